Background: an optimization exercise with open tools, aiming at small area, a short achievable clock period and few clock cycles per item. Do not read the settings as production practice.
Where RTL was checked, it was by simulation tests only, not by an equivalence proof against the original.
Runs are listed by start time; runs that overlapped did not see each other's results, and the first one shown may already differ from the original design.
Not every run is shown, and edits may drop behaviour that the tests do not exercise.
No functional check of the RTL was part of runs 1 to 20, 28, 39 to 42, 47 and 48.

**design/flow/config.mk**
```make
export PLATFORM = sky130hd
export DESIGN_NAME = euclidean_integer_divider_top
export DESIGN_NICKNAME = euclidean_integer_divider_top
export VERILOG_FILES = /design/flow/design.v
export SDC_FILE = /design/flow/constraint.sdc
export NUM_CORES = 4
export LEC_CHECK = 0
export CAP_MARGIN = 20
export CORE_MARGIN = 2
export CORE_UTILIZATION = 40
export PLACE_DENSITY = 0.6
export SLEW_MARGIN = 20
```
**design/flow/constraint.sdc**
```tcl
create_clock -name core_clock -period 5.0 [get_ports {clock}]
set_input_delay 1.0000 -clock core_clock [delete_from_list [all_inputs] [get_ports {clock}]]
set_output_delay 1.0000 -clock core_clock [all_outputs]
set_load 0.01 [all_outputs]
```
**design/flow/design.v**
```verilog
`default_nettype none
package edv_pkg;
   localparam int unsigned DataWidth = 32;
   localparam int unsigned QuoWidth  = DataWidth + 1;
   localparam int unsigned NumCells  = DataWidth;
   typedef struct packed {
      logic signed [DataWidth-1:0] dividend;
      logic signed [DataWidth-1:0] divisor;
   } req_type;
   typedef struct packed {
      logic signed [QuoWidth-1:0] quotient;
      logic                       divide_by_zero;
   } rsp_type;
   typedef struct packed {
      logic [DataWidth-1:0] rem;
      logic [DataWidth-1:0] quo_dvd;
      logic [DataWidth-1:0] dvs;
      logic                 a_neg;
      logic                 b_neg;
      logic                 dbz;
   } stage_type;
endpackage
`default_nettype wire
`default_nettype none
module edv_front (
   input  wire logic              clock,
   input  wire logic              reset,
   input  wire logic              req_valid,
   output logic                   req_ready,
   input  edv_pkg::req_type  req_data,
   output logic                   valid_out,
   input  wire logic              ready_in,
   output edv_pkg::stage_type     stage_out
);
   logic                  valid_ff;
   edv_pkg::stage_type    stage_ff;
   edv_pkg::stage_type    stage_in;
   logic                  take;
   assign req_ready = !valid_ff || ready_in;
   assign take      = req_valid && req_ready;
   always_comb begin
      stage_in.a_neg   = req_data.dividend[edv_pkg::DataWidth-1];
      stage_in.b_neg   = req_data.divisor[edv_pkg::DataWidth-1];
      stage_in.quo_dvd = stage_in.a_neg ? (~req_data.dividend + 1'b1) : req_data.dividend;
      stage_in.dvs     = stage_in.b_neg ? (~req_data.divisor + 1'b1) : req_data.divisor;
      stage_in.rem     = '0;
      stage_in.dbz     = (req_data.divisor == '0);
   end
   always_ff @(posedge clock) begin
      if (reset) begin
         valid_ff <= 1'b0;
      end else if (req_ready) begin
         valid_ff <= req_valid;
      end
   end
   always_ff @(posedge clock) begin
      if (take) begin
         stage_ff <= stage_in;
      end
   end
   assign valid_out = valid_ff;
   assign stage_out = stage_ff;
endmodule
`default_nettype wire
`default_nettype none
module edv_cell (
   input  wire logic                clock,
   input  wire logic                reset,
   input  wire logic                valid_in,
   output logic                     ready_out,
   input  edv_pkg::stage_type  stage_in,
   output logic                     valid_out,
   input  wire logic                ready_in,
   output edv_pkg::stage_type       stage_out
);
   logic                       valid_ff;
   edv_pkg::stage_type         stage_ff;
   edv_pkg::stage_type         step;
   logic [edv_pkg::DataWidth:0] trial;
   logic [edv_pkg::DataWidth:0] diff;
   logic                       fits;
   assign ready_out = !valid_ff || ready_in;
   always_comb begin
      trial        = {stage_in.rem, stage_in.quo_dvd[edv_pkg::DataWidth-1]};
      diff         = trial - {1'b0, stage_in.dvs};
      fits         = (trial >= {1'b0, stage_in.dvs});
      step         = stage_in;
      step.rem     = fits ? diff[edv_pkg::DataWidth-1:0] : trial[edv_pkg::DataWidth-1:0];
      step.quo_dvd = {stage_in.quo_dvd[edv_pkg::DataWidth-2:0], fits};
   end
   always_ff @(posedge clock) begin
      if (reset) begin
         valid_ff <= 1'b0;
      end else if (ready_out) begin
         valid_ff <= valid_in;
      end
   end
   always_ff @(posedge clock) begin
      if (ready_out && valid_in) begin
         stage_ff <= step;
      end
   end
   assign valid_out = valid_ff;
   assign stage_out = stage_ff;
endmodule
`default_nettype wire
`default_nettype none
module edv_back (
   input  wire logic                clock,
   input  wire logic                reset,
   input  wire logic                valid_in,
   output logic                     ready_out,
   input  edv_pkg::stage_type  stage_in,
   output logic                     rsp_valid,
   input  wire logic                rsp_ready,
   output edv_pkg::rsp_type         rsp_data
);
   logic                             rsp_valid_ff;
   edv_pkg::rsp_type                 rsp_data_ff;
   edv_pkg::rsp_type                 rsp_data_in;
   logic [edv_pkg::QuoWidth-1:0]     ext;
   logic                             inc;
   logic                             q_neg;
   assign ready_out = !rsp_valid_ff || rsp_ready;
   always_comb begin
      ext   = {1'b0, stage_in.quo_dvd};
      inc   = stage_in.a_neg && (stage_in.rem != '0);
      q_neg = stage_in.a_neg ^ stage_in.b_neg;
      rsp_data_in.divide_by_zero = stage_in.dbz;
      if (stage_in.dbz) begin
         rsp_data_in.quotient = '0;
      end else if (q_neg) begin
         rsp_data_in.quotient = inc ? ~ext : (~ext + 1'b1);
      end else begin
         rsp_data_in.quotient = ext + {{(edv_pkg::QuoWidth-1){1'b0}}, inc};
      end
   end
   always_ff @(posedge clock) begin
      if (reset) begin
         rsp_valid_ff <= 1'b0;
      end else if (ready_out) begin
         rsp_valid_ff <= valid_in;
      end
   end
   always_ff @(posedge clock) begin
      if (ready_out && valid_in) begin
         rsp_data_ff <= rsp_data_in;
      end
   end
   assign rsp_valid = rsp_valid_ff;
   assign rsp_data  = rsp_data_ff;
endmodule
`default_nettype wire
`default_nettype none
module euclidean_integer_divider_top (
   input  wire logic              clock,
   input  wire logic              reset,
   input  wire logic              req_valid,
   output logic                   req_ready,
   input  edv_pkg::req_type  req_data,
   output logic                   rsp_valid,
   input  wire logic              rsp_ready,
   output edv_pkg::rsp_type       rsp_data
);
   logic [edv_pkg::NumCells:0]               chain_valid;
   logic [edv_pkg::NumCells:0]               chain_ready;
   localparam int unsigned StageBits = 3*edv_pkg::DataWidth + 3;
   logic [(edv_pkg::NumCells+1)*StageBits-1:0] chain_stage;
   edv_front u_front (
      .clock     (clock),
      .reset     (reset),
      .req_valid (req_valid),
      .req_ready (req_ready),
      .req_data  (req_data),
      .valid_out (chain_valid[0]),
      .ready_in  (chain_ready[0]),
      .stage_out (chain_stage[0 +: StageBits])
   );
   for (genvar k = 0; k < edv_pkg::NumCells; k++) begin : g_cell
      edv_cell u_cell (
         .clock     (clock),
         .reset     (reset),
         .valid_in  (chain_valid[k]),
         .ready_out (chain_ready[k]),
         .stage_in  (chain_stage[k*StageBits +: StageBits]),
         .valid_out (chain_valid[k+1]),
         .ready_in  (chain_ready[k+1]),
         .stage_out (chain_stage[(k+1)*StageBits +: StageBits])
      );
   end
   edv_back u_back (
      .clock     (clock),
      .reset     (reset),
      .valid_in  (chain_valid[edv_pkg::NumCells]),
      .ready_out (chain_ready[edv_pkg::NumCells]),
      .stage_in  (chain_stage[edv_pkg::NumCells*StageBits +: StageBits]),
      .rsp_valid (rsp_valid),
      .rsp_ready (rsp_ready),
      .rsp_data  (rsp_data)
   );
endmodule
`default_nettype wire
```
**design/flow/run.sh**
```bash
#!/bin/bash
# synth_recipe.tcl (not shown) runs the flow's synth.tcl, then flattens the netlist and writes it again
# the make line also repeats each setting of config.mk as NAME=value (left out here)
make -C /OpenROAD-flow-scripts/flow DESIGN_CONFIG=/design/flow/config.mk WORK_HOME=/design/flow/orfs CLKGATE_MAP_FILE= SYNTH_SCRIPT=/design/flow/synth_recipe.tcl finish
```
==> results of run 1 <==
layout make-up:
class	count	area share [%]
clock buffers	406	4.853
well taps	5451	3.687
multi-input cells	8548	32.91
clock inverters	224	1.247
diodes	6	0.008116
repair buffers	304	1.681
inverters	1331	2.701
flip-flops and latches	3271	52.92
worst register-to-register path: stages, from the launching register on:
cell and delay, ps:
edfxtp_1 390, ha_1 250, fa_1 400, nand2b_1 170
a21boi_0 230, o21ai_0 150, a2111oi_0 930, o41ai_1 300
o31ai_1 560, a31o_2 320, mux2i_1 100, a221oi_1 200
o21ai_0 110
worst paths after layout:
path | end | slack [ps] | cells past startpoint
hold / removal | g_cell[13].u_cell.stage_ff[43] | 360 | 0
setup reg to reg | g_cell[4].u_cell.stage_ff[95] | 640 | 12
setup / recovery | req_ready | 370 | 12
hold reg to reg | g_cell[13].u_cell.stage_ff[43] | 360 | 0
layer usage:
| layer | GRT usage, % | vias to the layer above |
|---|---|---|
| li1 | - | 50500 |
| met1 | 22.36 | 48850 |
| met4 | 5.837 | 0 |
| met3 | 2.017 | 614 |
| met2 | 30.52 | 2110 |
| met5 | 0 | - |
flip-flops by register name, summed over array words and instances, names as in the netlist:
signal and flops:
g_cell.u_cell.valid_ff 32, u_front.stage_ff 67, u_front.valid_ff 1, u_back.rsp_valid_ff 1, u_back.rsp_data_ff 34, g_cell.u_cell.stage_ff 3136
cells in the final DEF (no fill, tap or decap), drive strengths merged, types with 59 or more instances in the layout:
cell type,instances
a21boi,78
mux2,366
a21oi,915
ha,999
nand2b,174
a31oi,75
a211oi,96
o21bai,96
a21o,457
clkdlybuf4s50,99
nand4,169
edfxtp,3237
clkinv,163
or3,68
nand3,177
o21ai,860
and2,59
xor2,297
nor3,207
nor4,80
o31ai,121
nor2b,167
and3,85
nor2,725
nand2,894
o21a,174
inv,1344
xnor2,535
buf,203
clkbuf,406
per-stage QoR:
step / setup slack [ps] / instance area (um2) / instances
finish: 373.6 / 185000 / 19540
global route: 165.1 / 185000 / 19540
CTS: 32.04 / 184900 / 19530
detailed placement: -255.8 / 173600 / 18900
global placement: -339.4 / 173600 / 18900
floorplan: -1916 / 164300 / 13390
what timing repair did:
item | in CTS | in global routing
pin swaps | 2 | 3
setup buffers | 0 | 1
endpoints found under the setup margin | 1 | 1
resized for setup | 6 | 5
cell families after synthesis:
kind of cell    share of synthesized area [%]
compound gates                          12.73
flops                                   59.60
simple gates                            8.801
buf+inv                                 3.680
fa+ha+maj                               7.989
xor+xnor                                4.437
mux                                     2.753
==> impl_results.md, run 1 <==
* Status: finished clean
* Hold WS at 356.5 ps
* Clock Tree Root: clkbuf_16
* Filler instances at 37100
* Ratio of cells with drive above 1 in the final layout at 8.811%
* Slowest-stage cell, CP: dfxtp_2
* Drc violations at 0
* Cts bufs inserted at 344
* DR WL met3 at 15650 um
* Max frequency at 216.2 MHz
* Met2 WL post-DR at 182400 um
* Core Region at 409300 um2
* Slowest cell delay on critical path at 380 ps
* Wl on met1 at 160000 um
* I/O pin count at 104
* Tmin final at 4626 ps
* Slew Viols, Final at 0
* Mapped Area at roughly 160000 um2
* Buf/Inv on CP at 4
* Synth Instances at 13390
* Register area at 97890 um2
* Crit path required time at 4000 ps
* Gpl congestion at 0.9078
* Area leader, netlist: edfxtp_1
* Top post-synthesis cells by area: edfxtp_1 59%, ha_1 7.6%, inv_1 3.0%
* Detailed-route via count at between 100k and 150k
* Skew final at 63.20 ps
* Synthesized Nets at 14490
* Maximum clock path buffer count at 4
* Antenna-violating nets left at 0
* IO buf count at ~100
* Async SR Flop Fraction at 0%
* Sequential share of the synthesized area at 59.60%
* Tcrit/Tclk final at 92.53%
* Worst-margin pin slew at between 1000 and 1500 ps
* Gr usage total at 17.42%
* Die height at 644.8 um
* Vias in the first global route at 99280
* Vias/cell at 5.224
* Crit path max fanout at 5
* Drt pass-1 iters at 8
* Synthesized area per cell at 12.26 um2
* Worst hold start: g_cell[12].u_cell.stage_ff[42]
* Synthesized flop and latch total at 3271
* Initial Utilization at roughly two fifths
* Hold Vio Cnt, Final at 0
* Total die area at 415700 um2
* Max-cap violations at 0
* GRT overflow at 0
* Area of the multi-input gates at 60870 um2
* # setup viols final at 0
* Commonest cells post-synth: 3237 x edfxtp_1, 1326 x inv_1, 999 x ha_1, 914 x a21oi_1, 894 x nand2_1
* Die Wd at 644.8 um
* Worst skew pair latency at around 950 ps
* CP Launch Point: g_cell[29].u_cell.valid_ff
* Clk slew on worst S/H paths at 60 ps
* Crit-path leading delay family: simple AND/OR/NAND/NOR gates
* Critical-path cell list: nand4_1 > nor3b_4 > nand2_2 > nor4_4 > buf_4 > and2_1 > nand2_1 > nor4_2 > buf_4 > nand4_1 > buf_4 > dlymetal6s2s_1
* Net count, final at 14900
* Synthesis Warnings at 3
* Finished Core Util at a little under half
* WP data arrival at 3630 ps
* RSZ-0062 raised after global routing: false
* Drt first-iter violations at 7655
* WS Path Type: reg -> out
* Setup TNS at 0 ps
* CTS tree: built
* First-pass GRT wire length at around 570000 um
* Relative slew slack at 27.68%
* Most used flip-flop cell after synthesis: edfxtp_1
* Worst r2r src: g_cell[3].u_cell.stage_ff[3]
* Sink Count at 3271
* Kind of end point of the critical path: output port
* Area growth, synth to finish at 12.65%
* Synth unique cells at 105
* Highest routed layer: met4
* Hpwl dp at 285000 um
* Per-cell routed wire length at 18.96 um
* Top-area cell type share of the netlist area at 59.19%
* Post-synth EDFFs at 3237
* Initial antenna violation count at 8
* Hold_buf cts at 0
* Row cnt at 235
* CTS HTree Levels at 5
* HP Class: reg -> reg
* Largest net degree at the start of global routing at 100
* Crit path top cell by count: buf_4
* Startpoint types: register
* Total Wirelength at 370400 um
* Top-count cell post-synth: edfxtp_1
Power of run 1 is not shown: the default activity estimate is doubtful for this run.
==> run 2: changes to the inputs <==
==> design/flow/design.v (replaced) <==
`default_nettype none
package edv_pkg;
   localparam int unsigned DataWidth = 32;
   localparam int unsigned QuoWidth  = DataWidth + 1;
   typedef struct packed {
      logic signed [DataWidth-1:0] dividend;
      logic signed [DataWidth-1:0] divisor;
   } req_type;
   typedef struct packed {
      logic signed [QuoWidth-1:0] quotient;
      logic                       divide_by_zero;
   } rsp_type;
endpackage
`default_nettype wire
`default_nettype none
module edv_add #(
   parameter int N = 31
) (
   input  wire logic [N-1:0] a,
   input  wire logic [N-1:0] b,
   input  wire logic         ci,
   output logic      [N-1:0] s,
   output logic              co
);
   localparam int L = $clog2(N + 1);
   logic [(L+1)*(N+1)-1:0] g;
   logic [(L+1)*(N+1)-1:0] p;
   assign g[0] = ci;
   assign p[0] = 1'b0;
   for (genvar m = 1; m <= N; m++) begin : g_in
      assign g[m] = a[m-1] & b[m-1];
      assign p[m] = a[m-1] ^ b[m-1];
   end
   for (genvar l = 0; l < L; l++) begin : g_lvl
      for (genvar m = 0; m <= N; m++) begin : g_pos
         if (((m >> l) & 1) == 1) begin : g_op
            localparam int J = ((m >> l) << l) - 1;
            assign g[(l+1)*(N+1)+m] = g[l*(N+1)+m] | (p[l*(N+1)+m] & g[l*(N+1)+J]);
            assign p[(l+1)*(N+1)+m] = p[l*(N+1)+m] & p[l*(N+1)+J];
         end else begin : g_cp
            assign g[(l+1)*(N+1)+m] = g[l*(N+1)+m];
            assign p[(l+1)*(N+1)+m] = p[l*(N+1)+m];
         end
      end
   end
   for (genvar m = 0; m < N; m++) begin : g_sum
      assign s[m] = p[m+1] ^ g[L*(N+1)+m];
   end
   assign co = g[L*(N+1)+N];
endmodule
`default_nettype wire
`default_nettype none
module euclidean_integer_divider_top #(
   parameter int NS = 2,                    
   parameter logic [NS*5-1:0] SK = {5'd8, 5'd2}   
) (
   input  wire logic              clock,
   input  wire logic              reset,
   input  wire logic              req_valid,
   output logic                   req_ready,
   input  edv_pkg::req_type       req_data,
   output logic                   rsp_valid,
   input  wire logic              rsp_ready,
   output edv_pkg::rsp_type       rsp_data
);
   logic [30:0] r_q;      
   logic [30:0] qa_q;     
   logic [1:0]  qh_q;     
   logic        dbz_q;
   logic [4:0]  cnt_q;    
   logic        act_q;    
   logic        vld_q;
   wire [31:0] a     = req_data.dividend;
   wire [31:0] b     = req_data.divisor;
   wire        a_neg = a[31];
   wire        b_neg = b[31];
   wire [30:0] amag  = a[30:0] ^ {31{a_neg}};
   wire [30:0] dx    = b[30:0] ^ {31{~b_neg}};
   wire        cin   = ~b_neg;
   wire fix = act_q & (cnt_q == 5'd0);
   wire go  = req_valid & (!vld_q | rsp_ready);
   wire [30:0] x = act_q ? qa_q : amag;
   wire [30:0] t = {r_q[29:0], x[30]};
   wire [30:0] s;
   wire        c31;
   edv_add #(.N(31)) u_sub (.a(t), .b(dx), .ci(cin), .s(s), .co(c31));
   wire        fits = r_q[30] | c31;
   logic [NS-1:0]    sk_ok;
   logic [NS*31-1:0] sk_r;
   logic [NS*31-1:0] sk_qa;
   for (genvar i = 0; i < NS; i++) begin : g_skip
      localparam int K = SK[i*5 +: 5];
      wire [30:0] v = {r_q[30-K:0], x[30:31-K]};
      wire [30:0] unused_s;
      wire        ge;
      edv_add #(.N(31)) u_cmp (.a(v), .b(dx), .ci(cin), .s(unused_s), .co(ge));
      assign sk_ok[i] = !(|r_q[30:31-K]) && !ge && (cnt_q >= 5'(K));
      assign sk_r[i*31 +: 31]  = v;
      assign sk_qa[i*31 +: 31] = {x[30-K:0], {K{1'b0}}};
   end
   logic [30:0] r_next;
   logic [30:0] qa_next;
   logic [4:0]  cnt_next;
   always_comb begin
      r_next   = fits ? s : t;
      qa_next  = {x[29:0], fits};
      cnt_next = cnt_q - 5'd1;
      for (int i = 0; i < NS; i++) begin
         if (sk_ok[i]) begin
            r_next   = sk_r[i*31 +: 31];
            qa_next  = sk_qa[i*31 +: 31];
            cnt_next = cnt_q - SK[i*5 +: 5];
         end
      end
   end
   wire        dbz   = (b == 32'd0);
   wire        q_neg = a_neg ^ b_neg;
   wire [32:0] qx    = {2'b00, qa_q} ^ {33{q_neg}};
   wire [32:0] qf;
   wire        unused_co;
   edv_add #(.N(33)) u_inc (.a(qx), .b(33'd0), .ci(b_neg), .s(qf), .co(unused_co));
   always_ff @(posedge clock) begin
      if (reset || fix || !go) begin
         r_q   <= '0;
         cnt_q <= 5'd31;
      end else begin
         r_q   <= r_next;
         cnt_q <= cnt_next;
      end
   end
   always_ff @(posedge clock) begin
      if (fix) begin
         qa_q  <= dbz ? 31'd0 : qf[30:0];
         qh_q  <= dbz ? 2'd0 : qf[32:31];
         dbz_q <= dbz;
      end else if (go) begin
         qa_q  <= qa_next;
      end
   end
   always_ff @(posedge clock) begin
      if (reset) begin
         act_q <= 1'b0;
         vld_q <= 1'b0;
      end else begin
         act_q <= !fix && (go || act_q);
         vld_q <= fix || (vld_q && !rsp_ready);
      end
   end
   assign req_ready = fix;
   assign rsp_valid = vld_q;
   assign rsp_data  = {qh_q, qa_q, dbz_q};
endmodule
`default_nettype wire
==> run 2 against run 1 <==
  * Die area decreased by 95%
  * Area after synthesis decreased by 95%
  * Register-to-register slack gained 670 ps
  * Non-clock buffer count fell by 176
  * Setup slack improved by 66 ps
  * Largest cell class is now multi-input combinational cells
  * Clock skew is 55 ps lower
  * Still clean on timing, DRC and antenna
  * Synthesized cell count is 92% lower
  * Flip-flop and latch count down 3199
  * Maximum frequency grew 1.5%
  * Clock-buffer cell count down 391
  * Hold slack better by 180 ps
  * Via count shrank 92%
==> impl_results.md, run 2 <==
* Status: finished clean (unchanged)
* Commonest non-fill, non-tap cell in the layout: nor2_1 (was edfxtp_1)
* Net count, final at 1313 (was 14900)
* Max-cap violations at 0 (unchanged)
* Area growth, synth to finish at 20.20% (was 12.65%)
* Synth unique cells at 68 (was 105)
* Crit path max fanout at 12 (was 5)
* Largest regs: qa_q: 31 flops, r_q: 31 flops, cnt_q: 5 flops (was g_cell.u_cell.stage_ff: 3136 flops, u_front.stage_ff: 67 flops, u_back.rsp_data_ff: 34 flops)
* RSZ-0062 raised after global routing: false (unchanged)
* CTS tree: built (unchanged)
* Vias/cell at 5.795 (was 5.224)
* Area leader, netlist: ha_1 (was edfxtp_1)
* Synthesized flop and latch total at 72 (was 3271)
* Largest net degree at the start of global routing at 57 (was 100)
* Relative slew slack at 43.41% (was 27.68%)
* Commonest cells after routing, fill and taps aside: 124 x nor2_1, 113 x a21oi_1, 103 x ha_1 (was 3237 x edfxtp_1, 1326 x inv_1, 999 x ha_1)
* WS Path Type: in -> reg (was reg -> out)
* Mapped Area at 8436 um2 (was 164200 um2)
* # setup viols final at 0 (unchanged)
* Tcrit/Tclk final at 91.20% (was 92.53%)
* Setup bufs post-CTS at 0 (unchanged)
* GRT overflow at 0 (unchanged)
* PostCTS Resize Cnt at 0 (was 6)
* Post-synthesis compound-gate area fraction at 23.01% (was 12.73%)
* Synthesis Warnings at 1 (was 3)
* Filler instances at 2068 (was 37100)
* Xor-xnor portion of the synthesized cell area at 12.86% (was 4.437%)
* Setup TNS at 0 ps (unchanged)
* IO buf count at 103 (unchanged)
* Drt first-iter violations at 789 (was 7655)
* Max frequency at 219.3 MHz (was 216.2 MHz)
* Antenna-violating nets left at 0 (unchanged)
* CTS HTree Levels at 3 (was 5)
* Clk slew on worst S/H paths at 60 ps (about the same)
* Drt pass-1 iters at 5 (was 8)
* Most used flip-flop cell after synthesis: dfxtp_1 (was edfxtp_1)
* WP data arrival at 4780 ps (was 3630 ps)
* Sequential share of the synthesized area at 21.12% (was 59.60%)
* Slew Viols, Final at 0 (unchanged)
* Clock Tree Root: clkbuf_16 (unchanged)
* I/O pin count at 104 (unchanged)
* Reg2reg setup slack at 1310 ps (was 640 ps)
* Die Wd at 149.2 um (was 644.8 um)
* R2R depth at 11 (was 12)
* Async SR Flop Fraction at 0% (unchanged)
* Worst skew pair latency at 340 ps (was 950 ps)
* Largest family of logic cells by synthesized area: compound AO/OA/AOI/OAI gates (unchanged)
* First-pass GRT wire length at 41230 um (was 571300 um)
* Top-area cell type share of the netlist area at 15.28% (was 59.19%)
* Startpoint types: primary input (was register)
* Maximum clock path buffer count at 2 (was 4)
* Tmin final at 4560 ps (was 4626 ps)
* Drc violations at 0 (unchanged)
* Synthesized-area fraction occupied by adder cells at 16.35% (was 7.989%)
* Hold_buf cts at 0 (unchanged)
* HP Class: reg -> reg (unchanged)
* Initial Utilization at 40.38% (was 40.12%)
* Row cnt at 53 (was 235)
* Post-synth EDFFs at 34 (was 3237)
* Total Wirelength at 25700 um (was 370400 um)
* Worst-margin pin slew at 845.9 ps (was 1057 ps)
* Finished Core Util at 48.54% (was 45.20%)
* Top post-synthesis cells by area: ha_1 15%, edfxtp_1 12%, xnor2_1 10% (was edfxtp_1 59%, ha_1 7.6%, inv_1 3.0%)
* Crit path required time at 5220 ps (was 4000 ps)
* Synth Instances at 1058 (was 13390)
* Vias in the first global route at 7728 (was 99280)
* Synthesized area per cell at 7.973 um2 (was 12.26 um2)
* Gr usage total at 23.16% (was 17.42%)
* Cts bufs inserted at 9 (was 344)
* Skew final at 8.022 ps (was 63.20 ps)
* Detailed-route via count at 8217 (was 102100)
* Mux share of post-synthesis cell area at 4.168% (was 2.753%)
* Top-count cell post-synth: nor2_1 (was edfxtp_1)
* Per-cell routed wire length at 18.12 um (was 18.96 um)
* Die height at 149.2 um (was 644.8 um)
* Hold Vio Cnt, Final at 0 (unchanged)
* Synthesized Nets at 1233 (was 14490)
* Hpwl dp at 19150 um (was 285000 um)
* Core Region at 20890 um2 (was 409300 um2)
* Kind of end point of the critical path: register (was output port)
* Gpl congestion at 0.8621 (was 0.9078)
* Hold Path Depth at 2 (was 0)
* Commonest cells post-synth: 124 x nor2_1, 113 x a21oi_1, 103 x ha_1, 97 x xnor2_1, 51 x nand2_1 (was 3237 x edfxtp_1, 1326 x inv_1, 999 x ha_1, 914 x a21oi_1, 894 x nand2_1)
* Total die area at 22270 um2 (was 415700 um2)
* Diodes inserted at 0 (was 6)
* Simple-gate portion of the synthesized area at 17.67% (was 8.801%)
* Sink Count at 72 (was 3271)
* Ratio of cells with drive above 1 in the final layout at 5.337% (was 8.811%)
* Initial antenna violation count at 0 (was 8)
[run 2: logic make-up after synthesis]
| logic type | count (synthesis) |
|---|---|
| AO/OA/AOI/OAI | 308 |
| flip-flops | 72 |
| adder cells (fa/ha/maj) | 108 |
| buffers and inverters | 96 |
| AND/OR/NAND/NOR | 316 |
| multiplexers | 35 |
| XOR/XNOR | 123 |
[run 2: stage by stage]
step	worst slack [ps]	instances	instance area [um2]	hold WS, ps
2_1_floorplan	538.8	1058	8436	478.9
3_3_place_gp	178.0	1402	9826	523.4
3_5_place_dp	163.6	1402	9826	525.6
4_1_cts	512.3	1418	10140	535.5
5_1_grt	272.9	1418	10140	585.6
6_report	439.8	1418	10140	535.5
[run 2: critical path, stage by stage]
cell and delay (ps):
clkdlybuf4s50_1 440, xnor2_1 380, ha_1 310, and4_1 210
a21oi_1 150, a21boi_0 160, or4_1 580, a221o_2 410
inv_1 340, nand2_1 420, o221ai_1 320, a21oi_1 60
[run 2: cell type report]
cell class / count / area [um2] / area share, %
Clock buffer: 15 / 309.0 / 3.048
Clock inverter: 1 / 5.005 / 0.04936
Inverter: 37 / 138.9 / 1.370
Multi-Input combinational cell: 890 / 6289 / 62.02
Sequential cell: 72 / 1783 / 17.58
Tap cell: 275 / 344.1 / 3.393
Timing Repair Buffer: 128 / 1271 / 12.54
[run 2: path summary, 6_finish.rpt]
check | startpoint | endpoint
worst max register to register | act_q | r_q[14]
worst min-delay path | vld_q | vld_q
worst min register to register | vld_q | vld_q
worst max-delay path | req_data[6] | r_q[20]
[run 2: layer usage]
metal,GRT usage (%),up-vias,routed length (um)
met5,0,-,0
met4,6.190,0,353
met3,2.508,25,1577
li1,-,4055,-
met2,36.77,280,11560
met1,33.38,3857,12210
Power of run 2 is not shown: the default activity estimate is doubtful for this run.
==> run 3: changes to the inputs <==
--- a/design/flow/config.mk
+++ b/design/flow/config.mk
@@ -9,4 +9,5 @@
 export CORE_MARGIN = 2
 export CORE_UTILIZATION = 40
 export PLACE_DENSITY = 0.6
+export SETUP_SLACK_MARGIN = 1.5
 export SLEW_MARGIN = 20
==> run 3 against run 2 <==
  * Critical path type unchanged
  * Highest routed layer unchanged
  * Still clean
  * Clock skew up 2.6 ps
  * Critical endpoint is now r_q[13]
  * Maximum frequency up 17%
  * Die area unchanged
==> impl_results.md, run 3 <==
* Status: finished clean (unchanged)
* Slowest cell delay on critical path at 590 ps (was 580 ps)
* Buf/Inv on CP at 5 (was 2)
* Diodes inserted at 0 (unchanged)
* # setup viols final at 0 (unchanged)
* Mapped Area at 8436 um2 (unchanged)
* Top post-synthesis cells by area: ha_1 15%, edfxtp_1 12%, xnor2_1 10% (unchanged)
* Sink Count at 72 (unchanged)
* Ratio of cells with drive above 1 in the final layout at 31.05% (was 5.337%)
* Vias in the first global route at 8712 (was 7728)
* Die Wd at 149.2 um (unchanged)
* Maximum clock path buffer count at 2 (unchanged)
* Sink of the worst hold path: vld_q (unchanged)
* Die height at 149.2 um (unchanged)
* Cts bufs inserted at 9 (unchanged)
* Synth unique cells at 68 (unchanged)
* Top-count cell post-synth: nor2_1 (unchanged)
* Drc violations at 0 (unchanged)
* Total Wirelength at 32070 um (was 25700 um)
* Total die area at 22270 um2 (unchanged)
* Simple-gate portion of the synthesized area at 17.67% (unchanged)
* Post-synthesis compound-gate area fraction at 23.01% (unchanged)
* Core Region at 20890 um2 (unchanged)
* Synthesized area per cell at 7.973 um2 (unchanged)
* Hpwl dp at 19490 um (was 19150 um)
* Setup TNS at 0 ps (unchanged)
* Slowest-stage cell, CP: or4_4 (was or4_1)
* Critical-path cell list: buf_16 > buf_12 > xnor2_4 > ha_4 > a21oi_1 > nor2b_1 > o21ai_1 > o21ai_1 > or4_4 > a221o_4 > buf_12 > buf_8 > nand2_8 > buf_4 > a211oi_2 > nor3_1 (was clkdlybuf4s50_1 > xnor2_1 > ha_1 > and4_1 > a21oi_1 > a21boi_0 > or4_1 > a221o_2 > inv_1 > nand2_1 > o221ai_1 > a21oi_1)
* RSZ-0062 raised after global routing: true (was false)
* Row cnt at 53 (unchanged)
* Async SR Flop Fraction at 0% (unchanged)
* Slew Viols, Final at 0 (unchanged)
* Synthesized Nets at 1233 (unchanged)
* CTS HTree Levels at 3 (unchanged)
* Gr usage total at 27.38% (was 23.16%)
* Hold Vio Cnt, Final at 0 (unchanged)
* Tcrit/Tclk final at 78.10% (was 91.20%)
* Placed instance area at 10250 um2 (was 9826 um2)
* Tmin final at 3905 ps (was 4560 ps)
* Commonest non-fill, non-tap cell in the layout: nor2_1 (unchanged)
* Worst r2r src: act_q (unchanged)
* WP data arrival at 4140 ps (was 4780 ps)
* Initial Utilization at 40.38% (unchanged)
* Startpoint types: primary input (unchanged)
* Hold Path Depth at 2 (unchanged)
* Per-cell routed wire length at 20.94 um (was 18.12 um)
* Synthesized-area fraction occupied by adder cells at 16.35% (unchanged)
* Xor-xnor portion of the synthesized cell area at 12.86% (unchanged)
* Skew final at 10.61 ps (was 8.022 ps)
* Clk slew on worst S/H paths at 60 ps (about the same)
* Detailed-route via count at 9250 (was 8217)
* Drt first-iter violations at 888 (was 789)
* Worst hold start: vld_q (unchanged)
* Relative slew slack at 43.24% (was 43.41%)
* Finished Cell Area at 13200 um2 (was 10140 um2)
* Net count, final at 1426 (was 1313)
* Synthesis Warnings at 1 (unchanged)
* Crit path max fanout at 8 (was 12)
* IO buf count at 103 (unchanged)
* Synth Instances at 1058 (unchanged)
* Post-synth EDFFs at 34 (unchanged)
* Max-cap violations at 0 (unchanged)
* Synthesized flop and latch total at 72 (unchanged)
* Largest regs: qa_q: 31 flops, r_q: 31 flops, cnt_q: 5 flops (unchanged)
* Commonest cells after routing, fill and taps aside: 106 x nor2_1, 75 x ha_1, 75 x buf_4 (was 124 x nor2_1, 113 x a21oi_1, 103 x ha_1)
* I/O pin count at 104 (unchanged)
* Dpl cells at 1401 (was 1402)
* Vias/cell at 6.042 (was 5.795)
* Reg2reg setup slack at 1620 ps (was 1310 ps)
* R2R depth at 14 (was 11)
* WS Path Type: in -> reg (unchanged)
run 3: cell counts after synthesis:
No cell type changed its count.
run 3: cell type report:
| class | count | area, um2 |
|---|---|---|
| multi-input combinational | 892 | 7858 |
| fill | 1734 | 7691 |
| timing repair buffer | 238 | 2721 |
| sequential | 72 | 1783 |
| tap | 275 | 344.1 |
| clock buffer | 13 | 302.8 |
| inverter | 37 | 153.9 |
| clock inverter | 3 | 18.77 |
| timing repair inverter | 1 | 16.27 |
run 3: cells by family after synthesis:
logic type | Yosys count
flip-flops | 72
buffers and inverters | 96
adder cells (fa/ha/maj) | 108
AND/OR/NAND/NOR | 316
XOR/XNOR | 123
multiplexers | 35
AO/OA/AOI/OAI | 308
run 3: tightest hold or removal path: cells and delay by family, from the launching register on:
| kind | cells | cell delay [ps] |
|---|---|---|
| AND/OR/NAND/NOR | 1 | 110 |
| AO/OA/AOI/OAI | 1 | 70 |
| flip-flops | 1 | 310 |
run 3: routing by layer:
| metal | GRT usage [%] | vias to the layer above | share of wire, % |
|---|---|---|---|
| met3 | 3.945 | 73 | 7.3 |
| met2 | 44.56 | 441 | 47 |
| li1 | - | 4299 | - |
| met1 | 37.66 | 4437 | 43 |
| met5 | 0 | - | 0 |
| met4 | 8.190 | 0 | 2.9 |
run 3: worst max path at each step:
stage	end	slack, ps	cells after the start
after detailed placement	qa_q[13]	130	15
after global placement	qa_q[12]	90	15
after floorplan	qa_q[23]	1150	17
final	r_q[13]	1090	16
after global routing	cnt_q[3]	1040	17
after CTS	qa_q[30]	1220	14
run 3: timing repair:
item,in CTS,in global routing
pin swaps,99,88
hold endpoints to repair,0,0
hold buffers,0,0
gates resized for setup,229,86
gates cloned,16,3
endpoints found under the setup margin,70,69
setup buffers,76,19
run 3: metrics by stage:
step	hold WS (ps)	util (%)	worst slack [ps]
final	543.2	63.18	1095
after global routing	579.4	63.18	1042
after CTS	543.5	60.19	1219
after detailed placement	533.7	49.06	129.6
after global placement	532.5	49.06	91.04
after floorplan	487.7	-	1146
Power of run 3 is not shown: the default activity estimate is doubtful for this run.
==> run 4: changes to the inputs <==
--- a/design/flow/config.mk
+++ b/design/flow/config.mk
@@ -9,5 +9,5 @@
 export CORE_MARGIN = 2
 export CORE_UTILIZATION = 40
 export PLACE_DENSITY = 0.6
-export SETUP_SLACK_MARGIN = 1.5
+export SETUP_SLACK_MARGIN = 3.0
 export SLEW_MARGIN = 20
==> run 4 against run 3 <==
  * Die area is the same
  * Setup slack improved by 15 ps
  * Synthesized cell count stayed put
  * Clock-buffer cell count increased by 1
  * First-iteration DRC count decreased by 14%
  * Non-clock buffer count rose by 91
  * Critical endpoint is now qa_q[30]
  * Sequential share of layout area shrank 0.64 points
  * Clock skew decreased by 2.8 ps
==> impl_results.md, run 4 <==
* Status: finished clean (unchanged)
* Top post-synthesis cells by area: ha_1 15%, edfxtp_1 12%, xnor2_1 10% (unchanged)
* Max-cap violations at 0 (unchanged)
* Critical-path cell list: dlygate4sd2_1 > xnor2_4 > ha_1 > a21oi_2 > nor2b_1 > o21ai_1 > o21ai_1 > or4_4 > a221o_2 > buf_6 > buf_12 > buf_12 > mux2_4 > a21oi_2 > o22ai_1 (was buf_16 > buf_12 > xnor2_4 > ha_4 > a21oi_1 > nor2b_1 > o21ai_1 > o21ai_1 > or4_4 > a221o_4 > buf_12 > buf_8 > nand2_8 > buf_4 > a211oi_2 > nor3_1)
* Clk slew on worst S/H paths at 60 ps (about the same)
* Crit path required time at 5080 ps (was 5240 ps)
* WS Path Type: in -> reg (unchanged)
* Setup TNS at 0 ps (unchanged)
* Gr usage total at 29.91% (was 27.38%)
* Net count, final at 1518 (was 1426)
* Synthesized flop and latch total at 72 (unchanged)
* Area leader, netlist: ha_1 (unchanged)
* Post-synthesis compound-gate area fraction at 23.01% (unchanged)
* Tcrit/Tclk final at 77.81% (was 78.10%)
* Synth Instances at 1058 (unchanged)
* Most used flip-flop cell after synthesis: dfxtp_1 (unchanged)
* Detailed-route via count at 9696 (was 9250)
* Commonest cells after routing, fill and taps aside: 129 x buf_4, 119 x nor2_1, 87 x a21oi_1 (was 106 x nor2_1, 75 x ha_1, 75 x buf_4)
* Synthesized area per cell at 7.973 um2 (unchanged)
* IO buf count at 103 (unchanged)
* Commonest non-fill, non-tap cell in the layout: buf_4 (was nor2_1)
* Slowest-stage cell, CP: or4_4 (unchanged)
* Row cnt at 53 (unchanged)
* First-pass GRT wire length at 52360 um (was 48140 um)
* Tmin final at 3891 ps (was 3905 ps)
* Sequential share of the synthesized area at 21.12% (unchanged)
* Drt pass-1 iters at 7 (was 5)
* Worst-margin pin slew at 827.9 ps (was 851.4 ps)
* Drt first-iter violations at 764 (was 888)
* Filler instances at 1578 (was 1734)
* HP Class: reg -> reg (unchanged)
* Xor-xnor portion of the synthesized cell area at 12.86% (unchanged)
* Vias/cell at 5.974 (was 6.042)
* Startpoint types: primary input (unchanged)
* Relative slew slack at 44.81% (was 43.24%)
* Slew Viols, Final at 0 (unchanged)
* Largest family of logic cells by synthesized area: compound AO/OA/AOI/OAI gates (unchanged)
* Hold Vio Cnt, Final at 0 (unchanged)
* Area of the multi-input gates at 7717 um2 (was 7858 um2)
* Synth unique cells at 68 (unchanged)
* Mux share of post-synthesis cell area at 4.168% (unchanged)
* Gpl congestion at 0.8907 (was 0.8933)
* Synthesized Nets at 1233 (unchanged)
* Synthesis Warnings at 1 (unchanged)
* Skew final at 7.812 ps (was 10.61 ps)
* Hpwl dp at 19690 um (was 19490 um)
* Die Wd at 149.2 um (unchanged)
* Top-count cell post-synth: nor2_1 (unchanged)
* WP data arrival at 3970 ps (was 4140 ps)
* Drc violations at 0 (unchanged)
* Slowest cell delay on critical path at 550 ps (was 590 ps)
* Top-area cell type share of the netlist area at 15.28% (unchanged)
* Clock Tree Root: clkbuf_16 (unchanged)
* Register area at 1790 um2 (was 1783 um2)
* Async SR Flop Fraction at 0% (unchanged)
* Maximum clock path buffer count at 2 (unchanged)
* Core Region at 20890 um2 (unchanged)
* Mapped Area at 8436 um2 (unchanged)
* Largest regs: qa_q: 31 flops, r_q: 31 flops, cnt_q: 5 flops (unchanged)
* Max frequency at 257.0 MHz (was 256.1 MHz)
* Sink Count at 72 (unchanged)
* Vias in the first global route at 9462 (was 8712)
* GRT overflow at 0 (unchanged)
* CTS tree: built (unchanged)
* Initial Utilization at 40.38% (unchanged)
* Per-cell routed wire length at 21.02 um (was 20.94 um)
* Synthesized-area fraction occupied by adder cells at 16.35% (unchanged)
* Area growth, synth to finish at 64.94% (was 56.45%)
* Total die area at 22270 um2 (unchanged)
* Total Wirelength at 34110 um (was 32070 um)
* Largest net degree at the start of global routing at 35 (was 51)
==> run 4: cell count changes in the layout (fill, tap and decap cells not counted), moves of 6 or more <==
cell / before / now
o21ai_2: 12 / 6
nor2_4: 7 / 1
clkdlybuf4s50_1: 74 / 30
a21oi_2: 41 / 25
bufbuf_16: 2 / 9
buf_6: 20 / 84
buf_4: 75 / 129
nor2_2: 11 / 4
a21oi_1: 71 / 87
buf_2: 0 / 8
nor2_1: 106 / 119
==> run 4: worst max-delay path, delay by kind of cell <==
kind,cells,cell delay (ps)
AOI/OAI and AO/OA,6,990
and+or+nand+nor,2,610
muxes,1,300
adders and majority gates,1,200
xor gates and xnor gates,1,160
buffers and inverters,4,700
==> run 4: worst paths after layout <==
check	endpoint	start	slack, ps	depth (start not counted)
setup / recovery	qa_q[30]	req_data[11]	1110	15
setup reg to reg	qa_q[30]	r_q[10]	1540	13
hold reg to reg	cnt_q[2]	cnt_q[2]	560	2
hold / removal	cnt_q[2]	cnt_q[2]	560	2
==> run 4: cell type report <==
cell class	instances	share of cell area, %
inverters	37	1.061
well taps	275	2.473
multi-input cells	894	55.47
clock inverters	2	0.07194
clock buffers	14	2.050
flip-flops and latches	72	12.87
repair buffers	329	26.01
==> run 4: per-stage QoR <==
step	cell area [um2]	util, %	hold WS, ps	setup slack [ps]	std cells
global route	13910	66.61	572.0	1059	1623
CTS	13420	64.22	540.9	1265	1604
detailed placement	10280	49.21	521.5	236.5	1404
global placement	10280	49.21	523.9	246.5	1404
finish	13910	66.61	555.6	1109	1623
floorplan	9155	-	487.7	1148	1058
==> run 4: routing by layer <==
metal	vias to the layer above	share of wire [%]	global-route usage [%]	wire, um
met3	100	7.1	4.557	2415
met4	0	3.2	9.619	1090
li1	4498	-	-	-
met1	4633	42	39.16	14220
met2	465	48	50.58	16380
met5	-	0	0	0
==> run 4: what timing repair did <==
item,CTS,global route
setup buffers,161,18
cloned,23,1
hold buffers,0,0
gates resized for setup,418,87
endpoints found under the setup margin,141,111
pin swaps,114,56
==> run 4: cells by family (layout without fill, tap and decap cells) <==
family	after synthesis	in the layout
multiplexers	35	35
XOR/XNOR	123	123
buffers and inverters	96	382
adder cells (fa/ha/maj)	108	108
flip-flops	72	72
AND/OR/NAND/NOR	316	320
AO/OA/AOI/OAI	308	308
Power of run 4 is not shown: the default activity estimate is doubtful for this run.
==> run 5: changes to the inputs <==
--- a/design/flow/design.v
+++ b/design/flow/design.v
@@ -51,8 +51,8 @@
 `default_nettype wire
 `default_nettype none
 module euclidean_integer_divider_top #(
-   parameter int NS = 2,                    
-   parameter logic [NS*5-1:0] SK = {5'd8, 5'd2}   
+   parameter int NS = 2,                          
+   parameter logic [NS*5-1:0] SK = {5'd2, 5'd8}   
 ) (
    input  wire logic              clock,
    input  wire logic              reset,
@@ -63,10 +63,13 @@
    input  wire logic              rsp_ready,
    output edv_pkg::rsp_type       rsp_data
 );
-   logic [30:0] r_q;      
+   logic [31:0] r_q;      
    logic [30:0] qa_q;     
    logic [1:0]  qh_q;     
    logic        dbz_q;
+   logic [30:0] bt_q;     
+   logic        bn_q;     
+   logic        an_q;     
    logic [4:0]  cnt_q;    
    logic        act_q;    
    logic        vld_q;
@@ -75,54 +78,84 @@
    wire        a_neg = a[31];
    wire        b_neg = b[31];
    wire [30:0] amag  = a[30:0] ^ {31{a_neg}};
-   wire [30:0] dx    = b[30:0] ^ {31{~b_neg}};
-   wire        cin   = ~b_neg;
-   wire fix = act_q & (cnt_q == 5'd0);
-   wire go  = req_valid & (!vld_q | rsp_ready);
-   wire [30:0] x = act_q ? qa_q : amag;
-   wire [30:0] t = {r_q[29:0], x[30]};
-   wire [30:0] s;
-   wire        c31;
-   edv_add #(.N(31)) u_sub (.a(t), .b(dx), .ci(cin), .s(s), .co(c31));
-   wire        fits = r_q[30] | c31;
-   logic [NS-1:0]    sk_ok;
-   logic [NS*31-1:0] sk_r;
-   logic [NS*31-1:0] sk_qa;
-   for (genvar i = 0; i < NS; i++) begin : g_skip
-      localparam int K = SK[i*5 +: 5];
-      wire [30:0] v = {r_q[30-K:0], x[30:31-K]};
-      wire [30:0] unused_s;
+   wire [30:0] bt    = b[30:0] ^ {31{b_neg}};    
+   wire fix   = act_q & (cnt_q == 5'd0);
+   wire go    = req_valid & (!vld_q | rsp_ready);
+   wire first = !act_q;
+   logic [NS-1:0] f_ok;
+   for (genvar n = 0; n < NS; n++) begin : g_first
+      localparam int K = SK[n*5 +: 5];
+      logic f;
+      always_comb begin
+         f = 1'b0;
+         for (int i = 0; i <= K; i++) begin
+            f = f | (((K - i) == 0 ? 1'b1 : |(bt >> (K - i)))
+                     & (i == 0 ? 1'b1 : !(|(amag >> (31 - i)))));
+         end
+      end
+      assign f_ok[n] = f;
+   end
+   wire        b_one = b_neg ? (bt == 31'd0) : (bt == 31'd1);
+   wire        fit1  = amag[30] & b_one;
+   logic [31:0] r_first;
+   logic [30:0] qa_first;
+   logic [4:0]  cnt_first;
+   always_comb begin
+      r_first   = {31'd0, amag[30] & !fit1};
+      qa_first  = {amag[29:0], fit1};
+      cnt_first = 5'd30;
+      for (int n = NS - 1; n >= 0; n--) begin
+         if (f_ok[n]) begin
+            r_first   = 32'({amag} >> (31 - SK[n*5 +: 5]));
+            qa_first  = amag << SK[n*5 +: 5];
+            cnt_first = 5'(31 - SK[n*5 +: 5]);
+         end
+      end
+   end
+   logic [NS-1:0] l_ok;
+   for (genvar n = 0; n < NS; n++) begin : g_skip
+      localparam int K = SK[n*5 +: 5];
+      wire [31:0] v = {r_q[31-K:0], qa_q[30:31-K]};
+      wire [31:0] unused_s;
       wire        ge;
-      edv_add #(.N(31)) u_cmp (.a(v), .b(dx), .ci(cin), .s(unused_s), .co(ge));
-      assign sk_ok[i] = !(|r_q[30:31-K]) && !ge && (cnt_q >= 5'(K));
-      assign sk_r[i*31 +: 31]  = v;
-      assign sk_qa[i*31 +: 31] = {x[30-K:0], {K{1'b0}}};
+      edv_add #(.N(32)) u_cmp (.a(v), .b({1'b1, ~bt_q}), .ci(!bn_q), .s(unused_s), .co(ge));
+      assign l_ok[n] = !(|r_q[31:32-K]) && !ge && (cnt_q >= 5'(K));
    end
-   logic [30:0] r_next;
+   wire [31:0] t   = {r_q[30:0], qa_q[30]};
+   wire        sub = !r_q[31];
+   wire [31:0] s;
+   wire        unused_co;
+   edv_add #(.N(32)) u_add (.a(t), .b({sub, bt_q ^ {31{sub}}}), .ci(bn_q ^ sub), .s(s), .co(unused_co));
+   logic [31:0] r_next;
    logic [30:0] qa_next;
    logic [4:0]  cnt_next;
    always_comb begin
-      r_next   = fits ? s : t;
-      qa_next  = {x[29:0], fits};
+      r_next   = s;
+      qa_next  = {qa_q[29:0], !s[31]};
       cnt_next = cnt_q - 5'd1;
-      for (int i = 0; i < NS; i++) begin
-         if (sk_ok[i]) begin
-            r_next   = sk_r[i*31 +: 31];
-            qa_next  = sk_qa[i*31 +: 31];
-            cnt_next = cnt_q - SK[i*5 +: 5];
+      for (int n = NS - 1; n >= 0; n--) begin
+         if (l_ok[n]) begin
+            r_next   = 32'({r_q, qa_q} >> (31 - SK[n*5 +: 5]));
+            qa_next  = qa_q << SK[n*5 +: 5];
+            cnt_next = cnt_q - SK[n*5 +: 5];
          end
       end
    end
-   wire        dbz   = (b == 32'd0);
-   wire        q_neg = a_neg ^ b_neg;
+   wire        dbz   = !bn_q && (bt_q == 31'd0);
+   wire        q_neg = an_q ^ bn_q;
    wire [32:0] qx    = {2'b00, qa_q} ^ {33{q_neg}};
    wire [32:0] qf;
-   wire        unused_co;
-   edv_add #(.N(33)) u_inc (.a(qx), .b(33'd0), .ci(b_neg), .s(qf), .co(unused_co));
+   wire        unused_co2;
+   edv_add #(.N(33)) u_inc (.a(qx), .b(33'd0), .ci(bn_q), .s(qf), .co(unused_co2));
    always_ff @(posedge clock) begin
-      if (reset || fix || !go) begin
-         r_q   <= '0;
-         cnt_q <= 5'd31;
+      bt_q <= bt;
+      bn_q <= b_neg;
+      an_q <= a_neg;
+   end
+   always_ff @(posedge clock) begin
+      if (first) begin
+         r_q   <= r_first;
+         cnt_q <= cnt_first;
       end else begin
          r_q   <= r_next;
          cnt_q <= cnt_next;
@@ -134,7 +167,7 @@
          qh_q  <= dbz ? 2'd0 : qf[32:31];
          dbz_q <= dbz;
       end else if (go) begin
-         qa_q  <= qa_next;
+         qa_q  <= first ? qa_first : qa_next;
       end
    end
    always_ff @(posedge clock) begin
--- a/design/flow/config.mk
+++ b/design/flow/config.mk
@@ -9,5 +9,4 @@
 export CORE_MARGIN = 2
 export CORE_UTILIZATION = 40
 export PLACE_DENSITY = 0.6
-export SETUP_SLACK_MARGIN = 3.0
 export SLEW_MARGIN = 20
==> run 5 against run 4 <==
  * Cell count is 3.0% higher
  * Wire length is 1.0% lower
  * Critical path type unchanged
  * Non-clock buffer count is 192 lower
  * Area after synthesis up 26%
  * Synthesized cell count up 20%
  * Maximum frequency is 6.4% lower
  * Clock skew rose by 6.8 ps
==> impl_results.md, run 5 <==
* Clk slew on worst S/H paths at 80 ps (was 60 ps)
* Hold Vio Cnt, Final at 0 (unchanged)
* HP Class: reg -> reg (unchanged)
* Initial antenna violation count at 0 (unchanged)
* Sink Count at 106 (was 72)
* Hold_buf cts at 0 (unchanged)
* Gpl congestion at 0.9112 (was 0.8907)
* Relative slew slack at 28.32% (was 44.81%)
* Cts bufs inserted at 9 (unchanged)
* Largest net degree at the start of global routing at 71 (was 35)
* Placed instance area at 11990 um2 (was 10280 um2)
* I/O pin count at 104 (unchanged)
* Area leader, netlist: dfxtp_1 (was ha_1)
* CTS tree: built (unchanged)
* Slowest cell delay on critical path at 670 ps (was 550 ps)
* Dpl cells at 1656 (was 1404)
* Commonest cells after routing, fill and taps aside: 108 x a21oi_1, 105 x ha_1, 101 x clkdlybuf4s50_1 (was 129 x buf_4, 119 x nor2_1, 87 x a21oi_1)
* Register area at 2494 um2 (was 1790 um2)
* Post-synth EDFFs at 37 (was 34)
* Area of the multi-input gates at 7538 um2 (was 7717 um2)
* Synthesis Warnings at 1 (unchanged)
* Commonest non-fill, non-tap cell in the layout: a21oi_1 (was buf_4)
* PostCTS Resize Cnt at 0 (was 418)
* Maximum clock path buffer count at 2 (unchanged)
* Net count, final at 1510 (was 1518)
* Crit-path leading delay family: simple AND/OR/NAND/NOR gates (was compound AO/OA/AOI/OAI gates)
* Commonest cells post-synth: 108 x a21oi_1, 105 x ha_1, 97 x xnor2_1, 79 x nand2_1, 76 x o21ai_0 (was 124 x nor2_1, 113 x a21oi_1, 103 x ha_1, 97 x xnor2_1, 51 x nand2_1)
* IO buf count at 103 (unchanged)
* Top-area cell type share of the netlist area at 12.97% (was 15.28%)
* Synthesized Nets at 1443 (was 1233)
* Finished Cell Area at 12310 um2 (was 13910 um2)
* Clock Tree Root: clkbuf_16 (unchanged)
* Mapped Area at 10650 um2 (was 8436 um2)
* Slowest-stage cell, CP: nor2_1 (was or4_4)
* Drt first-iter violations at 878 (was 764)
* Hpwl dp at 25350 um (was 19690 um)
* # setup viols final at 0 (unchanged)
* Post-route insts no fill at 1672 (was 1623)
* Buf/Inv on CP at 1 (was 4)
* Max reg flops at 32
* RSZ-0062 raised after global routing: false (was true)
* Tmin final at 4157 ps (was 3891 ps)
* Worst skew pair latency at 360 ps (was 350 ps)
* Top post-synthesis cells by area: dfxtp_1 13%, ha_1 12%, edfxtp_1 10% (was ha_1 15%, edfxtp_1 12%, xnor2_1 10%)
* Setup TNS at 0 ps (unchanged)
* Per-cell routed wire length at 20.19 um (was 21.02 um)
* Detailed-route via count at 9850 (was 9696)
* Setup bufs post-CTS at 0 (was 161)
* Area growth, synth to finish at 15.54% (was 64.94%)
* Diodes inserted at 0 (unchanged)
* Async SR Flop Fraction at 0% (unchanged)
* Startpoint types: primary input (unchanged)
* Status: finished clean (unchanged)
* Skew final at 14.63 ps (was 7.812 ps)
* Die Wd at 167.2 um (was 149.2 um)
* CTS HTree Levels at 3 (unchanged)
* Synth Instances at 1265 (was 1058)
* Fin worst setup slack at 842.6 ps (was 1109 ps)
* Total die area at 27950 um2 (was 22270 um2)
* Ratio of cells with drive above 1 in the final layout at 6.432% (was 36.20%)
* Setup WS pre-CTS at 564.0 ps (was 236.5 ps)
* WP data arrival at 4360 ps (was 3970 ps)
* Die height at 167.2 um (was 149.2 um)
* Vias/cell at 5.891 (was 5.974)
* Antenna-violating nets left at 0 (unchanged)
* Crit path max fanout at 13 (was 7)
* Drt pass-1 iters at 16 (was 7)
* Tcrit/Tclk final at 83.15% (was 77.81%)
* Largest regs: r_q: 32 flops, bt_q: 31 flops, qa_q: 31 flops (was qa_q: 31 flops, r_q: 31 flops, cnt_q: 5 flops)
* Gr usage total at 24.23% (was 29.91%)
* Synthesized area per cell at 8.419 um2 (was 7.973 um2)
-- run 5: cell count changes after synthesis, moves of 28 or more --
cell,change
inv_1,+31
xor2_1,+37
nor2_1,-65
mux2i_1,+39
nand2_1,+28
o21ai_0,+44
dfxtp_1,+31
-- run 5: cell type report --
class	count	share of cell area, %
sequential	106	20.26
clock buffer	11	2.054
timing repair buffer	137	10.47
tap	335	3.406
multi-input combinational	1011	61.26
clock inverter	5	0.4982
inverter	67	2.044
-- run 5: final timing paths --
| check | from | end | slack [ps] | depth (start not counted) |
|---|---|---|---|---|
| hold / removal | vld_q | vld_q | 550 | 2 |
| setup / recovery | req_data[18] | qa_q[30] | 840 | 10 |
| hold reg to reg | vld_q | vld_q | 550 | 2 |
| setup reg to reg | r_q[31] | r_q[31] | 970 | 13 |
-- run 5: cells by family (layout without fill, tap and decap cells) --
group	after synthesis	after routing	share of synthesized area [%]
buffers and inverters	148	220	6.015
muxes	91	91	9.081
DFF	106	106	23.40
and+or+nand+nor	306	306	14.63
AOI/OAI and AO/OA	345	345	20.52
xor gates and xnor gates	159	159	13.08
adders and majority gates	110	110	13.28
-- run 5: worst reg2reg max path, stage by stage (launching register included) --
cell      delay [ps]
dfxtp_2          740
xor2_1           190
fa_1             470
nand2b_1         180
a21o_1           180
a32oi_1          200
buf_4            180
a21oi_1          160
nor4_1           480
buf_4            220
o21ai_0          200
a211oi_1         390
o21ai_0          130
a21oi_1          210
-- run 5: layer usage --
layer	up-vias	routed length [um]	global-route usage [%]
li1	4768	-	-
met1	4721	16290	36.29
met2	334	14720	37.25
met3	27	2337	2.931
met4	0	401	5.217
met5	-	0	0
-- run 5: through the flow --
step                      util [%]  hold slack [ps]
final                        47.09            546.2
after global routing         47.09            584.4
after CTS                    47.09            549.4
after detailed placement     45.89            532.8
after global placement       45.89            553.0
after floorplan                  -            520.4
Power of run 5 is not shown: the default activity estimate is doubtful for this run.
==> run 6: changes to the inputs <==
==> design/flow/design.v (replaced) <==
`default_nettype none
package edv_pkg;
   localparam int unsigned DataWidth = 32;
   localparam int unsigned QuoWidth  = DataWidth + 1;
   typedef struct packed {
      logic signed [DataWidth-1:0] dividend;
      logic signed [DataWidth-1:0] divisor;
   } req_type;
   typedef struct packed {
      logic signed [QuoWidth-1:0] quotient;
      logic                       divide_by_zero;
   } rsp_type;
endpackage
`default_nettype wire
`default_nettype none
module edv_add #(
   parameter int N = 31
) (
   input  wire logic [N-1:0] a,
   input  wire logic [N-1:0] b,
   input  wire logic         ci,
   output logic      [N-1:0] s,
   output logic              co
);
   localparam int L = $clog2(N + 1);
   logic [(L+1)*(N+1)-1:0] g;
   logic [(L+1)*(N+1)-1:0] p;
   assign g[0] = ci;
   assign p[0] = 1'b0;
   for (genvar m = 1; m <= N; m++) begin : g_in
      assign g[m] = a[m-1] & b[m-1];
      assign p[m] = a[m-1] ^ b[m-1];
   end
   for (genvar l = 0; l < L; l++) begin : g_lvl
      for (genvar m = 0; m <= N; m++) begin : g_pos
         if (((m >> l) & 1) == 1) begin : g_op
            localparam int J = ((m >> l) << l) - 1;
            assign g[(l+1)*(N+1)+m] = g[l*(N+1)+m] | (p[l*(N+1)+m] & g[l*(N+1)+J]);
            assign p[(l+1)*(N+1)+m] = p[l*(N+1)+m] & p[l*(N+1)+J];
         end else begin : g_cp
            assign g[(l+1)*(N+1)+m] = g[l*(N+1)+m];
            assign p[(l+1)*(N+1)+m] = p[l*(N+1)+m];
         end
      end
   end
   for (genvar m = 0; m < N; m++) begin : g_sum
      assign s[m] = p[m+1] ^ g[L*(N+1)+m];
   end
   assign co = g[L*(N+1)+N];
endmodule
`default_nettype wire
`default_nettype none
module edv_lzc (
   input  wire logic [31:0] x,
   output logic             v,
   output logic [4:0]       c
);
   logic [15:0] v0;  logic [15:0]   c0;
   logic [7:0]  v1;  logic [7:0][1:0] c1;
   logic [3:0]  v2;  logic [3:0][2:0] c2;
   logic [1:0]  v3;  logic [1:0][3:0] c3;
   for (genvar i = 0; i < 16; i++) begin : g_l0
      assign v0[i] = x[2*i+1] | x[2*i];
      assign c0[i] = !x[2*i+1];
   end
   for (genvar i = 0; i < 8; i++) begin : g_l1
      assign v1[i] = v0[2*i+1] | v0[2*i];
      assign c1[i] = v0[2*i+1] ? {1'b0, c0[2*i+1]} : {1'b1, c0[2*i]};
   end
   for (genvar i = 0; i < 4; i++) begin : g_l2
      assign v2[i] = v1[2*i+1] | v1[2*i];
      assign c2[i] = v1[2*i+1] ? {1'b0, c1[2*i+1]} : {1'b1, c1[2*i]};
   end
   for (genvar i = 0; i < 2; i++) begin : g_l3
      assign v3[i] = v2[2*i+1] | v2[2*i];
      assign c3[i] = v2[2*i+1] ? {1'b0, c2[2*i+1]} : {1'b1, c2[2*i]};
   end
   assign v = v3[1] | v3[0];
   assign c = v3[1] ? {1'b0, c3[1]} : {1'b1, c3[0]};
endmodule
`default_nettype wire
`default_nettype none
module euclidean_integer_divider_top #(
   parameter int K1 = 10,     
   parameter int K2 = 4
) (
   input  wire logic              clock,
   input  wire logic              reset,
   input  wire logic              req_valid,
   output logic                   req_ready,
   input  edv_pkg::req_type       req_data,
   output logic                   rsp_valid,
   input  wire logic              rsp_ready,
   output edv_pkg::rsp_type       rsp_data
);
   logic [31:0]   r_q;      
   logic          rh_q;     
   logic          dbz_q;
   logic [30:0]   qa_q;     
   logic [30:0]   bt_q;     
   logic          bn_q;     
   logic          an_q;     
   logic [4:0]    cnt_q;    
   logic [4:0]    lim_q;    
   logic          fst_q;    
   logic          act_q;    
   logic          vld_q;
   wire [31:0] a     = req_data.dividend;
   wire [31:0] b     = req_data.divisor;
   wire        a_neg = a[31];
   wire        b_neg = b[31];
   wire [30:0] amag  = a[30:0] ^ {31{a_neg}};
   wire [30:0] bt    = b[30:0] ^ {31{b_neg}};    
   wire fix  = act_q && (cnt_q == 5'd0);
   wire step = act_q && (cnt_q != 5'd0) && (!vld_q || rsp_ready);
   wire load = req_valid && (!act_q || fix);
   wire last = step && (cnt_q == 5'd1);
   logic       va, vb;
   logic [4:0] ca, cb;
   edv_lzc u_lza (.x({1'b0, amag}), .v(va), .c(ca));
   edv_lzc u_lzb (.x({1'b0, bt}),   .v(vb), .c(cb));
   wire [5:0] za  = va ? {1'b0, ca} : 6'd32;
   wire [5:0] zb  = vb ? {1'b0, cb} : 6'd32;
   wire [6:0] dz  = {1'b0, zb} - {1'b0, za};
   wire [4:0] lim_new = dz[6] ? 5'd1 : (dz[5:0] >= 6'd30) ? 5'd31 : 5'(dz[5:0] + 6'd1);
   wire q_neg = an_q ^ bn_q;
   wire skip1 = ({1'b0, cnt_q} >= {1'b0, lim_q} + 6'(K1));
   wire skip2 = ({1'b0, cnt_q} >= {1'b0, lim_q} + 6'(K2));
   wire [31:0] r_sk = fst_q ? 32'd0 : r_q;
   wire bt_zero = (bt_q == 31'd0);
   wire b_one   = bn_q ? bt_zero : (bt_q == 31'd1);
   wire fit1    = qa_q[30] & b_one;
   wire [31:0] t   = {r_q[30:0], qa_q[30]};
   wire        sub = !r_q[31];
   wire [31:0] s;
   wire        unused_co;
   edv_add #(.N(32)) u_add (.a(t), .b({sub, bt_q ^ {31{sub}}}), .ci(bn_q ^ sub), .s(s), .co(unused_co));
   wire        dbz = !bn_q && bt_zero;
   wire [32:0] qf;
   wire        unused_co2;
   edv_add #(.N(33)) u_inc (.a({q_neg, q_neg, qa_q}), .b(33'd0), .ci(bn_q), .s(qf), .co(unused_co2));
   logic [31:0]   r_next;
   logic [30:0]   qa_next;
   logic [4:0]    cnt_next;
   always_comb begin
      if (skip1) begin
         r_next   = {r_sk[31-K1:0], qa_q[30:31-K1]};
         qa_next  = {qa_q[30-K1:0], {K1{q_neg}}};
         cnt_next = cnt_q - 5'(K1);
      end else if (skip2) begin
         r_next   = {r_sk[31-K2:0], qa_q[30:31-K2]};
         qa_next  = {qa_q[30-K2:0], {K2{q_neg}}};
         cnt_next = cnt_q - 5'(K2);
      end else if (fst_q) begin
         r_next   = {31'd0, qa_q[30] & !fit1};
         qa_next  = {qa_q[29:0], fit1 ^ q_neg};
         cnt_next = cnt_q - 5'd1;
      end else begin
         r_next   = s;
         qa_next  = {qa_q[29:0], !s[31] ^ q_neg};
         cnt_next = cnt_q - 5'd1;
      end
   end
   always_ff @(posedge clock) begin
      bt_q <= bt;
      bn_q <= b_neg;
      an_q <= a_neg;
   end
   always_ff @(posedge clock) begin
      if (fix) begin
         r_q   <= dbz ? 32'd0 : qf[31:0];
         rh_q  <= dbz ? 1'b0 : qf[32];
         dbz_q <= dbz;
      end else if (step) begin
         r_q   <= r_next;
      end
   end
   always_ff @(posedge clock) begin
      if (load) begin
         qa_q  <= amag;
         cnt_q <= 5'd31;
         lim_q <= lim_new;
         fst_q <= 1'b1;
      end else if (step) begin
         qa_q  <= qa_next;
         cnt_q <= cnt_next;
         fst_q <= 1'b0;
      end
   end
   always_ff @(posedge clock) begin
      if (reset) begin
         act_q <= 1'b0;
         vld_q <= 1'b0;
      end else begin
         act_q <= load || (act_q && !fix);
         vld_q <= fix || (vld_q && !rsp_ready);
      end
   end
   assign req_ready = last;
   assign rsp_valid = vld_q;
   assign rsp_data  = {rh_q, r_q, dbz_q};
endmodule
`default_nettype wire
==> run 6 against run 5 <==
  * Still clean
  * Setup slack got worse by 560 ps
  * Wire length decreased by 15%
  * First-iteration DRC count decreased by 27%
  * Sequential share of layout area increased by 5.5 points
  * Critical endpoint is now lim_q[4]
  * Die area decreased by 11%
  * Core utilization increased by 1.4 points
  * Highest routed layer unchanged
  * Register-to-register slack got worse by 200 ps
  * Via count decreased by 12%
  * Synthesized cell count decreased by 11%
  * Non-clock buffer count increased by 12
  * Maximum frequency decreased by 12%
==> impl_results.md, run 6 <==
* Status: finished clean (unchanged)
* Total die area at 24970 um2 (was 27950 um2)
* Crit path required time at 5100 ps (was 5200 ps)
* Tmin final at 4719 ps (was 4157 ps)
* Commonest cells after routing, fill and taps aside: 133 x nand2_1, 101 x clkdlybuf4s50_1, 99 x xnor2_1 (was 108 x a21oi_1, 105 x ha_1, 101 x clkdlybuf4s50_1)
* GRT overflow at 0 (unchanged)
* Setup bufs post-CTS at 0 (unchanged)
* Synthesized area per cell at 8.419 um2 (about the same)
* Synthesis Warnings at 1 (unchanged)
* Vias in the first global route at 8281 (was 9622)
* Reg2reg setup slack at 770 ps (was 970 ps)
* Drt pass-1 iters at 5 (was 16)
* Hold WS at 507.4 ps (was 546.2 ps)
* Fin worst setup slack at 280.9 ps (was 842.6 ps)
* Maximum clock path buffer count at 2 (unchanged)
* Drt first-iter violations at 644 (was 878)
* Top reg by flops: r_q (unchanged)
* Worst skew pair latency at 360 ps (about the same)
* Hpwl dp at 22360 um (was 25350 um)
* Initial Utilization at 40.54% (was 40.75%)
* Synthesized Nets at 1264 (was 1443)
* Synth Instances at 1127 (was 1265)
* Buf/Inv on CP at 1 (unchanged)
* Row cnt at 56 (was 59)
* Post-route insts no fill at 1548 (was 1672)
* Setup WS pre-CTS at -191.5 ps (was 564.0 ps)
* Synthesized flop and latch total at 111 (was 106)
* Most used flip-flop cell after synthesis: edfxtp_1 (was dfxtp_1)
* CTS tree: built (unchanged)
* PostCTS Resize Cnt at 0 (unchanged)
* Slew Viols, Final at 0 (unchanged)
* Gr usage total at 23.25% (was 24.23%)
* Max-cap violations at 0 (unchanged)
* Mapped Area at 9488 um2 (was 10650 um2)
* Sequential share of the synthesized area at 30.81% (was 23.40%)
* Dpl cells at 1532 (was 1656)
* Detailed-route via count at 8715 (was 9850)
* Commonest non-fill, non-tap cell in the layout: nand2_1 (was a21oi_1)
* WS Path Type: in -> reg (unchanged)
* Diodes inserted at 0 (unchanged)
* Async SR Flop Fraction at 0% (unchanged)
* IO buf count at 103 (unchanged)
* Max reg flops at 32 (unchanged)
* Skew final at 7.220 ps (was 14.63 ps)
* Relative slew slack at 27.43% (was 28.32%)
* Slowest cell delay on critical path at 570 ps (was 670 ps)
* Total Wirelength at 28800 um (was 33760 um)
* Kind of end point of the critical path: register (unchanged)
* Max frequency at 211.9 MHz (was 240.5 MHz)
* Gpl congestion at 0.9295 (was 0.9112)
* # setup viols final at 0 (unchanged)
* Top-count cell post-synth: nand2_1 (was a21oi_1)
* Top post-synthesis cells by area: edfxtp_1 22%, xnor2_1 9.1%, dfxtp_1 8.7% (was dfxtp_1 13%, ha_1 12%, edfxtp_1 10%)
* HP Class: reg -> reg (unchanged)
* Tcrit/Tclk final at 94.38% (was 83.15%)
* Startpoint types: primary input (unchanged)
* Cts bufs inserted at 9 (unchanged)
* Synth unique cells at 72 (was 77)
* Crit-path leading delay family: compound AO/OA/AOI/OAI gates (was simple AND/OR/NAND/NOR gates)
* Post-synth EDFFs at 70 (was 37)
* Sink Count at 111 (was 106)
* Per-cell routed wire length at 18.60 um (was 20.19 um)
* Worst-margin pin slew at 1084 ps (was 1060 ps)
* WP data arrival at 4820 ps (was 4360 ps)
* Drc violations at 0 (unchanged)
* RSZ-0062 raised after global routing: false (unchanged)
* Vias/cell at 5.630 (was 5.891)
* Largest regs: r_q: 32 flops, bt_q: 31 flops, qa_q: 31 flops (unchanged)
* Crit path top cell by count: a21oi_1
* Clock Tree Root: clkbuf_16 (unchanged)
* Slowest-stage cell, CP: or4_1 (was nor2_1)
==> run 6: cells by family after synthesis <==
| group | after synthesis | synth area share [%] |
|---|---|---|
| AO/OA/AOI/OAI | 319 | 21.98 |
| XOR/XNOR | 156 | 14.40 |
| adder cells (fa/ha/maj) | 69 | 9.574 |
| buffers and inverters | 102 | 4.259 |
| flip-flops | 111 | 30.81 |
| multiplexers | 5 | 0.5275 |
| AND/OR/NAND/NOR | 365 | 18.45 |
==> run 6: layout make-up <==
| cell class | instances | area (um2) |
|---|---|---|
| clock buffers | 11 | 242.7 |
| clock inverters | 5 | 40.04 |
| fillers | 2308 | 12050 |
| inverters | 39 | 146.4 |
| multi-input cells | 914 | 6195 |
| flip-flops and latches | 111 | 2923 |
| well taps | 319 | 399.1 |
| repair buffers | 149 | 1404 |
==> run 6: worst min-delay path: cells and delay by family (launching register included) <==
family | cells | cell delay [ps]
AND/OR/NAND/NOR | 1 | 90
flip-flops | 1 | 310
AO/OA/AOI/OAI | 1 | 70
==> run 6: through the flow <==
step | instance area [um2] | utilization (%) | setup TNS, ps
3_5_place_dp | 11050 | 47.23 | -834.6
4_1_cts | 11330 | 48.43 | 0
6_report | 11350 | 48.50 | 0
2_1_floorplan | 9488 | - | 0
3_3_place_gp | 11050 | 47.23 | -37.73
5_1_grt | 11350 | 48.50 | 0
==> run 6: per-layer routing <==
layer | track usage, % | share of wire (%) | vias to the layer above
met5 | 0 | 0 | -
met1 | 31.02 | 45 | 4069
li1 | - | - | 4302
met4 | 9.138 | 3.0 | 0
met3 | 2.874 | 5.9 | 53
met2 | 38.34 | 46 | 291
==> run 6: path summary, 6_finish.rpt <==
kind,from,end,cells past startpoint
setup / recovery,req_data[14],lim_q[4],17
setup reg to reg,r_q[31],r_q[26],12
hold / removal,vld_q,vld_q,2
hold reg to reg,vld_q,vld_q,2
Power of run 6 is not shown: the default activity estimate is doubtful for this run.
==> run 7: changes to the inputs <==
--- a/design/flow/config.mk
+++ b/design/flow/config.mk
@@ -9,4 +9,5 @@
 export CORE_MARGIN = 2
 export CORE_UTILIZATION = 40
 export PLACE_DENSITY = 0.6
+export SETUP_SLACK_MARGIN = 1.6
 export SLEW_MARGIN = 20
==> run 7 against run 6 <==
  * Hold slack gained 46 ps
  * First-iteration DRC count rose by 4.8%
  * Non-clock buffer count increased by 36
  * Area after synthesis unchanged
  * Register-to-register slack improved by 840 ps
  * Die area unchanged
  * Still clean
  * Wire length increased by 5.4%
  * Clock-buffer cell count down 2
  * Synthesized cell count is the same
  * Critical endpoint unchanged
  * Critical path depth rose by 1
  * Flip-flop and latch count unchanged
==> impl_results.md, run 7 <==
* Status: finished clean (unchanged)
* Most used flip-flop cell after synthesis: edfxtp_1 (unchanged)
* Synthesized area per cell at 8.419 um2 (unchanged)
* Antenna-violating nets left at 0 (unchanged)
* Clk slew on worst S/H paths at 80 ps (was 70 ps)
* Relative slew slack at 32.72% (was 27.43%)
* Startpoint types: primary input (unchanged)
* Met2 WL post-DR at 13770 um (was 13380 um)
* Async SR Flop Fraction at 0% (unchanged)
* Top post-synthesis cells by area: edfxtp_1 22%, xnor2_1 9.1%, dfxtp_1 8.7% (unchanged)
* Commonest cells after routing, fill and taps aside: 132 x nand2_1, 88 x xnor2_1, 83 x nor2_1 (was 133 x nand2_1, 101 x clkdlybuf4s50_1, 99 x xnor2_1)
* First-pass GRT wire length at 45620 um (was 44620 um)
* Crit path top cell by count: buf_4 (was a21oi_1)
* Synthesized flop and latch total at 111 (unchanged)
* Hold WS at 553.3 ps (was 507.4 ps)
* Filler instances at 2194 (was 2308)
* Post-route insts no fill at 1584 (was 1548)
* Synthesis Warnings at 1 (unchanged)
* Slew Viols, Final at 0 (unchanged)
* Buf/Inv on CP at 6 (was 1)
* Die Wd at 158.0 um (unchanged)
* Max frequency at 239.0 MHz (was 211.9 MHz)
* HP Class: reg -> reg (unchanged)
* Worst skew pair latency at 370 ps (was 360 ps)
* # setup viols final at 0 (unchanged)
* Top-count cell post-synth: nand2_1 (unchanged)
* Total die area at 24970 um2 (unchanged)
* Total Wirelength at 30360 um (was 28800 um)
* Crit path required time at 5120 ps (was 5100 ps)
* Mapped Area at 9488 um2 (unchanged)
* CTS HTree Levels at 3 (unchanged)
* Post-synth EDFFs at 70 (unchanged)
* Tmin final at 4184 ps (was 4719 ps)
* DR WL met3 at 2309 um (was 1700 um)
* Largest regs: r_q: 32 flops, bt_q: 31 flops, qa_q: 31 flops (unchanged)
* Drt pass-1 iters at 5 (unchanged)
* Hpwl dp at 22060 um (was 22360 um)
* Detailed-route via count at 9048 (was 8715)
* RSZ-0062 raised after global routing: true (was false)
* Area leader, netlist: edfxtp_1 (unchanged)
* Ratio of cells with drive above 1 in the final layout at 17.94% (was 6.428%)
* Tcrit/Tclk final at 83.67% (was 94.38%)
* Core Region at 23400 um2 (unchanged)
* Per-cell routed wire length at 19.17 um (was 18.60 um)
* Largest net degree at the start of global routing at 59 (was 66)
* IO buf count at 103 (unchanged)
* Top-area cell type share of the netlist area at 22.15% (unchanged)
* Sink Count at 111 (unchanged)
* Sequential share of the synthesized area at 30.81% (unchanged)
* Crit path max fanout at 5 (unchanged)
* Clock Tree Root: clkbuf_16 (unchanged)
* Critical-path cell list: clkdlybuf4s50_1 > nand3_1 > o22ai_4 > buf_4 > buf_4 > buf_4 > buf_4 > buf_4 > o21ai_0 > nor2_1 > a21oi_1 > ha_1 > a21o_1 > a21oi_2 > xnor2_2 > o21a_1 > a31oi_4 > a21oi_1 (was clkdlybuf4s50_1 > xor2_1 > or4_1 > nor2b_1 > o31ai_1 > a21oi_1 > o41ai_1 > and2_1 > o31ai_1 > a21oi_1 > fa_1 > a21o_1 > a21oi_1 > xnor2_1 > o21a_1 > a31oi_4 > a21oi_1)
* Drc violations at 0 (unchanged)
* I/O pin count at 104 (unchanged)
* Kind of end point of the critical path: register (unchanged)
* Diodes inserted at 0 (unchanged)
* Max-cap violations at 0 (unchanged)
* Gr usage total at 23.77% (was 23.25%)
* Slowest cell delay on critical path at 560 ps (was 570 ps)
* Drt first-iter violations at 675 (was 644)
* Area growth, synth to finish at 30.29% (was 19.62%)
* GRT overflow at 0 (unchanged)
* Row cnt at 56 (unchanged)
* Vias in the first global route at 8251 (was 8281)
* Die height at 158.0 um (unchanged)
* Synthesized Nets at 1264 (unchanged)
* Commonest non-fill, non-tap cell in the layout: nand2_1 (unchanged)
* Skew final at 10.78 ps (was 7.220 ps)
* Synth unique cells at 72 (unchanged)
* Initial antenna violation count at 0 (unchanged)
* Register area at 2927 um2 (was 2923 um2)
==> run 7: cell families (layout without fill, tap and decap cells) <==
kind of cell,count (synthesis),in the layout,share of synthesized area (%)
AND/OR/NAND/NOR,365,365,18.45
buffers and inverters,102,240,4.259
flip-flops,111,111,30.81
XOR/XNOR,156,156,14.40
multiplexers,5,5,0.5275
AO/OA/AOI/OAI,319,319,21.98
adder cells (fa/ha/maj),69,69,9.574
==> run 7: worst paths after layout <==
kind | endpoint | cells past startpoint | start | slack [ps]
setup / recovery | lim_q[4] | 18 | req_data[36] | 820
hold reg to reg | cnt_q[0] | 2 | cnt_q[0] | 550
hold / removal | cnt_q[0] | 2 | cnt_q[0] | 550
setup reg to reg | r_q[15] | 14 | r_q[31] | 1610
==> run 7: through the flow <==
step	worst slack [ps]	utilization, %	cell area [um2]
after floorplan	755.9	-	9599
after global placement	171.5	46.87	10970
after detailed placement	58.01	46.87	10970
after CTS	929.0	50.88	11910
after global routing	722.7	52.82	12360
final	816.4	52.82	12360
==> run 7: cell type report <==
cell class,instances,area share (%)
clock buffer,9,1.822
tap,319,3.229
clock inverter,7,0.6579
timing repair buffer,185,14.01
multi-input combinational,914,55.42
inverter,39,1.184
sequential,111,23.67
==> run 7: per-layer routing <==
layer  up-vias  GRT usage [%]
met5         -              0
met4         0          7.937
met3        61          3.039
met2       369          36.60
met1      4256          34.34
li1       4362              -
==> run 7: tightest hold or removal path, cell delays in order, from the launching register on <==
cell and delay, ps:
dfxtp_1 350, o21ai_0 80, nand3_1 70
==> run 7: what timing repair did <==
action | in CTS | in global routing
gates resized for setup | 129 | 70
endpoints found under the setup margin | 17 | 36
pin swaps | 43 | 38
hold buffers | 0 | 0
setup buffers | 42 | 15
gates cloned | 1 | 1
Power of run 7 is not shown: the default activity estimate is doubtful for this run.
==> run 8: changes to the inputs <==
--- a/design/flow/config.mk
+++ b/design/flow/config.mk
@@ -9,5 +9,5 @@
 export CORE_MARGIN = 2
 export CORE_UTILIZATION = 40
 export PLACE_DENSITY = 0.6
-export SETUP_SLACK_MARGIN = 1.6
+export SETUP_SLACK_MARGIN = 0.8
 export SLEW_MARGIN = 20
==> run 8 against run 7 <==
  * Still clean on timing, DRC and antenna
  * Sequential share of layout area grew 0.94 points
  * Critical path depth up 2
  * Cell count fell by 2.0%
  * Critical endpoint is now lim_q[1]
==> impl_results.md, run 8 <==
* Status: finished clean (unchanged)
* Crit path required time at 5120 ps (about the same)
* Vias/cell at 5.680 (was 5.712)
* Relative slew slack at 26.69% (was 32.72%)
* Max frequency at 236.9 MHz (was 239.0 MHz)
* Kind of end point of the critical path: register (unchanged)
* Synthesis Warnings at 1 (unchanged)
* Sink of the worst hold path: vld_q (was cnt_q[0])
* Area growth, synth to finish at 25.13% (was 30.29%)
* # setup viols final at 0 (unchanged)
* Worst skew pair latency at 370 ps (about the same)
* R2R depth at 13 (was 14)
* Cts bufs inserted at 9 (unchanged)
* Mapped Area at 9488 um2 (unchanged)
* Largest regs: r_q: 32 flops, bt_q: 31 flops, qa_q: 31 flops (unchanged)
* Gr usage total at 23.12% (was 23.77%)
* RR Endpoint: r_q[26] (was r_q[15])
* First-pass GRT wire length at 44410 um (was 45620 um)
* Post-synth EDFFs at 70 (unchanged)
* Worst hold start: vld_q (was cnt_q[0])
* Register area at 2923 um2 (was 2927 um2)
* Commonest cells post-synth: 134 x nand2_1, 99 x xnor2_1, 85 x nor2_1, 75 x a21oi_1, 70 x edfxtp_1 (unchanged)
* Crit-path leading delay family: compound AO/OA/AOI/OAI gates (unchanged)
* RSZ-0062 raised after global routing: true (unchanged)
* WS Path Type: in -> reg (unchanged)
* Initial Utilization at 40.54% (unchanged)
* Synthesized area per cell at 8.419 um2 (unchanged)
* Critical-path cell list: buf_16 > buf_8 > buf_12 > xor2_1 > nor2_1 > nor3_1 > nor3_1 > a21oi_2 > o41ai_1 > and2_1 > o211ai_1 > a21oi_2 > ha_1 > a21o_1 > a21o_1 > a21o_1 > a21oi_2 > xnor2_2 > a31oi_4 > a21oi_2 (was clkdlybuf4s50_1 > nand3_1 > o22ai_4 > buf_4 > buf_4 > buf_4 > buf_4 > buf_4 > o21ai_0 > nor2_1 > a21oi_1 > ha_1 > a21o_1 > a21oi_2 > xnor2_2 > o21a_1 > a31oi_4 > a21oi_1)
* Reg2reg setup slack at 1140 ps (was 1610 ps)
* Die height at 158.0 um (unchanged)
* Synthesized Nets at 1264 (unchanged)
* Hold_buf cts at 0 (unchanged)
* Initial antenna violation count at 0 (unchanged)
* Antenna-violating nets left at 0 (unchanged)
* Largest net degree at the start of global routing at 59 (unchanged)
* Sequential share of the synthesized area at 30.81% (unchanged)
* Ratio of cells with drive above 1 in the final layout at 12.65% (was 17.94%)
* Maximum clock path buffer count at 2 (unchanged)
* GRT overflow at 0 (unchanged)
* Synthesized flop and latch total at 111 (unchanged)
* Slew Viols, Final at 0 (unchanged)
* I/O pin count at 104 (unchanged)
* Top reg by flops: r_q (unchanged)
* Core Region at 23400 um2 (unchanged)
* Net count, final at 1365 (was 1397)
* Diodes inserted at 0 (unchanged)
* Top-area cell type share of the netlist area at 22.15% (unchanged)
* Max-cap violations at 0 (unchanged)
* Area of the multi-input gates at 6628 um2 (was 6852 um2)
* HP Class: reg -> reg (unchanged)
* Hpwl dp at 22310 um (was 22060 um)
* Max reg flops at 32 (unchanged)
* Xor-xnor portion of the synthesized cell area at 14.40% (unchanged)
* Crit path top cell by count: a21oi_2 (was buf_4)
* Area leader, netlist: edfxtp_1 (unchanged)
* Hold Path Depth at 2 (unchanged)
* Largest family of logic cells by synthesized area: compound AO/OA/AOI/OAI gates (unchanged)
* Synthesized-area fraction occupied by adder cells at 9.574% (unchanged)
* Setup TNS at 0 ps (unchanged)
* Vias in the first global route at 8165 (was 8251)
* Total die area at 24970 um2 (unchanged)
* Worst-margin pin slew at 1090 ps (was 1008 ps)
* IO buf count at 103 (unchanged)
* Mux share of post-synthesis cell area at 0.5275% (unchanged)
* Drc violations at 0 (unchanged)
* Post-synthesis compound-gate area fraction at 21.98% (unchanged)
* CTS tree: built (unchanged)
* Sink Count at 111 (unchanged)
* Drt first-iter violations at 585 (was 675)
* Startpoint types: primary input (unchanged)
* WP data arrival at 4340 ps (was 4300 ps)
-- run 8: cell counts after synthesis --
No cell type changed its count.
-- run 8: kinds of logic after synthesis --
logic type / count (synthesis)
fa+ha+maj: 69
xor+xnor: 156
compound gates: 319
mux: 5
flops: 111
simple gates: 365
buf+inv: 102
-- run 8: layout make-up --
class | instances | area share [%]
multi-input combinational | 914 | 55.82
sequential | 111 | 24.62
timing repair buffer | 153 | 12.45
tap | 319 | 3.362
clock buffer | 9 | 1.897
inverter | 39 | 1.233
clock inverter | 7 | 0.6218
-- run 8: stage by stage --
step           instance area (um2)  worst slack (ps)  hold WS (ps)  util (%)  instances
2_1_floorplan                 9565             755.9         495.6         -       1127
3_3_place_gp                 10940             175.0         503.3     46.75       1511
3_5_place_dp                 10940             81.76         506.7     46.75       1511
4_1_cts                      11420             800.7         518.3     48.82       1541
5_1_grt                      11870             622.5         549.3     50.73       1552
6_report                     11870             779.6         510.1     50.73       1552
-- run 8: layer usage --
| metal | GRT usage (%) | part of all wire [%] |
|---|---|---|
| met1 | 32.75 | 45 |
| met2 | 36.50 | 45 |
| met3 | 3.066 | 6.7 |
| met4 | 7.379 | 2.6 |
| met5 | 0 | 0 |
-- run 8: worst max-delay path by stage --
stage,start,to,slack (ps),cells past startpoint
floorplan,req_data[31],lim_q[1],760,18
global placement,req_data[12],lim_q[4],180,18
detailed placement,req_data[5],lim_q[4],80,17
CTS,req_data[7],lim_q[4],800,18
global route,req_data[31],lim_q[1],620,20
finish,req_data[31],lim_q[1],780,20
-- run 8: worst reg2reg max path, delay by kind of cell (launching register included) --
kind,cells,cell delay (ps)
AND/OR/NAND/NOR,3,490
AO/OA/AOI/OAI,6,1850
flip-flops,1,370
adder cells (fa/ha/maj),1,350
XOR/XNOR,1,150
buffers and inverters,2,380
-- run 8: timing repair --
action / 4_1_cts / 5_1_grt
pin swaps: 15 / 34
gates resized for setup: 44 / 98
endpoints found under the setup margin: 5 / 7
setup buffers: 14 / 11
hold endpoints to repair: 0 / 0
Power of run 8 is not shown: the default activity estimate is doubtful for this run.
==> run 9: changes to the inputs <==
--- a/design/flow/design.v
+++ b/design/flow/design.v
@@ -101,7 +101,8 @@
    logic          bn_q;     
    logic          an_q;     
    logic [4:0]    cnt_q;    
-   logic [4:0]    lim_q;    
+   logic [5:0]    za_q;     
+   logic [5:0]    zb_q;     
    logic          fst_q;    
    logic          act_q;    
    logic          vld_q;
@@ -121,11 +122,10 @@
    edv_lzc u_lzb (.x({1'b0, bt}),   .v(vb), .c(cb));
    wire [5:0] za  = va ? {1'b0, ca} : 6'd32;
    wire [5:0] zb  = vb ? {1'b0, cb} : 6'd32;
-   wire [6:0] dz  = {1'b0, zb} - {1'b0, za};
-   wire [4:0] lim_new = dz[6] ? 5'd1 : (dz[5:0] >= 6'd30) ? 5'd31 : 5'(dz[5:0] + 6'd1);
+   wire [6:0] cz  = {2'b00, cnt_q} + {1'b0, za_q} - {1'b0, zb_q};
    wire q_neg = an_q ^ bn_q;
-   wire skip1 = ({1'b0, cnt_q} >= {1'b0, lim_q} + 6'(K1));
-   wire skip2 = ({1'b0, cnt_q} >= {1'b0, lim_q} + 6'(K2));
+   wire skip1 = (cnt_q >= 5'(K1 + 1)) && !cz[6] && (cz[5:0] >= 6'(K1 + 1));
+   wire skip2 = (cnt_q >= 5'(K2 + 1)) && !cz[6] && (cz[5:0] >= 6'(K2 + 1));
    wire [31:0] r_sk = fst_q ? 32'd0 : r_q;
    wire bt_zero = (bt_q == 31'd0);
    wire b_one   = bn_q ? bt_zero : (bt_q == 31'd1);
@@ -164,6 +164,8 @@
    always_ff @(posedge clock) begin
       bt_q <= bt;
       bn_q <= b_neg;
+      za_q <= za;
+      zb_q <= zb;
       an_q <= a_neg;
    end
    always_ff @(posedge clock) begin
@@ -179,7 +181,6 @@
       if (load) begin
          qa_q  <= amag;
          cnt_q <= 5'd31;
-         lim_q <= lim_new;
          fst_q <= 1'b1;
       end else if (step) begin
          qa_q  <= qa_next;
--- a/design/flow/config.mk
+++ b/design/flow/config.mk
@@ -9,5 +9,5 @@
 export CORE_MARGIN = 2
 export CORE_UTILIZATION = 40
 export PLACE_DENSITY = 0.6
-export SETUP_SLACK_MARGIN = 0.8
+export SETUP_SLACK_MARGIN = 0
 export SLEW_MARGIN = 20
==> run 9 against run 8 <==
  * First-iteration DRC count up 36%
  * Global-route usage down 0.34 points
  * Hold slack better by 23 ps
  * Sequential share of layout area up 1.6 points
  * Non-clock buffer count down 32
  * Area after synthesis up 0.90%
  * Critical endpoint is now r_q[20]
==> impl_results.md, run 9 <==
* Setup bufs post-CTS at 0 (was 14)
* Cts bufs inserted at 17 (was 9)
* # setup viols final at 0 (unchanged)
* Slew Viols, Final at 0 (unchanged)
* Clock Tree Root: clkbuf_16 (unchanged)
* Hold_buf cts at 0 (unchanged)
* Per-cell routed wire length at 18.67 um (was 19.05 um)
* Clk slew on worst S/H paths at 60 ps (was 80 ps)
* Initial antenna violation count at 0 (unchanged)
* Post-synth EDFFs at 65 (was 70)
* Diodes inserted at 0 (unchanged)
* Net count, final at 1342 (was 1365)
* Status: finished clean (unchanged)
* Top-count cell post-synth: nand2_1 (unchanged)
* Worst-margin pin slew at 899.4 ps (was 1090 ps)
* Top post-synthesis cells by area: edfxtp_1 20%, dfxtp_1 11%, xnor2_1 8.8% (was edfxtp_1 22%, xnor2_1 9.1%, dfxtp_1 8.7%)
* Drt pass-1 iters at 5 (was 6)
* Gr usage total at 22.79% (was 23.12%)
* Gpl congestion at 0.9109 (was 0.9262)
* Ratio of cells with drive above 1 in the final layout at 5.574% (was 12.65%)
* HP Class: reg -> reg (unchanged)
* Mux share of post-synthesis cell area at 0.4575% (was 0.5275%)
* Mapped Area at 9573 um2 (was 9488 um2)
* Tmin final at 4377 ps (was 4220 ps)
* Worst hold start: vld_q (unchanged)
* Area growth, synth to finish at 19.92% (was 25.13%)
* Worst skew pair latency at 420 ps (was 370 ps)
* First-pass GRT wire length at 45380 um (was 44410 um)
* Relative slew slack at 39.82% (was 26.69%)
* Drc violations at 0 (unchanged)
* Crit path max fanout at 26 (was 14)
* WS Path Type: reg -> reg (was in -> reg)
* Hpwl dp at 22120 um (was 22310 um)
* Xor-xnor portion of the synthesized cell area at 13.45% (was 14.40%)
* Synth unique cells at 72 (unchanged)
* I/O pin count at 104 (unchanged)
* Synthesized-area fraction occupied by adder cells at 9.541% (was 9.574%)
* Hold Vio Cnt, Final at 0 (unchanged)
* Hold Path Depth at 2 (unchanged)
* Most used flip-flop cell after synthesis: edfxtp_1 (unchanged)
* Skew final at 12.98 ps (was 12.47 ps)
* Setup TNS at 0 ps (unchanged)
* Detailed-route via count at 8627 (was 8816)
* Commonest cells post-synth: 134 x nand2_1, 96 x xnor2_1, 82 x o21ai_0, 65 x edfxtp_1, 65 x nor2_1 (was 134 x nand2_1, 99 x xnor2_1, 85 x nor2_1, 75 x a21oi_1, 70 x edfxtp_1)
* Largest net degree at the start of global routing at 67 (was 59)
* Maximum clock path buffer count at 2 (unchanged)
* Async SR Flop Fraction at 0% (unchanged)
* Area leader, netlist: edfxtp_1 (unchanged)
* Reg2reg setup slack at 620 ps (was 1140 ps)
* Antenna-violating nets left at 0 (unchanged)
* Register area at 3013 um2 (was 2923 um2)
* Synthesis Warnings at 1 (unchanged)
* Tcrit/Tclk final at 87.54% (was 84.41%)
* Top reg by flops: r_q (unchanged)
* GRT overflow at 0 (unchanged)
* CTS HTree Levels at 4 (was 3)
* Filler instances at 2256 (was 2235)
* Simple-gate portion of the synthesized area at 18.38% (was 18.45%)
* CTS tree: built (unchanged)
* Worst r2r src: cnt_q[1] (was r_q[31])
* Total die area at 25190 um2 (was 24970 um2)
* Max reg flops at 32 (unchanged)
* RSZ-0062 raised after global routing: false (was true)
* Die height at 158.7 um (was 158.0 um)
* Kind of end point of the critical path: register (unchanged)
* Die Wd at 158.7 um (was 158.0 um)
* Commonest non-fill, non-tap cell in the layout: nand2_1 (unchanged)
* WP data arrival at 4620 ps (was 4340 ps)
* Post-synthesis compound-gate area fraction at 21.72% (was 21.98%)
* RR Endpoint: r_q[20] (was r_q[26])
* Sequential share of the synthesized area at 31.47% (was 30.81%)
==> run 9: cell count changes after synthesis, sizes merged, moves of 10 or more <==
cell    change
dfxtp      +12
buf        +16
a21oi      -12
clkbuf     -14
nor2       -19
a311o      -23
o211ai     +17
inv        +10
a31oi      +10
==> run 9: how the worst max path moves through the flow <==
stage	from	endpoint	slack, ps	cells past startpoint
5_1_grt	cnt_q[1]	r_q[12]	450	14
4_1_cts	cnt_q[1]	r_q[20]	670	14
3_3_place_gp	cnt_q[1]	r_q[25]	770	13
2_1_floorplan	r_q[31]	qa_q[0]	1150	13
6_report	cnt_q[1]	r_q[20]	620	14
3_5_place_dp	cnt_q[1]	r_q[20]	670	14
==> run 9: cells by family (layout without fill, tap and decap cells) <==
logic type / count (synthesis) / after routing
AO/OA/AOI/OAI: 321 / 321
flip-flops: 118 / 118
adder cells (fa/ha/maj): 67 / 67
XOR/XNOR: 147 / 147
AND/OR/NAND/NOR: 363 / 363
multiplexers: 3 / 3
buffers and inverters: 113 / 201
==> run 9: area by class of cell <==
class	instances	area share [%]
Tap cell	319	3.477
Inverter	48	1.569
Sequential cell	118	26.25
Multi-Input combinational cell	901	53.18
Clock inverter	6	0.5232
Clock buffer	26	4.719
Timing Repair Buffer	121	10.29
==> run 9: through the flow <==
step | worst slack (ps) | cells | utilization (%) | hold WS [ps] | area [um2]
2_1_floorplan | 1154 | 1132 | - | 469.8 | 9573
3_3_place_gp | 773.6 | 1507 | 46.34 | 524.4 | 10880
3_5_place_dp | 667.6 | 1507 | 46.34 | 518.8 | 10880
4_1_cts | 666.3 | 1539 | 48.91 | 533.9 | 11480
5_1_grt | 451.7 | 1539 | 48.91 | 566.8 | 11480
6_report | 623.2 | 1539 | 48.91 | 532.6 | 11480
==> run 9: critical path, cell delays in order, from the launching register on <==
cell and delay (ps):
dfxtp_1 420, inv_1 200, fa_1 560, inv_1 60
fa_1 400, a21o_1 190, and2_4 160, o41ai_1 330
xnor2_1 310, o211a_1 680, buf_4 420, a21oi_1 70
o21ai_0 110, o211ai_1 130, o21ai_0 160
==> run 9: routing by layer <==
metal | part of all wire (%) | global-route usage (%)
met2 | 48 | 37.95
met4 | 2.5 | 7.798
met5 | 0 | 0
met1 | 44 | 30.02
met3 | 5.0 | 3.683
Power of run 9 is not shown: the default activity estimate is doubtful for this run.
==> run 10: changes to the inputs <==
--- a/design/flow/config.mk
+++ b/design/flow/config.mk
@@ -9,5 +9,5 @@
 export CORE_MARGIN = 2
 export CORE_UTILIZATION = 40
 export PLACE_DENSITY = 0.6
-export SETUP_SLACK_MARGIN = 0
+export SETUP_SLACK_MARGIN = 1.5
 export SLEW_MARGIN = 20
==> run 10 against run 9 <==
  * Non-clock buffer count grew 65
  * Still clean on timing, DRC and antenna
  * Die area is the same
  * Critical endpoint is now r_q[25]
  * Flip-flop and latch count is the same
==> impl_results.md, run 10 <==
* Top reg by flops: r_q (unchanged)
* Gpl congestion at 0.8945 (was 0.9109)
* Status: finished clean (unchanged)
* WS Path Type: reg -> reg (unchanged)
* Relative slew slack at 5.586% (was 39.82%)
* Skew final at 10.93 ps (was 12.98 ps)
* Ratio of cells with drive above 1 in the final layout at 22.41% (was 5.574%)
* CP Launch Point: cnt_q[1] (unchanged)
* Synthesis Warnings at 1 (unchanged)
* Top-count cell post-synth: nand2_1 (unchanged)
* Worst hold start: cnt_q[4] (was vld_q)
* Top post-synthesis cells by area: edfxtp_1 20%, dfxtp_1 11%, xnor2_1 8.8% (unchanged)
* Row cnt at 56 (unchanged)
* Worst Setup EP: r_q[25] (was r_q[20])
* Die height at 158.7 um (unchanged)
* Drc violations at 0 (unchanged)
* Synthesized Nets at 1267 (unchanged)
* Commonest cells post-synth: 134 x nand2_1, 96 x xnor2_1, 82 x o21ai_0, 65 x edfxtp_1, 65 x nor2_1 (unchanged)
* Worst skew pair latency at 430 ps (was 420 ps)
* RSZ-0062 raised after global routing: true (was false)
* Antenna-violating nets left at 0 (unchanged)
* Per-cell routed wire length at 21.97 um (was 18.67 um)
* Synthesized flop and latch total at 118 (unchanged)
* RR Endpoint: r_q[25] (was r_q[20])
* R2R depth at 13 (was 14)
* Most used flip-flop cell after synthesis: edfxtp_1 (unchanged)
* Total die area at 25190 um2 (unchanged)
* Worst-margin pin slew at 1401 ps (was 899.4 ps)
* Slew Viols, Final at 0 (unchanged)
* Kind of end point of the critical path: register (unchanged)
* Synth Instances at 1132 (unchanged)
* Async SR Flop Fraction at 0% (unchanged)
* Total Wirelength at 35460 um (was 28730 um)
* Hpwl dp at 21460 um (was 22120 um)
* Tcrit/Tclk final at 74.20% (was 87.54%)
* Startpoint types: register (unchanged)
* CTS HTree Levels at 4 (unchanged)
* I/O pin count at 104 (unchanged)
* Vias/cell at 6.033 (was 5.606)
* Worst r2r src: cnt_q[1] (unchanged)
* Maximum clock path buffer count at 2 (unchanged)
* CTS tree: built (unchanged)
* Sink Count at 118 (unchanged)
* Cts bufs inserted at 17 (unchanged)
* Hold Vio Cnt, Final at 0 (unchanged)
* Top-area cell type share of the netlist area at 20.39% (unchanged)
* Gr usage total at 25.98% (was 22.79%)
* Core Region at 23470 um2 (unchanged)
* Crit path required time at 5180 ps (was 5240 ps)
* Finished Core Util at 57.55% (was 48.91%)
* GRT overflow at 0 (unchanged)
* Clock Tree Root: clkbuf_16 (unchanged)
* Dpl cells at 1500 (was 1507)
* # setup viols final at 0 (unchanged)
* Commonest non-fill, non-tap cell in the layout: clkdlybuf4s50_1 (was nand2_1)
* Initial Utilization at 40.78% (unchanged)
* Net count, final at 1416 (was 1342)
* Sequential share of the synthesized area at 31.47% (unchanged)
* Filler instances at 1951 (was 2256)
* Mapped Area at 9573 um2 (unchanged)
* Largest net degree at the start of global routing at 68 (was 67)
* Synth unique cells at 72 (unchanged)
* Area leader, netlist: edfxtp_1 (unchanged)
* Clk slew on worst S/H paths at 60 ps (about the same)
* Tmin final at 3710 ps (was 4377 ps)
* HP Class: reg -> reg (unchanged)
* Drt pass-1 iters at 5 (unchanged)
* Post-route insts no fill at 1614 (was 1539)
* Initial antenna violation count at 1 (was 0)
* Synthesized area per cell at 8.457 um2 (unchanged)
* Area growth, synth to finish at 41.12% (was 19.92%)
* Max reg flops at 32 (unchanged)
* Max-cap violations at 0 (unchanged)
* Drt first-iter violations at 1015 (was 797)
* Reg2reg setup slack at 1290 ps (was 620 ps)
* Commonest cells after routing, fill and taps aside: 100 x clkdlybuf4s50_1, 92 x xnor2_1, 91 x nand2_1 (was 133 x nand2_1, 101 x clkdlybuf4s50_1, 96 x xnor2_1)
* Setup TNS at 0 ps (unchanged)
* Detailed-route via count at 9737 (was 8627)
* Largest regs: r_q: 32 flops, bt_q: 31 flops, qa_q: 31 flops (unchanged)
* Post-synth EDFFs at 65 (unchanged)
* First-pass GRT wire length at 51380 um (was 45380 um)
* Max frequency at 269.5 MHz (was 228.5 MHz)
* IO buf count at 103 (unchanged)
* Crit path max fanout at 8 (was 26)
* Vias in the first global route at 9284 (was 8258)
* Die Wd at 158.7 um (unchanged)
* WP data arrival at 3890 ps (was 4620 ps)
## run 10: timing repair
item	4_1_cts	5_1_grt
setup buffers	44	9
hold buffers	0	0
pin swaps	50	63
cloned	16	12
resized for setup	172	124
setup endpoints to repair	69	67
## run 10: cell families (layout without fill, tap and decap cells)
group                    Yosys count  in the layout  share of synthesized area [%]
adder cells (fa/ha/maj)           67             67                          9.541
AND/OR/NAND/NOR                  363            363                          18.38
AO/OA/AOI/OAI                    321            330                          21.72
multiplexers                       3              3                         0.4574
buffers and inverters            113            266                          4.980
XOR/XNOR                         147            147                          13.45
flip-flops                       118            118                          31.47
other                              0              1                              0
## run 10: worst min-delay path by stage
stage | cells after the start | to | slack (ps)
floorplan | 1 | cnt_q[4] | 470
global placement | 2 | vld_q | 520
detailed placement | 2 | vld_q | 520
CTS | 1 | cnt_q[4] | 520
global route | 1 | cnt_q[4] | 550
finish | 1 | cnt_q[4] | 520
## run 10: through the flow
| stage | hold slack, ps | cell area (um2) | worst slack, ps |
|---|---|---|---|
| final | 519.8 | 13510 | 1290 |
| after global routing | 549.8 | 13510 | 1195 |
| after CTS | 516.6 | 12710 | 1345 |
| after detailed placement | 517.4 | 10840 | 675.8 |
| after global placement | 520.3 | 10840 | 781.5 |
| after floorplan | 469.8 | 9622 | 1442 |
## run 10: area by class of cell
type	instances	area, um2	share of cell area [%]
Clock inverter	12	76.32	0.5650
Inverter	48	185.2	1.371
Antenna cell	1	2.502	0.01852
Timing Repair Buffer	186	2207	16.34
Sequential cell	118	3023	22.38
Clock buffer	20	457.9	3.390
Tap cell	319	399.1	2.955
Multi-Input combinational cell	910	7158	52.99
## run 10: worst max-delay path, stage by stage, from the launching register on
cell     delay, ps
dfxtp_4        370
inv_6           30
fa_1           490
inv_2           50
fa_2           340
buf_4          150
xnor2_1        180
nor2_2         590
o311a_4        420
nor2_8          60
buf_4          140
buf_12         130
and4_1         170
or3_1          330
## run 10: per-layer routing
layer / GRT usage, % / share of wire (%) / up-vias
met5: 0 / 0 / -
met4: 11.26 / 4.4 / 0
met3: 4.963 / 8.5 / 123
met2: 43.75 / 47 / 523
met1: 32.41 / 40 / 4624
li1: - / - / 4467
Power of run 10 is not shown: the default activity estimate is doubtful for this run.
==> run 11: changes to the inputs <==
==> design/flow/design.v (replaced) <==
`default_nettype none
package edv_pkg;
   localparam int unsigned DataWidth = 32;
   localparam int unsigned QuoWidth  = DataWidth + 1;
   typedef struct packed {
      logic signed [DataWidth-1:0] dividend;
      logic signed [DataWidth-1:0] divisor;
   } req_type;
   typedef struct packed {
      logic signed [QuoWidth-1:0] quotient;
      logic                       divide_by_zero;
   } rsp_type;
endpackage
`default_nettype wire
`default_nettype none
module edv_add #(
   parameter int N = 31
) (
   input  wire logic [N-1:0] a,
   input  wire logic [N-1:0] b,
   input  wire logic         ci,
   output logic      [N-1:0] s,
   output logic              co
);
   localparam int L = $clog2(N + 1);
   logic [(L+1)*(N+1)-1:0] g;
   logic [(L+1)*(N+1)-1:0] p;
   assign g[0] = ci;
   assign p[0] = 1'b0;
   for (genvar m = 1; m <= N; m++) begin : g_in
      assign g[m] = a[m-1] & b[m-1];
      assign p[m] = a[m-1] ^ b[m-1];
   end
   for (genvar l = 0; l < L; l++) begin : g_lvl
      for (genvar m = 0; m <= N; m++) begin : g_pos
         if (((m >> l) & 1) == 1) begin : g_op
            localparam int J = ((m >> l) << l) - 1;
            assign g[(l+1)*(N+1)+m] = g[l*(N+1)+m] | (p[l*(N+1)+m] & g[l*(N+1)+J]);
            assign p[(l+1)*(N+1)+m] = p[l*(N+1)+m] & p[l*(N+1)+J];
         end else begin : g_cp
            assign g[(l+1)*(N+1)+m] = g[l*(N+1)+m];
            assign p[(l+1)*(N+1)+m] = p[l*(N+1)+m];
         end
      end
   end
   for (genvar m = 0; m < N; m++) begin : g_sum
      assign s[m] = p[m+1] ^ g[L*(N+1)+m];
   end
   assign co = g[L*(N+1)+N];
endmodule
`default_nettype wire
`default_nettype none
module edv_lzc (
   input  wire logic [31:0] x,
   output logic             v,
   output logic [4:0]       c
);
   logic [15:0] v0;  logic [15:0]   c0;
   logic [7:0]  v1;  logic [7:0][1:0] c1;
   logic [3:0]  v2;  logic [3:0][2:0] c2;
   logic [1:0]  v3;  logic [1:0][3:0] c3;
   for (genvar i = 0; i < 16; i++) begin : g_l0
      assign v0[i] = x[2*i+1] | x[2*i];
      assign c0[i] = !x[2*i+1];
   end
   for (genvar i = 0; i < 8; i++) begin : g_l1
      assign v1[i] = v0[2*i+1] | v0[2*i];
      assign c1[i] = v0[2*i+1] ? {1'b0, c0[2*i+1]} : {1'b1, c0[2*i]};
   end
   for (genvar i = 0; i < 4; i++) begin : g_l2
      assign v2[i] = v1[2*i+1] | v1[2*i];
      assign c2[i] = v1[2*i+1] ? {1'b0, c1[2*i+1]} : {1'b1, c1[2*i]};
   end
   for (genvar i = 0; i < 2; i++) begin : g_l3
      assign v3[i] = v2[2*i+1] | v2[2*i];
      assign c3[i] = v2[2*i+1] ? {1'b0, c2[2*i+1]} : {1'b1, c2[2*i]};
   end
   assign v = v3[1] | v3[0];
   assign c = v3[1] ? {1'b0, c3[1]} : {1'b1, c3[0]};
endmodule
`default_nettype wire
`default_nettype none
module euclidean_integer_divider_top #(
   parameter int KS = 3       
) (
   input  wire logic              clock,
   input  wire logic              reset,
   input  wire logic              req_valid,
   output logic                   req_ready,
   input  edv_pkg::req_type       req_data,
   output logic                   rsp_valid,
   input  wire logic              rsp_ready,
   output edv_pkg::rsp_type       rsp_data
);
   localparam int P  = KS - 1;       
   localparam int WN = 35 + P;       
   localparam int YN = WN + 1;       
   localparam int CW = 4;            
   logic [WN-1:0] ws_q, wc_q;    
   logic [32:0]   qp_q;          
   logic [32:0]   qn_q;          
   logic [31:0]   d_q;           
   logic          bneg_q;        
   logic          bz_q;          
   logic          dbz_q;
   logic          neg_q;         
   logic [CW-1:0] cnt_q;         
   logic          fst_q;         
   logic          act_q;         
   logic          p1_q, p2_q;    
   logic          vld_q;
   wire [31:0] a = req_data.dividend;
   wire [31:0] b = req_data.divisor;
   wire [30:0] bx = b[30:0] ^ {31{b[31]}};
   logic       unused_v;
   logic [4:0] z;
   edv_lzc u_lz (.x({bx, 1'b1}), .v(unused_v), .c(z));
   wire [31:0] bn = b << z;
   logic [CW-1:0] cyc;
   logic [1:0]    pad;
   always_comb begin
      cyc = '0;
      pad = '0;
      for (int i = 0; i < 32; i++) begin
         if (z == 5'(i)) begin
            cyc = CW'((i + 2 + KS - 1) / KS);
            pad = 2'(((i + 2 + KS - 1) / KS) * KS - (i + 2));
         end
      end
   end
   logic [WN-1:0] w0;
   always_comb begin
      w0 = '0;
      for (int e = 0; e <= P; e++) begin
         if (pad == 2'(e)) w0 = WN'($signed(a)) << (P - e);
      end
   end
   wire [YN-1:0] dx = {{(YN-34-P){d_q[31]}}, d_q, {(P+2){1'b0}}};
   logic [WN-1:0] ws_n, wc_n;
   logic [KS-1:0] dp, dn;
   always_comb begin
      logic [YN-1:0] ys, yc, op, sm, cy;
      logic [3:0]    est;
      logic          ge0, m1, qpos, qneg;
      ws_n = ws_q;
      wc_n = wc_q;
      for (int j = 0; j < KS; j++) begin
         ys   = {ws_n, 1'b0};
         yc   = {wc_n, 1'b0};
         est  = ys[YN-1:YN-4] + yc[YN-1:YN-4];
         ge0  = !est[3];
         m1   = (est == 4'b1111);
         qpos = d_q[31] ? (!ge0 && !m1) : ge0;
         qneg = d_q[31] ? ge0 : (!ge0 && !m1);
         op   = ({YN{qpos}} & ~dx) | ({YN{qneg}} & dx);
         sm   = ys ^ yc ^ op;
         cy   = (ys & yc) | (ys & op) | (yc & op);
         ws_n = sm[WN-1:0];
         wc_n = {cy[WN-2:0], qpos};
         dp[KS-1-j] = qpos;
         dn[KS-1-j] = qneg;
      end
   end
   logic [WN-2:0] unused_s;
   logic          wcarry;
   edv_add #(.N(WN-1)) u_sgn (.a(ws_q[WN-2:0]), .b(wc_q[WN-2:0]), .ci(1'b0), .s(unused_s), .co(wcarry));
   wire           wneg = ws_q[WN-1] ^ wc_q[WN-1] ^ wcarry;
   logic [32:0] qm1;
   logic        unused_c1;
   edv_add #(.N(33)) u_q (.a(qp_q), .b(~qn_q), .ci(1'b0), .s(qm1), .co(unused_c1));
   wire         t1 = neg_q & bneg_q;
   wire         t0 = !neg_q;
   logic [32:0] qf;
   logic        unused_c2;
   edv_add #(.N(33)) u_fix (.a(qp_q), .b({31'd0, t1, 1'b0}), .ci(t0), .s(qf), .co(unused_c2));
   wire step = act_q && (cnt_q != '0) && (!vld_q || rsp_ready);
   wire load = req_valid && (!act_q || p2_q);
   always_ff @(posedge clock) begin
      d_q    <= bn;
      bneg_q <= b[31];
      bz_q   <= (b == 32'd0);
   end
   always_ff @(posedge clock) begin
      if (load) begin
         ws_q  <= w0;
         wc_q  <= '0;
         qn_q  <= '0;
         cnt_q <= cyc;
         fst_q <= 1'b1;
      end else if (step) begin
         ws_q  <= ws_n;
         wc_q  <= wc_n;
         qn_q  <= {qn_q[32-KS:0], dn};
         cnt_q <= cnt_q - 1'b1;
         fst_q <= 1'b0;
      end
   end
   always_ff @(posedge clock) begin
      if (step) begin
         qp_q <= {qp_q[32-KS:0] & {(33-KS){!fst_q}}, dp};
      end else if (p1_q) begin
         qp_q  <= qm1;
         neg_q <= wneg;
      end else if (p2_q) begin
         qp_q  <= bz_q ? 33'd0 : qf;
         dbz_q <= bz_q;
      end
   end
   always_ff @(posedge clock) begin
      if (reset) begin
         act_q <= 1'b0;
         p1_q  <= 1'b0;
         p2_q  <= 1'b0;
         vld_q <= 1'b0;
      end else begin
         act_q <= load || (act_q && !p2_q);
         p1_q  <= step && (cnt_q == CW'(1));
         p2_q  <= p1_q;
         vld_q <= p2_q || (vld_q && !rsp_ready);
      end
   end
   assign req_ready = p1_q;
   assign rsp_valid = vld_q;
   assign rsp_data  = {qp_q, dbz_q};
endmodule
`default_nettype wire
--- a/design/flow/config.mk
+++ b/design/flow/config.mk
@@ -9,5 +9,4 @@
 export CORE_MARGIN = 2
 export CORE_UTILIZATION = 40
 export PLACE_DENSITY = 0.6
-export SETUP_SLACK_MARGIN = 1.5
 export SLEW_MARGIN = 20
==> run 11 against run 10 <==
  * The layout now fails its checks (setup timing)
  * Non-clock buffer count increased by 67
  * Maximum frequency decreased by 47%
  * Critical path depth increased by 22
  * Via count increased by 48%
  * Clock skew decreased by 1.4 ps
  * Die area increased by 64%
  * Wire length increased by 39%
  * Sequential share of layout area about the same
  * Hold slack got worse by 63 ps
  * Critical endpoint is now ws_q[32]
==> impl_results.md, run 11 <==
* Status: complete, but fails checks (was finished clean)
* Layout check faults: setup timing
* Relative slew slack at 32.87% (was 5.586%)
* Synth unique cells at 71 (was 72)
* Drc violations at 0 (unchanged)
* Sink Count at 184 (was 118)
* Hold Vio Cnt, Final at 0 (unchanged)
* Slowest-stage cell, CP: fa_1 (was nor2_2)
* Vias in the first global route at 14300 (was 9284)
* Startpoint types: register (unchanged)
* First-pass GRT wire length at 79090 um (was 51380 um)
* Total Wirelength at 49360 um (was 35460 um)
* Drt pass-1 iters at 7 (was 5)
* Synthesis Warnings at 1 (unchanged)
* WS Path Type: reg -> reg (unchanged)
* Mapped Area at 15900 um2 (was 9573 um2)
* Fin worst setup slack at -2039 ps (was 1290 ps)
* Met2 WL post-DR at 23710 um (was 16780 um)
* HP Class: reg -> reg (unchanged)
* CTS HTree Levels at 4 (unchanged)
* Async SR Flop Fraction at 0% (unchanged)
* # setup viols final at 74 (was 0)
* Worst skew pair latency at 470 ps (was 430 ps)
* Area of the multi-input gates at 10960 um2 (was 7158 um2)
* Max frequency at 142.1 MHz (was 269.5 MHz)
* Hold WS at 457.3 ps (was 519.8 ps)
* GR Util met3 at 3.963% (was 4.963%)
* Worst hold start: qn_q[30] (was cnt_q[4])
* Top-area cell type share of the netlist area at 14.35% (was 20.39%)
* Highest routed layer: met4 (unchanged)
* Initial Utilization at 40.30% (was 40.78%)
* Ratio of cells with drive above 1 in the final layout at 17.66% (was 22.41%)
* Post-synth EDFFs at 76 (was 65)
* Area leader, netlist: edfxtp_1 (unchanged)
* Crit path max fanout at 8 (unchanged)
* Gr usage total at 24.30% (was 25.98%)
* Clock Tree Root: clkbuf_16 (unchanged)
* Finished Core Util at 50.24% (was 57.55%)
* Top post-synthesis cells by area: edfxtp_1 14%, fa_1 14%, dfxtp_1 14% (was edfxtp_1 20%, dfxtp_1 11%, xnor2_1 8.8%)
* WP data arrival at 7260 ps (was 3890 ps)
* I/O pin count at 104 (unchanged)
* Worst r2r src: ws_q[34] (was cnt_q[1])
* Synthesized area per cell at 8.512 um2 (was 8.457 um2)
* Hpwl dp at 36230 um (was 21460 um)
* Skew final at 9.503 ps (was 10.93 ps)
* RSZ-0062 raised after global routing: true (unchanged)
* Largest net degree at the start of global routing at 75 (was 68)
* Largest regs: ws_q: 37 flops, wc_q: 36 flops (was r_q: 32 flops, bt_q: 31 flops, qa_q: 31 flops)
* Die Wd at 203.4 um (was 158.7 um)
* Commonest cells post-synth: 246 x nand2_1, 204 x inv_1, 191 x a21oi_1, 158 x nor2_1, 109 x fa_1 (was 134 x nand2_1, 96 x xnor2_1, 82 x o21ai_0, 65 x edfxtp_1, 65 x nor2_1)
* Slew Viols, Final at 0 (unchanged)
* CP Launch Point: ws_q[34] (was cnt_q[1])
* Net count, final at 2303 (was 1416)
* Tcrit/Tclk final at 140.8% (was 74.20%)
* Crit path top cell by count: xnor2_2 (was buf_4)
* Detailed-route via count at 14390 (was 9737)
* Synth Instances at 1868 (was 1132)
* DR WL met3 at 2739 um (was 2999 um)
* Vias/cell at 5.574 (was 6.033)
* Initial antenna violation count at 0 (was 1)
* Antenna-violating nets left at 0 (unchanged)
* CTS tree: built (unchanged)
* Total die area at 41360 um2 (was 25190 um2)
* Buf/Inv on CP at 8 (was 5)
* Register area at 4446 um2 (was 3023 um2)
* Die height at 203.4 um (was 158.7 um)
* Per-cell routed wire length at 19.13 um (was 21.97 um)
* Global route hottest layer: met2 (unchanged)
* Tmin final at 7039 ps (was 3710 ps)
* Crit path required time at 5220 ps (was 5180 ps)
* Core Region at 39460 um2 (was 23470 um2)
run 11: cell types whose count changed in the layout (fill, tap and decap cells not counted), moves of 31 or more:
cell / previous run / this run
buf_4: 38 / 127
inv_1: 45 / 198
mux2i_1: 1 / 54
o211ai_1: 38 / 7
dfxtp_1: 49 / 107
nor2_1: 55 / 133
a21oi_1: 50 / 150
o21ai_1: 42 / 3
xnor2_1: 92 / 40
a221oi_1: 3 / 44
nand2_1: 91 / 233
o21ai_0: 32 / 86
fa_1: 8 / 83
run 11: logic make-up (layout without fill, tap and decap cells):
group	after synthesis	after routing	share of synthesized area [%]
other cells	0	1	0
fa+ha+maj	193	193	20.33
simple gates	542	542	14.95
flops	184	184	27.95
compound gates	496	496	19.90
mux	80	82	5.217
xor+xnor	69	69	3.801
buf+inv	304	489	7.845
run 11: repair_timing:
| item | in CTS | in global routing |
|---|---|---|
| resized for setup | 27 | 112 |
| endpoints found under the setup margin | 74 | 74 |
| endpoints found under the hold margin | 0 | 0 |
| setup buffers | 20 | 7 |
| pin swaps | 21 | 66 |
| hold buffers | 0 | 0 |
| cloned | 2 | 1 |
run 11: layout make-up:
| cell class | instances | area share (%) |
|---|---|---|
| multi-input cells | 1382 | 55.27 |
| flip-flops and latches | 184 | 22.42 |
| repair buffers | 253 | 11.96 |
| inverters | 204 | 3.875 |
| well taps | 525 | 3.313 |
| clock buffers | 18 | 2.165 |
| clock inverters | 14 | 0.9782 |
| diodes | 1 | 0.01262 |
run 11: tightest hold or removal path: cells and delay by family (launching register included):
kind	cells	cell delay, ps
flip-flops	1	310
AND/OR/NAND/NOR	1	50
AO/OA/AOI/OAI	1	50
run 11: through the flow:
step / std cells / worst slack (ps) / cell area [um2]
2_1_floorplan: 1868 / -2037 / 16160
3_5_place_dp: 2519 / -2398 / 18360
5_1_grt: 2580 / -2357 / 19820
6_report: 2581 / -2039 / 19830
4_1_cts: 2572 / -1946 / 19290
3_3_place_gp: 2519 / -2044 / 18360
run 11: worst paths after layout:
kind	end	slack, ps	cells after the start
worst max register to register	ws_q[32]	-2040	35
worst min register to register	qn_q[30]	460	2
worst max-delay path	ws_q[32]	-2040	35
worst min-delay path	qn_q[30]	460	2
Power of run 11 is not shown: default switching activity piles up to over one toggle a cycle in this logic, so the estimate is an artifact.
==> run 12: changes to the inputs <==
--- a/design/flow/design.v
+++ b/design/flow/design.v
@@ -95,19 +95,20 @@
    localparam int P  = KS - 1;       
    localparam int WN = 35 + P;       
    localparam int YN = WN + 1;       
-   localparam int CW = 4;            
+   localparam int CW = 5;            
    logic [WN-1:0] ws_q, wc_q;    
+   logic [3:0]    est_q;         
+   logic [32:0]   q_q;           
+   logic [32:0]   qm_q;          
    logic [32:0]   qp_q;          
-   logic [32:0]   qn_q;          
    logic [31:0]   d_q;           
    logic          bneg_q;        
    logic          bz_q;          
    logic          dbz_q;
-   logic          neg_q;         
    logic [CW-1:0] cnt_q;         
    logic          fst_q;         
    logic          act_q;         
-   logic          p1_q, p2_q;    
+   logic          pc_q;          
    logic          vld_q;
    wire [31:0] a = req_data.dividend;
    wire [31:0] b = req_data.divisor;
@@ -135,46 +136,82 @@
          if (pad == 2'(e)) w0 = WN'($signed(a)) << (P - e);
       end
    end
-   wire [YN-1:0] dx = {{(YN-34-P){d_q[31]}}, d_q, {(P+2){1'b0}}};
-   logic [WN-1:0] ws_n, wc_n;
+   wire [YN-1:0] dx   = {{(YN-34-P){d_q[31]}}, d_q, {(P+2){1'b0}}};
+   wire          dneg = d_q[31];
+   logic [WN-1:0] ws [KS+1];
+   logic [WN-1:0] wc [KS+1];
+   logic [3:0]    es [KS+1];
    logic [KS-1:0] dp, dn;
-   always_comb begin
-      logic [YN-1:0] ys, yc, op, sm, cy;
-      logic [3:0]    est;
-      logic          ge0, m1, qpos, qneg;
-      ws_n = ws_q;
-      wc_n = wc_q;
-      for (int j = 0; j < KS; j++) begin
-         ys   = {ws_n, 1'b0};
-         yc   = {wc_n, 1'b0};
-         est  = ys[YN-1:YN-4] + yc[YN-1:YN-4];
-         ge0  = !est[3];
-         m1   = (est == 4'b1111);
-         qpos = d_q[31] ? (!ge0 && !m1) : ge0;
-         qneg = d_q[31] ? ge0 : (!ge0 && !m1);
-         op   = ({YN{qpos}} & ~dx) | ({YN{qneg}} & dx);
-         sm   = ys ^ yc ^ op;
-         cy   = (ys & yc) | (ys & op) | (yc & op);
-         ws_n = sm[WN-1:0];
-         wc_n = {cy[WN-2:0], qpos};
-         dp[KS-1-j] = qpos;
-         dn[KS-1-j] = qneg;
-      end
-   end
+   assign ws[0] = ws_q;
+   assign wc[0] = wc_q;
+   assign es[0] = est_q;
+   for (genvar j = 0; j < KS; j++) begin : g_step
+      localparam int FW = (j == KS - 1) ? 0 : 6 + 2 * (KS - 2 - j);
+      wire [YN-1:0] ys = {ws[j], 1'b0};
+      wire [YN-1:0] yc = {wc[j], 1'b0};
+      wire ge0  = !es[j][3];
+      wire m1   = (es[j] == 4'b1111);
+      wire qpos = dneg ? (!ge0 && !m1) : ge0;
+      wire qneg = dneg ? ge0 : (!ge0 && !m1);
+      assign dp[KS-1-j] = qpos;
+      assign dn[KS-1-j] = qneg;
+      wire [YN-1:0] op = ({YN{qpos}} & ~dx) | ({YN{qneg}} & dx);
+      wire [YN-1:0] sm = ys ^ yc ^ op;
+      wire [YN-1:0] cy = (ys & yc) | (ys & op) | (yc & op);
+      wire [WN-1:0] wsf = sm[WN-1:0];
+      wire [WN-1:0] wcf = {cy[WN-2:0], qpos};
+      wire [YN-1:0] smp = ys ^ yc ^ ~dx;
+      wire [YN-1:0] cyp = (ys & yc) | (ys & ~dx) | (yc & ~dx);
+      wire [YN-1:0] smz = ys ^ yc;
+      wire [YN-1:0] cyz = ys & yc;
+      wire [YN-1:0] smn = ys ^ yc ^ dx;
+      wire [YN-1:0] cyn = (ys & yc) | (ys & dx) | (yc & dx);
+      wire [WN-1:0] wsp = smp[WN-1:0];
+      wire [WN-1:0] wcp = {cyp[WN-2:0], 1'b1};
+      wire [WN-1:0] wsz = smz[WN-1:0];
+      wire [WN-1:0] wcz = {cyz[WN-2:0], 1'b0};
+      wire [WN-1:0] wsn = smn[WN-1:0];
+      wire [WN-1:0] wcn = {cyn[WN-2:0], 1'b0};
+      wire [3:0] ep = wsp[WN-1:WN-4] + wcp[WN-1:WN-4];
+      wire [3:0] ez = wsz[WN-1:WN-4] + wcz[WN-1:WN-4];
+      wire [3:0] en = wsn[WN-1:WN-4] + wcn[WN-1:WN-4];
+      wire       up = qpos;
+      wire       dw = qneg;
+      assign es[j+1] = up ? ep : dw ? en : ez;
+      if (FW > 0) begin : g_win
+         wire [WN-1:0] wsw = up ? wsp : dw ? wsn : wsz;
+         wire [WN-1:0] wcw = up ? wcp : dw ? wcn : wcz;
+         assign ws[j+1] = {wsw[WN-1:WN-FW], wsf[WN-FW-1:0]};
+         assign wc[j+1] = {wcw[WN-1:WN-FW], wcf[WN-FW-1:0]};
+      end else begin : g_nowin
+         assign ws[j+1] = wsf;
+         assign wc[j+1] = wcf;
+      end
+   end
+   wire signed [KS+1:0] v = $signed({2'b00, dp}) - $signed({2'b00, dn});
+   wire [32:0] s_q  = fst_q ? 33'd0 : q_q;
+   wire [32:0] s_qm = fst_q ? {33{1'b1}} : qm_q;
+   wire [32:0] s_qp = fst_q ? 33'd1 : qp_q;
+   function automatic logic [32:0] otf(input logic signed [KS+1:0] u,
+                                       input logic [32:0] sm1, input logic [32:0] s0,
+                                       input logic [32:0] sp1);
+      logic signed [KS+1:0] h;
+      h = u >>> KS;
+      if (h < 0)       otf = {sm1[32-KS:0], u[KS-1:0]};
+      else if (h == 0) otf = {s0[32-KS:0], u[KS-1:0]};
+      else             otf = {sp1[32-KS:0], u[KS-1:0]};
+   endfunction
+   wire [32:0] q_n  = otf(v,          s_qm, s_q, s_qp);
+   wire signed [KS+1:0] one = (KS+2)'(1);
+   wire [32:0] qm_n = otf(v - one, s_qm, s_q, s_qp);
+   wire [32:0] qp_n = otf(v + one, s_qm, s_q, s_qp);
    logic [WN-2:0] unused_s;
    logic          wcarry;
    edv_add #(.N(WN-1)) u_sgn (.a(ws_q[WN-2:0]), .b(wc_q[WN-2:0]), .ci(1'b0), .s(unused_s), .co(wcarry));
-   wire           wneg = ws_q[WN-1] ^ wc_q[WN-1] ^ wcarry;
-   logic [32:0] qm1;
-   logic        unused_c1;
-   edv_add #(.N(33)) u_q (.a(qp_q), .b(~qn_q), .ci(1'b0), .s(qm1), .co(unused_c1));
-   wire         t1 = neg_q & bneg_q;
-   wire         t0 = !neg_q;
-   logic [32:0] qf;
-   logic        unused_c2;
-   edv_add #(.N(33)) u_fix (.a(qp_q), .b({31'd0, t1, 1'b0}), .ci(t0), .s(qf), .co(unused_c2));
+   wire        wneg = ws_q[WN-1] ^ wc_q[WN-1] ^ wcarry;
+   wire [32:0] qf   = bz_q ? 33'd0 : !wneg ? q_q : bneg_q ? qp_q : qm_q;
    wire step = act_q && (cnt_q != '0) && (!vld_q || rsp_ready);
-   wire load = req_valid && (!act_q || p2_q);
+   wire load = req_valid && (!act_q || pc_q);
    always_ff @(posedge clock) begin
       d_q    <= bn;
       bneg_q <= b[31];
@@ -184,43 +221,40 @@
       if (load) begin
          ws_q  <= w0;
          wc_q  <= '0;
-         qn_q  <= '0;
+         est_q <= w0[WN-1:WN-4];
          cnt_q <= cyc;
          fst_q <= 1'b1;
       end else if (step) begin
-         ws_q  <= ws_n;
-         wc_q  <= wc_n;
-         qn_q  <= {qn_q[32-KS:0], dn};
+         ws_q  <= ws[KS];
+         wc_q  <= wc[KS];
+         est_q <= es[KS];
          cnt_q <= cnt_q - 1'b1;
          fst_q <= 1'b0;
       end
    end
    always_ff @(posedge clock) begin
       if (step) begin
-         qp_q <= {qp_q[32-KS:0] & {(33-KS){!fst_q}}, dp};
-      end else if (p1_q) begin
-         qp_q  <= qm1;
-         neg_q <= wneg;
-      end else if (p2_q) begin
-         qp_q  <= bz_q ? 33'd0 : qf;
+         q_q  <= q_n;
+         qm_q <= qm_n;
+         qp_q <= qp_n;
+      end else if (pc_q) begin
+         q_q   <= qf;
          dbz_q <= bz_q;
       end
    end
    always_ff @(posedge clock) begin
       if (reset) begin
          act_q <= 1'b0;
-         p1_q  <= 1'b0;
-         p2_q  <= 1'b0;
+         pc_q  <= 1'b0;
          vld_q <= 1'b0;
       end else begin
-         act_q <= load || (act_q && !p2_q);
-         p1_q  <= step && (cnt_q == CW'(1));
-         p2_q  <= p1_q;
-         vld_q <= p2_q || (vld_q && !rsp_ready);
-      end
-   end
-   assign req_ready = p1_q;
+         act_q <= load || (act_q && !pc_q);
+         pc_q  <= step && (cnt_q == CW'(1));
+         vld_q <= pc_q || (vld_q && !rsp_ready);
+      end
+   end
+   assign req_ready = step && (cnt_q == CW'(1));
    assign rsp_valid = vld_q;
-   assign rsp_data  = {qp_q, dbz_q};
+   assign rsp_data  = {q_q, dbz_q};
 endmodule
 `default_nettype wire
==> design/flow/flow/run.sh (new file) <==
#!/bin/bash
# The standard layout (standard.sh), unchanged except that synthesis does
# not extract full/half adders into sky130 fa/ha cells before ABC maps the
# logic (ADDER_MAP_FILE empty), so the divider's carry-save and prefix logic
# is mapped by ABC as plain gates. Registers, names and all later steps are
# the standard flow's. The whole make output goes to flow.log here; ORFS's
# per-step logs stay under orfs/logs.
set -euo pipefail
bash standard.sh ADDER_MAP_FILE= finish > flow.log 2>&1
==> design/flow/standard.sh (new file) <==
#!/bin/bash
# synth_recipe.tcl (not shown) runs the flow's synth.tcl, then flattens the netlist and writes it again
# the make line also repeats each setting of config.mk as NAME=value (left out here)
make -C /OpenROAD-flow-scripts/flow DESIGN_CONFIG=/design/flow/config.mk WORK_HOME=/design/flow/orfs CLKGATE_MAP_FILE= SYNTH_SCRIPT=/design/flow/synth_recipe.tcl "${@:-finish}"
removed: design/flow/run.sh
==> run 12 against run 11 <==
  * Now clean on timing, DRC and antenna
  * Flip-flop and latch count increased by 35
  * Area after synthesis rose by 18%
  * Hold slack gained 54 ps
  * Non-clock buffer count increased by 29
  * Cell count increased by 16%
  * Design area up 13%
  * Global-route usage grew 0.14 points
  * Core utilization down 1.9 points
  * Register-to-register slack improved by 2200 ps
  * Wire length up 26%
  * Setup slack gained 2200 ps
  * Highest routed layer unchanged
==> impl_results.md, run 12 <==
* GRT overflow at 0 (unchanged)
* Relative slew slack at 42.63% (was 32.87%)
* Vias/cell at 6.002 (was 5.574)
* Per-cell routed wire length at 20.80 um (was 19.13 um)
* Hold_buf cts at 0 (unchanged)
* Synthesized Nets at 2269 (was 2129)
* Xor-xnor portion of the synthesized cell area at 12.42% (was 3.801%)
* Initial antenna violation count at 0 (unchanged)
* Worst-margin pin slew at 860.6 ps (was 1005 ps)
* I/O pin count at 104 (unchanged)
* Worst skew pair latency at 540 ps (was 470 ps)
* Vias in the first global route at 17230 (was 14300)
* Synthesis Warnings at 4 (was 1)
* Status: finished clean (was complete, but fails checks)
* Slowest cell delay on critical path at 470 ps (was 570 ps)
* Tcrit/Tclk final at 96.31% (was 140.8%)
* Detailed-route via count at 17920 (was 14390)
* Startpoint types: register (unchanged)
* WP data arrival at 5170 ps (was 7260 ps)
* Synth unique cells at 100 (was 71)
* Max-cap violations at 0 (unchanged)
* Max reg flops at 37 (unchanged)
* WS Path Type: reg -> reg (unchanged)
* Antenna-violating nets left at 0 (unchanged)
* Drt pass-1 iters at 5 (was 7)
* Largest family of logic cells by synthesized area: compound AO/OA/AOI/OAI gates (was adder cells)
* Drt first-iter violations at 1537 (was 1083)
* Top-count cell post-synth: a21oi_1 (was nand2_1)
* Kind of end point of the critical path: register (unchanged)
* Max frequency at 207.7 MHz (was 142.1 MHz)
* Die Wd at 220.9 um (was 203.4 um)
* Crit path max fanout at 8 (unchanged)
* Post-synth EDFFs at 145 (was 76)
* IO buf count at 103 (unchanged)
* Synth Instances at 2201 (was 1868)
* Hpwl dp at 45040 um (was 36230 um)
* Mapped Area at 18810 um2 (was 15900 um2)
* Ratio of cells with drive above 1 in the final layout at 13.24% (was 17.66%)
* Gr usage total at 24.43% (was 24.30%)
* Critical-path cell list: and3_1 > nor3_4 > o221ai_2 > maj3_1 > a211o_1 > a32oi_1 > mux2_2 > nand4b_1 > nor3b_2 > buf_4 > nand3_2 > buf_4 > mux2_4 > buf_4 > nor2_1 > a311oi_1 > o311ai_1
* Cts bufs inserted at 27 (was 17)
* Core Region at 46460 um2 (was 39460 um2)
* Sequential share of the synthesized area at 31.02% (was 27.95%)
* CTS HTree Levels at 1 (was 4)
* Slew Viols, Final at 0 (unchanged)
* CTS tree: built (unchanged)
* # setup viols final at 0 (was 74)
* Most used flip-flop cell after synthesis: edfxtp_1 (was dfxtp_1)
* First-pass GRT wire length at 96840 um (was 79090 um)
* Post-synthesis compound-gate area fraction at 25.49% (was 19.90%)
* Row cnt at 79 (was 73)
* Maximum clock path buffer count at 3 (was 2)
* Crit path required time at 5350 ps (was 5220 ps)
* Clock Tree Root: clkbuf_16 (unchanged)
* Die height at 220.9 um (was 203.4 um)
* Crit-path leading delay family: simple AND/OR/NAND/NOR gates (was adder cells)
* Drc violations at 0 (unchanged)
* Sink Count at 219 (was 184)
* Buf/Inv on CP at 3 (was 8)
* Total Wirelength at 62120 um (was 49360 um)
* Synthesized area per cell at 8.547 um2 (was 8.512 um2)
* Top reg by flops: ws_q (unchanged)
* Synthesized-area fraction occupied by adder cells at 4.536% (was 20.33%)
* Net count, final at 2427 (was 2303)
* Setup TNS at 0 ps (was -131860 ps)
* Synthesized flop and latch total at 219 (was 184)
* Commonest cells post-synth: 212 x a21oi_1, 191 x nand2_1, 178 x nor2_1, 174 x o21ai_0, 153 x xnor2_1 (was 246 x nand2_1, 204 x inv_1, 191 x a21oi_1, 158 x nor2_1, 109 x fa_1)
* Total die area at 48780 um2 (was 41360 um2)
* Commonest non-fill, non-tap cell in the layout: a21oi_1 (was nand2_1)
* Area leader, netlist: edfxtp_1 (unchanged)
* Largest net degree at the start of global routing at 63 (was 75)
-- run 12: kinds of logic after synthesis --
group | count (synthesis)
XOR/XNOR | 252
AO/OA/AOI/OAI | 735
flip-flops | 219
adder cells (fa/ha/maj) | 85
buffers and inverters | 175
AND/OR/NAND/NOR | 593
multiplexers | 142
-- run 12: layout make-up --
class,instances,area [um2]
fillers,4460,24020
multi-input cells,1807,12410
flip-flops and latches,219,5842
repair buffers,282,2491
well taps,607,759.5
clock buffers,34,701.9
clock inverters,15,150.1
inverters,22,85.08
-- run 12: path summary, 6_finish.rpt --
path	startpoint	to	slack, ps	depth (start not counted)
worst max-delay path	est_q[1]	est_q[3]	180	17
worst min-delay path	wc_q[36]	wc_q[36]	510	2
worst max register to register	est_q[1]	est_q[3]	180	17
worst min register to register	wc_q[36]	wc_q[36]	510	2
-- run 12: metrics by stage --
step	worst slack [ps]	hold slack, ps	area, um2	instances
after detailed placement	-180.1	503.0	21480	2936
final	184.7	511.3	22440	2986
after global routing	-20.89	564.7	22440	2986
after floorplan	171.1	443.3	18820	2201
after global placement	-166.6	495.4	21480	2936
after CTS	80.46	514.0	22330	2985
-- run 12: what timing repair did --
item	4_1_cts	5_1_grt
setup endpoints to repair	0	117
resized for setup	0	21
setup buffers	0	1
-- run 12: worst reg2reg max path, delay by kind of cell (launching register included) --
| family | cells | cell delay, ps |
|---|---|---|
| AOI/OAI and AO/OA | 5 | 1020 |
| buffers and inverters | 3 | 550 |
| muxes | 2 | 790 |
| adders and majority gates | 1 | 470 |
| and+or+nand+nor | 6 | 1400 |
| DFF | 1 | 400 |
-- run 12: layer usage --
layer | GRT usage [%] | vias up | wire (um)
met1 | 33.23 | 8642 | 27370
met5 | 0 | - | 0
met2 | 40.70 | 655 | 29260
li1 | - | 8527 | -
met3 | 2.430 | 99 | 3508
met4 | 8.032 | 0 | 1980
Power of run 12 is left out for the same reason.
==> run 13: changes to the inputs <==
--- a/design/flow/design.v
+++ b/design/flow/design.v
@@ -210,8 +210,9 @@
    edv_add #(.N(WN-1)) u_sgn (.a(ws_q[WN-2:0]), .b(wc_q[WN-2:0]), .ci(1'b0), .s(unused_s), .co(wcarry));
    wire        wneg = ws_q[WN-1] ^ wc_q[WN-1] ^ wcarry;
    wire [32:0] qf   = bz_q ? 33'd0 : !wneg ? q_q : bneg_q ? qp_q : qm_q;
-   wire step = act_q && (cnt_q != '0) && (!vld_q || rsp_ready);
-   wire load = req_valid && (!act_q || pc_q);
+   wire wait1 = fst_q && vld_q && !rsp_ready;
+   wire step  = act_q && !pc_q && !wait1;
+   wire load  = req_valid && (!act_q || pc_q || wait1);
    always_ff @(posedge clock) begin
       d_q    <= bn;
       bneg_q <= b[31];
@@ -224,7 +225,7 @@
          est_q <= w0[WN-1:WN-4];
          cnt_q <= cyc;
          fst_q <= 1'b1;
-      end else if (step) begin
+      end else begin
          ws_q  <= ws[KS];
          wc_q  <= wc[KS];
          est_q <= es[KS];
@@ -233,10 +234,12 @@
       end
    end
    always_ff @(posedge clock) begin
+      qm_q <= qm_n;
+      qp_q <= qp_n;
+   end
+   always_ff @(posedge clock) begin
       if (step) begin
-         q_q  <= q_n;
-         qm_q <= qm_n;
-         qp_q <= qp_n;
+         q_q <= q_n;
       end else if (pc_q) begin
          q_q   <= qf;
          dbz_q <= bz_q;
==> design/flow/flow/run.sh (replaced) <==
#!/bin/bash
# The standard layout (standard.sh) with two synthesis changes:
# - no extraction of full/half adders into sky130 fa/ha cells before ABC
#   (ADDER_MAP_FILE empty), so the carry-save and prefix logic maps as gates;
# - ABC maps with flow/abc_speed.script (structural choices, then delay-
#   oriented mapping) instead of ORFS's. It runs from a copy of ORFS's scripts
#   folder that differs only in that file.
# Registers, names and all later steps are the standard flow's. The whole make
# output goes to flow.log here; ORFS's per-step logs stay under orfs/logs.
set -euo pipefail
rm -rf scripts
cp -r "$FLOW_HOME/scripts" scripts
cp flow/abc_speed.script scripts/abc_speed.script
bash standard.sh SCRIPTS_DIR="$PWD/scripts" ADDER_MAP_FILE= finish > flow.log 2>&1
==> design/flow/flow/abc_speed.script (new file) <==
strash
dch -f
map {D}
topo
buffer -c
upsize -c {D}
dnsize -c {D}
==> run 13 against run 12 <==
  * First-iteration DRC count increased by 4.0%
  * Non-clock buffer count shrank 92
  * Core utilization fell by 1.1 points
  * Register-to-register slack improved by 250 ps
  * Clock skew rose by 27 ps
  * Maximum frequency is 4.1% higher
  * Die area is 6.2% lower
  * Flip-flop and latch count stayed put
  * Synthesized cell count grew 29%
  * Critical path type is now in -> reg
==> impl_results.md, run 13 <==
* Max-cap violations at 0 (unchanged)
* Slowest-stage cell, CP: clkdlybuf4s50_1 (was maj3_1)
* Synthesized flop and latch total at 219 (unchanged)
* Synthesized Nets at 2916 (was 2269)
* Cts bufs inserted at 26 (was 27)
* Hold Path Depth at 2 (unchanged)
* Detailed-route via count at 19270 (was 17920)
* Hpwl dp at 45640 um (was 45040 um)
* I/O pin count at 104 (unchanged)
* Synthesis Warnings at 4 (unchanged)
* CTS HTree Levels at 1 (unchanged)
* Hold_buf cts at 0 (unchanged)
* Most used flip-flop cell after synthesis: dfxtp_1 (was edfxtp_1)
* Ratio of cells with drive above 1 in the final layout at 7.090% (was 13.24%)
* Kind of end point of the critical path: register (unchanged)
* Top post-synthesis cells by area: dfxtp_1 21%, nand2_1 12%, o21ai_0 8.7% (was edfxtp_1 23%, dfxtp_1 7.9%, xnor2_1 7.1%)
* WS Path Type: in -> reg (was reg -> reg)
* WP data arrival at 5040 ps (was 5170 ps)
* First-pass GRT wire length at 97230 um (was 96840 um)
* Core Region at 43270 um2 (was 46460 um2)
* Startpoint types: primary input (was register)
* Synth unique cells at 71 (was 100)
* Clock Tree Root: clkbuf_16 (unchanged)
* Maximum clock path buffer count at 3 (unchanged)
* Synthesized area per cell at 6.190 um2 (was 8.547 um2)
* Max frequency at 216.3 MHz (was 207.7 MHz)
* Vias/cell at 5.455 (was 6.002)
* Largest net degree at the start of global routing at 61 (was 63)
* IO buf count at 103 (unchanged)
* Status: finished clean (unchanged)
* Tmin final at 4624 ps (was 4815 ps)
* Slowest cell delay on critical path at 510 ps (was 470 ps)
* Max reg flops at 37 (unchanged)
* Die height at 213.9 um (was 220.9 um)
* Reg2reg setup slack at 430 ps (was 180 ps)
* Diodes inserted at 0 (unchanged)
* Top reg by flops: ws_q (unchanged)
* Clk slew on worst S/H paths at 60 ps (about the same)
* Commonest cells after routing, fill and taps aside: 585 x nand2_1, 371 x nor2_1, 321 x inv_1 (was 210 x a21oi_1, 189 x nand2_1, 176 x nor2_1)
* Vias in the first global route at 17980 (was 17230)
* Commonest non-fill, non-tap cell in the layout: nand2_1 (was a21oi_1)
* Die Wd at 213.9 um (was 220.9 um)
* Worst-margin pin slew at 874.0 ps (was 860.6 ps)
* GRT overflow at 0 (unchanged)
* Largest regs: ws_q: 37 flops, wc_q: 36 flops (unchanged)
* Area leader, netlist: dfxtp_1 (was edfxtp_1)
* Post-synth EDFFs at 34 (was 145)
* Sink Count at 219 (unchanged)
* Antenna-violating nets left at 0 (unchanged)
* Top-area cell type share of the netlist area at 21.01% (was 23.15%)
* R2R depth at 19 (was 17)
* Drt pass-1 iters at 7 (was 5)
* Filler instances at 4474 (was 4460)
* Async SR Flop Fraction at 0% (unchanged)
* Crit path required time at 5410 ps (was 5350 ps)
* Skew final at 35.87 ps (was 9.347 ps)
* Row cnt at 76 (was 79)
* Critical-path cell list: clkdlybuf4s50_1 > buf_12 > inv_2 > buf_4 > nand2_1 > nor2_1 > nor2_1 > inv_1 > o211ai_1 > or2_1 > or2_0 > o21a_1 > nor2_1 > a31oi_1 > nand4_1 > nor3_1 > nand4_1 > nor2_2 > clkinvlp_4 > buf_4 > buf_4 > a211oi_1 > a31oi_1 (was and3_1 > nor3_4 > o221ai_2 > maj3_1 > a211o_1 > a32oi_1 > mux2_2 > nand4b_1 > nor3b_2 > buf_4 > nand3_2 > buf_4 > mux2_4 > buf_4 > nor2_1 > a311oi_1 > o311ai_1)
* Sequential share of the synthesized area at 26.80% (was 31.02%)
* Worst skew pair latency at 570 ps (was 540 ps)
* Top-count cell post-synth: nand2_1 (was a21oi_1)
* Crit path max fanout at 28 (was 8)
* Area growth, synth to finish at 15.97% (was 19.28%)
* Drc violations at 0 (unchanged)
* Mapped Area at 17630 um2 (was 18810 um2)
* Total die area at 45770 um2 (was 48780 um2)
* Initial antenna violation count at 1 (was 0)
* # setup viols final at 0 (unchanged)
* Net count, final at 2996 (was 2427)
* HP Class: reg -> reg (unchanged)
* Commonest cells post-synth: 585 x nand2_1, 373 x nor2_1, 323 x inv_1, 305 x o21ai_0, 185 x dfxtp_1 (was 212 x a21oi_1, 191 x nand2_1, 178 x nor2_1, 174 x o21ai_0, 153 x xnor2_1)
[run 13: cell types whose count changed in the layout (fill, tap and decap cells not counted), sizes merged, moves of 99 or more]
| cell | before | now |
|---|---|---|
| nand2 | 192 | 602 |
| xnor2 | 158 | 13 |
| dfxtp | 74 | 185 |
| inv | 22 | 331 |
| nor2 | 179 | 382 |
| o21ai | 189 | 343 |
| edfxtp | 145 | 34 |
| mux2i | 121 | 22 |
[run 13: metrics by stage]
step / hold WS [ps] / area [um2] / utilization, % / setup WS, ps / TNS, ps
final: 459.5 / 20440 / 47.25 / 376.1 / 0
after global routing: 479.7 / 20440 / 47.25 / -1.752 / -1.752
after CTS: 462.1 / 20410 / 47.17 / 44.50 / 0
after detailed placement: 451.9 / 19540 / 45.15 / -123.1 / -684.4
after global placement: 444.7 / 19540 / 45.15 / 15.37 / 0
after floorplan: 422.9 / 17630 / - / 419.3 / 0
[run 13: metal layers]
metal | GRT usage [%] | vias to the layer above | part of all wire [%]
met5 | 0 | - | 0
met4 | 7.949 | 0 | 2.9
met3 | 2.428 | 105 | 4.9
met2 | 44.85 | 539 | 47
met1 | 34.00 | 8838 | 45
li1 | - | 9789 | -
[run 13: cell type report]
| class | instances | area (um2) | area share [%] |
|---|---|---|---|
| Tap cell | 585 | 732.0 | 3.580 |
| Clock buffer | 40 | 743.2 | 3.635 |
| Multi-Input combinational cell | 2159 | 11090 | 54.24 |
| Inverter | 332 | 1250 | 6.114 |
| Timing Repair Buffer | 190 | 1772 | 8.666 |
| Clock inverter | 8 | 132.6 | 0.6488 |
| Sequential cell | 219 | 4726 | 23.12 |
[run 13: repair_timing]
action,4_1_cts,5_1_grt
setup buffers,0,2
resized for setup,0,4
setup endpoints to repair,0,143
[run 13: path summary, 6_finish.rpt]
check / startpoint / to
max reg2reg: d_q[31] / qp_q[16]
max: req_data[31] / ws_q[20]
min reg2reg: qp_q[15] / qp_q[18]
min: qp_q[15] / qp_q[18]
[run 13: critical path: cells and delay by family]
family	cells	cell delay (ps)
buffers and inverters	8	1500
AND/OR/NAND/NOR	10	1630
AO/OA/AOI/OAI	5	880
[run 13: logic make-up after synthesis]
group / Yosys count / share of synthesized area [%]
AO/OA/AOI/OAI: 767 / 25.98
XOR/XNOR: 74 / 3.677
buffers and inverters: 470 / 10.60
flip-flops: 219 / 26.80
multiplexers: 22 / 1.249
AND/OR/NAND/NOR: 1296 / 31.69
Power of run 13 is left out for the same reason.
==> run 14: changes to the inputs <==
==> design/flow/flow/run.sh (replaced) <==
#!/bin/bash
# The standard layout (standard.sh), unchanged except that synthesis does
# not extract full/half adders into sky130 fa/ha cells before ABC maps the
# logic (ADDER_MAP_FILE empty), so the divider's carry-save and prefix logic
# is mapped by ABC as plain gates. Registers, names and all later steps are
# the standard flow's. The whole make output goes to flow.log here; ORFS's
# per-step logs stay under orfs/logs.
set -euo pipefail
bash standard.sh ADDER_MAP_FILE= finish > flow.log 2>&1
removed: design/flow/flow/abc_speed.script
==> run 14 against run 13 <==
  * Flip-flop and latch count unchanged
  * Area after synthesis shrank 1.7%
  * Register-to-register slack got worse by 120 ps
  * Maximum frequency is 1.4% lower
  * Critical path depth down 6
  * Clock skew decreased by 19 ps
  * First-iteration DRC count down 29%
  * Hold slack gained 49 ps
  * Highest routed layer unchanged
  * Setup slack worse by 64 ps
  * Synthesized cell count shrank 24%
  * Via count is 15% lower
  * Critical path type is now reg -> reg
  * Wire length shrank 12%
==> impl_results.md, run 14 <==
* Max frequency at 213.3 MHz (was 216.3 MHz)
* Worst skew pair latency at 550 ps (was 570 ps)
* Placed instance area at 19390 um2 (was 19540 um2)
* Synthesized Nets at 2219 (was 2916)
* Area leader, netlist: dfxtp_1 (unchanged)
* Hpwl dp at 39160 um (was 45640 um)
* Drc violations at 0 (unchanged)
* Largest regs: ws_q: 37 flops, wc_q: 36 flops (unchanged)
* Antenna-violating nets left at 0 (unchanged)
* Slew Viols, Final at 0 (unchanged)
* Area growth, synth to finish at 17.20% (was 15.97%)
* Skew final at 16.43 ps (was 35.87 ps)
* Mapped Area at 17340 um2 (was 17630 um2)
* Synthesis Warnings at 4 (unchanged)
* Row cnt at 76 (unchanged)
* Slowest cell delay on critical path at 520 ps (was 510 ps)
* Slowest-stage cell, CP: dfxtp_1 (was clkdlybuf4s50_1)
* Max-cap violations at 0 (unchanged)
* Net count, final at 2298 (was 2996)
* Hold WS at 509.0 ps (was 459.5 ps)
* Cts bufs inserted at 27 (was 26)
* Total die area at 45020 um2 (was 45770 um2)
* Crit path top cell by count: buf_4
* Crit path required time at 5480 ps (was 5410 ps)
* R2R depth at 17 (was 19)
* WP data arrival at 5170 ps (was 5040 ps)
* Crit path max fanout at 15 (was 28)
* Detailed-route via count at 16290 (was 19270)
* Per-cell routed wire length at 19.12 um (was 17.34 um)
* Top-count cell post-synth: nor2_1 (was nand2_1)
* Ratio of cells with drive above 1 in the final layout at 9.382% (was 7.090%)
* Critical-path cell list: xor2_1 > o21ai_0 > o221ai_2 > xnor2_1 > xnor2_1 > a32oi_1 > or3_1 > a31o_2 > nor4_4 > o31ai_2 > a21oi_1 > buf_4 > o31ai_4 > buf_4 > nand2_1 > buf_4 > mux2i_1 (was clkdlybuf4s50_1 > buf_12 > inv_2 > buf_4 > nand2_1 > nor2_1 > nor2_1 > inv_1 > o211ai_1 > or2_1 > or2_0 > o21a_1 > nor2_1 > a31oi_1 > nand4_1 > nor3_1 > nand4_1 > nor2_2 > clkinvlp_4 > buf_4 > buf_4 > a211oi_1 > a31oi_1)
* Top-area cell type share of the netlist area at 21.36% (was 21.01%)
* Core Region at 42890 um2 (was 43270 um2)
* Vias/cell at 5.747 (was 5.455)
* Initial antenna violation count at 1 (unchanged)
* Initial Utilization at 40.42% (was 40.74%)
* Kind of end point of the critical path: register (unchanged)
* Most used flip-flop cell after synthesis: dfxtp_1 (unchanged)
* HP Class: reg -> reg (unchanged)
* Synthesized flop and latch total at 219 (unchanged)
* Synthesized area per cell at 8.059 um2 (was 6.190 um2)
* Die height at 212.2 um (was 213.9 um)
* Relative slew slack at 50.92% (was 41.65%)
* Hold_buf cts at 0 (unchanged)
* Max reg flops at 37 (unchanged)
* Drt first-iter violations at 1143 (was 1599)
* Hold Vio Cnt, Final at 0 (unchanged)
* CTS tree: built (unchanged)
* Post-route insts no fill at 2835 (was 3533)
* Die Wd at 212.2 um (was 213.9 um)
* Startpoint types: register (was primary input)
* Gpl congestion at 0.9231 (was 0.9629)
* Sink Count at 219 (unchanged)
* Finished Cell Area at 20320 um2 (was 20440 um2)
* Gr usage total at 23.67% (was 25.90%)
* Setup TNS at 0 ps (unchanged)
* Hold Path Depth at 0 (was 2)
* Synth Instances at 2151 (was 2848)
* Total Wirelength at 54220 um (was 61270 um)
* I/O pin count at 104 (unchanged)
* Commonest cells after routing, fill and taps aside: 213 x nor2_1, 198 x xnor2_1, 184 x nand2_1 (was 585 x nand2_1, 371 x nor2_1, 321 x inv_1)
* Status: finished clean (unchanged)
* Maximum clock path buffer count at 3 (unchanged)
* Filler instances at 4170 (was 4474)
* Tcrit/Tclk final at 93.75% (was 92.48%)
* Dpl cells at 2786 (was 3483)
* WS Path Type: reg -> reg (was in -> reg)
* Post-synth EDFFs at 34 (unchanged)
* Clock Tree Root: clkbuf_16 (unchanged)
* Vias in the first global route at 15610 (was 17980)
[run 14: cell count changes in the layout (fill, tap and decap cells not counted), moves of 82 or more]
cell	change
nand2_1	-401
maj3_1	+82
inv_1	-286
nor2_1	-158
mux2i_1	+106
nand3_1	-89
o21ai_0	-193
xnor2_1	+185
[run 14: cell type report]
type                       instances  area, um2  area share, %
timing repair buffer             200       1926          9.478
clock inverter                    10      135.1         0.6651
inverter                          36      135.1         0.6651
multi-input combinational       1746      11900          58.57
sequential                       219       4730          23.28
tap                              585      732.0          3.603
antenna                            1      2.502        0.01232
clock buffer                      38      757.0          3.726
[run 14: worst paths after layout]
path,startpoint,endpoint,slack (ps)
setup / recovery,ws_q[33],qp_q[3],310
hold / removal,pc_q,dbz_q,510
setup reg to reg,ws_q[33],qp_q[3],310
hold reg to reg,pc_q,dbz_q,510
[run 14: logic make-up after synthesis]
group | count (synthesis) | synth area share (%)
AND/OR/NAND/NOR | 604 | 15.94
XOR/XNOR | 251 | 13.03
buffers and inverters | 186 | 4.576
AO/OA/AOI/OAI | 667 | 26.14
adder cells (fa/ha/maj) | 82 | 4.735
multiplexers | 142 | 8.322
flip-flops | 219 | 27.25
[run 14: per-stage QoR]
step	utilization [%]	setup slack, ps
global placement	45.22	-30.80
floorplan	-	485.4
finish	47.37	312.3
global route	47.37	13.15
detailed placement	45.22	-28.49
CTS	47.30	216.0
[run 14: metal layers]
layer  wire length (um)  share of wire, %  track usage, %
met1              24710                46           32.01
met2              24900                46           39.40
met3               3104               5.7           2.895
met4               1508               2.8           7.091
met5                  0                 0               0
[run 14: timing repair]
item	in CTS	in global routing
setup endpoints to repair	0	24
setup buffers	0	0
gates resized for setup	0	6
[run 14: critical path, delay by kind of cell (launching register included)]
kind | cells | cell delay (ps)
multiplexers | 1 | 210
flip-flops | 1 | 520
XOR/XNOR | 3 | 1010
buffers and inverters | 3 | 640
AO/OA/AOI/OAI | 7 | 1530
AND/OR/NAND/NOR | 3 | 700
Power of run 14 is left out for the same reason.
==> run 15: changes to the inputs <==
--- a/design/flow/design.v
+++ b/design/flow/design.v
@@ -97,7 +97,7 @@
    localparam int YN = WN + 1;       
    localparam int CW = 5;            
    logic [WN-1:0] ws_q, wc_q;    
-   logic [3:0]    est_q;         
+   logic          qp0_q, qn0_q;  
    logic [32:0]   q_q;           
    logic [32:0]   qm_q;          
    logic [32:0]   qp_q;          
@@ -118,48 +118,64 @@
    edv_lzc u_lz (.x({bx, 1'b1}), .v(unused_v), .c(z));
    wire [31:0] bn = b << z;
    logic [CW-1:0] cyc;
-   logic [1:0]    pad;
    always_comb begin
       cyc = '0;
-      pad = '0;
       for (int i = 0; i < 32; i++) begin
-         if (z == 5'(i)) begin
-            cyc = CW'((i + 2 + KS - 1) / KS);
-            pad = 2'(((i + 2 + KS - 1) / KS) * KS - (i + 2));
-         end
+         if (z == 5'(i)) cyc = CW'((i + 2 + KS - 1) / KS);
+      end
+   end
+   logic [31:0] lead;
+   for (genvar i = 0; i < 31; i++) begin : g_lead
+      if (i == 0) begin : g_top
+         assign lead[i] = bx[30];
+      end else begin : g_rest
+         assign lead[i] = bx[30-i] && !(|bx[30:31-i]);
+      end
+   end
+   assign lead[31] = !(|bx);
+   logic [P:0] epad;    
+   always_comb begin
+      epad = '0;
+      for (int i = 0; i < 32; i++) begin
+         epad[((i + 2 + KS - 1) / KS) * KS - (i + 2)] |= lead[i];
       end
    end
    logic [WN-1:0] w0;
    always_comb begin
       w0 = '0;
       for (int e = 0; e <= P; e++) begin
-         if (pad == 2'(e)) w0 = WN'($signed(a)) << (P - e);
+         w0 = w0 | ({WN{epad[e]}} & (WN'($signed(a)) << (P - e)));
       end
    end
    wire [YN-1:0] dx   = {{(YN-34-P){d_q[31]}}, d_q, {(P+2){1'b0}}};
    wire          dneg = d_q[31];
+   function automatic logic [1:0] dsel(input logic [3:0] est, input logic neg);
+      logic ge0, m1;
+      ge0 = !est[3];
+      m1  = (est == 4'b1111);
+      dsel = neg ? {!ge0 && !m1, ge0} : {ge0, !ge0 && !m1};    
+   endfunction
    logic [WN-1:0] ws [KS+1];
    logic [WN-1:0] wc [KS+1];
-   logic [3:0]    es [KS+1];
+   logic [KS:0]   qp, qn;
    logic [KS-1:0] dp, dn;
    assign ws[0] = ws_q;
    assign wc[0] = wc_q;
-   assign es[0] = est_q;
+   assign qp[0] = qp0_q;
+   assign qn[0] = qn0_q;
    for (genvar j = 0; j < KS; j++) begin : g_step
       localparam int FW = (j == KS - 1) ? 0 : 6 + 2 * (KS - 2 - j);
       wire [YN-1:0] ys = {ws[j], 1'b0};
       wire [YN-1:0] yc = {wc[j], 1'b0};
-      wire ge0  = !es[j][3];
-      wire m1   = (es[j] == 4'b1111);
-      wire qpos = dneg ? (!ge0 && !m1) : ge0;
-      wire qneg = dneg ? ge0 : (!ge0 && !m1);
-      assign dp[KS-1-j] = qpos;
-      assign dn[KS-1-j] = qneg;
-      wire [YN-1:0] op = ({YN{qpos}} & ~dx) | ({YN{qneg}} & dx);
+      wire up = qp[j];
+      wire dw = qn[j];
+      assign dp[KS-1-j] = up;
+      assign dn[KS-1-j] = dw;
+      wire [YN-1:0] op = ({YN{up}} & ~dx) | ({YN{dw}} & dx);
       wire [YN-1:0] sm = ys ^ yc ^ op;
       wire [YN-1:0] cy = (ys & yc) | (ys & op) | (yc & op);
       wire [WN-1:0] wsf = sm[WN-1:0];
-      wire [WN-1:0] wcf = {cy[WN-2:0], qpos};
+      wire [WN-1:0] wcf = {cy[WN-2:0], up};
       wire [YN-1:0] smp = ys ^ yc ^ ~dx;
       wire [YN-1:0] cyp = (ys & yc) | (ys & ~dx) | (yc & ~dx);
       wire [YN-1:0] smz = ys ^ yc;
@@ -172,12 +188,12 @@
       wire [WN-1:0] wcz = {cyz[WN-2:0], 1'b0};
       wire [WN-1:0] wsn = smn[WN-1:0];
       wire [WN-1:0] wcn = {cyn[WN-2:0], 1'b0};
-      wire [3:0] ep = wsp[WN-1:WN-4] + wcp[WN-1:WN-4];
-      wire [3:0] ez = wsz[WN-1:WN-4] + wcz[WN-1:WN-4];
-      wire [3:0] en = wsn[WN-1:WN-4] + wcn[WN-1:WN-4];
-      wire       up = qpos;
-      wire       dw = qneg;
-      assign es[j+1] = up ? ep : dw ? en : ez;
+      wire [1:0] gp = dsel(wsp[WN-1:WN-4] + wcp[WN-1:WN-4], dneg);
+      wire [1:0] gz = dsel(wsz[WN-1:WN-4] + wcz[WN-1:WN-4], dneg);
+      wire [1:0] gn = dsel(wsn[WN-1:WN-4] + wcn[WN-1:WN-4], dneg);
+      wire [1:0] g  = up ? gp : dw ? gn : gz;
+      assign qp[j+1] = g[1];
+      assign qn[j+1] = g[0];
       if (FW > 0) begin : g_win
          wire [WN-1:0] wsw = up ? wsp : dw ? wsn : wsz;
          wire [WN-1:0] wcw = up ? wcp : dw ? wcn : wcz;
@@ -209,7 +225,10 @@
    logic          wcarry;
    edv_add #(.N(WN-1)) u_sgn (.a(ws_q[WN-2:0]), .b(wc_q[WN-2:0]), .ci(1'b0), .s(unused_s), .co(wcarry));
    wire        wneg = ws_q[WN-1] ^ wc_q[WN-1] ^ wcarry;
-   wire [32:0] qf   = bz_q ? 33'd0 : !wneg ? q_q : bneg_q ? qp_q : qm_q;
+   wire        k0   = !bz_q && !wneg;
+   wire        kp   = !bz_q && wneg && bneg_q;
+   wire        km   = !bz_q && wneg && !bneg_q;
+   wire [32:0] qf   = ({33{k0}} & q_q) | ({33{kp}} & qp_q) | ({33{km}} & qm_q);
    wire wait1 = fst_q && vld_q && !rsp_ready;
    wire step  = act_q && !pc_q && !wait1;
    wire load  = req_valid && (!act_q || pc_q || wait1);
@@ -222,13 +241,13 @@
       if (load) begin
          ws_q  <= w0;
          wc_q  <= '0;
-         est_q <= w0[WN-1:WN-4];
+         {qp0_q, qn0_q} <= dsel(w0[WN-1:WN-4], bn[31]);
          cnt_q <= cyc;
          fst_q <= 1'b1;
       end else begin
          ws_q  <= ws[KS];
          wc_q  <= wc[KS];
-         est_q <= es[KS];
+         {qp0_q, qn0_q} <= {qp[KS], qn[KS]};
          cnt_q <= cnt_q - 1'b1;
          fst_q <= 1'b0;
       end
==> design/flow/flow/run.sh (replaced) <==
#!/bin/bash
# The standard layout (standard.sh) with two synthesis changes:
# - no extraction of full/half adders into sky130 fa/ha cells before ABC
#   (ADDER_MAP_FILE empty), so the carry-save and prefix logic maps as gates;
# - ABC maps with flow/abc_speed.script (structural choices, then delay-
#   oriented mapping) instead of ORFS's. It runs from a copy of ORFS's scripts
#   folder that differs only in that file.
# Registers, names and all later steps are the standard flow's. The whole make
# output goes to flow.log here; ORFS's per-step logs stay under orfs/logs.
set -euo pipefail
rm -rf scripts
cp -r "$FLOW_HOME/scripts" scripts
cp flow/abc_speed.script scripts/abc_speed.script
bash standard.sh SCRIPTS_DIR="$PWD/scripts" ADDER_MAP_FILE= finish > flow.log 2>&1
==> design/flow/flow/abc_speed.script (new file) <==
strash
dch -f
map {D}
topo
buffer -c
upsize -c {D}
dnsize -c {D}
==> run 15 against run 14 <==
  * Still clean on timing, DRC and antenna
  * Maximum frequency is 3.9% higher
  * Setup slack better by 170 ps
  * Via count is 23% higher
==> impl_results.md, run 15 <==
* Status: finished clean (unchanged)
* Worst skew pair latency at 570 ps (was 550 ps)
* Vias/cell at 5.522 (was 5.747)
* Largest regs: ws_q: 37 flops, wc_q: 36 flops (unchanged)
* Setup TNS at 0 ps (unchanged)
* Hpwl dp at 45380 um (was 39160 um)
* Drc violations at 0 (unchanged)
* RSZ-0062 raised after global routing: false (unchanged)
* Total Wirelength at 62300 um (was 54220 um)
* Synthesized Nets at 3042 (was 2219)
* Commonest cells post-synth: 635 x nand2_1, 466 x nor2_1, 329 x inv_1, 249 x o21ai_0, 186 x a21oi_1 (was 215 x nor2_1, 198 x xnor2_1, 185 x dfxtp_1, 185 x nand2_1, 162 x a21oi_1)
* Slowest cell delay on critical path at 660 ps (was 520 ps)
* Initial antenna violation count at 1 (unchanged)
* Gpl congestion at 0.9204 (was 0.9231)
* Die Wd at 216.1 um (was 212.2 um)
* Row cnt at 77 (was 76)
* Commonest cells after routing, fill and taps aside: 635 x nand2_1, 454 x nor2_1, 329 x inv_1 (was 213 x nor2_1, 198 x xnor2_1, 184 x nand2_1)
* I/O pin count at 104 (unchanged)
* Initial Utilization at 40.61% (was 40.42%)
* CTS tree: built (unchanged)
* Ratio of cells with drive above 1 in the final layout at 5.873% (was 9.382%)
* Slowest-stage cell, CP: dfxtp_1 (unchanged)
* Synth Instances at 2974 (was 2151)
* Hold Vio Cnt, Final at 0 (unchanged)
* Top-area cell type share of the netlist area at 20.36% (was 21.36%)
* Synth unique cells at 71 (was 95)
* HP Class: reg -> reg (unchanged)
* Crit path top cell by count: nand3_1 (was buf_4)
* Maximum clock path buffer count at 3 (unchanged)
* Clock Tree Root: clkbuf_16 (unchanged)
* Async SR Flop Fraction at 0% (unchanged)
* Simple-gate portion of the synthesized area at 33.23% (was 15.94%)
* Hold_buf cts at 0 (unchanged)
* Crit path required time at 5410 ps (was 5480 ps)
* Slew Viols, Final at 0 (unchanged)
* Max-cap violations at 0 (unchanged)
* Post-synthesis compound-gate area fraction at 25.04% (was 26.13%)
* Skew final at 16.56 ps (was 16.43 ps)
* Core Region at 44320 um2 (was 42890 um2)
* Startpoint types: register (unchanged)
* Kind of end point of the critical path: register (unchanged)
* CTS HTree Levels at 1 (unchanged)
* Synthesized-area fraction occupied by adder cells at 0% (was 4.735%)
* Drt first-iter violations at 1772 (was 1143)
* Cts bufs inserted at 27 (unchanged)
* Critical-path cell list: inv_2 > nand3b_1 > nand3_1 > nand3_1 > nand3_1 > nand3_1 > nand4_1 > a31oi_1 > o22ai_2 > o21ai_2 > nand4_1 > nand2_1 > nand2_1 > o2111ai_1 > nand4_1 > o211ai_2 > nand3_1 > nand2_1 > o22ai_1 > a21oi_1 > o22ai_1 (was xor2_1 > o21ai_0 > o221ai_2 > xnor2_1 > xnor2_1 > a32oi_1 > or3_1 > a31o_2 > nor4_4 > o31ai_2 > a21oi_1 > buf_4 > o31ai_4 > buf_4 > nand2_1 > buf_4 > mux2i_1)
* Finished Cell Area at 20620 um2 (was 20320 um2)
* Area leader, netlist: dfxtp_1 (unchanged)
* Worst-margin pin slew at 866.5 ps (was 731.0 ps)
* Mapped Area at 18000 um2 (was 17340 um2)
* Clk slew on worst S/H paths at 70 ps (was 60 ps)
* Max reg flops at 37 (unchanged)
* Synthesized area per cell at 6.052 um2 (was 8.059 um2)
* Area of the multi-input gates at 11480 um2 (was 11900 um2)
* Synthesized flop and latch total at 217 (was 219)
* Hold WS at 472.9 ps (was 509.0 ps)
* IO buf count at 103 (unchanged)
* Antenna-violating nets left at 0 (unchanged)
* Xor-xnor portion of the synthesized cell area at 4.887% (was 13.04%)
* Tcrit/Tclk final at 90.26% (was 93.75%)
* Die height at 216.1 um (was 212.2 um)
* WS Path Type: reg -> reg (unchanged)
* Largest family of logic cells by synthesized area: simple AND/OR/NAND/NOR gates (was compound AO/OA/AOI/OAI gates)
* # setup viols final at 0 (unchanged)
* Commonest non-fill, non-tap cell in the layout: nand2_1 (was nor2_1)
* Register area at 4686 um2 (was 4730 um2)
* Crit path max fanout at 8 (was 15)
* Max frequency at 221.6 MHz (was 213.3 MHz)
* Post-synth EDFFs at 34 (unchanged)
* Most used flip-flop cell after synthesis: dfxtp_1 (unchanged)
* Top reg by flops: ws_q (unchanged)
run 15: changes by cell type in the layout (fill, tap and decap cells not counted), moves of 39 or more:
cell | previous run | this run
nand3_1 | 33 | 183
nor2_1 | 213 | 454
xnor2_1 | 198 | 48
o2bb2ai_1 | 57 | 4
inv_1 | 35 | 329
maj3_1 | 82 | 0
mux2i_1 | 128 | 5
nand2b_1 | 39 | 0
o21ai_0 | 111 | 249
nand2_1 | 184 | 635
run 15: cell families after synthesis:
| group | Yosys count |
|---|---|
| AO/OA/AOI/OAI | 747 |
| XOR/XNOR | 97 |
| buffers and inverters | 476 |
| flip-flops | 217 |
| multiplexers | 5 |
| AND/OR/NAND/NOR | 1432 |
run 15: worst paths after layout:
check	startpoint	end	slack (ps)	depth (start not counted)
min reg2reg	pc_q	dbz_q	470	0
max reg2reg	d_q[30]	qp0_q	490	21
max	d_q[30]	qp0_q	490	21
min	pc_q	dbz_q	470	0
run 15: worst max-delay path: cells and delay by family, from the launching register on:
kind / cells / cell delay, ps
and+or+nand+nor: 12 / 1920
AOI/OAI and AO/OA: 8 / 1520
DFF: 1 / 660
buffers and inverters: 1 / 240
run 15: timing repair:
| item | CTS | global route |
|---|---|---|
| setup buffers | 0 | 0 |
| gates resized for setup | 0 | 1 |
| setup endpoints to repair | 0 | 1 |
run 15: cell type report:
type | count | area share [%]
sequential | 217 | 22.72
timing repair buffer | 164 | 7.524
tap | 592 | 3.592
multi-input combinational | 2281 | 55.66
inverter | 337 | 6.135
clock buffer | 38 | 3.768
clock inverter | 11 | 0.5886
antenna | 1 | 0.01214
run 15: routing by layer:
metal  vias up  global-route usage [%]  wire length (um)  share of wire, %
li1      10090                       -                 -                 -
met1      9327                   33.65             27360                44
met2       570                   44.10             29440                47
met3       123                   3.046              3311               5.3
met4         0                   9.589              2199               3.5
met5         -                       0                 0                 0
run 15: per-stage QoR:
step                      utilization [%]  cells  setup slack (ps)
after global placement              44.48   3591            -54.26
after detailed placement            44.48   3591            -118.8
final                               46.53   3641             486.8
after global routing                46.52   3640             70.42
after floorplan                         -   2974              1065
after CTS                           46.51   3640             431.9
Power of run 15 is left out for the same reason.
==> run 16: changes to the inputs <==
--- a/design/flow/design.v
+++ b/design/flow/design.v
@@ -118,33 +118,22 @@
    edv_lzc u_lz (.x({bx, 1'b1}), .v(unused_v), .c(z));
    wire [31:0] bn = b << z;
    logic [CW-1:0] cyc;
+   logic [1:0]    pad;
    always_comb begin
       cyc = '0;
+      pad = '0;
       for (int i = 0; i < 32; i++) begin
-         if (z == 5'(i)) cyc = CW'((i + 2 + KS - 1) / KS);
-      end
-   end
-   logic [31:0] lead;
-   for (genvar i = 0; i < 31; i++) begin : g_lead
-      if (i == 0) begin : g_top
-         assign lead[i] = bx[30];
-      end else begin : g_rest
-         assign lead[i] = bx[30-i] && !(|bx[30:31-i]);
-      end
-   end
-   assign lead[31] = !(|bx);
-   logic [P:0] epad;    
-   always_comb begin
-      epad = '0;
-      for (int i = 0; i < 32; i++) begin
-         epad[((i + 2 + KS - 1) / KS) * KS - (i + 2)] |= lead[i];
+         if (z == 5'(i)) begin
+            cyc = CW'((i + 2 + KS - 1) / KS);
+            pad = 2'(((i + 2 + KS - 1) / KS) * KS - (i + 2));
+         end
       end
    end
    logic [WN-1:0] w0;
    always_comb begin
       w0 = '0;
       for (int e = 0; e <= P; e++) begin
-         w0 = w0 | ({WN{epad[e]}} & (WN'($signed(a)) << (P - e)));
+         if (pad == 2'(e)) w0 = WN'($signed(a)) << (P - e);
       end
    end
    wire [YN-1:0] dx   = {{(YN-34-P){d_q[31]}}, d_q, {(P+2){1'b0}}};
==> run 16 against run 15 <==
  * Clock-buffer cell count up 4
  * Flip-flop and latch count unchanged
  * Clock skew up 20 ps
  * Non-clock buffer count up 7
  * Cell count down 5.0%
  * First-iteration DRC count down 8.0%
  * Synthesized cell count down 6.1%
  * Critical path type unchanged
==> impl_results.md, run 16 <==
* Status: finished clean (unchanged)
* Slowest cell delay on critical path at 470 ps (was 660 ps)
* Hold Vio Cnt, Final at 0 (unchanged)
* Tcrit/Tclk final at 89.70% (was 90.26%)
* Die height at 213.4 um (was 216.1 um)
* Gr usage total at 25.94% (was 25.90%)
* Hold WS at 458.6 ps (was 472.9 ps)
* Hpwl dp at 43340 um (was 45380 um)
* Synthesized Nets at 2862 (was 3042)
* Top-count cell post-synth: nand2_1 (unchanged)
* Initial antenna violation count at 0 (was 1)
* CTS tree: built (unchanged)
* Slew Viols, Final at 0 (unchanged)
* Relative slew slack at 32.57% (was 42.23%)
* Top-area cell type share of the netlist area at 20.89% (was 20.36%)
* GRT overflow at 0 (unchanged)
* Commonest cells after routing, fill and taps aside: 492 x nand2_1, 401 x nor2_1, 309 x inv_1 (was 635 x nand2_1, 454 x nor2_1, 329 x inv_1)
* Crit path max fanout at 12 (was 8)
* Max-cap violations at 0 (unchanged)
* Most used flip-flop cell after synthesis: dfxtp_1 (unchanged)
* CTS HTree Levels at 1 (unchanged)
* Synthesized flop and latch total at 217 (unchanged)
* Vias in the first global route at 17680 (was 18700)
* Hold Path Depth at 1 (was 0)
* Drt first-iter violations at 1631 (was 1772)
* Crit path top cell by count: o21ai_0 (was nand3_1)
* Synth unique cells at 79 (was 71)
* Antenna-violating nets left at 0 (unchanged)
* Row cnt at 76 (was 77)
* Hold_buf cts at 0 (unchanged)
* Vias/cell at 5.544 (was 5.522)
* Tmin final at 4485 ps (was 4513 ps)
* Net count, final at 2923 (was 3096)
* Synthesized area per cell at 6.276 um2 (was 6.052 um2)
* Commonest cells post-synth: 492 x nand2_1, 407 x nor2_1, 311 x inv_1, 260 x o21ai_0, 183 x dfxtp_1 (was 635 x nand2_1, 466 x nor2_1, 329 x inv_1, 249 x o21ai_0, 186 x a21oi_1)
* I/O pin count at 104 (unchanged)
* Detailed-route via count at 19180 (was 20110)
* Initial Utilization at 40.62% (was 40.61%)
* Commonest non-fill, non-tap cell in the layout: nand2_1 (unchanged)
* PostCTS Resize Cnt at 0 (unchanged)
* Gpl congestion at 0.9547 (was 0.9204)
* Post-synth EDFFs at 34 (unchanged)
* Top post-synthesis cells by area: dfxtp_1 21%, nand2_1 11%, nor2_1 8.7% (was dfxtp_1 20%, nand2_1 13%, nor2_1 9.7%)
* # setup viols final at 0 (unchanged)
* Area leader, netlist: dfxtp_1 (unchanged)
* Worst skew pair latency at 580 ps (was 570 ps)
* First-pass GRT wire length at 94560 um (was 98520 um)
* Per-cell routed wire length at 17.21 um (was 17.11 um)
* Synth Instances at 2794 (was 2974)
* HP Class: reg -> reg (unchanged)
* Kind of end point of the critical path: register (unchanged)
* Clock Tree Root: clkbuf_16 (unchanged)
* Ratio of cells with drive above 1 in the final layout at 7.829% (was 5.873%)
* Core Region at 43170 um2 (was 44320 um2)
* Drt pass-1 iters at 6 (was 5)
* Finished Core Util at 46.50% (was 46.53%)
* Total Wirelength at 59510 um (was 62300 um)
* Sequential share of the synthesized area at 26.72% (was 26.03%)
* Setup bufs post-CTS at 0 (unchanged)
* R2R depth at 19 (was 21)
* Placed instance area at 19260 um2 (was 19710 um2)
* Slowest-stage cell, CP: xnor2_1 (was dfxtp_1)
* IO buf count at 103 (unchanged)
* Max reg flops at 37 (unchanged)
* Skew final at 36.56 ps (was 16.56 ps)
* Top reg by flops: ws_q (unchanged)
* Diodes inserted at 0 (was 1)
* Maximum clock path buffer count at 3 (unchanged)
* Sink Count at 217 (unchanged)
* Area growth, synth to finish at 14.49% (was 14.57%)
* RSZ-0062 raised after global routing: false (unchanged)
==> run 16: cell types whose count changed after synthesis, sizes merged, moves of 14 or more <==
cell    previous run  this run
a22oi              9        34
o21ai            311       340
nor3              39        56
a32oi             25         9
nand3            189       142
o22ai             47        13
xnor2             48        12
a221oi            12        26
nor2             469       425
a31oi             19        71
xor2              48        62
nand2            638       512
==> run 16: through the flow <==
stage | cells | setup slack [ps] | setup TNS (ps)
after floorplan | 2794 | 1105 | 0
after global placement | 3411 | -42.26 | -42.26
after detailed placement | 3411 | 40.64 | 0
after CTS | 3459 | 307.9 | 0
after global routing | 3459 | 155.8 | 0
final | 3459 | 515.1 | 0
==> run 16: worst max-delay path: cells and delay by family (launching register included) <==
kind	cells	cell delay (ps)
flip-flops	1	330
AO/OA/AOI/OAI	11	2340
XOR/XNOR	1	470
buffers and inverters	2	510
AND/OR/NAND/NOR	5	530
==> run 16: layer usage <==
layer	wire (um)	vias up	share of wire, %	track usage [%]
met3	3706	105	6.2	2.900
met2	27000	699	45	43.32
li1	-	9586	-	-
met4	1668	0	2.8	7.902
met5	0	-	0	0
met1	27140	8785	46	35.18
==> run 16: area by class of cell <==
| class | count | area (um2) |
|---|---|---|
| fillers | 4505 | 23100 |
| multi-input cells | 2110 | 10980 |
| flip-flops and latches | 217 | 4687 |
| repair buffers | 171 | 1629 |
| inverters | 328 | 1234 |
| clock buffers | 42 | 772.0 |
| well taps | 585 | 732.0 |
| clock inverters | 6 | 38.79 |
==> run 16: cell families after synthesis <==
| logic type | Yosys count | synth area share [%] |
|---|---|---|
| simple gates | 1239 | 30.76 |
| xor+xnor | 74 | 3.803 |
| mux | 7 | 0.3996 |
| buf+inv | 467 | 10.90 |
| flops | 217 | 26.72 |
| compound gates | 790 | 27.42 |
==> run 16: final timing paths <==
check                              start       end  slack (ps)
worst max-delay path             ws_q[0]   q_q[26]         520
worst min-delay path            cnt_q[4]  cnt_q[4]         460
worst max register to register   ws_q[0]   q_q[26]         520
worst min register to register  cnt_q[4]  cnt_q[4]         460
Power of run 16 is left out for the same reason.
==> run 17: changes to the inputs <==
--- a/design/flow/design.v
+++ b/design/flow/design.v
@@ -100,7 +100,6 @@
    logic          qp0_q, qn0_q;  
    logic [32:0]   q_q;           
    logic [32:0]   qm_q;          
-   logic [32:0]   qp_q;          
    logic [31:0]   d_q;           
    logic          bneg_q;        
    logic          bz_q;          
@@ -118,22 +117,35 @@
    edv_lzc u_lz (.x({bx, 1'b1}), .v(unused_v), .c(z));
    wire [31:0] bn = b << z;
    logic [CW-1:0] cyc;
-   logic [1:0]    pad;
    always_comb begin
       cyc = '0;
-      pad = '0;
       for (int i = 0; i < 32; i++) begin
-         if (z == 5'(i)) begin
-            cyc = CW'((i + 2 + KS - 1) / KS);
-            pad = 2'(((i + 2 + KS - 1) / KS) * KS - (i + 2));
-         end
-      end
-   end
-   logic [WN-1:0] w0;
+         if (z == 5'(i)) cyc = CW'((i + 2 + KS - 1) / KS);
+      end
+   end
+   logic [31:0] lead;
+   for (genvar i = 0; i < 31; i++) begin : g_lead
+      if (i == 0) begin : g_top
+         assign lead[i] = bx[30];
+      end else begin : g_rest
+         assign lead[i] = bx[30-i] && !(|bx[30:31-i]);
+      end
+   end
+   assign lead[31] = !(|bx);
+   logic [P:0] epad;    
+   always_comb begin
+      epad = '0;
+      for (int i = 0; i < 32; i++) begin
+         epad[((i + 2 + KS - 1) / KS) * KS - (i + 2)] |= lead[i];
+      end
+   end
+   logic [WN-1:0] w0, c0;
    always_comb begin
       w0 = '0;
+      c0 = '0;
       for (int e = 0; e <= P; e++) begin
-         if (pad == 2'(e)) w0 = WN'($signed(a)) << (P - e);
+         w0 = w0 | ({WN{epad[e]}} & (WN'($signed(a)) << (P - e)));
+         c0 = c0 | ({WN{epad[e] & b[31]}} & (WN'($signed(b)) << (P - e)));
       end
    end
    wire [YN-1:0] dx   = {{(YN-34-P){d_q[31]}}, d_q, {(P+2){1'b0}}};
@@ -196,28 +208,23 @@
    wire signed [KS+1:0] v = $signed({2'b00, dp}) - $signed({2'b00, dn});
    wire [32:0] s_q  = fst_q ? 33'd0 : q_q;
    wire [32:0] s_qm = fst_q ? {33{1'b1}} : qm_q;
-   wire [32:0] s_qp = fst_q ? 33'd1 : qp_q;
    function automatic logic [32:0] otf(input logic signed [KS+1:0] u,
-                                       input logic [32:0] sm1, input logic [32:0] s0,
-                                       input logic [32:0] sp1);
+                                       input logic [32:0] sm1, input logic [32:0] s0);
       logic signed [KS+1:0] h;
       h = u >>> KS;
-      if (h < 0)       otf = {sm1[32-KS:0], u[KS-1:0]};
-      else if (h == 0) otf = {s0[32-KS:0], u[KS-1:0]};
-      else             otf = {sp1[32-KS:0], u[KS-1:0]};
+      if (h < 0) otf = {sm1[32-KS:0], u[KS-1:0]};
+      else       otf = {s0[32-KS:0], u[KS-1:0]};
    endfunction
-   wire [32:0] q_n  = otf(v,          s_qm, s_q, s_qp);
    wire signed [KS+1:0] one = (KS+2)'(1);
-   wire [32:0] qm_n = otf(v - one, s_qm, s_q, s_qp);
-   wire [32:0] qp_n = otf(v + one, s_qm, s_q, s_qp);
+   wire [32:0] q_n  = otf(v,       s_qm, s_q);
+   wire [32:0] qm_n = otf(v - one, s_qm, s_q);
    logic [WN-2:0] unused_s;
    logic          wcarry;
    edv_add #(.N(WN-1)) u_sgn (.a(ws_q[WN-2:0]), .b(wc_q[WN-2:0]), .ci(1'b0), .s(unused_s), .co(wcarry));
    wire        wneg = ws_q[WN-1] ^ wc_q[WN-1] ^ wcarry;
-   wire        k0   = !bz_q && !wneg;
-   wire        kp   = !bz_q && wneg && bneg_q;
-   wire        km   = !bz_q && wneg && !bneg_q;
-   wire [32:0] qf   = ({33{k0}} & q_q) | ({33{kp}} & qp_q) | ({33{km}} & qm_q);
+   wire        k0   = !bz_q && !(wneg ^ bneg_q);
+   wire        km   = !bz_q && (wneg ^ bneg_q);
+   wire [32:0] qf   = ({33{k0}} & q_q) | ({33{km}} & qm_q);
    wire wait1 = fst_q && vld_q && !rsp_ready;
    wire step  = act_q && !pc_q && !wait1;
    wire load  = req_valid && (!act_q || pc_q || wait1);
@@ -229,8 +236,8 @@
    always_ff @(posedge clock) begin
       if (load) begin
          ws_q  <= w0;
-         wc_q  <= '0;
-         {qp0_q, qn0_q} <= dsel(w0[WN-1:WN-4], bn[31]);
+         wc_q  <= c0;
+         {qp0_q, qn0_q} <= dsel(w0[WN-1:WN-4] + c0[WN-1:WN-4], bn[31]);
          cnt_q <= cyc;
          fst_q <= 1'b1;
       end else begin
@@ -243,7 +250,6 @@
    end
    always_ff @(posedge clock) begin
       qm_q <= qm_n;
-      qp_q <= qp_n;
    end
    always_ff @(posedge clock) begin
       if (step) begin
==> run 17 against run 16 <==
  * Area after synthesis down 1.1%
  * Cell count up 3.9%
  * Wire length up 11%
  * Critical path type is now in -> reg
==> impl_results.md, run 17 <==
* R2R depth at 21 (was 19)
* Die Wd at 212.2 um (was 213.4 um)
* Simple-gate portion of the synthesized area at 33.34% (was 30.76%)
* Row cnt at 76 (unchanged)
* Post-synth EDFFs at 34 (unchanged)
* Clk slew on worst S/H paths at 80 ps (was 60 ps)
* Sink Count at 186 (was 217)
* # setup viols final at 0 (unchanged)
* Tcrit/Tclk final at 93.37% (was 89.70%)
* Cts bufs inserted at 17 (was 27)
* Worst-margin pin slew at 767.7 ps (was 1011 ps)
* Setup bufs post-CTS at 0 (unchanged)
* Per-cell routed wire length at 18.39 um (was 17.21 um)
* Reg2reg setup slack at 550 ps (was 520 ps)
* WP data arrival at 4980 ps (was 4760 ps)
* Top post-synthesis cells by area: dfxtp_1 18%, nand2_1 15%, nor2_1 8.4% (was dfxtp_1 21%, nand2_1 11%, nor2_1 8.7%)
* Area growth, synth to finish at 15.45% (was 14.49%)
* Top-count cell post-synth: nand2_1 (unchanged)
* Commonest cells post-synth: 673 x nand2_1, 386 x nor2_1, 347 x inv_1, 261 x o21ai_0, 159 x a21oi_1 (was 492 x nand2_1, 407 x nor2_1, 311 x inv_1, 260 x o21ai_0, 183 x dfxtp_1)
* RSZ-0062 raised after global routing: false (unchanged)
* Ratio of cells with drive above 1 in the final layout at 7.746% (was 7.829%)
* Synthesis Warnings at 3 (unchanged)
* WS Path Type: in -> reg (was reg -> reg)
* Worst Setup EP: wc_q[15] (was q_q[26])
* Hold_buf cts at 0 (unchanged)
* Diodes inserted at 0 (unchanged)
* Gr usage total at 29.22% (was 25.94%)
* Filler instances at 4514 (was 4505)
* Synthesized area per cell at 5.978 um2 (was 6.276 um2)
* Top-area cell type share of the netlist area at 17.55% (was 20.89%)
* Relative slew slack at 48.82% (was 32.57%)
* Area of the multi-input gates at 11340 um2 (was 10980 um2)
* Sequential share of the synthesized area at 23.43% (was 26.72%)
* Synthesized-area fraction occupied by adder cells at 0% (unchanged)
* Core Region at 42980 um2 (was 43170 um2)
* Async SR Flop Fraction at 0% (unchanged)
* Clock Tree Root: clkbuf_16 (unchanged)
* Largest net degree at the start of global routing at 82 (was 62)
* Initial Utilization at 40.35% (was 40.62%)
* Mapped Area at 17340 um2 (was 17530 um2)
* Post-synthesis compound-gate area fraction at 26.95% (was 27.42%)
* Xor-xnor portion of the synthesized cell area at 4.480% (was 3.803%)
* Commonest cells after routing, fill and taps aside: 672 x nand2_1, 382 x nor2_1, 345 x inv_1 (was 492 x nand2_1, 401 x nor2_1, 309 x inv_1)
* Max frequency at 214.2 MHz (was 223.0 MHz)
* Drt pass-1 iters at 6 (unchanged)
* Hold Vio Cnt, Final at 0 (unchanged)
* Worst r2r src: d_q[31] (was ws_q[0])
* Synthesized flop and latch total at 186 (was 217)
* Startpoint types: primary input (was register)
* Max-cap violations at 0 (unchanged)
* Status: finished clean (unchanged)
* RR Endpoint: qp0_q (was q_q[26])
* Detailed-route via count at 19910 (was 19180)
* Synth unique cells at 74 (was 79)
* IO buf count at 103 (unchanged)
* Tmin final at 4669 ps (was 4485 ps)
* Initial antenna violation count at 1 (was 0)
* Largest family of logic cells by synthesized area: simple AND/OR/NAND/NOR gates (unchanged)
* Crit path max fanout at 48 (was 12)
* First-pass GRT wire length at 102500 um (was 94560 um)
* Register area at 4065 um2 (was 4687 um2)
* Vias/cell at 5.541 (was 5.544)
* Most used flip-flop cell after synthesis: dfxtp_1 (unchanged)
* Slew Viols, Final at 0 (unchanged)
* Worst skew pair latency at 470 ps (was 580 ps)
* CTS HTree Levels at 4 (was 1)
* Total Wirelength at 66060 um (was 59510 um)
* Antenna-violating nets left at 0 (unchanged)
* CTS tree: built (unchanged)
* Synthesized Nets at 2969 (was 2862)
* Gpl congestion at 1.013 (was 0.9547)
[run 17: cell types whose count changed in the layout (fill, tap and decap cells not counted), sizes merged, moves of 23 or more]
cell | before | now
o21ai | 340 | 304
nor2 | 425 | 398
nand2 | 512 | 682
inv | 328 | 362
o22ai | 13 | 46
buf | 68 | 111
clkbuf | 42 | 18
dfxtp | 183 | 152
a22oi | 34 | 11
[run 17: final cells by class]
| type | instances | share of cell area (%) |
|---|---|---|
| multi-input cells | 2221 | 56.65 |
| flip-flops and latches | 186 | 20.30 |
| repair buffers | 213 | 9.811 |
| inverters | 356 | 6.680 |
| well taps | 585 | 3.656 |
| clock buffers | 18 | 2.143 |
| clock inverters | 14 | 0.7624 |
[run 17: worst min path at each step]
stage / from / endpoint / slack (ps) / cells after the start
after global placement: cnt_q[4] / cnt_q[4] / 430 / 1
after CTS: cnt_q[4] / cnt_q[4] / 460 / 1
after floorplan: cnt_q[4] / cnt_q[4] / 410 / 1
final: cnt_q[4] / cnt_q[4] / 460 / 1
after global routing: pc_q / dbz_q / 460 / 0
after detailed placement: pc_q / dbz_q / 440 / 0
[run 17: metal layers]
| layer | track usage (%) | routed length, um |
|---|---|---|
| met1 | 38.88 | 28700 |
| met2 | 46.82 | 29790 |
| met3 | 4.047 | 4676 |
| met4 | 13.62 | 2879 |
| met5 | 0 | 15 |
[run 17: critical path, stage by stage]
cell and delay, ps:
clkdlybuf4s50_1 440, xnor2_1 410, nand3_2 170, nor3_4 200
nand4_4 120, nor2_4 160, nand3_1 130, buf_4 180
inv_2 70, nand2_1 50, nand2_1 150, nor2_2 80
buf_4 150, a32oi_1 170, nand2_1 120, nor2_4 150
buf_12 260, nor3_1 80, a2111oi_1 590, buf_4 220
a21oi_1 70
[run 17: through the flow]
| stage | hold slack, ps | setup WS [ps] | std cells | instance area [um2] | TNS [ps] |
|---|---|---|---|---|---|
| floorplan | 414.9 | 1172 | 2901 | 17340 | 0 |
| global placement | 432.4 | -564.0 | 3561 | 19430 | -1113 |
| detailed placement | 442.4 | -410.8 | 3561 | 19430 | -1049 |
| CTS | 456.5 | 69.44 | 3593 | 20020 | 0 |
| global route | 462.3 | 49.89 | 3593 | 20020 | 0 |
| finish | 456.6 | 331.3 | 3593 | 20020 | 0 |
Power of run 17 is left out for the same reason.
==> run 18: changes to the inputs <==
--- a/design/flow/config.mk
+++ b/design/flow/config.mk
@@ -9,4 +9,5 @@
 export CORE_MARGIN = 2
 export CORE_UTILIZATION = 40
 export PLACE_DENSITY = 0.6
+export SETUP_SLACK_MARGIN = 1.0
 export SLEW_MARGIN = 20
==> run 18 against run 17 <==
  * Still clean on timing, DRC and antenna
  * Die area unchanged
  * Cell count increased by 2.3%
  * Design area increased by 9.7%
==> impl_results.md, run 18 <==
* Status: finished clean (unchanged)
* Per-cell routed wire length at 18.92 um (was 18.39 um)
* Worst skew pair latency at 480 ps (was 470 ps)
* Kind of end point of the critical path: register (unchanged)
* Hold Path Depth at 1 (unchanged)
* Hpwl dp at 50430 um (unchanged)
* Clk slew on worst S/H paths at 70 ps (was 80 ps)
* Startpoint types: register (was primary input)
* WP data arrival at 4210 ps (was 4980 ps)
* Drt pass-1 iters at 6 (unchanged)
* Synthesis Warnings at 3 (unchanged)
* HP Class: reg -> reg (unchanged)
* Clock Tree Root: clkbuf_16 (unchanged)
* CTS tree: built (unchanged)
* Detailed-route via count at 20680 (was 19910)
* Top-area cell type share of the netlist area at 17.55% (unchanged)
* Skew final at 23.95 ps (was 21.92 ps)
* Worst-margin pin slew at 775.5 ps (was 767.7 ps)
* Core Region at 42980 um2 (unchanged)
* Maximum clock path buffer count at 2 (unchanged)
* Mapped Area at 17340 um2 (unchanged)
* Crit path required time at 5310 ps (about the same)
* Most used flip-flop cell after synthesis: dfxtp_1 (unchanged)
* Slew Viols, Final at 0 (unchanged)
* Synthesized Nets at 2969 (unchanged)
* Antenna-violating nets left at 0 (unchanged)
* Die height at 212.2 um (unchanged)
* Sink of the worst hold path: cnt_q[4] (unchanged)
* Post-synth EDFFs at 34 (unchanged)
* Tmin final at 3909 ps (was 4669 ps)
* First-pass GRT wire length at 104100 um (was 102500 um)
* Async SR Flop Fraction at 0% (unchanged)
* Area growth, synth to finish at 26.69% (was 15.45%)
* RR Endpoint: qp0_q (unchanged)
* Total Wirelength at 69530 um (was 66060 um)
* Sequential share of the synthesized area at 23.43% (unchanged)
* Crit path max fanout at 6 (was 48)
* Worst r2r src: ws_q[34] (was d_q[31])
* Tcrit/Tclk final at 78.17% (was 93.37%)
* WS Path Type: reg -> reg (was in -> reg)
* Gr usage total at 29.71% (was 29.22%)
* Sink Count at 186 (unchanged)
* Largest regs: wc_q: 37 flops, ws_q: 37 flops (unchanged)
* CTS HTree Levels at 4 (unchanged)
* Initial Utilization at 40.35% (unchanged)
* Gpl congestion at 1.013 (unchanged)
* Worst hold start: cnt_q[4] (unchanged)
* Drt first-iter violations at 2136 (was 1985)
* Vias in the first global route at 18570 (was 18380)
* I/O pin count at 104 (unchanged)
* Row cnt at 76 (unchanged)
* Synthesized area per cell at 5.978 um2 (unchanged)
* Vias/cell at 5.628 (was 5.541)
* Total die area at 45040 um2 (unchanged)
* Largest net degree at the start of global routing at 82 (unchanged)
* Ratio of cells with drive above 1 in the final layout at 15.15% (was 7.746%)
* Area leader, netlist: dfxtp_1 (unchanged)
* Commonest cells after routing, fill and taps aside: 648 x nand2_1, 368 x nor2_1, 337 x inv_1 (was 672 x nand2_1, 382 x nor2_1, 345 x inv_1)
* Slowest cell delay on critical path at 360 ps (was 590 ps)
* Drc violations at 0 (unchanged)
* IO buf count at 103 (unchanged)
* Max frequency at 255.9 MHz (was 214.2 MHz)
* GRT overflow at 0 (unchanged)
* # setup viols final at 0 (unchanged)
* Reg2reg setup slack at 1090 ps (was 550 ps)
* Net count, final at 3144 (was 3063)
* Buf/Inv on CP at 4 (was 6)
* Synth unique cells at 74 (unchanged)
* Synth Instances at 2901 (unchanged)
* Crit path top cell by count: nand4_1
* RSZ-0062 raised after global routing: true (was false)
* Slowest-stage cell, CP: dfxtp_4 (was a2111oi_1)
* R2R depth at 25 (was 21)
* Synthesized flop and latch total at 186 (unchanged)
* Crit-path leading delay family: simple AND/OR/NAND/NOR gates (unchanged)
* Top post-synthesis cells by area: dfxtp_1 18%, nand2_1 15%, nor2_1 8.4% (unchanged)
* Relative slew slack at 48.30% (was 48.82%)
* Commonest cells post-synth: 673 x nand2_1, 386 x nor2_1, 347 x inv_1, 261 x o21ai_0, 159 x a21oi_1 (unchanged)
* Die Wd at 212.2 um (unchanged)
* Cts bufs inserted at 17 (unchanged)
* Hold Vio Cnt, Final at 0 (unchanged)
* Commonest non-fill, non-tap cell in the layout: nand2_1 (unchanged)
* Setup TNS at 0 ps (unchanged)
* Top-count cell post-synth: nand2_1 (unchanged)
* Diodes inserted at 0 (unchanged)
* Max-cap violations at 0 (unchanged)
* Initial antenna violation count at 1 (unchanged)
==> run 18: routing by layer <==
metal | global-route usage [%] | share of wire, %
met1 | 39.46 | 43
met2 | 48.41 | 46
met3 | 3.870 | 7.1
met4 | 12.68 | 4.3
met5 | 0 | 0.019
==> run 18: cell families after synthesis <==
logic type      share of synthesized area, %
buf+inv                                11.40
mux                                   0.4040
compound gates                         26.95
flops                                  23.43
simple gates                           33.34
xor+xnor                               4.480
==> run 18: worst max-delay path by stage <==
| stage | start | end | slack [ps] | depth (start not counted) |
|---|---|---|---|---|
| floorplan | req_data[31] | wc_q[13] | 1170 | 18 |
| global placement | req_data[30] | wc_q[25] | -560 | 20 |
| detailed placement | req_data[30] | wc_q[25] | -410 | 20 |
| CTS | req_data[20] | wc_q[25] | 920 | 22 |
| global route | wc_q[32] | qp0_q | 840 | 24 |
| finish | ws_q[34] | qp0_q | 1090 | 25 |
==> run 18: what timing repair did <==
action                                  in CTS  in global routing
pin swaps                                   15                 71
gates resized for setup                     85                244
cloned                                       3                  7
setup buffers                               13                 58
endpoints found under the setup margin     122                163
hold buffers                                 0                  0
==> run 18: stage by stage <==
| stage | worst slack, ps | hold slack, ps | util, % | instances | instance area [um2] |
|---|---|---|---|---|---|
| floorplan | 1172 | 414.9 | - | 2901 | 17340 |
| global placement | -564.0 | 432.4 | 45.21 | 3561 | 19430 |
| detailed placement | -410.8 | 442.4 | 45.22 | 3561 | 19430 |
| CTS | 918.2 | 456.5 | 47.65 | 3609 | 20480 |
| global route | 841.1 | 462.3 | 51.12 | 3674 | 21970 |
| finish | 1091 | 456.6 | 51.12 | 3674 | 21970 |
==> run 18: area by class of cell <==
type | instances | area (um2)
fill | 4357 | 21010
multi-input combinational | 2223 | 12320
sequential | 186 | 4086
timing repair buffer | 291 | 2884
inverter | 356 | 1364
tap | 585 | 732.0
clock buffer | 18 | 429.2
clock inverter | 14 | 152.6
timing repair inverter | 1 | 7.507
Power of run 18 is left out for the same reason.
==> run 19: changes to the inputs <==
--- a/design/flow/design.v
+++ b/design/flow/design.v
@@ -115,37 +115,35 @@
    logic       unused_v;
    logic [4:0] z;
    edv_lzc u_lz (.x({bx, 1'b1}), .v(unused_v), .c(z));
-   wire [31:0] bn = b << z;
    logic [CW-1:0] cyc;
+   logic [P:0]    epad;    
    always_comb begin
-      cyc = '0;
-      for (int i = 0; i < 32; i++) begin
-         if (z == 5'(i)) cyc = CW'((i + 2 + KS - 1) / KS);
-      end
-   end
-   logic [31:0] lead;
-   for (genvar i = 0; i < 31; i++) begin : g_lead
-      if (i == 0) begin : g_top
-         assign lead[i] = bx[30];
-      end else begin : g_rest
-         assign lead[i] = bx[30-i] && !(|bx[30:31-i]);
-      end
-   end
-   assign lead[31] = !(|bx);
-   logic [P:0] epad;    
-   always_comb begin
+      cyc  = '0;
       epad = '0;
       for (int i = 0; i < 32; i++) begin
-         epad[((i + 2 + KS - 1) / KS) * KS - (i + 2)] |= lead[i];
-      end
-   end
+         if (z == 5'(i)) begin
+            cyc  = CW'((i + 2 + KS - 1) / KS);
+            epad = (P+1)'(1) << (((i + 2 + KS - 1) / KS) * KS - (i + 2));
+         end
+      end
+   end
+   logic [4:0]    zf_q;
+   logic [P:0]    epf_q;
+   logic [CW-1:0] cyf_q;
+   logic          pv_q;     
+   always_ff @(posedge clock) begin
+      zf_q  <= z;
+      epf_q <= epad;
+      cyf_q <= cyc;
+   end
+   wire [31:0] bn = b << zf_q;
    logic [WN-1:0] w0, c0;
    always_comb begin
       w0 = '0;
       c0 = '0;
       for (int e = 0; e <= P; e++) begin
-         w0 = w0 | ({WN{epad[e]}} & (WN'($signed(a)) << (P - e)));
-         c0 = c0 | ({WN{epad[e] & b[31]}} & (WN'($signed(b)) << (P - e)));
+         w0 = w0 | ({WN{epf_q[e]}} & (WN'($signed(a)) << (P - e)));
+         c0 = c0 | ({WN{epf_q[e] & b[31]}} & (WN'($signed(b)) << (P - e)));
       end
    end
    wire [YN-1:0] dx   = {{(YN-34-P){d_q[31]}}, d_q, {(P+2){1'b0}}};
@@ -227,18 +225,21 @@
    wire [32:0] qf   = ({33{k0}} & q_q) | ({33{km}} & qm_q);
    wire wait1 = fst_q && vld_q && !rsp_ready;
    wire step  = act_q && !pc_q && !wait1;
-   wire load  = req_valid && (!act_q || pc_q || wait1);
-   always_ff @(posedge clock) begin
-      d_q    <= bn;
-      bneg_q <= b[31];
-      bz_q   <= (b == 32'd0);
+   wire load  = req_valid && pv_q && (!act_q || pc_q || wait1);
+   wire take  = step && fst_q;
+   always_ff @(posedge clock) begin
+      if (load) begin
+         d_q    <= bn;
+         bneg_q <= b[31];
+         bz_q   <= (b == 32'd0);
+      end
    end
    always_ff @(posedge clock) begin
       if (load) begin
          ws_q  <= w0;
          wc_q  <= c0;
-         {qp0_q, qn0_q} <= dsel(w0[WN-1:WN-4] + c0[WN-1:WN-4], bn[31]);
-         cnt_q <= cyc;
+         {qp0_q, qn0_q} <= dsel(w0[WN-1:WN-4] + c0[WN-1:WN-4], b[31]);
+         cnt_q <= cyf_q;
          fst_q <= 1'b1;
       end else begin
          ws_q  <= ws[KS];
@@ -261,16 +262,18 @@
    end
    always_ff @(posedge clock) begin
       if (reset) begin
+         pv_q  <= 1'b0;
          act_q <= 1'b0;
          pc_q  <= 1'b0;
          vld_q <= 1'b0;
       end else begin
+         pv_q  <= req_valid && !take;
          act_q <= load || (act_q && !pc_q);
          pc_q  <= step && (cnt_q == CW'(1));
          vld_q <= pc_q || (vld_q && !rsp_ready);
       end
    end
-   assign req_ready = step && (cnt_q == CW'(1));
+   assign req_ready = take;
    assign rsp_valid = vld_q;
    assign rsp_data  = {q_q, dbz_q};
 endmodule
--- a/design/flow/config.mk
+++ b/design/flow/config.mk
@@ -9,5 +9,5 @@
 export CORE_MARGIN = 2
 export CORE_UTILIZATION = 40
 export PLACE_DENSITY = 0.6
-export SETUP_SLACK_MARGIN = 1.0
+export SETUP_SLACK_MARGIN = 1.5
 export SLEW_MARGIN = 20
==> run 19 against run 18 <==
  * Setup slack better by 180 ps
  * Wire length up 6.4%
  * Clock skew up 2.7 ps
  * Core utilization up 1.6 points
  * Die area up 3.2%
  * Cell count up 0.44%
  * Register-to-register slack better by 180 ps
  * Critical endpoint is now qm_q[11]
==> impl_results.md, run 19 <==
* Finished Cell Area at 23320 um2 (was 21970 um2)
* Gpl congestion at 0.9969 (was 1.013)
* Finished Core Util at 52.73% (was 51.12%)
* Die Wd at 215.6 um (was 212.2 um)
* Drc violations at 0 (unchanged)
* Drt first-iter violations at 2185 (was 2136)
* Detailed-route via count at 21340 (was 20680)
* Max-cap violations at 0 (unchanged)
* Crit path max fanout at 15 (was 6)
* Skew final at 26.66 ps (was 23.95 ps)
* Core Region at 44220 um2 (was 42980 um2)
* Tmin final at 3726 ps (was 3909 ps)
* GR Util met2 at 49.88% (was 48.41%)
* Synthesis Warnings at 3 (unchanged)
* Total Wirelength at 73970 um (was 69530 um)
* Worst-margin pin slew at 1146 ps (was 775.5 ps)
* Hpwl dp at 50140 um (was 50430 um)
* Most used flip-flop cell after synthesis: dfxtp_1 (unchanged)
* Sink Count at 199 (was 186)
* Gr usage total at 30.17% (was 29.71%)
* Commonest cells post-synth: 643 x nand2_1, 402 x nor2_1, 315 x inv_1, 297 x o21ai_0, 171 x a21oi_1 (was 673 x nand2_1, 386 x nor2_1, 347 x inv_1, 261 x o21ai_0, 159 x a21oi_1)
* Synthesized Nets at 2978 (was 2969)
* Worst skew pair latency at 470 ps (was 480 ps)
* CTS tree: built (unchanged)
* Startpoint types: register (unchanged)
* Largest net degree at the start of global routing at 111 (was 82)
* Synth Instances at 2910 (was 2901)
* Synthesized flop and latch total at 199 (was 186)
* RSZ-0062 raised after global routing: true (unchanged)
* Vias in the first global route at 19640 (was 18570)
* Async SR Flop Fraction at 0% (unchanged)
* Per-cell routed wire length at 20.05 um (was 18.92 um)
* Area growth, synth to finish at 30.17% (was 26.69%)
* Slew Viols, Final at 0 (unchanged)
* Row cnt at 77 (was 76)
* Relative slew slack at 22.91% (was 48.30%)
* Setup WS pre-CTS at 476.4 ps (was -410.8 ps)
* WP data arrival at 4120 ps (was 4210 ps)
* Top-area cell type share of the netlist area at 14.64% (was 17.55%)
* WS Path Type: reg -> reg (unchanged)
* Dpl cells at 3512 (was 3561)
* CTS HTree Levels at 4 (unchanged)
* Synth unique cells at 75 (was 74)
* Kind of end point of the critical path: register (unchanged)
* Synthesized area per cell at 6.156 um2 (was 5.978 um2)
* Cts bufs inserted at 17 (unchanged)
* Commonest non-fill, non-tap cell in the layout: nand2_1 (unchanged)
* Antenna-violating nets left at 0 (unchanged)
* Filler instances at 4315 (was 4357)
* IO buf count at 103 (unchanged)
* Post-route insts no fill at 3690 (was 3674)
* Ratio of cells with drive above 1 in the final layout at 18.45% (was 15.15%)
* Mapped Area at 17910 um2 (was 17340 um2)
* Placed instance area at 19530 um2 (was 19430 um2)
* Global route hottest layer: met2 (unchanged)
* Clk slew on worst S/H paths at 90 ps (was 70 ps)
* Highest routed layer: met5 (unchanged)
* Net count, final at 3150 (was 3144)
* Crit path required time at 5400 ps (was 5310 ps)
* Initial antenna violation count at 3 (was 1)
* Clock Tree Root: clkbuf_16 (unchanged)
* Drt pass-1 iters at 9 (was 6)
* Maximum clock path buffer count at 2 (unchanged)
* Post-synth EDFFs at 68 (was 34)
* Hold_buf cts at 0 (unchanged)
* Vias/cell at 5.783 (was 5.628)
* DR WL met3 at 5217 um (was 4933 um)
* First-pass GRT wire length at 110400 um (was 104100 um)
* # setup viols final at 0 (unchanged)
* Reg2reg setup slack at 1270 ps (was 1090 ps)
* Status: finished clean (unchanged)
==> run 19: cell count changes after synthesis, moves of 12 or more <==
| cell | before | now |
|---|---|---|
| dfxtp_1 | 152 | 131 |
| buf_2 | 41 | 23 |
| nand2_1 | 673 | 643 |
| o21ai_1 | 38 | 60 |
| xor2_1 | 58 | 44 |
| o21ai_0 | 261 | 297 |
| a21oi_1 | 159 | 171 |
| clkbuf_1 | 76 | 96 |
| nor2_1 | 386 | 402 |
| edfxtp_1 | 34 | 68 |
| inv_1 | 347 | 315 |
| a22oi_1 | 9 | 30 |
| a31oi_1 | 70 | 31 |
| nor3_1 | 43 | 16 |
==> run 19: worst paths after layout <==
| check | from | end | cells after the start |
|---|---|---|---|
| setup reg to reg | wc_q[32] | qm_q[11] | 20 |
| hold / removal | cyf_q[2] | cnt_q[2] | 2 |
| setup / recovery | wc_q[32] | qm_q[11] | 20 |
| hold reg to reg | cyf_q[2] | cnt_q[2] | 2 |
==> run 19: critical path, cell delays in order, from the launching register on <==
cell and delay, ps:
dfxtp_4 380, nor2_4 190, buf_6 130, a21oi_4 30, nand3b_1 270, nand4_4 200, nand4_1 180, nand4_4 130
a31oi_4 140, buf_12 160, o21ai_4 250, buf_6 170, nand3_4 80, nand2_4 90, buf_12 120, xor2_1 390
a31oi_4 160, buf_6 160, buf_12 130, buf_16 150, o21ai_1 140
==> run 19: cells by family (layout without fill, tap and decap cells) <==
| group | count (synthesis) | count (layout) | synth area share (%) |
|---|---|---|---|
| AO/OA/AOI/OAI | 839 | 839 | 28.44 |
| XOR/XNOR | 80 | 80 | 4.016 |
| buffers and inverters | 471 | 652 | 10.28 |
| flip-flops | 199 | 199 | 26.04 |
| other | 0 | 3 | 0 |
| AND/OR/NAND/NOR | 1321 | 1325 | 31.22 |
==> run 19: cell type report <==
class                           count  area (um2)  share of cell area, %
Multi-Input combinational cell   2244       12860                  55.17
Clock buffer                       18       429.2                  1.841
Antenna cell                        3       7.507                0.03220
Tap cell                          592       740.7                  3.177
Sequential cell                   199        4683                  20.08
Clock inverter                     14       231.5                 0.9927
Inverter                          327        1246                  5.345
Timing Repair Buffer              293        3115                  13.36
==> run 19: what timing repair did <==
action	CTS	global route
endpoints found under the setup margin	146	144
gates resized for setup	267	213
hold endpoints to repair	0	0
pin swaps	70	77
cloned	10	10
setup buffers	97	26
Power of run 19 is left out for the same reason.
==> run 20: changes to the inputs <==
--- a/design/flow/config.mk
+++ b/design/flow/config.mk
@@ -9,5 +9,5 @@
 export CORE_MARGIN = 2
 export CORE_UTILIZATION = 40
 export PLACE_DENSITY = 0.6
-export SETUP_SLACK_MARGIN = 1.5
+export SETUP_SLACK_MARGIN = 1.0
 export SLEW_MARGIN = 20
==> run 20 against run 19 <==
  * Still clean
  * Setup slack got worse by 140 ps
  * Register-to-register slack got worse by 140 ps
  * Design area decreased by 9.1%
  * Via count decreased by 3.2%
  * First-iteration DRC count decreased by 9.8%
  * Critical path depth increased by 1
  * Sequential share of layout area increased by 1.9 points
  * Clock skew decreased by 8.9 ps
  * Hold slack got worse by 4.8 ps
  * Global-route usage decreased by 1.6 points
  * Critical path type unchanged
==> impl_results.md, run 20 <==
* Initial Utilization at 40.51% (unchanged)
* Drc violations at 0 (unchanged)
* Commonest non-fill, non-tap cell in the layout: nand2_1 (unchanged)
* Relative slew slack at 28.24% (was 22.91%)
* Synthesized Nets at 2978 (unchanged)
* Per-cell routed wire length at 19.42 um (was 20.05 um)
* Critical-path cell list: buf_6 > o21bai_1 > nand3_1 > nand2_1 > nand4_2 > o2bb2ai_1 > nand4_2 > a31oi_4 > o21ai_4 > buf_4 > o211ai_2 > nand2_1 > o21ai_0 > nand2_1 > nand3_1 > nand3_1 > nand3_1 > nand4_1 > a21oi_1 > o22ai_1 > a21oi_1 (was nor2_4 > buf_6 > a21oi_4 > nand3b_1 > nand4_4 > nand4_1 > nand4_4 > a31oi_4 > buf_12 > o21ai_4 > buf_6 > nand3_4 > nand2_4 > buf_12 > xor2_1 > a31oi_4 > buf_6 > buf_12 > buf_16 > o21ai_1)
* Commonest cells post-synth: 643 x nand2_1, 402 x nor2_1, 315 x inv_1, 297 x o21ai_0, 171 x a21oi_1 (unchanged)
* Mapped Area at 17910 um2 (unchanged)
* Synthesis Warnings at 3 (unchanged)
* Status: finished clean (unchanged)
* Fin worst setup slack at 1131 ps (was 1274 ps)
* Slew Viols, Final at 0 (unchanged)
* Skew final at 17.79 ps (was 26.66 ps)
* Crit path required time at 5440 ps (was 5400 ps)
* Ratio of cells with drive above 1 in the final layout at 9.810% (was 18.45%)
* Gpl congestion at 1.015 (was 0.9969)
* I/O pin count at 104 (unchanged)
* Antenna-violating nets left at 0 (unchanged)
* Max frequency at 258.5 MHz (was 268.4 MHz)
* Commonest cells after routing, fill and taps aside: 618 x nand2_1, 390 x nor2_1, 311 x inv_1 (was 585 x nand2_1, 366 x nor2_1, 293 x inv_1)
* Worst skew pair latency at 510 ps (was 470 ps)
* # setup viols final at 0 (unchanged)
* Slowest cell delay on critical path at 540 ps (was 390 ps)
* HP Class: reg -> reg (unchanged)
* First-pass GRT wire length at 103900 um (was 110400 um)
* Tcrit/Tclk final at 77.38% (was 74.53%)
* Tmin final at 3869 ps (was 3726 ps)
* Crit path top cell by count: nand3_1
* Synthesized area per cell at 6.156 um2 (unchanged)
* Setup WS pre-CTS at 389.2 ps (was 476.4 ps)
* Initial antenna violation count at 3 (unchanged)
* Most used flip-flop cell after synthesis: dfxtp_1 (unchanged)
* Gr usage total at 28.61% (was 30.17%)
* Kind of end point of the critical path: register (unchanged)
* Reg2reg setup slack at 1130 ps (was 1270 ps)
* CTS tree: built (unchanged)
* Startpoint types: register (unchanged)
* Dpl cells at 3508 (was 3512)
* Top post-synthesis cells by area: dfxtp_1 15%, nand2_1 13%, edfxtp_1 11% (unchanged)
* Area leader, netlist: dfxtp_1 (unchanged)
* Clk slew on worst S/H paths at 80 ps (was 90 ps)
* Synthesized flop and latch total at 199 (unchanged)
* Sequential share of the synthesized area at 26.04% (unchanged)
* Post-synth EDFFs at 68 (unchanged)
* Largest regs: wc_q: 37 flops, ws_q: 37 flops (unchanged)
* Post-route insts no fill at 3600 (was 3690)
* Drt pass-1 iters at 6 (was 9)
* Die Wd at 215.6 um (unchanged)
* CTS HTree Levels at 4 (unchanged)
* Hold WS at 434.8 ps (was 439.5 ps)
* Drt first-iter violations at 1970 (was 2185)
* GRT overflow at 0 (unchanged)
* Synth Instances at 2910 (unchanged)
* Clock Tree Root: clkbuf_16 (unchanged)
* Hpwl dp at 50450 um (was 50140 um)
* Crit path max fanout at 11 (was 15)
* Max-cap violations at 0 (unchanged)
* Synth unique cells at 75 (unchanged)
* Async SR Flop Fraction at 0% (unchanged)
* RSZ-0062 raised after global routing: true (unchanged)
* Top-count cell post-synth: nand2_1 (unchanged)
* Net count, final at 3062 (was 3150)
* Row cnt at 77 (unchanged)
* Vias/cell at 5.739 (was 5.783)
* IO buf count at 103 (unchanged)
* Sink Count at 199 (unchanged)
* WS Path Type: reg -> reg (unchanged)
* Total Wirelength at 69900 um (was 73970 um)
* Top-area cell type share of the netlist area at 14.64% (unchanged)
* Die height at 215.6 um (unchanged)
* Largest net degree at the start of global routing at 110 (was 111)
* Filler instances at 4551 (was 4315)
* Worst-margin pin slew at 1066 ps (was 1146 ps)
* Vias in the first global route at 18750 (was 19640)
* WP data arrival at 4310 ps (was 4120 ps)
* Setup TNS at 0 ps (unchanged)
* Slowest-stage cell, CP: edfxtp_1 (was xor2_1)
* Detailed-route via count at 20660 (was 21340)
* Total die area at 46490 um2 (unchanged)
* Cts bufs inserted at 17 (unchanged)
* Core Region at 44220 um2 (unchanged)
* Maximum clock path buffer count at 2 (unchanged)
* Area growth, synth to finish at 18.38% (was 30.17%)
* Hold Vio Cnt, Final at 0 (unchanged)
run 20: logic make-up after synthesis:
logic type | synth area share [%]
AND/OR/NAND/NOR | 31.22
XOR/XNOR | 4.016
flip-flops | 26.04
buffers and inverters | 10.28
AO/OA/AOI/OAI | 28.44
run 20: layer usage:
metal  vias to the layer above  share of wire, %  global-route usage [%]
li1                      10050                 -                       -
met1                      9536                43                   36.82
met3                       168               7.0                   4.538
met5                         -             0.019                       0
met2                       900                46                   46.78
met4                         2               5.0                   13.66
run 20: stage by stage:
stage,utilization [%],instance area (um2)
floorplan,-,17910
global placement,44.16,19530
detailed placement,44.16,19530
CTS,45.88,20290
global route,47.95,21200
finish,47.95,21210
run 20: cell type report:
class | instances | area (um2) | share of cell area [%]
Inverter | 327 | 1241 | 5.853
Tap cell | 592 | 740.7 | 3.493
Sequential cell | 199 | 4671 | 22.03
Clock inverter | 15 | 177.7 | 0.8379
Antenna cell | 1 | 2.502 | 0.01180
Clock buffer | 17 | 425.4 | 2.006
Timing Repair Buffer | 207 | 2073 | 9.777
Multi-Input combinational cell | 2242 | 11870 | 55.99
run 20: timing repair:
item,4_1_cts,5_1_grt
setup endpoints to repair,137,136
pin swaps,2,26
gates cloned,1,9
gates resized for setup,10,118
setup buffers,12,37
hold buffers,0,0
run 20: path summary, 6_finish.rpt:
path            start  endpoint  cells after the start
max           d_q[29]     qp0_q                     21
min          cyf_q[0]  cnt_q[0]                      2
max reg2reg   d_q[29]     qp0_q                     21
min reg2reg  cyf_q[0]  cnt_q[0]                      2
run 20: critical path, delay by kind of cell (launching register included):
kind            cells  cell delay, ps
compound gates      9            1620
buf+inv             2             440
flops               1             540
simple gates       10            1180
Power of run 20 is left out for the same reason.
==> run 21: changes to the inputs <==
--- a/design/flow/design.v
+++ b/design/flow/design.v
@@ -22,7 +22,13 @@
    output logic      [N-1:0] s,
    output logic              co
 );
-   localparam int L = $clog2(N + 1);
+   function automatic integer clog2(input integer x);
+      clog2 = 0;
+      for (integer i = 0; i < 31; i = i + 1) begin
+         if ((1 << i) < x) clog2 = i + 1;
+      end
+   endfunction
+   localparam int L = clog2(N + 1);
    logic [(L+1)*(N+1)-1:0] g;
    logic [(L+1)*(N+1)-1:0] p;
    assign g[0] = ci;
@@ -142,8 +148,8 @@
       w0 = '0;
       c0 = '0;
       for (int e = 0; e <= P; e++) begin
-         w0 = w0 | ({WN{epf_q[e]}} & (WN'($signed(a)) << (P - e)));
-         c0 = c0 | ({WN{epf_q[e] & b[31]}} & (WN'($signed(b)) << (P - e)));
+         w0 = w0 | ({WN{epf_q[e]}} & ({{(WN-32){a[31]}}, a} << (P - e)));
+         c0 = c0 | ({WN{epf_q[e] & b[31]}} & ({{(WN-32){b[31]}}, b} << (P - e)));
       end
    end
    wire [YN-1:0] dx   = {{(YN-34-P){d_q[31]}}, d_q, {(P+2){1'b0}}};
@@ -203,7 +209,9 @@
          assign wc[j+1] = wcf;
       end
    end
-   wire signed [KS+1:0] v = $signed({2'b00, dp}) - $signed({2'b00, dn});
+   wire signed [KS+1:0] dpv = {2'b00, dp};
+   wire signed [KS+1:0] dnv = {2'b00, dn};
+   wire signed [KS+1:0] v   = dpv - dnv;
    wire [32:0] s_q  = fst_q ? 33'd0 : q_q;
    wire [32:0] s_qm = fst_q ? {33{1'b1}} : qm_q;
    function automatic logic [32:0] otf(input logic signed [KS+1:0] u,
==> design/flow/flow/abc_speed.script (replaced) <==
strash
dch -f
map
topo
buffer -c
upsize -c
dnsize -c
==> run 21 against run 20 <==
  * Global-route usage did not move
  * Sequential share of layout area unchanged
  * Clock-buffer cell count unchanged
  * Clock skew stayed put
  * Synthesized cell count stayed put
  * Critical endpoint unchanged
  * Highest routed layer unchanged
==> impl_results.md, run 21 <==
* Status: finished clean (unchanged)
* Setup TNS at 0 ps (unchanged)
* Tcrit/Tclk final at 77.38% (unchanged)
* Hold Vio Cnt, Final at 0 (unchanged)
* Core Region at 44220 um2 (unchanged)
* Worst Setup EP: qp0_q (unchanged)
* Net count, final at 3062 (unchanged)
* Die height at 215.6 um (unchanged)
* Commonest cells after routing, fill and taps aside: 618 x nand2_1, 390 x nor2_1, 311 x inv_1 (unchanged)
* Synthesized area per cell at 6.156 um2 (unchanged)
* Clock Tree Root: clkbuf_16 (unchanged)
* WS Path Type: reg -> reg (unchanged)
* Critical-path cell list: buf_6 > o21bai_1 > nand3_1 > nand2_1 > nand4_2 > o2bb2ai_1 > nand4_2 > a31oi_4 > o21ai_4 > buf_4 > o211ai_2 > nand2_1 > o21ai_0 > nand2_1 > nand3_1 > nand3_1 > nand3_1 > nand4_1 > a21oi_1 > o22ai_1 > a21oi_1 (unchanged)
* RSZ-0062 raised after global routing: true (unchanged)
* Worst r2r src: d_q[29] (unchanged)
* Kind of end point of the critical path: register (unchanged)
* Tmin final at 3869 ps (unchanged)
* Area growth, synth to finish at 18.38% (unchanged)
* Cts bufs inserted at 17 (unchanged)
* GRT overflow at 0 (unchanged)
* Post-synth EDFFs at 68 (unchanged)
* Synthesized flop and latch total at 199 (unchanged)
* Relative slew slack at 28.24% (unchanged)
* Top post-synthesis cells by area: dfxtp_1 15%, nand2_1 13%, edfxtp_1 11% (unchanged)
* Sink Count at 199 (unchanged)
* Initial antenna violation count at 3 (unchanged)
* Row cnt at 77 (unchanged)
* Hpwl dp at 50450 um (unchanged)
* Filler instances at 4551 (unchanged)
* Reg2reg setup slack at 1130 ps (about the same)
* Largest regs: wc_q: 37 flops, ws_q: 37 flops (unchanged)
* Max frequency at 258.5 MHz (unchanged)
* Worst skew pair latency at 510 ps (about the same)
* First-pass GRT wire length at 103900 um (unchanged)
* Total die area at 46490 um2 (unchanged)
* CTS HTree Levels at 4 (unchanged)
* Largest net degree at the start of global routing at 110 (unchanged)
* Per-cell routed wire length at 19.42 um (unchanged)
* Top-area cell type share of the netlist area at 14.64% (unchanged)
* Slowest cell delay on critical path at 540 ps (about the same)
* Startpoint types: register (unchanged)
* CP Launch Point: d_q[29] (unchanged)
* Area leader, netlist: dfxtp_1 (unchanged)
* HP Class: reg -> reg (unchanged)
* Max-cap violations at 0 (unchanged)
* Critical Path Stages at 21 (unchanged)
* CTS tree: built (unchanged)
* Skew final at 17.79 ps (unchanged)
* Commonest cells post-synth: 643 x nand2_1, 402 x nor2_1, 315 x inv_1, 297 x o21ai_0, 171 x a21oi_1 (unchanged)
* Crit path top cell by count: nand3_1 (unchanged)
* # setup viols final at 0 (unchanged)
* Crit path max fanout at 11 (unchanged)
* I/O pin count at 104 (unchanged)
* IO buf count at 103 (unchanged)
* Commonest non-fill, non-tap cell in the layout: nand2_1 (unchanged)
* Slowest-stage cell, CP: edfxtp_1 (unchanged)
* Most used flip-flop cell after synthesis: dfxtp_1 (unchanged)
* Synthesized Nets at 2978 (unchanged)
* Synthesis Warnings at 3 (unchanged)
* Drt first-iter violations at 1970 (unchanged)
* RR Endpoint: qp0_q (unchanged)
* Sequential share of the synthesized area at 26.04% (unchanged)
* Gr usage total at 28.61% (unchanged)
* Crit-path leading delay family: compound AO/OA/AOI/OAI gates (unchanged)
* Worst-margin pin slew at 1066 ps (unchanged)
* Vias/cell at 5.739 (unchanged)
* Top-count cell post-synth: nand2_1 (unchanged)
* Slew Viols, Final at 0 (unchanged)
* Hold_buf cts at 0 (unchanged)
* Clk slew on worst S/H paths at 80 ps (about the same)
* Die Wd at 215.6 um (unchanged)
* Async SR Flop Fraction at 0% (unchanged)
* Mapped Area at 17910 um2 (unchanged)
* Synth Instances at 2910 (unchanged)
* Drc violations at 0 (unchanged)
* Area of the multi-input gates at 11870 um2 (unchanged)
* Crit path required time at 5440 ps (about the same)
* Register area at 4671 um2 (unchanged)
* Gpl congestion at 1.015 (unchanged)
* Initial Utilization at 40.51% (unchanged)
* Maximum clock path buffer count at 2 (unchanged)
* R2R depth at 21 (unchanged)
* Vias in the first global route at 18750 (unchanged)
* Total Wirelength at 69900 um (unchanged)
* WP data arrival at 4310 ps (about the same)
* Detailed-route via count at 20660 (unchanged)
* Synth unique cells at 75 (unchanged)
* Drt pass-1 iters at 6 (unchanged)
* Ratio of cells with drive above 1 in the final layout at 9.810% (unchanged)
* Buf/Inv on CP at 2 (unchanged)
* Antenna-violating nets left at 0 (unchanged)
==> run 21: cell counts after synthesis <==
Identical to the previous run, type by type.
==> run 21: cell families after synthesis <==
| group | count (synthesis) | synth area share, % |
|---|---|---|
| buffers and inverters | 471 | 10.28 |
| xor gates and xnor gates | 80 | 4.016 |
| and+or+nand+nor | 1321 | 31.22 |
| AOI/OAI and AO/OA | 839 | 28.44 |
| DFF | 199 | 26.04 |
==> run 21: per-layer routing <==
metal | global-route usage, % | vias to the layer above | part of all wire [%]
li1 | - | 10050 | -
met1 | 36.82 | 9536 | 43
met2 | 46.78 | 900 | 46
met3 | 4.538 | 168 | 7.0
met4 | 13.66 | 2 | 5.0
met5 | 0 | - | 0.019
==> run 21: area by class of cell <==
| class | instances | area share, % |
|---|---|---|
| diodes | 1 | 0.01180 |
| clock buffers | 17 | 2.006 |
| clock inverters | 15 | 0.8379 |
| inverters | 327 | 5.853 |
| multi-input cells | 2242 | 55.99 |
| flip-flops and latches | 199 | 22.03 |
| well taps | 592 | 3.493 |
| repair buffers | 207 | 9.777 |
==> run 21: tightest hold or removal path, stage by stage, from the launching register on <==
cell	delay, ps
dfxtp_1	310
nand2_1	40
o21ai_0	50
==> run 21: through the flow <==
| step | util (%) | hold slack [ps] | setup WS, ps | cells | instance area, um2 |
|---|---|---|---|---|---|
| 3_3_place_gp | 44.16 | 417.2 | 475.6 | 3508 | 19530 |
| 6_report | 47.95 | 434.8 | 1131 | 3600 | 21210 |
| 2_1_floorplan | - | 405.6 | 1340 | 2910 | 17910 |
| 5_1_grt | 47.95 | 452.1 | 848.3 | 3599 | 21200 |
| 3_5_place_dp | 44.16 | 417.0 | 389.2 | 3508 | 19530 |
| 4_1_cts | 45.88 | 439.4 | 1004 | 3553 | 20290 |
==> run 21: how the worst min path moves through the flow <==
stage,startpoint,endpoint,slack (ps),cells past startpoint
2_1_floorplan,cyf_q[0],cnt_q[0],410,2
3_3_place_gp,cyf_q[2],cnt_q[2],420,2
3_5_place_dp,cyf_q[0],cnt_q[0],420,2
4_1_cts,cyf_q[0],cnt_q[0],440,2
5_1_grt,cyf_q[0],cnt_q[0],450,2
6_report,cyf_q[0],cnt_q[0],430,2
==> run 21: repair_timing <==
action                                  in CTS  in global routing
pin swaps                                    2                 26
resized for setup                           10                118
gates cloned                                 1                  9
setup buffers                               12                 37
endpoints found under the setup margin     137                136
Testbench counts for the RTL of run 21, summed over its fixed seeds: cycles 26,613, items 3,600.
Power of run 21 is left out for the same reason.
==> run 22: changes to the inputs <==
--- a/design/flow/design.v
+++ b/design/flow/design.v
@@ -87,7 +87,7 @@
 `default_nettype wire
 `default_nettype none
 module euclidean_integer_divider_top #(
-   parameter int KS = 3       
+   parameter int KS = 2       
 ) (
    input  wire logic              clock,
    input  wire logic              reset,
--- a/design/flow/config.mk
+++ b/design/flow/config.mk
@@ -9,5 +9,5 @@
 export CORE_MARGIN = 2
 export CORE_UTILIZATION = 40
 export PLACE_DENSITY = 0.6
-export SETUP_SLACK_MARGIN = 1.0
+export SETUP_SLACK_MARGIN = 1.5
 export SLEW_MARGIN = 20
==> run 22 against run 21 <==
  * Still clean on timing, DRC and antenna
  * Hold slack got worse by 15 ps
  * Design area shrank 16%
  * Clock-buffer cell count unchanged
  * First-iteration DRC count fell by 7.3%
  * Non-clock buffer count decreased by 58
  * Area after synthesis down 12%
  * Critical path type is now in -> out
  * Critical endpoint is now req_ready
==> impl_results.md, run 22 <==
* Max-cap violations at 0 (unchanged)
* Vias in the first global route at 15740 (was 18750)
* Worst r2r src: d_q[30] (was d_q[29])
* Drc violations at 0 (unchanged)
* CTS tree: built (unchanged)
* Max frequency at 303.2 MHz (was 258.5 MHz)
* Area growth, synth to finish at 13.79% (was 18.38%)
* Die height at 202.3 um (was 215.6 um)
* Slowest cell delay on critical path at 450 ps (was 540 ps)
* Startpoint types: primary input (was register)
* GRT overflow at 0 (unchanged)
* Core Region at 38740 um2 (was 44220 um2)
* Relative slew slack at 29.40% (was 28.24%)
* Total Wirelength at 55380 um (was 69900 um)
* Clk slew on worst S/H paths at 80 ps (about the same)
* Row cnt at 72 (was 77)
* Per-cell routed wire length at 18.62 um (was 19.42 um)
* Initial Utilization at 40.62% (was 40.51%)
* Vias/cell at 5.895 (was 5.739)
* Buf/Inv on CP at 4 (was 2)
* Cts bufs inserted at 17 (unchanged)
* Tmin final at 3298 ps (was 3869 ps)
* M1 GR Usage at 35.58% (was 36.82%)
* Sequential share of the synthesized area at 29.39% (was 26.04%)
* Hold Vio Cnt, Final at 0 (unchanged)
* Detailed-route via count at 17540 (was 20660)
* RR Endpoint: wc_q[35] (was qp0_q)
* Post-route insts no fill at 2975 (was 3600)
* CTS HTree Levels at 4 (unchanged)
* Skew final at 17.24 ps (was 17.79 ps)
* Largest net degree at the start of global routing at 92 (was 110)
* Mapped Area at 15740 um2 (was 17910 um2)
* Drt first-iter violations at 1826 (was 1970)
* Slowest-stage cell, CP: clkdlybuf4s50_1 (was edfxtp_1)
* Global route hottest layer: met2 (unchanged)
* # setup viols final at 0 (unchanged)
* Dpl cells at 2935 (was 3508)
* Clock Tree Root: clkbuf_16 (unchanged)
* Largest regs: wc_q: 36 flops, ws_q: 36 flops (was wc_q: 37 flops, ws_q: 37 flops)
* Async SR Flop Fraction at 0% (unchanged)
* Slew Viols, Final at 0 (unchanged)
* Worst skew pair latency at 470 ps (was 510 ps)
* Crit path max fanout at 3 (was 11)
* Setup TNS at 0 ps (unchanged)
* Top post-synthesis cells by area: dfxtp_1 16%, edfxtp_1 13%, nand2_1 13% (was dfxtp_1 15%, nand2_1 13%, edfxtp_1 11%)
* WP data arrival at 2300 ps (was 4310 ps)
* Fin worst setup slack at 1702 ps (was 1131 ps)
* Synthesized area per cell at 6.481 um2 (was 6.156 um2)
* Most used flip-flop cell after synthesis: dfxtp_1 (unchanged)
* Crit path required time at 4000 ps (was 5440 ps)
* Total die area at 40940 um2 (was 46490 um2)
* Top-area cell type share of the netlist area at 16.41% (was 14.64%)
* Synth Instances at 2428 (was 2910)
* Reg2reg setup slack at 1790 ps (was 1130 ps)
* Gr usage total at 26.38% (was 28.61%)
* Worst-margin pin slew at 1048 ps (was 1066 ps)
* Area leader, netlist: dfxtp_1 (unchanged)
* I/O pin count at 104 (unchanged)
* HP Class: reg -> reg (unchanged)
* Status: finished clean (unchanged)
* Commonest cells post-synth: 535 x nand2_1, 248 x nor2_1, 219 x inv_1, 157 x nand3_1, 156 x o21ai_0 (was 643 x nand2_1, 402 x nor2_1, 315 x inv_1, 297 x o21ai_0, 171 x a21oi_1)
* GR Util met3 at 3.450% (was 4.538%)
* Hpwl dp at 39280 um (was 50450 um)
* Maximum clock path buffer count at 2 (unchanged)
* Crit-path leading delay family: buffers and inverters (was compound AO/OA/AOI/OAI gates)
* RSZ-0062 raised after global routing: false (was true)
* Post-synth EDFFs at 68 (unchanged)
* Tcrit/Tclk final at 65.97% (was 77.38%)
* Setup WS pre-CTS at 893.7 ps (was 389.2 ps)
* Initial antenna violation count at 0 (was 3)
* Commonest cells after routing, fill and taps aside: 531 x nand2_1, 240 x nor2_1, 217 x inv_1 (was 618 x nand2_1, 390 x nor2_1, 311 x inv_1)
run 22: what timing repair did:
action | in CTS | in global routing
pin swaps | 1 | 1
setup buffers | 2 | 5
cloned | 0 | 1
hold endpoints to repair | 0 | 0
setup endpoints to repair | 61 | 120
hold buffers | 0 | 0
gates resized for setup | 8 | 32
run 22: logic make-up (layout without fill, tap and decap cells):
group / count (synthesis) / after routing / share of synthesized area (%)
AO/OA/AOI/OAI: 653 / 653 / 26.16
XOR/XNOR: 44 / 44 / 2.497
buffers and inverters: 383 / 412 / 9.684
flip-flops: 197 / 197 / 29.39
multiplexers: 3 / 3 / 0.1908
AND/OR/NAND/NOR: 1148 / 1148 / 32.08
run 22: how the worst min path moves through the flow:
stage,depth (start not counted),startpoint,endpoint
finish,2,cyf_q[1],cnt_q[1]
CTS,2,cyf_q[1],cnt_q[1]
detailed placement,2,cyf_q[1],cnt_q[1]
global route,2,cyf_q[0],cnt_q[0]
floorplan,2,cyf_q[0],cnt_q[0]
global placement,2,cyf_q[1],cnt_q[1]
run 22: metal layers:
layer / share of wire [%] / up-vias
met2: 46 / 706
met3: 6.8 / 104
li1: - / 8569
met1: 44 / 8159
met5: 0 / -
met4: 2.9 / 0
run 22: cell type report:
| cell class | instances | area, um2 | area share, % |
|---|---|---|---|
| flip-flops and latches | 197 | 4629 | 25.85 |
| well taps | 518 | 648.1 | 3.620 |
| clock buffers | 17 | 425.4 | 2.376 |
| inverters | 231 | 883.3 | 4.933 |
| clock inverters | 15 | 165.2 | 0.9224 |
| repair buffers | 149 | 1485 | 8.294 |
| multi-input cells | 1848 | 9669 | 54.00 |
run 22: per-stage QoR:
stage               cell area [um2]  utilization (%)  hold slack, ps
floorplan                     15740                -           405.6
global placement              17110            44.17           418.8
detailed placement            17110            44.17           418.0
CTS                           17740            45.79           421.2
global route                  17910            46.22           464.3
finish                        17910            46.22           419.6
run 22: worst min-delay path, stage by stage (launching register included):
cell and delay, ps:
dfxtp_1 310, nand2_1 40, o21ai_0 50
Testbench counts for the RTL of run 22, summed over its fixed seeds: cycles 37,141, items 3,600.
Power of run 22 is not shown: the default activity estimate is doubtful for this run.
==> run 23: changes to the inputs <==
--- a/design/flow/config.mk
+++ b/design/flow/config.mk
@@ -7,7 +7,7 @@
 export LEC_CHECK = 0
 export CAP_MARGIN = 20
 export CORE_MARGIN = 2
-export CORE_UTILIZATION = 40
-export PLACE_DENSITY = 0.6
+export CORE_UTILIZATION = 60
+export PLACE_DENSITY = 0.75
 export SETUP_SLACK_MARGIN = 1.5
 export SLEW_MARGIN = 20
==> run 23 against run 22 <==
  * Register-to-register slack got worse by 210 ps
  * Flip-flop and latch count did not move
  * Critical path depth rose by 3
  * First-iteration DRC count rose by 36%
  * Sequential share of layout area rose by 0.39 points
  * Core utilization rose by 22 points
  * Area after synthesis did not move
  * Cell count fell by 6.3%
  * Non-clock buffer count fell by 4
  * Clock skew rose by 6.5 ps
==> impl_results.md, run 23 <==
* Max frequency at 292.1 MHz (was 303.2 MHz)
* Commonest non-fill, non-tap cell in the layout: nand2_1 (unchanged)
* R2R depth at 11 (was 15)
* First-pass GRT wire length at 83160 um (was 86170 um)
* CTS tree: built (unchanged)
* CP Launch Point: wc_q[6] (was rsp_ready)
* Vias in the first global route at 15880 (was 15740)
* Crit-path leading delay family: compound AO/OA/AOI/OAI gates (was buffers and inverters)
* Die Wd at 166.0 um (was 202.3 um)
* Top-area cell type share of the netlist area at 16.41% (unchanged)
* Synth Instances at 2428 (unchanged)
* WP data arrival at 3740 ps (was 2300 ps)
* Max-cap violations at 0 (unchanged)
* Die height at 166.0 um (was 202.3 um)
* Synthesized area per cell at 6.481 um2 (unchanged)
* Worst Setup EP: q_q[15] (was req_ready)
* Crit path top cell by count: a21oi_1
* Net count, final at 2509 (was 2512)
* Buf/Inv on CP at 0 (was 4)
* HP Class: reg -> reg (unchanged)
* # setup viols final at 0 (unchanged)
* Synthesized-area fraction occupied by adder cells at 0% (unchanged)
* Synthesized flop and latch total at 197 (unchanged)
* Gpl congestion at 1.002 (was 0.9496)
* Filler instances at 2327 (was 4024)
* Area leader, netlist: dfxtp_1 (unchanged)
* Cts bufs inserted at 17 (unchanged)
* Async SR Flop Fraction at 0% (unchanged)
* Worst r2r src: wc_q[6] (was d_q[30])
* Row cnt at 59 (was 72)
* Top post-synthesis cells by area: dfxtp_1 16%, edfxtp_1 13%, nand2_1 13% (unchanged)
* Largest net degree at the start of global routing at 92 (unchanged)
* Drt pass-1 iters at 6 (was 8)
* Relative slew slack at 31.58% (was 29.40%)
* CTS HTree Levels at 4 (unchanged)
* GRT overflow at 0 (unchanged)
* Detailed-route via count at 17990 (was 17540)
* Core Region at 25910 um2 (was 38740 um2)
* Critical Path Stages at 11 (was 8)
* Per-cell routed wire length at 19.16 um (was 18.62 um)
* Sink Count at 197 (unchanged)
* Crit path max fanout at 16 (was 3)
* Gr usage total at 36.92% (was 26.38%)
* Simple-gate portion of the synthesized area at 32.08% (unchanged)
* Commonest cells post-synth: 535 x nand2_1, 248 x nor2_1, 219 x inv_1, 157 x nand3_1, 156 x o21ai_0 (unchanged)
* Clock Tree Root: clkbuf_16 (unchanged)
* Antenna-violating nets left at 0 (unchanged)
* Synthesis Warnings at 3 (unchanged)
* Total die area at 27540 um2 (was 40940 um2)
* Slowest cell delay on critical path at 800 ps (was 450 ps)
* Maximum clock path buffer count at 2 (unchanged)
* Ratio of cells with drive above 1 in the final layout at 5.379% (was 5.820%)
* Critical-path cell list: or2_2 > nand2_1 > nor2_1 > a221oi_1 > a21oi_1 > o21bai_1 > a21oi_1 > o21ai_2 > nand4_1 > and3_1 > a31oi_1 (was clkdlybuf4s50_1 > inv_1 > nand2_1 > nor2_1 > nor2_2 > inv_1 > nor2_1 > dlygate4sd2_1)
* Setup TNS at 0 ps (unchanged)
* Worst-margin pin slew at 1025 ps (was 1048 ps)
* Drt first-iter violations at 2486 (was 1826)
* Startpoint types: register (was primary input)
* Largest family of logic cells by synthesized area: simple AND/OR/NAND/NOR gates (unchanged)
* RR Endpoint: q_q[15] (was wc_q[35])
* Crit path required time at 5310 ps (was 4000 ps)
* WS Path Type: reg -> reg (was in -> out)
* Xor-xnor portion of the synthesized cell area at 2.497% (unchanged)
* Reg2reg setup slack at 1580 ps (was 1790 ps)
* Slew Viols, Final at 0 (unchanged)
* Worst skew pair latency at 470 ps (about the same)
* Sequential share of the synthesized area at 29.39% (unchanged)
* I/O pin count at 104 (unchanged)
* Status: finished clean (unchanged)
* Area growth, synth to finish at 11.99% (was 13.79%)
* IO buf count at 103 (unchanged)
* Synthesized Nets at 2496 (unchanged)
[run 23: cell families after synthesis]
family,count (synthesis)
DFF,197
xor gates and xnor gates,44
buffers and inverters,383
AOI/OAI and AO/OA,653
muxes,3
and+or+nand+nor,1148
[run 23: layout make-up]
class | count | area, um2 | share of cell area (%)
multi-input cells | 1849 | 9668 | 54.86
inverters | 231 | 875.8 | 4.970
clock inverters | 15 | 202.7 | 1.150
well taps | 335 | 419.2 | 2.378
repair buffers | 145 | 1406 | 7.980
clock buffers | 17 | 425.4 | 2.414
flip-flops and latches | 197 | 4626 | 26.25
[run 23: worst min path at each step]
stage	startpoint	end	cells past startpoint
finish	cyf_q[0]	cnt_q[0]	2
global route	cyf_q[2]	cnt_q[2]	2
CTS	cyf_q[2]	cnt_q[2]	2
detailed placement	cyf_q[2]	cnt_q[2]	2
global placement	cyf_q[2]	cnt_q[2]	2
floorplan	cyf_q[0]	cnt_q[0]	2
[run 23: tightest hold or removal path: stages, from the launching register on]
cell	delay, ps
dfxtp_1	320
nand2_1	50
o21ai_0	50
[run 23: what timing repair did]
item | in CTS | in global routing
setup buffers | 2 | 8
hold buffers | 0 | 0
gates cloned | 0 | 1
pin swaps | 1 | 2
endpoints found under the setup margin | 49 | 124
gates resized for setup | 6 | 21
[run 23: stage by stage]
step | worst slack, ps | std cells | instance area [um2] | utilization (%) | hold slack, ps
after global routing | 1503 | 2789 | 17620 | 68.01 | 447.4
after floorplan | 1857 | 2428 | 15740 | - | 405.6
after CTS | 1524 | 2779 | 17470 | 67.44 | 438.4
after global placement | 813.0 | 2744 | 16800 | 64.85 | 429.2
after detailed placement | 609.0 | 2745 | 16810 | 64.88 | 432.8
final | 1576 | 2789 | 17620 | 68.01 | 439.7
[run 23: routing by layer]
| layer | track usage, % | share of wire, % | wire length [um] | up-vias |
|---|---|---|---|---|
| met2 | 61.27 | 47 | 25050 | 1008 |
| met1 | 48.41 | 40 | 21180 | 8223 |
| met5 | 0 | 0 | 0 | - |
| met4 | 16.94 | 4.8 | 2546 | 0 |
| li1 | - | - | - | 8564 |
| met3 | 4.290 | 8.7 | 4663 | 191 |
Power of run 23 is not shown: the default activity estimate is doubtful for this run.
==> run 24: changes to the inputs <==
--- a/design/flow/config.mk
+++ b/design/flow/config.mk
@@ -7,7 +7,7 @@
 export LEC_CHECK = 0
 export CAP_MARGIN = 20
 export CORE_MARGIN = 2
-export CORE_UTILIZATION = 60
-export PLACE_DENSITY = 0.75
-export SETUP_SLACK_MARGIN = 1.5
+export CORE_UTILIZATION = 40
+export PLACE_DENSITY = 0.6
+export SETUP_SLACK_MARGIN = 2.5
 export SLEW_MARGIN = 20
==> run 24 against run 23 <==
  * Still clean on timing, DRC and antenna
  * First-iteration DRC count fell by 13%
  * Design area rose by 21%
  * Sequential share of layout area fell by 4.5 points
  * Register-to-register slack improved by 570 ps
  * Cell count rose by 13%
  * Clock skew barely moved
  * Maximum frequency rose by 20%
  * Synthesized cell count did not move
  * Clock-buffer cell count rose by 1
  * Critical endpoint is now q_q[3]
==> impl_results.md, run 24 <==
* Worst r2r src: ws_q[28] (was wc_q[6])
* Crit path required time at 5310 ps (about the same)
* GRT overflow at 0 (unchanged)
* Largest net degree at the start of global routing at 92 (unchanged)
* Synthesis Warnings at 3 (unchanged)
* Skew final at 23.57 ps (was 23.77 ps)
* Vias in the first global route at 17410 (was 15880)
* Synthesized area per cell at 6.481 um2 (unchanged)
* I/O pin count at 104 (unchanged)
* Relative slew slack at 33.20% (was 31.58%)
* Post-route insts no fill at 3138 (was 2789)
* CP Launch Point: ws_q[28] (was wc_q[6])
* Core Region at 38740 um2 (was 25910 um2)
* Antenna-violating nets left at 0 (unchanged)
* Hold_buf cts at 0 (unchanged)
* Commonest non-fill, non-tap cell in the layout: nand2_1 (unchanged)
* Hold WS at 447.1 ps (was 439.7 ps)
* Maximum clock path buffer count at 2 (unchanged)
* Ratio of cells with drive above 1 in the final layout at 21.95% (was 5.379%)
* Top-count cell post-synth: nand2_1 (unchanged)
* Initial Utilization at 40.62% (was 60.73%)
* Area growth, synth to finish at 35.94% (was 11.99%)
* Drt pass-1 iters at 6 (unchanged)
* Placed instance area at 17200 um2 (was 16810 um2)
* CTS HTree Levels at 4 (unchanged)
* Total die area at 40940 um2 (was 27540 um2)
* Setup TNS at 0 ps (unchanged)
* Worst skew pair latency at 470 ps (about the same)
* Drt first-iter violations at 2173 (was 2486)
* Hold Vio Cnt, Final at 0 (unchanged)
* Clock Tree Root: clkbuf_16 (unchanged)
* Post-synth EDFFs at 68 (unchanged)
* Vias/cell at 6.082 (was 6.449)
* Total Wirelength at 65390 um (was 53440 um)
* Die height at 202.3 um (was 166.0 um)
* Tcrit/Tclk final at 57.01% (was 68.48%)
* Dpl cells at 2931 (was 2745)
* Worst-margin pin slew at 995.3 ps (was 1025 ps)
* Mapped Area at 15740 um2 (unchanged)
* Max frequency at 350.8 MHz (was 292.1 MHz)
* Finished Core Util at 55.22% (was 68.01%)
* WS Path Type: reg -> reg (unchanged)
* Detailed-route via count at 19090 (was 17990)
* Per-cell routed wire length at 20.84 um (was 19.16 um)
* Synth unique cells at 62 (unchanged)
* Commonest cells post-synth: 535 x nand2_1, 248 x nor2_1, 219 x inv_1, 157 x nand3_1, 156 x o21ai_0 (unchanged)
* Sink Count at 197 (unchanged)
* Hpwl dp at 40200 um (was 36380 um)
* Largest regs: wc_q: 36 flops, ws_q: 36 flops (unchanged)
* Diodes inserted at 0 (unchanged)
* Fin worst setup slack at 2150 ps (was 1576 ps)
* WP data arrival at 3160 ps (was 3740 ps)
* Top-area cell type share of the netlist area at 16.41% (unchanged)
* # setup viols final at 0 (unchanged)
* Row cnt at 72 (was 59)
* Top post-synthesis cells by area: dfxtp_1 16%, edfxtp_1 13%, nand2_1 13% (unchanged)
* Area leader, netlist: dfxtp_1 (unchanged)
* Synthesized flop and latch total at 197 (unchanged)
* Net count, final at 2675 (was 2509)
* Commonest cells after routing, fill and taps aside: 486 x nand2_1, 205 x nor2_1, 199 x inv_1 (was 531 x nand2_1, 242 x nor2_1, 218 x inv_1)
* HP Class: reg -> reg (unchanged)
* Most used flip-flop cell after synthesis: dfxtp_1 (unchanged)
* Die Wd at 202.3 um (was 166.0 um)
* Cts bufs inserted at 17 (unchanged)
* Initial antenna violation count at 2 (was 0)
* Tmin final at 2850 ps (was 3424 ps)
* Gr usage total at 29.62% (was 36.92%)
* Kind of end point of the critical path: register (unchanged)
* Async SR Flop Fraction at 0% (unchanged)
* CTS tree: built (unchanged)
* Slew Viols, Final at 0 (unchanged)
* Crit path max fanout at 15 (was 16)
* IO buf count at 103 (unchanged)
* Filler instances at 3617 (was 2327)
* RSZ-0062 raised after global routing: true (was false)
* Setup WS pre-CTS at 808.6 ps (was 609.0 ps)
* Synthesized Nets at 2496 (unchanged)
* Startpoint types: register (unchanged)
* R2R depth at 13 (was 11)
* Worst hold start: cyf_q[1] (was cyf_q[0])
* Sequential share of the synthesized area at 29.39% (unchanged)
* Clk slew on worst S/H paths at 90 ps (about the same)
* First-pass GRT wire length at 96530 um (was 83160 um)
* Gpl congestion at 0.9721 (was 1.002)
* Max-cap violations at 0 (unchanged)
* Drc violations at 0 (unchanged)
* Finished Cell Area at 21390 um2 (was 17620 um2)
* Status: finished clean (unchanged)
* Synth Instances at 2428 (unchanged)
* Hold Path Depth at 2 (unchanged)
==> run 24: cell count changes in the layout (fill, tap and decap cells not counted), sizes merged, moves of 2 or more <==
cell,change
nand2,+8
dlymetal6s2s,-2
clkdlybuf4s15,+11
bufbuf,+4
clkinvlp,+3
buf,+160
clkdlybuf4s50,-31
clkbuf,+9
dlygate4sd2,+4
==> run 24: logic make-up (layout without fill, tap and decap cells) <==
| kind of cell | count (synthesis) | count (layout) | share of synthesized area [%] |
|---|---|---|---|
| and+or+nand+nor | 1148 | 1157 | 32.08 |
| AOI/OAI and AO/OA | 653 | 653 | 26.16 |
| buffers and inverters | 383 | 566 | 9.684 |
| DFF | 197 | 197 | 29.39 |
| xor gates and xnor gates | 44 | 44 | 2.497 |
| muxes | 3 | 3 | 0.1908 |
==> run 24: layout make-up <==
class / count / area (um2) / share of cell area [%]
Inverter: 231 / 935.9 / 4.375
Timing Repair inverter: 3 / 20.02 / 0.09358
Multi-Input combinational cell: 1857 / 11130 / 52.03
Clock inverter: 14 / 173.9 / 0.8130
Timing Repair Buffer: 300 / 3379 / 15.80
Clock buffer: 18 / 450.4 / 2.106
Tap cell: 518 / 648.1 / 3.030
Sequential cell: 197 / 4653 / 21.75
==> run 24: layer usage <==
metal	GRT usage, %	share of wire [%]	vias to the layer above
li1	-	-	8944
met1	38.65	40	8938
met2	49.34	47	1000
met3	4.579	8.7	202
met4	11.11	3.8	2
met5	0	0.028	-
==> run 24: path summary, 6_finish.rpt <==
check	end	slack, ps
min	cnt_q[1]	450
max	q_q[3]	2150
max reg2reg	q_q[3]	2150
min reg2reg	cnt_q[1]	450
==> run 24: worst max-delay path: stages (launching register included) <==
cell	delay, ps
dfxtp_1	330
nand2_1	130
inv_1	80
nor2_1	210
nand3b_1	170
inv_1	120
nand4_1	200
o21bai_4	290
a21o_1	210
nand3_2	130
bufbuf_16	320
nand4_1	110
and3_1	230
a31oi_1	150
==> run 24: what timing repair did <==
| item | CTS | global route |
|---|---|---|
| setup buffers | 107 | 32 |
| pin swaps | 85 | 57 |
| cloned | 21 | 14 |
| resized for setup | 426 | 163 |
| endpoints found under the setup margin | 252 | 194 |
Power of run 24 is not shown: the default activity estimate is doubtful for this run.
==> run 25: changes to the inputs <==
--- a/design/flow/config.mk
+++ b/design/flow/config.mk
@@ -9,5 +9,5 @@
 export CORE_MARGIN = 2
 export CORE_UTILIZATION = 40
 export PLACE_DENSITY = 0.6
-export SETUP_SLACK_MARGIN = 2.5
+export SETUP_SLACK_MARGIN = 2.0
 export SLEW_MARGIN = 20
==> run 25 against run 24 <==
  * Setup slack got worse by 57 ps
  * Maximum frequency fell by 2.0%
  * Wire length fell by 12%
  * Core utilization fell by 7.0 points
  * Clock skew fell by 8.8 ps
  * Via count fell by 6.5%
  * Register-to-register slack got worse by 60 ps
  * Critical path type unchanged
==> impl_results.md, run 25 <==
* Slew Viols, Final at 0 (unchanged)
* Most used flip-flop cell after synthesis: dfxtp_1 (unchanged)
* Synthesized flop and latch total at 197 (unchanged)
* IO buf count at 103 (unchanged)
* Area leader, netlist: dfxtp_1 (unchanged)
* Commonest non-fill, non-tap cell in the layout: nand2_1 (unchanged)
* Gpl congestion at 0.9531 (was 0.9721)
* Relative slew slack at 27.08% (was 33.20%)
* First-pass GRT wire length at 86080 um (was 96530 um)
* Async SR Flop Fraction at 0% (unchanged)
* Commonest cells after routing, fill and taps aside: 520 x nand2_1, 234 x nor2_1, 214 x inv_1 (was 486 x nand2_1, 205 x nor2_1, 199 x inv_1)
* Commonest cells post-synth: 535 x nand2_1, 248 x nor2_1, 219 x inv_1, 157 x nand3_1, 156 x o21ai_0 (unchanged)
* Row cnt at 72 (unchanged)
* Post-synth EDFFs at 68 (unchanged)
* Skew final at 14.78 ps (was 23.57 ps)
* Mapped Area at 15740 um2 (unchanged)
* Max-cap violations at 0 (unchanged)
* Hold Vio Cnt, Final at 0 (unchanged)
* Largest regs: wc_q: 36 flops, ws_q: 36 flops (unchanged)
* Sink Count at 197 (unchanged)
* Per-cell routed wire length at 19.08 um (was 20.84 um)
* Crit path max fanout at 10 (was 15)
* Ratio of cells with drive above 1 in the final layout at 9.723% (was 21.95%)
* Kind of end point of the critical path: register (unchanged)
* Die Wd at 202.3 um (unchanged)
* Synth Instances at 2428 (unchanged)
* Status: finished clean (unchanged)
* Synthesized area per cell at 6.481 um2 (unchanged)
* Vias in the first global route at 15940 (was 17410)
* Total die area at 40940 um2 (unchanged)
* Hpwl dp at 39120 um (was 40200 um)
* Slowest cell delay on critical path at 370 ps (was 330 ps)
* Synth unique cells at 62 (unchanged)
* GRT overflow at 0 (unchanged)
* Vias/cell at 5.932 (was 6.082)
* HP Class: reg -> reg (unchanged)
* Sequential share of the synthesized area at 29.39% (unchanged)
* Top-area cell type share of the netlist area at 16.41% (unchanged)
* Net count, final at 2544 (was 2675)
* Tmin final at 2907 ps (was 2850 ps)
* Worst-margin pin slew at 1082 ps (was 995.3 ps)
* Antenna-violating nets left at 0 (unchanged)
* Detailed-route via count at 17840 (was 19090)
* Synthesis Warnings at 3 (unchanged)
* Core Region at 38740 um2 (unchanged)
* Cts bufs inserted at 17 (unchanged)
* Die height at 202.3 um (unchanged)
* I/O pin count at 104 (unchanged)
* Gr usage total at 26.22% (was 29.62%)
* CTS tree: built (unchanged)
* Hold_buf cts at 0 (unchanged)
* CTS HTree Levels at 4 (unchanged)
* Drt first-iter violations at 1750 (was 2173)
* WS Path Type: reg -> reg (unchanged)
* Total Wirelength at 57400 um (was 65390 um)
* RSZ-0062 raised after global routing: true (unchanged)
* Crit path required time at 5340 ps (was 5310 ps)
* Max frequency at 344.0 MHz (was 350.8 MHz)
* Critical-path cell list: and2_1 > nor2_1 > o2bb2ai_1 > a2111o_1 > nand4_1 > a31oi_4 > nand2_1 > nand2_2 > buf_4 > a211oi_1 > o22ai_1 (was nand2_1 > inv_1 > nor2_1 > nand3b_1 > inv_1 > nand4_1 > o21bai_4 > a21o_1 > nand3_2 > bufbuf_16 > nand4_1 > and3_1 > a31oi_1)
* Worst skew pair latency at 460 ps (was 470 ps)
* WP data arrival at 3250 ps (was 3160 ps)
* Area growth, synth to finish at 18.68% (was 35.94%)
* Drc violations at 0 (unchanged)
* Initial Utilization at 40.62% (unchanged)
* Setup TNS at 0 ps (unchanged)
* Synthesized Nets at 2496 (unchanged)
* Largest net degree at the start of global routing at 92 (unchanged)
* Slowest-stage cell, CP: a2111o_1 (was dfxtp_1)
* Startpoint types: register (unchanged)
* Initial antenna violation count at 1 (was 2)
* Tcrit/Tclk final at 58.15% (was 57.01%)
* Top post-synthesis cells by area: dfxtp_1 16%, edfxtp_1 13%, nand2_1 13% (unchanged)
* Top-count cell post-synth: nand2_1 (unchanged)
* Drt pass-1 iters at 9 (was 6)
* # setup viols final at 0 (unchanged)
* Clock Tree Root: clkbuf_16 (unchanged)
* Clk slew on worst S/H paths at 90 ps (about the same)
* Maximum clock path buffer count at 2 (unchanged)
-- run 25: repair_timing --
action,CTS,global route
cloned,2,7
setup buffers,17,16
setup endpoints to repair,149,165
pin swaps,9,18
gates resized for setup,79,123
-- run 25: logic make-up (layout without fill, tap and decap cells) --
group | count (synthesis) | after routing | share of synthesized area (%)
simple gates | 1148 | 1152 | 32.08
compound gates | 653 | 653 | 26.16
buf+inv | 383 | 440 | 9.684
flops | 197 | 197 | 29.39
xor+xnor | 44 | 44 | 2.497
mux | 3 | 3 | 0.1908
other cells | 0 | 1 | 0
-- run 25: layer usage --
layer / track usage, % / vias up / wire length, um
met1: 35.60 / 8335 / 24950
met4: 8.837 / 0 / 1492
met3: 3.209 / 92 / 4228
met2: 43.08 / 785 / 26730
li1: - / 8631 / -
met5: 0 / - / 0
-- run 25: cell type report --
class / count / area, um2
Clock inverter: 13 / 133.9
Inverter: 231 / 902.1
Fill cell: 3929 / 20060
Sequential cell: 197 / 4626
Timing Repair Buffer: 175 / 1831
Antenna cell: 1 / 2.502
Tap cell: 518 / 648.1
Clock buffer: 19 / 464.2
Timing Repair inverter: 2 / 12.51
Multi-Input combinational cell: 1852 / 10060
-- run 25: worst paths after layout --
path             from  endpoint  slack, ps  cells past startpoint
max          ws_q[32]  ws_q[13]       2090                     11
min          cyf_q[2]  cnt_q[2]        440                      2
max reg2reg  ws_q[32]  ws_q[13]       2090                     11
min reg2reg  cyf_q[2]  cnt_q[2]        440                      2
-- run 25: per-stage QoR --
step	utilization [%]	hold slack (ps)	area (um2)	std cells	worst slack (ps)
after floorplan	-	405.6	15740	2428	2009
after global placement	44.09	422.6	17080	2932	519.7
after detailed placement	44.11	428.7	17090	2933	495.6
after CTS	46.64	442.3	18070	2984	1973
after global routing	48.20	459.7	18670	3007	1971
final	48.21	437.5	18680	3008	2093
-- run 25: worst max-delay path: cells and delay by family (launching register included) --
family	cells	cell delay, ps
AO/OA/AOI/OAI	5	1050
buffers and inverters	1	250
AND/OR/NAND/NOR	5	1130
flip-flops	1	350
Power of run 25 is not shown: the default activity estimate is doubtful for this run.
==> run 26: changes to the inputs <==
--- a/design/flow/config.mk
+++ b/design/flow/config.mk
@@ -9,5 +9,5 @@
 export CORE_MARGIN = 2
 export CORE_UTILIZATION = 40
 export PLACE_DENSITY = 0.6
-export SETUP_SLACK_MARGIN = 2.0
+export SETUP_SLACK_MARGIN = 1.8
 export SLEW_MARGIN = 20
==> run 26 against run 25 <==
  * Design area shrank 2.6%
  * Cell count shrank 0.76%
  * Die area is the same
  * Clock-buffer cell count shrank 2
  * Still clean on timing, DRC and antenna
==> impl_results.md, run 26 <==
* Synthesized flop and latch total at 197 (unchanged)
* Core Region at 38740 um2 (unchanged)
* WS Path Type: in -> reg (was reg -> reg)
* Max-cap violations at 0 (unchanged)
* Synthesized Nets at 2496 (unchanged)
* Die height at 202.3 um (unchanged)
* Largest regs: wc_q: 36 flops, ws_q: 36 flops (unchanged)
* Top post-synthesis cells by area: dfxtp_1 16%, edfxtp_1 13%, nand2_1 13% (unchanged)
* Worst skew pair latency at 470 ps (was 460 ps)
* Crit path required time at 5310 ps (was 5340 ps)
* Vias in the first global route at 15850 (was 15940)
* First-pass GRT wire length at 86570 um (was 86080 um)
* Sequential share of the synthesized area at 29.39% (unchanged)
* GR Util met2 at 43.66% (was 43.08%)
* Gr usage total at 26.52% (was 26.22%)
* Detailed-route via count at 17610 (was 17840)
* M1 GR Usage at 35.69% (was 35.60%)
* Total Wirelength at 56230 um (was 57400 um)
* Top-area cell type share of the netlist area at 16.41% (unchanged)
* Post-synth EDFFs at 68 (unchanged)
* CP Launch Point: rsp_ready (was ws_q[32])
* Max frequency at 325.2 MHz (was 344.0 MHz)
* IO buf count at 103 (unchanged)
* Area growth, synth to finish at 15.54% (was 18.68%)
* Worst Setup EP: wc_q[12] (was ws_q[13])
* Relative slew slack at 29.49% (was 27.08%)
* Commonest non-fill, non-tap cell in the layout: nand2_1 (unchanged)
* Synthesis Warnings at 3 (unchanged)
* Die Wd at 202.3 um (unchanged)
* Antenna-violating nets left at 0 (unchanged)
* Crit path max fanout at 43 (was 10)
* Top-count cell post-synth: nand2_1 (unchanged)
* CTS HTree Levels at 4 (unchanged)
* Tcrit/Tclk final at 61.51% (was 58.15%)
* Initial antenna violation count at 0 (was 1)
* Synthesized area per cell at 6.481 um2 (unchanged)
* Gpl congestion at 0.9496 (was 0.9531)
* Skew final at 16.58 ps (was 14.78 ps)
* Clk slew on worst S/H paths at 80 ps (was 90 ps)
* Hold_buf cts at 0 (unchanged)
* Tmin final at 3075 ps (was 2907 ps)
* Vias/cell at 5.899 (was 5.932)
* Synth unique cells at 62 (unchanged)
* Initial Utilization at 40.62% (unchanged)
* Drt pass-1 iters at 6 (was 9)
* Area leader, netlist: dfxtp_1 (unchanged)
* Drt first-iter violations at 1743 (was 1750)
* WP data arrival at 3390 ps (was 3250 ps)
* Area of the multi-input gates at 9804 um2 (was 10060 um2)
* Worst r2r src: d_q[30] (was ws_q[32])
* RSZ-0062 raised after global routing: true (unchanged)
* GRT overflow at 0 (unchanged)
* Ratio of cells with drive above 1 in the final layout at 7.580% (was 9.723%)
* R2R depth at 13 (was 11)
* Sink Count at 197 (unchanged)
* Maximum clock path buffer count at 2 (unchanged)
* Drc violations at 0 (unchanged)
* Hold WS at 419.4 ps (was 437.5 ps)
* Async SR Flop Fraction at 0% (unchanged)
* Synth Instances at 2428 (unchanged)
* Hpwl dp at 39280 um (was 39120 um)
* Kind of end point of the critical path: register (unchanged)
* HP Class: reg -> reg (unchanged)
* Global route hottest layer: met2 (unchanged)
* Status: finished clean (unchanged)
* Cts bufs inserted at 17 (unchanged)
* Commonest cells post-synth: 535 x nand2_1, 248 x nor2_1, 219 x inv_1, 157 x nand3_1, 156 x o21ai_0 (unchanged)
* Register area at 4629 um2 (was 4626 um2)
* Per-cell routed wire length at 18.84 um (was 19.08 um)
* Reg2reg setup slack at 1950 ps (was 2090 ps)
* Most used flip-flop cell after synthesis: dfxtp_1 (unchanged)
* Commonest cells after routing, fill and taps aside: 529 x nand2_1, 234 x nor2_1, 216 x inv_1 (was 520 x nand2_1, 234 x nor2_1, 214 x inv_1)
* Filler instances at 4013 (was 3929)
* Mapped Area at 15740 um2 (unchanged)
* Slew Viols, Final at 0 (unchanged)
* GR Util met3 at 3.467% (was 3.209%)
* I/O pin count at 104 (unchanged)
* # setup viols final at 0 (unchanged)
* Row cnt at 72 (unchanged)
* Setup TNS at 0 ps (unchanged)
* Worst-margin pin slew at 1047 ps (was 1082 ps)
* Startpoint types: primary input (was register)
* Diodes inserted at 0 (was 1)
* Clock Tree Root: clkbuf_16 (unchanged)
* CTS tree: built (unchanged)
* RR Endpoint: ws_q[7] (was ws_q[13])
* Total die area at 40940 um2 (unchanged)
* Net count, final at 2522 (was 2544)
* Hold Vio Cnt, Final at 0 (unchanged)
* Largest net degree at the start of global routing at 92 (unchanged)
run 26: logic make-up (layout without fill, tap and decap cells):
group | Yosys count | in the layout | synth area share [%]
and+or+nand+nor | 1148 | 1148 | 32.08
DFF | 197 | 197 | 29.39
AOI/OAI and AO/OA | 653 | 653 | 26.16
muxes | 3 | 3 | 0.1908
xor gates and xnor gates | 44 | 44 | 2.497
buffers and inverters | 383 | 422 | 9.684
run 26: cell type report:
| type | instances | area share [%] |
|---|---|---|
| sequential | 197 | 25.46 |
| timing repair buffer | 159 | 8.870 |
| clock inverter | 15 | 0.9083 |
| tap | 518 | 3.565 |
| multi-input combinational | 1848 | 53.92 |
| inverter | 231 | 4.934 |
| clock buffer | 17 | 2.340 |
run 26: how the worst min path moves through the flow:
stage / to / from / cells after the start
2_1_floorplan: cnt_q[0] / cyf_q[0] / 2
3_3_place_gp: cnt_q[1] / cyf_q[1] / 2
3_5_place_dp: cnt_q[1] / cyf_q[1] / 2
4_1_cts: cnt_q[1] / cyf_q[1] / 2
5_1_grt: cnt_q[0] / cyf_q[0] / 2
6_report: cnt_q[1] / cyf_q[1] / 2
run 26: critical path, cell delays in order:
cell and delay [ps]:
clkdlybuf4s50_1 400, inv_1 50, nand2_1 60, nor2_1 110
nor2_2 60, buf_4 140, nor2_4 90, clkinv_2 540
a221oi_1 790, a21oi_1 110
run 26: repair_timing:
item,CTS,global route
setup buffers,9,6
pin swaps,4,3
resized for setup,30,71
setup endpoints to repair,100,145
cloned,1,2
run 26: per-stage QoR:
step	cell area [um2]	worst slack [ps]	std cells	utilization, %
6_report	18180	1925	2985	46.94
5_1_grt	18180	1752	2985	46.94
4_1_cts	17870	1801	2977	46.12
3_5_place_dp	17110	893.7	2935	44.17
3_3_place_gp	17110	926.3	2935	44.17
2_1_floorplan	15740	1857	2428	-
run 26: per-layer routing:
layer	part of all wire (%)	wire length (um)
met5	0	0
met4	2.9	1650
met3	7.0	3910
met2	46	26050
met1	44	24630
Power of run 26 is not shown: the default activity estimate is doubtful for this run.
==> run 27: changes to the inputs <==
==> design/flow/flow/run.sh (replaced) <==
#!/bin/bash
# The standard layout (standard.sh), run in three parts, with these
# changes to how the layout is made:
# - synthesis does not extract full/half adders into sky130 fa/ha cells
#   before ABC (ADDER_MAP_FILE empty), so the carry-save and prefix logic
#   maps as gates;
# - ABC maps with flow/abc_speed.script (structural choices, then delay-
#   oriented mapping) instead of ORFS's, from a copy of ORFS's scripts folder
#   that differs only in that file;
# - during placement only, the delay cells (clkdlybuf4s*, dlygate*, dlymetal*)
#   are also don't-use, so the port buffers that placement inserts on every
#   input and output are plain buffers rather than delay cells.
# Registers, names and all other steps are the standard flow's. Each part's
# make output goes to its own log here; ORFS's per-step logs stay under
# orfs/logs.
set -euo pipefail
rm -rf scripts
cp -r "$FLOW_HOME/scripts" scripts
cp flow/abc_speed.script scripts/abc_speed.script
common=(SCRIPTS_DIR="$PWD/scripts" ADDER_MAP_FILE=)
bash standard.sh "${common[@]}" synth floorplan > flow_synth_floorplan.log 2>&1
du=$(make -s -C "$FLOW_HOME" DESIGN_CONFIG="$PWD/config.mk" WORK_HOME="$PWD/orfs" print-DONT_USE_CELLS | sed -n 's/^DONT_USE_CELLS: //p')
dly="sky130_fd_sc_hd__clkdlybuf4s15_1 sky130_fd_sc_hd__clkdlybuf4s15_2 sky130_fd_sc_hd__clkdlybuf4s18_1 sky130_fd_sc_hd__clkdlybuf4s18_2 sky130_fd_sc_hd__clkdlybuf4s25_1 sky130_fd_sc_hd__clkdlybuf4s25_2 sky130_fd_sc_hd__clkdlybuf4s50_1 sky130_fd_sc_hd__clkdlybuf4s50_2 sky130_fd_sc_hd__dlygate4sd1_1 sky130_fd_sc_hd__dlygate4sd2_1 sky130_fd_sc_hd__dlygate4sd3_1 sky130_fd_sc_hd__dlymetal6s2s_1 sky130_fd_sc_hd__dlymetal6s4s_1 sky130_fd_sc_hd__dlymetal6s6s_1"
bash standard.sh "${common[@]}" DONT_USE_CELLS="$du $dly" place > flow_place.log 2>&1
bash standard.sh "${common[@]}" finish > flow_finish.log 2>&1
--- a/design/flow/config.mk
+++ b/design/flow/config.mk
@@ -9,5 +9,5 @@
 export CORE_MARGIN = 2
 export CORE_UTILIZATION = 40
 export PLACE_DENSITY = 0.6
-export SETUP_SLACK_MARGIN = 1.8
+export SETUP_SLACK_MARGIN = 2.2
 export SLEW_MARGIN = 20
==> run 27 against run 26 <==
  * Clock-buffer cell count increased by 4
  * First-iteration DRC count is 14% higher
  * Flip-flop and latch count unchanged
  * Area after synthesis stayed put
  * Design area increased by 6.3%
  * Critical path depth fell by 1
  * Via count increased by 4.9%
  * Synthesized cell count unchanged
  * Sequential share of layout area decreased by 1.4 points
  * Clock skew about the same
  * Wire length rose by 7.8%
  * Setup slack improved by 220 ps
  * Critical endpoint is now req_ready
  * Largest cell class unchanged
==> impl_results.md, run 27 <==
* Core Region at 38740 um2 (unchanged)
* Net count, final at 2601 (was 2522)
* Detailed-route via count at 18480 (was 17610)
* Worst skew pair latency at 470 ps (about the same)
* Drt first-iter violations at 1990 (was 1743)
* GRT overflow at 0 (unchanged)
* Total Wirelength at 60630 um (was 56230 um)
* Startpoint types: primary input (unchanged)
* Largest regs: wc_q: 36 flops, ws_q: 36 flops (unchanged)
* CTS HTree Levels at 4 (unchanged)
* Kind of end point of the critical path: output port (was register)
* Drt pass-1 iters at 6 (unchanged)
* Antenna-violating nets left at 0 (unchanged)
* Largest net degree at the start of global routing at 67 (was 92)
* Synthesized flop and latch total at 197 (unchanged)
* Max-cap violations at 0 (unchanged)
* Initial Utilization at 40.62% (unchanged)
* Ratio of cells with drive above 1 in the final layout at 15.24% (was 7.580%)
* Crit path required time at 4000 ps (was 5310 ps)
* Post-synth EDFFs at 68 (unchanged)
* # setup viols final at 0 (unchanged)
* Clock Tree Root: clkbuf_16 (unchanged)
* Slew Viols, Final at 0 (unchanged)
* Maximum clock path buffer count at 2 (unchanged)
* Dpl cells at 2931 (was 2935)
* Clk slew on worst S/H paths at 70 ps (was 80 ps)
* Area of the multi-input gates at 10470 um2 (was 9804 um2)
* Post-route insts no fill at 3064 (was 2985)
* I/O pin count at 104 (unchanged)
* Top-count cell post-synth: nand2_1 (unchanged)
* Crit-path leading delay family: buffers and inverters (unchanged)
* Tmin final at 2854 ps (was 3075 ps)
* Sink Count at 197 (unchanged)
* Synth Instances at 2428 (unchanged)
* Gpl congestion at 0.9830 (was 0.9496)
* Crit path max fanout at 7 (was 43)
* Vias in the first global route at 16120 (was 15850)
* Synthesized Nets at 2496 (unchanged)
* First-pass GRT wire length at 88190 um (was 86570 um)
* Critical-path cell list: buf_1 > inv_1 > nand2_2 > nor2_2 > nor2_4 > buf_12 > clkinv_16 > nor2_4 > buf_6 (was clkdlybuf4s50_1 > inv_1 > nand2_1 > nor2_1 > nor2_2 > buf_4 > nor2_4 > clkinv_2 > a221oi_1 > a21oi_1)
* Worst-margin pin slew at 1107 ps (was 1047 ps)
* Register area at 4649 um2 (was 4629 um2)
* Synth unique cells at 62 (unchanged)
* Most used flip-flop cell after synthesis: dfxtp_1 (unchanged)
* Top-area cell type share of the netlist area at 16.41% (unchanged)
* WP data arrival at 1850 ps (was 3390 ps)
* Hold Vio Cnt, Final at 0 (unchanged)
* Hpwl dp at 39480 um (was 39280 um)
* Drc violations at 0 (unchanged)
* Sequential share of the synthesized area at 29.39% (unchanged)
* Mapped Area at 15740 um2 (unchanged)
* Synthesis Warnings at 3 (unchanged)
* Buf/Inv on CP at 5 (was 4)
* WS Path Type: in -> out (was in -> reg)
* Synthesized area per cell at 6.481 um2 (unchanged)
* Die height at 202.3 um (unchanged)
* Total die area at 40940 um2 (unchanged)
* CTS tree: built (unchanged)
* Relative slew slack at 25.44% (was 29.49%)
* Commonest cells after routing, fill and taps aside: 504 x nand2_1, 224 x nor2_1, 210 x inv_1 (was 529 x nand2_1, 234 x nor2_1, 216 x inv_1)
* Status: finished clean (unchanged)
* Slowest cell delay on critical path at 180 ps (was 790 ps)
* Skew final at 16.16 ps (was 16.58 ps)
* IO buf count at 103 (unchanged)
* Cts bufs inserted at 17 (unchanged)
* RSZ-0062 raised after global routing: true (unchanged)
* Commonest cells post-synth: 535 x nand2_1, 248 x nor2_1, 219 x inv_1, 157 x nand3_1, 156 x o21ai_0 (unchanged)
* Hold_buf cts at 0 (unchanged)
* Filler instances at 3802 (was 4013)
* Vias/cell at 6.030 (was 5.899)
* Max frequency at 350.4 MHz (was 325.2 MHz)
==> run 27: cell counts after synthesis <==
No cell type changed its count.
==> run 27: per-stage QoR <==
stage / area (um2) / hold slack, ps / util, % / setup slack (ps)
6_report: 19320 / 433.3 / 49.88 / 2146
5_1_grt: 19320 / 462.2 / 49.88 / 2097
4_1_cts: 17900 / 437.0 / 46.20 / 2049
3_5_place_dp: 16430 / 417.9 / 42.40 / 836.7
3_3_place_gp: 16430 / 417.9 / 42.40 / 918.5
2_1_floorplan: 15870 / 405.6 / - / 2178
==> run 27: kinds of logic (layout without fill, tap and decap cells) <==
group / after synthesis / count (layout) / share of synthesized area (%)
AOI/OAI and AO/OA: 653 / 653 / 26.16
xor gates and xnor gates: 44 / 44 / 2.497
buffers and inverters: 383 / 498 / 9.684
DFF: 197 / 197 / 29.39
muxes: 3 / 3 / 0.1908
and+or+nand+nor: 1148 / 1151 / 32.08
==> run 27: metal layers <==
layer,up-vias,global-route usage [%],part of all wire [%]
li1,8757,-,-
met2,919,43.79,46
met4,0,9.411,2.9
met5,-,0,0
met1,8672,36.52,41
met3,127,4.531,9.7
==> run 27: path summary, 6_finish.rpt <==
path / startpoint / end / slack, ps / cells after the start
setup reg to reg: wc_q[29] / q_q[14] / 2200 / 15
setup / recovery: rsp_ready / req_ready / 2150 / 9
hold reg to reg: cyf_q[1] / cnt_q[1] / 430 / 2
hold / removal: cyf_q[1] / cnt_q[1] / 430 / 2
==> run 27: area by class of cell <==
class,instances,share of cell area (%)
Timing Repair Buffer,231,10.06
Timing Repair inverter,4,0.1619
Clock buffer,21,2.389
Clock inverter,11,0.9843
Tap cell,518,3.354
Inverter,231,4.831
Sequential cell,197,24.06
Multi-Input combinational cell,1851,54.16
==> run 27: what timing repair did <==
| action | CTS | global route |
|---|---|---|
| resized for setup | 115 | 207 |
| pin swaps | 9 | 61 |
| setup buffers | 30 | 44 |
| setup endpoints to repair | 202 | 163 |
| gates cloned | 8 | 16 |
| hold endpoints to repair | 0 | 0 |
==> run 27: worst register-to-register path, stage by stage, from the launching register on <==
cell	delay (ps)
dfxtp_2	330
nand2_2	90
inv_2	50
nor2_4	110
nand3_2	80
nand3b_1	220
inv_2	110
nand4_1	170
o21bai_4	280
buf_6	140
a21o_4	230
nand3_4	130
clkbuf_16	220
nand4_1	90
and3_1	220
a31oi_1	170
Power of run 27 is not shown: the default activity estimate is doubtful for this run.
==> run 28: changes to the inputs <==
--- a/design/flow/design.v
+++ b/design/flow/design.v
@@ -122,24 +122,26 @@
    logic [4:0] z;
    edv_lzc u_lz (.x({bx, 1'b1}), .v(unused_v), .c(z));
    logic [CW-1:0] cyc;
-   logic [P:0]    epad;    
+   logic [P+1:0]  shl;     
    always_comb begin
-      cyc  = '0;
-      epad = '0;
+      cyc = '0;
+      shl = '0;
       for (int i = 0; i < 32; i++) begin
-         if (z == 5'(i)) begin
-            cyc  = CW'((i + 2 + KS - 1) / KS);
-            epad = (P+1)'(1) << (((i + 2 + KS - 1) / KS) * KS - (i + 2));
+         for (int ng = 0; ng < 2; ng++) begin
+            if (z == 5'(i) && b[31] == ng[0]) begin
+               cyc = CW'((i + 1 + ng + KS - 1) / KS);
+               shl = (P+2)'(1) << (P + 1 - ng - (((i + 1 + ng + KS - 1) / KS) * KS - (i + 1 + ng)));
+            end
          end
       end
    end
    logic [4:0]    zf_q;
-   logic [P:0]    epf_q;
+   logic [P+1:0]  shf_q;
    logic [CW-1:0] cyf_q;
    logic          pv_q;     
    always_ff @(posedge clock) begin
       zf_q  <= z;
-      epf_q <= epad;
+      shf_q <= shl;
       cyf_q <= cyc;
    end
    wire [31:0] bn = b << zf_q;
@@ -147,9 +149,9 @@
    always_comb begin
       w0 = '0;
       c0 = '0;
-      for (int e = 0; e <= P; e++) begin
-         w0 = w0 | ({WN{epf_q[e]}} & ({{(WN-32){a[31]}}, a} << (P - e)));
-         c0 = c0 | ({WN{epf_q[e] & b[31]}} & ({{(WN-32){b[31]}}, b} << (P - e)));
+      for (int k = 0; k <= P + 1; k++) begin
+         w0 = w0 | ({WN{shf_q[k]}} & ({{(WN-32){a[31]}}, a} << k));
+         c0 = c0 | ({WN{shf_q[k] & b[31]}} & ({{(WN-32){b[31]}}, b} << k));
       end
    end
    wire [YN-1:0] dx   = {{(YN-34-P){d_q[31]}}, d_q, {(P+2){1'b0}}};
--- a/design/flow/config.mk
+++ b/design/flow/config.mk
@@ -9,5 +9,5 @@
 export CORE_MARGIN = 2
 export CORE_UTILIZATION = 40
 export PLACE_DENSITY = 0.6
-export SETUP_SLACK_MARGIN = 2.2
+export SETUP_SLACK_MARGIN = 2.0
 export SLEW_MARGIN = 20
==> run 28 against run 27 <==
  * Still clean
  * Area after synthesis is 0.81% higher
  * Maximum frequency down 9.8%
  * First-iteration DRC count is 12% lower
  * Flip-flop and latch count increased by 1
  * Register-to-register slack lost 140 ps
  * Via count shrank 1.7%
  * Critical endpoint is now cyf_q[1]
==> impl_results.md, run 28 <==
* Top-count cell post-synth: nand2_1 (unchanged)
* Drt first-iter violations at 1747 (was 1990)
* Per-cell routed wire length at 18.60 um (was 19.79 um)
* I/O pin count at 104 (unchanged)
* Ratio of cells with drive above 1 in the final layout at 15.64% (was 15.24%)
* Skew final at 22.37 ps (was 16.16 ps)
* Status: finished clean (unchanged)
* WP data arrival at 3510 ps (was 1850 ps)
* Area leader, netlist: dfxtp_1 (unchanged)
* Commonest non-fill, non-tap cell in the layout: nand2_1 (unchanged)
* Commonest cells after routing, fill and taps aside: 559 x nand2_1, 273 x nor2_1, 237 x o21ai_0 (was 504 x nand2_1, 224 x nor2_1, 210 x inv_1)
* Crit path required time at 5340 ps (was 4000 ps)
* Synth Instances at 2497 (was 2428)
* Vias/cell at 5.747 (was 6.030)
* Synthesized Nets at 2565 (was 2496)
* Clock Tree Root: clkbuf_16 (unchanged)
* Cts bufs inserted at 17 (unchanged)
* Most used flip-flop cell after synthesis: dfxtp_1 (unchanged)
* Kind of end point of the critical path: register (was output port)
* Maximum clock path buffer count at 2 (unchanged)
* Crit path max fanout at 8 (was 7)
* Antenna-violating nets left at 0 (unchanged)
* Area of the multi-input gates at 10670 um2 (was 10470 um2)
* Startpoint types: primary input (unchanged)
* Slew Viols, Final at 0 (unchanged)
* Hold Vio Cnt, Final at 0 (unchanged)
* Initial Utilization at 40.76% (was 40.62%)
* Row cnt at 72 (unchanged)
* Hpwl dp at 40280 um (was 39480 um)
* Async SR Flop Fraction at 0% (unchanged)
* Tmin final at 3164 ps (was 2854 ps)
* Worst-margin pin slew at 1156 ps (was 1107 ps)
* # setup viols final at 0 (unchanged)
* Max frequency at 316.1 MHz (was 350.4 MHz)
* Clk slew on worst S/H paths at 70 ps (about the same)
* Register area at 4671 um2 (was 4649 um2)
* Commonest cells post-synth: 604 x nand2_1, 293 x nor2_1, 258 x o21ai_0, 223 x inv_1, 130 x dfxtp_1 (was 535 x nand2_1, 248 x nor2_1, 219 x inv_1, 157 x nand3_1, 156 x o21ai_0)
* Largest net degree at the start of global routing at 89 (was 67)
* RSZ-0062 raised after global routing: true (unchanged)
* Synthesis Warnings at 3 (unchanged)
* Top post-synthesis cells by area: dfxtp_1 16%, nand2_1 14%, edfxtp_1 13% (was dfxtp_1 16%, edfxtp_1 13%, nand2_1 13%)
* Worst skew pair latency at 490 ps (was 470 ps)
* Tcrit/Tclk final at 63.28% (was 57.08%)
* IO buf count at 103 (unchanged)
* Net count, final at 2696 (was 2601)
* Die Wd at 203.1 um (was 202.3 um)
* CTS tree: built (unchanged)
* Drt pass-1 iters at 6 (unchanged)
* Largest regs: wc_q: 36 flops, ws_q: 36 flops (unchanged)
* Mapped Area at 15860 um2 (was 15740 um2)
* Total Wirelength at 58790 um (was 60630 um)
* Max-cap violations at 0 (unchanged)
* HP Class: reg -> reg (unchanged)
* Setup TNS at 0 ps (unchanged)
* Die height at 203.1 um (was 202.3 um)
* Synthesized flop and latch total at 198 (was 197)
* Area growth, synth to finish at 21.37% (was 22.79%)
* Relative slew slack at 22.96% (was 25.44%)
* Gpl congestion at 0.9285 (was 0.9830)
* Sequential share of the synthesized area at 29.28% (was 29.39%)
* Total die area at 41270 um2 (was 40940 um2)
* GRT overflow at 0 (unchanged)
* Detailed-route via count at 18160 (was 18480)
* Initial antenna violation count at 1 (was 0)
* Drc violations at 0 (unchanged)
* Core Region at 38920 um2 (was 38740 um2)
* CTS HTree Levels at 4 (unchanged)
* Sink Count at 198 (was 197)
* Gr usage total at 27.38% (was 27.09%)
* WS Path Type: in -> reg (was in -> out)
* Synth unique cells at 74 (was 62)
* Filler instances at 4036 (was 3802)
* Top-area cell type share of the netlist area at 16.41% (about the same)
* Vias in the first global route at 16420 (was 16120)
* Synthesized area per cell at 6.353 um2 (was 6.481 um2)
* Placed instance area at 16510 um2 (was 16430 um2)
* First-pass GRT wire length at 89560 um (was 88190 um)
* Post-synth EDFFs at 68 (unchanged)
* Finished Cell Area at 19250 um2 (was 19320 um2)
* Hold_buf cts at 0 (unchanged)
[run 28: changes by cell type in the layout (fill, tap and decap cells not counted), moves of 29 or more]
cell      previous run  this run
o21ai_0            143       237
a211oi_1            34         2
nor2_1             224       273
nand2_1            504       559
and3_1              32         3
o21ai_1             35        66
o211ai_1            86        12
nand4_1             98        38
[run 28: layout make-up]
type                            instances  area share (%)
Antenna cell                            1         0.01300
Clock buffer                           17           2.209
Clock inverter                         15          0.9487
Inverter                              234           4.789
Multi-Input combinational cell       1935           55.40
Sequential cell                       198           24.26
Tap cell                              518           3.366
Timing Repair Buffer                  238           8.909
Timing Repair inverter                  4          0.1040
[run 28: cell families after synthesis]
kind of cell / count (synthesis) / synth area share, %
multiplexers: 2 / 0.1262
XOR/XNOR: 45 / 2.484
flip-flops: 198 / 29.28
AO/OA/AOI/OAI: 726 / 27.87
AND/OR/NAND/NOR: 1154 / 30.91
buffers and inverters: 372 / 9.338
[run 28: per-stage QoR]
| stage | worst slack, ps | util, % | cells | hold slack [ps] |
|---|---|---|---|---|
| after CTS | 1979 | 46.62 | 3099 | 435.1 |
| final | 1836 | 49.48 | 3160 | 430.5 |
| after global routing | 1703 | 49.48 | 3160 | 462.4 |
| after floorplan | 1872 | - | 2497 | 405.6 |
| after global placement | 874.0 | 42.42 | 3008 | 412.7 |
| after detailed placement | 820.4 | 42.42 | 3008 | 416.7 |
[run 28: path summary, 6_finish.rpt]
check               startpoint       end  slack (ps)  cells past startpoint
setup / recovery  req_data[31]  cyf_q[1]        1840                     17
hold / removal        cyf_q[0]  cnt_q[0]         430                      2
setup reg to reg      wc_q[32]   q_q[32]        2060                     17
hold reg to reg       cyf_q[0]  cnt_q[0]         430                      2
[run 28: timing repair]
action,CTS,global route
gates cloned,10,10
setup endpoints to repair,147,144
pin swaps,31,73
setup buffers,49,50
hold endpoints to repair,0,0
resized for setup,125,168
[run 28: layer usage]
layer	vias up	GRT usage [%]	share of wire (%)
met3	81	4.330	6.7
met2	678	44.53	47
met4	0	7.716	2.2
li1	8825	-	-
met5	-	0	0
met1	8576	37.61	44
[run 28: critical path, stage by stage]
cell and delay [ps]:
clkbuf_16 170, buf_16 170, nor2_4 110, nand2_2 80, o2bb2ai_4 190, nor2_4 220
buf_6 130, nand4_1 150, nand4_1 180, inv_2 100, buf_6 130, a21oi_2 110
nand3_1 90, a21oi_2 160, a31oi_1 100, nor3b_1 240, o2111ai_1 160
Power of run 28 is not shown: the default activity estimate is doubtful for this run.
==> run 29: changes to the inputs <==
--- a/design/flow/design.v
+++ b/design/flow/design.v
@@ -122,26 +122,24 @@
    logic [4:0] z;
    edv_lzc u_lz (.x({bx, 1'b1}), .v(unused_v), .c(z));
    logic [CW-1:0] cyc;
-   logic [P+1:0]  shl;     
+   logic [P:0]    epad;    
    always_comb begin
-      cyc = '0;
-      shl = '0;
+      cyc  = '0;
+      epad = '0;
       for (int i = 0; i < 32; i++) begin
-         for (int ng = 0; ng < 2; ng++) begin
-            if (z == 5'(i) && b[31] == ng[0]) begin
-               cyc = CW'((i + 1 + ng + KS - 1) / KS);
-               shl = (P+2)'(1) << (P + 1 - ng - (((i + 1 + ng + KS - 1) / KS) * KS - (i + 1 + ng)));
-            end
+         if (z == 5'(i)) begin
+            cyc  = CW'((i + 2 + KS - 1) / KS);
+            epad = (P+1)'(1) << (((i + 2 + KS - 1) / KS) * KS - (i + 2));
          end
       end
    end
    logic [4:0]    zf_q;
-   logic [P+1:0]  shf_q;
+   logic [P:0]    epf_q;
    logic [CW-1:0] cyf_q;
    logic          pv_q;     
    always_ff @(posedge clock) begin
       zf_q  <= z;
-      shf_q <= shl;
+      epf_q <= epad;
       cyf_q <= cyc;
    end
    wire [31:0] bn = b << zf_q;
@@ -149,9 +147,9 @@
    always_comb begin
       w0 = '0;
       c0 = '0;
-      for (int k = 0; k <= P + 1; k++) begin
-         w0 = w0 | ({WN{shf_q[k]}} & ({{(WN-32){a[31]}}, a} << k));
-         c0 = c0 | ({WN{shf_q[k] & b[31]}} & ({{(WN-32){b[31]}}, b} << k));
+      for (int e = 0; e <= P; e++) begin
+         w0 = w0 | ({WN{epf_q[e]}} & ({{(WN-32){a[31]}}, a} << (P - e)));
+         c0 = c0 | ({WN{epf_q[e] & b[31]}} & ({{(WN-32){b[31]}}, b} << (P - e)));
       end
    end
    wire [YN-1:0] dx   = {{(YN-34-P){d_q[31]}}, d_q, {(P+2){1'b0}}};
==> run 29 against run 28 <==
  * Still clean
  * Die area is 0.79% lower
  * Critical path depth is 5 lower
  * Clock-buffer cell count up 1
  * Critical path type is now reg -> reg
==> impl_results.md, run 29 <==
* Area growth, synth to finish at 14.38% (was 21.37%)
* Top-area cell type share of the netlist area at 16.41% (about the same)
* Hold Path Depth at 2 (unchanged)
* WP data arrival at 3070 ps (was 3510 ps)
* Gr usage total at 26.78% (was 27.38%)
* Sink of the worst hold path: cnt_q[1] (was cnt_q[0])
* Synthesized-area fraction occupied by adder cells at 0% (unchanged)
* Worst hold start: cyf_q[1] (was cyf_q[0])
* Ratio of cells with drive above 1 in the final layout at 9.560% (was 15.64%)
* Worst skew pair latency at 470 ps (was 490 ps)
* Worst-margin pin slew at 1127 ps (was 1156 ps)
* Drt first-iter violations at 1759 (was 1747)
* Crit path max fanout at 15 (was 8)
* Synth Instances at 2428 (was 2497)
* Antenna-violating nets left at 0 (unchanged)
* R2R depth at 12 (was 17)
* Die Wd at 202.3 um (was 203.1 um)
* Vias in the first global route at 15980 (was 16420)
* CTS HTree Levels at 4 (unchanged)
* Largest family of logic cells by synthesized area: simple AND/OR/NAND/NOR gates (unchanged)
* Xor-xnor portion of the synthesized cell area at 2.497% (was 2.484%)
* Hpwl dp at 40130 um (was 40280 um)
* Slowest-stage cell, CP: a221oi_1 (was nor3b_1)
* IO buf count at 103 (unchanged)
* Kind of end point of the critical path: register (unchanged)
* Gpl congestion at 0.9173 (was 0.9285)
* Post-synthesis compound-gate area fraction at 26.16% (was 27.86%)
* Initial Utilization at 40.62% (was 40.76%)
* Synthesized flop and latch total at 197 (was 198)
* I/O pin count at 104 (unchanged)
* WS Path Type: reg -> reg (was in -> reg)
* Tmin final at 2897 ps (was 3164 ps)
* Max frequency at 345.1 MHz (was 316.1 MHz)
* Critical-path cell list: or2_2 > nand2_1 > nor2_1 > a221oi_1 > a21oi_2 > o21bai_4 > a21o_1 > nand3_4 > buf_6 > nand4_1 > and3_1 > a31oi_1 (was clkbuf_16 > buf_16 > nor2_4 > nand2_2 > o2bb2ai_4 > nor2_4 > buf_6 > nand4_1 > nand4_1 > inv_2 > buf_6 > a21oi_2 > nand3_1 > a21oi_2 > a31oi_1 > nor3b_1 > o2111ai_1)
* Simple-gate portion of the synthesized area at 32.08% (was 30.91%)
* # setup viols final at 0 (unchanged)
* RSZ-0062 raised after global routing: true (unchanged)
* Largest net degree at the start of global routing at 67 (was 89)
* Commonest non-fill, non-tap cell in the layout: nand2_1 (unchanged)
* Core Region at 38740 um2 (was 38920 um2)
* HP Class: reg -> reg (unchanged)
* Skew final at 18.77 ps (was 22.37 ps)
* Cts bufs inserted at 17 (unchanged)
* Total Wirelength at 56810 um (was 58790 um)
* Drc violations at 0 (unchanged)
* Mapped Area at 15740 um2 (was 15860 um2)
* Largest regs: wc_q: 36 flops, ws_q: 36 flops (unchanged)
* Startpoint types: register (was primary input)
* Slew Viols, Final at 0 (unchanged)
* Relative slew slack at 24.08% (was 22.96%)
* Maximum clock path buffer count at 2 (unchanged)
* Status: finished clean (unchanged)
* Slowest cell delay on critical path at 370 ps (was 240 ps)
* RR Endpoint: q_q[29] (was q_q[32])
* Diodes inserted at 0 (was 1)
* Synthesis Warnings at 3 (unchanged)
* Synthesized area per cell at 6.481 um2 (was 6.353 um2)
* Commonest cells after routing, fill and taps aside: 524 x nand2_1, 233 x nor2_1, 217 x inv_1 (was 559 x nand2_1, 273 x nor2_1, 237 x o21ai_0)
* Hold Vio Cnt, Final at 0 (unchanged)
* Sequential share of the synthesized area at 29.39% (was 29.28%)
* Reg2reg setup slack at 2100 ps (was 2060 ps)
* CTS tree: built (unchanged)
* Top post-synthesis cells by area: dfxtp_1 16%, edfxtp_1 13%, nand2_1 13% (was dfxtp_1 16%, nand2_1 14%, edfxtp_1 13%)
* Drt pass-1 iters at 9 (was 6)
* Mux share of post-synthesis cell area at 0.1908% (was 0.1262%)
* Per-cell routed wire length at 18.82 um (was 18.60 um)
* Setup TNS at 0 ps (unchanged)
* Initial antenna violation count at 0 (was 1)
* Async SR Flop Fraction at 0% (unchanged)
* Commonest cells post-synth: 535 x nand2_1, 248 x nor2_1, 219 x inv_1, 157 x nand3_1, 156 x o21ai_0 (was 604 x nand2_1, 293 x nor2_1, 258 x o21ai_0, 223 x inv_1, 130 x dfxtp_1)
* First-pass GRT wire length at 87500 um (was 89560 um)
[run 29: cell types whose count changed after synthesis, moves of 32 or more]
cell,delta
o211ai_1,+74
nand3_1,+32
a211oi_1,+40
nand4_1,+60
nand2_1,-69
nor2_1,-45
o21ai_0,-102
[run 29: critical path: cells and delay by family, from the launching register on]
family,cells,cell delay (ps)
simple gates,6,970
flops,1,310
compound gates,5,1070
buf+inv,1,230
[run 29: cells by family (layout without fill, tap and decap cells)]
group	count (synthesis)	in the layout
compound gates	653	654
xor+xnor	44	44
buf+inv	383	453
flops	197	197
mux	3	3
simple gates	1148	1149
[run 29: repair_timing]
action | in CTS | in global routing
pin swaps | 4 | 11
gates cloned | 2 | 3
hold buffers | 0 | 0
setup buffers | 15 | 31
setup endpoints to repair | 144 | 154
resized for setup | 60 | 107
[run 29: per-layer routing]
| metal | vias to the layer above | routed length (um) | track usage (%) |
|---|---|---|---|
| met5 | - | 0 | 0 |
| met4 | 0 | 1541 | 8.785 |
| met3 | 80 | 3806 | 2.983 |
| met2 | 734 | 26740 | 44.15 |
| met1 | 8494 | 24710 | 36.51 |
| li1 | 8663 | - | - |
[run 29: per-stage QoR]
step	cell area, um2	std cells	hold slack (ps)	worst slack (ps)	utilization, %
detailed placement	16340	2935	423.5	769.3	42.18
global route	18000	3018	474.4	1939	46.47
CTS	17360	2984	442.3	2003	44.83
finish	18000	3018	437.7	2103	46.47
floorplan	15740	2428	405.6	2009	-
global placement	16340	2935	420.3	824.3	42.18
[run 29: cell type report]
class	instances	area (um2)
clock buffers	18	450.4
clock inverters	14	186.4
fillers	3998	20740
inverters	231	895.9
multi-input cells	1850	10030
flip-flops and latches	197	4634
well taps	518	648.1
repair buffers	188	1145
repair inverters	2	12.51
[run 29: worst max-delay path by stage]
stage / start / endpoint / slack [ps] / depth (start not counted)
finish: wc_q[6] / q_q[29] / 2100 / 12
global route: ws_q[32] / qp0_q / 1940 / 15
CTS: wc_q[31] / q_q[9] / 2000 / 15
detailed placement: req_data[31] / cyf_q[0] / 770 / 15
global placement: req_data[31] / cyf_q[0] / 820 / 14
floorplan: rsp_ready / req_ready / 2010 / 7
Testbench counts for the RTL of run 29, summed over its fixed seeds: cycles 37,141, items 3,600.
Power of run 29 is not shown: the default activity estimate is doubtful for this run.
==> run 30: changes to the inputs <==
--- a/design/flow/design.v
+++ b/design/flow/design.v
@@ -87,7 +87,7 @@
 `default_nettype wire
 `default_nettype none
 module euclidean_integer_divider_top #(
-   parameter int KS = 2       
+   parameter int KS = 3       
 ) (
    input  wire logic              clock,
    input  wire logic              reset,
--- a/design/flow/config.mk
+++ b/design/flow/config.mk
@@ -9,5 +9,5 @@
 export CORE_MARGIN = 2
 export CORE_UTILIZATION = 40
 export PLACE_DENSITY = 0.6
-export SETUP_SLACK_MARGIN = 2.0
+export SETUP_SLACK_MARGIN = 1.2
 export SLEW_MARGIN = 20
==> run 30 against run 29 <==
  * Area after synthesis rose by 14%
  * Sequential share of layout area fell by 3.8 points
  * Clock-buffer cell count fell by 1
  * Cell count rose by 21%
  * Global-route usage rose by 1.2 points
  * Setup slack got worse by 1000 ps
  * Design area rose by 19%
  * Synthesized cell count rose by 20%
  * Highest routed layer is now met5
  * Largest cell class unchanged
==> impl_results.md, run 30 <==
* Status: finished clean (unchanged)
* Crit path required time at 5380 ps (was 5170 ps)
* Max frequency at 256.5 MHz (was 345.1 MHz)
* GRT overflow at 0 (unchanged)
* Clk slew on worst S/H paths at 90 ps (was 80 ps)
* Commonest cells after routing, fill and taps aside: 586 x nand2_1, 388 x nor2_1, 311 x inv_1 (was 524 x nand2_1, 233 x nor2_1, 217 x inv_1)
* Startpoint types: register (unchanged)
* M1 GR Usage at 38.21% (was 36.51%)
* Commonest cells post-synth: 643 x nand2_1, 402 x nor2_1, 315 x inv_1, 297 x o21ai_0, 171 x a21oi_1 (was 535 x nand2_1, 248 x nor2_1, 219 x inv_1, 157 x nand3_1, 156 x o21ai_0)
* Commonest non-fill, non-tap cell in the layout: nand2_1 (unchanged)
* Area leader, netlist: dfxtp_1 (unchanged)
* Clock Tree Root: clkbuf_16 (unchanged)
* Total die area at 46490 um2 (was 40940 um2)
* Relative slew slack at 21.85% (was 24.08%)
* Antenna-violating nets left at 0 (unchanged)
* Async SR Flop Fraction at 0% (unchanged)
* Worst Setup EP: qm_q[9] (was q_q[29])
* Initial Utilization at 40.51% (was 40.62%)
* Highest routed layer: met5 (was met4)
* IO buf count at 103 (unchanged)
* Detailed-route via count at 20860 (was 17970)
* Kind of end point of the critical path: register (unchanged)
* R2R depth at 20 (was 12)
* Top post-synthesis cells by area: dfxtp_1 15%, nand2_1 13%, edfxtp_1 11% (was dfxtp_1 16%, edfxtp_1 13%, nand2_1 13%)
* Max-cap violations at 0 (unchanged)
* Mapped Area at 17910 um2 (was 15740 um2)
* Area growth, synth to finish at 19.23% (was 14.38%)
* Setup TNS at 0 ps (unchanged)
* DR WL met3 at 5572 um (was 3806 um)
* Gr usage total at 27.99% (was 26.78%)
* Per-cell routed wire length at 18.88 um (was 18.82 um)
* Die height at 215.6 um (was 202.3 um)
* Critical-path cell list: buf_4 > inv_4 > a21oi_4 > nand3b_1 > nand4_4 > nand4_1 > nand4_4 > a31oi_4 > buf_4 > o21ai_2 > nand3_1 > nand2_2 > o31ai_4 > and2_4 > nor2_4 > a31oi_4 > buf_12 > clkbuf_16 > nand2_1 > o21ai_1 (was or2_2 > nand2_1 > nor2_1 > a221oi_1 > a21oi_2 > o21bai_4 > a21o_1 > nand3_4 > buf_6 > nand4_1 > and3_1 > a31oi_1)
* Synthesized Nets at 2978 (was 2496)
* Synth unique cells at 75 (was 62)
* Synth Instances at 2910 (was 2428)
* Drt first-iter violations at 2235 (was 1759)
* Largest net degree at the start of global routing at 63 (was 67)
* Filler instances at 4453 (was 3998)
* WS Path Type: reg -> reg (unchanged)
* Slowest cell delay on critical path at 450 ps (was 370 ps)
* Initial antenna violation count at 2 (was 0)
* Vias/cell at 5.723 (was 5.955)
* Hold Vio Cnt, Final at 0 (unchanged)
* Synthesized area per cell at 6.156 um2 (was 6.481 um2)
* Largest regs: wc_q: 37 flops, ws_q: 37 flops (was wc_q: 36 flops, ws_q: 36 flops)
* Hold_buf cts at 0 (unchanged)
* Ratio of cells with drive above 1 in the final layout at 13.47% (was 9.560%)
* Most used flip-flop cell after synthesis: dfxtp_1 (unchanged)
* Worst r2r src: d_q[29] (was wc_q[6])
* Reg2reg setup slack at 1100 ps (was 2100 ps)
* Hpwl dp at 49740 um (was 40130 um)
* RR Endpoint: qm_q[9] (was q_q[29])
* First-pass GRT wire length at 103500 um (was 87500 um)
* Net count, final at 3106 (was 2555)
* Wl on met1 at 29690 um (was 24710 um)
* Sink Count at 199 (was 197)
* Slew Viols, Final at 0 (unchanged)
* HP Class: reg -> reg (unchanged)
* I/O pin count at 104 (unchanged)
* Sequential share of the synthesized area at 26.04% (was 29.39%)
* CTS HTree Levels at 4 (unchanged)
* WP data arrival at 4280 ps (was 3070 ps)
* Top-count cell post-synth: nand2_1 (unchanged)
* Core Region at 44220 um2 (was 38740 um2)
* Maximum clock path buffer count at 2 (unchanged)
* Met2 WL post-DR at 31000 um (was 26740 um)
* CTS tree: built (unchanged)
* Drt pass-1 iters at 6 (was 9)
* Cts bufs inserted at 17 (unchanged)
* Worst-margin pin slew at 1161 ps (was 1127 ps)
## run 30: cell count changes after synthesis, sizes merged, moves of 22 or more
cell	before	now
inv	224	323
nand2	538	651
o211ai	86	45
a221oi	18	40
nand4	99	33
and3	32	3
nor2	250	412
and2	12	36
xor2	18	45
a31oi	63	33
a211oi	44	11
a21oi	109	173
nand3	158	130
o21ai	190	362
## run 30: layout make-up
class / count / area, um2 / share of cell area (%)
repair buffers: 251 / 1604 / 7.510
inverters: 327 / 1237 / 5.794
flip-flops and latches: 199 / 4678 / 21.90
multi-input cells: 2242 / 12450 / 58.29
diodes: 1 / 2.502 / 0.01172
well taps: 592 / 740.7 / 3.468
clock inverters: 15 / 220.2 / 1.031
clock buffers: 17 / 425.4 / 1.992
## run 30: critical path: cells and delay by family, from the launching register on
family                 cells  cell delay (ps)
and+or+nand+nor            9             1670
AOI/OAI and AO/OA          6              880
buffers and inverters      5              800
DFF                        1              450
## run 30: logic make-up (layout without fill, tap and decap cells)
logic type,count (synthesis),count (layout),share of synthesized area [%]
flip-flops,199,199,26.04
buffers and inverters,471,610,10.28
other,0,1,0
XOR/XNOR,80,80,4.016
AND/OR/NAND/NOR,1321,1321,31.22
AO/OA/AOI/OAI,839,841,28.44
## run 30: how the worst min path moves through the flow
stage / start / to / slack, ps / cells after the start
finish: cyf_q[2] / cnt_q[2] / 440 / 2
global route: cyf_q[2] / cnt_q[2] / 470 / 2
CTS: cyf_q[2] / cnt_q[2] / 440 / 2
detailed placement: cyf_q[2] / cnt_q[2] / 430 / 2
global placement: cyf_q[0] / cnt_q[0] / 420 / 2
floorplan: cyf_q[0] / cnt_q[0] / 410 / 2
## run 30: repair_timing
item | 4_1_cts | 5_1_grt
pin swaps | 11 | 92
gates cloned | 1 | 7
setup buffers | 26 | 57
gates resized for setup | 58 | 262
setup endpoints to repair | 135 | 144
## run 30: through the flow
step / setup WS, ps / util (%) / area [um2] / cells / hold slack (ps)
2_1_floorplan: 1340 / - / 17910 / 2910 / 405.6
3_3_place_gp: 336.7 / 42.36 / 18730 / 3520 / 415.6
3_5_place_dp: 279.3 / 42.37 / 18740 / 3520 / 429.2
4_1_cts: 1181 / 44.89 / 19850 / 3579 / 444.5
5_1_grt: 968.7 / 48.29 / 21360 / 3643 / 466.5
6_report: 1101 / 48.30 / 21360 / 3644 / 436.2
Testbench counts for the RTL of run 30, summed over its fixed seeds: cycles 26,613, items 3,600.
Power of run 30 is not shown: default switching activity piles up to over one toggle a cycle in this logic, so the estimate is an artifact.
==> run 31: changes to the inputs <==
--- a/design/flow/design.v
+++ b/design/flow/design.v
@@ -87,7 +87,7 @@
 `default_nettype wire
 `default_nettype none
 module euclidean_integer_divider_top #(
-   parameter int KS = 3       
+   parameter int KS = 2       
 ) (
    input  wire logic              clock,
    input  wire logic              reset,
==> design/flow/flow/run.sh (replaced) <==
#!/bin/bash
# The standard layout (standard.sh), run in three parts, with these
# changes to how the layout is made:
# - synthesis does not extract full/half adders into sky130 fa/ha cells
#   before ABC (ADDER_MAP_FILE empty), so the carry-save and prefix logic
#   maps as gates;
# - during placement only, the delay cells (clkdlybuf4s*, dlygate*, dlymetal*)
#   are also don't-use, so the port buffers that placement inserts on every
#   input and output are plain buffers rather than delay cells.
# Registers, names and all other steps are the standard flow's. Each part's
# make output goes to its own log here; ORFS's per-step logs stay under
# orfs/logs.
set -euo pipefail
common=(ADDER_MAP_FILE=)
bash standard.sh "${common[@]}" synth floorplan > flow_synth_floorplan.log 2>&1
du=$(make -s -C "$FLOW_HOME" DESIGN_CONFIG="$PWD/config.mk" WORK_HOME="$PWD/orfs" print-DONT_USE_CELLS | sed -n 's/^DONT_USE_CELLS: //p')
dly="sky130_fd_sc_hd__clkdlybuf4s15_1 sky130_fd_sc_hd__clkdlybuf4s15_2 sky130_fd_sc_hd__clkdlybuf4s18_1 sky130_fd_sc_hd__clkdlybuf4s18_2 sky130_fd_sc_hd__clkdlybuf4s25_1 sky130_fd_sc_hd__clkdlybuf4s25_2 sky130_fd_sc_hd__clkdlybuf4s50_1 sky130_fd_sc_hd__clkdlybuf4s50_2 sky130_fd_sc_hd__dlygate4sd1_1 sky130_fd_sc_hd__dlygate4sd2_1 sky130_fd_sc_hd__dlygate4sd3_1 sky130_fd_sc_hd__dlymetal6s2s_1 sky130_fd_sc_hd__dlymetal6s4s_1 sky130_fd_sc_hd__dlymetal6s6s_1"
bash standard.sh "${common[@]}" DONT_USE_CELLS="$du $dly" place > flow_place.log 2>&1
bash standard.sh "${common[@]}" finish > flow_finish.log 2>&1
--- a/design/flow/config.mk
+++ b/design/flow/config.mk
@@ -9,5 +9,5 @@
 export CORE_MARGIN = 2
 export CORE_UTILIZATION = 40
 export PLACE_DENSITY = 0.6
-export SETUP_SLACK_MARGIN = 1.2
+export SETUP_SLACK_MARGIN = 2.0
 export SLEW_MARGIN = 20
removed: design/flow/flow/abc_speed.script
==> run 31 against run 30 <==
  * Hold slack better by 6.7 ps
  * Core utilization up 2.1 points
  * Clock-buffer cell count up 2
  * Critical path depth down 5
  * Synthesized cell count down 38%
  * Cell count down 35%
  * Wire length down 27%
  * Critical endpoint is now qn0_q
  * Via count down 31%
  * Non-clock buffer count down 24
  * Setup slack better by 540 ps
  * Global-route usage down 3.2 points
==> impl_results.md, run 31 <==
* Top-area cell type share of the netlist area at 17.39% (was 14.64%)
* Crit path required time at 5370 ps (was 5380 ps)
* Core Region at 36610 um2 (was 44220 um2)
* Setup WS pre-CTS at 947.5 ps (was 279.3 ps)
* Synth Instances at 1805 (was 2910)
* Tmin final at 3357 ps (was 3899 ps)
* Worst hold start: cyf_q[4] (was cyf_q[2])
* Hold Vio Cnt, Final at 0 (unchanged)
* Per-cell routed wire length at 20.94 um (was 18.88 um)
* Gr usage total at 24.79% (was 27.99%)
* Async SR Flop Fraction at 0% (unchanged)
* Commonest non-fill, non-tap cell in the layout: nand2_1 (unchanged)
* Largest net degree at the start of global routing at 60 (was 63)
* Crit path max fanout at 7 (was 13)
* Worst r2r src: wc_q[32] (was d_q[29])
* Synthesized flop and latch total at 197 (was 199)
* I/O pin count at 104 (unchanged)
* GRT overflow at 0 (unchanged)
* CP Launch Point: wc_q[32] (was d_q[29])
* Status: finished clean (unchanged)
* Dpl cells at 2253 (was 3520)
* Top-count cell post-synth: nor2_1 (was nand2_1)
* Skew final at 18.25 ps (was 23.29 ps)
* Detailed-route via count at 14420 (was 20860)
* Clock Tree Root: clkbuf_16 (unchanged)
* Post-route insts no fill at 2383 (was 3644)
* Vias/cell at 6.049 (was 5.723)
* RSZ-0062 raised after global routing: true (unchanged)
* WS Path Type: reg -> reg (unchanged)
* Area growth, synth to finish at 24.30% (was 19.23%)
* Reg2reg setup slack at 1640 ps (was 1100 ps)
* Clk slew on worst S/H paths at 80 ps (was 90 ps)
* R2R depth at 15 (was 20)
* Tcrit/Tclk final at 67.14% (was 77.98%)
* IO buf count at 103 (unchanged)
* Synthesized area per cell at 8.229 um2 (was 6.156 um2)
* Sink of the worst hold path: cnt_q[4] (was cnt_q[2])
* Total die area at 38690 um2 (was 46490 um2)
* Initial antenna violation count at 0 (was 2)
* Ratio of cells with drive above 1 in the final layout at 22.51% (was 13.47%)
* Kind of end point of the critical path: register (unchanged)
* Max frequency at 297.9 MHz (was 256.5 MHz)
* Net count, final at 1970 (was 3106)
* RR Endpoint: qn0_q (was qm_q[9])
* Vias in the first global route at 13510 (was 18810)
* Sink Count at 197 (was 199)
* Maximum clock path buffer count at 2 (unchanged)
* Setup TNS at 0 ps (unchanged)
* Filler instances at 3347 (was 4453)
* Startpoint types: register (unchanged)
* Mapped Area at 14850 um2 (was 17910 um2)
* Antenna-violating nets left at 0 (unchanged)
* CTS HTree Levels at 4 (unchanged)
* Largest regs: wc_q: 36 flops, ws_q: 36 flops (was wc_q: 37 flops, ws_q: 37 flops)
* Synthesis Warnings at 3 (unchanged)
* Total Wirelength at 49900 um (was 68810 um)
* Area leader, netlist: dfxtp_1 (unchanged)
* Initial Utilization at 40.57% (was 40.51%)
* Die height at 196.7 um (was 215.6 um)
* Cts bufs inserted at 17 (unchanged)
* Synth unique cells at 84 (was 75)
* Gpl congestion at 0.9403 (was 1.004)
* Row cnt at 70 (was 77)
* Top post-synthesis cells by area: dfxtp_1 17%, edfxtp_1 14%, mux2i_1 6.5% (was dfxtp_1 15%, nand2_1 13%, edfxtp_1 11%)
* Worst-margin pin slew at 1138 ps (was 1161 ps)
* WP data arrival at 3730 ps (was 4280 ps)
* Most used flip-flop cell after synthesis: dfxtp_1 (unchanged)
* Max-cap violations at 0 (unchanged)
* Commonest cells post-synth: 163 x nor2_1, 157 x nand2_1, 154 x a21oi_1, 129 x dfxtp_1, 118 x o21ai_0 (was 643 x nand2_1, 402 x nor2_1, 315 x inv_1, 297 x o21ai_0, 171 x a21oi_1)
* Worst skew pair latency at 460 ps (was 490 ps)
* Drt first-iter violations at 1175 (was 2235)
* Sequential share of the synthesized area at 31.13% (was 26.04%)
* Hold Path Depth at 2 (unchanged)
* # setup viols final at 0 (unchanged)
* Slew Viols, Final at 0 (unchanged)
* Finished Core Util at 50.43% (was 48.30%)
* Drt pass-1 iters at 8 (was 6)
* Hpwl dp at 33770 um (was 49740 um)
* First-pass GRT wire length at 75380 um (was 103500 um)
* CTS tree: built (unchanged)
* Die Wd at 196.7 um (was 215.6 um)
* Diodes inserted at 0 (was 1)
* Drc violations at 0 (unchanged)
* Fin worst setup slack at 1643 ps (was 1101 ps)
* HP Class: reg -> reg (unchanged)
* Synthesized Nets at 1873 (was 2978)
* Post-synth EDFFs at 68 (unchanged)
* Relative slew slack at 24.10% (was 21.85%)
* Commonest cells after routing, fill and taps aside: 156 x nand2_1, 147 x nor2_1, 113 x a21oi_1 (was 586 x nand2_1, 388 x nor2_1, 311 x inv_1)
* Hold_buf cts at 0 (unchanged)
-- run 31: repair_timing --
action,4_1_cts,5_1_grt
setup buffers,53,30
cloned,8,7
hold endpoints to repair,0,0
pin swaps,55,62
setup endpoints to repair,169,172
resized for setup,192,177
-- run 31: metal layers --
metal  GRT usage (%)  share of wire, %  vias up
li1                -                 -     6834
met1           30.35                41     6999
met2           44.18                50      482
met3           3.713               5.2      100
met4           8.967               3.9        0
met5               0                 0        -
-- run 31: worst max path at each step --
stage / end / cells past startpoint
after floorplan: cyf_q[1] / 12
after global placement: q_q[26] / 10
after detailed placement: q_q[32] / 10
after CTS: qn0_q / 12
after global routing: qn0_q / 15
final: qn0_q / 15
-- run 31: area by class of cell --
cell class / instances / area, um2 / area share (%)
multi-input cells: 1405 / 10650 / 57.69
flip-flops and latches: 197 / 4697 / 25.44
repair buffers: 227 / 1700 / 9.210
well taps: 468 / 585.6 / 3.172
clock buffers: 19 / 432.9 / 2.345
inverters: 54 / 214.0 / 1.159
clock inverters: 13 / 181.4 / 0.9827
-- run 31: worst max-delay path, cell delays in order (launching register included) --
cell	delay, ps
dfxtp_4	400
xnor3_2	450
buf_4	150
mux2_2	220
o2111ai_1	130
a31oi_1	240
inv_2	80
buf_4	140
o211ai_1	90
buf_4	160
a21oi_4	100
or2_4	380
buf_8	160
o211a_1	110
a211o_1	240
a211oi_2	200
-- run 31: logic make-up (layout without fill, tap and decap cells) --
kind of cell / count (synthesis) / after routing / share of synthesized area [%]
compound gates: 566 / 566 / 24.88
simple gates: 498 / 502 / 15.39
buf+inv: 207 / 313 / 5.652
flops: 197 / 197 / 31.13
xor+xnor: 169 / 169 / 10.56
mux: 122 / 122 / 9.266
fa+ha+maj: 46 / 46 / 3.117
-- run 31: through the flow --
step                hold WS, ps  instance area [um2]
floorplan                 401.4                15030
global placement          423.3                15480
detailed placement        425.3                15480
CTS                       444.0                17420
global route              471.6                18460
finish                    443.0                18460
Testbench counts for the RTL of run 31, summed over its fixed seeds: cycles 37,141, items 3,600.
Power of run 31 is not shown: the default activity estimate is doubtful for this run.
==> run 32: changes to the inputs <==
--- a/design/flow/flow/run.sh
+++ b/design/flow/flow/run.sh
@@ -4,6 +4,9 @@
 # - synthesis does not extract full/half adders into sky130 fa/ha cells
 #   before ABC (ADDER_MAP_FILE empty), so the carry-save and prefix logic
 #   maps as gates;
+# - ABC maps with flow/abc_speed.script (structural choices, then delay-
+#   oriented mapping) instead of ORFS's, from a copy of ORFS's scripts folder
+#   that differs only in that file;
 # - during placement only, the delay cells (clkdlybuf4s*, dlygate*, dlymetal*)
 #   are also don't-use, so the port buffers that placement inserts on every
 #   input and output are plain buffers rather than delay cells.
@@ -11,7 +14,10 @@
 # make output goes to its own log here; ORFS's per-step logs stay under
 # orfs/logs.
 set -euo pipefail
-common=(ADDER_MAP_FILE=)
+rm -rf scripts
+cp -r "$FLOW_HOME/scripts" scripts
+cp flow/abc_speed.script scripts/abc_speed.script
+common=(SCRIPTS_DIR="$PWD/scripts" ADDER_MAP_FILE=)
 bash standard.sh "${common[@]}" synth floorplan > flow_synth_floorplan.log 2>&1
 du=$(make -s -C "$FLOW_HOME" DESIGN_CONFIG="$PWD/config.mk" WORK_HOME="$PWD/orfs" print-DONT_USE_CELLS | sed -n 's/^DONT_USE_CELLS: //p')
 dly="sky130_fd_sc_hd__clkdlybuf4s15_1 sky130_fd_sc_hd__clkdlybuf4s15_2 sky130_fd_sc_hd__clkdlybuf4s18_1 sky130_fd_sc_hd__clkdlybuf4s18_2 sky130_fd_sc_hd__clkdlybuf4s25_1 sky130_fd_sc_hd__clkdlybuf4s25_2 sky130_fd_sc_hd__clkdlybuf4s50_1 sky130_fd_sc_hd__clkdlybuf4s50_2 sky130_fd_sc_hd__dlygate4sd1_1 sky130_fd_sc_hd__dlygate4sd2_1 sky130_fd_sc_hd__dlygate4sd3_1 sky130_fd_sc_hd__dlymetal6s2s_1 sky130_fd_sc_hd__dlymetal6s4s_1 sky130_fd_sc_hd__dlymetal6s6s_1"
==> design/flow/flow/abc_speed.script (new file) <==
strash
dch -f
map
topo
buffer -c
upsize -c
dnsize -c
--- a/design/flow/config.mk
+++ b/design/flow/config.mk
@@ -8,6 +8,6 @@
 export CAP_MARGIN = 20
 export CORE_MARGIN = 2
 export CORE_UTILIZATION = 40
-export PLACE_DENSITY = 0.6
+export PLACE_DENSITY = 0.75
 export SETUP_SLACK_MARGIN = 2.0
 export SLEW_MARGIN = 20
==> run 32 against run 31 <==
  * Core utilization shrank 3.7 points
  * Maximum frequency grew 15%
  * Flip-flop and latch count is the same
  * Clock-buffer cell count shrank 1
  * Critical path depth grew 2
  * Register-to-register slack gained 440 ps
  * Design area shrank 2.1%
  * Clock skew grew 5.5 ps
  * Setup slack gained 440 ps
  * First-iteration DRC count grew 98%
  * Hold slack lost 3.8 ps
  * Via count grew 28%
==> impl_results.md, run 32 <==
* Status: finished clean (unchanged)
* Total die area at 40940 um2 (was 38690 um2)
* Top-count cell post-synth: nand2_1 (was nor2_1)
* Detailed-route via count at 18450 (was 14420)
* Worst skew pair latency at 470 ps (was 460 ps)
* Finished Cell Area at 18080 um2 (was 18460 um2)
* Hold Vio Cnt, Final at 0 (unchanged)
* IO buf count at 103 (unchanged)
* Initial antenna violation count at 0 (unchanged)
* Gpl congestion at 0.9824 (was 0.9403)
* Crit path max fanout at 7 (unchanged)
* Hold_buf cts at 0 (unchanged)
* Die height at 202.3 um (was 196.7 um)
* Async SR Flop Fraction at 0% (unchanged)
* Fin worst setup slack at 2085 ps (was 1643 ps)
* GRT overflow at 0 (unchanged)
* First-pass GRT wire length at 86170 um (was 75380 um)
* Max-cap violations at 0 (unchanged)
* Cts bufs inserted at 17 (unchanged)
* Drt first-iter violations at 2332 (was 1175)
* Setup WS pre-CTS at 552.1 ps (was 947.5 ps)
* Sink of the worst hold path: cnt_q[1] (was cnt_q[4])
* Crit path top cell by count: nand2_1 (was buf_4)
* Relative slew slack at 35.47% (was 24.10%)
* Synthesis Warnings at 3 (unchanged)
* Most used flip-flop cell after synthesis: dfxtp_1 (unchanged)
* Slowest cell delay on critical path at 470 ps (was 450 ps)
* Synthesized Nets at 2496 (was 1873)
* Diodes inserted at 0 (unchanged)
* Synthesized flop and latch total at 197 (unchanged)
* Hpwl dp at 38220 um (was 33770 um)
* Crit-path leading delay family: simple AND/OR/NAND/NOR gates (was compound AO/OA/AOI/OAI gates)
* Mux share of post-synthesis cell area at 0.1908% (was 9.266%)
* Simple-gate portion of the synthesized area at 32.08% (was 15.39%)
* Crit path required time at 5300 ps (was 5370 ps)
* Commonest non-fill, non-tap cell in the layout: nand2_1 (unchanged)
* Worst hold start: cyf_q[1] (was cyf_q[4])
* WS Path Type: reg -> reg (unchanged)
* # setup viols final at 0 (unchanged)
* I/O pin count at 104 (unchanged)
* Kind of end point of the critical path: register (unchanged)
* Largest net degree at the start of global routing at 92 (was 60)
* Skew final at 23.80 ps (was 18.25 ps)
* Mapped Area at 15740 um2 (was 14850 um2)
* Sequential share of the synthesized area at 29.39% (was 31.13%)
* Initial Utilization at 40.62% (was 40.57%)
* Startpoint types: register (unchanged)
* Slowest-stage cell, CP: dfxtp_1 (was xnor3_2)
* Xor-xnor portion of the synthesized cell area at 2.497% (was 10.56%)
* Largest family of logic cells by synthesized area: simple AND/OR/NAND/NOR gates (was compound AO/OA/AOI/OAI gates)
* Tcrit/Tclk final at 58.31% (was 67.14%)
* Die Wd at 202.3 um (was 196.7 um)
* Critical-path cell list: nand2_4 > a21oi_4 > inv_1 > nand3_1 > nand4_1 > nand2_1 > nand2_1 > nand4_1 > nand3_2 > a22oi_4 > buf_12 > nand2_8 > nand2_8 > buf_12 > buf_4 > nand2_1 > a31oi_1 (was xnor3_2 > buf_4 > mux2_2 > o2111ai_1 > a31oi_1 > inv_2 > buf_4 > o211ai_1 > buf_4 > a21oi_4 > or2_4 > buf_8 > o211a_1 > a211o_1 > a211oi_2)
* Buf/Inv on CP at 4 (was 5)
* Largest regs: wc_q: 36 flops, ws_q: 36 flops (unchanged)
* Maximum clock path buffer count at 2 (unchanged)
* Vias in the first global route at 16270 (was 13510)
* Hold WS at 439.2 ps (was 443.0 ps)
* Worst-margin pin slew at 966.9 ps (was 1138 ps)
* WP data arrival at 3220 ps (was 3730 ps)
* Commonest cells post-synth: 535 x nand2_1, 248 x nor2_1, 219 x inv_1, 157 x nand3_1, 156 x o21ai_0 (was 163 x nor2_1, 157 x nand2_1, 154 x a21oi_1, 129 x dfxtp_1, 118 x o21ai_0)
* Placed instance area at 16340 um2 (was 15480 um2)
* Antenna-violating nets left at 0 (unchanged)
* Synth Instances at 2428 (was 1805)
* Post-synthesis compound-gate area fraction at 26.16% (was 24.88%)
* Vias/cell at 6.121 (was 6.049)
* Hold Path Depth at 2 (unchanged)
* Area growth, synth to finish at 14.92% (was 24.30%)
* Reg2reg setup slack at 2080 ps (was 1640 ps)
* Sink Count at 197 (unchanged)
* CTS HTree Levels at 4 (unchanged)
## run 32: metrics by stage
stage                     std cells  util (%)
after detailed placement       2930     42.17
after global routing           3015     46.68
after floorplan                2428         -
final                          3015     46.68
after global placement         2928     42.10
after CTS                      2983     44.78
## run 32: cell families (layout without fill, tap and decap cells)
family          after synthesis  after routing
simple gates               1148           1152
mux                           3              3
compound gates              653            653
buf+inv                     383            448
flops                       197            197
xor+xnor                     44             44
## run 32: worst min-delay path: cells and delay by family (launching register included)
kind               cells  cell delay, ps
AOI/OAI and AO/OA      1              50
DFF                    1             310
and+or+nand+nor        1              50
## run 32: final cells by class
cell class,instances,area [um2]
flip-flops and latches,197,4632
repair buffers,183,1156
clock buffers,18,429.2
inverters,231,910.9
clock inverters,14,207.7
well taps,518,648.1
repair inverters,2,12.51
multi-input cells,1852,10090
fillers,3884,20650
## run 32: repair_timing
action / in CTS / in global routing
gates cloned: 3 / 5
resized for setup: 51 / 136
setup buffers: 18 / 27
setup endpoints to repair: 149 / 165
pin swaps: 6 / 19
## run 32: how the worst max path moves through the flow
stage                            start        end  slack (ps)  cells after the start
after detailed placement  req_data[31]   cyf_q[0]         550                     12
after global placement    req_data[31]   cyf_q[0]         700                     12
after global routing          ws_q[32]     q_q[3]        1920                     16
after floorplan              rsp_ready  req_ready        2010                      7
after CTS                 req_data[31]   cyf_q[3]        2010                     14
final                         ws_q[32]     q_q[6]        2080                     17
## run 32: per-layer routing
metal  global-route usage [%]  up-vias  wire, um
met5                        0        -         0
met1                    34.27     8605     22840
met3                    4.321      180      5531
li1                         -     8670         -
met4                    9.359        0      2308
met2                    41.94      999     25840
Power of run 32 is not shown: the default activity estimate is doubtful for this run.
==> run 33: changes to the inputs <==
--- a/design/flow/config.mk
+++ b/design/flow/config.mk
@@ -8,6 +8,6 @@
 export CAP_MARGIN = 20
 export CORE_MARGIN = 2
 export CORE_UTILIZATION = 40
-export PLACE_DENSITY = 0.75
+export PLACE_DENSITY = 0.5
 export SETUP_SLACK_MARGIN = 2.0
 export SLEW_MARGIN = 20
==> run 33 against run 32 <==
  * Cell count unchanged
  * Via count down 4.7%
  * Still clean
  * Highest routed layer unchanged
  * Clock-buffer cell count unchanged
  * Synthesized cell count unchanged
  * Clock skew down 6.2 ps
  * Global-route usage up 2.3 points
  * Critical path type unchanged
  * Setup slack better by 70 ps
  * Flip-flop and latch count unchanged
  * First-iteration DRC count down 34%
==> impl_results.md, run 33 <==
* Maximum clock path buffer count at 2 (unchanged)
* Commonest cells post-synth: 535 x nand2_1, 248 x nor2_1, 219 x inv_1, 157 x nand3_1, 156 x o21ai_0 (unchanged)
* Hold Vio Cnt, Final at 0 (unchanged)
* Global route hottest layer: met2 (unchanged)
* Area leader, netlist: dfxtp_1 (unchanged)
* Relative slew slack at 32.91% (was 35.47%)
* Drt first-iter violations at 1547 (was 2332)
* Met2 WL post-DR at 28690 um (was 25840 um)
* Gpl congestion at 0.8919 (was 0.9824)
* Commonest cells after routing, fill and taps aside: 523 x nand2_1, 235 x nor2_1, 213 x inv_1 (was 520 x nand2_1, 236 x nor2_1, 214 x inv_1)
* CTS HTree Levels at 4 (unchanged)
* Clock Tree Root: clkbuf_16 (unchanged)
* RR Endpoint: ws_q[16] (was q_q[6])
* Diodes inserted at 0 (unchanged)
* M1 GR Usage at 36.76% (was 34.27%)
* RSZ-0062 raised after global routing: true (unchanged)
* Most used flip-flop cell after synthesis: dfxtp_1 (unchanged)
* R2R depth at 16 (was 17)
* Vias/cell at 5.835 (was 6.121)
* Async SR Flop Fraction at 0% (unchanged)
* Ratio of cells with drive above 1 in the final layout at 9.451% (was 10.29%)
* Row cnt at 72 (unchanged)
* Kind of end point of the critical path: register (unchanged)
* Startpoint types: register (unchanged)
* Sink of the worst hold path: cnt_q[2] (was cnt_q[1])
* Synth unique cells at 62 (unchanged)
* Initial Utilization at 40.62% (unchanged)
* Setup TNS at 0 ps (unchanged)
* Vias in the first global route at 15970 (was 16270)
* Drc violations at 0 (unchanged)
* Clk slew on worst S/H paths at 90 ps (about the same)
* Mapped Area at 15740 um2 (unchanged)
* Synth Instances at 2428 (unchanged)
* Fin worst setup slack at 2154 ps (was 2085 ps)
* DR WL met3 at 3214 um (was 5531 um)
* Total die area at 40940 um2 (unchanged)
* # setup viols final at 0 (unchanged)
* Filler instances at 4101 (was 3884)
* Max-cap violations at 0 (unchanged)
* Initial antenna violation count at 0 (unchanged)
* Skew final at 17.58 ps (was 23.80 ps)
* Core Region at 38740 um2 (unchanged)
* Total Wirelength at 60200 um (was 56520 um)
* I/O pin count at 104 (unchanged)
* Die height at 202.3 um (unchanged)
* Top-area cell type share of the netlist area at 16.41% (unchanged)
* Top post-synthesis cells by area: dfxtp_1 16%, edfxtp_1 13%, nand2_1 13% (unchanged)
* CP Launch Point: d_q[30] (was ws_q[32])
* CTS tree: built (unchanged)
* Highest routed layer: met4 (unchanged)
* GRT overflow at 0 (unchanged)
* Commonest non-fill, non-tap cell in the layout: nand2_1 (unchanged)
* Die Wd at 202.3 um (unchanged)
* Synthesized Nets at 2496 (unchanged)
* Drt pass-1 iters at 6 (unchanged)
* Hold Path Depth at 2 (unchanged)
* HP Class: reg -> reg (unchanged)
* Hpwl dp at 41410 um (was 38220 um)
* Sequential share of the synthesized area at 29.39% (unchanged)
* Synthesized area per cell at 6.481 um2 (unchanged)
* Worst skew pair latency at 470 ps (about the same)
* Reg2reg setup slack at 2150 ps (was 2080 ps)
* Largest regs: wc_q: 36 flops, ws_q: 36 flops (unchanged)
* Max frequency at 351.4 MHz (was 343.0 MHz)
* Worst hold start: cyf_q[2] (was cyf_q[1])
* Net count, final at 2552 (unchanged)
* Antenna-violating nets left at 0 (unchanged)
* Largest net degree at the start of global routing at 79 (was 92)
* GR Util met3 at 2.854% (was 4.321%)
* Worst-margin pin slew at 1006 ps (was 966.9 ps)
* IO buf count at 103 (unchanged)
* Area growth, synth to finish at 14.60% (was 14.92%)
* Synthesis Warnings at 3 (unchanged)
* Slew Viols, Final at 0 (unchanged)
* Sink Count at 197 (unchanged)
* WS Path Type: reg -> reg (unchanged)
* Detailed-route via count at 17590 (was 18450)
* Per-cell routed wire length at 19.97 um (was 18.75 um)
* Synthesized flop and latch total at 197 (unchanged)
* Post-synth EDFFs at 68 (unchanged)
* Tmin final at 2846 ps (was 2915 ps)
* Tcrit/Tclk final at 56.91% (was 58.31%)
* Worst r2r src: d_q[30] (was ws_q[32])
* First-pass GRT wire length at 90490 um (was 86170 um)
* Hold WS at 429.4 ps (was 439.2 ps)
* Wl on met1 at 26250 um (was 22840 um)
* GR Util met2 at 47.46% (was 41.94%)
* Crit path max fanout at 10 (was 7)
* Cts bufs inserted at 17 (unchanged)
* Setup WS pre-CTS at 626.8 ps (was 552.1 ps)
* Crit path required time at 5310 ps (was 5300 ps)
* Gr usage total at 28.05% (was 25.75%)
* Status: finished clean (unchanged)
* WP data arrival at 3160 ps (was 3220 ps)
* Top-count cell post-synth: nand2_1 (unchanged)
==> run 33: cell types whose count changed in the layout (fill, tap and decap cells not counted), sizes merged <==
cell           before  now
clkinv             11   12
nand2             542  541
buf               166  165
nand3             158  159
clkdlybuf4s15       0    1
clkbuf             35   34
bufinv              2    1
o21ai             190  191
==> run 33: layout make-up <==
cell class                      instances  area, um2  area share (%)
Inverter                              231      907.1           5.030
Clock buffer                           18      439.2           2.435
Sequential cell                       197       4634           25.70
Multi-Input combinational cell       1853      10060           55.76
Timing Repair inverter                  2      10.01         0.05551
Clock inverter                         14      163.9          0.9089
Timing Repair Buffer                  182       1175           6.515
Tap cell                              518      648.1           3.594
==> run 33: per-stage QoR <==
| step | std cells | util (%) | cell area (um2) |
|---|---|---|---|
| floorplan | 2428 | - | 15740 |
| global placement | 2935 | 42.21 | 16350 |
| detailed placement | 2935 | 42.21 | 16350 |
| CTS | 2985 | 44.67 | 17310 |
| global route | 3015 | 46.55 | 18030 |
| finish | 3015 | 46.55 | 18030 |
==> run 33: worst max path at each step <==
stage | endpoint | slack (ps) | cells after the start
detailed placement | cyf_q[0] | 630 | 13
global placement | cyf_q[0] | 650 | 12
CTS | d_q[29] | 2000 | 4
floorplan | req_ready | 2010 | 7
finish | ws_q[16] | 2150 | 16
global route | req_ready | 1950 | 6
==> run 33: cell families (layout without fill, tap and decap cells) <==
group	Yosys count	count (layout)	share of synthesized area, %
flops	197	197	29.39
xor+xnor	44	44	2.497
compound gates	653	654	26.16
simple gates	1148	1152	32.08
mux	3	3	0.1908
buf+inv	383	447	9.684
==> run 33: what timing repair did <==
item | in CTS | in global routing
endpoints found under the hold margin | 0 | 0
cloned | 2 | 8
resized for setup | 53 | 127
setup buffers | 16 | 22
pin swaps | 4 | 13
setup endpoints to repair | 156 | 154
hold buffers | 0 | 0
==> run 33: critical path, cell delays in order, from the launching register on <==
cell      delay [ps]
edfxtp_1         530
buf_6            200
o21ai_2          190
inv_1             70
nand2_1           90
nand4_1          170
nand2_1          120
nand2_1           90
nand4_1           80
nand2_1          100
a22oi_4          200
buf_12           160
buf_6            170
buf_12           160
nor2_1            50
a211oi_1         190
o22ai_1          120
Power of run 33 is not shown: the default activity estimate is doubtful for this run.
==> run 34: changes to the inputs <==
--- a/design/flow/design.v
+++ b/design/flow/design.v
@@ -121,26 +121,22 @@
    logic       unused_v;
    logic [4:0] z;
    edv_lzc u_lz (.x({bx, 1'b1}), .v(unused_v), .c(z));
+   logic [4:0] zf_q;     
+   logic       pv_q;     
+   always_ff @(posedge clock) begin
+      zf_q <= z;
+   end
    logic [CW-1:0] cyc;
-   logic [P:0]    epad;    
+   logic [P:0]    epad;
    always_comb begin
       cyc  = '0;
       epad = '0;
       for (int i = 0; i < 32; i++) begin
-         if (z == 5'(i)) begin
+         if (zf_q == 5'(i)) begin
             cyc  = CW'((i + 2 + KS - 1) / KS);
             epad = (P+1)'(1) << (((i + 2 + KS - 1) / KS) * KS - (i + 2));
          end
       end
-   end
-   logic [4:0]    zf_q;
-   logic [P:0]    epf_q;
-   logic [CW-1:0] cyf_q;
-   logic          pv_q;     
-   always_ff @(posedge clock) begin
-      zf_q  <= z;
-      epf_q <= epad;
-      cyf_q <= cyc;
    end
    wire [31:0] bn = b << zf_q;
    logic [WN-1:0] w0, c0;
@@ -148,8 +144,8 @@
       w0 = '0;
       c0 = '0;
       for (int e = 0; e <= P; e++) begin
-         w0 = w0 | ({WN{epf_q[e]}} & ({{(WN-32){a[31]}}, a} << (P - e)));
-         c0 = c0 | ({WN{epf_q[e] & b[31]}} & ({{(WN-32){b[31]}}, b} << (P - e)));
+         w0 = w0 | ({WN{epad[e]}} & ({{(WN-32){a[31]}}, a} << (P - e)));
+         c0 = c0 | ({WN{epad[e] & b[31]}} & ({{(WN-32){b[31]}}, b} << (P - e)));
       end
    end
    wire [YN-1:0] dx   = {{(YN-34-P){d_q[31]}}, d_q, {(P+2){1'b0}}};
@@ -247,7 +243,7 @@
          ws_q  <= w0;
          wc_q  <= c0;
          {qp0_q, qn0_q} <= dsel(w0[WN-1:WN-4] + c0[WN-1:WN-4], b[31]);
-         cnt_q <= cyf_q;
+         cnt_q <= cyc;
          fst_q <= 1'b1;
       end else begin
          ws_q  <= ws[KS];
--- a/design/flow/config.mk
+++ b/design/flow/config.mk
@@ -8,6 +8,6 @@
 export CAP_MARGIN = 20
 export CORE_MARGIN = 2
 export CORE_UTILIZATION = 40
-export PLACE_DENSITY = 0.5
+export PLACE_DENSITY = 0.6
 export SETUP_SLACK_MARGIN = 2.0
 export SLEW_MARGIN = 20
==> run 34 against run 33 <==
  * Still clean on timing, DRC and antenna
  * First-iteration DRC count is 2.4% higher
  * Die area is 3.2% lower
  * Clock-buffer cell count stayed put
==> impl_results.md, run 34 <==
* GRT overflow at 0 (unchanged)
* Vias in the first global route at 15160 (was 15970)
* Top-count cell post-synth: nand2_1 (unchanged)
* Cts bufs inserted at 17 (unchanged)
* Hold Vio Cnt, Final at 0 (unchanged)
* Synth unique cells at 66 (was 62)
* Vias/cell at 5.806 (was 5.835)
* Worst skew pair latency at 470 ps (about the same)
* Maximum clock path buffer count at 2 (unchanged)
* Largest regs: wc_q: 36 flops, ws_q: 36 flops (unchanged)
* Area leader, netlist: dfxtp_1 (unchanged)
* I/O pin count at 104 (unchanged)
* Clock Tree Root: clkbuf_16 (unchanged)
* R2R depth at 12 (was 16)
* Total die area at 39630 um2 (was 40940 um2)
* Crit path top cell by count: nand3_1 (was nand2_1)
* CTS HTree Levels at 4 (unchanged)
* Buf/Inv on CP at 2 (was 5)
* # setup viols final at 0 (unchanged)
* Drt pass-1 iters at 6 (unchanged)
* GR Util met3 at 3.308% (was 2.854%)
* Max frequency at 347.0 MHz (was 351.4 MHz)
* Kind of end point of the critical path: register (unchanged)
* Drt first-iter violations at 1584 (was 1547)
* Synthesized area per cell at 6.458 um2 (was 6.481 um2)
* Commonest cells post-synth: 533 x nand2_1, 264 x inv_1, 256 x nor2_1, 190 x o21ai_0, 166 x nand3_1 (was 535 x nand2_1, 248 x nor2_1, 219 x inv_1, 157 x nand3_1, 156 x o21ai_0)
* First-pass GRT wire length at 81900 um (was 90490 um)
* Core Region at 37580 um2 (was 38740 um2)
* Hold_buf cts at 0 (unchanged)
* Max-cap violations at 0 (unchanged)
* Area growth, synth to finish at 11.53% (was 14.60%)
* Antenna-violating nets left at 0 (unchanged)
* Initial Utilization at 40.51% (was 40.62%)
* Synthesized flop and latch total at 190 (was 197)
* Row cnt at 71 (was 72)
* Most used flip-flop cell after synthesis: dfxtp_1 (unchanged)
* Critical-path cell list: inv_4 > nand3_1 > a32o_1 > o211ai_2 > o2bb2ai_2 > nand3_1 > a31oi_4 > nand2_2 > buf_8 > nand2_1 > a21oi_1 > o31ai_1 (was buf_6 > o21ai_2 > inv_1 > nand2_1 > nand4_1 > nand2_1 > nand2_1 > nand4_1 > nand2_1 > a22oi_4 > buf_12 > buf_6 > buf_12 > nor2_1 > a211oi_1 > o22ai_1)
* Tmin final at 2882 ps (was 2846 ps)
* HP Class: reg -> reg (unchanged)
* Hpwl dp at 37900 um (was 41410 um)
* Slew Viols, Final at 0 (unchanged)
* RSZ-0062 raised after global routing: true (unchanged)
* GR Util met2 at 42.74% (was 47.46%)
* Top-area cell type share of the netlist area at 16.05% (was 16.41%)
* Synth Instances at 2357 (was 2428)
* Die height at 199.1 um (was 202.3 um)
* Post-synth EDFFs at 68 (unchanged)
* Total Wirelength at 53220 um (was 60200 um)
* Sink Count at 190 (was 197)
* Setup TNS at 0 ps (unchanged)
* Mapped Area at 15220 um2 (was 15740 um2)
* WS Path Type: reg -> reg (unchanged)
* Finished Core Util at 45.18% (was 46.55%)
* Startpoint types: register (unchanged)
* Hold Path Depth at 0 (was 2)
* Gpl congestion at 0.9489 (was 0.8919)
* Tcrit/Tclk final at 57.64% (was 56.91%)
* Relative slew slack at 23.05% (was 32.91%)
* Gr usage total at 26.22% (was 28.05%)
* Per-cell routed wire length at 18.17 um (was 19.97 um)
* M1 GR Usage at 35.68% (was 36.76%)
* Async SR Flop Fraction at 0% (unchanged)
* IO buf count at 103 (unchanged)
* Worst-margin pin slew at 1154 ps (was 1006 ps)
* Commonest non-fill, non-tap cell in the layout: nand2_1 (unchanged)
* Ratio of cells with drive above 1 in the final layout at 7.778% (was 9.451%)
* Critical Path Stages at 12 (was 16)
* CTS tree: built (unchanged)
* Clk slew on worst S/H paths at 90 ps (about the same)
* Synthesized Nets at 2425 (was 2496)
* Synthesis Warnings at 3 (unchanged)
* Status: finished clean (unchanged)
* Crit-path leading delay family: compound AO/OA/AOI/OAI gates (was buffers and inverters)
* Commonest cells after routing, fill and taps aside: 526 x nand2_1, 258 x inv_1, 247 x nor2_1 (was 523 x nand2_1, 235 x nor2_1, 213 x inv_1)
* Sequential share of the synthesized area at 29.46% (was 29.39%)
* Detailed-route via count at 17010 (was 17590)
* Largest net degree at the start of global routing at 67 (was 79)
* Crit path required time at 5320 ps (was 5310 ps)
* Slowest cell delay on critical path at 530 ps (about the same)
* Slowest-stage cell, CP: edfxtp_1 (unchanged)
* Global route hottest layer: met2 (unchanged)
* Drc violations at 0 (unchanged)
* Crit path max fanout at 50 (was 10)
* Top post-synthesis cells by area: dfxtp_1 16%, edfxtp_1 13%, nand2_1 13% (unchanged)
* Net count, final at 2472 (was 2552)
* Die Wd at 199.1 um (was 202.3 um)
* Initial antenna violation count at 2 (was 0)
* Skew final at 21.70 ps (was 17.58 ps)
* WP data arrival at 3200 ps (was 3160 ps)
==> run 34: logic make-up after synthesis <==
group	Yosys count	share of synthesized area, %
buf+inv	405	10.60
xor+xnor	39	2.244
simple gates	1050	28.88
mux	10	0.6577
flops	190	29.46
compound gates	663	28.16
==> run 34: worst register-to-register path, cell delays in order (launching register included) <==
cell       delay, ps
edfxtp_1         530
inv_4            160
nand3_1          110
a32o_1           290
o211ai_2         130
o2bb2ai_2        150
nand3_1          140
a31oi_4          280
nand2_2          110
buf_8            210
nand2_1          220
a21oi_1           70
o31ai_1          330
==> run 34: path summary, 6_finish.rpt <==
check | to | slack [ps] | startpoint
worst max register to register | wc_q[33] | 2120 | d_q[30]
worst min-delay path | dbz_q | 460 | pc_q
worst max-delay path | wc_q[33] | 2120 | d_q[30]
worst min register to register | dbz_q | 460 | pc_q
==> run 34: per-layer routing <==
| metal | vias to the layer above | share of wire (%) |
|---|---|---|
| met4 | 0 | 3.3 |
| met2 | 685 | 46 |
| met3 | 107 | 6.4 |
| met1 | 7967 | 44 |
| met5 | - | 0 |
| li1 | 8248 | - |
==> run 34: metrics by stage <==
stage	hold WS, ps	instances	area, um2	worst slack, ps
detailed placement	454.0	2868	15840	1364
floorplan	426.4	2357	15220	2122
global placement	446.4	2868	15840	1365
CTS	466.4	2913	16640	1993
global route	479.9	2928	16970	1938
finish	464.5	2929	16980	2118
==> run 34: final cells by class <==
cell class | instances | area [um2]
tap | 511 | 639.4
timing repair inverter | 1 | 7.507
timing repair buffer | 159 | 858.3
inverter | 271 | 1036
clock inverter | 14 | 186.4
multi-input combinational | 1764 | 9310
fill | 3904 | 20600
antenna | 1 | 2.502
clock buffer | 18 | 429.2
sequential | 190 | 4507
==> run 34: what timing repair did <==
item,4_1_cts,5_1_grt
pin swaps,2,5
cloned,2,4
endpoints found under the setup margin,141,138
setup buffers,11,11
gates resized for setup,29,63
Testbench counts for the RTL of run 34, summed over its fixed seeds: cycles 37,141, items 3,600.
Power of run 34 is not shown: the default activity estimate is doubtful for this run.
==> run 35: changes to the inputs <==
--- a/design/flow/config.mk
+++ b/design/flow/config.mk
@@ -9,5 +9,5 @@
 export CORE_MARGIN = 2
 export CORE_UTILIZATION = 40
 export PLACE_DENSITY = 0.6
-export SETUP_SLACK_MARGIN = 2.0
+export SETUP_SLACK_MARGIN = 2.2
 export SLEW_MARGIN = 20
==> run 35 against run 34 <==
  * First-iteration DRC count up 13%
  * Core utilization up 2.3 points
  * Clock skew down 6.7 ps
  * Sequential share of layout area down 1.3 points
  * Global-route usage up 0.31 points
  * Flip-flop and latch count unchanged
  * Die area unchanged
  * Via count up 1.5%
  * Still clean
==> impl_results.md, run 35 <==
* Antenna-violating nets left at 0 (unchanged)
* Die height at 199.1 um (unchanged)
* Synthesized Nets at 2425 (unchanged)
* I/O pin count at 104 (unchanged)
* WS Path Type: reg -> reg (unchanged)
* Synthesis Warnings at 3 (unchanged)
* Commonest non-fill, non-tap cell in the layout: nand2_1 (unchanged)
* Slowest-stage cell, CP: dfxtp_4 (was edfxtp_1)
* Crit path top cell by count: nand2_1 (was nand3_1)
* Sequential share of the synthesized area at 29.46% (unchanged)
* Kind of end point of the critical path: register (unchanged)
* Net count, final at 2510 (was 2472)
* Skew final at 15.02 ps (was 21.70 ps)
* Most used flip-flop cell after synthesis: dfxtp_1 (unchanged)
* GRT overflow at 0 (unchanged)
* Largest regs: wc_q: 36 flops, ws_q: 36 flops (unchanged)
* Crit path max fanout at 15 (was 50)
* Async SR Flop Fraction at 0% (unchanged)
* Top post-synthesis cells by area: dfxtp_1 16%, edfxtp_1 13%, nand2_1 13% (unchanged)
* Setup TNS at 0 ps (unchanged)
* Top-count cell post-synth: nand2_1 (unchanged)
* First-pass GRT wire length at 82760 um (was 81900 um)
* Clock Tree Root: clkbuf_16 (unchanged)
* Clk slew on worst S/H paths at 80 ps (was 90 ps)
* Drt pass-1 iters at 7 (was 6)
* Max-cap violations at 0 (unchanged)
* Slowest cell delay on critical path at 390 ps (was 530 ps)
* Hpwl dp at 37730 um (was 37900 um)
* Drc violations at 0 (unchanged)
* Initial antenna violation count at 1 (was 2)
* Slew Viols, Final at 0 (unchanged)
* Synthesized area per cell at 6.458 um2 (unchanged)
* Critical-path cell list: and2_4 > o21ai_1 > nand3b_1 > nand2_2 > nand3_2 > nand2_1 > nand2_1 > a21oi_2 > nor2_1 > o21a_4 > o31ai_4 > buf_6 > buf_12 > nand2_1 > o21ai_2 (was inv_4 > nand3_1 > a32o_1 > o211ai_2 > o2bb2ai_2 > nand3_1 > a31oi_4 > nand2_2 > buf_8 > nand2_1 > a21oi_1 > o31ai_1)
* HP Class: reg -> reg (unchanged)
* Area growth, synth to finish at 17.21% (was 11.53%)
* Diodes inserted at 0 (was 1)
* Tmin final at 2850 ps (was 2882 ps)
* Synthesized flop and latch total at 190 (unchanged)
* Core Region at 37580 um2 (unchanged)
* Top-area cell type share of the netlist area at 16.05% (unchanged)
* Startpoint types: register (unchanged)
* IO buf count at 103 (unchanged)
* Worst skew pair latency at 460 ps (was 470 ps)
* Die Wd at 199.1 um (unchanged)
* Max frequency at 350.9 MHz (was 347.0 MHz)
* RSZ-0062 raised after global routing: true (unchanged)
* Vias in the first global route at 15140 (was 15160)
* Gpl congestion at 0.9402 (was 0.9489)
* Per-cell routed wire length at 18.98 um (was 18.17 um)
* Drt first-iter violations at 1785 (was 1584)
* Crit path required time at 5390 ps (was 5320 ps)
* Commonest cells after routing, fill and taps aside: 513 x nand2_1, 255 x inv_1, 245 x nor2_1 (was 526 x nand2_1, 258 x inv_1, 247 x nor2_1)
* Row cnt at 71 (unchanged)
* Detailed-route via count at 17260 (was 17010)
* Ratio of cells with drive above 1 in the final layout at 11.36% (was 7.778%)
* Mapped Area at 15220 um2 (unchanged)
* Hold_buf cts at 0 (unchanged)
* Gr usage total at 26.53% (was 26.22%)
* Vias/cell at 5.818 (was 5.806)
* Total die area at 39630 um2 (unchanged)
* Initial Utilization at 40.51% (unchanged)
* Maximum clock path buffer count at 2 (unchanged)
* WP data arrival at 3240 ps (was 3200 ps)
* Largest net degree at the start of global routing at 92 (was 67)
* CTS HTree Levels at 4 (unchanged)
* Post-synth EDFFs at 68 (unchanged)
* Commonest cells post-synth: 533 x nand2_1, 264 x inv_1, 256 x nor2_1, 190 x o21ai_0, 166 x nand3_1 (unchanged)
* Synth unique cells at 66 (unchanged)
* Total Wirelength at 56300 um (was 53220 um)
* CTS tree: built (unchanged)
* Area leader, netlist: dfxtp_1 (unchanged)
* Sink Count at 190 (unchanged)
* Relative slew slack at 29.48% (was 23.05%)
* # setup viols final at 0 (unchanged)
* Synth Instances at 2357 (unchanged)
* Hold Vio Cnt, Final at 0 (unchanged)
* Cts bufs inserted at 17 (unchanged)
* Status: finished clean (unchanged)
* Tcrit/Tclk final at 57.00% (was 57.64%)
* Worst-margin pin slew at 1058 ps (was 1154 ps)
-- run 35: cell types whose count changed in the layout (fill, tap and decap cells not counted), moves of 7 or more --
cell,change
buf_4,+22
nand3_1,-7
buf_12,+10
nand2_1,-13
o21ai_0,-7
nand2_2,+9
clkbuf_16,+9
-- run 35: logic make-up (layout without fill, tap and decap cells) --
| kind of cell | after synthesis | in the layout | synth area share (%) |
|---|---|---|---|
| flops | 190 | 190 | 29.46 |
| buf+inv | 405 | 502 | 10.60 |
| xor+xnor | 39 | 39 | 2.244 |
| mux | 10 | 10 | 0.6577 |
| compound gates | 663 | 663 | 28.16 |
| simple gates | 1050 | 1051 | 28.88 |
-- run 35: cell type report --
class | instances | area (um2)
fill | 3851 | 19740
multi-input combinational | 1763 | 9608
sequential | 190 | 4512
timing repair buffer | 199 | 1480
inverter | 271 | 1062
tap | 511 | 639.4
clock buffer | 17 | 425.4
clock inverter | 15 | 112.6
-- run 35: worst max-delay path, delay by kind of cell (launching register included) --
kind / cells / cell delay (ps)
buffers and inverters: 2 / 400
flip-flops: 1 / 390
AO/OA/AOI/OAI: 5 / 900
AND/OR/NAND/NOR: 8 / 1090
-- run 35: final timing paths --
| path | cells past startpoint | from | slack (ps) | end |
|---|---|---|---|---|
| setup reg to reg | 15 | ws_q[31] | 2150 | qm_q[20] |
| setup / recovery | 15 | ws_q[31] | 2150 | qm_q[20] |
| hold reg to reg | 0 | pc_q | 470 | dbz_q |
| hold / removal | 0 | pc_q | 470 | dbz_q |
-- run 35: through the flow --
step | hold slack (ps) | utilization [%] | instance area [um2] | instances | worst slack (ps)
after floorplan | 426.4 | - | 15220 | 2357 | 2228
after global placement | 463.6 | 42.12 | 15830 | 2865 | 1519
after detailed placement | 457.9 | 42.12 | 15830 | 2865 | 1418
after CTS | 475.8 | 44.37 | 16670 | 2913 | 2195
after global routing | 497.4 | 47.47 | 17840 | 2966 | 2018
final | 465.8 | 47.47 | 17840 | 2966 | 2150
-- run 35: repair_timing --
action,in CTS,in global routing
setup buffers,15,36
endpoints found under the hold margin,0,0
cloned,1,17
endpoints found under the setup margin,164,142
pin swaps,4,24
resized for setup,53,133
-- run 35: per-layer routing --
layer	track usage [%]	up-vias	share of wire, %
met3	2.920	123	6.4
met4	8.872	0	3.5
met1	36.03	8072	44
met2	43.86	721	46
li1	-	8341	-
met5	0	-	0
Power of run 35 is not shown: the default activity estimate is doubtful for this run.
==> run 36: changes to the inputs <==
--- a/design/flow/config.mk
+++ b/design/flow/config.mk
@@ -8,6 +8,6 @@
 export CAP_MARGIN = 20
 export CORE_MARGIN = 2
 export CORE_UTILIZATION = 40
-export PLACE_DENSITY = 0.6
-export SETUP_SLACK_MARGIN = 2.2
+export PLACE_DENSITY = 0.5
+export SETUP_SLACK_MARGIN = 2.0
 export SLEW_MARGIN = 20
==> run 36 against run 35 <==
  * Clock-buffer cell count is the same
  * Die area is the same
  * Design area shrank 3.6%
  * Critical path depth shrank 9
  * Cell count shrank 1.1%
  * Maximum frequency shrank 1.8%
  * Register-to-register slack is essentially flat
==> impl_results.md, run 36 <==
* Status: finished clean (unchanged)
* Ratio of cells with drive above 1 in the final layout at 8.667% (was 11.36%)
* Largest regs: wc_q: 36 flops, ws_q: 36 flops (unchanged)
* # setup viols final at 0 (unchanged)
* Largest net degree at the start of global routing at 72 (was 92)
* Core Region at 37580 um2 (unchanged)
* IO buf count at 103 (unchanged)
* Top-area cell type share of the netlist area at 16.05% (unchanged)
* Slowest cell delay on critical path at 530 ps (was 390 ps)
* CTS HTree Levels at 4 (unchanged)
* Relative slew slack at 34.49% (was 29.48%)
* Tcrit/Tclk final at 58.05% (was 57.00%)
* Area growth, synth to finish at 13.00% (was 17.21%)
* Buf/Inv on CP at 3 (was 2)
* Per-cell routed wire length at 19.39 um (was 18.98 um)
* Gr usage total at 27.93% (was 26.53%)
* Most used flip-flop cell after synthesis: dfxtp_1 (unchanged)
* Synth unique cells at 66 (unchanged)
* M1 GR Usage at 36.39% (was 36.03%)
* Mapped Area at 15220 um2 (unchanged)
* Crit-path leading delay family: flip-flops (was simple AND/OR/NAND/NOR gates)
* Drt pass-1 iters at 7 (unchanged)
* Tmin final at 2902 ps (was 2850 ps)
* Net count, final at 2478 (was 2510)
* HP Class: reg -> reg (unchanged)
* Post-synth EDFFs at 68 (unchanged)
* RSZ-0062 raised after global routing: true (unchanged)
* R2R depth at 15 (unchanged)
* I/O pin count at 104 (unchanged)
* First-pass GRT wire length at 85320 um (was 82760 um)
* Detailed-route via count at 16740 (was 17260)
* Startpoint types: register (unchanged)
* Setup WS pre-CTS at 857.3 ps (was 1418 ps)
* Filler instances at 3976 (was 3851)
* Sequential share of the synthesized area at 29.46% (unchanged)
* Synthesized area per cell at 6.458 um2 (unchanged)
* GRT overflow at 0 (unchanged)
* Clock Tree Root: clkbuf_16 (unchanged)
* Critical Path Stages at 6 (was 15)
* Sink Count at 190 (unchanged)
* Hold Path Depth at 0 (unchanged)
* GR Util met2 at 48.44% (was 43.86%)
* Synthesized flop and latch total at 190 (unchanged)
* Global route hottest layer: met2 (unchanged)
* Row cnt at 71 (unchanged)
* Hpwl dp at 39500 um (was 37730 um)
* Crit path max fanout at 22 (was 15)
* Crit path required time at 4000 ps (was 5390 ps)
* Slowest-stage cell, CP: dfxtp_4 (unchanged)
* Area of the multi-input gates at 9413 um2 (was 9608 um2)
* Slew Viols, Final at 0 (unchanged)
* Die Wd at 199.1 um (unchanged)
* Setup TNS at 0 ps (unchanged)
* CTS tree: built (unchanged)
* Area leader, netlist: dfxtp_1 (unchanged)
* Synth Instances at 2357 (unchanged)
* Commonest cells after routing, fill and taps aside: 527 x nand2_1, 258 x inv_1, 247 x nor2_1 (was 513 x nand2_1, 255 x inv_1, 245 x nor2_1)
* Drc violations at 0 (unchanged)
* Cts bufs inserted at 17 (unchanged)
* Top-count cell post-synth: nand2_1 (unchanged)
* Total Wirelength at 56900 um (was 56300 um)
* Die height at 199.1 um (unchanged)
* WS Path Type: reg -> out (was reg -> reg)
* Clk slew on worst S/H paths at 90 ps (was 80 ps)
* Fin worst setup slack at 2098 ps (was 2150 ps)
* Max frequency at 344.5 MHz (was 350.9 MHz)
* Commonest non-fill, non-tap cell in the layout: nand2_1 (unchanged)
* Async SR Flop Fraction at 0% (unchanged)
* WP data arrival at 1900 ps (was 3240 ps)
* Top post-synthesis cells by area: dfxtp_1 16%, edfxtp_1 13%, nand2_1 13% (unchanged)
* Vias in the first global route at 14990 (was 15140)
* Max-cap violations at 0 (unchanged)
* Maximum clock path buffer count at 2 (unchanged)
* Initial Utilization at 40.51% (unchanged)
* Diodes inserted at 0 (unchanged)
* Total die area at 39630 um2 (unchanged)
* Worst-margin pin slew at 982.6 ps (was 1058 ps)
* Vias/cell at 5.706 (was 5.818)
* Skew final at 21.52 ps (was 15.02 ps)
* Synthesis Warnings at 3 (unchanged)
* Commonest cells post-synth: 533 x nand2_1, 264 x inv_1, 256 x nor2_1, 190 x o21ai_0, 166 x nand3_1 (unchanged)
* Drt first-iter violations at 1368 (was 1785)
* Initial antenna violation count at 1 (unchanged)
* Register area at 4501 um2 (was 4512 um2)
* Reg2reg setup slack at 2140 ps (was 2150 ps)
* Worst skew pair latency at 470 ps (was 460 ps)
* Gpl congestion at 0.9626 (was 0.9402)
* Antenna-violating nets left at 0 (unchanged)
* Synthesized Nets at 2425 (unchanged)
* Critical-path cell list: inv_1 > nor2_4 > nor2_4 > inv_1 > nor2_1 > buf_1 (was and2_4 > o21ai_1 > nand3b_1 > nand2_2 > nand3_2 > nand2_1 > nand2_1 > a21oi_2 > nor2_1 > o21a_4 > o31ai_4 > buf_6 > buf_12 > nand2_1 > o21ai_2)
* Kind of end point of the critical path: output port (was register)
* GR Util met3 at 3.139% (was 2.920%)
* Hold Vio Cnt, Final at 0 (unchanged)
==> run 36: cell counts after synthesis <==
Identical to the previous run, type by type.
==> run 36: cells by family after synthesis <==
group,Yosys count,share of synthesized area [%]
buffers and inverters,405,10.60
XOR/XNOR,39,2.244
multiplexers,10,0.6577
flip-flops,190,29.46
AND/OR/NAND/NOR,1050,28.88
AO/OA/AOI/OAI,663,28.16
==> run 36: what timing repair did <==
action / in CTS / in global routing
hold buffers: 0 / 0
gates cloned: 2 / 4
endpoints found under the setup margin: 172 / 141
pin swaps: 4 / 12
endpoints found under the hold margin: 0 / 0
setup buffers: 16 / 15
gates resized for setup: 36 / 78
==> run 36: routing by layer <==
layer  share of wire [%]  up-vias
met5               0.023        -
met4                 2.8        2
met3                 4.4       74
met2                  48      492
met1                  44     7891
li1                    -     8283
==> run 36: worst reg2reg max path, delay by kind of cell (launching register included) <==
family                 cells  cell delay [ps]
flip-flops                 1              400
AO/OA/AOI/OAI              6             1190
buffers and inverters      4              660
AND/OR/NAND/NOR            5              500
==> run 36: worst paths after layout <==
| path | endpoint | start |
|---|---|---|
| setup / recovery | req_ready | fst_q |
| hold / removal | dbz_q | pc_q |
| setup reg to reg | qm_q[32] | d_q[29] |
| hold reg to reg | dbz_q | pc_q |
==> run 36: metrics by stage <==
stage	cell area (um2)	cells	util, %	hold slack (ps)
after floorplan	15220	2357	-	426.4
after CTS	16730	2915	44.53	477.6
final	17200	2934	45.77	477.2
after detailed placement	15830	2865	42.14	466.7
after global placement	15830	2865	42.13	461.3
after global routing	17200	2934	45.77	495.8
==> run 36: layout make-up <==
type	count	share of cell area [%]
clock buffer	17	2.473
sequential	190	26.17
tap	511	3.717
timing repair buffer	165	5.718
multi-input combinational	1764	54.73
inverter	271	6.089
clock inverter	15	1.077
timing repair inverter	1	0.02910
Power of run 36 is not shown: the default activity estimate is doubtful for this run.
==> run 37: changes to the inputs <==
==> design/flow/flow/abc_speed.script (replaced) <==
&get -n
&st
&dch -f
&nf
&put
topo
buffer -c
upsize -c
dnsize -c
--- a/design/flow/config.mk
+++ b/design/flow/config.mk
@@ -8,6 +8,6 @@
 export CAP_MARGIN = 20
 export CORE_MARGIN = 2
 export CORE_UTILIZATION = 40
-export PLACE_DENSITY = 0.5
+export PLACE_DENSITY = 0.6
 export SETUP_SLACK_MARGIN = 2.0
 export SLEW_MARGIN = 20
==> run 37 against run 36 <==
  * Still clean on timing, DRC and antenna
  * Area after synthesis down 7.8%
  * Die area down 7.6%
  * Clock-buffer cell count unchanged
  * Critical endpoint is now q_q[25]
==> impl_results.md, run 37 <==
* Detailed-route via count at 13700 (was 16740)
* Largest net degree at the start of global routing at 82 (was 72)
* Area leader, netlist: dfxtp_1 (unchanged)
* Setup TNS at 0 ps (unchanged)
* Die height at 191.3 um (was 199.1 um)
* CTS HTree Levels at 4 (unchanged)
* Synthesized flop and latch total at 190 (unchanged)
* Vias/cell at 5.924 (was 5.706)
* Vias in the first global route at 12640 (was 14990)
* Commonest cells post-synth: 205 x o21ai_0, 163 x nand2_1, 149 x nor2_1, 127 x a21oi_1, 122 x dfxtp_1 (was 533 x nand2_1, 264 x inv_1, 256 x nor2_1, 190 x o21ai_0, 166 x nand3_1)
* Hold_buf cts at 0 (unchanged)
* I/O pin count at 104 (unchanged)
* Gr usage total at 24.61% (was 27.93%)
* Post-synth EDFFs at 68 (unchanged)
* Synthesized Nets at 1803 (was 2425)
* Top post-synthesis cells by area: dfxtp_1 17%, edfxtp_1 15%, o21ai_0 7.3% (was dfxtp_1 16%, edfxtp_1 13%, nand2_1 13%)
* Top-area cell type share of the netlist area at 17.40% (was 16.05%)
* Crit path max fanout at 6 (was 22)
* Startpoint types: register (unchanged)
* Commonest cells after routing, fill and taps aside: 153 x nand2_1, 128 x nor2_1, 110 x a21oi_1 (was 527 x nand2_1, 258 x inv_1, 247 x nor2_1)
* RSZ-0062 raised after global routing: true (unchanged)
* Row cnt at 68 (was 71)
* Status: finished clean (unchanged)
* Async SR Flop Fraction at 0% (unchanged)
* WP data arrival at 3640 ps (was 1900 ps)
* Max frequency at 297.6 MHz (was 344.5 MHz)
* Initial Utilization at 40.63% (was 40.51%)
* Synthesized area per cell at 8.089 um2 (was 6.458 um2)
* Tcrit/Tclk final at 67.20% (was 58.05%)
* Cts bufs inserted at 17 (unchanged)
* Largest regs: wc_q: 36 flops, ws_q: 36 flops (unchanged)
* Synthesis Warnings at 3 (unchanged)
* Max-cap violations at 0 (unchanged)
* Gpl congestion at 0.9167 (was 0.9626)
* Commonest non-fill, non-tap cell in the layout: nand2_1 (unchanged)
* WS Path Type: reg -> reg (was reg -> out)
* Hold Vio Cnt, Final at 0 (unchanged)
* Synth Instances at 1735 (was 2357)
* HP Class: reg -> reg (unchanged)
* Diodes inserted at 0 (unchanged)
* Top-count cell post-synth: o21ai_0 (was nand2_1)
* Maximum clock path buffer count at 2 (unchanged)
* Relative slew slack at 35.99% (was 34.49%)
* CTS tree: built (unchanged)
* Initial antenna violation count at 0 (was 1)
* Worst-margin pin slew at 960.2 ps (was 982.6 ps)
* Hpwl dp at 30070 um (was 39500 um)
* Skew final at 20.84 ps (was 21.52 ps)
* Area growth, synth to finish at 25.65% (was 13.00%)
* CP Launch Point: wc_q[32] (was fst_q)
* First-pass GRT wire length at 70120 um (was 85320 um)
* Net count, final at 1912 (was 2478)
* Total die area at 36600 um2 (was 39630 um2)
* IO buf count at 103 (unchanged)
* Total Wirelength at 47600 um (was 56900 um)
* R2R depth at 13 (was 15)
* Most used flip-flop cell after synthesis: dfxtp_1 (unchanged)
* Kind of end point of the critical path: register (was output port)
* Mapped Area at 14030 um2 (was 15220 um2)
* Drc violations at 0 (unchanged)
* Tmin final at 3360 ps (was 2902 ps)
* Ratio of cells with drive above 1 in the final layout at 23.26% (was 8.667%)
* Clock Tree Root: clkbuf_16 (unchanged)
* Worst hold start: cnt_q[2] (was pc_q)
* Crit path required time at 5280 ps (was 4000 ps)
* Clk slew on worst S/H paths at 80 ps (was 90 ps)
* Hold Path Depth at 1 (was 0)
* Slew Viols, Final at 0 (unchanged)
* # setup viols final at 0 (unchanged)
* Die Wd at 191.3 um (was 199.1 um)
* Worst r2r src: wc_q[32] (was d_q[29])
* Worst skew pair latency at 470 ps (about the same)
* Drt first-iter violations at 1193 (was 1368)
* Core Region at 34540 um2 (was 37580 um2)
* Drt pass-1 iters at 5 (was 7)
* Sink Count at 190 (unchanged)
* Sequential share of the synthesized area at 31.95% (was 29.46%)
* Antenna-violating nets left at 0 (unchanged)
* Hold WS at 483.2 ps (was 477.2 ps)
* GRT overflow at 0 (unchanged)
* Synth unique cells at 79 (was 66)
* Per-cell routed wire length at 20.59 um (was 19.39 um)
==> run 37: cell types whose count changed in the layout (fill, tap and decap cells not counted), sizes merged, moves of 51 or more <==
cell	before	now
inv	271	22
mux2i	10	73
nand2	536	163
nand2b	1	52
nand3	168	28
nor2	259	149
o211ai	83	8
xnor2	24	97
xor2	15	66
==> run 37: metrics by stage <==
step | utilization [%] | worst slack (ps) | std cells | area, um2
6_report | 51.05 | 1640 | 2312 | 17630
3_5_place_dp | 42.28 | 799.4 | 2185 | 14610
3_3_place_gp | 42.28 | 948.3 | 2185 | 14610
4_1_cts | 47.50 | 1647 | 2268 | 16410
5_1_grt | 51.05 | 1542 | 2312 | 17630
2_1_floorplan | - | 1907 | 1735 | 14050
==> run 37: area by class of cell <==
cell class              instances  area, um2
clock buffers                  17      425.4
clock inverters                15      203.9
fillers                      3237      16910
inverters                      14      63.81
multi-input cells            1405      10070
flip-flops and latches        190       4541
well taps                     455      569.3
repair buffers                216       1765
==> run 37: path summary, 6_finish.rpt <==
path	end	slack, ps
setup / recovery	q_q[25]	1640
hold / removal	pc_q	480
setup reg to reg	q_q[25]	1640
hold reg to reg	pc_q	480
==> run 37: worst max-delay path, cell delays in order (launching register included) <==
cell	delay, ps
dfxtp_4	370
xor3_2	540
a22oi_4	270
o31ai_4	80
xnor2_2	140
buf_4	150
o21a_1	110
o21ai_2	190
a32oi_4	130
maj3_4	430
buf_6	140
buf_12	120
or2_4	240
a31oi_1	250
==> run 37: cell families after synthesis <==
group                    Yosys count  synth area share [%]
flip-flops                       190                 31.95
AND/OR/NAND/NOR                  528                 17.74
XOR/XNOR                         170                 11.38
buffers and inverters            147                 4.368
AO/OA/AOI/OAI                    589                 26.24
adder cells (fa/ha/maj)           10                0.7400
multiplexers                     101                 7.587
==> run 37: layer usage <==
layer / up-vias / GRT usage [%] / share of wire [%]
li1: 6552 / - / -
met1: 6546 / 31.81 / 42
met2: 502 / 41.67 / 49
met3: 97 / 3.543 / 5.9
met4: 0 / 8.876 / 3.0
met5: - / 0 / 0
==> run 37: repair_timing <==
item,4_1_cts,5_1_grt
pin swaps,81,112
endpoints found under the setup margin,147,169
setup buffers,37,32
gates resized for setup,190,252
cloned,14,12
Power of run 37 is left out: the tool's default activity adds up to more than one toggle a clock period on the data nets, which glitch-free logic cannot reach.
==> run 38: changes to the inputs <==
==> design/flow/flow/abc_speed.script (replaced) <==
strash
dch -f
map
topo
buffer -c
upsize -c
dnsize -c
--- a/design/flow/config.mk
+++ b/design/flow/config.mk
@@ -8,6 +8,7 @@
 export CAP_MARGIN = 20
 export CORE_MARGIN = 2
 export CORE_UTILIZATION = 40
+export CTS_BUF_LIST = sky130_fd_sc_hd__clkbuf_8 sky130_fd_sc_hd__clkbuf_16
 export PLACE_DENSITY = 0.6
 export SETUP_SLACK_MARGIN = 2.0
 export SLEW_MARGIN = 20
==> run 38 against run 37 <==
  * Design area down 3.7%
  * Still clean on timing, DRC and antenna
  * Clock-buffer cell count unchanged
  * Hold slack worse by 19 ps
==> impl_results.md, run 38 <==
* Synth unique cells at 66 (was 79)
* Drt pass-1 iters at 6 (was 5)
* Skew final at 23.96 ps (was 20.84 ps)
* Mux share of post-synthesis cell area at 0.6576% (was 7.587%)
* Per-cell routed wire length at 18.15 um (was 20.59 um)
* Ratio of cells with drive above 1 in the final layout at 7.778% (was 23.26%)
* Clk slew on worst S/H paths at 70 ps (was 80 ps)
* Fin worst setup slack at 2117 ps (was 1640 ps)
* Slowest-stage cell, CP: dfxtp_4 (was xor3_2)
* Crit path required time at 5310 ps (was 5280 ps)
* Setup WS pre-CTS at 1364 ps (was 799.4 ps)
* Status: finished clean (unchanged)
* Synthesized area per cell at 6.458 um2 (was 8.089 um2)
* Largest net degree at the start of global routing at 67 (was 82)
* Detailed-route via count at 17040 (was 13700)
* Hold_buf cts at 0 (unchanged)
* Largest regs: wc_q: 36 flops, ws_q: 36 flops (unchanged)
* Total Wirelength at 53170 um (was 47600 um)
* Gr usage total at 26.22% (was 24.61%)
* Core Region at 37580 um2 (was 34540 um2)
* Critical-path cell list: inv_6 > nand3_1 > a31oi_1 > nand2_1 > a21oi_1 > nand3_1 > nand2_1 > nand4_1 > o2bb2ai_1 > nand4_1 > nand2_1 > a21oi_1 > o22ai_1 (was xor3_2 > a22oi_4 > o31ai_4 > xnor2_2 > buf_4 > o21a_1 > o21ai_2 > a32oi_4 > maj3_4 > buf_6 > buf_12 > or2_4 > a31oi_1)
* Total die area at 39630 um2 (was 36600 um2)
* Vias/cell at 5.817 (was 5.924)
* Area growth, synth to finish at 11.53% (was 25.65%)
* Drt first-iter violations at 1610 (was 1193)
* Clock Tree Root: clkbuf_16 (unchanged)
* Relative slew slack at 25.16% (was 35.99%)
* Max frequency at 346.9 MHz (was 297.6 MHz)
* Tcrit/Tclk final at 57.66% (was 67.20%)
* Top post-synthesis cells by area: dfxtp_1 16%, edfxtp_1 13%, nand2_1 13% (was dfxtp_1 17%, edfxtp_1 15%, o21ai_0 7.3%)
* # setup viols final at 0 (unchanged)
* Mapped Area at 15220 um2 (was 14030 um2)
* Slowest cell delay on critical path at 430 ps (was 540 ps)
* Worst skew pair latency at 470 ps (about the same)
* Drc violations at 0 (unchanged)
* Synthesized flop and latch total at 190 (unchanged)
* Hpwl dp at 37900 um (was 30070 um)
* First-pass GRT wire length at 81900 um (was 70120 um)
* Vias in the first global route at 15160 (was 12640)
* Synthesized Nets at 2425 (was 1803)
* Max-cap violations at 0 (unchanged)
* Die Wd at 199.1 um (was 191.3 um)
* Synth Instances at 2357 (was 1735)
* Sink Count at 190 (unchanged)
* I/O pin count at 104 (unchanged)
* WP data arrival at 3190 ps (was 3640 ps)
* Commonest cells after routing, fill and taps aside: 526 x nand2_1, 259 x inv_1, 247 x nor2_1 (was 153 x nand2_1, 128 x nor2_1, 110 x a21oi_1)
* Synthesized-area fraction occupied by adder cells at 0% (was 0.7399%)
* Largest family of logic cells by synthesized area: simple AND/OR/NAND/NOR gates (was compound AO/OA/AOI/OAI gates)
* Worst-margin pin slew at 1123 ps (was 960.2 ps)
* Async SR Flop Fraction at 0% (unchanged)
* Slew Viols, Final at 0 (unchanged)
* Synthesis Warnings at 3 (unchanged)
* Placed instance area at 15840 um2 (was 14610 um2)
* Net count, final at 2472 (was 1912)
* Xor-xnor portion of the synthesized cell area at 2.244% (was 11.38%)
* CTS HTree Levels at 4 (unchanged)
* Crit path max fanout at 35 (was 6)
* Startpoint types: register (unchanged)
* WS Path Type: reg -> reg (unchanged)
* Crit path top cell by count: nand2_1
* Cts bufs inserted at 17 (unchanged)
* Filler instances at 3904 (was 3237)
* Antenna-violating nets left at 0 (unchanged)
* CTS tree: built (unchanged)
* Top-count cell post-synth: nand2_1 (was o21ai_0)
* Setup TNS at 0 ps (unchanged)
* Finished Cell Area at 16980 um2 (was 17630 um2)
* Top-area cell type share of the netlist area at 16.05% (was 17.40%)
* Hold Vio Cnt, Final at 0 (unchanged)
* Register area at 4507 um2 (was 4541 um2)
==> run 38: final cells by class <==
class / instances / area share [%]
multi-input combinational: 1764 / 54.84
sequential: 190 / 26.55
inverter: 271 / 6.103
timing repair buffer: 159 / 5.056
tap: 511 / 3.766
clock buffer: 17 / 2.506
clock inverter: 15 / 1.120
timing repair inverter: 1 / 0.04422
antenna: 1 / 0.01474
==> run 38: worst max-delay path, delay by kind of cell (launching register included) <==
family / cells / cell delay [ps]
AO/OA/AOI/OAI: 5 / 1080
buffers and inverters: 1 / 260
AND/OR/NAND/NOR: 7 / 940
flip-flops: 1 / 430
==> run 38: timing repair <==
| item | 4_1_cts | 5_1_grt |
|---|---|---|
| setup buffers | 11 | 11 |
| cloned | 2 | 4 |
| hold endpoints to repair | 0 | 0 |
| gates resized for setup | 29 | 63 |
| setup endpoints to repair | 141 | 138 |
| pin swaps | 2 | 5 |
==> run 38: cell families (layout without fill, tap and decap cells) <==
logic type             count (synthesis)  after routing
AND/OR/NAND/NOR                     1050           1052
buffers and inverters                405            463
XOR/XNOR                              39             39
other                                  0              1
multiplexers                          10             10
AO/OA/AOI/OAI                        663            663
flip-flops                           190            190
==> run 38: metrics by stage <==
step / cells / util, %
3_5_place_dp: 2868 / 42.15
3_3_place_gp: 2868 / 42.15
4_1_cts: 2913 / 44.29
6_report: 2929 / 45.18
5_1_grt: 2928 / 45.17
2_1_floorplan: 2357 / -
==> run 38: per-layer routing <==
layer	wire, um	vias to the layer above	GRT usage (%)
met5	0	-	0
met4	1729	0	9.176
met3	3448	111	3.308
met2	24580	696	42.74
met1	23420	7980	35.68
li1	-	8252	-
==> run 38: final timing paths <==
path                            start     to  slack, ps  cells past startpoint
worst min register to register   pc_q  dbz_q        460                      0
worst min-delay path             pc_q  dbz_q        460                      0
worst max register to register  qp0_q  qp0_q       2120                     13
worst max-delay path            qp0_q  qp0_q       2120                     13
Power of run 38 is not shown: the default activity estimate is doubtful for this run.
==> run 39: changes to the inputs <==
--- a/design/flow/design.v
+++ b/design/flow/design.v
@@ -112,6 +112,8 @@
    logic          dbz_q;
    logic [CW-1:0] cnt_q;         
    logic          fst_q;         
+   logic [KS-1:0] pdp_q, pdn_q;  
+   logic          ofs_q;         
    logic          act_q;         
    logic          pc_q;          
    logic          vld_q;
@@ -205,11 +207,11 @@
          assign wc[j+1] = wcf;
       end
    end
-   wire signed [KS+1:0] dpv = {2'b00, dp};
-   wire signed [KS+1:0] dnv = {2'b00, dn};
+   wire signed [KS+1:0] dpv = {2'b00, pdp_q};
+   wire signed [KS+1:0] dnv = {2'b00, pdn_q};
    wire signed [KS+1:0] v   = dpv - dnv;
-   wire [32:0] s_q  = fst_q ? 33'd0 : q_q;
-   wire [32:0] s_qm = fst_q ? {33{1'b1}} : qm_q;
+   wire [32:0] s_q  = ofs_q ? 33'd0 : q_q;
+   wire [32:0] s_qm = ofs_q ? {33{1'b1}} : qm_q;
    function automatic logic [32:0] otf(input logic signed [KS+1:0] u,
                                        input logic [32:0] sm1, input logic [32:0] s0);
       logic signed [KS+1:0] h;
@@ -226,11 +228,11 @@
    wire        wneg = ws_q[WN-1] ^ wc_q[WN-1] ^ wcarry;
    wire        k0   = !bz_q && !(wneg ^ bneg_q);
    wire        km   = !bz_q && (wneg ^ bneg_q);
-   wire [32:0] qf   = ({33{k0}} & q_q) | ({33{km}} & qm_q);
-   wire wait1 = fst_q && vld_q && !rsp_ready;
-   wire step  = act_q && !pc_q && !wait1;
-   wire load  = req_valid && pv_q && (!act_q || pc_q || wait1);
-   wire take  = step && fst_q;
+   wire [32:0] qf   = ({33{k0}} & q_n) | ({33{km}} & qm_n);
+   wire blk  = act_q && ofs_q && vld_q;
+   wire step = act_q && !pc_q && !blk;
+   wire take = act_q && ofs_q && !vld_q;
+   wire load = req_valid && pv_q && (!act_q || (pc_q && !ofs_q) || blk);
    always_ff @(posedge clock) begin
       if (load) begin
          d_q    <= bn;
@@ -254,12 +256,15 @@
       end
    end
    always_ff @(posedge clock) begin
-      qm_q <= qm_n;
-   end
-   always_ff @(posedge clock) begin
-      if (step) begin
+      pdp_q <= dp;
+      pdn_q <= dn;
+      qm_q  <= qm_n;
+      ofs_q <= !load && (step ? fst_q : (ofs_q && !pc_q));
+   end
+   always_ff @(posedge clock) begin
+      if (step && !fst_q) begin
          q_q <= q_n;
-      end else if (pc_q) begin
+      end else if (pc_q && !blk) begin
          q_q   <= qf;
          dbz_q <= bz_q;
       end
@@ -274,7 +279,7 @@
          pv_q  <= req_valid && !take;
          act_q <= load || (act_q && !pc_q);
          pc_q  <= step && (cnt_q == CW'(1));
-         vld_q <= pc_q || (vld_q && !rsp_ready);
+         vld_q <= (pc_q && !blk) || (vld_q && !rsp_ready);
       end
    end
    assign req_ready = take;
--- a/design/flow/config.mk
+++ b/design/flow/config.mk
@@ -8,7 +8,6 @@
 export CAP_MARGIN = 20
 export CORE_MARGIN = 2
 export CORE_UTILIZATION = 40
-export CTS_BUF_LIST = sky130_fd_sc_hd__clkbuf_8 sky130_fd_sc_hd__clkbuf_16
 export PLACE_DENSITY = 0.6
-export SETUP_SLACK_MARGIN = 2.0
+export SETUP_SLACK_MARGIN = 2.2
 export SLEW_MARGIN = 20
==> run 39 against run 38 <==
  * Die area decreased by 0.50%
  * Critical path depth unchanged
  * Cell count increased by 4.2%
  * Via count increased by 0.48%
  * Clock skew decreased by 9.7 ps
  * Register-to-register slack improved by 120 ps
  * Still clean on timing, DRC and antenna
  * Area after synthesis decreased by 0.51%
==> impl_results.md, run 39 <==
* Per-cell routed wire length at 18.39 um (was 18.15 um)
* Status: finished clean (unchanged)
* Drt first-iter violations at 1669 (was 1610)
* IO buf count at 103 (unchanged)
* Area growth, synth to finish at 16.35% (was 11.53%)
* Die Wd at 198.6 um (was 199.1 um)
* Worst hold start: cnt_q[2] (was pc_q)
* Antenna-violating nets left at 0 (unchanged)
* GRT overflow at 0 (unchanged)
* Setup TNS at 0 ps (unchanged)
* WP data arrival at 2960 ps (was 3190 ps)
* Diodes inserted at 0 (was 1)
* Area of the multi-input gates at 9251 um2 (was 9310 um2)
* Post-synth EDFFs at 68 (unchanged)
* RR Endpoint: q_q[26] (was qp0_q)
* Synthesized area per cell at 6.258 um2 (was 6.458 um2)
* Drt pass-1 iters at 6 (unchanged)
* Commonest non-fill, non-tap cell in the layout: nand2_1 (unchanged)
* Synth unique cells at 59 (was 66)
* Worst Setup EP: q_q[26] (was qp0_q)
* Buf/Inv on CP at 3 (was 1)
* Synthesized Nets at 2488 (was 2425)
* Slew Viols, Final at 0 (unchanged)
* Hold Vio Cnt, Final at 0 (unchanged)
* Hpwl dp at 39790 um (was 37900 um)
* Filler instances at 3919 (was 3904)
* Top post-synthesis cells by area: dfxtp_1 17%, nand2_1 15%, edfxtp_1 13% (was dfxtp_1 16%, edfxtp_1 13%, nand2_1 13%)
* CTS HTree Levels at 4 (unchanged)
* Async SR Flop Fraction at 0% (unchanged)
* Detailed-route via count at 17120 (was 17040)
* Ratio of cells with drive above 1 in the final layout at 9.803% (was 7.778%)
* Vias/cell at 5.611 (was 5.817)
* HP Class: reg -> reg (unchanged)
* Area leader, netlist: dfxtp_1 (unchanged)
* Total die area at 39430 um2 (was 39630 um2)
* Max-cap violations at 0 (unchanged)
* Sink Count at 193 (was 190)
* Synthesized flop and latch total at 193 (was 190)
* Tmin final at 2760 ps (was 2883 ps)
* CTS tree: built (unchanged)
* Drc violations at 0 (unchanged)
* Critical Path Stages at 13 (unchanged)
* Startpoint types: register (unchanged)
* Synthesis Warnings at 3 (unchanged)
* Most used flip-flop cell after synthesis: dfxtp_1 (unchanged)
* # setup viols final at 0 (unchanged)
* Crit path max fanout at 8 (was 35)
* Mapped Area at 15140 um2 (was 15220 um2)
* Hold_buf cts at 0 (unchanged)
* Crit path top cell by count: nand4_1 (was nand2_1)
* Crit path required time at 5200 ps (was 5310 ps)
* Slowest-stage cell, CP: dfxtp_2 (was dfxtp_4)
* Clk slew on worst S/H paths at 80 ps (was 70 ps)
* Cts bufs inserted at 17 (unchanged)
* Critical-path cell list: and2_4 > nor2_2 > nand4_1 > nor4_4 > nand4_1 > a21oi_2 > o21bai_4 > inv_2 > o21ai_1 > a31oi_4 > buf_4 > buf_16 > o22ai_1 (was inv_6 > nand3_1 > a31oi_1 > nand2_1 > a21oi_1 > nand3_1 > nand2_1 > nand4_1 > o2bb2ai_1 > nand4_1 > nand2_1 > a21oi_1 > o22ai_1)
* Synth Instances at 2420 (was 2357)
* Register area at 4574 um2 (was 4507 um2)
* Die height at 198.6 um (was 199.1 um)
* Gpl congestion at 0.9057 (was 0.9489)
* R2R depth at 13 (unchanged)
* Initial Utilization at 40.39% (was 40.51%)
* Maximum clock path buffer count at 2 (unchanged)
* Top-area cell type share of the netlist area at 16.52% (was 16.05%)
* Max frequency at 362.3 MHz (was 346.9 MHz)
* Gr usage total at 27.47% (was 26.22%)
* Top-count cell post-synth: nand2_1 (unchanged)
* Worst r2r src: wc_q[27] (was qp0_q)
* Worst skew pair latency at 460 ps (was 470 ps)
* First-pass GRT wire length at 84290 um (was 81900 um)
* Skew final at 14.25 ps (was 23.96 ps)
* Clock Tree Root: clkbuf_16 (unchanged)
[run 39: metrics by stage]
stage | setup WS [ps] | instance area, um2 | util (%) | instances | hold slack (ps)
floorplan | 2437 | 15140 | - | 2420 | 355.4
detailed placement | 1209 | 15890 | 42.38 | 2952 | 412.8
CTS | 2180 | 17050 | 45.49 | 3020 | 422.4
global route | 2105 | 17620 | 47.00 | 3051 | 465.8
global placement | 1187 | 15870 | 42.33 | 2951 | 416.6
finish | 2240 | 17620 | 47.00 | 3051 | 429.4
[run 39: worst reg2reg max path: stages (launching register included)]
cell and delay [ps]:
dfxtp_2 340, and2_4 150, nor2_2 130, nand4_1 220, nor4_4 260, nand4_1 200
a21oi_2 300, o21bai_4 110, inv_2 90, o21ai_1 100, a31oi_4 230, buf_4 180
buf_16 120, o22ai_1 70
[run 39: layout make-up]
class	instances	share of cell area, %
repair inverters	3	0.1136
inverters	325	7.087
repair buffers	197	7.208
clock inverters	13	0.9161
clock buffers	19	2.578
well taps	511	3.629
multi-input cells	1790	52.51
flip-flops and latches	193	25.96
[run 39: worst min path at each step]
| stage | endpoint | slack [ps] | cells past startpoint |
|---|---|---|---|
| after global placement | pc_q | 420 | 1 |
| after CTS | pc_q | 420 | 1 |
| after global routing | pc_q | 470 | 1 |
| after floorplan | pdp_q[1] | 360 | 0 |
| final | pc_q | 430 | 1 |
| after detailed placement | pc_q | 410 | 1 |
[run 39: what timing repair did]
action | 4_1_cts | 5_1_grt
endpoints found under the setup margin | 112 | 119
gates resized for setup | 55 | 87
gates cloned | 6 | 4
setup buffers | 30 | 27
pin swaps | 15 | 13
[run 39: per-layer routing]
layer	vias to the layer above	global-route usage, %	share of wire [%]
met5	-	0	0
li1	8414	-	-
met1	7934	34.33	41
met4	0	12.05	4.3
met2	668	47.45	48
met3	104	3.357	6.2
[run 39: logic make-up after synthesis]
group | after synthesis | share of synthesized area, %
simple gates | 1159 | 32.83
compound gates | 592 | 23.70
flops | 193 | 30.01
mux | 4 | 0.2644
buf+inv | 440 | 11.34
xor+xnor | 32 | 1.851
Power of run 39 is not shown: the default activity estimate is doubtful for this run.
==> run 40: changes to the inputs <==
--- a/design/flow/config.mk
+++ b/design/flow/config.mk
@@ -9,5 +9,5 @@
 export CORE_MARGIN = 2
 export CORE_UTILIZATION = 40
 export PLACE_DENSITY = 0.6
-export SETUP_SLACK_MARGIN = 2.2
+export SETUP_SLACK_MARGIN = 2.0
 export SLEW_MARGIN = 20
==> run 40 against run 39 <==
  * Design area shrank 3.4%
  * Wire length fell by 2.7%
  * Core utilization shrank 1.6 points
  * Clock-buffer cell count stayed put
  * Critical endpoint is now wc_q[5]
  * Area after synthesis unchanged
  * Die area unchanged
  * Register-to-register slack lost 120 ps
  * Clock skew hardly changed
  * Flip-flop and latch count stayed put
  * Still clean on timing, DRC and antenna
  * Highest routed layer unchanged
==> impl_results.md, run 40 <==
* Status: finished clean (unchanged)
* Synthesis Warnings at 3 (unchanged)
* Clock Tree Root: clkbuf_16 (unchanged)
* Synth unique cells at 59 (unchanged)
* Slowest cell delay on critical path at 810 ps (was 340 ps)
* Vias in the first global route at 15150 (was 15500)
* Sink of the worst hold path: pc_q (unchanged)
* Relative slew slack at 31.18% (was 30.00%)
* Initial antenna violation count at 0 (unchanged)
* RR Endpoint: q_q[31] (was q_q[26])
* Register area at 4557 um2 (was 4574 um2)
* Commonest non-fill, non-tap cell in the layout: nand2_1 (unchanged)
* Reg2reg setup slack at 2120 ps (was 2240 ps)
* Hold Path Depth at 1 (unchanged)
* Synthesized Nets at 2488 (unchanged)
* Hold WS at 425.1 ps (was 429.4 ps)
* Tmin final at 2964 ps (was 2760 ps)
* Commonest cells after routing, fill and taps aside: 617 x nand2_1, 316 x inv_1, 231 x o21ai_0 (was 609 x nand2_1, 312 x inv_1, 228 x o21ai_0)
* CTS HTree Levels at 4 (unchanged)
* Area of the multi-input gates at 9074 um2 (was 9251 um2)
* Net count, final at 2564 (was 2595)
* Initial Utilization at 40.39% (unchanged)
* Post-route insts no fill at 3020 (was 3051)
* Drt first-iter violations at 1582 (was 1669)
* Synthesized area per cell at 6.258 um2 (unchanged)
* Detailed-route via count at 16990 (was 17120)
* GRT overflow at 0 (unchanged)
* WP data arrival at 3260 ps (was 2960 ps)
* Max-cap violations at 0 (unchanged)
* Slowest-stage cell, CP: a221oi_1 (was dfxtp_2)
* Crit path max fanout at 33 (was 8)
* Core Region at 37490 um2 (unchanged)
* Diodes inserted at 0 (unchanged)
* Mapped Area at 15140 um2 (unchanged)
* Worst skew pair latency at 460 ps (about the same)
* Gpl congestion at 0.9057 (unchanged)
* Hpwl dp at 39790 um (unchanged)
* Sequential share of the synthesized area at 30.01% (unchanged)
* Area growth, synth to finish at 12.35% (was 16.35%)
* Most used flip-flop cell after synthesis: dfxtp_1 (unchanged)
* Ratio of cells with drive above 1 in the final layout at 7.015% (was 9.803%)
* Die Wd at 198.6 um (unchanged)
* Largest regs: wc_q: 36 flops, ws_q: 36 flops, q_q: 33 flops (unchanged)
* RSZ-0062 raised after global routing: true (unchanged)
* Dpl cells at 2952 (unchanged)
* Slew Viols, Final at 0 (unchanged)
* Area leader, netlist: dfxtp_1 (unchanged)
* Critical-path cell list: buf_1 > nand2_1 > nor2_4 > inv_2 > a221oi_1 > a31oi_1 (was and2_4 > nor2_2 > nand4_1 > nor4_4 > nand4_1 > a21oi_2 > o21bai_4 > inv_2 > o21ai_1 > a31oi_4 > buf_4 > buf_16 > o22ai_1)
* First-pass GRT wire length at 82100 um (was 84290 um)
* Worst-margin pin slew at 1032 ps (was 1050 ps)
* Async SR Flop Fraction at 0% (unchanged)
* Top post-synthesis cells by area: dfxtp_1 17%, nand2_1 15%, edfxtp_1 13% (unchanged)
* Per-cell routed wire length at 18.07 um (was 18.39 um)
* Synth Instances at 2420 (unchanged)
* Synthesized flop and latch total at 193 (unchanged)
* Commonest cells post-synth: 620 x nand2_1, 318 x inv_1, 234 x nor2_1, 233 x o21ai_0, 162 x nand3_1 (unchanged)
* Row cnt at 71 (unchanged)
* Drc violations at 0 (unchanged)
* Total die area at 39430 um2 (unchanged)
* Max frequency at 337.4 MHz (was 362.3 MHz)
* Vias/cell at 5.626 (was 5.611)
* Critical Path Stages at 6 (was 13)
* Setup TNS at 0 ps (unchanged)
* Worst r2r src: wc_q[27] (unchanged)
* Top-count cell post-synth: nand2_1 (unchanged)
* R2R depth at 12 (was 13)
* Tcrit/Tclk final at 59.28% (was 55.20%)
* Crit path required time at 5290 ps (was 5200 ps)
* Maximum clock path buffer count at 2 (unchanged)
* Sink Count at 193 (unchanged)
* Gr usage total at 26.67% (was 27.47%)
==> run 40: worst max path at each step <==
stage | slack, ps | to
global placement | 1190 | q_q[12]
floorplan | 2440 | zf_q[0]
finish | 2040 | wc_q[5]
global route | 1990 | qp0_q
detailed placement | 1210 | q_q[11]
CTS | 2010 | qn0_q
==> run 40: repair_timing <==
item                                    in CTS  in global routing
pin swaps                                    3                  9
setup buffers                               10                 20
endpoints found under the setup margin     108                130
endpoints found under the hold margin        0                  0
resized for setup                           19                 41
hold buffers                                 0                  0
gates cloned                                 1                  5
==> run 40: per-layer routing <==
layer	vias to the layer above	GRT usage [%]	share of wire, %
li1	8355	-	-
met1	7919	34.02	42
met2	622	45.79	48
met3	94	3.001	5.7
met4	0	10.89	4.0
met5	-	0	0
==> run 40: worst register-to-register path, cell delays in order (launching register included) <==
cell and delay, ps:
dfxtp_1 340, and2_1 180, nor2_1 190, nand4_1 230
nor4_4 260, nand4_1 200, a21oi_2 250, o21bai_2 150
inv_1 100, o21ai_0 130, a31oi_4 240, buf_4 260
o32ai_1 110
==> run 40: per-stage QoR <==
stage	util, %	cell area [um2]	worst slack [ps]
floorplan	-	15140	2437
global placement	42.33	15870	1187
detailed placement	42.38	15890	1209
CTS	44.39	16640	2006
global route	45.38	17010	1994
finish	45.38	17010	2036
==> run 40: area by class of cell <==
| class | count | area share [%] |
|---|---|---|
| Multi-Input combinational cell | 1790 | 53.33 |
| Sequential cell | 193 | 26.78 |
| Inverter | 325 | 7.281 |
| Timing Repair Buffer | 167 | 5.170 |
| Tap cell | 511 | 3.758 |
| Clock buffer | 19 | 2.670 |
| Clock inverter | 13 | 0.9487 |
| Timing Repair inverter | 2 | 0.05883 |
==> run 40: cells by family after synthesis <==
family | count (synthesis) | synth area share [%]
AND/OR/NAND/NOR | 1159 | 32.83
AO/OA/AOI/OAI | 592 | 23.70
flip-flops | 193 | 30.01
multiplexers | 4 | 0.2644
XOR/XNOR | 32 | 1.851
buffers and inverters | 440 | 11.34
Power of run 40 is not shown: the default activity estimate is doubtful for this run.
==> run 41: changes to the inputs <==
--- a/design/flow/config.mk
+++ b/design/flow/config.mk
@@ -9,5 +9,5 @@
 export CORE_MARGIN = 2
 export CORE_UTILIZATION = 40
 export PLACE_DENSITY = 0.6
-export SETUP_SLACK_MARGIN = 2.0
+export SETUP_SLACK_MARGIN = 2.6
 export SLEW_MARGIN = 20
==> run 41 against run 40 <==
  * Wire length grew 12%
  * Area after synthesis is the same
  * Die area did not move
  * Highest routed layer unchanged
  * Core utilization up 8.0 points
  * First-iteration DRC count is 2.8% lower
  * Largest cell class unchanged
  * Cell count grew 3.6%
  * Maximum frequency is 5.4% higher
==> impl_results.md, run 41 <==
* Cts bufs inserted at 17 (unchanged)
* Status: finished clean (unchanged)
* Worst-margin pin slew at 1006 ps (was 1032 ps)
* Most used flip-flop cell after synthesis: dfxtp_1 (unchanged)
* Top-count cell post-synth: nand2_1 (unchanged)
* Total Wirelength at 60940 um (was 54560 um)
* Tcrit/Tclk final at 56.26% (was 59.28%)
* GRT overflow at 0 (unchanged)
* Hold_buf cts at 0 (unchanged)
* Setup TNS at 0 ps (unchanged)
* Net count, final at 2674 (was 2564)
* Top post-synthesis cells by area: dfxtp_1 17%, nand2_1 15%, edfxtp_1 13% (unchanged)
* Async SR Flop Fraction at 0% (unchanged)
* Relative slew slack at 32.96% (was 31.18%)
* Worst skew pair latency at 470 ps (was 460 ps)
* Largest regs: wc_q: 36 flops, ws_q: 36 flops, q_q: 33 flops (unchanged)
* Max frequency at 355.5 MHz (was 337.4 MHz)
* Mapped Area at 15140 um2 (unchanged)
* WP data arrival at 3020 ps (was 3260 ps)
* Largest net degree at the start of global routing at 57 (was 82)
* Clk slew on worst S/H paths at 90 ps (was 80 ps)
* Synth unique cells at 59 (unchanged)
* Maximum clock path buffer count at 2 (unchanged)
* Synthesis Warnings at 3 (unchanged)
* Area leader, netlist: dfxtp_1 (unchanged)
* WS Path Type: reg -> reg (was in -> reg)
* Drt pass-1 iters at 7 (was 6)
* HP Class: reg -> reg (unchanged)
* First-pass GRT wire length at 90930 um (was 82100 um)
* Hpwl dp at 40560 um (was 39790 um)
* Hold Vio Cnt, Final at 0 (unchanged)
* Synthesized Nets at 2488 (unchanged)
* Total die area at 39430 um2 (unchanged)
* Crit path max fanout at 5 (was 33)
* Slew Viols, Final at 0 (unchanged)
* Commonest non-fill, non-tap cell in the layout: nand2_1 (unchanged)
* Gpl congestion at 0.9829 (was 0.9057)
* Clock Tree Root: clkbuf_16 (unchanged)
* Drt first-iter violations at 1537 (was 1582)
* Skew final at 24.40 ps (was 14.46 ps)
* Kind of end point of the critical path: register (unchanged)
* Die height at 198.6 um (unchanged)
* Finished Core Util at 53.36% (was 45.38%)
* Per-cell routed wire length at 19.47 um (was 18.07 um)
* Sink Count at 193 (unchanged)
* Core Region at 37490 um2 (unchanged)
* Ratio of cells with drive above 1 in the final layout at 22.18% (was 7.015%)
* Area growth, synth to finish at 32.11% (was 12.35%)
* Max-cap violations at 0 (unchanged)
* I/O pin count at 104 (unchanged)
* Vias/cell at 5.763 (was 5.626)
* Gr usage total at 29.72% (was 26.67%)
* Tmin final at 2813 ps (was 2964 ps)
* Hold WS at 432.4 ps (was 425.1 ps)
* Detailed-route via count at 18040 (was 16990)
* # setup viols final at 0 (unchanged)
* Post-synth EDFFs at 68 (unchanged)
* Top-area cell type share of the netlist area at 16.52% (unchanged)
* Antenna-violating nets left at 0 (unchanged)
* Commonest cells after routing, fill and taps aside: 530 x nand2_1, 309 x inv_1, 215 x nor2_1 (was 617 x nand2_1, 316 x inv_1, 231 x o21ai_0)
* Commonest cells post-synth: 620 x nand2_1, 318 x inv_1, 234 x nor2_1, 233 x o21ai_0, 162 x nand3_1 (unchanged)
* Drc violations at 0 (unchanged)
* CTS HTree Levels at 4 (unchanged)
* Vias in the first global route at 16700 (was 15150)
* Synth Instances at 2420 (unchanged)
* Crit path required time at 5200 ps (was 5290 ps)
* Startpoint types: register (was primary input)
* Diodes inserted at 0 (unchanged)
* Synthesized area per cell at 6.258 um2 (unchanged)
* Sequential share of the synthesized area at 30.01% (unchanged)
* Synthesized flop and latch total at 193 (unchanged)
* RSZ-0062 raised after global routing: true (unchanged)
* Row cnt at 71 (unchanged)
* Initial Utilization at 40.39% (unchanged)
* Initial antenna violation count at 0 (unchanged)
* Die Wd at 198.6 um (unchanged)
* CTS tree: built (unchanged)
* IO buf count at 103 (unchanged)
==> run 41: cell counts after synthesis <==
No cell type changed its count.
==> run 41: worst paths after layout <==
kind	from	cells after the start	slack, ps	end
worst max register to register	wc_q[28]	15	2190	q_q[31]
worst min register to register	cnt_q[2]	1	430	pc_q
worst min-delay path	cnt_q[2]	1	430	pc_q
worst max-delay path	wc_q[28]	15	2190	q_q[31]
==> run 41: final cells by class <==
cell class | instances | area [um2]
repair inverters | 4 | 23.77
fillers | 3688 | 17480
inverters | 325 | 1269
well taps | 511 | 639.4
repair buffers | 274 | 2310
multi-input cells | 1791 | 10640
clock inverters | 13 | 102.6
flip-flops and latches | 193 | 4589
clock buffers | 19 | 432.9
==> run 41: through the flow <==
step / instance area (um2) / cells / setup WS, ps
6_report: 20010 / 3130 / 2187
5_1_grt: 20010 / 3130 / 2081
4_1_cts: 18920 / 3102 / 2301
3_5_place_dp: 15900 / 2955 / 1368
3_3_place_gp: 15880 / 2954 / 1386
2_1_floorplan: 15160 / 2420 / 2621
==> run 41: timing repair <==
item / CTS / global route
endpoints found under the setup margin: 200 / 175
pin swaps: 64 / 105
resized for setup: 361 / 222
cloned: 18 / 5
setup buffers: 97 / 23
==> run 41: worst max-delay path, cell delays in order (launching register included) <==
cell and delay (ps):
dfxtp_2 330, nand2_2 60, inv_1 60, nor2_2 120, nand4_1 230, nor4_4 360, nand4_1 220, a21oi_4 250
o21bai_4 110, inv_2 90, o21ai_2 70, a31oi_2 190, buf_4 160, buf_6 120, buf_12 120, o32ai_2 60
==> run 41: cell families after synthesis <==
family | count (synthesis) | synth area share [%]
AOI/OAI and AO/OA | 592 | 23.70
xor gates and xnor gates | 32 | 1.851
buffers and inverters | 440 | 11.34
DFF | 193 | 30.01
muxes | 4 | 0.2644
and+or+nand+nor | 1159 | 32.83
==> run 41: layer usage <==
metal	GRT usage, %	wire [um]
met1	36.98	24370
met2	49.15	28780
met3	3.900	4004
met4	17.72	3786
met5	0	0
Power of run 41 is not shown: the default activity estimate is doubtful for this run.
==> run 42: changes to the inputs <==
--- a/design/flow/config.mk
+++ b/design/flow/config.mk
@@ -9,5 +9,5 @@
 export CORE_MARGIN = 2
 export CORE_UTILIZATION = 40
 export PLACE_DENSITY = 0.6
-export SETUP_SLACK_MARGIN = 2.6
+export SETUP_SLACK_MARGIN = 2.4
 export SLEW_MARGIN = 20
==> run 42 against run 41 <==
  * Clock-buffer cell count did not move
  * Design area fell by 4.9%
  * Cell count fell by 1.2%
  * Die area did not move
  * Area after synthesis did not move
  * Maximum frequency rose by 1.7%
  * Wire length fell by 4.2%
  * Still clean
  * Highest routed layer unchanged
==> impl_results.md, run 42 <==
* Mapped Area at 15140 um2 (unchanged)
* Kind of end point of the critical path: register (unchanged)
* Max-cap violations at 0 (unchanged)
* Crit path top cell by count: nand4_1 (unchanged)
* Hold Vio Cnt, Final at 0 (unchanged)
* Drt pass-1 iters at 7 (unchanged)
* Total die area at 39430 um2 (unchanged)
* Total Wirelength at 58360 um (was 60940 um)
* Commonest cells after routing, fill and taps aside: 559 x nand2_1, 311 x inv_1, 217 x nor2_1 (was 530 x nand2_1, 309 x inv_1, 215 x nor2_1)
* CTS tree: built (unchanged)
* Synthesized flop and latch total at 193 (unchanged)
* Clk slew on worst S/H paths at 80 ps (was 90 ps)
* Vias/cell at 5.690 (was 5.763)
* RSZ-0062 raised after global routing: true (unchanged)
* Sequential share of the synthesized area at 30.01% (unchanged)
* Startpoint types: register (unchanged)
* Commonest cells post-synth: 620 x nand2_1, 318 x inv_1, 234 x nor2_1, 233 x o21ai_0, 162 x nand3_1 (unchanged)
* I/O pin count at 104 (unchanged)
* Finished Core Util at 50.73% (was 53.36%)
* Ratio of cells with drive above 1 in the final layout at 17.16% (was 22.18%)
* Tcrit/Tclk final at 55.33% (was 56.26%)
* Drt first-iter violations at 1732 (was 1537)
* Largest net degree at the start of global routing at 82 (was 57)
* Tmin final at 2766 ps (was 2813 ps)
* Relative slew slack at 27.43% (was 32.96%)
* Cts bufs inserted at 17 (unchanged)
* Worst-margin pin slew at 1089 ps (was 1006 ps)
* Vias in the first global route at 15750 (was 16700)
* Synthesis Warnings at 3 (unchanged)
* Status: finished clean (unchanged)
* Area growth, synth to finish at 25.58% (was 32.11%)
* Clock Tree Root: clkbuf_16 (unchanged)
* Critical-path cell list: and2_4 > nor2_4 > nand4_1 > nor4_4 > nand4_1 > a21oi_4 > o21bai_4 > inv_2 > o21ai_2 > a31oi_4 > buf_6 > clkbuf_16 > o22ai_2 (was nand2_2 > inv_1 > nor2_2 > nand4_1 > nor4_4 > nand4_1 > a21oi_4 > o21bai_4 > inv_2 > o21ai_2 > a31oi_2 > buf_4 > buf_6 > buf_12 > o32ai_2)
* Per-cell routed wire length at 18.88 um (was 19.47 um)
* Gpl congestion at 0.9057 (was 0.9829)
* Max frequency at 361.5 MHz (was 355.5 MHz)
* Setup TNS at 0 ps (unchanged)
* Crit path required time at 5200 ps (about the same)
* Gr usage total at 27.96% (was 29.72%)
* Xor-xnor portion of the synthesized cell area at 1.851% (unchanged)
* GRT overflow at 0 (unchanged)
* Die height at 198.6 um (unchanged)
* Synthesized-area fraction occupied by adder cells at 0% (unchanged)
* Crit path max fanout at 4 (was 5)
* Synthesized Nets at 2488 (unchanged)
* IO buf count at 103 (unchanged)
* Net count, final at 2636 (was 2674)
* # setup viols final at 0 (unchanged)
* Slew Viols, Final at 0 (unchanged)
* Drc violations at 0 (unchanged)
* First-pass GRT wire length at 85580 um (was 90930 um)
* Most used flip-flop cell after synthesis: dfxtp_1 (unchanged)
* Detailed-route via count at 17590 (was 18040)
* Post-synthesis compound-gate area fraction at 23.70% (unchanged)
* Mux share of post-synthesis cell area at 0.2644% (unchanged)
* HP Class: reg -> reg (unchanged)
* Synthesized area per cell at 6.258 um2 (unchanged)
* Hpwl dp at 39790 um (was 40560 um)
* Largest family of logic cells by synthesized area: simple AND/OR/NAND/NOR gates (unchanged)
* Synth Instances at 2420 (unchanged)
* CTS HTree Levels at 4 (unchanged)
* Die Wd at 198.6 um (unchanged)
* Initial Utilization at 40.39% (unchanged)
* Worst skew pair latency at 460 ps (was 470 ps)
* Core Region at 37490 um2 (unchanged)
* Slowest cell delay on critical path at 340 ps (was 360 ps)
* Row cnt at 71 (unchanged)
* Simple-gate portion of the synthesized area at 32.83% (unchanged)
* Async SR Flop Fraction at 0% (unchanged)
* Sink Count at 193 (unchanged)
* Skew final at 16.52 ps (was 24.40 ps)
* Area leader, netlist: dfxtp_1 (unchanged)
* WP data arrival at 2970 ps (was 3020 ps)
* WS Path Type: reg -> reg (unchanged)
* Top-count cell post-synth: nand2_1 (unchanged)
* Hold_buf cts at 0 (unchanged)
* Synth unique cells at 59 (unchanged)
* Antenna-violating nets left at 0 (unchanged)
* Diodes inserted at 0 (unchanged)
* Maximum clock path buffer count at 2 (unchanged)
* Slowest-stage cell, CP: dfxtp_2 (was nor4_4)
* Largest regs: wc_q: 36 flops, ws_q: 36 flops, q_q: 33 flops (unchanged)
* Top-area cell type share of the netlist area at 16.52% (unchanged)
* Initial antenna violation count at 0 (unchanged)
* Post-synth EDFFs at 68 (unchanged)
* Top post-synthesis cells by area: dfxtp_1 17%, nand2_1 15%, edfxtp_1 13% (unchanged)
* Commonest non-fill, non-tap cell in the layout: nand2_1 (unchanged)
run 42: cell counts after synthesis:
No cell type changed its count.
run 42: worst max-delay path: cells and delay by family (launching register included):
family	cells	cell delay, ps
DFF	1	340
and+or+nand+nor	5	970
AOI/OAI and AO/OA	5	790
buffers and inverters	3	410
run 42: cell families after synthesis:
group | count (synthesis)
mux | 4
xor+xnor | 32
flops | 193
simple gates | 1159
compound gates | 592
buf+inv | 440
run 42: layout make-up:
| class | instances | area [um2] |
|---|---|---|
| Timing Repair inverter | 4 | 21.27 |
| Tap cell | 511 | 639.4 |
| Timing Repair Buffer | 237 | 1821 |
| Clock buffer | 19 | 454.2 |
| Clock inverter | 13 | 161.4 |
| Inverter | 325 | 1257 |
| Fill cell | 3775 | 18470 |
| Sequential cell | 193 | 4587 |
| Multi-Input combinational cell | 1790 | 10080 |
run 42: path summary, 6_finish.rpt:
check	start	end	slack, ps	cells after the start
max	wc_q[27]	q_q[20]	2230	13
min	cnt_q[2]	pc_q	430	1
max reg2reg	wc_q[27]	q_q[20]	2230	13
min reg2reg	cnt_q[2]	pc_q	430	1
run 42: metal layers:
| metal | part of all wire (%) | track usage (%) | wire, um | vias to the layer above |
|---|---|---|---|---|
| met5 | 0 | 0 | 0 | - |
| met4 | 4.7 | 13.49 | 2771 | 0 |
| met3 | 6.7 | 3.917 | 3898 | 129 |
| met2 | 48 | 47.82 | 27960 | 742 |
| met1 | 41 | 34.55 | 23740 | 8221 |
| li1 | - | - | - | 8502 |
run 42: per-stage QoR:
step / cells / setup slack [ps] / hold slack, ps / instance area (um2)
2_1_floorplan: 2420 / 2437 / 355.4 / 15140
3_3_place_gp: 2951 / 1187 / 416.6 / 15870
3_5_place_dp: 2952 / 1209 / 412.8 / 15890
4_1_cts: 3038 / 2242 / 422.3 / 17490
5_1_grt: 3092 / 2135 / 465.8 / 19020
6_report: 3092 / 2234 / 428.8 / 19020
run 42: repair_timing:
| action | CTS | global route |
|---|---|---|
| setup buffers | 44 | 44 |
| cloned | 10 | 10 |
| pin swaps | 18 | 70 |
| endpoints found under the setup margin | 142 | 137 |
| gates resized for setup | 122 | 257 |
Power of run 42 is not shown: the default activity estimate is doubtful for this run.
==> run 43: changes to the inputs <==
--- a/design/flow/design.v
+++ b/design/flow/design.v
@@ -114,6 +114,7 @@
    logic          fst_q;         
    logic [KS-1:0] pdp_q, pdn_q;  
    logic          ofs_q;         
+   logic          pk_q;          
    logic          act_q;         
    logic          pc_q;          
    logic          vld_q;
@@ -226,9 +227,7 @@
    logic          wcarry;
    edv_add #(.N(WN-1)) u_sgn (.a(ws_q[WN-2:0]), .b(wc_q[WN-2:0]), .ci(1'b0), .s(unused_s), .co(wcarry));
    wire        wneg = ws_q[WN-1] ^ wc_q[WN-1] ^ wcarry;
-   wire        k0   = !bz_q && !(wneg ^ bneg_q);
-   wire        km   = !bz_q && (wneg ^ bneg_q);
-   wire [32:0] qf   = ({33{k0}} & q_n) | ({33{km}} & qm_n);
+   wire        pick = wneg ^ bneg_q;
    wire blk  = act_q && ofs_q && vld_q;
    wire step = act_q && !pc_q && !blk;
    wire take = act_q && ofs_q && !vld_q;
@@ -258,14 +257,15 @@
    always_ff @(posedge clock) begin
       pdp_q <= dp;
       pdn_q <= dn;
-      qm_q  <= qm_n;
       ofs_q <= !load && (step ? fst_q : (ofs_q && !pc_q));
    end
    always_ff @(posedge clock) begin
-      if (step && !fst_q) begin
-         q_q <= q_n;
-      end else if (pc_q && !blk) begin
-         q_q   <= qf;
+      if ((step && !fst_q) || (pc_q && !blk)) begin
+         q_q  <= q_n;
+         qm_q <= qm_n;
+      end
+      if (pc_q && !blk) begin
+         pk_q  <= pick;
          dbz_q <= bz_q;
       end
    end
@@ -284,6 +284,6 @@
    end
    assign req_ready = take;
    assign rsp_valid = vld_q;
-   assign rsp_data  = {q_q, dbz_q};
+   assign rsp_data  = {dbz_q ? 33'd0 : pk_q ? qm_q : q_q, dbz_q};
 endmodule
 `default_nettype wire
==> run 43 against run 42 <==
  * Via count shrank 4.9%
  * Critical path depth down 1
  * Register-to-register slack improved by 80 ps
==> impl_results.md, run 43 <==
* Status: finished clean (unchanged)
* CTS tree: built (unchanged)
* Gr usage total at 26.25% (was 27.96%)
* Hold Vio Cnt, Final at 0 (unchanged)
* Crit path required time at 5330 ps (was 5200 ps)
* IO buf count at 103 (unchanged)
* Die height at 198.1 um (was 198.6 um)
* First-pass GRT wire length at 80530 um (was 85580 um)
* Vias/cell at 5.689 (was 5.690)
* Hold WS at 441.3 ps (was 428.8 ps)
* RSZ-0062 raised after global routing: true (unchanged)
* Antenna-violating nets left at 0 (unchanged)
* Total Wirelength at 54220 um (was 58360 um)
* Synth unique cells at 64 (was 59)
* Initial Utilization at 40.28% (was 40.39%)
* Synthesized area per cell at 6.561 um2 (was 6.258 um2)
* Cts bufs inserted at 17 (unchanged)
* Ratio of cells with drive above 1 in the final layout at 15.76% (was 17.16%)
* Synthesized flop and latch total at 196 (was 193)
* Setup TNS at 0 ps (unchanged)
* Largest regs: wc_q: 36 flops, ws_q: 36 flops (was wc_q: 36 flops, ws_q: 36 flops, q_q: 33 flops)
* Hold Path Depth at 1 (unchanged)
* Synthesis Warnings at 3 (unchanged)
* Startpoint types: register (unchanged)
* Synth Instances at 2296 (was 2420)
* # setup viols final at 0 (unchanged)
* Max frequency at 372.0 MHz (was 361.5 MHz)
* Net count, final at 2485 (was 2636)
* Reg2reg setup slack at 2310 ps (was 2230 ps)
* Post-synth EDFFs at 102 (was 68)
* Crit path max fanout at 6 (was 4)
* Finished Cell Area at 18360 um2 (was 19020 um2)
* Row cnt at 71 (unchanged)
* R2R depth at 12 (was 13)
* Per-cell routed wire length at 18.44 um (was 18.88 um)
* Skew final at 17.51 ps (was 16.52 ps)
* Die Wd at 198.1 um (was 198.6 um)
* Diodes inserted at 0 (unchanged)
* CTS HTree Levels at 4 (unchanged)
* Worst skew pair latency at 460 ps (about the same)
* Relative slew slack at 37.91% (was 27.43%)
* Tmin final at 2688 ps (was 2766 ps)
* Gpl congestion at 0.9729 (was 0.9057)
* Placed instance area at 15780 um2 (was 15890 um2)
* GRT overflow at 0 (unchanged)
* Core Region at 37400 um2 (was 37490 um2)
* Top post-synthesis cells by area: edfxtp_1 20%, nand2_1 13%, dfxtp_1 12% (was dfxtp_1 17%, nand2_1 15%, edfxtp_1 13%)
* Finished Core Util at 49.08% (was 50.73%)
* Tcrit/Tclk final at 53.77% (was 55.33%)
* Async SR Flop Fraction at 0% (unchanged)
* Clk slew on worst S/H paths at 80 ps (about the same)
* Clock Tree Root: clkbuf_16 (unchanged)
* Max-cap violations at 0 (unchanged)
* I/O pin count at 104 (unchanged)
* Hpwl dp at 36150 um (was 39790 um)
* Area growth, synth to finish at 21.86% (was 25.58%)
* Worst-margin pin slew at 931.4 ps (was 1089 ps)
* Area leader, netlist: edfxtp_1 (was dfxtp_1)
* Sequential share of the synthesized area at 32.83% (was 30.01%)
* Commonest cells after routing, fill and taps aside: 485 x nand2_1, 317 x nor2_1, 237 x inv_1 (was 559 x nand2_1, 311 x inv_1, 217 x nor2_1)
* WP data arrival at 3020 ps (was 2970 ps)
* Detailed-route via count at 16730 (was 17590)
* Drt pass-1 iters at 7 (unchanged)
* Synthesized Nets at 2364 (was 2488)
* Largest net degree at the start of global routing at 79 (was 82)
* Total die area at 39230 um2 (was 39430 um2)
* Top-count cell post-synth: nand2_1 (unchanged)
* Kind of end point of the critical path: register (unchanged)
* Commonest cells post-synth: 511 x nand2_1, 330 x nor2_1, 245 x inv_1, 203 x o21ai_0, 137 x a21oi_1 (was 620 x nand2_1, 318 x inv_1, 234 x nor2_1, 233 x o21ai_0, 162 x nand3_1)
* Top-area cell type share of the netlist area at 20.33% (was 16.52%)
* Mapped Area at 15060 um2 (was 15140 um2)
* Commonest non-fill, non-tap cell in the layout: nand2_1 (unchanged)
* Slew Viols, Final at 0 (unchanged)
* Drc violations at 0 (unchanged)
* Sink Count at 196 (was 193)
* HP Class: reg -> reg (unchanged)
* Initial antenna violation count at 0 (unchanged)
* Drt first-iter violations at 1729 (was 1732)
* Vias in the first global route at 14910 (was 15750)
* Most used flip-flop cell after synthesis: edfxtp_1 (was dfxtp_1)
* WS Path Type: reg -> reg (unchanged)
* Maximum clock path buffer count at 2 (unchanged)
## run 43: final timing paths
path | start | to
worst min register to register | cnt_q[4] | pc_q
worst min-delay path | cnt_q[4] | pc_q
worst max-delay path | d_q[28] | wc_q[19]
worst max register to register | d_q[28] | wc_q[19]
## run 43: kinds of logic after synthesis
| family | count (synthesis) | synth area share (%) |
|---|---|---|
| AND/OR/NAND/NOR | 1030 | 28.21 |
| AO/OA/AOI/OAI | 660 | 26.79 |
| buffers and inverters | 366 | 9.511 |
| flip-flops | 196 | 32.83 |
| XOR/XNOR | 37 | 2.201 |
| multiplexers | 7 | 0.4652 |
## run 43: final cells by class
| cell class | count | area [um2] |
|---|---|---|
| Sequential cell | 196 | 4972 |
| Multi-Input combinational cell | 1739 | 9649 |
| Clock buffer | 18 | 450.4 |
| Tap cell | 511 | 639.4 |
| Clock inverter | 14 | 121.4 |
| Timing Repair inverter | 2 | 12.51 |
| Timing Repair Buffer | 213 | 1553 |
| Fill cell | 3691 | 19040 |
| Inverter | 248 | 958.4 |
## run 43: stage by stage
step / cells / setup WS, ps
4_1_cts: 2891 / 2357
3_5_place_dp: 2817 / 1453
3_3_place_gp: 2817 / 1560
5_1_grt: 2941 / 2187
2_1_floorplan: 2296 / 2534
6_report: 2941 / 2312
## run 43: routing by layer
metal	routed length (um)	vias up	share of wire (%)	track usage [%]
met5	0	-	0	0
met4	1648	0	3.0	9.162
met3	4214	98	7.8	3.543
met2	24830	713	46	42.48
met1	23530	7816	43	35.89
li1	-	8105	-	-
## run 43: timing repair
action | CTS | global route
setup buffers | 36 | 39
endpoints found under the setup margin | 115 | 123
pin swaps | 14 | 57
gates resized for setup | 146 | 143
cloned | 6 | 10
hold buffers | 0 | 0
## run 43: worst max-delay path, stage by stage, from the launching register on
cell      delay (ps)
edfxtp_1         520
o21ai_2          270
nand3_2          130
nand2_2          100
nand4_1          150
nand2_2          140
nand2_2           90
a41oi_4          330
a22o_4           330
buf_8            170
nand2_1           90
a21oi_2          150
o22ai_1           80
Testbench counts for the RTL of run 43, summed over its fixed seeds: cycles 37,387, items 3,600.
Power of run 43 is not shown: the default activity estimate is doubtful for this run.
==> run 44: changes to the inputs <==
--- a/design/flow/config.mk
+++ b/design/flow/config.mk
@@ -9,5 +9,5 @@
 export CORE_MARGIN = 2
 export CORE_UTILIZATION = 40
 export PLACE_DENSITY = 0.6
-export SETUP_SLACK_MARGIN = 2.4
+export SETUP_SLACK_MARGIN = 2.2
 export SLEW_MARGIN = 20
==> run 44 against run 43 <==
  * Via count decreased by 3.7%
  * Clock skew decreased by 3.9 ps
  * Maximum frequency decreased by 1.6%
  * Critical path depth decreased by 9
  * First-iteration DRC count decreased by 6.3%
  * Core utilization decreased by 3.2 points
  * Design area decreased by 6.5%
  * Sequential share of layout area increased by 1.8 points
  * Global-route usage decreased by 1.2 points
  * Highest routed layer unchanged
==> impl_results.md, run 44 <==
* CTS tree: built (unchanged)
* HP Class: reg -> reg (unchanged)
* I/O pin count at 104 (unchanged)
* GR Util met2 at 40.99% (was 42.48%)
* Ratio of cells with drive above 1 in the final layout at 8.965% (was 15.76%)
* RSZ-0062 raised after global routing: true (unchanged)
* Tmin final at 2733 ps (was 2688 ps)
* GRT overflow at 0 (unchanged)
* Detailed-route via count at 16120 (was 16730)
* Placed instance area at 15760 um2 (was 15780 um2)
* Maximum clock path buffer count at 2 (unchanged)
* Initial antenna violation count at 2 (was 0)
* Mapped Area at 15060 um2 (unchanged)
* Kind of end point of the critical path: output port (was register)
* Worst hold start: pc_q (was cnt_q[4])
* Cts bufs inserted at 17 (unchanged)
* Startpoint types: register (unchanged)
* Drc violations at 0 (unchanged)
* First-pass GRT wire length at 77110 um (was 80530 um)
* Largest regs: wc_q: 36 flops, ws_q: 36 flops (unchanged)
* Total Wirelength at 51160 um (was 54220 um)
* R2R depth at 13 (was 12)
* Commonest cells post-synth: 511 x nand2_1, 330 x nor2_1, 245 x inv_1, 203 x o21ai_0, 137 x a21oi_1 (unchanged)
* RR Endpoint: wc_q[35] (was wc_q[19])
* Hold_buf cts at 0 (unchanged)
* WP data arrival at 1730 ps (was 3020 ps)
* WS Path Type: reg -> out (was reg -> reg)
* M1 GR Usage at 33.46% (was 35.89%)
* Vias in the first global route at 14490 (was 14910)
* Clock Tree Root: clkbuf_16 (unchanged)
* Top-area cell type share of the netlist area at 20.33% (unchanged)
* Largest net degree at the start of global routing at 71 (was 79)
* Skew final at 13.64 ps (was 17.51 ps)
* Total die area at 39230 um2 (unchanged)
* Clk slew on worst S/H paths at 80 ps (about the same)
* Top post-synthesis cells by area: edfxtp_1 20%, nand2_1 13%, dfxtp_1 12% (unchanged)
* Hold Path Depth at 1 (unchanged)
* Area leader, netlist: edfxtp_1 (unchanged)
* GR Util met3 at 4.463% (was 3.543%)
* Antenna-violating nets left at 0 (unchanged)
* Synthesis Warnings at 3 (unchanged)
* Net count, final at 2442 (was 2485)
* Sink Count at 196 (unchanged)
* Gpl congestion at 0.9325 (was 0.9729)
* Worst skew pair latency at 450 ps (was 460 ps)
* Hpwl dp at 36400 um (was 36150 um)
* Drt first-iter violations at 1620 (was 1729)
* IO buf count at 103 (unchanged)
* Crit path max fanout at 11 (was 6)
* Synth unique cells at 64 (unchanged)
* Worst r2r src: d_q[30] (was d_q[28])
* Post-synth EDFFs at 102 (unchanged)
* Most used flip-flop cell after synthesis: edfxtp_1 (unchanged)
* Row cnt at 71 (unchanged)
* Drt pass-1 iters at 6 (was 7)
* Initial Utilization at 40.28% (unchanged)
* Finished Cell Area at 17160 um2 (was 18360 um2)
* Synthesized flop and latch total at 196 (unchanged)
* Core Region at 37400 um2 (unchanged)
* Status: finished clean (unchanged)
* Per-cell routed wire length at 17.65 um (was 18.44 um)
* Commonest non-fill, non-tap cell in the layout: nand2_1 (unchanged)
* Slew Viols, Final at 0 (unchanged)
* Sink of the worst hold path: ofs_q (was pc_q)
* Global route hottest layer: met2 (unchanged)
* Max-cap violations at 0 (unchanged)
* Max frequency at 365.9 MHz (was 372.0 MHz)
* Commonest cells after routing, fill and taps aside: 498 x nand2_1, 324 x nor2_1, 238 x inv_1 (was 485 x nand2_1, 317 x nor2_1, 237 x inv_1)
* Worst-margin pin slew at 1005 ps (was 931.4 ps)
* # setup viols final at 0 (unchanged)
* Area growth, synth to finish at 13.89% (was 21.86%)
* Die height at 198.1 um (unchanged)
* Synth Instances at 2296 (unchanged)
* Async SR Flop Fraction at 0% (unchanged)
* Reg2reg setup slack at 2290 ps (was 2310 ps)
* Sequential share of the synthesized area at 32.83% (unchanged)
* Vias/cell at 5.561 (was 5.689)
* Synthesized Nets at 2364 (unchanged)
* Die Wd at 198.1 um (unchanged)
* Top-count cell post-synth: nand2_1 (unchanged)
* Relative slew slack at 32.78% (was 37.91%)
* Tcrit/Tclk final at 54.66% (was 53.77%)
* Crit path required time at 4000 ps (was 5330 ps)
* CTS HTree Levels at 4 (unchanged)
* Gr usage total at 25.06% (was 26.25%)
* Setup TNS at 0 ps (unchanged)
* Hold Vio Cnt, Final at 0 (unchanged)
* Synthesized area per cell at 6.561 um2 (unchanged)
## run 44: cell types whose count changed in the layout (fill, tap and decap cells not counted), moves of 16 or more
cell / delta
a211oi_1: +28
a211oi_2: -18
buf_1: +39
buf_2: -29
buf_4: -23
nand3_1: +16
## run 44: cell families after synthesis
family          synth area share, %
simple gates                  28.21
compound gates                26.79
buf+inv                       9.511
flops                         32.83
xor+xnor                      2.201
mux                          0.4652
## run 44: worst max-delay path by stage
stage                             from          end  slack, ps  cells after the start
after detailed placement  req_data[31]     wc_q[18]       1240                      6
after global routing           d_q[29]     ws_q[13]       2100                     15
after global placement    req_data[31]     wc_q[26]       1340                      6
after CTS                      d_q[28]     ws_q[16]       2210                     15
final                            dbz_q  rsp_data[3]       2270                      3
after floorplan                  vld_q       q_q[0]       2210                      5
## run 44: layout make-up
cell class | count | area [um2]
repair buffers | 172 | 962.2
repair inverters | 3 | 17.52
inverters | 248 | 962.2
flip-flops and latches | 196 | 4961
diodes | 1 | 2.502
clock buffers | 18 | 429.2
well taps | 511 | 639.4
multi-input cells | 1736 | 9016
fillers | 3886 | 20240
clock inverters | 14 | 165.2
## run 44: through the flow
step | utilization, % | hold WS [ps] | setup slack (ps) | instances
floorplan | - | 325.8 | 2213 | 2296
global placement | 42.15 | 417.2 | 1339 | 2816
detailed placement | 42.15 | 427.4 | 1244 | 2816
CTS | 44.30 | 442.7 | 2206 | 2863
global route | 45.86 | 448.7 | 2097 | 2898
finish | 45.87 | 440.0 | 2267 | 2899
## run 44: what timing repair did
| item | 4_1_cts | 5_1_grt |
|---|---|---|
| pin swaps | 2 | 12 |
| cloned | 3 | 4 |
| hold endpoints to repair | 0 | 0 |
| setup buffers | 12 | 31 |
| endpoints found under the setup margin | 123 | 91 |
| gates resized for setup | 26 | 72 |
## run 44: metal layers
metal	wire length, um	up-vias
met1	23060	7493
li1	-	8030
met5	0	-
met4	1430	0
met2	23570	510
met3	3101	87
## run 44: critical path, cell delays in order, from the launching register on
cell and delay [ps]:
edfxtp_1 500, buf_4 240, a211oi_1 340, buf_1 200
Power of run 44 is not shown: the default activity estimate is doubtful for this run.
==> run 45: changes to the inputs <==
--- a/design/flow/config.mk
+++ b/design/flow/config.mk
@@ -9,5 +9,5 @@
 export CORE_MARGIN = 2
 export CORE_UTILIZATION = 40
 export PLACE_DENSITY = 0.6
-export SETUP_SLACK_MARGIN = 2.2
+export SETUP_SLACK_MARGIN = 2.0
 export SLEW_MARGIN = 20
==> run 45 against run 44 <==
  * Hold slack worse by 1.1 ps
  * Die area unchanged
  * Maximum frequency down 3.8%
  * Highest routed layer unchanged
  * Critical path type is now in -> reg
  * Critical path depth up 9
  * Core utilization down 1.4 points
  * Flip-flop and latch count unchanged
  * Setup slack worse by 110 ps
==> impl_results.md, run 45 <==
* Status: finished clean (unchanged)
* Crit path max fanout at 12 (was 11)
* CTS HTree Levels at 4 (unchanged)
* Detailed-route via count at 15940 (was 16120)
* Net count, final at 2413 (was 2442)
* Finished Cell Area at 16650 um2 (was 17160 um2)
* Cts bufs inserted at 17 (unchanged)
* Synthesized flop and latch total at 196 (unchanged)
* Worst hold start: pc_q (unchanged)
* Synth unique cells at 64 (unchanged)
* Crit path required time at 5350 ps (was 4000 ps)
* Startpoint types: primary input (was register)
* Commonest non-fill, non-tap cell in the layout: nand2_1 (unchanged)
* Sink Count at 196 (unchanged)
* Gpl congestion at 0.9325 (unchanged)
* # setup viols final at 0 (unchanged)
* Area leader, netlist: edfxtp_1 (unchanged)
* Synthesis Warnings at 3 (unchanged)
* Vias in the first global route at 14440 (was 14490)
* Mapped Area at 15060 um2 (unchanged)
* Largest regs: wc_q: 36 flops, ws_q: 36 flops (unchanged)
* Crit path top cell by count: nand2_1
* Filler instances at 3928 (was 3886)
* Tcrit/Tclk final at 56.80% (was 54.66%)
* WP data arrival at 3190 ps (was 1730 ps)
* IO buf count at 103 (unchanged)
* Commonest cells after routing, fill and taps aside: 508 x nand2_1, 326 x nor2_1, 241 x inv_1 (was 498 x nand2_1, 324 x nor2_1, 238 x inv_1)
* Kind of end point of the critical path: register (was output port)
* Buf/Inv on CP at 3 (was 2)
* Skew final at 15.29 ps (was 13.64 ps)
* Commonest cells post-synth: 511 x nand2_1, 330 x nor2_1, 245 x inv_1, 203 x o21ai_0, 137 x a21oi_1 (unchanged)
* Area growth, synth to finish at 10.53% (was 13.89%)
* Clk slew on worst S/H paths at 80 ps (about the same)
* Async SR Flop Fraction at 0% (unchanged)
* Hold_buf cts at 0 (unchanged)
* Gr usage total at 24.97% (was 25.06%)
* First-pass GRT wire length at 76780 um (was 77110 um)
* Area of the multi-input gates at 8823 um2 (was 9016 um2)
* Slowest-stage cell, CP: clkinvlp_2 (was edfxtp_1)
* Total die area at 39230 um2 (unchanged)
* CTS tree: built (unchanged)
* Top post-synthesis cells by area: edfxtp_1 20%, nand2_1 13%, dfxtp_1 12% (unchanged)
* Synthesized area per cell at 6.561 um2 (unchanged)
* Initial antenna violation count at 2 (unchanged)
* Hpwl dp at 36400 um (unchanged)
* Maximum clock path buffer count at 2 (unchanged)
* Hold Path Depth at 1 (unchanged)
* Drt first-iter violations at 1518 (was 1620)
* Die height at 198.1 um (unchanged)
* Post-synth EDFFs at 102 (unchanged)
* RR Endpoint: qn0_q (was wc_q[35])
* Drt pass-1 iters at 5 (was 6)
* Worst skew pair latency at 450 ps (about the same)
* Relative slew slack at 34.61% (was 32.78%)
* Per-cell routed wire length at 17.40 um (was 17.65 um)
* CP Launch Point: req_data[31] (was dbz_q)
* Sequential share of the synthesized area at 32.83% (unchanged)
* Worst r2r src: d_q[27] (was d_q[30])
* Setup TNS at 0 ps (unchanged)
* I/O pin count at 104 (unchanged)
* Largest net degree at the start of global routing at 71 (unchanged)
* Most used flip-flop cell after synthesis: edfxtp_1 (unchanged)
* GRT overflow at 0 (unchanged)
* Core Region at 37400 um2 (unchanged)
* Antenna-violating nets left at 0 (unchanged)
* Top-count cell post-synth: nand2_1 (unchanged)
* WS Path Type: in -> reg (was reg -> out)
* Hold Vio Cnt, Final at 0 (unchanged)
* R2R depth at 14 (was 13)
* Critical-path cell list: buf_2 > clkinvlp_2 > nand2_1 > nand2_1 > nand2_1 > nor2_1 > inv_1 > a211oi_1 > nor3_1 > o221ai_1 > a21oi_1 > nor2_1 (was buf_4 > a211oi_1 > buf_1)
* Ratio of cells with drive above 1 in the final layout at 6.192% (was 8.965%)
## run 45: cell counts after synthesis
No cell type changed its count.
## run 45: worst register-to-register path, cell delays in order (launching register included)
cell       delay, ps
edfxtp_1         530
a21oi_1          130
a21oi_1          320
nor2_1           100
o2bb2ai_1        330
nand2_1          170
nand2_1          170
nand3_1          110
nand2_1          110
nand4_1          130
o2bb2ai_1        210
nand3_1          110
nand2_1           60
a21oi_1          170
nor2_1            60
## run 45: cell families (layout without fill, tap and decap cells)
family	count (synthesis)	after routing	share of synthesized area (%)
muxes	7	7	0.4652
buffers and inverters	366	426	9.511
xor gates and xnor gates	37	37	2.201
other	0	1	0
DFF	196	196	32.83
AOI/OAI and AO/OA	660	660	26.79
and+or+nand+nor	1030	1032	28.21
## run 45: how the worst max path moves through the flow
stage,cells after the start,to
3_3_place_gp,6,wc_q[26]
4_1_cts,12,qn0_q
2_1_floorplan,5,q_q[0]
3_5_place_dp,6,wc_q[18]
5_1_grt,14,qn0_q
6_report,12,zf_q[1]
## run 45: final cells by class
class                      instances  area share, %
antenna                            1        0.01503
clock buffer                      18          2.578
clock inverter                    14         0.9920
inverter                         248          5.711
multi-input combinational       1736          52.99
sequential                       196          29.75
tap                              511          3.840
timing repair buffer             143          4.028
timing repair inverter             3        0.09018
## run 45: per-stage QoR
| step | hold WS [ps] | std cells |
|---|---|---|
| 2_1_floorplan | 325.8 | 2296 |
| 3_3_place_gp | 417.2 | 2816 |
| 3_5_place_dp | 427.4 | 2816 |
| 4_1_cts | 442.7 | 2860 |
| 5_1_grt | 448.7 | 2869 |
| 6_report | 438.9 | 2870 |
## run 45: layer usage
layer	vias to the layer above	routed length (um)	share of wire, %	track usage, %
met5	-	0	0	0
met4	0	1373	2.8	8.215
met3	91	3231	6.5	4.480
met2	532	22960	46	40.77
met1	7345	22360	45	33.35
li1	7976	-	-	-
## run 45: timing repair
action / CTS / global route
setup endpoints to repair: 111 / 82
resized for setup: 11 / 21
pin swaps: 1 / 2
gates cloned: 2 / 3
endpoints found under the hold margin: 0 / 0
setup buffers: 10 / 6
Power of run 45 is not shown: the default activity estimate is doubtful for this run.
==> run 46: changes to the inputs <==
--- a/design/flow/config.mk
+++ b/design/flow/config.mk
@@ -9,5 +9,5 @@
 export CORE_MARGIN = 2
 export CORE_UTILIZATION = 40
 export PLACE_DENSITY = 0.6
-export SETUP_SLACK_MARGIN = 2.0
+export SETUP_SLACK_MARGIN = 2.3
 export SLEW_MARGIN = 20
==> run 46 against run 45 <==
  * Clock-buffer cell count unchanged
  * Register-to-register slack improved by 120 ps
  * Global-route usage increased by 1.1 points
  * Design area increased by 8.3%
  * Setup slack improved by 130 ps
  * Core utilization increased by 3.7 points
  * Maximum frequency increased by 4.9%
  * Critical path type is now reg -> reg
  * Critical endpoint is now wc_q[19]
==> impl_results.md, run 46 <==
* Status: finished clean (unchanged)
* Sink Count at 196 (unchanged)
* Skew final at 15.68 ps (was 15.29 ps)
* GR Util met2 at 41.77% (was 40.77%)
* Largest net degree at the start of global routing at 79 (was 71)
* Slew Viols, Final at 0 (unchanged)
* Initial antenna violation count at 0 (was 2)
* Drt pass-1 iters at 5 (unchanged)
* Drt first-iter violations at 1663 (was 1518)
* Clk slew on worst S/H paths at 80 ps (about the same)
* WS Path Type: reg -> reg (was in -> reg)
* Synthesized flop and latch total at 196 (unchanged)
* Worst skew pair latency at 460 ps (was 450 ps)
* Max frequency at 369.2 MHz (was 352.1 MHz)
* Gr usage total at 26.07% (was 24.97%)
* Detailed-route via count at 16630 (was 15940)
* Die height at 198.1 um (unchanged)
* Crit path max fanout at 6 (was 12)
* Synth Instances at 2296 (unchanged)
* WP data arrival at 3040 ps (was 3190 ps)
* Worst Setup EP: wc_q[19] (was zf_q[1])
* Top-area cell type share of the netlist area at 20.33% (unchanged)
* Synth unique cells at 64 (unchanged)
* Worst r2r src: wc_q[31] (was d_q[27])
* Drc violations at 0 (unchanged)
* Vias in the first global route at 14730 (was 14440)
* Commonest cells post-synth: 511 x nand2_1, 330 x nor2_1, 245 x inv_1, 203 x o21ai_0, 137 x a21oi_1 (unchanged)
* Post-synth EDFFs at 102 (unchanged)
* I/O pin count at 104 (unchanged)
* R2R depth at 13 (was 14)
* Maximum clock path buffer count at 2 (unchanged)
* Hold Vio Cnt, Final at 0 (unchanged)
* Commonest non-fill, non-tap cell in the layout: nand2_1 (unchanged)
* Hpwl dp at 36150 um (was 36400 um)
* Setup TNS at 0 ps (unchanged)
* Reg2reg setup slack at 2290 ps (was 2170 ps)
* RSZ-0062 raised after global routing: true (unchanged)
* Die Wd at 198.1 um (unchanged)
* First-pass GRT wire length at 79950 um (was 76780 um)
* Crit path required time at 5330 ps (was 5350 ps)
* Total Wirelength at 53690 um (was 49930 um)
* Tmin final at 2708 ps (was 2840 ps)
* Diodes inserted at 0 (was 1)
* Max-cap violations at 0 (unchanged)
* Synthesized area per cell at 6.561 um2 (unchanged)
* Top post-synthesis cells by area: edfxtp_1 20%, nand2_1 13%, dfxtp_1 12% (unchanged)
* Worst-margin pin slew at 906.7 ps (was 977.2 ps)
* # setup viols final at 0 (unchanged)
* CTS tree: built (unchanged)
* Antenna-violating nets left at 0 (unchanged)
* CP Launch Point: wc_q[31] (was req_data[31])
* Mapped Area at 15060 um2 (unchanged)
* Cts bufs inserted at 17 (unchanged)
* IO buf count at 103 (unchanged)
* Hold_buf cts at 0 (unchanged)
* Tcrit/Tclk final at 54.17% (was 56.80%)
* Gpl congestion at 0.9729 (was 0.9325)
* Initial Utilization at 40.28% (unchanged)
* Area leader, netlist: edfxtp_1 (unchanged)
* Most used flip-flop cell after synthesis: edfxtp_1 (unchanged)
* Startpoint types: register (was primary input)
* Relative slew slack at 39.55% (was 34.61%)
* GR Util met3 at 3.475% (was 4.480%)
* CTS HTree Levels at 4 (unchanged)
* GRT overflow at 0 (unchanged)
* HP Class: reg -> reg (unchanged)
* Clock Tree Root: clkbuf_16 (unchanged)
* Ratio of cells with drive above 1 in the final layout at 13.55% (was 6.192%)
* Area growth, synth to finish at 19.75% (was 10.53%)
* Net count, final at 2476 (was 2413)
* Commonest cells after routing, fill and taps aside: 488 x nand2_1, 320 x nor2_1, 238 x inv_1 (was 508 x nand2_1, 326 x nor2_1, 241 x inv_1)
* Synthesis Warnings at 3 (unchanged)
* Global route hottest layer: met2 (unchanged)
* Async SR Flop Fraction at 0% (unchanged)
* Largest regs: wc_q: 36 flops, ws_q: 36 flops (unchanged)
* M1 GR Usage at 36.11% (was 33.35%)
* Sequential share of the synthesized area at 32.83% (unchanged)
* Core Region at 37400 um2 (unchanged)
* Synthesized Nets at 2364 (unchanged)
* Row cnt at 71 (unchanged)
* Vias/cell at 5.670 (was 5.555)
* Total die area at 39230 um2 (unchanged)
* Per-cell routed wire length at 18.31 um (was 17.40 um)
* RR Endpoint: wc_q[19] (was qn0_q)
* Kind of end point of the critical path: register (unchanged)
* Top-count cell post-synth: nand2_1 (unchanged)
==> run 46: cell counts after synthesis <==
Identical to the previous run, type by type.
==> run 46: critical path, stage by stage, from the launching register on <==
cell	delay, ps
dfxtp_2	370
or2_4	290
nand2_1	100
nor2_2	60
o211ai_1	260
nand3_2	190
nand3_1	120
nand2_1	90
a21oi_4	250
a22o_4	330
buf_8	190
nand2_1	80
a21oi_1	150
o22ai_1	80
==> run 46: what timing repair did <==
item | in CTS | in global routing
cloned | 4 | 10
setup buffers | 24 | 44
pin swaps | 7 | 33
gates resized for setup | 67 | 152
endpoints found under the setup margin | 112 | 108
==> run 46: logic make-up after synthesis <==
kind of cell / after synthesis / share of synthesized area (%)
AND/OR/NAND/NOR: 1030 / 28.21
multiplexers: 7 / 0.4652
flip-flops: 196 / 32.83
buffers and inverters: 366 / 9.511
AO/OA/AOI/OAI: 660 / 26.79
XOR/XNOR: 37 / 2.201
==> run 46: area by class of cell <==
| type | instances | area, um2 |
|---|---|---|
| inverter | 248 | 958.4 |
| timing repair inverter | 2 | 12.51 |
| tap | 511 | 639.4 |
| multi-input combinational | 1740 | 9467 |
| sequential | 196 | 4966 |
| clock buffer | 18 | 450.4 |
| fill | 3763 | 19360 |
| timing repair buffer | 203 | 1424 |
| clock inverter | 14 | 121.4 |
==> run 46: how the worst min path moves through the flow <==
stage / slack [ps] / start / end / cells past startpoint
floorplan: 330 / qn0_q / pdn_q[1] / 0
global placement: 420 / pc_q / ofs_q / 1
detailed placement: 430 / cnt_q[4] / pc_q / 1
CTS: 440 / pc_q / ofs_q / 1
global route: 460 / cnt_q[4] / pc_q / 1
finish: 440 / cnt_q[4] / pc_q / 1
==> run 46: per-layer routing <==
layer	vias up	wire length, um
met5	-	0
met4	0	1627
met3	97	3526
met2	621	24510
met1	7804	24030
li1	8103	-
==> run 46: metrics by stage <==
stage	setup slack, ps	hold slack, ps	cell area (um2)	util, %	std cells
2_1_floorplan	2534	325.8	15080	-	2296
3_3_place_gp	1560	422.1	15770	42.18	2817
3_5_place_dp	1453	430.7	15780	42.19	2817
4_1_cts	2268	441.0	16860	45.09	2877
5_1_grt	2193	456.3	18040	48.23	2932
6_report	2292	441.2	18040	48.23	2932
Power of run 46 is not shown: the default activity estimate is doubtful for this run.
==> run 47: changes to the inputs <==
--- a/design/flow/design.v
+++ b/design/flow/design.v
@@ -87,7 +87,7 @@
 `default_nettype wire
 `default_nettype none
 module euclidean_integer_divider_top #(
-   parameter int KS = 2       
+   parameter int KS = 3       
 ) (
    input  wire logic              clock,
    input  wire logic              reset,
--- a/design/flow/config.mk
+++ b/design/flow/config.mk
@@ -9,5 +9,5 @@
 export CORE_MARGIN = 2
 export CORE_UTILIZATION = 40
 export PLACE_DENSITY = 0.6
-export SETUP_SLACK_MARGIN = 2.3
+export SETUP_SLACK_MARGIN = 1.8
 export SLEW_MARGIN = 20
==> run 47 against run 46 <==
  * Still clean
  * Core utilization rose by 0.53 points
  * Die area rose by 19%
  * Flip-flop and latch count grew 4
  * Maximum frequency shrank 30%
  * Hold slack got worse by 8.5 ps
  * Critical path type unchanged
==> impl_results.md, run 47 <==
* Sequential share of the synthesized area at 27.99% (was 32.83%)
* WS Path Type: reg -> reg (unchanged)
* Crit-path leading delay family: compound AO/OA/AOI/OAI gates (unchanged)
* Critical-path cell list: buf_6 > nand3b_1 > a21oi_4 > buf_6 > nor2_4 > o2111ai_2 > nand4_1 > a31oi_4 > o21ai_4 > buf_6 > o311ai_4 > buf_6 > nand4_1 > o21ai_1 > nand2_2 > a31oi_2 > o211ai_1 > a21oi_2 > o22ai_1 (was or2_4 > nand2_1 > nor2_2 > o211ai_1 > nand3_2 > nand3_1 > nand2_1 > a21oi_4 > a22o_4 > buf_8 > nand2_1 > a21oi_1 > o22ai_1)
* Area leader, netlist: edfxtp_1 (unchanged)
* Synth Instances at 2870 (was 2296)
* Antenna-violating nets left at 0 (unchanged)
* Total die area at 46590 um2 (was 39230 um2)
* Async SR Flop Fraction at 0% (unchanged)
* Slew Viols, Final at 0 (unchanged)
* Top post-synthesis cells by area: edfxtp_1 17%, nand2_1 14%, dfxtp_1 11% (was edfxtp_1 20%, nand2_1 13%, dfxtp_1 12%)
* # setup viols final at 0 (unchanged)
* Maximum clock path buffer count at 2 (unchanged)
* Synth unique cells at 76 (was 64)
* Hold Vio Cnt, Final at 0 (unchanged)
* Drt first-iter violations at 2058 (was 1663)
* Skew final at 17.20 ps (was 15.68 ps)
* Hold Path Depth at 0 (was 1)
* Hpwl dp at 49930 um (was 36150 um)
* Crit path top cell by count: buf_6 (was nand2_1)
* Post-synth EDFFs at 102 (unchanged)
* Slowest-stage cell, CP: edfxtp_1 (was dfxtp_2)
* Critical Path Stages at 19 (was 13)
* WP data arrival at 4190 ps (was 3040 ps)
* Cts bufs inserted at 17 (unchanged)
* Commonest cells after routing, fill and taps aside: 620 x nand2_1, 369 x nor2_1, 311 x inv_1 (was 488 x nand2_1, 320 x nor2_1, 238 x inv_1)
* RSZ-0062 raised after global routing: true (unchanged)
* Drt pass-1 iters at 6 (was 5)
* I/O pin count at 104 (unchanged)
* Max frequency at 260.2 MHz (was 369.2 MHz)
* Buf/Inv on CP at 4 (was 1)
* Clk slew on worst S/H paths at 90 ps (was 80 ps)
* Top-area cell type share of the netlist area at 17.06% (was 20.33%)
* Tmin final at 3844 ps (was 2708 ps)
* Die Wd at 215.8 um (was 198.1 um)
* Largest net degree at the start of global routing at 57 (was 79)
* Commonest cells post-synth: 652 x nand2_1, 393 x nor2_1, 319 x o21ai_0, 317 x inv_1, 169 x a21oi_1 (was 511 x nand2_1, 330 x nor2_1, 245 x inv_1, 203 x o21ai_0, 137 x a21oi_1)
* HP Class: reg -> reg (unchanged)
* Hold_buf cts at 0 (unchanged)
* Slowest cell delay on critical path at 450 ps (was 370 ps)
* Initial antenna violation count at 5 (was 0)
* Crit path max fanout at 7 (was 6)
* Kind of end point of the critical path: register (unchanged)
* CTS HTree Levels at 4 (unchanged)
* Sink Count at 200 (was 196)
* Net count, final at 3079 (was 2476)
* Row cnt at 77 (was 71)
* Detailed-route via count at 20660 (was 16630)
* Gpl congestion at 1.015 (was 0.9729)
* Dpl cells at 3480 (was 2817)
* GRT overflow at 0 (unchanged)
* Crit path required time at 5350 ps (was 5330 ps)
* Area growth, synth to finish at 20.12% (was 19.75%)
* Gr usage total at 28.24% (was 26.07%)
* Mapped Area at 17950 um2 (was 15060 um2)
* Total Wirelength at 68310 um (was 53690 um)
* Worst skew pair latency at 510 ps (was 460 ps)
* IO buf count at 103 (unchanged)
* Top-count cell post-synth: nand2_1 (unchanged)
* Die height at 215.8 um (was 198.1 um)
* R2R depth at 19 (was 13)
* Drc violations at 0 (unchanged)
* Clock Tree Root: clkbuf_16 (unchanged)
* Largest regs: wc_q: 37 flops, ws_q: 37 flops (was wc_q: 36 flops, ws_q: 36 flops)
* Post-route insts no fill at 3620 (was 2932)
* Max-cap violations at 0 (unchanged)
* Setup TNS at 0 ps (unchanged)
* Tcrit/Tclk final at 76.88% (was 54.17%)
* Synthesized Nets at 2938 (was 2364)
* Relative slew slack at 28.15% (was 39.55%)
* Startpoint types: register (unchanged)
* Vias/cell at 5.706 (was 5.670)
* Commonest non-fill, non-tap cell in the layout: nand2_1 (unchanged)
* Most used flip-flop cell after synthesis: edfxtp_1 (unchanged)
* Synthesized area per cell at 6.255 um2 (was 6.561 um2)
* Ratio of cells with drive above 1 in the final layout at 13.69% (was 13.55%)
* Synthesized flop and latch total at 200 (was 196)
* Per-cell routed wire length at 18.87 um (was 18.31 um)
* Vias in the first global route at 19100 (was 14730)
* Status: finished clean (unchanged)
* Worst-margin pin slew at 1078 ps (was 906.7 ps)
* Initial Utilization at 40.59% (was 40.28%)
* First-pass GRT wire length at 103700 um (was 79950 um)
* Synthesis Warnings at 3 (unchanged)
* CTS tree: built (unchanged)
* Core Region at 44220 um2 (was 37400 um2)
## run 47: cell types whose count changed in the layout (fill, tap and decap cells not counted), sizes merged, moves of 22 or more
cell | before | now
buf | 181 | 246
a21oi | 137 | 174
xor2 | 30 | 52
nand2 | 521 | 655
o21ai | 259 | 348
nor2 | 332 | 398
inv | 248 | 336
## run 47: cell type report
class / count / area (um2)
Inverter: 332 / 1276
Tap cell: 592 / 740.7
Clock buffer: 17 / 425.4
Antenna cell: 4 / 10.01
Multi-Input combinational cell: 2210 / 12260
Timing Repair Buffer: 250 / 1583
Fill cell: 4471 / 22660
Clock inverter: 15 / 214.0
Sequential cell: 200 / 5051
## run 47: cell families (layout without fill, tap and decap cells)
group	Yosys count	after routing	share of synthesized area (%)
buf+inv	463	614	9.863
mux	14	14	0.7806
flops	200	200	27.99
compound gates	808	809	27.13
xor+xnor	78	78	4.036
other cells	0	4	0
simple gates	1307	1309	30.19
## run 47: timing repair
action	in CTS	in global routing
setup buffers	53	47
resized for setup	181	157
setup endpoints to repair	127	108
pin swaps	41	71
cloned	0	3
## run 47: worst paths after layout
kind	startpoint	to	slack, ps
max	d_q[30]	qp0_q	1160
min	bz_q	dbz_q	430
max reg2reg	d_q[30]	qp0_q	1160
min reg2reg	bz_q	dbz_q	430
## run 47: layer usage
metal / wire length (um) / global-route usage [%] / part of all wire, %
met1: 28410 / 35.91 / 42
met2: 31730 / 46.21 / 46
met3: 5027 / 5.187 / 7.4
met4: 3118 / 13.49 / 4.6
met5: 26 / 0 / 0.038
## run 47: through the flow
step / area, um2 / setup slack, ps / hold WS (ps) / util [%]
finish: 21560 / 1156 / 432.7 / 48.76
global route: 21550 / 952.0 / 448.9 / 48.74
CTS: 20560 / 1259 / 439.8 / 46.49
detailed placement: 18860 / 528.1 / 420.3 / 42.64
global placement: 18860 / 663.2 / 413.7 / 42.64
floorplan: 17970 / 1790 / 330.0 / -
Power of run 47 is not shown: default switching activity piles up to over one toggle a cycle in this logic, so the estimate is an artifact.
==> run 48: changes to the inputs <==
--- a/design/flow/config.mk
+++ b/design/flow/config.mk
@@ -9,5 +9,5 @@
 export CORE_MARGIN = 2
 export CORE_UTILIZATION = 40
 export PLACE_DENSITY = 0.6
-export SETUP_SLACK_MARGIN = 1.8
+export SETUP_SLACK_MARGIN = 1.5
 export SLEW_MARGIN = 20
==> run 48 against run 47 <==
  * Register-to-register slack worse by 50 ps
  * Still clean
  * Synthesized cell count stayed put
  * Critical path type unchanged
  * Critical endpoint unchanged
  * Clock-buffer cell count is 1 higher
  * Cell count is 0.19% higher
  * Die area stayed put
  * Non-clock buffer count is 9 higher
  * Sequential share of layout area is 0.83 points lower
  * Area after synthesis stayed put
  * Via count is 0.20% higher
  * Global-route usage is 0.077 points higher
  * Wire length is 2.9% higher
==> impl_results.md, run 48 <==
* Status: finished clean (unchanged)
* Synth unique cells at 76 (unchanged)
* Drt pass-1 iters at 6 (unchanged)
* CTS HTree Levels at 4 (unchanged)
* Crit path required time at 5340 ps (was 5350 ps)
* Skew final at 26.19 ps (was 17.20 ps)
* Commonest cells after routing, fill and taps aside: 589 x nand2_1, 349 x nor2_1, 306 x inv_1 (was 620 x nand2_1, 369 x nor2_1, 311 x inv_1)
* Synth Instances at 2870 (unchanged)
* Drt first-iter violations at 1871 (was 2058)
* R2R depth at 20 (was 19)
* CP Launch Point: d_q[31] (was d_q[30])
* Synthesized-area fraction occupied by adder cells at 0% (unchanged)
* Kind of end point of the critical path: register (unchanged)
* Critical-path cell list: buf_6 > o21ai_4 > nand3_2 > nand2_4 > nand4_1 > nand3_2 > nand4_1 > a31oi_4 > o21ai_4 > buf_12 > buf_6 > o311ai_4 > nand4_1 > o211ai_1 > buf_4 > nand3_2 > nand2_1 > o211ai_1 > a21oi_2 > o22ai_1 (was buf_6 > nand3b_1 > a21oi_4 > buf_6 > nor2_4 > o2111ai_2 > nand4_1 > a31oi_4 > o21ai_4 > buf_6 > o311ai_4 > buf_6 > nand4_1 > o21ai_1 > nand2_2 > a31oi_2 > o211ai_1 > a21oi_2 > o22ai_1)
* Drc violations at 0 (unchanged)
* Gpl congestion at 0.9889 (was 1.015)
* Antenna-violating nets left at 0 (unchanged)
* Async SR Flop Fraction at 0% (unchanged)
* Die height at 215.8 um (unchanged)
* WS Path Type: reg -> reg (unchanged)
* Worst-margin pin slew at 984.6 ps (was 1078 ps)
* Core Region at 44220 um2 (unchanged)
* Synthesized flop and latch total at 200 (unchanged)
* Most used flip-flop cell after synthesis: edfxtp_1 (unchanged)
* GRT overflow at 0 (unchanged)
* Simple-gate portion of the synthesized area at 30.19% (unchanged)
* Area of the multi-input gates at 12920 um2 (was 12260 um2)
* Synthesis Warnings at 3 (unchanged)
* Gr usage total at 28.32% (was 28.24%)
* Post-synthesis compound-gate area fraction at 27.13% (unchanged)
* WP data arrival at 4240 ps (was 4190 ps)
* Tcrit/Tclk final at 77.86% (was 76.88%)
* Total die area at 46590 um2 (unchanged)
* Slew Viols, Final at 0 (unchanged)
* Xor-xnor portion of the synthesized cell area at 4.036% (unchanged)
* Top-count cell post-synth: nand2_1 (unchanged)
* Slowest cell delay on critical path at 510 ps (was 450 ps)
* CTS tree: built (unchanged)
* Synthesized area per cell at 6.255 um2 (unchanged)
* Commonest cells post-synth: 652 x nand2_1, 393 x nor2_1, 319 x o21ai_0, 317 x inv_1, 169 x a21oi_1 (unchanged)
* Hold_buf cts at 0 (unchanged)
* Worst r2r src: d_q[31] (was d_q[30])
* Initial Utilization at 40.59% (unchanged)
* GR Util met3 at 4.947% (was 5.187%)
* Largest regs: wc_q: 37 flops, ws_q: 37 flops (unchanged)
* Global route hottest layer: met2 (unchanged)
* Reg2reg setup slack at 1110 ps (was 1160 ps)
* Largest family of logic cells by synthesized area: simple AND/OR/NAND/NOR gates (unchanged)
* Total Wirelength at 70280 um (was 68310 um)
* RSZ-0062 raised after global routing: true (unchanged)
* GR Util met2 at 45.17% (was 46.21%)
* Max-cap violations at 0 (unchanged)
* I/O pin count at 104 (unchanged)
* First-pass GRT wire length at 103100 um (was 103700 um)
* Startpoint types: register (unchanged)
* Filler instances at 4444 (was 4471)
* Worst Setup EP: qp0_q (unchanged)
* M1 GR Usage at 37.03% (was 35.91%)
* IO buf count at 103 (unchanged)
* Sink Count at 200 (unchanged)
* HP Class: reg -> reg (unchanged)
* Post-synth EDFFs at 102 (unchanged)
* Top post-synthesis cells by area: edfxtp_1 17%, nand2_1 14%, dfxtp_1 11% (unchanged)
* Detailed-route via count at 20700 (was 20660)
* Sequential share of the synthesized area at 27.99% (unchanged)
* Synthesized Nets at 2938 (unchanged)
* Die Wd at 215.8 um (unchanged)
* Setup TNS at 0 ps (unchanged)
* Row cnt at 77 (unchanged)
* Per-cell routed wire length at 19.38 um (was 18.87 um)
* Crit path max fanout at 6 (was 7)
==> run 48: cell counts after synthesis <==
No cell type changed its count.
==> run 48: per-stage QoR <==
step	std cells	area (um2)	setup WS [ps]	util, %	hold slack (ps)
3_5_place_dp	3484	18860	348.3	42.65	407.1
3_3_place_gp	3484	18860	354.9	42.65	409.7
5_1_grt	3625	22370	876.5	50.60	444.4
2_1_floorplan	2870	17960	1725	-	330.0
6_report	3627	22380	1107	50.61	418.3
4_1_cts	3560	20420	1158	46.18	425.6
==> run 48: worst min path at each step <==
stage               startpoint  endpoint  slack, ps  cells after the start
floorplan                qn0_q  pdn_q[2]        330                      0
global placement          bz_q     dbz_q        410                      0
detailed placement        bz_q     dbz_q        410                      0
CTS                       bz_q     dbz_q        430                      0
global route              bz_q     dbz_q        440                      0
finish                    bz_q     dbz_q        420                      0
==> run 48: what timing repair did <==
action,CTS,global route
resized for setup,156,380
endpoints found under the setup margin,79,87
gates cloned,1,8
setup buffers,43,56
pin swaps,36,125
==> run 48: cell type report <==
type	count	area share (%)
clock inverters	14	0.8331
clock buffers	18	1.918
flip-flops and latches	200	22.59
repair inverters	1	0.02236
well taps	592	3.310
repair buffers	259	7.900
inverters	332	5.680
multi-input cells	2209	57.72
diodes	2	0.02236
==> run 48: cells by family (layout without fill, tap and decap cells) <==
| family | after synthesis | in the layout |
|---|---|---|
| compound gates | 808 | 808 |
| flops | 200 | 200 |
| buf+inv | 463 | 624 |
| mux | 14 | 14 |
| xor+xnor | 78 | 78 |
| other cells | 0 | 2 |
| simple gates | 1307 | 1309 |
==> run 48: critical path, delay by kind of cell (launching register included) <==
family / cells / cell delay, ps
AO/OA/AOI/OAI: 8 / 1440
buffers and inverters: 4 / 630
flip-flops: 1 / 510
AND/OR/NAND/NOR: 8 / 1150
==> run 48: routing by layer <==
layer	vias to the layer above	share of wire [%]
met3	160	6.1
met2	760	46
li1	10060	-
met1	9716	43
met4	4	5.0
met5	-	0.033
Power of run 48 is left out for the same reason.
==> run 49: changes to the inputs <==
--- a/design/flow/design.v
+++ b/design/flow/design.v
@@ -87,7 +87,7 @@
 `default_nettype wire
 `default_nettype none
 module euclidean_integer_divider_top #(
-   parameter int KS = 3       
+   parameter int KS = 2       
 ) (
    input  wire logic              clock,
    input  wire logic              reset,
--- a/design/flow/config.mk
+++ b/design/flow/config.mk
@@ -8,6 +8,6 @@
 export CAP_MARGIN = 20
 export CORE_MARGIN = 2
 export CORE_UTILIZATION = 40
-export PLACE_DENSITY = 0.6
-export SETUP_SLACK_MARGIN = 1.5
+export PLACE_DENSITY = 0.7
+export SETUP_SLACK_MARGIN = 2.2
 export SLEW_MARGIN = 20
==> run 49 against run 48 <==
  * Cell count fell by 20%
  * Die area fell by 16%
  * Maximum frequency rose by 41%
  * Critical path type unchanged
  * Largest cell class unchanged
==> impl_results.md, run 49 <==
* Initial antenna violation count at 1 (was 4)
* Highest routed layer: met5 (unchanged)
* Reg2reg setup slack at 2240 ps (was 1110 ps)
* Vias/cell at 5.756 (was 5.707)
* Net count, final at 2437 (was 3088)
* Worst r2r src: d_q[31] (unchanged)
* IO buf count at 103 (unchanged)
* Cts bufs inserted at 17 (unchanged)
* Top post-synthesis cells by area: edfxtp_1 20%, nand2_1 13%, dfxtp_1 12% (was edfxtp_1 17%, nand2_1 14%, dfxtp_1 11%)
* Worst hold start: pc_q (was bz_q)
* Antenna-violating nets left at 0 (unchanged)
* Wl on met1 at 21590 um (was 30300 um)
* Synth unique cells at 64 (was 76)
* Max-cap violations at 0 (unchanged)
* I/O pin count at 104 (unchanged)
* DR WL met3 at 4187 um (was 4316 um)
* Top-area cell type share of the netlist area at 20.33% (was 17.06%)
* Sequential share of the synthesized area at 32.83% (was 27.99%)
* Synthesized flop and latch total at 196 (was 200)
* Tmin final at 2757 ps (was 3893 ps)
* Drc violations at 0 (unchanged)
* Area leader, netlist: edfxtp_1 (unchanged)
* Drt pass-1 iters at 6 (unchanged)
* Clk slew on worst S/H paths at 90 ps (about the same)
* Startpoint types: register (unchanged)
* Die height at 198.1 um (was 215.8 um)
* Filler instances at 3762 (was 4444)
* WP data arrival at 3140 ps (was 4240 ps)
* Per-cell routed wire length at 17.62 um (was 19.38 um)
* # setup viols final at 0 (unchanged)
* Mapped Area at 15060 um2 (was 17950 um2)
* Placed instance area at 15760 um2 (was 18860 um2)
* Sink Count at 196 (was 200)
* Synthesized Nets at 2364 (was 2938)
* Hold Vio Cnt, Final at 0 (unchanged)
* Status: finished clean (unchanged)
* Row cnt at 71 (was 77)
* Clock Tree Root: clkbuf_16 (unchanged)
* Synthesized area per cell at 6.561 um2 (was 6.255 um2)
* Post-synth EDFFs at 102 (unchanged)
* Synthesis Warnings at 3 (unchanged)
* Kind of end point of the critical path: register (unchanged)
* Maximum clock path buffer count at 2 (unchanged)
* R2R depth at 9 (was 20)
* Initial Utilization at 40.28% (was 40.59%)
* Sink of the worst hold path: ofs_q (was dbz_q)
* Diodes inserted at 0 (was 2)
* Crit path max fanout at 19 (was 6)
* Ratio of cells with drive above 1 in the final layout at 9.530% (was 17.90%)
* Largest regs: wc_q: 36 flops, ws_q: 36 flops (was wc_q: 37 flops, ws_q: 37 flops)
* RR Endpoint: ws_q[31] (was qp0_q)
* CTS HTree Levels at 4 (unchanged)
* Commonest non-fill, non-tap cell in the layout: nand2_1 (unchanged)
* First-pass GRT wire length at 77740 um (was 103100 um)
* Drt first-iter violations at 2003 (was 1871)
* Crit path required time at 5380 ps (was 5340 ps)
* HP Class: reg -> reg (unchanged)
* Commonest cells after routing, fill and taps aside: 492 x nand2_1, 322 x nor2_1, 239 x inv_1 (was 589 x nand2_1, 349 x nor2_1, 306 x inv_1)
* Finished Cell Area at 17370 um2 (was 22380 um2)
* Total die area at 39230 um2 (was 46590 um2)
* Slew Viols, Final at 0 (unchanged)
* CTS tree: built (unchanged)
* Hold Path Depth at 1 (was 0)
* GRT overflow at 0 (unchanged)
* Most used flip-flop cell after synthesis: edfxtp_1 (unchanged)
* Core Region at 37400 um2 (was 44220 um2)
* Detailed-route via count at 16650 (was 20700)
* WS Path Type: reg -> reg (unchanged)
* Die Wd at 198.1 um (was 215.8 um)
* Top-count cell post-synth: nand2_1 (unchanged)
* Gpl congestion at 0.9918 (was 0.9889)
* Async SR Flop Fraction at 0% (unchanged)
* Vias in the first global route at 15060 (was 18470)
* Relative slew slack at 30.79% (was 33.44%)
* Total Wirelength at 50970 um (was 70280 um)
* Setup TNS at 0 ps (unchanged)
* Tcrit/Tclk final at 55.14% (was 77.86%)
* RSZ-0062 raised after global routing: true (unchanged)
* Worst-margin pin slew at 1034 ps (was 984.6 ps)
* Synth Instances at 2296 (was 2870)
* Worst skew pair latency at 460 ps (was 500 ps)
* Hpwl dp at 34760 um (was 50720 um)
* Met2 WL post-DR at 23380 um (was 32110 um)
* Commonest cells post-synth: 511 x nand2_1, 330 x nor2_1, 245 x inv_1, 203 x o21ai_0, 137 x a21oi_1 (was 652 x nand2_1, 393 x nor2_1, 319 x o21ai_0, 317 x inv_1, 169 x a21oi_1)
* Skew final at 18.16 ps (was 26.19 ps)
* Largest net degree at the start of global routing at 77 (was 73)
* Area growth, synth to finish at 15.31% (was 24.67%)
* Max frequency at 362.7 MHz (was 256.9 MHz)
* Hold_buf cts at 0 (unchanged)
* Gr usage total at 25.02% (was 28.32%)
[run 49: layout make-up]
class | count | area, um2 | share of cell area [%]
clock inverter | 15 | 196.4 | 1.131
clock buffer | 17 | 425.4 | 2.449
inverter | 248 | 959.7 | 5.525
timing repair inverter | 3 | 17.52 | 0.1008
sequential | 196 | 4961 | 28.56
multi-input combinational | 1738 | 9195 | 52.94
tap | 511 | 639.4 | 3.681
timing repair buffer | 165 | 974.7 | 5.612
[run 49: per-stage QoR]
step                setup slack, ps  util [%]  hold WS [ps]  instances
global route                   2082     46.44         451.5       2893
finish                         2243     46.44         427.8       2893
CTS                            2180     44.64         447.0       2867
detailed placement             1379     42.14         434.7       2815
floorplan                      2213         -         325.8       2296
global placement               1451     42.13         419.5       2815
[run 49: worst max-delay path, stage by stage (launching register included)]
cell and delay (ps):
edfxtp_1 450, buf_1 770, nand3_1 210, a31oi_2 360
nand2_4 230, nand2_4 240, nand2_1 110, o21ai_2 80
o21ai_1 80, a31oi_1 150
[run 49: what timing repair did]
item,CTS,global route
gates cloned,4,7
setup buffers,16,19
setup endpoints to repair,111,95
pin swaps,5,23
resized for setup,34,114
[run 49: how the worst max path moves through the flow]
stage / startpoint / end / slack (ps) / depth (start not counted)
final: d_q[31] / ws_q[31] / 2240 / 9
after CTS: wc_q[31] / ws_q[6] / 2180 / 13
after detailed placement: req_data[31] / wc_q[10] / 1380 / 8
after floorplan: vld_q / q_q[0] / 2210 / 5
after global routing: d_q[31] / qp0_q / 2080 / 15
after global placement: req_data[31] / wc_q[10] / 1450 / 8
[run 49: cell families after synthesis]
| group | after synthesis | share of synthesized area (%) |
|---|---|---|
| simple gates | 1030 | 28.21 |
| buf+inv | 366 | 9.511 |
| xor+xnor | 37 | 2.201 |
| mux | 7 | 0.4652 |
| compound gates | 660 | 26.79 |
| flops | 196 | 32.83 |
[run 49: metal layers]
layer / vias up / GRT usage (%)
li1: 8031 / -
met1: 7753 / 33.36
met2: 734 / 41.03
met3: 131 / 3.543
met4: 2 / 9.580
met5: - / 0
Testbench counts for the RTL of run 49, summed over its fixed seeds: cycles 37,387, items 3,600.
Power of run 49 is not shown: the default activity estimate is doubtful for this run.
==> run 50: changes to the inputs <==
--- a/design/flow/config.mk
+++ b/design/flow/config.mk
@@ -8,6 +8,6 @@
 export CAP_MARGIN = 20
 export CORE_MARGIN = 2
 export CORE_UTILIZATION = 40
-export PLACE_DENSITY = 0.7
+export PLACE_DENSITY = 0.55
 export SETUP_SLACK_MARGIN = 2.2
 export SLEW_MARGIN = 20
==> run 50 against run 49 <==
  * First-iteration DRC count shrank 15%
  * Non-clock buffer count did not move
  * Die area did not move
  * Global-route usage increased by 0.99 points
  * Core utilization shrank 0.30 points
  * Design area is 0.66% lower
  * Highest routed layer unchanged
  * Hold slack got worse by 16 ps
  * Maximum frequency fell by 0.97%
  * Critical endpoint is now qp0_q
  * Clock-buffer cell count rose by 1
  * Critical path depth rose by 1
==> impl_results.md, run 50 <==
* IO buf count at 103 (unchanged)
* Per-cell routed wire length at 18.37 um (was 17.62 um)
* Tcrit/Tclk final at 55.68% (was 55.14%)
* Synthesized Nets at 2364 (unchanged)
* Post-synth EDFFs at 102 (unchanged)
* HP Class: reg -> reg (unchanged)
* Max frequency at 359.2 MHz (was 362.7 MHz)
* Post-route insts no fill at 2894 (was 2893)
* Hold Vio Cnt, Final at 0 (unchanged)
* Initial antenna violation count at 1 (unchanged)
* Hpwl dp at 37070 um (was 34760 um)
* I/O pin count at 104 (unchanged)
* Synthesis Warnings at 3 (unchanged)
* Crit path required time at 5330 ps (was 5380 ps)
* Hold Path Depth at 1 (unchanged)
* Antenna-violating nets left at 0 (unchanged)
* Crit path max fanout at 9 (was 19)
* Register area at 4969 um2 (was 4961 um2)
* RSZ-0062 raised after global routing: true (unchanged)
* Vias/cell at 5.620 (was 5.756)
* Gpl congestion at 0.9374 (was 0.9918)
* Clock Tree Root: clkbuf_16 (unchanged)
* Commonest non-fill, non-tap cell in the layout: nand2_1 (unchanged)
* Drt first-iter violations at 1709 (was 2003)
* Initial Utilization at 40.28% (unchanged)
* Detailed-route via count at 16270 (was 16650)
* Status: finished clean (unchanged)
* Synth Instances at 2296 (unchanged)
* Mapped Area at 15060 um2 (unchanged)
* Die height at 198.1 um (unchanged)
* Max-cap violations at 0 (unchanged)
* Vias in the first global route at 14620 (was 15060)
* Drt pass-1 iters at 9 (was 6)
* Sequential share of the synthesized area at 32.83% (unchanged)
* Fin worst setup slack at 2216 ps (was 2243 ps)
* Commonest cells after routing, fill and taps aside: 499 x nand2_1, 322 x nor2_1, 238 x inv_1 (was 492 x nand2_1, 322 x nor2_1, 239 x inv_1)
* Synth unique cells at 64 (unchanged)
* WP data arrival at 3110 ps (was 3140 ps)
* Kind of end point of the critical path: register (unchanged)
* Skew final at 19.28 ps (was 18.16 ps)
* Cts bufs inserted at 17 (unchanged)
* CTS tree: built (unchanged)
* Synthesized flop and latch total at 196 (unchanged)
* Net count, final at 2438 (was 2437)
* Commonest cells post-synth: 511 x nand2_1, 330 x nor2_1, 245 x inv_1, 203 x o21ai_0, 137 x a21oi_1 (unchanged)
* Worst-margin pin slew at 989.4 ps (was 1034 ps)
* Top post-synthesis cells by area: edfxtp_1 20%, nand2_1 13%, dfxtp_1 12% (unchanged)
* Core Region at 37400 um2 (unchanged)
* Dpl cells at 2818 (was 2815)
* Filler instances at 3893 (was 3762)
* Area of the multi-input gates at 9136 um2 (was 9195 um2)
* Tmin final at 2784 ps (was 2757 ps)
* Gr usage total at 26.01% (was 25.02%)
* Most used flip-flop cell after synthesis: edfxtp_1 (unchanged)
* Area leader, netlist: edfxtp_1 (unchanged)
* Relative slew slack at 33.79% (was 30.79%)
* Slew Viols, Final at 0 (unchanged)
* Top-area cell type share of the netlist area at 20.33% (unchanged)
* # setup viols final at 0 (unchanged)
* Setup WS pre-CTS at 1167 ps (was 1379 ps)
* Die Wd at 198.1 um (unchanged)
* Hold_buf cts at 0 (unchanged)
* First-pass GRT wire length at 79620 um (was 77740 um)
* Hold WS at 411.4 ps (was 427.8 ps)
* Largest net degree at the start of global routing at 71 (was 77)
* GRT overflow at 0 (unchanged)
* Worst skew pair latency at 460 ps (about the same)
* Largest regs: wc_q: 36 flops, ws_q: 36 flops (unchanged)
* WS Path Type: reg -> reg (unchanged)
* Drc violations at 0 (unchanged)
* Synthesized area per cell at 6.561 um2 (unchanged)
* Startpoint types: register (unchanged)
* Total die area at 39230 um2 (unchanged)
* Maximum clock path buffer count at 2 (unchanged)
* Top-count cell post-synth: nand2_1 (unchanged)
* Total Wirelength at 53170 um (was 50970 um)
* CTS HTree Levels at 4 (unchanged)
* Sink Count at 196 (unchanged)
* Clk slew on worst S/H paths at 80 ps (was 90 ps)
* Area growth, synth to finish at 14.55% (was 15.31%)
* Async SR Flop Fraction at 0% (unchanged)
* Diodes inserted at 0 (unchanged)
* Ratio of cells with drive above 1 in the final layout at 9.232% (was 9.530%)
* Row cnt at 71 (unchanged)
* Setup TNS at 0 ps (unchanged)
* R2R depth at 10 (was 9)
-- run 50: timing repair --
item	CTS	global route
pin swaps	3	15
resized for setup	31	96
setup buffers	15	18
gates cloned	3	8
endpoints found under the setup margin	118	98
-- run 50: routing by layer --
layer,GRT usage [%],part of all wire [%],wire length [um]
met1,35.29,45,23700
met2,42.75,46,24610
met3,3.338,6.1,3238
met4,8.744,3.0,1605
met5,0,0.026,14
-- run 50: path summary, 6_finish.rpt --
check	startpoint	endpoint	slack, ps
worst max-delay path	qp0_q	qp0_q	2220
worst min-delay path	pc_q	ofs_q	410
worst max register to register	qp0_q	qp0_q	2220
worst min register to register	pc_q	ofs_q	410
-- run 50: through the flow --
stage	cell area, um2	utilization (%)
3_5_place_dp	15780	42.20
3_3_place_gp	15770	42.17
4_1_cts	16620	44.44
6_report	17260	46.14
2_1_floorplan	15070	-
5_1_grt	17260	46.14
-- run 50: layout make-up --
| cell class | count | share of cell area [%] |
|---|---|---|
| timing repair inverter | 3 | 0.1015 |
| clock buffer | 18 | 2.487 |
| clock inverter | 14 | 0.9281 |
| sequential | 196 | 28.79 |
| inverter | 248 | 5.533 |
| tap | 511 | 3.705 |
| multi-input combinational | 1739 | 52.95 |
| timing repair buffer | 165 | 5.504 |
-- run 50: cell families after synthesis --
group	share of synthesized area, %
AO/OA/AOI/OAI	26.79
XOR/XNOR	2.201
buffers and inverters	9.511
flip-flops	32.83
multiplexers	0.4652
AND/OR/NAND/NOR	28.21
-- run 50: critical path, stage by stage (launching register included) --
cell and delay, ps:
dfxtp_4 420, clkdlybuf4s15_1 740, nand2_1 280, nand2_1 210, nand2_1 150, nand3_1 170, nand4_1 160, nand3_1 150
nand2_1 60, a21oi_1 200, o22ai_1 110
Power of run 50 is not shown: the default activity estimate is doubtful for this run.
==> run 51: changes to the inputs <==
==> design/flow/flow/abc_speed.script (replaced) <==
strash
dch -f
map -a
topo
buffer -c
upsize -c
dnsize -c
--- a/design/flow/config.mk
+++ b/design/flow/config.mk
@@ -8,6 +8,6 @@
 export CAP_MARGIN = 20
 export CORE_MARGIN = 2
 export CORE_UTILIZATION = 40
-export PLACE_DENSITY = 0.55
+export PLACE_DENSITY = 0.6
 export SETUP_SLACK_MARGIN = 2.2
 export SLEW_MARGIN = 20
==> run 51 against run 50 <==
  * Still clean
  * Sequential share of layout area down 0.35 points
  * Register-to-register slack worse by 350 ps
  * Design area up 1.3%
  * Global-route usage down 0.94 points
  * Maximum frequency down 11%
  * Largest cell class unchanged
==> impl_results.md, run 51 <==
* Status: finished clean (unchanged)
* Commonest cells post-synth: 470 x nand2_1, 309 x nor2_1, 262 x inv_1, 216 x o21ai_0, 160 x a21oi_1 (was 511 x nand2_1, 330 x nor2_1, 245 x inv_1, 203 x o21ai_0, 137 x a21oi_1)
* Synth unique cells at 62 (was 64)
* Clk slew on worst S/H paths at 80 ps (about the same)
* Detailed-route via count at 14870 (was 16270)
* Worst skew pair latency at 470 ps (was 460 ps)
* Diodes inserted at 0 (unchanged)
* Cts bufs inserted at 17 (unchanged)
* Top-count cell post-synth: nand2_1 (unchanged)
* Drc violations at 0 (unchanged)
* Slowest-stage cell, CP: dfxtp_4 (was clkdlybuf4s15_1)
* Die height at 193.7 um (was 198.1 um)
* Sink Count at 196 (unchanged)
* Setup TNS at 0 ps (unchanged)
* CTS HTree Levels at 4 (unchanged)
* Area of the multi-input gates at 8900 um2 (was 9136 um2)
* Hold Vio Cnt, Final at 0 (unchanged)
* Total die area at 37520 um2 (was 39230 um2)
* Finished Cell Area at 17480 um2 (was 17260 um2)
* PostCTS Resize Cnt at 140 (was 31)
* Placed instance area at 15100 um2 (was 15780 um2)
* Initial antenna violation count at 1 (unchanged)
* WS Path Type: reg -> reg (unchanged)
* Row cnt at 69 (was 71)
* Crit path required time at 5330 ps (about the same)
* Gpl congestion at 0.9647 (was 0.9374)
* HP Class: reg -> reg (unchanged)
* Fin worst setup slack at 1868 ps (was 2216 ps)
* Synth Instances at 2149 (was 2296)
* Area growth, synth to finish at 21.44% (was 14.55%)
* Hold WS at 420.0 ps (was 411.4 ps)
* First-pass GRT wire length at 74720 um (was 79620 um)
* Setup bufs post-CTS at 38 (was 15)
* Gr usage total at 25.07% (was 26.01%)
* Drt first-iter violations at 1185 (was 1709)
* Antenna-violating nets left at 0 (unchanged)
* Slowest cell delay on critical path at 370 ps (was 740 ps)
* Commonest non-fill, non-tap cell in the layout: nand2_1 (unchanged)
* Die Wd at 193.7 um (was 198.1 um)
* Synthesized Nets at 2217 (was 2364)
* Filler instances at 3495 (was 3893)
* Initial Utilization at 40.57% (was 40.28%)
* Sequential share of the synthesized area at 34.35% (was 32.83%)
* CTS tree: built (unchanged)
* Area leader, netlist: edfxtp_1 (unchanged)
* Post-synth EDFFs at 102 (unchanged)
* Synthesized area per cell at 6.698 um2 (was 6.561 um2)
* Synthesis Warnings at 3 (unchanged)
* Slew Viols, Final at 0 (unchanged)
* Skew final at 21.98 ps (was 19.28 ps)
* Post-route insts no fill at 2744 (was 2894)
* Per-cell routed wire length at 17.51 um (was 18.37 um)
* Drt pass-1 iters at 9 (unchanged)
* Kind of end point of the critical path: register (unchanged)
* Max frequency at 319.3 MHz (was 359.2 MHz)
* Commonest cells after routing, fill and taps aside: 434 x nand2_1, 291 x nor2_1, 252 x inv_1 (was 499 x nand2_1, 322 x nor2_1, 238 x inv_1)
* Crit path max fanout at 3 (was 9)
* Top post-synthesis cells by area: edfxtp_1 21%, dfxtp_1 13%, nand2_1 12% (was edfxtp_1 20%, nand2_1 13%, dfxtp_1 12%)
* Total Wirelength at 48040 um (was 53170 um)
* Largest regs: wc_q: 36 flops, ws_q: 36 flops (unchanged)
* Synthesized flop and latch total at 196 (unchanged)
* Core Region at 35480 um2 (was 37400 um2)
* Buf/Inv on CP at 5 (was 1)
* Register area at 4972 um2 (was 4969 um2)
* Mapped Area at 14400 um2 (was 15060 um2)
* Most used flip-flop cell after synthesis: edfxtp_1 (unchanged)
* Maximum clock path buffer count at 2 (unchanged)
* Tcrit/Tclk final at 62.63% (was 55.68%)
* RSZ-0062 raised after global routing: true (unchanged)
* Crit-path leading delay family: simple AND/OR/NAND/NOR gates (unchanged)
* Critical-path cell list: nand2_4 > inv_4 > nor2_4 > inv_2 > nand2_2 > nand2_4 > buf_6 > o211ai_1 > o21ai_1 > inv_2 > nor2_4 > nor2_4 > inv_2 > nand2_2 > nand2_4 > or2_0 > nand2_1 > o21ai_2 > xnor2_2 > o41a_1 > o21ai_2 > a21oi_2 > nor3_2 > o22ai_2 (was clkdlybuf4s15_1 > nand2_1 > nand2_1 > nand2_1 > nand3_1 > nand4_1 > nand3_1 > nand2_1 > a21oi_1 > o22ai_1)
==> run 51: changes by cell type in the layout (fill, tap and decap cells not counted), moves of 12 or more <==
| cell | delta |
|---|---|
| a31oi_1 | -29 |
| buf_4 | +36 |
| inv_1 | +14 |
| inv_2 | +19 |
| nand2_1 | -65 |
| nand2_4 | +23 |
| nand3_1 | -63 |
| nor2_1 | -31 |
| nor2_4 | +12 |
| o211ai_1 | -34 |
| o21ai_4 | +21 |
| o22ai_1 | -30 |
| xnor2_1 | +21 |
| xor2_1 | +14 |
==> run 51: kinds of logic after synthesis <==
group / after synthesis / share of synthesized area, %
AND/OR/NAND/NOR: 879 / 24.53
XOR/XNOR: 86 / 5.389
adder cells (fa/ha/maj): 3 / 0.2347
AO/OA/AOI/OAI: 591 / 24.67
flip-flops: 196 / 34.35
buffers and inverters: 388 / 10.41
multiplexers: 6 / 0.4172
==> run 51: area by class of cell <==
class	instances	share of cell area (%)
Timing Repair Buffer	202	7.386
Inverter	284	6.320
Multi-Input combinational cell	1565	50.91
Sequential cell	196	28.44
Clock inverter	11	0.7014
Tap cell	461	3.299
Timing Repair inverter	4	0.2433
Clock buffer	21	2.698
==> run 51: metal layers <==
| layer | GRT usage, % | wire length [um] | up-vias |
|---|---|---|---|
| li1 | - | - | 7370 |
| met1 | 32.89 | 20700 | 6924 |
| met2 | 42.35 | 23130 | 496 |
| met3 | 3.757 | 2972 | 81 |
| met4 | 8.086 | 1222 | 2 |
| met5 | 0 | 13 | - |
==> run 51: worst register-to-register path, stage by stage (launching register included) <==
cell and delay [ps]:
dfxtp_4 370, nand2_4 80, inv_4 40, nor2_4 110
inv_2 60, nand2_2 70, nand2_4 70, buf_6 120
o211ai_1 160, o21ai_1 120, inv_2 130, nor2_4 70
nor2_4 130, inv_2 70, nand2_2 70, nand2_4 60
or2_0 220, nand2_1 110, o21ai_2 90, xnor2_2 140
o41a_1 150, o21ai_2 170, a21oi_2 60, nor3_2 230
o22ai_2 100
==> run 51: worst paths after layout <==
| check | slack [ps] | startpoint | to | cells after the start |
|---|---|---|---|---|
| hold / removal | 420 | bz_q | dbz_q | 0 |
| setup reg to reg | 1870 | ws_q[32] | qp0_q | 24 |
| setup / recovery | 1870 | ws_q[32] | qp0_q | 24 |
| hold reg to reg | 420 | bz_q | dbz_q | 0 |
Power of run 51 is not shown: the default activity estimate is doubtful for this run.
==> run 52: changes to the inputs <==
==> design/flow/flow/abc_speed.script (replaced) <==
strash
balance
rewrite
refactor
balance
rewrite -z
balance
dch -f
map
topo
buffer -c
upsize -c
dnsize -c
==> run 52 against run 51 <==
  * Wire length increased by 11%
  * Highest routed layer is now met4
  * Clock skew decreased by 7.8 ps
  * Via count increased by 8.9%
  * Critical path depth decreased by 8
  * Critical path type unchanged
==> impl_results.md, run 52 <==
* Hold WS at 447.1 ps (was 420.0 ps)
* Area leader, netlist: edfxtp_1 (unchanged)
* Hpwl dp at 37610 um (was 33400 um)
* Status: finished clean (unchanged)
* Most used flip-flop cell after synthesis: edfxtp_1 (unchanged)
* Cts bufs inserted at 17 (unchanged)
* Total die area at 38910 um2 (was 37520 um2)
* Worst hold start: cnt_q[4] (was bz_q)
* Core Region at 36700 um2 (was 35480 um2)
* Clock Tree Root: clkbuf_16 (unchanged)
* GRT overflow at 0 (unchanged)
* Skew final at 14.14 ps (was 21.98 ps)
* Ratio of cells with drive above 1 in the final layout at 12.74% (was 15.59%)
* M1 GR Usage at 34.69% (was 32.89%)
* Kind of end point of the critical path: register (unchanged)
* Slew Viols, Final at 0 (unchanged)
* WP data arrival at 3310 ps (was 3470 ps)
* Net count, final at 2434 (was 2338)
* Vias in the first global route at 14700 (was 13800)
* Initial Utilization at 40.71% (was 40.57%)
* WS Path Type: reg -> reg (unchanged)
* Drt first-iter violations at 1292 (was 1185)
* Placed instance area at 15620 um2 (was 15100 um2)
* Hold Vio Cnt, Final at 0 (unchanged)
* Area growth, synth to finish at 19.51% (was 21.44%)
* CTS HTree Levels at 4 (unchanged)
* GR Util met2 at 45.24% (was 42.35%)
* Startpoint types: register (unchanged)
* Register area at 4966 um2 (was 4972 um2)
* Row cnt at 70 (was 69)
* Drt pass-1 iters at 9 (unchanged)
* Crit path max fanout at 6 (was 3)
* Area of the multi-input gates at 9568 um2 (was 8900 um2)
* Post-synth EDFFs at 102 (unchanged)
* Gr usage total at 26.76% (was 25.07%)
* I/O pin count at 104 (unchanged)
* Die height at 197.3 um (was 193.7 um)
* Worst r2r src: d_q[31] (was ws_q[32])
* Antenna-violating nets left at 0 (unchanged)
* Finished Cell Area at 17850 um2 (was 17480 um2)
* Relative slew slack at 30.85% (was 32.45%)
* Vias/cell at 5.688 (was 5.420)
* Largest net degree at the start of global routing at 82 (was 74)
* HP Class: reg -> reg (unchanged)
* Mapped Area at 14940 um2 (was 14400 um2)
* Synthesis Warnings at 3 (unchanged)
* First-pass GRT wire length at 80900 um (was 74720 um)
* Maximum clock path buffer count at 2 (unchanged)
* Clk slew on worst S/H paths at 70 ps (was 80 ps)
* Top-count cell post-synth: nand2_1 (unchanged)
* CP Launch Point: d_q[31] (was ws_q[32])
* Sink Count at 196 (unchanged)
* Tmin final at 2983 ps (was 3132 ps)
* Dpl cells at 2755 (was 2635)
* Global route hottest layer: met2 (unchanged)
* Max-cap violations at 0 (unchanged)
* Commonest cells after routing, fill and taps aside: 491 x nand2_1, 254 x nor2_1, 222 x inv_1 (was 434 x nand2_1, 291 x nor2_1, 252 x inv_1)
* Synthesized flop and latch total at 196 (unchanged)
* Hold_buf cts at 0 (unchanged)
* Max frequency at 335.2 MHz (was 319.3 MHz)
* Gpl congestion at 0.9486 (was 0.9647)
* Crit path required time at 5320 ps (was 5330 ps)
* Total Wirelength at 53510 um (was 48040 um)
* Synth unique cells at 62 (unchanged)
* Per-cell routed wire length at 18.80 um (was 17.51 um)
* Tcrit/Tclk final at 59.67% (was 62.63%)
* IO buf count at 103 (unchanged)
* Largest regs: wc_q: 36 flops, ws_q: 36 flops (unchanged)
* Initial antenna violation count at 0 (was 1)
* Worst-margin pin slew at 1036 ps (was 1013 ps)
* # setup viols final at 0 (unchanged)
* Detailed-route via count at 16200 (was 14870)
* Post-route insts no fill at 2847 (was 2744)
* Async SR Flop Fraction at 0% (unchanged)
* Die Wd at 197.3 um (was 193.7 um)
* Synthesized area per cell at 6.586 um2 (was 6.698 um2)
* Synth Instances at 2268 (was 2149)
* Drc violations at 0 (unchanged)
* CTS tree: built (unchanged)
* Worst skew pair latency at 450 ps (was 470 ps)
* Commonest cells post-synth: 526 x nand2_1, 271 x nor2_1, 226 x inv_1, 223 x o21ai_0, 176 x a21oi_1 (was 470 x nand2_1, 309 x nor2_1, 262 x inv_1, 216 x o21ai_0, 160 x a21oi_1)
* Diodes inserted at 0 (unchanged)
* Setup TNS at 0 ps (unchanged)
* Filler instances at 3718 (was 3495)
* GR Util met3 at 3.790% (was 3.757%)
* Sequential share of the synthesized area at 33.10% (was 34.35%)
* Top-area cell type share of the netlist area at 20.50% (was 21.28%)
* Synthesized Nets at 2336 (was 2217)
* Top post-synthesis cells by area: edfxtp_1 21%, nand2_1 13%, dfxtp_1 13% (was edfxtp_1 21%, dfxtp_1 13%, nand2_1 12%)
* Commonest non-fill, non-tap cell in the layout: nand2_1 (unchanged)
* RSZ-0062 raised after global routing: true (unchanged)
run 52: worst max-delay path, stage by stage, from the launching register on:
cell       delay (ps)
edfxtp_1          550
nand3b_1          290
buf_4             180
nand2_4           100
xnor2_4           140
o2111ai_4         170
nand2_2           130
nand2_4            70
buf_12            150
a21boi_4          220
buf_12            160
nor2_4             50
buf_12            160
o21ai_4           160
o21ai_1            90
nand2_1           150
o21ai_1            80
run 52: cell type report:
type | instances | share of cell area (%)
Timing Repair Buffer | 182 | 7.030
Tap cell | 468 | 3.280
Clock inverter | 13 | 0.7079
Sequential cell | 196 | 27.82
Inverter | 233 | 5.074
Multi-Input combinational cell | 1734 | 53.60
Timing Repair inverter | 2 | 0.07009
Clock buffer | 19 | 2.425
run 52: cell families after synthesis:
family / after synthesis / synth area share (%)
and+or+nand+nor: 1029 / 28.86
muxes: 8 / 0.5361
AOI/OAI and AO/OA: 615 / 23.90
DFF: 196 / 33.10
buffers and inverters: 339 / 8.845
xor gates and xnor gates: 81 / 4.749
run 52: metrics by stage:
stage          util [%]  setup slack [ps]
2_1_floorplan         -              2213
3_3_place_gp      42.56              1288
3_5_place_dp      42.56              1355
4_1_cts           46.52              2068
5_1_grt           48.65              1917
6_report          48.65              2017
run 52: layer usage:
layer	vias to the layer above	part of all wire [%]
li1	7890	-
met1	7576	43
met2	600	47
met3	129	6.5
met4	0	3.3
met5	-	0
run 52: timing repair:
action	CTS	global route
resized for setup	102	151
cloned	4	3
setup endpoints to repair	127	120
pin swaps	16	47
setup buffers	32	21
run 52: worst paths after layout:
path,endpoint,slack (ps),cells after the start
max,wc_q[6],2020,16
max reg2reg,wc_q[6],2020,16
min,pc_q,450,1
min reg2reg,pc_q,450,1
Power of run 52 is not shown: the default activity estimate is doubtful for this run.
==> run 53: changes to the inputs <==
==> design/flow/flow/abc_speed.script (replaced) <==
strash
dch -f
map
topo
buffer -c
upsize -c
dnsize -c
--- a/design/flow/config.mk
+++ b/design/flow/config.mk
@@ -7,7 +7,7 @@
 export LEC_CHECK = 0
 export CAP_MARGIN = 20
 export CORE_MARGIN = 2
-export CORE_UTILIZATION = 40
-export PLACE_DENSITY = 0.6
+export CORE_UTILIZATION = 50
+export PLACE_DENSITY = 0.65
 export SETUP_SLACK_MARGIN = 2.2
 export SLEW_MARGIN = 20
==> run 53 against run 52 <==
  * Clock skew grew 3.5 ps
  * Highest routed layer unchanged
  * Cell count shrank 2.1%
  * First-iteration DRC count grew 22%
  * Core utilization grew 9.4 points
  * Die area shrank 19%
  * Hold slack lost 9.0 ps
  * Maximum frequency grew 7.1%
==> impl_results.md, run 53 <==
* First-pass GRT wire length at 78020 um (was 80900 um)
* Initial Utilization at 50.82% (was 40.71%)
* Largest regs: wc_q: 36 flops, ws_q: 36 flops (unchanged)
* Area growth, synth to finish at 14.12% (was 19.51%)
* Startpoint types: register (unchanged)
* Drt pass-1 iters at 6 (was 9)
* Worst skew pair latency at 450 ps (about the same)
* Synthesized Nets at 2364 (was 2336)
* Initial antenna violation count at 0 (unchanged)
* WP data arrival at 1790 ps (was 3310 ps)
* Sequential share of the synthesized area at 32.83% (was 33.10%)
* Core Region at 29640 um2 (was 36700 um2)
* Ratio of cells with drive above 1 in the final layout at 9.891% (was 12.74%)
* IO buf count at 103 (unchanged)
* Sink of the worst hold path: dbz_q (was pc_q)
* Worst r2r src: d_q[29] (was d_q[31])
* Crit path required time at 4000 ps (was 5320 ps)
* Antenna-violating nets left at 0 (unchanged)
* Largest net degree at the start of global routing at 63 (was 82)
* Mapped Area at 15060 um2 (was 14940 um2)
* Vias/cell at 5.971 (was 5.688)
* Die height at 177.6 um (was 197.3 um)
* Top post-synthesis cells by area: edfxtp_1 20%, nand2_1 13%, dfxtp_1 12% (was edfxtp_1 21%, nand2_1 13%, dfxtp_1 13%)
* RR Endpoint: wc_q[33] (was wc_q[6])
* Relative slew slack at 30.16% (was 30.85%)
* Drc violations at 0 (unchanged)
* GRT overflow at 0 (unchanged)
* Placed instance area at 15610 um2 (was 15620 um2)
* Drt first-iter violations at 1577 (was 1292)
* Hpwl dp at 36440 um (was 37610 um)
* Cts bufs inserted at 17 (unchanged)
* Commonest cells after routing, fill and taps aside: 497 x nand2_1, 322 x nor2_1, 237 x inv_1 (was 491 x nand2_1, 254 x nor2_1, 222 x inv_1)
* Diodes inserted at 0 (unchanged)
* WS Path Type: reg -> out (was reg -> reg)
* Clock Tree Root: clkbuf_16 (unchanged)
* Hold Path Depth at 0 (was 1)
* Per-cell routed wire length at 18.89 um (was 18.80 um)
* Status: finished clean (unchanged)
* Maximum clock path buffer count at 2 (unchanged)
* Kind of end point of the critical path: output port (was register)
* Synth unique cells at 64 (was 62)
* Clk slew on worst S/H paths at 90 ps (was 70 ps)
* Setup TNS at 0 ps (unchanged)
* Top-area cell type share of the netlist area at 20.33% (was 20.50%)
* Finished Cell Area at 17190 um2 (was 17850 um2)
* Commonest cells post-synth: 511 x nand2_1, 330 x nor2_1, 245 x inv_1, 203 x o21ai_0, 137 x a21oi_1 (was 526 x nand2_1, 271 x nor2_1, 226 x inv_1, 223 x o21ai_0, 176 x a21oi_1)
* Async SR Flop Fraction at 0% (unchanged)
* Post-synth EDFFs at 102 (unchanged)
* Gpl congestion at 0.9564 (was 0.9486)
* Net count, final at 2451 (was 2434)
* Synthesized flop and latch total at 196 (unchanged)
* Tcrit/Tclk final at 55.74% (was 59.67%)
* Synth Instances at 2296 (was 2268)
* Synthesized area per cell at 6.561 um2 (was 6.586 um2)
* Sink Count at 196 (unchanged)
* HP Class: reg -> reg (unchanged)
* Crit path max fanout at 31 (was 6)
* Row cnt at 63 (was 70)
* RSZ-0062 raised after global routing: true (unchanged)
* Worst hold start: bz_q (was cnt_q[4])
* # setup viols final at 0 (unchanged)
* Hold Vio Cnt, Final at 0 (unchanged)
* Reg2reg setup slack at 2300 ps (was 2020 ps)
* Total die area at 31530 um2 (was 38910 um2)
* I/O pin count at 104 (unchanged)
* Synthesis Warnings at 3 (unchanged)
* Slew Viols, Final at 0 (unchanged)
* Gr usage total at 31.70% (was 26.76%)
* Most used flip-flop cell after synthesis: edfxtp_1 (unchanged)
* Top-count cell post-synth: nand2_1 (unchanged)
* CTS tree: built (unchanged)
* Worst-margin pin slew at 1048 ps (was 1036 ps)
* Max frequency at 358.8 MHz (was 335.2 MHz)
* CTS HTree Levels at 4 (unchanged)
* R2R depth at 13 (was 16)
* Vias in the first global route at 14750 (was 14700)
* Skew final at 17.67 ps (was 14.14 ps)
* Die Wd at 177.6 um (was 197.3 um)
* Commonest non-fill, non-tap cell in the layout: nand2_1 (unchanged)
* Area leader, netlist: edfxtp_1 (unchanged)
* Max-cap violations at 0 (unchanged)
* Total Wirelength at 52620 um (was 53510 um)
* Tmin final at 2787 ps (was 2983 ps)
* Detailed-route via count at 16640 (was 16200)
[run 53: changes by cell type after synthesis, moves of 25 or more]
cell / change
a211oi_1: +41
a22oi_1: +32
o32ai_1: -25
nor2_1: +59
a21oi_1: -39
a31oi_1: +27
o211ai_1: +27
[run 53: worst max-delay path by stage]
stage                             from            to  depth (start not counted)  slack (ps)
after floorplan                  vld_q        q_q[0]                          5        2210
after global placement    req_data[31]      wc_q[26]                          5        1330
after detailed placement       d_q[31]      ws_q[16]                         14        1300
after CTS                      d_q[28]      wc_q[10]                         12        2170
after global routing              pk_q   rsp_data[7]                          3        2120
final                             pk_q  rsp_data[11]                          3        2210
[run 53: logic make-up (layout without fill, tap and decap cells)]
logic type                count (synthesis)  count (layout)  share of synthesized area, %
muxes                                     7               7                        0.4652
DFF                                     196             196                         32.83
AOI/OAI and AO/OA                       660             661                         26.79
xor gates and xnor gates                 37              37                         2.201
buffers and inverters                   366             462                         9.511
and+or+nand+nor                        1030            1033                         28.21
[run 53: routing by layer]
metal,vias to the layer above,share of wire (%),track usage [%],wire (um)
met5,-,0,0,0
met4,0,4.0,13.93,2106
met3,121,7.1,4.584,3720
met2,702,48,53.67,25040
met1,7767,41,40.06,21750
li1,8045,-,-,-
[run 53: per-stage QoR]
stage,std cells,hold slack (ps),setup WS [ps],utilization (%)
after floorplan,2296,325.8,2213,-
after global placement,2697,407.9,1331,52.66
after detailed placement,2697,409.8,1302,52.68
after CTS,2753,442.6,2175,55.69
after global routing,2786,462.9,2122,58.00
final,2786,438.1,2213,58.00
[run 53: area by class of cell]
cell class | instances | area (um2)
Clock buffer | 17 | 425.4
Clock inverter | 15 | 153.9
Fill cell | 2896 | 12450
Inverter | 248 | 968.4
Multi-Input combinational cell | 1738 | 9097
Sequential cell | 196 | 4964
Tap cell | 390 | 488.0
Timing Repair Buffer | 177 | 1066
Timing Repair inverter | 5 | 27.53
[run 53: critical path, cell delays in order, from the launching register on]
cell       delay [ps]
edfxtp_1          510
clkbuf_16         260
a211oi_1          370
buf_1             190
[run 53: repair_timing]
| action | in CTS | in global routing |
|---|---|---|
| gates resized for setup | 40 | 91 |
| setup buffers | 19 | 25 |
| hold buffers | 0 | 0 |
| setup endpoints to repair | 129 | 102 |
| gates cloned | 5 | 7 |
| pin swaps | 2 | 16 |
Power of run 53 is not shown: the default activity estimate is doubtful for this run.
==> run 54: changes to the inputs <==
--- a/design/flow/config.mk
+++ b/design/flow/config.mk
@@ -7,7 +7,10 @@
 export LEC_CHECK = 0
 export CAP_MARGIN = 20
 export CORE_MARGIN = 2
-export CORE_UTILIZATION = 50
-export PLACE_DENSITY = 0.65
+export CORE_UTILIZATION = 40
+export CTS_BUF_LIST = sky130_fd_sc_hd__clkbuf_8
+export CTS_CLUSTER_DIAMETER = 30
+export CTS_CLUSTER_SIZE = 6
+export PLACE_DENSITY = 0.6
 export SETUP_SLACK_MARGIN = 2.2
 export SLEW_MARGIN = 20
==> run 54 against run 53 <==
  * Die area is 24% higher
  * Critical path depth did not move
  * Hold slack about the same
  * Maximum frequency is 0.86% higher
  * Via count is 3.0% lower
  * Cell count rose by 4.2%
  * Area after synthesis unchanged
  * Wire length is 3.5% lower
  * Sequential share of layout area grew 0.18 points
  * Register-to-register slack is essentially flat
  * Highest routed layer unchanged
==> impl_results.md, run 54 <==
* Post-synth EDFFs at 102 (unchanged)
* Row cnt at 71 (was 63)
* Detailed-route via count at 16140 (was 16640)
* Clock Tree Root: clkbuf_8 (was clkbuf_16)
* Finished Cell Area at 17080 um2 (was 17190 um2)
* Gr usage total at 25.03% (was 31.70%)
* Synth unique cells at 64 (unchanged)
* Slowest-stage cell, CP: edfxtp_1 (unchanged)
* Reg2reg setup slack at 2310 ps (was 2300 ps)
* Synthesized area per cell at 6.561 um2 (unchanged)
* Kind of end point of the critical path: output port (unchanged)
* Tmin final at 2763 ps (was 2787 ps)
* Initial antenna violation count at 2 (was 0)
* Hpwl dp at 36400 um (was 36440 um)
* Critical-path cell list: buf_4 > a211oi_1 > buf_1 (was clkbuf_16 > a211oi_1 > buf_1)
* Commonest cells post-synth: 511 x nand2_1, 330 x nor2_1, 245 x inv_1, 203 x o21ai_0, 137 x a21oi_1 (unchanged)
* Die height at 198.1 um (was 177.6 um)
* Synthesized Nets at 2364 (unchanged)
* Slowest cell delay on critical path at 510 ps (about the same)
* Worst skew pair latency at 510 ps (was 450 ps)
* # setup viols final at 0 (unchanged)
* GR Util met3 at 4.480% (was 4.584%)
* Vias in the first global route at 14430 (was 14750)
* WP data arrival at 1760 ps (was 1790 ps)
* Hold Vio Cnt, Final at 0 (unchanged)
* Crit path max fanout at 11 (was 31)
* Worst-margin pin slew at 999.7 ps (was 1048 ps)
* Max frequency at 361.9 MHz (was 358.8 MHz)
* Drc violations at 0 (unchanged)
* Worst hold start: pc_q (was bz_q)
* GRT overflow at 0 (unchanged)
* Finished Core Util at 45.67% (was 58.00%)
* Largest regs: wc_q: 36 flops, ws_q: 36 flops (unchanged)
* Vias/cell at 5.560 (was 5.971)
* GR Util met2 at 40.75% (was 53.67%)
* Core Region at 37400 um2 (was 29640 um2)
* Drt first-iter violations at 1631 (was 1577)
* Antenna-violating nets left at 0 (unchanged)
* Synth Instances at 2296 (unchanged)
* Relative slew slack at 33.10% (was 30.16%)
* Total Wirelength at 50800 um (was 52620 um)
* Maximum clock path buffer count at 2 (unchanged)
* Largest net degree at the start of global routing at 71 (was 63)
* Gpl congestion at 0.9325 (was 0.9564)
* Async SR Flop Fraction at 0% (unchanged)
* Top-count cell post-synth: nand2_1 (unchanged)
* Ratio of cells with drive above 1 in the final layout at 10.04% (was 9.891%)
* Total die area at 39230 um2 (was 31530 um2)
* IO buf count at 103 (unchanged)
* Sink Count at 196 (unchanged)
* WS Path Type: reg -> out (unchanged)
* CTS tree: built (unchanged)
* Placed instance area at 15760 um2 (was 15610 um2)
* Synthesis Warnings at 3 (unchanged)
* HP Class: reg -> reg (unchanged)
* Top-area cell type share of the netlist area at 20.33% (unchanged)
* Tcrit/Tclk final at 55.26% (was 55.74%)
* CTS HTree Levels at 4 (unchanged)
* Mapped Area at 15060 um2 (unchanged)
* Synthesized flop and latch total at 196 (unchanged)
* RSZ-0062 raised after global routing: true (unchanged)
* Area leader, netlist: edfxtp_1 (unchanged)
* Die Wd at 198.1 um (was 177.6 um)
* Slew Viols, Final at 0 (unchanged)
* Startpoint types: register (unchanged)
* Status: finished clean (unchanged)
* Global route hottest layer: met2 (unchanged)
* Sequential share of the synthesized area at 32.83% (unchanged)
* Drt pass-1 iters at 6 (unchanged)
* Commonest non-fill, non-tap cell in the layout: nand2_1 (unchanged)
* M1 GR Usage at 33.60% (was 40.06%)
* Per-cell routed wire length at 17.50 um (was 18.89 um)
* Top post-synthesis cells by area: edfxtp_1 20%, nand2_1 13%, dfxtp_1 12% (unchanged)
* RR Endpoint: pk_q (was wc_q[33])
* Commonest cells after routing, fill and taps aside: 498 x nand2_1, 322 x nor2_1, 239 x inv_1 (was 497 x nand2_1, 322 x nor2_1, 237 x inv_1)
* Most used flip-flop cell after synthesis: edfxtp_1 (unchanged)
* Sink of the worst hold path: ofs_q (was dbz_q)
* Clk slew on worst S/H paths at 110 ps (was 90 ps)
* Hold Path Depth at 1 (was 0)
* Net count, final at 2446 (was 2451)
* Setup TNS at 0 ps (unchanged)
* Crit path required time at 4000 ps (about the same)
* First-pass GRT wire length at 76820 um (was 78020 um)
* Initial Utilization at 40.28% (was 50.82%)
* Area growth, synth to finish at 13.40% (was 14.12%)
* Skew final at 21.98 ps (was 17.67 ps)
* R2R depth at 11 (was 13)
* Max-cap violations at 0 (unchanged)
* Worst r2r src: ws_q[0] (was d_q[29])
* I/O pin count at 104 (unchanged)
* Cts bufs inserted at 17 (unchanged)
-- run 54: cell type report --
class / count / area (um2)
clock buffers: 17 / 234.0
diodes: 1 / 2.502
fillers: 3904 / 20320
repair buffers: 177 / 1027
clock inverters: 15 / 168.9
multi-input cells: 1736 / 9075
inverters: 248 / 958.4
repair inverters: 2 / 12.51
flip-flops and latches: 196 / 4964
well taps: 511 / 639.4
-- run 54: logic make-up (layout without fill, tap and decap cells) --
kind of cell	Yosys count	count (layout)	synth area share [%]
DFF	196	196	32.83
buffers and inverters	366	459	9.511
muxes	7	7	0.4652
xor gates and xnor gates	37	37	2.201
AOI/OAI and AO/OA	660	660	26.79
and+or+nand+nor	1030	1032	28.21
other	0	1	0
-- run 54: layer usage --
metal / share of wire (%) / wire, um
met4: 2.7 / 1348
met5: 0 / 0
met2: 46 / 23290
met3: 6.6 / 3337
met1: 45 / 22830
-- run 54: critical path: cells and delay by family (launching register included) --
kind                   cells  cell delay [ps]
buffers and inverters      2              440
AOI/OAI and AO/OA          1              300
DFF                        1              510
-- run 54: worst max path at each step --
stage | from | to | slack (ps)
after floorplan | vld_q | q_q[0] | 2210
after global placement | req_data[31] | wc_q[26] | 1340
after detailed placement | req_data[31] | wc_q[18] | 1240
after CTS | d_q[28] | ws_q[16] | 2190
after global routing | pk_q | rsp_data[2] | 2130
final | dbz_q | rsp_data[2] | 2240
-- run 54: stage by stage --
stage	std cells	hold slack, ps	worst slack, ps
2_1_floorplan	2296	325.8	2213
3_3_place_gp	2816	417.2	1339
3_5_place_dp	2816	427.4	1244
4_1_cts	2862	447.3	2192
5_1_grt	2902	449.7	2129
6_report	2903	437.7	2237
-- run 54: repair_timing --
action | in CTS | in global routing
setup buffers | 12 | 37
endpoints found under the setup margin | 127 | 98
resized for setup | 35 | 99
hold buffers | 0 | 0
gates cloned | 2 | 3
pin swaps | 2 | 21
Power of run 54 is not shown: the default activity estimate is doubtful for this run.

-- static timing again, ports no longer ideal --
The flow's constraints put no driver on any port. The routed layouts listed below were extracted and timed again, unchanged, in two steps.
Step 1 sets driving cells, clkbuf_16 on the clock port and buf_2 on the other inputs (assumed; they add their load-dependent delay and slew).
Step 2 also shifts input and output timing later by t, the mid clock arrival at the registers, as if the neighbouring blocks saw the same clock.
a / b / c = ideal / step 1 / step 2; a / b = the first two.
run | t, ns | setup slack, ns | worst setup path at the end | latest minus earliest clock arrival (ns) | worst data-port slew with drivers (ns)
run 1 | 1.034 | 0.374 / 0.266 / 0.606 | input to output | 0.081 / 0.081 | 0.25
run 2 | 0.379 | 0.440 / 0.455 / 0.076 | input to register | 0.008 / 0.008 | 0.04
run 3 | 0.384 | 1.095 / 1.059 / 0.676 | input to register | 0.010 / 0.011 | 0.11
run 4 | 0.394 | 1.109 / 0.990 / 0.596 | input to register | 0.008 / 0.008 | 0.23
run 5 | 0.405 | 0.843 / 0.868 / 0.463 | input to register | 0.015 / 0.014 | 0.04
run 6 | 0.408 | 0.281 / 0.307 / -0.101 | input to register | 0.008 / 0.008 | 0.04
run 7 | 0.413 | 0.816 / 0.833 / 0.419 | input to register | 0.011 / 0.011 | 0.08
run 8 | 0.411 | 0.780 / 0.764 / 0.353 | input to register | 0.013 / 0.012 | 0.08
run 9 | 0.465 | 0.623 / 0.623 / 0.623 | register to register | 0.013 / 0.013 | 0.04
run 10 | 0.474 | 1.290 / 1.290 / 1.290 | register to register | 0.011 / 0.011 | 0.05
run 11 | 0.522 | -2.039 / -2.039 / -2.039 | register to register | 0.010 / 0.009 | 0.05
run 12 | 0.586 | 0.185 / 0.185 / -0.230 | input to register | 0.011 / 0.010 | 0.04
run 13 | 0.603 | 0.376 / 0.404 / -0.198 | input to register | 0.039 / 0.039 | 0.05
run 14 | 0.599 | 0.312 / 0.312 / -0.150 | input to register | 0.017 / 0.017 | 0.08
run 15 | 0.617 | 0.487 / 0.487 / -0.039 | input to register | 0.017 / 0.017 | 0.04
run 16 | 0.613 | 0.515 / 0.515 / -0.061 | input to register | 0.036 / 0.037 | 0.04
run 17 | 0.517 | 0.331 / 0.363 / -0.154 | input to register | 0.022 / 0.022 | 0.07
run 18 | 0.517 | 1.091 / 1.090 / 0.573 | input to register | 0.024 / 0.024 | 0.09
run 19 | 0.518 | 1.274 / 1.274 / 1.023 | input to register | 0.027 / 0.027 | 0.09
run 20 | 0.555 | 1.131 / 1.131 / 0.735 | input to register | 0.017 / 0.017 | 0.10
run 21 | 0.555 | 1.131 / 1.131 / 0.735 | input to register | 0.017 / 0.017 | 0.10
run 22 | 0.516 | 1.702 / 1.677 / 1.283 | input to register | 0.018 / 0.018 | 0.05
run 23 | 0.507 | 1.576 / 1.576 / 1.171 | input to register | 0.024 / 0.024 | 0.06
run 24 | 0.512 | 2.150 / 2.063 / 1.552 | input to register | 0.024 / 0.023 | 0.29
run 25 | 0.510 | 2.093 / 2.093 / 1.668 | input to register | 0.016 / 0.016 | 0.05
run 26 | 0.512 | 1.925 / 1.925 / 1.442 | input to register | 0.017 / 0.017 | 0.05
run 27 | 0.520 | 2.146 / 2.120 / 1.678 | input to register | 0.016 / 0.016 | 0.17
run 28 | 0.528 | 1.836 / 1.718 / 1.190 | input to register | 0.023 / 0.022 | 0.18
run 29 | 0.516 | 2.103 / 2.095 / 1.647 | input to register | 0.019 / 0.019 | 0.04
run 30 | 0.534 | 1.101 / 1.101 / 1.086 | input to register | 0.025 / 0.025 | 0.11
run 31 | 0.506 | 1.643 / 1.643 / 1.498 | input to register | 0.018 / 0.019 | 0.09
run 32 | 0.511 | 2.085 / 2.085 / 1.630 | input to register | 0.024 / 0.024 | 0.09
run 33 | 0.518 | 2.154 / 2.106 / 1.686 | input to register | 0.017 / 0.018 | 0.05
run 34 | 0.507 | 2.118 / 2.118 / 1.700 | input to register | 0.021 / 0.022 | 0.04
run 35 | 0.501 | 2.150 / 2.150 / 1.824 | input to register | 0.016 / 0.016 | 0.04
run 36 | 0.518 | 2.098 / 2.036 / 1.633 | input to register | 0.021 / 0.022 | 0.05
run 37 | 0.513 | 1.640 / 1.640 / 1.640 | register to register | 0.020 / 0.020 | 0.07
run 38 | 0.510 | 2.117 / 2.117 / 1.701 | input to register | 0.024 / 0.024 | 0.04
run 39 | 0.507 | 2.240 / 2.240 / 1.838 | input to register | 0.014 / 0.014 | 0.05
run 40 | 0.508 | 2.036 / 2.070 / 1.562 | input to register | 0.015 / 0.014 | 0.05
run 41 | 0.514 | 2.187 / 2.187 / 1.925 | input to register | 0.026 / 0.026 | 0.06
run 42 | 0.509 | 2.234 / 2.234 / 1.881 | input to register | 0.018 / 0.018 | 0.05
run 43 | 0.510 | 2.312 / 2.305 / 2.024 | input to register | 0.017 / 0.017 | 0.04
run 44 | 0.500 | 2.267 / 2.213 / 1.905 | input to register | 0.015 / 0.015 | 0.09
run 45 | 0.500 | 2.160 / 2.143 / 1.693 | input to register | 0.016 / 0.017 | 0.10
run 46 | 0.504 | 2.292 / 2.281 / 1.999 | input to register | 0.016 / 0.017 | 0.04
run 47 | 0.550 | 1.156 / 1.156 / 1.156 | register to register | 0.020 / 0.021 | 0.11
run 48 | 0.544 | 1.107 / 1.107 / 1.107 | register to register | 0.027 / 0.027 | 0.11
run 49 | 0.510 | 2.243 / 2.209 / 1.877 | input to register | 0.019 / 0.019 | 0.08
run 50 | 0.503 | 2.216 / 2.200 / 1.924 | input to register | 0.020 / 0.020 | 0.11
run 51 | 0.510 | 1.868 / 1.868 / 1.788 | input to register | 0.022 / 0.022 | 0.07
run 52 | 0.498 | 2.017 / 2.017 / 1.898 | input to register | 0.015 / 0.014 | 0.06
run 53 | 0.502 | 2.213 / 2.159 / 1.867 | input to register | 0.020 / 0.021 | 0.04
run 54 | 0.551 | 2.237 / 2.187 / 1.901 | input to register | 0.026 / 0.026 | 0.09
With both steps, setup timing fails in 7 of these runs, where it was met with ideal ports. The setup slack of run 28, which loses most, moves by -0.118 ns with the drivers and by -0.646 ns with both steps.
